This design comes from an exercise in tuning for small area, a short achievable clock period and few clock cycles per item on the open sky130 flow, not from production work.
RTL that was checked went through simulation tests only; none was proved equivalent to the original.
Runs are listed by start time; runs that overlapped did not see each other's results, and the first one shown may already differ from the original design.
Some runs may be left out. An edit can pass the tests and still lose a function that they never use.
The RTL of run 15 was laid out without a check of its function.
No activity file was given, so power comes from the tool's default toggle rates.

`flow/config.mk`:
```
export PLATFORM = sky130hd
export DESIGN_NAME = infix_expression_evaluator_unit
export DESIGN_NICKNAME = infix_expression_evaluator_unit
export VERILOG_FILES = /design/flow/design.v
export SDC_FILE = /design/flow/constraint.sdc
export NUM_CORES = 4
export LEC_CHECK = 0
export CAP_MARGIN = 20
export CORE_MARGIN = 2
export CORE_UTILIZATION = 40
export SLEW_MARGIN = 20
```
`flow/constraint.sdc`:
```
create_clock -name core_clock -period 14.0 [get_ports {clk}]
set_input_delay 2.8000 -clock core_clock [delete_from_list [all_inputs] [get_ports {clk}]]
set_output_delay 2.8000 -clock core_clock [all_outputs]
set_load 0.01 [all_outputs]
```
`flow/design.v`:
```
package iee_pkg;
    typedef logic [2:0] op_t;
    typedef logic [2:0] status_t;
    localparam op_t OP_NONE = 3'd0;
    localparam op_t OP_ADD  = 3'd1;
    localparam op_t OP_SUB  = 3'd2;
    localparam op_t OP_MUL  = 3'd3;
    localparam op_t OP_DIV  = 3'd4;
    localparam op_t OP_LPAR = 3'd5;
    localparam status_t ST_OK   = 3'd0;
    localparam status_t ST_DIV0 = 3'd1;
    localparam status_t ST_MAL  = 3'd2;
    localparam status_t ST_OVF  = 3'd3;
    localparam status_t ST_SAT  = 3'd4;
    localparam status_t ST_BAD  = 3'd5;
    localparam logic [7:0] CH_PLUS  = 8'h2B;
    localparam logic [7:0] CH_MINUS = 8'h2D;
    localparam logic [7:0] CH_STAR  = 8'h2A;
    localparam logic [7:0] CH_SLASH = 8'h2F;
    localparam logic [7:0] CH_LPAR  = 8'h28;
    localparam logic [7:0] CH_RPAR  = 8'h29;
    localparam logic [7:0] CH_DOT   = 8'h2E;
    localparam logic [7:0] CH_ZERO  = 8'h30;
    localparam logic [7:0] CH_NINE  = 8'h39;
    localparam logic [7:0] CH_SPACE = 8'h20;
    typedef struct packed {
        logic       start;
        op_t        op;
    } alu_req_t;
endpackage
import iee_pkg::*;
module iee_alu #(
    parameter int VW = 48,
    parameter int FB = 16
) (
    input  logic               clk,
    input  logic               rst_n,
    input  iee_pkg::alu_req_t  req,
    input  logic [VW-1:0]      a,
    input  logic [VW-1:0]      b,
    output logic               done,
    output logic [VW-1:0]      res,
    output iee_pkg::status_t   err
);
    localparam int NW  = VW + FB;           
    localparam int PW  = 2 * VW;            
    localparam int CW  = $clog2(NW + 1);
    localparam int MH  = (VW + 1) / 2;      
    localparam logic [1:0] S_IDLE = 2'd0;
    localparam logic [1:0] S_MUL  = 2'd1;
    localparam logic [1:0] S_DIV  = 2'd2;
    localparam logic [1:0] S_FIN  = 2'd3;
    logic [1:0]      state_reg, state_next;
    logic [CW-1:0]   cnt_reg, cnt_next;
    logic [VW-1:0]   x_reg, x_next, y_reg, y_next;
    logic            neg_reg, neg_next;
    logic [PW-1:0]   acc_reg, acc_next;        
    logic [NW-1:0]   num_reg, num_next;        
    logic [VW:0]     rem_reg, rem_next;
    logic            isdiv_reg, isdiv_next;
    logic            done_reg, done_next;
    logic [VW-1:0]   res_reg, res_next;
    iee_pkg::status_t         err_reg;
    iee_pkg::status_t         err_next;
    logic [VW-1:0]   vmax, xa, yb;
    logic [VW:0]     sum, rsh;
    logic [MH-1:0]   ph;
    logic [PW-1:0]   pp, rnd, mag;
    logic [VW-1:0]   lim;
    logic            ovf;
    assign vmax = {1'b0, {(VW-1){1'b1}}};
    assign xa   = a[VW-1] ? (~a + 1'b1) : a;
    assign yb   = b[VW-1] ? (~b + 1'b1) : b;
    assign done = done_reg;
    assign res  = res_reg;
    assign err  = err_reg;
    always_comb
    begin
        state_next = state_reg;
        cnt_next   = cnt_reg;
        x_next     = x_reg;
        y_next     = y_reg;
        neg_next   = neg_reg;
        acc_next   = acc_reg;
        num_next   = num_reg;
        rem_next   = rem_reg;
        isdiv_next = isdiv_reg;
        done_next  = 1'b0;
        res_next   = res_reg;
        err_next   = ST_OK;
        sum        = '0;
        rsh        = '0;
        ph         = '0;
        pp         = '0;
        rnd        = '0;
        mag        = '0;
        lim        = '0;
        ovf        = 1'b0;
        case (state_reg)
            S_IDLE:
            begin
                if (req.start) begin
                    neg_next = a[VW-1] ^ b[VW-1];
                    x_next   = xa;
                    y_next   = yb;
                    acc_next = '0;
                    cnt_next = '0;
                    if (req.op == OP_ADD || req.op == OP_SUB) begin
                        sum = (req.op == OP_ADD) ? ({a[VW-1], a} + {b[VW-1], b})
                                                 : ({a[VW-1], a} - {b[VW-1], b});
                        done_next = 1'b1;
                        if (sum[VW] != sum[VW-1]) begin
                            err_next = ST_SAT;
                            res_next = sum[VW] ? ~vmax : vmax;
                        end else begin
                            res_next = sum[VW-1:0];
                        end
                    end else if (req.op == OP_MUL) begin
                        isdiv_next = 1'b0;
                        state_next = S_MUL;
                    end else if (req.op == OP_DIV) begin
                        if (b == '0) begin
                            done_next = 1'b1;
                            err_next  = ST_DIV0;
                            res_next  = '0;
                        end else begin
                            isdiv_next = 1'b1;
                            num_next   = {xa, {FB{1'b0}}};
                            rem_next   = '0;
                            state_next = S_DIV;
                        end
                    end else begin
                        done_next = 1'b1;
                        err_next  = ST_MAL;
                        res_next  = '0;
                    end
                end
            end
            S_MUL:
            begin
                ph = cnt_reg[0] ? MH'(y_reg >> MH) : y_reg[MH-1:0];
                pp = PW'(x_reg) * PW'(ph);
                acc_next = acc_reg + (cnt_reg[0] ? (pp << MH) : pp);
                cnt_next = cnt_reg + 1'b1;
                if (cnt_reg[0]) state_next = S_FIN;
            end
            S_DIV:
            begin
                rsh = {rem_reg[VW-1:0], num_reg[NW-1]};
                num_next = num_reg << 1;
                if (rsh >= {1'b0, y_reg}) begin
                    rem_next = rsh - {1'b0, y_reg};
                    acc_next = {acc_reg[PW-2:0], 1'b1};
                end else begin
                    rem_next = rsh;
                    acc_next = {acc_reg[PW-2:0], 1'b0};
                end
                cnt_next = cnt_reg + 1'b1;
                if (cnt_reg == CW'(NW - 1)) state_next = S_FIN;
            end
            S_FIN:
            begin
                if (isdiv_reg) begin
                    mag = acc_reg + PW'(({rem_reg, 1'b0} >= {2'b0, y_reg}) ? 1 : 0);
                end else begin
                    rnd = acc_reg + (PW'(1) << (FB - 1));
                    mag = rnd >> FB;
                end
                lim = neg_reg ? (vmax + 1'b1) : vmax;
                ovf = (mag[PW-1:VW] != '0) || (mag[VW-1:0] > lim);
                if (ovf) begin
                    err_next = ST_SAT;
                    mag      = PW'(lim);
                end
                res_next   = neg_reg ? (~mag[VW-1:0] + 1'b1) : mag[VW-1:0];
                done_next  = 1'b1;
                state_next = S_IDLE;
            end
            default: state_next = S_IDLE;
        endcase
    end
    always_ff @(posedge clk or negedge rst_n)
    begin
        if (!rst_n) begin
            state_reg <= S_IDLE;
            done_reg  <= 1'b0;
            err_reg   <= ST_OK;
        end else begin
            state_reg <= state_next;
            done_reg  <= done_next;
            err_reg   <= err_next;
        end
    end
    always_ff @(posedge clk)
    begin
        cnt_reg   <= cnt_next;
        x_reg     <= x_next;
        y_reg     <= y_next;
        neg_reg   <= neg_next;
        acc_reg   <= acc_next;
        num_reg   <= num_next;
        rem_reg   <= rem_next;
        isdiv_reg <= isdiv_next;
        res_reg   <= res_next;
    end
endmodule
import iee_pkg::*;
module infix_expression_evaluator_unit #(
    parameter int STACK_DEPTH     = 16,
    parameter int FRAC_BITS       = 16,
    parameter int VALUE_WIDTH     = 48,
    parameter int MAX_FRAC_DIGITS = 6
) (
    input  logic                    clk,
    input  logic                    rst_n,
    input  logic                    in_valid,
    output logic                    in_ready,
    input  logic [7:0]              char_code,
    input  logic                    last,
    output logic                    out_valid,
    input  logic                    out_ready,
    output logic [VALUE_WIDTH-1:0]  value,
    output logic [2:0]              status
);
    localparam int VW  = VALUE_WIDTH;
    localparam int FB  = FRAC_BITS;
    localparam int AW  = (STACK_DEPTH > 1) ? $clog2(STACK_DEPTH) : 1;
    localparam int CNW = $clog2(STACK_DEPTH + 1);
    localparam int FDW = $clog2(MAX_FRAC_DIGITS + 1);
    localparam int DECW = 4 * MAX_FRAC_DIGITS;      
    localparam int FNW = DECW + FB + 1;             
    localparam int DVW = 4 * MAX_FRAC_DIGITS;       
    localparam int FCW = $clog2(FNW + 1);
    localparam logic [3:0] S_IDLE  = 4'd0;
    localparam logic [3:0] S_CHAR  = 4'd1;
    localparam logic [3:0] S_FDIV  = 4'd2;
    localparam logic [3:0] S_PUSHN = 4'd3;
    localparam logic [3:0] S_DISP  = 4'd4;
    localparam logic [3:0] S_TOPOP = 4'd5;
    localparam logic [3:0] S_RDV   = 4'd6;
    localparam logic [3:0] S_RDV2  = 4'd7;
    localparam logic [3:0] S_ALU   = 4'd8;
    localparam logic [3:0] S_WAIT  = 4'd9;
    localparam logic [3:0] S_FINV  = 4'd10;
    localparam logic [3:0] S_OUT   = 4'd11;
    localparam logic [1:0] K_CH  = 2'd0;    
    localparam logic [1:0] K_END = 2'd1;    
    logic [VW-1:0] vmem [STACK_DEPTH];
    logic [2:0]    omem [STACK_DEPTH];
    logic [VW-1:0] vrd_reg;
    logic [2:0]    ord_reg;
    logic          vwe, owe;
    logic [AW-1:0] vwa, vra, owa, ora;
    logic [VW-1:0] vwd;
    iee_pkg::op_t           owd;
    logic [3:0]     state_reg, state_next;
    logic [7:0]     ch_reg, ch_next;
    logic           last_reg, last_next;
    logic [1:0]     kind_reg, kind_next;
    logic [CNW-1:0] vcnt_reg, vcnt_next, ocnt_reg, ocnt_next;
    logic [VW-1:0]  nacc_reg, nacc_next;
    logic [DECW-1:0] fdec_reg, fdec_next;
    logic [FDW-1:0] fdig_reg, fdig_next;
    logic           innum_reg, innum_next, dot_reg, dot_next, dot2_reg, dot2_next;
    iee_pkg::status_t        err_reg;
    iee_pkg::status_t        err_next;
    iee_pkg::op_t            pend_reg;      
    iee_pkg::op_t            pend_next;
    logic           rpar_reg, rpar_next;      
    logic [VW-1:0]  bval_reg, bval_next;
    logic [FNW-1:0] fnum_reg, fnum_next;
    logic [DVW:0]   frem_reg, frem_next;
    logic [FB+DECW:0] fq_reg, fq_next;
    logic [DVW-1:0] fden_reg, fden_next;
    logic [FCW-1:0] fcnt_reg, fcnt_next;
    logic           ov_reg, ov_next;
    logic [VW-1:0]  oval_reg, oval_next;
    iee_pkg::status_t        ost_reg;
    iee_pkg::status_t        ost_next;
    iee_pkg::alu_req_t       areq;
    logic           adone;
    logic [VW-1:0]  ares;
    iee_pkg::status_t        aerr;
    logic [VW-1:0]  vmax, dv, fv, nx10;
    logic [VW+4:0]  prod10;
    logic           hard, isdig, isws;
    logic [3:0]     dig;
    iee_pkg::op_t            chop;
    logic [DVW:0]   frsh;
    logic [DVW-1:0] pw10;
    logic [VW:0]    fsum;
    assign vmax = {1'b0, {(VW-1){1'b1}}};
    logic [1:0]     prec_top, prec_pend;
    assign prec_top  = (ord_reg == OP_ADD || ord_reg == OP_SUB) ? 2'd1 :
                       (ord_reg == OP_MUL || ord_reg == OP_DIV) ? 2'd2 : 2'd0;
    assign prec_pend = (pend_reg == OP_ADD || pend_reg == OP_SUB) ? 2'd1 :
                       (pend_reg == OP_MUL || pend_reg == OP_DIV) ? 2'd2 : 2'd0;
    assign hard = (err_reg != ST_OK) && (err_reg != ST_SAT);
    iee_alu #(.VW(VW), .FB(FB)) u_alu (
        .clk  (clk),
        .rst_n(rst_n),
        .req  (areq),
        .a    (vrd_reg),
        .b    (bval_reg),
        .done (adone),
        .res  (ares),
        .err  (aerr)
    );
    always_ff @(posedge clk)
    begin
        if (vwe) vmem[vwa] <= vwd;
        if (owe) omem[owa] <= owd;
        vrd_reg <= vmem[vra];
        ord_reg <= omem[ora];
    end
    always_comb
    begin
        pw10 = DVW'(1);
        for (int i = 0; i < MAX_FRAC_DIGITS; i++)
            if (FDW'(i) < fdig_reg) pw10 = DVW'(pw10 * 4'd10);
    end
    assign in_ready  = (state_reg == S_IDLE);
    assign out_valid = ov_reg;
    assign value     = oval_reg;
    assign status    = ost_reg;
    always_comb
    begin
        state_next = state_reg;
        ch_next    = ch_reg;
        last_next  = last_reg;
        kind_next  = kind_reg;
        vcnt_next  = vcnt_reg;
        ocnt_next  = ocnt_reg;
        nacc_next  = nacc_reg;
        fdec_next  = fdec_reg;
        fdig_next  = fdig_reg;
        innum_next = innum_reg;
        dot_next   = dot_reg;
        dot2_next  = dot2_reg;
        err_next   = err_reg;
        pend_next  = pend_reg;
        rpar_next  = rpar_reg;
        bval_next  = bval_reg;
        fnum_next  = fnum_reg;
        frem_next  = frem_reg;
        fq_next    = fq_reg;
        fden_next  = fden_reg;
        fcnt_next  = fcnt_reg;
        ov_next    = ov_reg;
        oval_next  = oval_reg;
        ost_next   = ost_reg;
        vwe = 1'b0; vwa = '0; vwd = '0; vra = '0;
        owe = 1'b0; owa = '0; owd = OP_NONE; ora = '0;
        areq.start = 1'b0;
        areq.op    = OP_NONE;
        isdig  = (ch_reg >= CH_ZERO) && (ch_reg <= CH_NINE);
        isws   = (ch_reg == CH_SPACE) || ((ch_reg >= 8'd9) && (ch_reg <= 8'd13));
        dig    = 4'(ch_reg - CH_ZERO);
        dv     = VW'(dig) << FB;
        prod10 = (VW+5)'(nacc_reg) * 5'd10;
        nx10   = '0;
        frsh   = '0;
        fv     = '0;
        fsum   = '0;
        chop   = OP_NONE;
        case (ch_reg)
            CH_PLUS:  chop = OP_ADD;
            CH_MINUS: chop = OP_SUB;
            CH_STAR:  chop = OP_MUL;
            CH_SLASH: chop = OP_DIV;
            default:  chop = OP_NONE;
        endcase
        if (ov_reg && out_ready) ov_next = 1'b0;
        case (state_reg)
            S_IDLE:
            begin
                if (in_valid) begin
                    ch_next    = char_code;
                    last_next  = last;
                    state_next = S_CHAR;
                end
            end
            S_CHAR:
            begin
                ora = AW'(ocnt_reg - 1'b1);
                if (hard) begin
                    state_next = last_reg ? S_FINV : S_IDLE;
                end else if (isdig) begin
                    if (!innum_reg) begin
                        innum_next = 1'b1; dot_next = 1'b0; dot2_next = 1'b0;
                        fdec_next = '0; fdig_next = '0; nacc_next = '0;
                    end
                    if (innum_reg && dot2_reg) begin
                    end else if (innum_reg && dot_reg) begin
                        if (fdig_reg < FDW'(MAX_FRAC_DIGITS)) begin
                            fdec_next = DECW'(fdec_reg * 4'd10 + DECW'(dig));
                            fdig_next = fdig_reg + 1'b1;
                        end
                    end else begin
                        nx10 = innum_reg ? nacc_reg : '0;
                        prod10 = (VW+5)'(nx10) * 5'd10 + (VW+5)'(dv);
                        if (prod10 > (VW+5)'(vmax)) begin
                            err_next  = ((err_reg == ST_OK) ? ST_SAT : err_reg);
                            nacc_next = vmax;
                        end else begin
                            nacc_next = prod10[VW-1:0];
                        end
                    end
                    state_next = last_reg ? S_DISP : S_IDLE;
                    kind_next  = K_END;
                end else if (ch_reg == CH_DOT) begin
                    if (!innum_reg) begin
                        innum_next = 1'b1; dot_next = 1'b1; dot2_next = 1'b0;
                        fdec_next = '0; fdig_next = '0; nacc_next = '0;
                    end else if (dot_reg) begin
                        dot2_next = 1'b1;
                    end else begin
                        dot_next = 1'b1;
                    end
                    state_next = last_reg ? S_DISP : S_IDLE;
                    kind_next  = K_END;
                end else begin
                    kind_next = K_CH;
                    state_next = S_DISP;
                end
            end
            S_DISP:
            begin
                ora = AW'(ocnt_reg - 1'b1);
                if (innum_reg && !hard) begin
                    innum_next = 1'b0;
                    fnum_next  = FNW'({fdec_reg, {FB{1'b0}}}) + FNW'(pw10 >> 1);
                    fden_next  = pw10;
                    frem_next  = '0;
                    fq_next    = '0;
                    fcnt_next  = '0;
                    state_next = (fdig_reg != '0) ? S_FDIV : S_PUSHN;
                end else if (hard) begin
                    state_next = last_reg ? S_FINV : S_IDLE;
                end else if (kind_reg == K_CH) begin
                    kind_next = K_END;
                    if (isws) begin
                        state_next = last_reg ? S_DISP : S_IDLE;
                    end else if (ch_reg == CH_LPAR) begin
                        if (ocnt_reg >= CNW'(STACK_DEPTH)) begin
                            err_next = ((err_reg == ST_OK || err_reg == ST_SAT) ? ST_OVF : err_reg);
                        end else begin
                            owe = 1'b1; owa = AW'(ocnt_reg); owd = OP_LPAR;
                            ocnt_next = ocnt_reg + 1'b1;
                        end
                        state_next = last_reg ? S_RDV2 : S_IDLE;
                    end else if (ch_reg == CH_RPAR) begin
                        rpar_next  = 1'b1;
                        pend_next  = OP_NONE;
                        state_next = S_TOPOP;
                    end else if (chop != OP_NONE) begin
                        pend_next  = chop;
                        rpar_next  = 1'b0;
                        state_next = S_TOPOP;
                    end else begin
                        err_next   = ((err_reg == ST_OK || err_reg == ST_SAT) ? ST_BAD : err_reg);
                        state_next = last_reg ? S_FINV : S_IDLE;
                    end
                end else begin
                    pend_next  = OP_NONE;
                    rpar_next  = 1'b0;
                    state_next = last_reg ? S_TOPOP : S_IDLE;
                end
            end
            S_FDIV:
            begin
                frsh = {frem_reg[DVW-1:0], fnum_reg[FNW-1]};
                fnum_next = fnum_reg << 1;
                if (frsh >= {1'b0, fden_reg}) begin
                    frem_next = frsh - {1'b0, fden_reg};
                    fq_next   = {fq_reg[FB+DECW-1:0], 1'b1};
                end else begin
                    frem_next = frsh;
                    fq_next   = {fq_reg[FB+DECW-1:0], 1'b0};
                end
                fcnt_next = fcnt_reg + 1'b1;
                if (fcnt_reg == FCW'(FNW - 1)) state_next = S_PUSHN;
            end
            S_PUSHN:
            begin
                fv = (fdig_reg != '0) ? VW'(fq_reg) : '0;
                fsum = {1'b0, nacc_reg} + {1'b0, fv};
                if (fsum > {1'b0, vmax}) begin
                    err_next = ((err_reg == ST_OK) ? ST_SAT : err_reg);
                    fsum = {1'b0, vmax};
                end
                if (vcnt_reg >= CNW'(STACK_DEPTH)) begin
                    err_next = ((err_reg == ST_OK || err_reg == ST_SAT) ? ST_OVF : err_reg);
                end else begin
                    vwe = 1'b1; vwa = AW'(vcnt_reg); vwd = fsum[VW-1:0];
                    vcnt_next = vcnt_reg + 1'b1;
                end
                ora = AW'(ocnt_reg - 1'b1);
                state_next = S_DISP;
            end
            S_TOPOP:
            begin
                ora = AW'(ocnt_reg - 1'b1);
                if (hard) begin
                    state_next = last_reg ? S_FINV : S_IDLE;
                end else if (rpar_reg) begin
                    if (ocnt_reg == '0) begin
                        err_next   = ((err_reg == ST_OK || err_reg == ST_SAT) ? ST_MAL : err_reg);
                        rpar_next  = 1'b0;
                        state_next = last_reg ? S_TOPOP : S_IDLE;
                    end else if (ord_reg == OP_LPAR) begin
                        ocnt_next  = ocnt_reg - 1'b1;
                        rpar_next  = 1'b0;
                        state_next = S_RDV2;
                    end else begin
                        state_next = S_RDV;
                    end
                end else if (pend_reg != OP_NONE) begin
                    if (ocnt_reg != '0 && ord_reg != OP_LPAR &&
                        prec_top >= prec_pend) begin
                        state_next = S_RDV;
                    end else begin
                        if (ocnt_reg >= CNW'(STACK_DEPTH)) begin
                            err_next = ((err_reg == ST_OK || err_reg == ST_SAT) ? ST_OVF : err_reg);
                        end else begin
                            owe = 1'b1; owa = AW'(ocnt_reg); owd = pend_reg;
                            ocnt_next = ocnt_reg + 1'b1;
                        end
                        pend_next  = OP_NONE;
                        state_next = last_reg ? S_RDV2 : S_IDLE;
                    end
                end else if (last_reg) begin
                    if (ocnt_reg == '0) begin
                        state_next = S_FINV;
                    end else if (ord_reg == OP_LPAR) begin
                        err_next   = ((err_reg == ST_OK || err_reg == ST_SAT) ? ST_MAL : err_reg);
                        ocnt_next  = ocnt_reg - 1'b1;
                        state_next = S_FINV;
                    end else begin
                        state_next = S_RDV;
                    end
                end else begin
                    state_next = S_IDLE;
                end
            end
            S_RDV2:
            begin
                ora = AW'(ocnt_reg - 1'b1);
                if (last_reg || rpar_reg || pend_reg != OP_NONE) begin
                    state_next = S_TOPOP;
                end else begin
                    state_next = S_IDLE;
                end
            end
            S_RDV:
            begin
                ocnt_next = ocnt_reg - 1'b1;
                pend_next = pend_reg;
                ch_next   = ch_reg;
                if (vcnt_reg < CNW'(2)) begin
                    err_next   = ((err_reg == ST_OK || err_reg == ST_SAT) ? ST_MAL : err_reg);
                    state_next = last_reg ? S_FINV : S_IDLE;
                end else begin
                    vra = AW'(vcnt_reg - 1'b1);
                    state_next = S_ALU;
                end
                bval_next = '0;
                fden_next = DVW'(ord_reg);
            end
            S_ALU:
            begin
                bval_next  = vrd_reg;
                vra        = AW'(vcnt_reg - 2'd2);
                state_next = S_WAIT;
                fcnt_next  = '0;
            end
            S_WAIT:
            begin
                if (fcnt_reg == '0) begin
                    areq.start = 1'b1;
                    areq.op    = iee_pkg::op_t'(fden_reg[2:0]);
                    fcnt_next  = FCW'(1);
                end
                if (adone) begin
                    err_next  = ((aerr == ST_SAT) ? ((err_reg == ST_OK) ? ST_SAT : err_reg) :
                               ((aerr != ST_OK) && (err_reg == ST_OK || err_reg == ST_SAT)) ? aerr : err_reg);
                    vwe = 1'b1; vwa = AW'(vcnt_reg - 2'd2); vwd = ares;
                    vcnt_next = vcnt_reg - 1'b1;
                    ora = AW'(ocnt_reg - 1'b1);
                    state_next = S_RDV2;
                end
            end
            S_FINV:
            begin
                vra = '0;
                if (!hard && vcnt_reg != CNW'(1)) err_next = ((err_reg == ST_OK || err_reg == ST_SAT) ? ST_MAL : err_reg);
                state_next = S_OUT;
            end
            S_OUT:
            begin
                if (!ov_reg) begin
                    ov_next   = 1'b1;
                    ost_next  = err_reg;
                    oval_next = hard ? '0 : vrd_reg;
                    vcnt_next = '0; ocnt_next = '0;
                    innum_next = 1'b0; dot_next = 1'b0; dot2_next = 1'b0;
                    nacc_next = '0; fdec_next = '0; fdig_next = '0;
                    err_next  = ST_OK;
                    pend_next = OP_NONE; rpar_next = 1'b0;
                    state_next = S_IDLE;
                end
            end
            default: state_next = S_IDLE;
        endcase
    end
    always_ff @(posedge clk or negedge rst_n)
    begin
        if (!rst_n) begin
            state_reg <= S_IDLE;
            vcnt_reg  <= '0;
            ocnt_reg  <= '0;
            innum_reg <= 1'b0;
            dot_reg   <= 1'b0;
            dot2_reg  <= 1'b0;
            nacc_reg  <= '0;
            fdec_reg  <= '0;
            fdig_reg  <= '0;
            err_reg   <= ST_OK;
            pend_reg  <= OP_NONE;
            rpar_reg  <= 1'b0;
            ov_reg    <= 1'b0;
            kind_reg  <= K_CH;
        end else begin
            state_reg <= state_next;
            vcnt_reg  <= vcnt_next;
            ocnt_reg  <= ocnt_next;
            innum_reg <= innum_next;
            dot_reg   <= dot_next;
            dot2_reg  <= dot2_next;
            nacc_reg  <= nacc_next;
            fdec_reg  <= fdec_next;
            fdig_reg  <= fdig_next;
            err_reg   <= err_next;
            pend_reg  <= pend_next;
            rpar_reg  <= rpar_next;
            ov_reg    <= ov_next;
            kind_reg  <= kind_next;
        end
    end
    always_ff @(posedge clk)
    begin
        ch_reg   <= ch_next;
        last_reg <= last_next;
        bval_reg <= bval_next;
        fnum_reg <= fnum_next;
        frem_reg <= frem_next;
        fq_reg   <= fq_next;
        fden_reg <= fden_next;
        fcnt_reg <= fcnt_next;
        oval_reg <= oval_next;
        ost_reg  <= ost_next;
    end
endmodule
```
`flow/run.sh`:
```
#!/bin/bash
# synth_recipe.tcl (not shown) runs the flow's synth.tcl, then flattens the netlist and writes it again
# the make line also repeats each setting of config.mk as NAME=value (left out here)
make -C /OpenROAD-flow-scripts/flow DESIGN_CONFIG=/design/flow/config.mk WORK_HOME=/design/flow/orfs CLKGATE_MAP_FILE= SYNTH_SCRIPT=/design/flow/synth_recipe.tcl finish
```
==> results of run 1 <==
## kinds of logic (layout without fill, tap and decap cells)
| logic type | after synthesis | count (layout) |
|---|---|---|
| buffers and inverters | 1753 | 1585 |
| multiplexers | 131 | 131 |
| flip-flops | 1563 | 1563 |
| adder cells (fa/ha/maj) | 1765 | 1765 |
| AND/OR/NAND/NOR | 5301 | 5301 |
| AO/OA/AOI/OAI | 2509 | 2510 |
| other | 2 | 21 |
| XOR/XNOR | 754 | 754 |
## critical path, delay by kind of cell, from the launching register on
kind,cells,cell delay (ns)
xor+xnor,2,0.80
mux,1,0.29
buf+inv,4,1.00
flops,1,0.40
simple gates,8,1.36
compound gates,14,4.52
fa+ha+maj,9,4.26
## worst min path at each step
stage                             end  depth (start not counted)  slack, ns
final                     nacc_reg[3]                          2       0.52
after global routing      nacc_reg[0]                          2       0.53
after CTS                 nacc_reg[3]                          2       0.52
after detailed placement  nacc_reg[3]                          2       0.50
after global placement    nacc_reg[3]                          2       0.50
after floorplan            ost_reg[2]                          0       0.45
## per-stage QoR
step                      std cells  utilization [%]
final                         17976             43.8
after global routing          17971             43.8
after CTS                     17960             43.8
after detailed placement      17631             42.0
after global placement        17627             41.9
after floorplan               13784                -
## synthesized netlist by cell type, types with 71 or more instances
cell type | instances | share of area, %
a21o_1 | 299 | 1.7
a21oi_1 | 662 | 2.5
a311oi_1 | 151 | 1.0
a31oi_1 | 106 | 0.50
and2_1 | 598 | 2.8
and3_1 | 262 | 1.2
clkbuf_1 | 734 | 2.1
dfrtp_1 | 107 | 2.0
edfxtp_1 | 1405 | 32
fa_1 | 1022 | 16
ha_1 | 743 | 7.0
inv_1 | 969 | 2.8
nand2_1 | 2182 | 6.2
nand2b_1 | 93 | 0.44
nand3_1 | 397 | 1.5
nand4_1 | 140 | 0.66
nor2_1 | 670 | 1.9
nor2b_1 | 434 | 2.1
nor3_1 | 209 | 0.79
o21a_1 | 71 | 0.40
o21ai_0 | 567 | 2.2
o21bai_1 | 87 | 0.50
or3_1 | 87 | 0.41
xnor2_1 | 503 | 3.3
xor2_1 | 250 | 1.7
## cell type report
type / instances / area, µm²
Fill cell: 31414 / 184000
Multi-Input combinational cell: 10469 / 80100
Sequential cell: 1563 / 45900
Tap cell: 4346 / 5440
Clock buffer: 221 / 4670
Inverter: 972 / 3650
Timing Repair Buffer: 284 / 2460
Clock inverter: 108 / 1340
Antenna cell: 13 / 32.5
## placed cells by master (no fill, tap or decap), types with 207 or more instances in the layout
master / instances
nand3_1: 397
nor2_1: 650
fa_1: 1022
inv_1: 968
and2_1: 597
buf_4: 207
o21ai_0: 546
nor2b_1: 429
xor2_1: 250
nand2_1: 2179
nor3_1: 207
a21oi_1: 658
ha_1: 739
edfxtp_1: 1405
a21o_1: 298
and3_1: 261
xnor2_1: 502
## layer usage
layer / GRT usage [%] / routed length (µm) / vias up
met5: 0 / 11 / -
met4: 9.47 / 17700 / 2
met3: 3.65 / 30100 / 680
met2: 40.0 / 192000 / 3775
met1: 33.8 / 180000 / 50836
li1: - / - / 46847
==> impl_metrics.sql, run 1 <==
INSERT INTO impl_metrics (metric_group, metric, value, unit) VALUES
('critical_path', 'critPathKind', 'reg2reg', ''),
('critical_path', 'crit_path_top_delay_cell', 'o41ai_1', ''),
('route', 'route.antenna.remaining_nets', '0', ''),
('synthesis', 'yosys.area_share.xor_xnor', '5.02', '%'),
('grt', 'grt_max_degree', '170', ''),
('grt', 'grt_usage', '24.9', '%'),
('critical_path', 'timing.critical_path.from', 'u_alu.cnt_reg[0]', ''),
('route', 'drt_pass1_iterations', '6', ''),
('run', 'maxCapViolations', '0', ''),
('critical_path', 'critPathMaxStageDelay', '0.86', 'ns'),
('die', 'core.rowCount', '210', ''),
('route', 'wire_per_inst', '23.4', 'µm'),
('timing', 'final_min_period_over_clock_period', '93.0', '%'),
('synthesis', 'ys.flop_type', 'edfxtp_1', ''),
('critical_path', 'arrival_time_of_data_at_the_critical_path_endpoint', '13.58', 'ns'),
('synthesis', 'synth_edf_count', '1405', ''),
('clock_tree', 'tritoncts', 'done', ''),
('critical_path', 'timing.critical_path.to', 'u_alu.acc_reg[93]', ''),
('timing', 'timing.final.ws_setup', '0.975', 'ns'),
('synthesis', 'netlist_area_before_placement', '132000', 'µm²'),
('cells_and_area', 'largest_register_ff_count', '768', ''),
('synthesis', 'synth.mux.area_fraction', '1.09', '%'),
('route', 'remaining_drc_errors', '0', ''),
('cells_and_area', 'area_growth_syn_to_layout', '8.84', '%'),
('critical_path', 'path_common_cell', 'fa_1', ''),
('synthesis', 'synth_cells', '13778', ''),
('placement', 'routabilityCongestion', '0.949', ''),
('cells_and_area', 'fin_nets', '15243', ''),
('timing', 'setup-violations-final', '0', ''),
('grt', 'via_count_of_the_first_global_routing_pass', '99958', ''),
('synthesis', 'synth_compound_area_share', '12.1', '%'),
('die', 'starting_utilization_of_the_core_area', '40.3', '%'),
('synthesis', 'yosys.area_share.simple', '19.4', '%'),
('cells_and_area', 'postLayoutCellArea', '144000', 'µm²'),
('synthesis', 'yosys_warnings', '2', ''),
('die', 'die_w', '578', 'µm'),
('clock_tree', 'path_clk_slew', '0.07', 'ns'),
('placement', 'placement.setup.worst_slack', '1.03', 'ns'),
('route', 'drt_iter0_markers', '10019', ''),
('clock_tree', 'cts_hold_buf', '0', ''),
('synthesis', 'synth-seq-cells', '1563', ''),
('hold_path', 'worst_hold_startpoint', 'nacc_reg[3]', ''),
('synthesis', 'synth.avg_cell_area', '9.58', 'µm²'),
('synthesis', 'synth_comb_area_leader', 'adder cells', ''),
('clock_tree', 'clockBufferDepth', '3', ''),
('die', 'io-pin-count', '66', ''),
('clock_tree', 'cts_root_buffer', 'clkbuf_16', ''),
('critical_path', 'reg2reg_setup_slack', '0.97', 'ns'),
('clock_tree', 'worst_skew_pair.late_latency', '0.90', 'ns'),
('timing', 'transition_time_of_the_tightest_slew_check_pin', '1.29', 'ns'),
('run_status', 'run_status', 'no timing/DRC/antenna violations', ''),
('critical_path', 'timing.critical_path.from_type', 'flip-flop', ''),
('die', 'floorplan.die_area', '334000', 'µm²'),
('placement', 'io_buffer_count', '65', ''),
('clock_tree', 'cts.sinks', '1563', ''),
('die', 'floorplan.core_area', '328000', 'µm²'),
('clock_tree', 'postcts_setup_bufs', '0', ''),
('timing', 'final_hold_viol_count', '0', ''),
('timing', 'hold_slack', '0.519', 'ns'),
('grt', 'globalRoute.totalOverflow', '0', ''),
('timing', 'setup_tns', '0', 'ns'),
('route', 'route.vias.total', '102140', ''),
('timing', 'maxClockFrequency', '0.0768', 'GHz'),
('timing', 'clock-skew-final', '0.101', 'ns'),
('critical_path', 'crit_required', '14.55', 'ns'),
('critical_path', 'crit-reg2reg-capture', 'u_alu.acc_reg[93]', ''),
('critical_path', 'worst_setup_path_end_kind', 'flip-flop', ''),
('synthesis', 'synth.distinct_cells', '109', ''),
('timing', 'grt_setup_unrepaired', 'false', ''),
('route', 'avgViaCountPerCell', '5.68', ''),
('clock_tree', 'ctsHtreeMaxLevel', '4', '');
Testbench counts, summed over its fixed seeds: cycles 161,242, exprs 512.
Power of run 1 is not shown: default switching activity piles up to over one toggle a cycle in this logic, so the estimate is an artifact.
==> run 2, diff against run 1 <==
==> flow/design.v (replaced) <==
package iee_pkg;
    typedef logic [2:0] status_t;
    localparam status_t ST_OK   = 3'd0;
    localparam status_t ST_DIV0 = 3'd1;
    localparam status_t ST_MAL  = 3'd2;
    localparam status_t ST_OVF  = 3'd3;
    localparam status_t ST_SAT  = 3'd4;
    localparam status_t ST_BAD  = 3'd5;
endpackage
import iee_pkg::*;
module iee_alu #(
    parameter int VW = 48,
    parameter int MK = 4,
    parameter int DR = 2
) (
    input  logic            clk,
    input  logic            rst_n,
    input  logic            start,
    input  logic            isdiv,
    input  logic [VW-1:0]   a,
    input  logic [VW-1:0]   b,
    output logic            done,
    output logic [VW-1:0]   res,
    output logic            sat
);
    localparam int NB = 50;                  
    localparam int CW = 6;
    localparam logic [1:0] A_IDLE = 2'd0;
    localparam logic [1:0] A_RUN  = 2'd1;
    localparam logic [1:0] A_FIN  = 2'd2;
    logic [1:0]     st_reg;
    logic [CW-1:0]  cnt_reg;
    logic           div_reg, neg_reg, hs_reg;
    logic [VW-1:0]  ma_reg;                  
    logic [NB-1:0]  mb_reg;                  
    logic [VW-1:0]  mh_reg;                  
    logic [NB-1:0]  ml_reg;                  
    logic [VW-1:0]  xa, yb;
    assign xa = a[VW-1] ? (~a + 1'b1) : a;
    assign yb = b[VW-1] ? (~b + 1'b1) : b;
    logic [CW-1:0]  cnt_n;
    logic [NB-1:0]  mb_n, ml_n;
    logic [VW-1:0]  mh_n;
    logic [VW:0]    r2;
    logic           ge, sk;
    logic [VW+MK-1:0] t;
    always_comb
    begin
        mb_n  = mb_reg;
        ml_n  = ml_reg;
        mh_n  = mh_reg;
        cnt_n = cnt_reg;
        r2    = '0;
        ge    = 1'b0;
        t     = '0;
        sk    = (cnt_reg >= CW'(8)) && (mh_reg[VW-1:VW-8] == 8'd0) &&
                ({mh_reg[VW-9:0], mb_reg[NB-1:NB-8]} < ma_reg);
        if (div_reg) begin
            if (sk) begin
                mh_n  = {mh_reg[VW-9:0], mb_reg[NB-1:NB-8]};
                mb_n  = mb_reg << 8;
                ml_n  = ml_reg << 8;
                cnt_n = cnt_reg - CW'(8);
            end else begin
                for (int s = 0; s < DR; s++) begin
                    r2 = {mh_n, mb_n[NB-1]};
                    ge = (r2 >= {1'b0, ma_reg});
                    if (ge) r2 = r2 - {1'b0, ma_reg};
                    mh_n = r2[VW-1:0];
                    mb_n = mb_n << 1;
                    ml_n = {ml_n[NB-2:0], ge};
                end
                cnt_n = cnt_reg - CW'(DR);
            end
        end else begin
            t     = (VW+MK)'(mh_reg) + (VW+MK)'(ma_reg) * (VW+MK)'(mb_reg[MK-1:0]);
            mh_n  = t[VW+MK-1:MK];
            ml_n  = {2'b00, t[MK-1:0], ml_reg[VW-1:MK]};
            mb_n  = mb_reg >> MK;
            cnt_n = cnt_reg - CW'(1);
        end
    end
    logic [VW-1:0]  p;
    logic           rb, hi, ovf;
    always_comb
    begin
        if (div_reg) begin
            p  = ml_reg[NB-1:2];
            rb = ml_reg[1];
            hi = hs_reg;
        end else begin
            p  = {mh_reg[15:0], ml_reg[VW-1:16]};
            rb = ml_reg[15];
            hi = (mh_reg[VW-1:16] != '0);
        end
        if (neg_reg) ovf = hi || (p[VW-1] && ((p[VW-2:0] != '0) || rb));
        else         ovf = hi || p[VW-1] || ((&p[VW-2:0]) && rb);
        if (ovf) res = neg_reg ? {1'b1, {(VW-1){1'b0}}} : {1'b0, {(VW-1){1'b1}}};
        else     res = (p ^ {VW{neg_reg}}) + VW'(rb ^ neg_reg);
    end
    assign sat  = ovf;
    assign done = (st_reg == A_FIN);
    always_ff @(posedge clk or negedge rst_n)
    begin
        if (!rst_n) begin
            st_reg <= A_IDLE;
        end else begin
            case (st_reg)
                A_IDLE:  if (start) st_reg <= (isdiv && (yb[VW-1:16] == '0) && (yb[15:0] <= xa[VW-1:32])) ? A_FIN : A_RUN;
                A_RUN:   if (cnt_n == '0) st_reg <= A_FIN;
                default: st_reg <= A_IDLE;
            endcase
        end
    end
    always_ff @(posedge clk)
    begin
        if (st_reg == A_IDLE) begin
            if (start) begin
                div_reg <= isdiv;
                neg_reg <= a[VW-1] ^ b[VW-1];
                hs_reg  <= (yb[VW-1:16] == '0) && (yb[15:0] <= xa[VW-1:32]);
                ml_reg  <= '0;
                if (isdiv) begin
                    ma_reg  <= yb;
                    mh_reg  <= VW'(xa[VW-1:32]);
                    mb_reg  <= {xa[31:0], 18'd0};
                    cnt_reg <= CW'(NB);
                end else begin
                    ma_reg  <= xa;
                    mh_reg  <= '0;
                    mb_reg  <= NB'(yb);
                    cnt_reg <= CW'(VW / MK);
                end
            end
        end else if (st_reg == A_RUN) begin
            mb_reg  <= mb_n;
            ml_reg  <= ml_n;
            mh_reg  <= mh_n;
            cnt_reg <= cnt_n;
        end
    end
endmodule
import iee_pkg::*;
module infix_expression_evaluator_unit (
    input  logic            clk,
    input  logic            rst_n,
    input  logic            in_valid,
    output logic            in_ready,
    input  logic [7:0]      char_code,
    input  logic            last,
    output logic            out_valid,
    input  logic            out_ready,
    output logic [47:0]     value,
    output logic [2:0]      status
);
    localparam int VW   = 48;
    localparam int SD   = 16;
    localparam int CNW  = 5;
    localparam int NDBL = 18;           
    localparam int FK   = 6;            
    localparam int CCW  = 2;
    localparam logic [VW-1:0] VMAX = {1'b0, {(VW-1){1'b1}}};
    localparam logic [VW-1:0] VMIN = {1'b1, {(VW-1){1'b0}}};
    localparam logic [2:0] S_ACC  = 3'd0;
    localparam logic [2:0] S_END  = 3'd1;
    localparam logic [2:0] S_CONV = 3'd2;
    localparam logic [2:0] S_RED  = 3'd3;
    localparam logic [2:0] S_MD   = 3'd4;
    localparam logic [2:0] S_OUT  = 3'd5;
    localparam logic [1:0] C_OP  = 2'd0;
    localparam logic [1:0] C_RP  = 2'd1;
    localparam logic [1:0] C_END = 2'd2;
    logic       chv, chv_n;
    logic       c_lst, c_dig, c_dot, c_ws, c_lp, c_rp, c_op, c_md, c_sd;
    logic [3:0] c_d;
    logic       consume;
    assign in_ready = !chv || consume;
    always_ff @(posedge clk or negedge rst_n)
    begin
        if (!rst_n) chv <= 1'b0;
        else        chv <= (in_valid && in_ready) ? 1'b1 : (consume ? 1'b0 : chv);
    end
    always_ff @(posedge clk)
    begin
        if (in_valid && in_ready) begin
            c_lst <= last;
            c_d   <= char_code[3:0];
            c_dig <= (char_code[7:4] == 4'h3) && (char_code[3:0] <= 4'd9);
            c_dot <= (char_code == 8'h2E);
            c_ws  <= (char_code == 8'h20) || ((char_code >= 8'd9) && (char_code <= 8'd13));
            c_lp  <= (char_code == 8'h28);
            c_rp  <= (char_code == 8'h29);
            c_op  <= (char_code == 8'h2A) || (char_code == 8'h2B) ||
                     (char_code == 8'h2D) || (char_code == 8'h2F);
            c_md  <= (char_code == 8'h2A) || (char_code == 8'h2F);
            c_sd  <= (char_code == 8'h2D) || (char_code == 8'h2F);
        end
    end
    logic [2:0]     state_reg, state_n;
    logic [1:0]     ctx_reg, ctx_n;
    logic           pmd_reg, pmd_n, psd_reg, psd_n;      
    logic           elst_reg, elst_n;                    
    logic           cret_reg, cret_n;                    
    logic           fcd_reg, fcd_n;                      
    logic [CCW-1:0] ccnt_reg, ccnt_n;
    logic [NDBL-1:0] t_reg, t_n;
    logic           innum_reg, innum_n, dot_reg, dot_n, dot2_reg, dot2_n;
    logic [30:0]    ip_reg, ip_n;
    logic           nsat_reg, nsat_n;
    logic [3:0]     fb_reg [6];
    logic [3:0]     fb_n [6];
    logic [2:0]     fdig_reg, fdig_n;
    iee_pkg::status_t err_reg;
    iee_pkg::status_t err_n;
    logic [CNW-1:0] vcnt_reg, vcnt_n, ocnt_reg, ocnt_n;
    logic [VW-1:0]  vs [SD];
    logic [2:0]     os [SD];                
    logic           vpush, vpopw, opush, opop;
    logic [VW-1:0]  nval, vres;
    logic [2:0]     onew;
    logic           ov_reg, ov_n;
    logic [VW-1:0]  oval_reg, oval_n;
    iee_pkg::status_t ost_reg;
    iee_pkg::status_t ost_n;
    logic           alu_start, alu_done, alu_sat;
    logic [VW-1:0]  alu_res;
    iee_alu #(.VW(VW)) u_alu (
        .clk   (clk),
        .rst_n (rst_n),
        .start (alu_start),
        .isdiv (os[0][0]),
        .a     (vs[1]),
        .b     (vs[0]),
        .done  (alu_done),
        .res   (alu_res),
        .sat   (alu_sat)
    );
    assign out_valid = ov_reg;
    assign value     = oval_reg;
    assign status    = ost_reg;
    logic [VW:0]    asum;
    logic [VW-1:0]  ares;
    logic           asat;
    assign asum = os[0][0] ? ({vs[1][VW-1], vs[1]} - {vs[0][VW-1], vs[0]})
                           : ({vs[1][VW-1], vs[1]} + {vs[0][VW-1], vs[0]});
    assign asat = (asum[VW] != asum[VW-1]);
    assign ares = asat ? (asum[VW] ? VMIN : VMAX) : asum[VW-1:0];
    logic [17:0]    tq;
    logic [16:0]    fq;
    assign tq = {1'b0, t_reg[NDBL-1:1]} + 18'd1;
    assign fq = (fdig_reg != '0) ? tq[17:1] : 17'd0;
    logic           nsat_close;
    always_comb
    begin
        nsat_close = 1'b0;
        if (nsat_reg) begin
            nval = VMAX;
            nsat_close = (fq != '0);
        end else if (fq[16]) begin
            if (&ip_reg) begin
                nval = VMAX;
                nsat_close = 1'b1;
            end else begin
                nval = {1'b0, ip_reg + 31'd1, 16'd0};
            end
        end else begin
            nval = {1'b0, ip_reg, fq[15:0]};
        end
    end
    logic [34:0]    ipx;
    assign ipx = {ip_reg, 3'b000} + {3'b000, ip_reg, 1'b0} + 35'(c_d);
    logic [3:0]     dd [FK+1][6];
    logic [FK-1:0]  dbits;
    always_comb
    begin
        for (int i = 0; i < 6; i++) dd[0][i] = fb_reg[i];
        for (int k = 0; k < FK; k++) begin
            dbits[FK-1-k] = (dd[k][0] >= 4'd5);
            for (int i = 0; i < 6; i++) begin
                dd[k+1][i] = ((dd[k][i] >= 4'd5) ? ((dd[k][i] - 4'd5) << 1) : (dd[k][i] << 1)) |
                             ((i < 5) ? 4'((dd[k][(i < 5) ? i + 1 : i] >= 4'd5)) : 4'd0);
            end
        end
    end
    logic hard;
    assign hard = (err_reg != ST_OK) && (err_reg != ST_SAT);
    logic           fin, fhard;
    iee_pkg::status_t fst;
    logic [VW-1:0]  fval;
    logic           ohard_n;
    logic           ofe;        
    always_comb
    begin
        state_n  = state_reg;
        ctx_n    = ctx_reg;
        pmd_n    = pmd_reg;
        psd_n    = psd_reg;
        elst_n   = elst_reg;
        cret_n   = cret_reg;
        fcd_n    = fcd_reg;
        ccnt_n   = ccnt_reg;
        t_n      = t_reg;
        innum_n  = innum_reg;
        dot_n    = dot_reg;
        dot2_n   = dot2_reg;
        ip_n     = ip_reg;
        nsat_n   = nsat_reg;
        for (int i = 0; i < 6; i++) fb_n[i] = fb_reg[i];
        fdig_n   = fdig_reg;
        err_n    = err_reg;
        vcnt_n   = vcnt_reg;
        ocnt_n   = ocnt_reg;
        ov_n     = ov_reg;
        oval_n   = oval_reg;
        ost_n    = ost_reg;
        vpush    = 1'b0;
        vpopw    = 1'b0;
        vres     = ares;
        opush    = 1'b0;
        opop     = 1'b0;
        onew     = 3'b100;
        alu_start = 1'b0;
        consume  = 1'b0;
        fin      = 1'b0;
        ofe      = 1'b0;
        ohard_n  = 1'b0;
        fhard    = 1'b0;
        fst      = ST_OK;
        fval     = '0;
        if (ov_reg && out_ready) ov_n = 1'b0;
        case (state_reg)
            S_ACC:
            begin
                if (chv) begin
                    if (hard) begin
                        consume = 1'b1;
                        if (c_lst) fin = 1'b1;
                    end else if (c_dig || c_dot) begin
                        ofe = 1'b1;
                        consume = 1'b1;
                        if (c_lst) state_n = S_END;
                    end else if (innum_reg && (fdig_reg != '0) && !fcd_reg) begin
                        state_n = S_CONV;
                        cret_n  = 1'b0;
                        ccnt_n  = '0;
                    end else begin
                        if (innum_reg) begin
                            if (nsat_close && err_n == ST_OK) err_n = ST_SAT;
                            if (vcnt_reg >= CNW'(SD)) begin
                                if (err_n == ST_OK || err_n == ST_SAT) err_n = ST_OVF;
                            end else begin
                                vpush  = 1'b1;
                                vcnt_n = vcnt_reg + 1'b1;
                            end
                            innum_n = 1'b0;
                            fcd_n   = 1'b0;
                        end
                        consume = 1'b1;
                        state_n = c_lst ? S_END : S_ACC;
                        if (c_lp) begin
                            if (ocnt_reg >= CNW'(SD)) begin
                                if (err_n == ST_OK || err_n == ST_SAT) err_n = ST_OVF;
                            end else begin
                                opush = 1'b1; onew = 3'b100;
                                ocnt_n = ocnt_reg + 1'b1;
                            end
                        end else if (c_rp) begin
                            if (ocnt_reg == '0) begin
                                if (err_n == ST_OK || err_n == ST_SAT) err_n = ST_MAL;
                            end else if (os[0][2]) begin
                                opop = 1'b1;
                                ocnt_n = ocnt_reg - 1'b1;
                            end else begin
                                ctx_n = C_RP; elst_n = c_lst; state_n = S_RED;
                            end
                        end else if (c_op) begin
                            if (ocnt_reg != '0 && !os[0][2] && (os[0][1] || !c_md)) begin
                                ctx_n = C_OP; elst_n = c_lst; pmd_n = c_md; psd_n = c_sd;
                                state_n = S_RED;
                            end else if (ocnt_reg >= CNW'(SD)) begin
                                if (err_n == ST_OK || err_n == ST_SAT) err_n = ST_OVF;
                            end else begin
                                opush = 1'b1; onew = {1'b0, c_md, c_sd};
                                ocnt_n = ocnt_reg + 1'b1;
                            end
                        end else if (!c_ws) begin
                            if (err_n == ST_OK || err_n == ST_SAT) err_n = ST_BAD;
                        end
                    end
                end
            end
            S_END:
            begin
                if (hard) begin
                    fin = 1'b1;
                end else if (innum_reg && (fdig_reg != '0) && !fcd_reg) begin
                    state_n = S_CONV;
                    cret_n  = 1'b1;
                    ccnt_n  = '0;
                end else begin
                    if (innum_reg) begin
                        if (nsat_close && err_n == ST_OK) err_n = ST_SAT;
                        if (vcnt_reg >= CNW'(SD)) begin
                            if (err_n == ST_OK || err_n == ST_SAT) err_n = ST_OVF;
                        end else begin
                            vpush  = 1'b1;
                            vcnt_n = vcnt_reg + 1'b1;
                        end
                        innum_n = 1'b0;
                        fcd_n   = 1'b0;
                    end
                    if ((err_n != ST_OK && err_n != ST_SAT) || ocnt_reg == '0) begin
                        fin = 1'b1;
                    end else if (os[0][2]) begin
                        err_n = ST_MAL;
                        fin = 1'b1;
                    end else begin
                        ctx_n = C_END; state_n = S_RED;
                    end
                end
            end
            S_CONV:
            begin
                for (int i = 0; i < 6; i++) fb_n[i] = dd[FK][i];
                t_n    = {t_reg[NDBL-FK-1:0], dbits};
                ccnt_n = ccnt_reg + 1'b1;
                if (ccnt_reg == CCW'(NDBL / FK - 1)) begin
                    fcd_n   = 1'b1;
                    state_n = cret_reg ? S_END : S_ACC;
                end
            end
            S_RED:
            begin
                if (hard) begin
                    if (ctx_reg == C_END) fin = 1'b1;
                    else state_n = elst_reg ? S_END : S_ACC;
                end else begin
                    logic red;
                    red = 1'b0;
                    case (ctx_reg)
                        C_RP:
                        begin
                            if (ocnt_reg == '0) begin
                                err_n = ST_MAL;
                                state_n = elst_reg ? S_END : S_ACC;
                            end else if (os[0][2]) begin
                                opop = 1'b1;
                                ocnt_n = ocnt_reg - 1'b1;
                                state_n = elst_reg ? S_END : S_ACC;
                            end else begin
                                red = 1'b1;
                            end
                        end
                        C_OP:
                        begin
                            if (ocnt_reg != '0 && !os[0][2] && (os[0][1] || !pmd_reg)) begin
                                red = 1'b1;
                            end else begin
                                if (ocnt_reg >= CNW'(SD)) begin
                                    err_n = ST_OVF;
                                end else begin
                                    opush = 1'b1; onew = {1'b0, pmd_reg, psd_reg};
                                    ocnt_n = ocnt_reg + 1'b1;
                                end
                                state_n = elst_reg ? S_END : S_ACC;
                            end
                        end
                        default:
                        begin
                            if (ocnt_reg == '0) begin
                                fin = 1'b1;
                            end else if (os[0][2]) begin
                                err_n = ST_MAL;
                                fin = 1'b1;
                            end else begin
                                red = 1'b1;
                            end
                        end
                    endcase
                    if (red) begin
                        opop = 1'b1;
                        ocnt_n = ocnt_reg - 1'b1;
                        if (vcnt_reg < CNW'(2)) begin
                            err_n = ST_MAL;
                        end else if (!os[0][1]) begin
                            vpopw = 1'b1; vres = ares;
                            vcnt_n = vcnt_reg - 1'b1;
                            if (asat && err_n == ST_OK) err_n = ST_SAT;
                        end else if (os[0][0] && vs[0] == '0) begin
                            vpopw = 1'b1; vres = '0;
                            vcnt_n = vcnt_reg - 1'b1;
                            err_n = ST_DIV0;
                        end else begin
                            alu_start = 1'b1;
                            state_n = S_MD;
                        end
                    end
                    if (ctx_reg != C_END && !elst_reg) ofe = 1'b1;
                end
            end
            S_MD:
            begin
                if (alu_done) begin
                    vpopw = 1'b1; vres = alu_res;
                    vcnt_n = vcnt_reg - 1'b1;
                    if (alu_sat && err_n == ST_OK) err_n = ST_SAT;
                    state_n = S_RED;
                end
                if (ctx_reg != C_END && !elst_reg && !hard) ofe = 1'b1;
            end
            S_OUT:
            begin
                fin = 1'b1;
            end
            default: state_n = S_ACC;
        endcase
        if (ofe && state_reg != S_ACC) begin
            if (chv && (c_dig || c_dot) && !c_lst) consume = 1'b1;
            else ofe = 1'b0;
        end
        if (ofe) begin
            if (c_dig) begin
                if (!innum_reg) begin
                    innum_n = 1'b1; dot_n = 1'b0; dot2_n = 1'b0;
                    for (int i = 0; i < 6; i++) fb_n[i] = 4'd0;
                    fdig_n = '0; nsat_n = 1'b0;
                    ip_n = 31'(c_d);
                end else if (dot2_reg) begin
                end else if (dot_reg) begin
                    if (fdig_reg < 3'd6) begin
                        fb_n[fdig_reg] = c_d;
                        fdig_n = fdig_reg + 1'b1;
                    end
                end else begin
                    if (nsat_reg || ipx[34:31] != '0) begin
                        nsat_n = 1'b1;
                        if (err_n == ST_OK) err_n = ST_SAT;
                    end else begin
                        ip_n = ipx[30:0];
                    end
                end
            end else begin
                if (!innum_reg) begin
                    innum_n = 1'b1; dot_n = 1'b1; dot2_n = 1'b0;
                    for (int i = 0; i < 6; i++) fb_n[i] = 4'd0;
                    fdig_n = '0; nsat_n = 1'b0;
                    ip_n = '0;
                end else if (dot_reg) begin
                    dot2_n = 1'b1;
                end else begin
                    dot_n = 1'b1;
                end
            end
        end
        if (fin) begin
            fhard = (err_n != ST_OK) && (err_n != ST_SAT);
            fst   = (!fhard && vcnt_n != CNW'(1)) ? ST_MAL : err_n;
            ohard_n = (fst != ST_OK) && (fst != ST_SAT);
            fval  = ohard_n ? '0 : (vpush ? nval : vs[0]);
            if (!ov_reg) begin
                ov_n    = 1'b1;
                oval_n  = fval;
                ost_n   = fst;
                vcnt_n  = '0;
                ocnt_n  = '0;
                innum_n = 1'b0;
                fcd_n   = 1'b0;
                err_n   = ST_OK;
                state_n = S_ACC;
            end else begin
                state_n = S_OUT;
            end
        end
    end
    always_ff @(posedge clk or negedge rst_n)
    begin
        if (!rst_n) begin
            state_reg <= S_ACC;
            ctx_reg   <= C_OP;
            elst_reg  <= 1'b0;
            fcd_reg   <= 1'b0;
            innum_reg <= 1'b0;
            dot_reg   <= 1'b0;
            dot2_reg  <= 1'b0;
            err_reg   <= ST_OK;
            vcnt_reg  <= '0;
            ocnt_reg  <= '0;
            ov_reg    <= 1'b0;
        end else begin
            state_reg <= state_n;
            ctx_reg   <= ctx_n;
            elst_reg  <= elst_n;
            fcd_reg   <= fcd_n;
            innum_reg <= innum_n;
            dot_reg   <= dot_n;
            dot2_reg  <= dot2_n;
            err_reg   <= err_n;
            vcnt_reg  <= vcnt_n;
            ocnt_reg  <= ocnt_n;
            ov_reg    <= ov_n;
        end
    end
    always_ff @(posedge clk)
    begin
        pmd_reg  <= pmd_n;
        psd_reg  <= psd_n;
        cret_reg <= cret_n;
        ccnt_reg <= ccnt_n;
        t_reg    <= t_n;
        ip_reg   <= ip_n;
        nsat_reg <= nsat_n;
        for (int i = 0; i < 6; i++) fb_reg[i] <= fb_n[i];
        fdig_reg <= fdig_n;
        oval_reg <= oval_n;
        ost_reg  <= ost_n;
    end
    always_ff @(posedge clk)
    begin
        if (vpush) begin
            vs[0] <= nval;
            for (int i = 1; i < SD; i++) vs[i] <= vs[i-1];
        end else if (vpopw) begin
            vs[0] <= vres;
            for (int i = 1; i < SD - 1; i++) vs[i] <= vs[i+1];
        end
        if (opush) begin
            os[0] <= onew;
            for (int i = 1; i < SD; i++) os[i] <= os[i-1];
        end else if (opop) begin
            for (int i = 0; i < SD - 1; i++) os[i] <= os[i+1];
        end
    end
endmodule
==> run 2 against run 1 <==
Still clean. Sequential share of layout area rose by 6.8 points. Flip-flop and latch count fell by 369. Clock skew shrank 0.061 ns. Largest cell class unchanged.
==> impl_metrics.sql, run 2 <==
INSERT INTO impl_metrics (metric_group, metric, value, unit) VALUES
('critical_path', 'critPathMaxStageDelay', '0.94', 'ns'),
('synthesis', 'synth_compound_area_share', '14.8', '%'),
('grt', 'globalRoute.totalOverflow', '0', ''),
('grt', 'via_count_of_the_first_global_routing_pass', '67577', ''),
('grt', 'grt_pass1_wl', '426000', 'µm'),
('hold_path', 'hold_depth', '0', ''),
('timing', 'setup-violations-final', '0', ''),
('clock_tree', 'tritoncts', 'done', ''),
('timing', 'maxClockFrequency', '0.115', 'GHz'),
('synthesis', 'synth_edf_count', '1143', ''),
('synthesis', 'synth.distinct_cells', '102', ''),
('clock_tree', 'ctsHtreeMaxLevel', '4', ''),
('route', 'wirelength', '284000', 'µm'),
('synthesis', 'netlist_area_before_placement', '83900', 'µm²'),
('route', 'avgViaCountPerCell', '5.84', ''),
('route', 'drt_pass1_iterations', '10', ''),
('timing', 'grt_setup_unrepaired', 'false', ''),
('clock_tree', 'cts_root_buffer', 'clkbuf_16', ''),
('timing', 'clock-skew-final', '0.0393', 'ns'),
('critical_path', 'worstRegToRegCells', '21', ''),
('timing', 'finalMaxSlewViolations', '0', ''),
('critical_path', 'arrival_time_of_data_at_the_critical_path_endpoint', '9.22', 'ns'),
('synthesis', 'synth_comb_area_leader', 'simple AND/OR/NAND/NOR gates', ''),
('cells_and_area', 'commonest_non_fill_non_tap_cells_in_the_layout', '2701 x nand2_1, 1143 x edfxtp_1, 556 x nor2_1', ''),
('power', 'leak_pwr', '36.4', 'nW'),
('clock_tree', 'cts_hold_buf', '0', ''),
('timing', 'setup_tns', '0', 'ns'),
('power', 'p_comb_share', '55.6', '%'),
('synthesis', 'proportion_of_synthesized_chip_area_in_sequential_cells', '42.3', '%'),
('run', 'maxCapViolations', '0', ''),
('critical_path', 'reg2reg_setup_slack', '5.31', 'ns'),
('placement', 'dp_hpwl', '207000', 'µm'),
('clock_tree', 'clockBufferDepth', '3', ''),
('timing', 'timing.final.ws_setup', '5.31', 'ns'),
('cells_and_area', 'area_growth_syn_to_layout', '9.15', '%'),
('synthesis', 'synth.area.top_cells', 'edfxtp_1 41%, nand2_1 12%, ha_1 6.2%, fa_1 3.4%, xnor2_1 3.4%', ''),
('synthesis', 'ys.flop_type', 'edfxtp_1', ''),
('synthesis', 'post-synth-top-count-cell', 'nand2_1', ''),
('clock_tree', 'cts_made_buffers', '141', ''),
('grt', 'grt_usage', '26.0', '%'),
('critical_path', 'rr_startpoint', 'u_alu.mh_reg[0]', ''),
('power', 'power.switching', '8.83', 'mW'),
('die', 'io-pin-count', '66', ''),
('critical_path', 'crit_path_top_delay_cell', 'o41ai_1', ''),
('clock_tree', 'worst_skew_pair.late_latency', '0.82', 'ns'),
('synthesis', 'synth.avg_cell_area', '8.86', 'µm²'),
('critical_path', 'worst_setup_path_end_kind', 'flip-flop', ''),
('die', 'starting_utilization_of_the_core_area', '40.2', '%'),
('timing', 'final_hold_viol_count', '0', ''),
('hold_path', 'worst_hold_startpoint', 't_reg[0]', ''),
('grt', 'grt_antenna_before_repair', '7', ''),
('route', 'drt_iter0_markers', '8035', ''),
('route', 'route.vias.total', '70999', ''),
('placement', 'placement.setup.worst_slack', '5.58', 'ns'),
('power', 'intPower', '11.1', 'mW'),
('power', 'power.switching_fraction', '44.3', '%'),
('die', 'floorplan.core_area', '209000', 'µm²'),
('power', 'clkPwrFrac', '18.5', '%'),
('grt', 'grt_max_degree', '206', ''),
('synthesis', 'yosys.area_share.simple', '21.5', '%'),
('synthesis', 'synth-seq-cells', '1194', ''),
('critical_path', 'sequence_of_cells_on_the_critical_path', 'ha_1 -> nor2b_1 -> o31a_1 -> o31ai_1 -> o211a_1 -> a31oi_1 -> a31oi_1 -> buf_4 -> o21a_1 -> mux2_2 -> ha_1 -> nor2b_1 -> o31a_1 -> nor3_1 -> nor4_1 -> o41ai_1 -> o21ai_1 -> a21oi_1 -> o21bai_1 -> o311ai_0 -> o211ai_1', ''),
('cells_and_area', 'fillerInstances', '20488', ''),
('clock_tree', 'cts.sinks', '1194', ''),
('synthesis', 'synth-adder-area-share', '9.63', '%'),
('clock_tree', 'cts.repair.resized', '0', ''),
('cells_and_area', 'drive_gt1_share', '5.15', '%'),
('synthesis', 'yosys_warnings', '12', ''),
('clock_tree', 'path_clk_slew', '0.06', 'ns'),
('route', 'remaining_drc_errors', '0', ''),
('placement', 'io_buffer_count', '65', ''),
('cells_and_area', 'layout.cells.most_common', 'nand2_1', ''),
('die', 'core.rowCount', '168', ''),
('critical_path', 'timing.critical_path.from_type', 'flip-flop', ''),
('route', 'wire_per_inst', '23.4', 'µm'),
('timing', 'finalCriticalPeriod', '8.69', 'ns'),
('critical_path', 'crit-reg2reg-capture', 'u_alu.mh_reg[44]', ''),
('synthesis', 'synth-async-reset-ratio', '2.26', '%'),
('hold_path', 'min-delay-path-class', 'reg2reg', ''),
('critical_path', 'crit_required', '14.53', 'ns'),
('die', 'floorplan.die_area', '213000', 'µm²'),
('die', 'die_w', '462', 'µm'),
('critical_path', 'critical_path.max_fanout', '15', ''),
('synthesis', 'yosys.area_share.xor_xnor', '4.94', '%'),
('route', 'route.antenna.remaining_nets', '0', ''),
('power', 'sequential_group_share_of_total_power', '25.9', '%'),
('timing', 'transition_time_of_the_tightest_slew_check_pin', '1.21', 'ns'),
('power', 'p_per_area', '218', 'nW/µm²'),
('timing', 'final_min_period_over_clock_period', '62.1', '%'),
('critical_path', 'critPathKind', 'reg2reg', ''),
('die', 'dieHeight', '462', 'µm'),
('placement', 'routabilityCongestion', '0.970', ''),
('timing', 'slew-limit-headroom', '18.3', '%'),
('hold_path', 'worst_hold_path.endpoint', 't_reg[6]', ''),
('synthesis', 'synth_cells', '9473', ''),
('synthesis', 'synth_largest_type_area_fraction', '40.9', '%'),
('synthesis', 'synth_largest_area_cell', 'edfxtp_1', ''),
('synthesis', 'synth.cells.most_frequent', '2705 x nand2_1, 1143 x edfxtp_1, 562 x nor2_1', ''),
('cells_and_area', 'largest_register_ff_count', '768', ''),
('run_status', 'run_status', 'no timing/DRC/antenna violations', ''),
('cells_and_area', 'fin_nets', '9821', ''),
('clock_tree', 'postcts_setup_bufs', '0', ''),
('power', 'vdd_drop_max', '0.000401', 'V'),
('synthesis', 'synth.mux.area_fraction', '2.73', '%');
-- run 2: layer usage --
| layer | GRT usage, % | vias up | wire (µm) |
|---|---|---|---|
| li1 | - | 32958 | - |
| met2 | 39.2 | 2842 | 123000 |
| met3 | 4.86 | 559 | 22600 |
| met4 | 10.2 | 0 | 11900 |
| met5 | 0 | - | 0 |
| met1 | 36.8 | 34640 | 126000 |
-- run 2: worst max-delay path by stage --
stage	from	to	slack (ns)	cells after the start
final	u_alu.mh_reg[0]	u_alu.mh_reg[44]	5.31	21
after global routing	u_alu.mh_reg[0]	u_alu.mh_reg[44]	4.96	21
after CTS	u_alu.mh_reg[0]	u_alu.mh_reg[44]	5.50	21
after detailed placement	u_alu.mh_reg[0]	u_alu.mh_reg[44]	5.58	21
after global placement	u_alu.mh_reg[0]	u_alu.mh_reg[32]	5.63	24
after floorplan	ocnt_reg[1]	vs[0][0]	0.39	10
-- run 2: layout make-up --
cell class / count / area (µm²) / share of cell area (%)
Tap cell: 2805 / 3510 / 3.83
Clock buffer: 179 / 3690 / 4.03
Inverter: 370 / 1400 / 1.53
Multi-Input combinational cell: 7377 / 45100 / 49.2
Timing Repair Buffer: 165 / 1520 / 1.65
Antenna cell: 5 / 12.5 / 0.0137
Sequential cell: 1194 / 35500 / 38.7
Clock inverter: 70 / 866 / 0.946
-- run 2: cells by family after synthesis --
family | count (synthesis)
and+or+nand+nor | 4230
AOI/OAI and AO/OA | 1905
DFF | 1194
buffers and inverters | 902
adders and majority gates | 559
xor gates and xnor gates | 471
muxes | 212
-- run 2: per-stage QoR --
step	power [mW]	util (%)	instances	hold slack (ns)	area, µm²
after global routing	21.3	43.8	12161	0.445	91600
after detailed placement	16.1	41.6	11908	0.419	86900
after CTS	19.9	43.8	12157	0.439	91500
after global placement	15.9	41.6	11908	0.418	86900
final	19.9	43.8	12165	0.434	91600
after floorplan	13.3	-	9473	0.400	83900
-- run 2: worst max-delay path, delay by kind of cell (launching register included) --
kind	cells	cell delay, ns
muxes	1	0.43
and+or+nand+nor	4	0.86
buffers and inverters	1	0.22
AOI/OAI and AO/OA	13	5.51
DFF	1	0.63
adders and majority gates	2	0.75
-- run 2: power groups by stage --
stage | Sequential [mW] | Combinational [mW] | Clock (mW)
final | 5.17 | 11.1 | 3.68
after global routing | 5.21 | 12.2 | 3.89
after CTS | 5.16 | 11.0 | 3.76
after detailed placement | 5.22 | 10.9 | 0
after global placement | 5.22 | 10.7 | 0
after floorplan | 5.08 | 8.24 | 0
Testbench counts for the RTL of run 2, summed over its fixed seeds: cycles 46,344, exprs 512.
==> run 3, diff against run 2 <==
--- a/flow/design.v
+++ b/flow/design.v
@@ -44,2 +44,3 @@
     logic [VW:0]    r2;
+    logic [VW+1:0]  df;
     logic           ge, sk;
@@ -53,2 +54,3 @@
         r2    = '0;
+        df    = '0;
         ge    = 1'b0;
@@ -66,5 +68,5 @@
                     r2 = {mh_n, mb_n[NB-1]};
-                    ge = (r2 >= {1'b0, ma_reg});
-                    if (ge) r2 = r2 - {1'b0, ma_reg};
-                    mh_n = r2[VW-1:0];
+                    df = {1'b0, r2} - {2'b00, ma_reg};
+                    ge = !df[VW+1];
+                    mh_n = ge ? df[VW-1:0] : r2[VW-1:0];
                     mb_n = mb_n << 1;
@@ -130,4 +132,9 @@
                     mh_reg  <= '0;
-                    mb_reg  <= NB'(yb);
-                    cnt_reg <= CW'(VW / MK);
+                    if (yb[15:0] == '0) begin
+                        mb_reg  <= NB'(yb[VW-1:16]);
+                        cnt_reg <= CW'((VW - 16) / MK);
+                    end else begin
+                        mb_reg  <= NB'(yb);
+                        cnt_reg <= CW'(VW / MK);
+                    end
                 end
@@ -217,3 +224,5 @@
     logic [2:0]     os [SD];                
-    logic           vpush, vpopw, opush, opop;
+    logic           vpush, vpopw, opush, opop, opop2, orep;
+    logic           cgo;                 
+    logic [CNW-1:0] pc;
     logic [VW-1:0]  nval, vres;
@@ -291,2 +300,3 @@
     logic           ofe;        
+    logic           nxt;        
     always_comb
@@ -320,2 +330,6 @@
         opop     = 1'b0;
+        opop2    = 1'b0;
+        orep     = 1'b0;
+        cgo      = 1'b0;
+        pc       = ocnt_reg - 1'b1;
         onew     = 3'b100;
@@ -325,2 +339,3 @@
         ofe      = 1'b0;
+        nxt      = 1'b0;
         ohard_n  = 1'b0;
@@ -344,3 +359,2 @@
                         cret_n  = 1'b0;
-                        ccnt_n  = '0;
                     end else begin
@@ -398,3 +412,2 @@
                     cret_n  = 1'b1;
-                    ccnt_n  = '0;
                 end else begin
@@ -423,9 +436,4 @@
             begin
-                for (int i = 0; i < 6; i++) fb_n[i] = dd[FK][i];
-                t_n    = {t_reg[NDBL-FK-1:0], dbits};
-                ccnt_n = ccnt_reg + 1'b1;
-                if (ccnt_reg == CCW'(NDBL / FK - 1)) begin
-                    fcd_n   = 1'b1;
-                    state_n = cret_reg ? S_END : S_ACC;
-                end
+                cgo = 1'b1;
+                if (ccnt_reg == CCW'(NDBL / FK - 1)) state_n = cret_reg ? S_END : S_ACC;
             end
@@ -488,2 +496,3 @@
                             if (asat && err_n == ST_OK) err_n = ST_SAT;
+                            nxt = 1'b1;
                         end else if (os[0][0] && vs[0] == '0) begin
@@ -493,2 +502,4 @@
                         end else begin
+                            opop = 1'b0;
+                            ocnt_n = ocnt_reg;
                             alu_start = 1'b1;
@@ -503,2 +514,4 @@
                 if (alu_done) begin
+                    opop = 1'b1;
+                    ocnt_n = ocnt_reg - 1'b1;
                     vpopw = 1'b1; vres = alu_res;
@@ -507,2 +520,3 @@
                     state_n = S_RED;
+                    nxt = 1'b1;
                 end
@@ -516,3 +530,44 @@
         endcase
-        if (ofe && state_reg != S_ACC) begin
+        if (nxt) begin
+            case (ctx_reg)
+                C_OP:
+                begin
+                    if (!(pc != '0 && !os[1][2] && (os[1][1] || !pmd_reg))) begin
+                        orep = 1'b1; onew = {1'b0, pmd_reg, psd_reg};
+                        ocnt_n = ocnt_reg;
+                        state_n = elst_reg ? S_END : S_ACC;
+                    end
+                end
+                C_RP:
+                begin
+                    if (pc == '0) begin
+                        err_n = ST_MAL;
+                        state_n = elst_reg ? S_END : S_ACC;
+                    end else if (os[1][2]) begin
+                        opop = 1'b0; opop2 = 1'b1;
+                        ocnt_n = ocnt_reg - 2'd2;
+                        state_n = elst_reg ? S_END : S_ACC;
+                    end
+                end
+                default:
+                begin
+                    if (pc == '0) begin
+                        fin = 1'b1;
+                    end else if (os[1][2]) begin
+                        err_n = ST_MAL;
+                        fin = 1'b1;
+                    end
+                end
+            endcase
+        end
+        if (!cgo && (state_reg == S_RED || state_reg == S_MD) && ctx_reg != C_END && !elst_reg &&
+            chv && !c_dig && !c_dot && innum_reg && (fdig_reg != '0) && !fcd_reg)
+            cgo = 1'b1;
+        if (cgo) begin
+            for (int i = 0; i < 6; i++) fb_n[i] = dd[FK][i];
+            t_n    = {t_reg[NDBL-FK-1:0], dbits};
+            ccnt_n = ccnt_reg + 1'b1;
+            if (ccnt_reg == CCW'(NDBL / FK - 1)) fcd_n = 1'b1;
+        end
+        if (ofe && state_reg != S_ACC && !fin) begin
             if (chv && (c_dig || c_dot) && !c_lst) consume = 1'b1;
@@ -525,3 +580,3 @@
                     for (int i = 0; i < 6; i++) fb_n[i] = 4'd0;
-                    fdig_n = '0; nsat_n = 1'b0;
+                    fdig_n = '0; nsat_n = 1'b0; ccnt_n = '0;
                     ip_n = 31'(c_d);
@@ -545,3 +600,3 @@
                     for (int i = 0; i < 6; i++) fb_n[i] = 4'd0;
-                    fdig_n = '0; nsat_n = 1'b0;
+                    fdig_n = '0; nsat_n = 1'b0; ccnt_n = '0;
                     ip_n = '0;
@@ -558,3 +613,3 @@
             ohard_n = (fst != ST_OK) && (fst != ST_SAT);
-            fval  = ohard_n ? '0 : (vpush ? nval : vs[0]);
+            fval  = ohard_n ? '0 : (vpush ? nval : (vpopw ? vres : vs[0]));
             if (!ov_reg) begin
@@ -628,4 +683,8 @@
             for (int i = 1; i < SD; i++) os[i] <= os[i-1];
+        end else if (orep) begin
+            os[0] <= onew;
         end else if (opop) begin
             for (int i = 0; i < SD - 1; i++) os[i] <= os[i+1];
+        end else if (opop2) begin
+            for (int i = 0; i < SD - 2; i++) os[i] <= os[i+2];
         end
==> run 3 against run 2 <==
Clock skew increased by 0.0071 ns. Clock power increased by 4%. Sequential share of layout area decreased by 0.79 points. Final cell count increased by 1.0%. Utilization increased by 0.19 points. Routed wire length decreased by 1.6%. Largest power group unchanged. Flip-flop and latch count unchanged. Critical path type unchanged. Largest cell class unchanged.
==> impl_metrics.sql, run 3 <==
INSERT INTO impl_metrics (metric_group, metric, value, unit) VALUES
('critical_path', 'timing.critical_path.from', 'u_alu.ma_reg[14]', ''),
('power', 'clkPwrFrac', '20.6', '%'),
('grt', 'grt_antenna_before_repair', '7', ''),
('synthesis', 'synth-seq-cells', '1194', ''),
('synthesis', 'yosys.area_share.xor_xnor', '5.16', '%'),
('route', 'highest_layer', 'met5', ''),
('clock_tree', 'tritoncts', 'done', ''),
('grt', 'grt_pass1_wl', '422000', 'µm'),
('grt', 'via_count_of_the_first_global_routing_pass', '68418', ''),
('power', 'power.switching_fraction', '43.1', '%'),
('synthesis', 'synth.avg_cell_area', '8.77', 'µm²'),
('synthesis', 'synth_cells', '9586', ''),
('hold_path', 'hold_depth', '0', ''),
('clock_tree', 'cts.sinks', '1194', ''),
('synthesis', 'synth-async-reset-ratio', '2.26', '%'),
('critical_path', 'critPathKind', 'reg2reg', ''),
('hold_path', 'worst_hold_path.endpoint', 't_reg[6]', ''),
('synthesis', 'synth.area.top_cells', 'edfxtp_1 39%, nand2_1 12%, ha_1 6.2%, xnor2_1 3.5%, fa_1 3.4%', ''),
('die', 'core.rowCount', '168', ''),
('timing', 'final_min_period_over_clock_period', '69.8', '%'),
('cells_and_area', 'commonest_non_fill_non_tap_cells_in_the_layout', '2797 x nand2_1, 1093 x edfxtp_1, 583 x nor2_1', ''),
('critical_path', 'crit_required', '14.52', 'ns'),
('timing', 'hold_slack', '0.435', 'ns'),
('synthesis', 'synth.mux.area_fraction', '2.81', '%'),
('critical_path', 'reg2reg_setup_slack', '4.22', 'ns'),
('die', 'floorplan.die_area', '214000', 'µm²'),
('synthesis', 'synth_compound_area_share', '14.8', '%'),
('critical_path', 'worstRegToRegCells', '25', ''),
('die', 'die_w', '463', 'µm'),
('power', 'leak_pwr', '36.9', 'nW'),
('synthesis', 'synth-adder-area-share', '9.63', '%'),
('power', 'sequential_group_share_of_total_power', '28.4', '%'),
('synthesis', 'netlist_area_before_placement', '84100', 'µm²'),
('hold_path', 'min-delay-path-class', 'reg2reg', ''),
('synthesis', 'post-synth-top-count-cell', 'nand2_1', ''),
('critical_path', 'timing.critical_path.from_type', 'flip-flop', ''),
('critical_path', 'crit-reg2reg-capture', 'u_alu.mh_reg[5]', ''),
('die', 'dieHeight', '463', 'µm'),
('cells_and_area', 'layout.cells.most_common', 'nand2_1', ''),
('timing', 'grt_setup_unrepaired', 'false', ''),
('critical_path', 'path_common_cell', 'buf_4', ''),
('run', 'maxCapViolations', '0', ''),
('critical_path', 'crit_path_top_delay_cell', 'nand2b_2', ''),
('cells_and_area', 'area_growth_syn_to_layout', '9.58', '%'),
('timing', 'final_hold_viol_count', '0', ''),
('synthesis', 'proportion_of_synthesized_chip_area_in_sequential_cells', '41.6', '%'),
('grt', 'globalRoute.totalOverflow', '0', ''),
('clock_tree', 'cts_made_buffers', '141', ''),
('clock_tree', 'cts_root_buffer', 'clkbuf_16', ''),
('die', 'starting_utilization_of_the_core_area', '40.2', '%'),
('critical_path', 'rr_startpoint', 'u_alu.ma_reg[14]', ''),
('route', 'wire_per_inst', '22.8', 'µm'),
('synthesis', 'synth_edf_count', '1093', ''),
('route', 'wirelength', '280000', 'µm'),
('timing', 'transition_time_of_the_tightest_slew_check_pin', '1.19', 'ns'),
('synthesis', 'synth_largest_area_cell', 'edfxtp_1', ''),
('die', 'io-pin-count', '66', ''),
('route', 'total_met3_wirelength_after_detailed_routing', '18200', 'µm'),
('timing', 'setup-violations-final', '0', ''),
('route', 'avgViaCountPerCell', '5.77', ''),
('route', 'route.vias.total', '70928', ''),
('hold_path', 'worst_hold_startpoint', 't_reg[0]', ''),
('clock_tree', 'worst_skew_pair.late_latency', '0.83', 'ns'),
('synthesis', 'synth_largest_type_area_fraction', '39.0', '%'),
('synthesis', 'synth_comb_area_leader', 'simple AND/OR/NAND/NOR gates', ''),
('synthesis', 'synth.cells.most_frequent', '2798 x nand2_1, 1093 x edfxtp_1, 592 x nor2_1', ''),
('critical_path', 'critPathMaxStageDelay', '0.78', 'ns'),
('synthesis', 'yosys.area_share.simple', '21.9', '%'),
('power', 'vdd_drop_max', '0.000417', 'V'),
('run_status', 'run_status', 'no timing/DRC/antenna violations', ''),
('route', 'route.antenna.remaining_nets', '0', ''),
('timing', 'slew-limit-headroom', '20.2', '%'),
('critical_path', 'arrival_time_of_data_at_the_critical_path_endpoint', '10.30', 'ns'),
('power', 'intPower', '10.6', 'mW'),
('placement', 'routabilityCongestion', '1.04', ''),
('clock_tree', 'cts_hold_buf', '0', ''),
('timing', 'clock-skew-final', '0.0464', 'ns'),
('grt', 'grt_max_degree', '226', ''),
('route', 'drt_iter0_markers', '7250', ''),
('clock_tree', 'ctsHtreeMaxLevel', '4', ''),
('timing', 'finalMaxSlewViolations', '0', ''),
('cells_and_area', 'fin_nets', '9942', ''),
('critical_path', 'critical_path.max_fanout', '34', ''),
('synthesis', 'ys.flop_type', 'edfxtp_1', ''),
('timing', 'maxClockFrequency', '0.102', 'GHz'),
('power', 'p_comb_share', '51.0', '%'),
('route', 'detailroute.wirelength.met2', '127000', 'µm'),
('route', 'met1_length', '120000', 'µm'),
('synthesis', 'yosys_warnings', '12', ''),
('route', 'drt_pass1_iterations', '7', ''),
('clock_tree', 'path_clk_slew', '0.06', 'ns'),
('placement', 'dp_hpwl', '208000', 'µm'),
('clock_tree', 'clockBufferDepth', '3', ''),
('cells_and_area', 'largest_register_ff_count', '768', ''),
('clock_tree', 'cts.repair.resized', '0', ''),
('placement', 'io_buffer_count', '65', ''),
('power', 'power.switching', '8.05', 'mW'),
('grt', 'grt_usage', '25.3', '%'),
('synthesis', 'synth.distinct_cells', '106', ''),
('power', 'p_per_area', '203', 'nW/µm²'),
('timing', 'finalCriticalPeriod', '9.78', 'ns'),
('route', 'remaining_drc_errors', '0', ''),
('critical_path', 'worst_setup_path_end_kind', 'flip-flop', ''),
('timing', 'setup_tns', '0', 'ns'),
('cells_and_area', 'drive_gt1_share', '5.24', '%'),
('die', 'floorplan.core_area', '209000', 'µm²'),
('clock_tree', 'postcts_setup_bufs', '0', '');
run 3: changes by cell type after synthesis, sizes merged, moves of 42 or more:
| cell | previous run | this run |
|---|---|---|
| o211ai | 114 | 51 |
| mux2i | 115 | 157 |
| nand2 | 2705 | 2799 |
| nand3 | 197 | 123 |
| a21oi | 432 | 507 |
| dfxtp | 24 | 74 |
| edfxtp | 1143 | 1093 |
run 3: final cells by class:
cell class,instances,area [µm²]
Clock inverter,90,1180
Antenna cell,5,12.5
Inverter,357,1360
Timing Repair Buffer,174,1570
Sequential cell,1194,35000
Clock buffer,166,3640
Fill cell,20746,117000
Tap cell,2805,3510
Multi-Input combinational cell,7501,45900
run 3: power by group through the flow:
stage	combinational, mW	sequential (mW)	clock, mW
global placement	9.13	5.34	0
CTS	9.46	5.28	3.93
floorplan	7.04	5.05	0
global route	10.4	5.34	4.06
finish	9.51	5.31	3.84
detailed placement	9.39	5.35	0
run 3: worst max-delay path: cells and delay by family, from the launching register on:
kind | cells | cell delay, ns
DFF | 1 | 0.44
and+or+nand+nor | 4 | 1.57
muxes | 2 | 0.67
buffers and inverters | 4 | 1.07
adders and majority gates | 2 | 0.74
AOI/OAI and AO/OA | 13 | 4.91
run 3: kinds of logic after synthesis:
group | after synthesis
adder cells (fa/ha/maj) | 561
flip-flops | 1194
buffers and inverters | 891
AND/OR/NAND/NOR | 4305
AO/OA/AOI/OAI | 1928
multiplexers | 219
XOR/XNOR | 488
run 3: how the worst max path moves through the flow:
stage                        to  slack, ns  depth (start not counted)
2_1_floorplan      oval_reg[11]       0.85                         13
3_3_place_gp   u_alu.mh_reg[38]       3.49                         25
3_5_place_dp    u_alu.mh_reg[5]       4.27                         25
4_1_cts        u_alu.mh_reg[38]       4.20                         24
5_1_grt         u_alu.mh_reg[9]       3.77                         25
6_report        u_alu.mh_reg[5]       4.22                         25
run 3: routing by layer:
metal  vias up  GRT usage (%)
li1      33156              -
met1     34648           33.7
met2      2512           40.5
met3       608           3.86
met4         4           11.5
met5         -              0
run 3: stage by stage:
stage | std cells | setup WS [ns] | total power, mW | instance area [µm²] | utilization, %
after global placement | 12028 | 3.49 | 14.5 | 87300 | 41.7
after detailed placement | 12029 | 4.27 | 14.7 | 87300 | 41.7
after CTS | 12285 | 4.20 | 18.7 | 92100 | 44.0
after global routing | 12288 | 3.77 | 19.8 | 92100 | 44.0
after floorplan | 9586 | 0.847 | 12.1 | 84100 | -
final | 12292 | 4.22 | 18.7 | 92200 | 44.0
Testbench counts for the RTL of run 3, summed over its fixed seeds: cycles 42,317, exprs 512.
==> run 4, diff against run 3 <==
--- a/flow/config.mk
+++ b/flow/config.mk
@@ -7,2 +7,3 @@
 export LEC_CHECK = 0
+export ABC_CLOCK_PERIOD_IN_PS = 4500
 export CAP_MARGIN = 20
@@ -10,2 +11,3 @@
 export CORE_UTILIZATION = 40
+export SETUP_SLACK_MARGIN = 5
 export SLEW_MARGIN = 20
==> run 4 against run 3 <==
Still clean. Via count decreased by 0.20%. Utilization decreased by 0.066 points. Power decreased by 0.85%. Synthesized cell count unchanged. Critical path type unchanged.
==> impl_metrics.sql, run 4 <==
INSERT INTO impl_metrics (metric_group, metric, value, unit) VALUES
('synthesis', 'netlist_area_before_placement', '84100', 'µm²'),
('synthesis', 'synth_cells', '9586', ''),
('critical_path', 'path_common_cell', 'buf_4', ''),
('cells_and_area', 'commonest_non_fill_non_tap_cells_in_the_layout', '2797 x nand2_1, 1093 x edfxtp_1, 584 x nor2_1', ''),
('power', 'vdd_drop_max', '0.000389', 'V'),
('synthesis', 'synth_largest_type_area_fraction', '39.0', '%'),
('clock_tree', 'cts_root_buffer', 'clkbuf_16', ''),
('hold_path', 'min-delay-path-class', 'reg2reg', ''),
('synthesis', 'synth-seq-cells', '1194', ''),
('critical_path', 'worstRegToRegCells', '26', ''),
('die', 'starting_utilization_of_the_core_area', '40.2', '%'),
('cells_and_area', 'area_growth_syn_to_layout', '9.42', '%'),
('route', 'route.antenna.remaining_nets', '0', ''),
('cells_and_area', 'largest_register_ff_count', '768', ''),
('synthesis', 'synth-async-reset-ratio', '2.26', '%'),
('run', 'maxCapViolations', '0', ''),
('grt', 'grt_antenna_before_repair', '12', ''),
('critical_path', 'critical_path.max_fanout', '74', ''),
('route', 'wirelength', '280000', 'µm'),
('timing', 'setup-violations-final', '0', ''),
('cells_and_area', 'drive_gt1_share', '5.26', '%'),
('placement', 'routabilityCongestion', '1.02', ''),
('die', 'core.rowCount', '168', ''),
('critical_path', 'crit_path_top_delay_cell', 'edfxtp_1', ''),
('power', 'post-layout-total-power', '18.5', 'mW'),
('critical_path', 'timing.critical_path.from', 'u_alu.mh_reg[0]', ''),
('cells_and_area', 'finish.cell_count_without_fillers', '12301', ''),
('power', 'p_per_area', '201', 'nW/µm²'),
('die', 'io-pin-count', '66', ''),
('synthesis', 'yosys_warnings', '12', ''),
('route', 'route.vias.total', '70789', ''),
('grt', 'grt_usage', '25.3', '%'),
('synthesis', 'synth.distinct_cells', '106', ''),
('synthesis', 'synth_largest_area_cell', 'edfxtp_1', ''),
('clock_tree', 'cts_made_buffers', '142', ''),
('power', 'leak_pwr', '36.8', 'nW'),
('timing', 'grt_setup_unrepaired', 'false', ''),
('critical_path', 'timing.critical_path.buf_inv', '4', ''),
('route', 'wire_per_inst', '22.8', 'µm'),
('clock_tree', 'cts.sinks', '1194', ''),
('clock_tree', 'clockBufferDepth', '3', ''),
('critical_path', 'critPathKind', 'reg2reg', ''),
('die', 'dieHeight', '463', 'µm'),
('route', 'avgViaCountPerCell', '5.75', ''),
('critical_path', 'crit_required', '14.55', 'ns'),
('timing', 'slew-limit-headroom', '21.0', '%'),
('critical_path', 'timing.critical_path.from_type', 'flip-flop', ''),
('clock_tree', 'cts_hold_buf', '0', ''),
('route', 'remaining_drc_errors', '0', ''),
('grt', 'grt_max_degree', '243', ''),
('critical_path', 'path_depth', '26', ''),
('critical_path', 'rr_startpoint', 'u_alu.mh_reg[0]', ''),
('die', 'die_w', '463', 'µm'),
('grt', 'via_count_of_the_first_global_routing_pass', '68125', ''),
('placement', 'dp_cells', '12033', ''),
('critical_path', 'worst_path_dominant_cell_family', 'compound AO/OA/AOI/OAI gates', ''),
('grt', 'globalRoute.totalOverflow', '0', ''),
('cells_and_area', 'fin_nets', '9951', ''),
('clock_tree', 'worst_skew_pair.late_latency', '0.84', 'ns'),
('timing', 'final_hold_viol_count', '0', ''),
('cells_and_area', 'layout.cells.most_common', 'nand2_1', ''),
('timing', 'finalMaxSlewViolations', '0', ''),
('timing', 'transition_time_of_the_tightest_slew_check_pin', '1.19', 'ns'),
('timing', 'final_min_period_over_clock_period', '61.1', '%'),
('critical_path', 'timing.critical_path.to', 'u_alu.mh_reg[9]', ''),
('synthesis', 'synth.cells.most_frequent', '2798 x nand2_1, 1093 x edfxtp_1, 592 x nor2_1', ''),
('die', 'floorplan.core_area', '209000', 'µm²'),
('synthesis', 'synth.avg_cell_area', '8.77', 'µm²'),
('critical_path', 'critPathMaxStageDelay', '0.65', 'ns'),
('synthesis', 'proportion_of_synthesized_chip_area_in_sequential_cells', '41.6', '%'),
('critical_path', 'arrival_time_of_data_at_the_critical_path_endpoint', '9.11', 'ns'),
('timing', 'clock-skew-final', '0.0544', 'ns'),
('clock_tree', 'ctsHtreeMaxLevel', '4', ''),
('route', 'drt_pass1_iterations', '6', ''),
('synthesis', 'ys.flop_type', 'edfxtp_1', ''),
('critical_path', 'worst_setup_path_end_kind', 'flip-flop', ''),
('grt', 'grt_pass1_wl', '421000', 'µm'),
('placement', 'io_buffer_count', '65', ''),
('clock_tree', 'path_clk_slew', '0.06', 'ns'),
('timing', 'finalCriticalPeriod', '8.56', 'ns'),
('critical_path', 'reg2reg_setup_slack', '5.44', 'ns'),
('synthesis', 'synth_edf_count', '1093', ''),
('die', 'floorplan.die_area', '214000', 'µm²'),
('timing', 'maxClockFrequency', '0.117', 'GHz'),
('critical_path', 'crit-reg2reg-capture', 'u_alu.mh_reg[9]', ''),
('clock_tree', 'tritoncts', 'done', ''),
('synthesis', 'synth.area.top_cells', 'edfxtp_1 39%, nand2_1 12%, ha_1 6.2%, xnor2_1 3.5%, fa_1 3.4%', ''),
('route', 'drt_iter0_markers', '7089', ''),
('placement', 'dp_hpwl', '207000', 'µm'),
('timing', 'setup_tns', '0', 'ns'),
('run_status', 'run_status', 'no timing/DRC/antenna violations', ''),
('timing', 'hold_slack', '0.434', 'ns'),
('synthesis', 'post-synth-top-count-cell', 'nand2_1', '');
run 4: cell counts after synthesis:
No cell type changed its count.
run 4: per-stage QoR:
stage / worst slack [ns] / cell area, µm² / util (%)
after floorplan: 5.79 / 84100 / -
final: 5.44 / 92000 / 43.9
after global placement: 3.08 / 87300 / 41.7
after CTS: 5.23 / 91900 / 43.9
after detailed placement: 4.02 / 87300 / 41.7
after global routing: 5.13 / 92000 / 43.9
run 4: layer usage:
layer	vias up	GRT usage (%)	wire, µm
li1	33179	-	-
met1	34531	33.4	119000
met2	2462	40.5	128000
met3	605	3.74	18000
met4	12	12.6	15300
met5	-	0	72
run 4: cells by family after synthesis:
| group | share of synthesized area (%) |
|---|---|
| multiplexers | 2.81 |
| adder cells (fa/ha/maj) | 9.63 |
| buffers and inverters | 4.04 |
| XOR/XNOR | 5.16 |
| flip-flops | 41.6 |
| AO/OA/AOI/OAI | 14.8 |
| AND/OR/NAND/NOR | 21.9 |
run 4: final cells by class:
class / instances / area [µm²]
Inverter: 357 / 1360
Antenna cell: 5 / 12.5
Sequential cell: 1194 / 35000
Tap cell: 2805 / 3510
Fill cell: 20586 / 117000
Multi-Input combinational cell: 7502 / 45900
Timing Repair Buffer: 181 / 1650
Clock buffer: 178 / 3750
Clock inverter: 79 / 830
run 4: power by group:
part / total, mW / internal [mW] / switching (mW)
sequential: 5.30 / 4.61 / 0.690
combinational: 9.49 / 3.77 / 5.73
clock: 3.71 / 2.11 / 1.60
run 4: worst min path at each step:
stage                     cells after the start          to       start
after floorplan                               0    t_reg[6]    t_reg[0]
after global placement                        0    t_reg[6]    t_reg[0]
after detailed placement                      0    t_reg[6]    t_reg[0]
after CTS                                     0    t_reg[6]    t_reg[0]
after global routing                          0  vs[15][21]  vs[14][21]
final                                         0    t_reg[6]    t_reg[0]
run 4: repair_timing:
item	CTS	global route
gates resized for setup	6	1
gates cloned	1	0
pin swaps	1	0
setup buffers	3	0
endpoints found under the hold margin	0	0
setup endpoints to repair	41	7
==> run 5, diff against run 4 <==
==> flow/design.v (replaced) <==
package iee_pkg;
    typedef logic [2:0] status_t;
    localparam status_t ST_OK   = 3'd0;
    localparam status_t ST_DIV0 = 3'd1;
    localparam status_t ST_MAL  = 3'd2;
    localparam status_t ST_OVF  = 3'd3;
    localparam status_t ST_SAT  = 3'd4;
    localparam status_t ST_BAD  = 3'd5;
endpackage
import iee_pkg::*;
module iee_alu #(
    parameter int VW = 48,
    parameter int MK = 4,
    parameter int DR = 2
) (
    input  logic            clk,
    input  logic            rst_n,
    input  logic            start,
    input  logic            isdiv,
    input  logic [VW-1:0]   a,
    input  logic [VW-1:0]   b,
    output logic            done,
    output logic [VW-1:0]   res,
    output logic            sat
);
    localparam int NB = 50;                  
    localparam int CW = 6;
    localparam logic [1:0] A_IDLE = 2'd0;
    localparam logic [1:0] A_RUN  = 2'd1;
    localparam logic [1:0] A_FIN  = 2'd2;
    logic [1:0]     st_reg;
    logic [CW-1:0]  cnt_reg;
    logic           div_reg, neg_reg, hs_reg;
    logic [VW-1:0]  ma_reg;                  
    logic [NB-1:0]  mb_reg;                  
    logic [VW-1:0]  mh_reg;                  
    logic [NB-1:0]  ml_reg;                  
    logic [VW-1:0]  xa, yb;
    assign xa = a[VW-1] ? (~a + 1'b1) : a;
    assign yb = b[VW-1] ? (~b + 1'b1) : b;
    logic [CW-1:0]  cnt_n;
    logic [NB-1:0]  mb_n, ml_n;
    logic [VW-1:0]  mh_n;
    logic [VW:0]    r2;
    logic [VW+1:0]  df;
    logic           ge, sk;
    logic [VW+MK-1:0] t;
    always_comb
    begin
        mb_n  = mb_reg;
        ml_n  = ml_reg;
        mh_n  = mh_reg;
        cnt_n = cnt_reg;
        r2    = '0;
        df    = '0;
        ge    = 1'b0;
        t     = '0;
        sk    = (cnt_reg >= CW'(8)) && (mh_reg[VW-1:VW-8] == 8'd0) &&
                ({mh_reg[VW-9:0], mb_reg[NB-1:NB-8]} < ma_reg);
        if (div_reg) begin
            if (sk) begin
                mh_n  = {mh_reg[VW-9:0], mb_reg[NB-1:NB-8]};
                mb_n  = mb_reg << 8;
                ml_n  = ml_reg << 8;
                cnt_n = cnt_reg - CW'(8);
            end else begin
                for (int s = 0; s < DR; s++) begin
                    r2 = {mh_n, mb_n[NB-1]};
                    df = {1'b0, r2} - {2'b00, ma_reg};
                    ge = !df[VW+1];
                    mh_n = ge ? df[VW-1:0] : r2[VW-1:0];
                    mb_n = mb_n << 1;
                    ml_n = {ml_n[NB-2:0], ge};
                end
                cnt_n = cnt_reg - CW'(DR);
            end
        end else begin
            t     = (VW+MK)'(mh_reg) + (VW+MK)'(ma_reg) * (VW+MK)'(mb_reg[MK-1:0]);
            mh_n  = t[VW+MK-1:MK];
            ml_n  = {2'b00, t[MK-1:0], ml_reg[VW-1:MK]};
            mb_n  = mb_reg >> MK;
            cnt_n = cnt_reg - CW'(1);
        end
    end
    logic [VW-1:0]  p;
    logic           rb, hi, ovf;
    always_comb
    begin
        if (div_reg) begin
            p  = ml_reg[NB-1:2];
            rb = ml_reg[1];
            hi = hs_reg;
        end else begin
            p  = {mh_reg[15:0], ml_reg[VW-1:16]};
            rb = ml_reg[15];
            hi = (mh_reg[VW-1:16] != '0);
        end
        if (neg_reg) ovf = hi || (p[VW-1] && ((p[VW-2:0] != '0) || rb));
        else         ovf = hi || p[VW-1] || ((&p[VW-2:0]) && rb);
        if (ovf) res = neg_reg ? {1'b1, {(VW-1){1'b0}}} : {1'b0, {(VW-1){1'b1}}};
        else     res = (p ^ {VW{neg_reg}}) + VW'(rb ^ neg_reg);
    end
    assign sat  = ovf;
    assign done = (st_reg == A_FIN);
    always_ff @(posedge clk or negedge rst_n)
    begin
        if (!rst_n) begin
            st_reg <= A_IDLE;
        end else begin
            case (st_reg)
                A_IDLE:  if (start) st_reg <= (isdiv && (yb[VW-1:16] == '0) && (yb[15:0] <= xa[VW-1:32])) ? A_FIN : A_RUN;
                A_RUN:   if (cnt_n == '0) st_reg <= A_FIN;
                default: st_reg <= A_IDLE;
            endcase
        end
    end
    always_ff @(posedge clk)
    begin
        if (st_reg == A_IDLE) begin
            if (start) begin
                div_reg <= isdiv;
                neg_reg <= a[VW-1] ^ b[VW-1];
                hs_reg  <= (yb[VW-1:16] == '0) && (yb[15:0] <= xa[VW-1:32]);
                ml_reg  <= '0;
                if (isdiv) begin
                    ma_reg  <= yb;
                    mh_reg  <= VW'(xa[VW-1:32]);
                    mb_reg  <= {xa[31:0], 18'd0};
                    cnt_reg <= CW'(NB);
                end else begin
                    ma_reg  <= xa;
                    mh_reg  <= '0;
                    if (yb[15:0] == '0) begin
                        mb_reg  <= NB'(yb[VW-1:16]);
                        cnt_reg <= CW'((VW - 16) / MK);
                    end else begin
                        mb_reg  <= NB'(yb);
                        cnt_reg <= CW'(VW / MK);
                    end
                end
            end
        end else if (st_reg == A_RUN) begin
            mb_reg  <= mb_n;
            ml_reg  <= ml_n;
            mh_reg  <= mh_n;
            cnt_reg <= cnt_n;
        end
    end
endmodule
import iee_pkg::*;
module infix_expression_evaluator_unit (
    input  logic            clk,
    input  logic            rst_n,
    input  logic            in_valid,
    output logic            in_ready,
    input  logic [7:0]      char_code,
    input  logic            last,
    output logic            out_valid,
    input  logic            out_ready,
    output logic [47:0]     value,
    output logic [2:0]      status
);
    localparam int VW   = 48;
    localparam int SD   = 16;
    localparam int CNW  = 5;
    localparam int NDBL = 18;           
    localparam int FK   = 6;            
    localparam int CCW  = 2;
    localparam int TQ   = 4;            
    localparam int TW   = VW + 8;
    localparam logic [VW-1:0] VMAX = {1'b0, {(VW-1){1'b1}}};
    localparam logic [VW-1:0] VMIN = {1'b1, {(VW-1){1'b0}}};
    localparam logic [2:0] S_IDLE = 3'd0;
    localparam logic [2:0] S_END  = 3'd1;
    localparam logic [2:0] S_RED  = 3'd3;
    localparam logic [2:0] S_MD   = 3'd4;
    localparam logic [2:0] S_OUT  = 3'd5;
    localparam logic [1:0] C_OP  = 2'd0;
    localparam logic [1:0] C_RP  = 2'd1;
    localparam logic [1:0] C_END = 2'd2;
    localparam logic [2:0] K_NONE = 3'd0;
    localparam logic [2:0] K_LP   = 3'd1;
    localparam logic [2:0] K_RP   = 3'd2;
    localparam logic [2:0] K_OP   = 3'd3;
    localparam logic [2:0] K_BAD  = 3'd4;
    logic       chv, full;
    logic       c_lst, c_dig, c_dot, c_ws, c_lp, c_rp, c_op, c_md, c_sd;
    logic [3:0] c_d;
    logic       consume, take;
    logic [12:0] e0, e1, ein;
    assign in_ready = !full;
    assign take     = in_valid && !full;
    assign {c_lst, c_d, c_dig, c_dot, c_ws, c_lp, c_rp, c_op, c_md, c_sd} = e0;
    always_comb
    begin
        ein = {last, char_code[3:0],
               (char_code[7:4] == 4'h3) && (char_code[3:0] <= 4'd9),
               (char_code == 8'h2E),
               (char_code == 8'h20) || ((char_code >= 8'd9) && (char_code <= 8'd13)),
               (char_code == 8'h28),
               (char_code == 8'h29),
               (char_code == 8'h2A) || (char_code == 8'h2B) || (char_code == 8'h2D) || (char_code == 8'h2F),
               (char_code == 8'h2A) || (char_code == 8'h2F),
               (char_code == 8'h2D) || (char_code == 8'h2F)};
    end
    always_ff @(posedge clk or negedge rst_n)
    begin
        if (!rst_n) begin
            chv  <= 1'b0;
            full <= 1'b0;
        end else begin
            if (consume) begin
                chv  <= full || take;
                full <= 1'b0;
            end else begin
                chv  <= chv || take;
                full <= full || (chv && take);
            end
        end
    end
    always_ff @(posedge clk)
    begin
        if (consume ? !full : !chv) e0 <= ein;
        else if (consume) e0 <= e1;
        if (!consume && chv && take) e1 <= ein;
    end
    logic           innum_reg, innum_n, dot_reg, dot_n, dot2_reg, dot2_n;
    logic           fendp_reg, fendp_n;         
    logic [30:0]    ip_reg, ip_n;
    logic           nsat_reg, nsat_n;           
    logic           fsat_reg, fsat_n;           
    logic [3:0]     fb_reg [6];
    logic [3:0]     fb_n [6];
    logic [2:0]     fdig_reg, fdig_n;
    logic           fcd_reg, fcd_n;             
    logic [CCW-1:0] ccnt_reg, ccnt_n;
    logic [NDBL-1:0] t_reg, t_n;
    logic           tkv, tk_num, tk_sat, tk_lst;
    logic [2:0]     tk_k;
    logic           tk_md, tk_sd;
    logic [VW-1:0]  tk_val;
    logic           emit, tk_take, tk_free;
    logic [2:0]     em_k;
    logic [TW-1:0]  tq_e [TQ];
    logic [TW-1:0]  tq_in;
    logic [2:0]     tq_cnt;
    assign tkv = (tq_cnt != '0);
    assign {tk_num, tk_sat, tk_lst, tk_k, tk_md, tk_sd, tk_val} = tq_e[0];
    logic [17:0]    tq;
    logic [16:0]    fq;
    assign tq = {1'b0, t_reg[NDBL-1:1]} + 18'd1;
    assign fq = (fdig_reg != '0) ? tq[17:1] : 17'd0;
    logic           nsat_close;
    logic [VW-1:0]  nval;
    always_comb
    begin
        nsat_close = 1'b0;
        if (nsat_reg) begin
            nval = VMAX;
            nsat_close = (fq != '0);
        end else if (fq[16]) begin
            if (&ip_reg) begin
                nval = VMAX;
                nsat_close = 1'b1;
            end else begin
                nval = {1'b0, ip_reg + 31'd1, 16'd0};
            end
        end else begin
            nval = {1'b0, ip_reg, fq[15:0]};
        end
    end
    logic [34:0]    ipx;
    assign ipx = {ip_reg, 3'b000} + {3'b000, ip_reg, 1'b0} + 35'(c_d);
    logic [3:0]     dd [FK+1][6];
    logic [FK-1:0]  dbits;
    always_comb
    begin
        for (int i = 0; i < 6; i++) dd[0][i] = fb_reg[i];
        for (int k = 0; k < FK; k++) begin
            dbits[FK-1-k] = (dd[k][0] >= 4'd5);
            for (int i = 0; i < 6; i++) begin
                dd[k+1][i] = ((dd[k][i] >= 4'd5) ? ((dd[k][i] - 4'd5) << 1) : (dd[k][i] << 1)) |
                             ((i < 5) ? 4'((dd[k][(i < 5) ? i + 1 : i] >= 4'd5)) : 4'd0);
            end
        end
    end
    logic           needconv, cgo;
    assign needconv = innum_reg && (fdig_reg != '0) && !fcd_reg;
    always_comb
    begin
        innum_n  = innum_reg;
        dot_n    = dot_reg;
        dot2_n   = dot2_reg;
        fendp_n  = fendp_reg;
        ip_n     = ip_reg;
        nsat_n   = nsat_reg;
        fsat_n   = fsat_reg;
        for (int i = 0; i < 6; i++) fb_n[i] = fb_reg[i];
        fdig_n   = fdig_reg;
        fcd_n    = fcd_reg;
        ccnt_n   = ccnt_reg;
        t_n      = t_reg;
        consume  = 1'b0;
        emit     = 1'b0;
        cgo      = 1'b0;
        em_k     = K_NONE;
        if (c_lp)      em_k = K_LP;
        else if (c_rp) em_k = K_RP;
        else if (c_op) em_k = K_OP;
        else if (!c_ws && !c_dig && !c_dot) em_k = K_BAD;
        if (fendp_reg) begin
            em_k = K_NONE;
            if (needconv) begin
                cgo = 1'b1;
            end else if (tk_free) begin
                emit = 1'b1;
                fendp_n = 1'b0;
            end
        end else if (chv) begin
            if (c_dig) begin
                consume = 1'b1;
                if (c_lst) fendp_n = 1'b1;
                if (!innum_reg) begin
                    innum_n = 1'b1; dot_n = 1'b0; dot2_n = 1'b0;
                    for (int i = 0; i < 6; i++) fb_n[i] = 4'd0;
                    fdig_n = '0; nsat_n = 1'b0; fsat_n = 1'b0; ccnt_n = '0;
                    ip_n = 31'(c_d);
                end else if (dot2_reg) begin
                end else if (dot_reg) begin
                    if (fdig_reg < 3'd6) begin
                        fb_n[fdig_reg] = c_d;
                        fdig_n = fdig_reg + 1'b1;
                    end
                end else begin
                    if (nsat_reg || ipx[34:31] != '0) begin
                        nsat_n = 1'b1;
                        fsat_n = 1'b1;
                    end else begin
                        ip_n = ipx[30:0];
                    end
                end
            end else if (c_dot) begin
                consume = 1'b1;
                if (c_lst) fendp_n = 1'b1;
                if (!innum_reg) begin
                    innum_n = 1'b1; dot_n = 1'b1; dot2_n = 1'b0;
                    for (int i = 0; i < 6; i++) fb_n[i] = 4'd0;
                    fdig_n = '0; nsat_n = 1'b0; fsat_n = 1'b0; ccnt_n = '0;
                    ip_n = '0;
                end else if (dot_reg) begin
                    dot2_n = 1'b1;
                end else begin
                    dot_n = 1'b1;
                end
            end else if (c_ws && !c_lst && !innum_reg) begin
                consume = 1'b1;
            end else if (needconv) begin
                cgo = 1'b1;
            end else if (tk_free) begin
                emit = 1'b1;
                consume = 1'b1;
            end
        end
        if (emit) begin
            innum_n = 1'b0;
            fcd_n   = 1'b0;
        end
        if (cgo) begin
            for (int i = 0; i < 6; i++) fb_n[i] = dd[FK][i];
            t_n    = {t_reg[NDBL-FK-1:0], dbits};
            ccnt_n = ccnt_reg + 1'b1;
            if (ccnt_reg == CCW'(NDBL / FK - 1)) fcd_n = 1'b1;
        end
    end
    always_ff @(posedge clk or negedge rst_n)
    begin
        if (!rst_n) begin
            innum_reg <= 1'b0;
            dot_reg   <= 1'b0;
            dot2_reg  <= 1'b0;
            fendp_reg <= 1'b0;
            fcd_reg   <= 1'b0;
            tq_cnt    <= '0;
        end else begin
            innum_reg <= innum_n;
            dot_reg   <= dot_n;
            dot2_reg  <= dot2_n;
            fendp_reg <= fendp_n;
            fcd_reg   <= fcd_n;
            tq_cnt    <= tq_cnt + 3'(emit) - 3'(tk_take);
        end
    end
    always_ff @(posedge clk)
    begin
        ip_reg   <= ip_n;
        nsat_reg <= nsat_n;
        fsat_reg <= fsat_n;
        for (int i = 0; i < 6; i++) fb_reg[i] <= fb_n[i];
        fdig_reg <= fdig_n;
        ccnt_reg <= ccnt_n;
        t_reg    <= t_n;
        for (int i = 0; i < TQ; i++) begin
            if (emit && (3'(i) == tq_cnt - 3'(tk_take))) tq_e[i] <= tq_in;
            else if (tk_take && i < TQ - 1) tq_e[i] <= tq_e[(i < TQ - 1) ? i + 1 : i];
        end
    end
    assign tq_in = {innum_reg, innum_reg && (fsat_reg || nsat_close), fendp_reg || c_lst,
                    em_k, c_md, c_sd, nval};
    logic [2:0]     state_reg, state_n;
    logic [1:0]     ctx_reg, ctx_n;
    logic           pmd_reg, pmd_n, psd_reg, psd_n;      
    logic           elst_reg, elst_n;                    
    iee_pkg::status_t err_reg;
    iee_pkg::status_t err_n;
    logic [CNW-1:0] vcnt_reg, vcnt_n, ocnt_reg, ocnt_n;
    logic [VW-1:0]  vs [SD];
    logic [2:0]     os [SD];                
    logic           vpush, vpopw, opush, opop, opop2, orep;
    logic [VW-1:0]  vres;
    logic [2:0]     onew;
    logic [CNW-1:0] pc;
    logic           ov_reg, ov_n;
    logic [VW-1:0]  oval_reg, oval_n;
    iee_pkg::status_t ost_reg;
    iee_pkg::status_t ost_n;
    assign tk_take = (state_reg == S_IDLE) && tkv;
    assign tk_free = (tq_cnt != 3'(TQ)) || (state_reg == S_IDLE);
    logic           alu_start, alu_done, alu_sat;
    logic [VW-1:0]  alu_res;
    iee_alu #(.VW(VW)) u_alu (
        .clk   (clk),
        .rst_n (rst_n),
        .start (alu_start),
        .isdiv (os[0][0]),
        .a     (vs[1]),
        .b     (vs[0]),
        .done  (alu_done),
        .res   (alu_res),
        .sat   (alu_sat)
    );
    assign out_valid = ov_reg;
    assign value     = oval_reg;
    assign status    = ost_reg;
    logic [VW:0]    asum;
    logic [VW-1:0]  ares;
    logic           asat;
    assign asum = os[0][0] ? ({vs[1][VW-1], vs[1]} - {vs[0][VW-1], vs[0]})
                           : ({vs[1][VW-1], vs[1]} + {vs[0][VW-1], vs[0]});
    assign asat = (asum[VW] != asum[VW-1]);
    assign ares = asat ? (asum[VW] ? VMIN : VMAX) : asum[VW-1:0];
    logic hard;
    assign hard = (err_reg != ST_OK) && (err_reg != ST_SAT);
    logic           fin, fhard, ohard;
    iee_pkg::status_t fst;
    logic [VW-1:0]  fval;
    logic           nxt;        
    logic           red;
    always_comb
    begin
        state_n  = state_reg;
        ctx_n    = ctx_reg;
        pmd_n    = pmd_reg;
        psd_n    = psd_reg;
        elst_n   = elst_reg;
        err_n    = err_reg;
        vcnt_n   = vcnt_reg;
        ocnt_n   = ocnt_reg;
        ov_n     = ov_reg;
        oval_n   = oval_reg;
        ost_n    = ost_reg;
        vpush    = 1'b0;
        vpopw    = 1'b0;
        vres     = ares;
        opush    = 1'b0;
        opop     = 1'b0;
        opop2    = 1'b0;
        orep     = 1'b0;
        onew     = 3'b100;
        alu_start = 1'b0;
        fin      = 1'b0;
        nxt      = 1'b0;
        red      = 1'b0;
        fhard    = 1'b0;
        ohard    = 1'b0;
        fst      = ST_OK;
        fval     = '0;
        pc       = ocnt_reg - 1'b1;
        if (ov_reg && out_ready) ov_n = 1'b0;
        case (state_reg)
            S_IDLE:
            begin
                if (tkv) begin
                    if (hard) begin
                        if (tk_lst) fin = 1'b1;
                    end else begin
                        if (tk_num) begin
                            if (tk_sat && err_n == ST_OK) err_n = ST_SAT;
                            if (vcnt_reg >= CNW'(SD)) begin
                                if (err_n == ST_OK || err_n == ST_SAT) err_n = ST_OVF;
                            end else begin
                                vpush  = 1'b1;
                                vcnt_n = vcnt_reg + 1'b1;
                            end
                        end
                        state_n = tk_lst ? S_END : S_IDLE;
                        case (tk_k)
                            K_LP:
                            begin
                                if (ocnt_reg >= CNW'(SD)) begin
                                    if (err_n == ST_OK || err_n == ST_SAT) err_n = ST_OVF;
                                end else begin
                                    opush = 1'b1; onew = 3'b100;
                                    ocnt_n = ocnt_reg + 1'b1;
                                end
                            end
                            K_RP:
                            begin
                                if (ocnt_reg == '0) begin
                                    if (err_n == ST_OK || err_n == ST_SAT) err_n = ST_MAL;
                                end else if (os[0][2]) begin
                                    opop = 1'b1;
                                    ocnt_n = ocnt_reg - 1'b1;
                                end else begin
                                    ctx_n = C_RP; elst_n = tk_lst; state_n = S_RED;
                                end
                            end
                            K_OP:
                            begin
                                if (ocnt_reg != '0 && !os[0][2] && (os[0][1] || !tk_md)) begin
                                    ctx_n = C_OP; elst_n = tk_lst; pmd_n = tk_md; psd_n = tk_sd;
                                    state_n = S_RED;
                                end else if (ocnt_reg >= CNW'(SD)) begin
                                    if (err_n == ST_OK || err_n == ST_SAT) err_n = ST_OVF;
                                end else begin
                                    opush = 1'b1; onew = {1'b0, tk_md, tk_sd};
                                    ocnt_n = ocnt_reg + 1'b1;
                                end
                            end
                            K_BAD:
                            begin
                                if (err_n == ST_OK || err_n == ST_SAT) err_n = ST_BAD;
                            end
                            default:
                            begin
                                if (tk_lst) begin
                                    if ((err_n != ST_OK && err_n != ST_SAT) || ocnt_reg == '0) begin
                                        fin = 1'b1;
                                    end else if (os[0][2]) begin
                                        err_n = ST_MAL;
                                        fin = 1'b1;
                                    end else begin
                                        ctx_n = C_END; state_n = S_RED;
                                    end
                                end
                            end
                        endcase
                    end
                end
            end
            S_END:
            begin
                if (hard || ocnt_reg == '0) begin
                    fin = 1'b1;
                end else if (os[0][2]) begin
                    err_n = ST_MAL;
                    fin = 1'b1;
                end else begin
                    ctx_n = C_END; state_n = S_RED;
                end
            end
            S_RED:
            begin
                if (hard) begin
                    if (ctx_reg == C_END) fin = 1'b1;
                    else state_n = elst_reg ? S_END : S_IDLE;
                end else begin
                    case (ctx_reg)
                        C_RP:
                        begin
                            if (ocnt_reg == '0) begin
                                err_n = ST_MAL;
                                state_n = elst_reg ? S_END : S_IDLE;
                            end else if (os[0][2]) begin
                                opop = 1'b1;
                                ocnt_n = ocnt_reg - 1'b1;
                                state_n = elst_reg ? S_END : S_IDLE;
                            end else begin
                                red = 1'b1;
                            end
                        end
                        C_OP:
                        begin
                            if (ocnt_reg != '0 && !os[0][2] && (os[0][1] || !pmd_reg)) begin
                                red = 1'b1;
                            end else begin
                                if (ocnt_reg >= CNW'(SD)) begin
                                    err_n = ST_OVF;
                                end else begin
                                    opush = 1'b1; onew = {1'b0, pmd_reg, psd_reg};
                                    ocnt_n = ocnt_reg + 1'b1;
                                end
                                state_n = elst_reg ? S_END : S_IDLE;
                            end
                        end
                        default:
                        begin
                            if (ocnt_reg == '0) begin
                                fin = 1'b1;
                            end else if (os[0][2]) begin
                                err_n = ST_MAL;
                                fin = 1'b1;
                            end else begin
                                red = 1'b1;
                            end
                        end
                    endcase
                    if (red) begin
                        if (vcnt_reg < CNW'(2)) begin
                            opop = 1'b1;
                            ocnt_n = ocnt_reg - 1'b1;
                            err_n = ST_MAL;
                        end else if (!os[0][1]) begin
                            opop = 1'b1;
                            ocnt_n = ocnt_reg - 1'b1;
                            vpopw = 1'b1; vres = ares;
                            vcnt_n = vcnt_reg - 1'b1;
                            if (asat && err_n == ST_OK) err_n = ST_SAT;
                            nxt = 1'b1;
                        end else if (os[0][0] && vs[0] == '0) begin
                            opop = 1'b1;
                            ocnt_n = ocnt_reg - 1'b1;
                            vpopw = 1'b1; vres = '0;
                            vcnt_n = vcnt_reg - 1'b1;
                            err_n = ST_DIV0;
                        end else begin
                            alu_start = 1'b1;
                            state_n = S_MD;
                        end
                    end
                end
            end
            S_MD:
            begin
                if (alu_done) begin
                    opop = 1'b1;
                    ocnt_n = ocnt_reg - 1'b1;
                    vpopw = 1'b1; vres = alu_res;
                    vcnt_n = vcnt_reg - 1'b1;
                    if (alu_sat && err_n == ST_OK) err_n = ST_SAT;
                    state_n = S_RED;
                    nxt = 1'b1;
                end
            end
            S_OUT:
            begin
                fin = 1'b1;
            end
            default: state_n = S_IDLE;
        endcase
        if (nxt) begin
            case (ctx_reg)
                C_OP:
                begin
                    if (!(pc != '0 && !os[1][2] && (os[1][1] || !pmd_reg))) begin
                        opop = 1'b0; orep = 1'b1; onew = {1'b0, pmd_reg, psd_reg};
                        ocnt_n = ocnt_reg;
                        state_n = elst_reg ? S_END : S_IDLE;
                    end
                end
                C_RP:
                begin
                    if (pc == '0) begin
                        err_n = ST_MAL;
                        state_n = elst_reg ? S_END : S_IDLE;
                    end else if (os[1][2]) begin
                        opop = 1'b0; opop2 = 1'b1;
                        ocnt_n = ocnt_reg - 2'd2;
                        state_n = elst_reg ? S_END : S_IDLE;
                    end
                end
                default:
                begin
                    if (pc == '0) begin
                        fin = 1'b1;
                    end else if (os[1][2]) begin
                        err_n = ST_MAL;
                        fin = 1'b1;
                    end
                end
            endcase
        end
        if (fin) begin
            fhard = (err_n != ST_OK) && (err_n != ST_SAT);
            fst   = (!fhard && vcnt_n != CNW'(1)) ? ST_MAL : err_n;
            ohard = (fst != ST_OK) && (fst != ST_SAT);
            fval  = ohard ? '0 : (vpush ? tk_val : (vpopw ? vres : vs[0]));
            if (!ov_reg) begin
                ov_n    = 1'b1;
                oval_n  = fval;
                ost_n   = fst;
                vcnt_n  = '0;
                ocnt_n  = '0;
                err_n   = ST_OK;
                state_n = S_IDLE;
            end else begin
                state_n = S_OUT;
            end
        end
    end
    always_ff @(posedge clk or negedge rst_n)
    begin
        if (!rst_n) begin
            state_reg <= S_IDLE;
            ctx_reg   <= C_OP;
            elst_reg  <= 1'b0;
            err_reg   <= ST_OK;
            vcnt_reg  <= '0;
            ocnt_reg  <= '0;
            ov_reg    <= 1'b0;
        end else begin
            state_reg <= state_n;
            ctx_reg   <= ctx_n;
            elst_reg  <= elst_n;
            err_reg   <= err_n;
            vcnt_reg  <= vcnt_n;
            ocnt_reg  <= ocnt_n;
            ov_reg    <= ov_n;
        end
    end
    always_ff @(posedge clk)
    begin
        pmd_reg  <= pmd_n;
        psd_reg  <= psd_n;
        oval_reg <= oval_n;
        ost_reg  <= ost_n;
    end
    always_ff @(posedge clk)
    begin
        if (vpush) begin
            vs[0] <= tk_val;
            for (int i = 1; i < SD; i++) vs[i] <= vs[i-1];
        end else if (vpopw) begin
            vs[0] <= vres;
            for (int i = 1; i < SD - 1; i++) vs[i] <= vs[i+1];
        end
        if (opush) begin
            os[0] <= onew;
            for (int i = 1; i < SD; i++) os[i] <= os[i-1];
        end else if (orep) begin
            os[0] <= onew;
        end else if (opop) begin
            for (int i = 0; i < SD - 1; i++) os[i] <= os[i+1];
        end else if (opop2) begin
            for (int i = 0; i < SD - 2; i++) os[i] <= os[i+2];
        end
    end
endmodule
--- a/flow/config.mk
+++ b/flow/config.mk
@@ -7,3 +7,2 @@
 export LEC_CHECK = 0
-export ABC_CLOCK_PERIOD_IN_PS = 4500
 export CAP_MARGIN = 20
@@ -11,3 +10,2 @@
 export CORE_UTILIZATION = 40
-export SETUP_SLACK_MARGIN = 5
 export SLEW_MARGIN = 20
==> run 5 against run 4 <==
Utilization is essentially flat. Die area grew 11%. Flip-flop and latch count grew 237. Fmax grew 1.1%. Synthesized cell count grew 6.6%. Non-clock buffer count shrank 3. Highest routed layer is now met4.
==> impl_metrics.sql, run 5 <==
INSERT INTO impl_metrics (metric_group, metric, value, unit) VALUES
('critical_path', 'timing.critical_path.buf_inv', '3', ''),
('clock_tree', 'ctsHtreeMaxLevel', '4', ''),
('synthesis', 'synth.distinct_cells', '107', ''),
('cells_and_area', 'seqCellArea', '42300', 'µm²'),
('critical_path', 'critPathMaxStageDelay', '0.98', 'ns'),
('critical_path', 'path_depth', '25', ''),
('synthesis', 'post-synth-top-count-cell', 'nand2_1', ''),
('critical_path', 'worst_path_dominant_cell_family', 'compound AO/OA/AOI/OAI gates', ''),
('die', 'io-pin-count', '66', ''),
('run', 'maxCapViolations', '0', ''),
('grt', 'via_count_of_the_first_global_routing_pass', '72648', ''),
('timing', 'finalCriticalPeriod', '8.47', 'ns'),
('die', 'floorplan.core_area', '233000', 'µm²'),
('route', 'route.antenna.remaining_nets', '0', ''),
('grt', 'globalRoute.totalOverflow', '0', ''),
('route', 'total_met3_wirelength_after_detailed_routing', '19200', 'µm'),
('timing', 'grt_setup_unrepaired', 'false', ''),
('critical_path', 'crit_required', '14.56', 'ns'),
('critical_path', 'reg2reg_setup_slack', '5.53', 'ns'),
('cells_and_area', 'area_occupied_by_multi_input_gates', '47800', 'µm²'),
('synthesis', 'synth_cells', '10222', ''),
('synthesis', 'synth-async-reset-ratio', '2.24', '%'),
('route', 'route.vias.total', '75787', ''),
('critical_path', 'critPathKind', 'reg2reg', ''),
('route', 'detailroute.wirelength.met2', '135000', 'µm'),
('synthesis', 'synth-seq-cells', '1431', ''),
('hold_path', 'worst_hold_path.endpoint', 'vs[15][4]', ''),
('clock_tree', 'path_clk_slew', '0.06', 'ns'),
('critical_path', 'crit-reg2reg-capture', 'u_alu.mh_reg[46]', ''),
('timing', 'transition_time_of_the_tightest_slew_check_pin', '1.17', 'ns'),
('cells_and_area', 'registers.top_by_ff_count', 'vs', ''),
('die', 'dieHeight', '488', 'µm'),
('synthesis', 'proportion_of_synthesized_chip_area_in_sequential_cells', '45.2', '%'),
('die', 'floorplan.die_area', '238000', 'µm²'),
('grt', 'grt_max_degree', '219', ''),
('hold_path', 'min-delay-path-class', 'reg2reg', ''),
('critical_path', 'worstRegToRegCells', '25', ''),
('route', 'wire_per_inst', '22.8', 'µm'),
('synthesis', 'netlist_area_before_placement', '93700', 'µm²'),
('timing', 'setup_tns', '0', 'ns'),
('critical_path', 'worst_setup_path_end_kind', 'flip-flop', ''),
('run_status', 'run_status', 'no timing/DRC/antenna violations', ''),
('cells_and_area', 'largest_register_ff_count', '768', ''),
('synthesis', 'synth.area.top_cells', 'edfxtp_1 43%, nand2_1 11%, ha_1 5.6%, xnor2_1 3.2%, fa_1 3.1%', ''),
('route', 'drt_pass1_iterations', '6', ''),
('synthesis', 'synth_edf_count', '1351', ''),
('cells_and_area', 'drive_gt1_share', '5.42', '%'),
('timing', 'clock-skew-final', '0.0639', 'ns'),
('clock_tree', 'clockBufferDepth', '3', ''),
('grt', 'grt_antenna_before_repair', '7', ''),
('synthesis', 'ys.flop_type', 'edfxtp_1', ''),
('cells_and_area', 'fillerInstances', '22445', ''),
('grt', 'grt_pass1_wl', '457000', 'µm'),
('cells_and_area', 'layout.cells.most_common', 'nand2_1', ''),
('route', 'highest_layer', 'met4', ''),
('cells_and_area', 'commonest_non_fill_non_tap_cells_in_the_layout', '2824 x nand2_1, 1351 x edfxtp_1, 621 x nor2_1', ''),
('cells_and_area', 'fin_nets', '10569', ''),
('clock_tree', 'cts_root_buffer', 'clkbuf_16', ''),
('critical_path', 'arrival_time_of_data_at_the_critical_path_endpoint', '9.03', 'ns'),
('clock_tree', 'postcts_setup_bufs', '0', ''),
('critical_path', 'timing.critical_path.from_type', 'flip-flop', ''),
('critical_path', 'rr_startpoint', 'u_alu.mb_reg[49]', ''),
('synthesis', 'synth.cells.most_frequent', '2832 x nand2_1, 1351 x edfxtp_1, 628 x nor2_1', ''),
('placement', 'io_buffer_count', '65', ''),
('synthesis', 'synth.avg_cell_area', '9.16', 'µm²'),
('grt', 'grt_usage', '24.8', '%'),
('synthesis', 'yosys_warnings', '14', ''),
('clock_tree', 'cts.repair.resized', '0', ''),
('timing', 'final_hold_viol_count', '0', ''),
('critical_path', 'crit_path_top_delay_cell', 'a2111oi_0', ''),
('route', 'avgViaCountPerCell', '5.72', ''),
('die', 'starting_utilization_of_the_core_area', '40.2', '%'),
('clock_tree', 'cts.sinks', '1431', ''),
('route', 'met1_length', '134000', 'µm'),
('route', 'remaining_drc_errors', '0', ''),
('clock_tree', 'worst_skew_pair.late_latency', '0.85', 'ns'),
('synthesis', 'synth_largest_type_area_fraction', '43.3', '%'),
('timing', 'maxClockFrequency', '0.118', 'GHz'),
('die', 'die_w', '488', 'µm'),
('cells_and_area', 'area_growth_syn_to_layout', '9.22', '%'),
('clock_tree', 'cts_hold_buf', '0', ''),
('critical_path', 'critical_path.max_fanout', '19', ''),
('die', 'core.rowCount', '177', ''),
('timing', 'setup-violations-final', '0', ''),
('placement', 'routabilityCongestion', '0.984', ''),
('timing', 'finalMaxSlewViolations', '0', ''),
('route', 'drt_iter0_markers', '7976', ''),
('placement', 'dp_hpwl', '219000', 'µm'),
('synthesis', 'synth_largest_area_cell', 'edfxtp_1', ''),
('route', 'wirelength', '302000', 'µm'),
('hold_path', 'worst_hold_startpoint', 'vs[14][4]', ''),
('timing', 'final_min_period_over_clock_period', '60.5', '%'),
('hold_path', 'hold_depth', '0', ''),
('clock_tree', 'tritoncts', 'done', ''),
('clock_tree', 'cts_made_buffers', '161', ''),
('timing', 'slew-limit-headroom', '20.8', '%');
run 5: cell count changes in the layout (fill, tap and decap cells not counted), sizes merged, moves of 45 or more:
cell / before / now
a21oi: 507 / 558
mux2i: 157 / 231
a211oi: 74 / 131
inv: 366 / 411
o21ai: 467 / 554
edfxtp: 1093 / 1351
run 5: routing by layer:
| layer | vias up | track usage [%] |
|---|---|---|
| met1 | 37134 | 34.5 |
| li1 | 35471 | - |
| met5 | - | 0 |
| met3 | 569 | 3.64 |
| met2 | 2613 | 38.7 |
| met4 | 0 | 10.3 |
run 5: final cells by class:
type | instances | area share, %
clock inverters | 86 | 0.822
inverters | 403 | 1.49
multi-input cells | 7816 | 46.7
diodes | 3 | 0.00734
clock buffers | 206 | 4.20
well taps | 3132 | 3.83
flip-flops and latches | 1431 | 41.4
repair buffers | 178 | 1.55
run 5: metrics by stage:
stage | std cells | area (µm²) | setup slack, ns | hold slack (ns) | utilization (%)
after floorplan | 10222 | 93700 | 2.15 | 0.400 | -
final | 13255 | 102000 | 5.53 | 0.442 | 43.9
after global routing | 13253 | 102000 | 5.03 | 0.453 | 43.9
after detailed placement | 12959 | 97100 | 5.81 | 0.436 | 41.7
after CTS | 13251 | 102000 | 5.65 | 0.441 | 43.9
after global placement | 12959 | 97100 | 5.95 | 0.434 | 41.7
run 5: worst max-delay path by stage:
stage,startpoint,end,slack (ns)
2_1_floorplan,vs[0][14],oval_reg[39],2.15
3_3_place_gp,u_alu.mh_reg[1],u_alu.mh_reg[45],5.95
3_5_place_dp,u_alu.mb_reg[49],u_alu.mh_reg[46],5.81
4_1_cts,u_alu.mb_reg[49],u_alu.mh_reg[46],5.65
5_1_grt,u_alu.mb_reg[49],u_alu.mh_reg[46],5.03
6_report,u_alu.mb_reg[49],u_alu.mh_reg[46],5.53
run 5: cells by family after synthesis:
| logic type | share of synthesized area [%] |
|---|---|
| fa+ha+maj | 8.71 |
| flops | 45.2 |
| compound gates | 13.7 |
| mux | 3.54 |
| simple gates | 20.2 |
| buf+inv | 3.96 |
| xor+xnor | 4.67 |
Testbench counts for the RTL of run 5, summed over its fixed seeds: cycles 31,104, exprs 512.
Power of run 5 is not shown: the default activity estimate is doubtful for this run.
==> run 6, diff against run 5 <==
--- a/flow/design.v
+++ b/flow/design.v
@@ -12,4 +12,3 @@
     parameter int VW = 48,
-    parameter int MK = 4,
-    parameter int DR = 2
+    parameter int MK = 4
 ) (
@@ -30,2 +29,3 @@
     localparam logic [1:0] A_FIN  = 2'd2;
+    localparam logic [1:0] A_PREP = 2'd3;
     logic [1:0]     st_reg;
@@ -34,2 +34,3 @@
     logic [VW-1:0]  ma_reg;                  
+    logic [VW+1:0]  d3_reg;                  
     logic [NB-1:0]  mb_reg;                  
@@ -43,5 +44,5 @@
     logic [VW-1:0]  mh_n;
-    logic [VW:0]    r2;
-    logic [VW+1:0]  df;
-    logic           ge, sk;
+    logic [VW+1:0]  r4;
+    logic [VW+2:0]  s1, s2, s3;
+    logic           sk;
     logic [VW+MK-1:0] t;
@@ -53,6 +54,7 @@
         cnt_n = cnt_reg;
-        r2    = '0;
-        df    = '0;
-        ge    = 1'b0;
         t     = '0;
+        r4    = {mh_reg, mb_reg[NB-1:NB-2]};
+        s1    = {1'b0, r4} - {3'b000, ma_reg};
+        s2    = {1'b0, r4} - {2'b00, ma_reg, 1'b0};
+        s3    = {1'b0, r4} - {1'b0, d3_reg};
         sk    = (cnt_reg >= CW'(8)) && (mh_reg[VW-1:VW-8] == 8'd0) &&
@@ -66,11 +68,17 @@
             end else begin
-                for (int s = 0; s < DR; s++) begin
-                    r2 = {mh_n, mb_n[NB-1]};
-                    df = {1'b0, r2} - {2'b00, ma_reg};
-                    ge = !df[VW+1];
-                    mh_n = ge ? df[VW-1:0] : r2[VW-1:0];
-                    mb_n = mb_n << 1;
-                    ml_n = {ml_n[NB-2:0], ge};
+                if (!s3[VW+2]) begin
+                    mh_n = s3[VW-1:0];
+                    ml_n = {ml_reg[NB-3:0], 2'd3};
+                end else if (!s2[VW+2]) begin
+                    mh_n = s2[VW-1:0];
+                    ml_n = {ml_reg[NB-3:0], 2'd2};
+                end else if (!s1[VW+2]) begin
+                    mh_n = s1[VW-1:0];
+                    ml_n = {ml_reg[NB-3:0], 2'd1};
+                end else begin
+                    mh_n = r4[VW-1:0];
+                    ml_n = {ml_reg[NB-3:0], 2'd0};
                 end
-                cnt_n = cnt_reg - CW'(DR);
+                mb_n  = mb_reg << 2;
+                cnt_n = cnt_reg - CW'(2);
             end
@@ -104,2 +112,4 @@
     assign done = (st_reg == A_FIN);
+    logic hs_n;
+    assign hs_n = (ma_reg[VW-1:16] == '0) && (ma_reg[15:0] <= mh_reg[15:0]);
     always_ff @(posedge clk or negedge rst_n)
@@ -110,3 +120,4 @@
             case (st_reg)
-                A_IDLE:  if (start) st_reg <= (isdiv && (yb[VW-1:16] == '0) && (yb[15:0] <= xa[VW-1:32])) ? A_FIN : A_RUN;
+                A_IDLE:  if (start) st_reg <= isdiv ? A_PREP : A_RUN;
+                A_PREP:  st_reg <= hs_n ? A_FIN : A_RUN;
                 A_RUN:   if (cnt_n == '0) st_reg <= A_FIN;
@@ -122,3 +133,2 @@
                 neg_reg <= a[VW-1] ^ b[VW-1];
-                hs_reg  <= (yb[VW-1:16] == '0) && (yb[15:0] <= xa[VW-1:32]);
                 ml_reg  <= '0;
@@ -141,2 +151,5 @@
             end
+        end else if (st_reg == A_PREP) begin
+            hs_reg <= hs_n;
+            d3_reg <= {2'b00, ma_reg} + {1'b0, ma_reg, 1'b0};
         end else if (st_reg == A_RUN) begin
--- a/flow/config.mk
+++ b/flow/config.mk
@@ -10,2 +10,3 @@
 export CORE_UTILIZATION = 40
+export SETUP_SLACK_MARGIN = 5
 export SLEW_MARGIN = 20
==> run 6 against run 5 <==
Still clean. Design area up 6.9%. Synthesized area up 7.0%. Global-route usage about the same. First-iteration DRC count up 14%. Critical path type unchanged.
==> impl_metrics.sql, run 6 <==
INSERT INTO impl_metrics (metric_group, metric, value, unit) VALUES
('run_status', 'run_status', 'no timing/DRC/antenna violations', ''),
('timing', 'timing.final.ws_setup', '6.19', 'ns'),
('clock_tree', 'postcts_setup_bufs', '0', ''),
('synthesis', 'yosys_warnings', '14', ''),
('grt', 'globalRoute.totalOverflow', '0', ''),
('route', 'avgViaCountPerCell', '5.80', ''),
('grt', 'grt_usage', '24.8', '%'),
('timing', 'finalMaxSlewViolations', '0', ''),
('clock_tree', 'cts.repair.resized', '0', ''),
('hold_path', 'min-delay-path-class', 'reg2reg', ''),
('synthesis', 'synth.avg_cell_area', '9.01', 'µm²'),
('route', 'wire_per_inst', '22.7', 'µm'),
('route', 'drt_iter0_markers', '9119', ''),
('synthesis', 'synth.cells.most_frequent', '3118 x nand2_1, 1401 x edfxtp_1, 676 x o21ai_0', ''),
('power', 'post-layout-total-power', '27.8', 'mW'),
('cells_and_area', 'drive_gt1_share', '4.88', '%'),
('timing', 'finalCriticalPeriod', '7.81', 'ns'),
('timing', 'hold_slack', '0.431', 'ns'),
('critical_path', 'worst_setup_path_end_kind', 'flip-flop', ''),
('power', 'vdd_drop_max', '0.00137', 'V'),
('synthesis', 'netlist_area_before_placement', '100000', 'µm²'),
('timing', 'transition_time_of_the_tightest_slew_check_pin', '1.22', 'ns'),
('hold_path', 'worst_hold_startpoint', 'vs[14][14]', ''),
('cells_and_area', 'area_growth_syn_to_layout', '9.12', '%'),
('power', 'leak_pwr', '44.1', 'nW'),
('critical_path', 'crit_path_top_delay_cell', 'edfxtp_1', ''),
('placement', 'placement.setup.worst_slack', '6.27', 'ns'),
('timing', 'setup_tns', '0', 'ns'),
('placement', 'io_buffer_count', '65', ''),
('critical_path', 'reg2reg_setup_slack', '6.19', 'ns'),
('die', 'starting_utilization_of_the_core_area', '40.2', '%'),
('critical_path', 'crit_required', '14.55', 'ns'),
('cells_and_area', 'layout.cells.most_common', 'nand2_1', ''),
('synthesis', 'synth.area.top_cells', 'edfxtp_1 42%, nand2_1 12%, ha_1 6.7%, o21ai_0 3.4%, xnor2_1 3.2%', ''),
('cells_and_area', 'fillerInstances', '24138', ''),
('die', 'floorplan.die_area', '254000', 'µm²'),
('clock_tree', 'cts.sinks', '1481', ''),
('clock_tree', 'worst_skew_pair.late_latency', '0.86', 'ns'),
('die', 'die_w', '504', 'µm'),
('die', 'floorplan.core_area', '249000', 'µm²'),
('route', 'drt_pass1_iterations', '8', ''),
('timing', 'final_min_period_over_clock_period', '55.8', '%'),
('placement', 'dp_hpwl', '237000', 'µm'),
('clock_tree', 'cts_made_buffers', '162', ''),
('grt', 'grt_pass1_wl', '494000', 'µm'),
('cells_and_area', 'commonest_non_fill_non_tap_cells_in_the_layout', '3113 x nand2_1, 1401 x edfxtp_1, 675 x o21ai_0', ''),
('grt', 'grt_antenna_before_repair', '11', ''),
('timing', 'clock-skew-final', '0.0599', 'ns'),
('placement', 'routabilityCongestion', '0.983', ''),
('critical_path', 'critPathKind', 'reg2reg', ''),
('route', 'route.antenna.remaining_nets', '0', ''),
('timing', 'slew-limit-headroom', '18.3', '%'),
('cells_and_area', 'postLayoutCellArea', '109000', 'µm²'),
('critical_path', 'rr_startpoint', 'fb_reg[4][0]', ''),
('clock_tree', 'cts_hold_buf', '0', ''),
('timing', 'final_hold_viol_count', '0', ''),
('critical_path', 'timing.critical_path.to', 'fb_reg[3][1]', ''),
('synthesis', 'synth_cells', '11117', ''),
('critical_path', 'worstRegToRegCells', '36', ''),
('synthesis', 'synth_largest_type_area_fraction', '42.0', '%'),
('cells_and_area', 'finish.cell_count_without_fillers', '14359', ''),
('clock_tree', 'cts_root_buffer', 'clkbuf_16', ''),
('cells_and_area', 'fin_nets', '11588', ''),
('timing', 'maxClockFrequency', '0.128', 'GHz'),
('critical_path', 'timing.critical_path.from_type', 'flip-flop', ''),
('cells_and_area', 'largest_register_ff_count', '768', ''),
('clock_tree', 'tritoncts', 'done', ''),
('synthesis', 'synth_edf_count', '1401', ''),
('synthesis', 'synth-async-reset-ratio', '2.16', '%'),
('power', 'p_per_area', '254', 'nW/µm²'),
('die', 'core.rowCount', '183', ''),
('synthesis', 'ys.flop_type', 'edfxtp_1', ''),
('critical_path', 'critPathMaxStageDelay', '0.41', 'ns'),
('grt', 'grt_max_degree', '227', ''),
('critical_path', 'arrival_time_of_data_at_the_critical_path_endpoint', '8.36', 'ns'),
('synthesis', 'synth-seq-cells', '1481', ''),
('synthesis', 'synth_largest_area_cell', 'edfxtp_1', ''),
('die', 'io-pin-count', '66', ''),
('clock_tree', 'path_clk_slew', '0.06', 'ns'),
('die', 'dieHeight', '504', 'µm'),
('synthesis', 'synth.distinct_cells', '119', ''),
('clock_tree', 'ctsHtreeMaxLevel', '4', ''),
('timing', 'setup-violations-final', '0', ''),
('route', 'wirelength', '325000', 'µm'),
('cells_and_area', 'registers.top_by_ff_count', 'vs', ''),
('grt', 'via_count_of_the_first_global_routing_pass', '79896', ''),
('critical_path', 'crit-reg2reg-capture', 'fb_reg[3][1]', ''),
('critical_path', 'critical_path.max_fanout', '8', ''),
('cells_and_area', 'final_core_utilization', '43.9', '%'),
('run', 'maxCapViolations', '0', ''),
('clock_tree', 'clockBufferDepth', '3', ''),
('timing', 'grt_setup_unrepaired', 'false', ''),
('critical_path', 'timing.critical_path.from', 'fb_reg[4][0]', ''),
('synthesis', 'proportion_of_synthesized_chip_area_in_sequential_cells', '43.8', '%'),
('synthesis', 'post-synth-top-count-cell', 'nand2_1', ''),
('placement', 'dp_cells', '14058', ''),
('route', 'remaining_drc_errors', '0', ''),
('placement', 'placed_cell_area', '104000', 'µm²'),
('route', 'route.vias.total', '83270', '');
run 6: worst min path at each step:
stage | end | slack [ns] | depth (start not counted)
2_1_floorplan | t_reg[6] | 0.40 | 0
3_3_place_gp | vs[15][22] | 0.43 | 0
3_5_place_dp | vs[15][18] | 0.43 | 0
4_1_cts | vs[15][47] | 0.44 | 0
5_1_grt | vs[15][47] | 0.46 | 0
6_report | vs[15][14] | 0.43 | 0
run 6: cell type report:
type                    count  area, µm²  area share, %
clock inverters            86       1030          0.941
well taps                3330       4170           3.81
multi-input cells        8598      52500           48.0
flip-flops and latches   1481      43800           40.1
inverters                 459       1760           1.61
clock buffers             211       4300           3.93
repair buffers            191       1700           1.56
diodes                      3       7.51        0.00687
run 6: cell families (layout without fill, tap and decap cells):
kind of cell | after synthesis | after routing | share of synthesized area (%)
simple gates | 4776 | 4776 | 20.4
compound gates | 2367 | 2367 | 15.0
flops | 1481 | 1481 | 43.8
buf+inv | 1038 | 947 | 4.00
fa+ha+maj | 683 | 683 | 9.63
xor+xnor | 562 | 562 | 4.92
mux | 210 | 210 | 2.25
other cells | 0 | 3 | 0
run 6: where the power goes:
| part | internal (mW) | total, mW | switching (mW) |
|---|---|---|---|
| Clock | 2.42 | 4.34 | 1.91 |
| Sequential | 7.09 | 8.30 | 1.21 |
| Combinational | 5.67 | 15.1 | 9.48 |
run 6: metal layers:
metal	GRT usage, %	vias to the layer above	wire length, µm
met4	12.2	6	17600
met1	34.4	40871	142000
met2	38.2	3055	144000
li1	-	38707	-
met5	0	-	71
met3	3.34	631	22200
run 6: critical path, delay by kind of cell (launching register included):
family	cells	cell delay, ns
AOI/OAI and AO/OA	9	2.39
and+or+nand+nor	10	1.61
xor gates and xnor gates	5	1.29
buffers and inverters	6	0.55
adders and majority gates	6	1.27
DFF	1	0.41
Testbench counts for the RTL of run 6, summed over its fixed seeds: cycles 31,633, exprs 512.
==> run 7, diff against run 6 <==
--- a/flow/design.v
+++ b/flow/design.v
@@ -11,4 +11,3 @@
 module iee_alu #(
-    parameter int VW = 48,
-    parameter int MK = 4
+    parameter int VW = 48
 ) (
@@ -26,2 +25,3 @@
     localparam int CW = 6;
+    localparam int AW = 64;                  
     localparam logic [1:0] A_IDLE = 2'd0;
@@ -32,3 +32,3 @@
     logic [CW-1:0]  cnt_reg;
-    logic           div_reg, neg_reg, hs_reg;
+    logic           div_reg, neg_reg, hi_reg;
     logic [VW-1:0]  ma_reg;                  
@@ -36,4 +36,4 @@
     logic [NB-1:0]  mb_reg;                  
-    logic [VW-1:0]  mh_reg;                  
-    logic [NB-1:0]  ml_reg;                  
+    logic [AW-1:0]  mh_reg;                  
+    logic [AW-1:0]  ml_reg;                  
     logic [VW-1:0]  xa, yb;
@@ -41,51 +41,47 @@
     assign yb = b[VW-1] ? (~b + 1'b1) : b;
+    logic [NB-1:0]  mb_n;
+    logic [AW-1:0]  mh_n, ml_n;
     logic [CW-1:0]  cnt_n;
-    logic [NB-1:0]  mb_n, ml_n;
-    logic [VW-1:0]  mh_n;
+    logic           hi_n, last_n;
     logic [VW+1:0]  r4;
     logic [VW+2:0]  s1, s2, s3;
-    logic           sk;
-    logic [VW+MK-1:0] t;
+    logic [AW+4:0]  t;
     always_comb
     begin
-        mb_n  = mb_reg;
-        ml_n  = ml_reg;
-        mh_n  = mh_reg;
-        cnt_n = cnt_reg;
-        t     = '0;
-        r4    = {mh_reg, mb_reg[NB-1:NB-2]};
-        s1    = {1'b0, r4} - {3'b000, ma_reg};
-        s2    = {1'b0, r4} - {2'b00, ma_reg, 1'b0};
-        s3    = {1'b0, r4} - {1'b0, d3_reg};
-        sk    = (cnt_reg >= CW'(8)) && (mh_reg[VW-1:VW-8] == 8'd0) &&
-                ({mh_reg[VW-9:0], mb_reg[NB-1:NB-8]} < ma_reg);
+        mb_n   = mb_reg;
+        ml_n   = ml_reg;
+        mh_n   = mh_reg;
+        cnt_n  = cnt_reg;
+        hi_n   = hi_reg;
+        last_n = 1'b0;
+        t      = '0;
+        r4     = {mh_reg[VW-1:0], mb_reg[NB-1:NB-2]};
+        s1     = {1'b0, r4} - {3'b000, ma_reg};
+        s2     = {1'b0, r4} - {2'b00, ma_reg, 1'b0};
+        s3     = {1'b0, r4} - {1'b0, d3_reg};
         if (div_reg) begin
-            if (sk) begin
-                mh_n  = {mh_reg[VW-9:0], mb_reg[NB-1:NB-8]};
-                mb_n  = mb_reg << 8;
-                ml_n  = ml_reg << 8;
-                cnt_n = cnt_reg - CW'(8);
+            if (!s3[VW+2]) begin
+                mh_n = AW'(s3[VW-1:0]);
+                ml_n = {ml_reg[AW-3:0], 2'd3};
+            end else if (!s2[VW+2]) begin
+                mh_n = AW'(s2[VW-1:0]);
+                ml_n = {ml_reg[AW-3:0], 2'd2};
+            end else if (!s1[VW+2]) begin
+                mh_n = AW'(s1[VW-1:0]);
+                ml_n = {ml_reg[AW-3:0], 2'd1};
             end else begin
-                if (!s3[VW+2]) begin
-                    mh_n = s3[VW-1:0];
-                    ml_n = {ml_reg[NB-3:0], 2'd3};
-                end else if (!s2[VW+2]) begin
-                    mh_n = s2[VW-1:0];
-                    ml_n = {ml_reg[NB-3:0], 2'd2};
-                end else if (!s1[VW+2]) begin
-                    mh_n = s1[VW-1:0];
-                    ml_n = {ml_reg[NB-3:0], 2'd1};
-                end else begin
-                    mh_n = r4[VW-1:0];
-                    ml_n = {ml_reg[NB-3:0], 2'd0};
-                end
-                mb_n  = mb_reg << 2;
-                cnt_n = cnt_reg - CW'(2);
+                mh_n = AW'(r4[VW-1:0]);
+                ml_n = {ml_reg[AW-3:0], 2'd0};
             end
+            mb_n   = mb_reg << 2;
+            cnt_n  = cnt_reg - CW'(2);
+            last_n = (cnt_reg == CW'(2));
         end else begin
-            t     = (VW+MK)'(mh_reg) + (VW+MK)'(ma_reg) * (VW+MK)'(mb_reg[MK-1:0]);
-            mh_n  = t[VW+MK-1:MK];
-            ml_n  = {2'b00, t[MK-1:0], ml_reg[VW-1:MK]};
-            mb_n  = mb_reg >> MK;
-            cnt_n = cnt_reg - CW'(1);
+            t      = (AW+5)'(ml_reg) + (AW+5)'(mh_reg) * (AW+5)'(mb_reg[3:0]);
+            ml_n   = t[AW-1:0];
+            hi_n   = hi_reg || (t[AW+4:AW] != '0) ||
+                     ((mh_reg[AW-1:AW-4] != '0) && (mb_reg[NB-1:4] != '0));
+            mh_n   = mh_reg << 4;
+            mb_n   = mb_reg >> 4;
+            last_n = (mb_reg[NB-1:4] == '0);
         end
@@ -93,3 +89,3 @@
     logic [VW-1:0]  p;
-    logic           rb, hi, ovf;
+    logic           rb, ovf;
     always_comb
@@ -99,10 +95,8 @@
             rb = ml_reg[1];
-            hi = hs_reg;
         end else begin
-            p  = {mh_reg[15:0], ml_reg[VW-1:16]};
+            p  = ml_reg[AW-1:16];
             rb = ml_reg[15];
-            hi = (mh_reg[VW-1:16] != '0);
         end
-        if (neg_reg) ovf = hi || (p[VW-1] && ((p[VW-2:0] != '0) || rb));
-        else         ovf = hi || p[VW-1] || ((&p[VW-2:0]) && rb);
+        if (neg_reg) ovf = hi_reg || (p[VW-1] && ((p[VW-2:0] != '0) || rb));
+        else         ovf = hi_reg || p[VW-1] || ((&p[VW-2:0]) && rb);
         if (ovf) res = neg_reg ? {1'b1, {(VW-1){1'b0}}} : {1'b0, {(VW-1){1'b1}}};
@@ -112,4 +106,42 @@
     assign done = (st_reg == A_FIN);
-    logic hs_n;
-    assign hs_n = (ma_reg[VW-1:16] == '0) && (ma_reg[15:0] <= mh_reg[15:0]);
+    logic [VW-1:0]  ua, ub, aa, ab, la, lb;
+    logic [5:0]     pa, pb;
+    always_comb
+    begin
+        ua = a ^ {VW{a[VW-1]}};
+        ub = b ^ {VW{b[VW-1]}};
+        aa[VW-1] = 1'b0;
+        ab[VW-1] = 1'b0;
+        for (int i = VW - 2; i >= 0; i--) begin
+            aa[i] = aa[i+1] | ua[i+1];
+            ab[i] = ab[i+1] | ub[i+1];
+        end
+        la = ua & ~aa;
+        lb = ub & ~ab;
+        for (int j = 0; j < 6; j++) begin
+            pa[j] = 1'b0;
+            pb[j] = 1'b0;
+            for (int i = 0; i < VW; i++) begin
+                if ((i >> j) & 1) begin
+                    pa[j] = pa[j] | la[i];
+                    pb[j] = pb[j] | lb[i];
+                end
+            end
+        end
+    end
+    logic [6:0]     msa_reg;
+    logic [5:0]     msd_reg;
+    logic [7:0]     kr;
+    logic [5:0]     k;
+    logic           hs_n;
+    logic [VW+NB-1:0] win;
+    always_comb
+    begin
+        kr = 8'd31 - 8'(msa_reg) + 8'(msd_reg);
+        if (kr[7])               k = 6'd0;
+        else if (kr >= 8'd48)    k = 6'd48;
+        else                     k = {kr[5:1], 1'b0};
+        win  = {mh_reg[VW-1:0], mb_reg} << k;
+        hs_n = (ma_reg[VW-1:16] == '0) && (ma_reg[15:0] <= mh_reg[15:0]);
+    end
     always_ff @(posedge clk or negedge rst_n)
@@ -122,3 +154,3 @@
                 A_PREP:  st_reg <= hs_n ? A_FIN : A_RUN;
-                A_RUN:   if (cnt_n == '0) st_reg <= A_FIN;
+                A_RUN:   if (last_n) st_reg <= A_FIN;
                 default: st_reg <= A_IDLE;
@@ -133,2 +165,5 @@
                 neg_reg <= a[VW-1] ^ b[VW-1];
+                msa_reg <= 7'(pa) + 7'(a[VW-1]);
+                msd_reg <= pb;
+                hi_reg  <= 1'b0;
                 ml_reg  <= '0;
@@ -136,14 +171,11 @@
                     ma_reg  <= yb;
-                    mh_reg  <= VW'(xa[VW-1:32]);
+                    mh_reg  <= AW'(xa[VW-1:32]);
                     mb_reg  <= {xa[31:0], 18'd0};
-                    cnt_reg <= CW'(NB);
                 end else begin
-                    ma_reg  <= xa;
-                    mh_reg  <= '0;
                     if (yb[15:0] == '0) begin
-                        mb_reg  <= NB'(yb[VW-1:16]);
-                        cnt_reg <= CW'((VW - 16) / MK);
+                        mh_reg <= {xa, 16'd0};
+                        mb_reg <= NB'(yb[VW-1:16]);
                     end else begin
-                        mb_reg  <= NB'(yb);
-                        cnt_reg <= CW'(VW / MK);
+                        mh_reg <= AW'(xa);
+                        mb_reg <= NB'(yb);
                     end
@@ -152,4 +184,7 @@
         end else if (st_reg == A_PREP) begin
-            hs_reg <= hs_n;
-            d3_reg <= {2'b00, ma_reg} + {1'b0, ma_reg, 1'b0};
+            hi_reg  <= hs_n;
+            d3_reg  <= {2'b00, ma_reg} + {1'b0, ma_reg, 1'b0};
+            mh_reg  <= AW'(win[VW+NB-1:NB]);
+            mb_reg  <= win[NB-1:0];
+            cnt_reg <= CW'(NB) - CW'(k);
         end else if (st_reg == A_RUN) begin
@@ -159,2 +194,3 @@
             cnt_reg <= cnt_n;
+            hi_reg  <= hi_n;
         end
@@ -178,5 +214,3 @@
     localparam int CNW  = 5;
-    localparam int NDBL = 18;           
-    localparam int FK   = 6;            
-    localparam int CCW  = 2;
+    localparam int FRW  = 36;           
     localparam int TQ   = 4;            
@@ -244,8 +278,4 @@
     logic           fsat_reg, fsat_n;           
-    logic [3:0]     fb_reg [6];
-    logic [3:0]     fb_n [6];
+    logic [FRW-1:0] fr_reg, fr_n;               
     logic [2:0]     fdig_reg, fdig_n;
-    logic           fcd_reg, fcd_n;             
-    logic [CCW-1:0] ccnt_reg, ccnt_n;
-    logic [NDBL-1:0] t_reg, t_n;
     logic           tkv, tk_num, tk_sat, tk_lst;
@@ -263,4 +293,16 @@
     logic [16:0]    fq;
-    assign tq = {1'b0, t_reg[NDBL-1:1]} + 18'd1;
-    assign fq = (fdig_reg != '0) ? tq[17:1] : 17'd0;
+    assign tq = {1'b0, fr_reg[FRW-1:FRW-17]} + 18'd1;
+    assign fq = tq[17:1];
+    logic [FRW-1:0] fw;
+    always_comb
+    begin
+        case (fdig_reg)
+            3'd0:    fw = 36'h199999999;
+            3'd1:    fw = 36'h028f5c28f;
+            3'd2:    fw = 36'h004189374;
+            3'd3:    fw = 36'h00068db8b;
+            3'd4:    fw = 36'h0000a7c5a;
+            default: fw = 36'h000010c6f;
+        endcase
+    end
     logic           nsat_close;
@@ -286,17 +328,2 @@
     assign ipx = {ip_reg, 3'b000} + {3'b000, ip_reg, 1'b0} + 35'(c_d);
-    logic [3:0]     dd [FK+1][6];
-    logic [FK-1:0]  dbits;
-    always_comb
-    begin
-        for (int i = 0; i < 6; i++) dd[0][i] = fb_reg[i];
-        for (int k = 0; k < FK; k++) begin
-            dbits[FK-1-k] = (dd[k][0] >= 4'd5);
-            for (int i = 0; i < 6; i++) begin
-                dd[k+1][i] = ((dd[k][i] >= 4'd5) ? ((dd[k][i] - 4'd5) << 1) : (dd[k][i] << 1)) |
-                             ((i < 5) ? 4'((dd[k][(i < 5) ? i + 1 : i] >= 4'd5)) : 4'd0);
-            end
-        end
-    end
-    logic           needconv, cgo;
-    assign needconv = innum_reg && (fdig_reg != '0) && !fcd_reg;
     always_comb
@@ -310,10 +337,6 @@
         fsat_n   = fsat_reg;
-        for (int i = 0; i < 6; i++) fb_n[i] = fb_reg[i];
+        fr_n     = fr_reg;
         fdig_n   = fdig_reg;
-        fcd_n    = fcd_reg;
-        ccnt_n   = ccnt_reg;
-        t_n      = t_reg;
         consume  = 1'b0;
         emit     = 1'b0;
-        cgo      = 1'b0;
         em_k     = K_NONE;
@@ -325,5 +348,3 @@
             em_k = K_NONE;
-            if (needconv) begin
-                cgo = 1'b1;
-            end else if (tk_free) begin
+            if (tk_free) begin
                 emit = 1'b1;
@@ -337,4 +358,4 @@
                     innum_n = 1'b1; dot_n = 1'b0; dot2_n = 1'b0;
-                    for (int i = 0; i < 6; i++) fb_n[i] = 4'd0;
-                    fdig_n = '0; nsat_n = 1'b0; fsat_n = 1'b0; ccnt_n = '0;
+                    fr_n = '0;
+                    fdig_n = '0; nsat_n = 1'b0; fsat_n = 1'b0;
                     ip_n = 31'(c_d);
@@ -343,3 +364,3 @@
                     if (fdig_reg < 3'd6) begin
-                        fb_n[fdig_reg] = c_d;
+                        fr_n = fr_reg + fw * FRW'(c_d);
                         fdig_n = fdig_reg + 1'b1;
@@ -359,4 +380,4 @@
                     innum_n = 1'b1; dot_n = 1'b1; dot2_n = 1'b0;
-                    for (int i = 0; i < 6; i++) fb_n[i] = 4'd0;
-                    fdig_n = '0; nsat_n = 1'b0; fsat_n = 1'b0; ccnt_n = '0;
+                    fr_n = '0;
+                    fdig_n = '0; nsat_n = 1'b0; fsat_n = 1'b0;
                     ip_n = '0;
@@ -369,4 +390,2 @@
                 consume = 1'b1;
-            end else if (needconv) begin
-                cgo = 1'b1;
             end else if (tk_free) begin
@@ -376,12 +395,3 @@
         end
-        if (emit) begin
-            innum_n = 1'b0;
-            fcd_n   = 1'b0;
-        end
-        if (cgo) begin
-            for (int i = 0; i < 6; i++) fb_n[i] = dd[FK][i];
-            t_n    = {t_reg[NDBL-FK-1:0], dbits};
-            ccnt_n = ccnt_reg + 1'b1;
-            if (ccnt_reg == CCW'(NDBL / FK - 1)) fcd_n = 1'b1;
-        end
+        if (emit) innum_n = 1'b0;
     end
@@ -394,3 +404,2 @@
             fendp_reg <= 1'b0;
-            fcd_reg   <= 1'b0;
             tq_cnt    <= '0;
@@ -401,3 +410,2 @@
             fendp_reg <= fendp_n;
-            fcd_reg   <= fcd_n;
             tq_cnt    <= tq_cnt + 3'(emit) - 3'(tk_take);
@@ -410,6 +418,4 @@
         fsat_reg <= fsat_n;
-        for (int i = 0; i < 6; i++) fb_reg[i] <= fb_n[i];
+        fr_reg   <= fr_n;
         fdig_reg <= fdig_n;
-        ccnt_reg <= ccnt_n;
-        t_reg    <= t_n;
         for (int i = 0; i < TQ; i++) begin
==> run 7 against run 6 <==
Worst setup slack improved by 0.32 ns. Design area increased by 10%. Fmax increased by 4.3%. Synthesized cell count increased by 10%. Flip-flop and latch count increased by 33.
==> impl_metrics.sql, run 7 <==
INSERT INTO impl_metrics (metric_group, metric, value, unit) VALUES
('run_status', 'run_status', 'no timing/DRC/antenna violations', ''),
('die', 'floorplan.core_area', '273000', 'µm²'),
('route', 'route.antenna.remaining_nets', '0', ''),
('critical_path', 'timing.critical_path.from', 'vs[0][20]', ''),
('critical_path', 'worstRegToRegCells', '23', ''),
('grt', 'globalRoute.totalOverflow', '0', ''),
('synthesis', 'synth-async-reset-ratio', '2.05', '%'),
('die', 'io-pin-count', '66', ''),
('route', 'wirelength', '411000', 'µm'),
('critical_path', 'reg2reg_setup_slack', '6.51', 'ns'),
('critical_path', 'rr_startpoint', 'vs[0][20]', ''),
('route', 'drt_pass1_iterations', '10', ''),
('route', 'drt_iter0_markers', '10912', ''),
('placement', 'io_buffer_count', '65', ''),
('cells_and_area', 'fin_nets', '12816', ''),
('timing', 'clock-skew-final', '0.0864', 'ns'),
('die', 'die_w', '528', 'µm'),
('grt', 'global_route.usage.met3', '4.71', '%'),
('placement', 'routabilityCongestion', '1.01', ''),
('placement', 'dp_hpwl', '305000', 'µm'),
('synthesis', 'netlist_area_before_placement', '110000', 'µm²'),
('clock_tree', 'cts_made_buffers', '183', ''),
('clock_tree', 'path_clk_slew', '0.07', 'ns'),
('cells_and_area', 'commonest_non_fill_non_tap_cells_in_the_layout', '3010 x nand2_1, 1435 x edfxtp_1, 812 x nor2_1', ''),
('timing', 'final_min_period_over_clock_period', '53.5', '%'),
('synthesis', 'synth.avg_cell_area', '8.99', 'µm²'),
('cells_and_area', 'area_growth_syn_to_layout', '9.57', '%'),
('cells_and_area', 'registers.top_by_ff_count', 'vs', ''),
('grt', 'globalRouteMet1Util', '38.7', '%'),
('cells_and_area', 'largest_register_ff_count', '768', ''),
('clock_tree', 'cts_root_buffer', 'clkbuf_16', ''),
('hold_path', 'worst_hold_startpoint', 'vs[14][0]', ''),
('synthesis', 'proportion_of_synthesized_chip_area_in_sequential_cells', '40.8', '%'),
('critical_path', 'worst_setup_path_end_kind', 'flip-flop', ''),
('clock_tree', 'worst_skew_pair.late_latency', '0.90', 'ns'),
('synthesis', 'synth.area.top_cells', 'edfxtp_1 39%, nand2_1 10%, ha_1 5.8%, fa_1 5.2%, a21oi_1 3.5%', ''),
('timing', 'grt_setup_unrepaired', 'false', ''),
('clock_tree', 'tritoncts', 'done', ''),
('die', 'core.rowCount', '192', ''),
('synthesis', 'synth.cells.most_frequent', '3017 x nand2_1, 1435 x edfxtp_1, 822 x nor2_1', ''),
('cells_and_area', 'final_core_utilization', '44.0', '%'),
('critical_path', 'timing.critical_path.to', 'oval_reg[35]', ''),
('run', 'maxCapViolations', '0', ''),
('die', 'starting_utilization_of_the_core_area', '40.2', '%'),
('grt', 'grt_antenna_before_repair', '26', ''),
('critical_path', 'crit_required', '14.76', 'ns'),
('cells_and_area', 'layout.cells.most_common', 'nand2_1', ''),
('route', 'remaining_drc_errors', '0', ''),
('clock_tree', 'cts.repair.resized', '0', ''),
('grt', 'busiest_layer', 'met2', ''),
('synthesis', 'synth.distinct_cells', '127', ''),
('synthesis', 'synth_edf_count', '1435', ''),
('grt', 'grt_usage', '28.7', '%'),
('route', 'avgViaCountPerCell', '5.92', ''),
('timing', 'setup-violations-final', '0', ''),
('timing', 'setup_tns', '0', 'ns'),
('synthesis', 'synth-seq-cells', '1514', ''),
('critical_path', 'critical_path.max_fanout', '22', ''),
('timing', 'maxClockFrequency', '0.134', 'GHz'),
('route', 'route.vias.total', '93268', ''),
('clock_tree', 'ctsHtreeMaxLevel', '4', ''),
('hold_path', 'min-delay-path-class', 'reg2reg', ''),
('synthesis', 'ys.flop_type', 'edfxtp_1', ''),
('critical_path', 'critPathKind', 'reg2reg', ''),
('hold_path', 'hold_depth', '0', ''),
('synthesis', 'synth_largest_type_area_fraction', '39.2', '%'),
('timing', 'transition_time_of_the_tightest_slew_check_pin', '1.33', 'ns'),
('clock_tree', 'postcts_setup_bufs', '0', ''),
('critical_path', 'crit-reg2reg-capture', 'oval_reg[35]', ''),
('timing', 'slew-limit-headroom', '10.2', '%'),
('clock_tree', 'clockBufferDepth', '4', ''),
('synthesis', 'synth_largest_area_cell', 'edfxtp_1', ''),
('clock_tree', 'cts.sinks', '1514', ''),
('critical_path', 'timing.critical_path.from_type', 'flip-flop', ''),
('cells_and_area', 'drive_gt1_share', '6.06', '%'),
('clock_tree', 'cts_hold_buf', '0', ''),
('timing', 'finalMaxSlewViolations', '0', ''),
('timing', 'finalCriticalPeriod', '7.49', 'ns'),
('synthesis', 'post-synth-top-count-cell', 'nand2_1', ''),
('grt', 'grt_pass1_wl', '604000', 'µm'),
('die', 'dieHeight', '528', 'µm'),
('grt', 'grt_max_degree', '212', ''),
('synthesis', 'synth_cells', '12225', ''),
('grt', 'globalRouteMet2Util', '44.1', '%'),
('synthesis', 'yosys_warnings', '8', ''),
('die', 'floorplan.die_area', '279000', 'µm²'),
('grt', 'via_count_of_the_first_global_routing_pass', '89820', ''),
('route', 'wire_per_inst', '26.0', 'µm'),
('critical_path', 'arrival_time_of_data_at_the_critical_path_endpoint', '8.25', 'ns'),
('timing', 'final_hold_viol_count', '0', '');
[run 7: changes by cell type after synthesis, sizes merged, moves of 46 or more]
cell,previous run,this run
xnor2,362,421
inv,455,600
clkbuf,477,549
nand2,3118,3018
mux2i,160,357
a21oi,607,775
fa,147,283
a311oi,62,16
o221ai,27,73
nor2,631,828
[run 7: worst min-delay path by stage]
| stage | slack, ns | end |
|---|---|---|
| 4_1_cts | 0.44 | vs[15][0] |
| 5_1_grt | 0.46 | vs[15][24] |
| 6_report | 0.45 | vs[15][0] |
| 3_3_place_gp | 0.43 | vs[15][35] |
| 3_5_place_dp | 0.43 | vs[15][19] |
| 2_1_floorplan | 0.42 | tq_e[3][55] |
[run 7: critical path, stage by stage (launching register included)]
cell,delay [ns]
dfxtp_1,0.44
nor4_1,0.70
nand4_1,0.40
nor2_2,0.40
and4bb_1,0.30
nand2_1,0.13
nor4_4,0.22
nand2_1,0.17
or3_1,0.39
or4_4,0.45
and2_1,0.19
xnor2_1,0.12
ha_1,0.46
and4_1,0.31
and3_1,0.20
o2111ai_2,0.20
and2_1,0.30
xnor2_1,0.44
xor2_4,0.44
buf_4,0.43
o2111ai_1,0.21
o211ai_1,0.17
o22a_1,0.18
and2_1,0.12
[run 7: kinds of logic after synthesis]
family,after synthesis,synth area share (%)
fa+ha+maj,794,11.0
xor+xnor,599,4.83
simple gates,4961,19.4
other cells,1,0.00341
flops,1514,40.8
mux,430,4.09
buf+inv,1281,4.53
compound gates,2645,15.3
[run 7: area by class of cell]
class                      instances  area, µm²
antenna                           16       40.0
sequential                      1514      44800
fill                           26554     153000
timing repair buffer             277       2310
clock buffer                     229       4850
inverter                         603       2280
tap                             3589       4490
clock inverter                   105       1000
multi-input combinational       9430      60600
[run 7: layer usage]
layer  share of wire (%)  up-vias
li1                    -    42627
met1                  42    45980
met2                  44     3768
met4                 6.1       12
met3                 7.6      881
met5               0.019        -
[run 7: per-stage QoR]
stage	area (µm²)	instances	hold WS, ns	worst slack [ns]
final	120000	15763	0.448	6.51
after global routing	120000	15754	0.465	6.03
after detailed placement	114000	15411	0.434	6.72
after CTS	120000	15745	0.438	6.69
after global placement	114000	15410	0.430	6.79
after floorplan	110000	12225	0.423	1.59
Testbench counts for the RTL of run 7, summed over its fixed seeds: cycles 25,432, exprs 512.
Power of run 7 is not shown: the default activity estimate is doubtful for this run.
==> run 8, diff against run 7 <==
--- a/flow/design.v
+++ b/flow/design.v
@@ -21,3 +21,4 @@
     output logic [VW-1:0]   res,
-    output logic            sat
+    output logic            sat,
+    output logic            div0
 );
@@ -32,3 +33,3 @@
     logic [CW-1:0]  cnt_reg;
-    logic           div_reg, neg_reg, hi_reg;
+    logic           div_reg, neg_reg, hi_reg, d0_reg;
     logic [VW-1:0]  ma_reg;                  
@@ -105,2 +106,3 @@
     assign sat  = ovf;
+    assign div0 = d0_reg;
     assign done = (st_reg == A_FIN);
@@ -168,2 +170,3 @@
                 hi_reg  <= 1'b0;
+                d0_reg  <= 1'b0;
                 ml_reg  <= '0;
@@ -185,2 +188,3 @@
             hi_reg  <= hs_n;
+            d0_reg  <= (ma_reg == '0);
             d3_reg  <= {2'b00, ma_reg} + {1'b0, ma_reg, 1'b0};
@@ -275,2 +279,4 @@
     logic           fendp_reg, fendp_n;         
+    logic           fcl_reg, fcl_n;             
+    logic           em_l, fresh;
     logic [30:0]    ip_reg, ip_n;
@@ -295,3 +301,3 @@
     assign fq = tq[17:1];
-    logic [FRW-1:0] fw;
+    logic [FRW-1:0] fw_reg, fw_n, fw_nx;
     always_comb
@@ -299,8 +305,7 @@
         case (fdig_reg)
-            3'd0:    fw = 36'h199999999;
-            3'd1:    fw = 36'h028f5c28f;
-            3'd2:    fw = 36'h004189374;
-            3'd3:    fw = 36'h00068db8b;
-            3'd4:    fw = 36'h0000a7c5a;
-            default: fw = 36'h000010c6f;
+            3'd0:    fw_nx = 36'h028f5c28f;
+            3'd1:    fw_nx = 36'h004189374;
+            3'd2:    fw_nx = 36'h00068db8b;
+            3'd3:    fw_nx = 36'h0000a7c5a;
+            default: fw_nx = 36'h000010c6f;
         endcase
@@ -334,2 +339,3 @@
         fendp_n  = fendp_reg;
+        fcl_n    = fcl_reg;
         ip_n     = ip_reg;
@@ -338,2 +344,3 @@
         fr_n     = fr_reg;
+        fw_n     = fw_reg;
         fdig_n   = fdig_reg;
@@ -341,2 +348,4 @@
         emit     = 1'b0;
+        em_l     = c_lst;
+        fresh    = 1'b0;
         em_k     = K_NONE;
@@ -348,2 +357,3 @@
             em_k = K_NONE;
+            em_l = 1'b1;
             if (tk_free) begin
@@ -351,5 +361,13 @@
                 fendp_n = 1'b0;
+                fresh = 1'b1;
             end
         end else if (chv) begin
-            if (c_dig) begin
+            if ((c_dig || c_dot) && innum_reg && fcl_reg) begin
+                em_k = K_NONE;
+                em_l = 1'b0;
+                if (tk_free) begin
+                    emit = 1'b1;
+                    fresh = 1'b1;
+                end
+            end else if (c_dig) begin
                 consume = 1'b1;
@@ -357,6 +375,3 @@
                 if (!innum_reg) begin
-                    innum_n = 1'b1; dot_n = 1'b0; dot2_n = 1'b0;
-                    fr_n = '0;
-                    fdig_n = '0; nsat_n = 1'b0; fsat_n = 1'b0;
-                    ip_n = 31'(c_d);
+                    fresh = 1'b1;
                 end else if (dot2_reg) begin
@@ -364,3 +379,4 @@
                     if (fdig_reg < 3'd6) begin
-                        fr_n = fr_reg + fw * FRW'(c_d);
+                        fr_n = fr_reg + fw_reg * FRW'(c_d);
+                        fw_n = fw_nx;
                         fdig_n = fdig_reg + 1'b1;
@@ -379,6 +395,3 @@
                 if (!innum_reg) begin
-                    innum_n = 1'b1; dot_n = 1'b1; dot2_n = 1'b0;
-                    fr_n = '0;
-                    fdig_n = '0; nsat_n = 1'b0; fsat_n = 1'b0;
-                    ip_n = '0;
+                    fresh = 1'b1;
                 end else if (dot_reg) begin
@@ -388,4 +401,5 @@
                 end
-            end else if (c_ws && !c_lst && !innum_reg) begin
+            end else if (c_ws && !c_lst) begin
                 consume = 1'b1;
+                if (innum_reg) fcl_n = 1'b1;
             end else if (tk_free) begin
@@ -395,3 +409,18 @@
         end
-        if (emit) innum_n = 1'b0;
+        if (emit) begin
+            innum_n = 1'b0;
+            fcl_n   = 1'b0;
+        end
+        if (fresh && chv) begin
+            if (c_dig || c_dot) begin
+                consume = 1'b1;
+                if (c_lst) fendp_n = 1'b1;
+                innum_n = 1'b1; dot_n = c_dot; dot2_n = 1'b0; fcl_n = 1'b0;
+                fr_n = '0; fw_n = 36'h199999999;
+                fdig_n = '0; nsat_n = 1'b0; fsat_n = 1'b0;
+                ip_n = c_dig ? 31'(c_d) : 31'd0;
+            end else if (c_ws && !c_lst) begin
+                consume = 1'b1;
+            end
+        end
     end
@@ -404,2 +433,3 @@
             fendp_reg <= 1'b0;
+            fcl_reg   <= 1'b0;
             tq_cnt    <= '0;
@@ -410,2 +440,3 @@
             fendp_reg <= fendp_n;
+            fcl_reg   <= fcl_n;
             tq_cnt    <= tq_cnt + 3'(emit) - 3'(tk_take);
@@ -419,2 +450,3 @@
         fr_reg   <= fr_n;
+        fw_reg   <= fw_n;
         fdig_reg <= fdig_n;
@@ -425,3 +457,3 @@
     end
-    assign tq_in = {innum_reg, innum_reg && (fsat_reg || nsat_close), fendp_reg || c_lst,
+    assign tq_in = {innum_reg, innum_reg && (fsat_reg || nsat_close), em_l,
                     em_k, c_md, c_sd, nval};
@@ -441,2 +473,5 @@
     logic           ov_reg, ov_n;
+    logic           op_reg, op_n;               
+    iee_pkg::status_t opst_reg;
+    iee_pkg::status_t opst_n;
     logic [VW-1:0]  oval_reg, oval_n;
@@ -446,3 +481,3 @@
     assign tk_free = (tq_cnt != 3'(TQ)) || (state_reg == S_IDLE);
-    logic           alu_start, alu_done, alu_sat;
+    logic           alu_start, alu_done, alu_sat, alu_d0;
     logic [VW-1:0]  alu_res;
@@ -457,3 +492,4 @@
         .res   (alu_res),
-        .sat   (alu_sat)
+        .sat   (alu_sat),
+        .div0  (alu_d0)
     );
@@ -465,4 +501,5 @@
     logic           asat;
-    assign asum = os[0][0] ? ({vs[1][VW-1], vs[1]} - {vs[0][VW-1], vs[0]})
-                           : ({vs[1][VW-1], vs[1]} + {vs[0][VW-1], vs[0]});
+    logic [VW:0]    abx;
+    assign abx  = {vs[0][VW-1], vs[0]} ^ {(VW+1){os[0][0]}};
+    assign asum = {vs[1][VW-1], vs[1]} + abx + (VW+1)'(os[0][0]);
     assign asat = (asum[VW] != asum[VW-1]);
@@ -473,3 +510,2 @@
     iee_pkg::status_t fst;
-    logic [VW-1:0]  fval;
     logic           nxt;        
@@ -489,2 +525,4 @@
         ost_n    = ost_reg;
+        op_n     = 1'b0;
+        opst_n   = opst_reg;
         vpush    = 1'b0;
@@ -504,5 +542,9 @@
         fst      = ST_OK;
-        fval     = '0;
         pc       = ocnt_reg - 1'b1;
         if (ov_reg && out_ready) ov_n = 1'b0;
+        if (op_reg) begin
+            ov_n   = 1'b1;
+            ost_n  = opst_reg;
+            oval_n = ((opst_reg != ST_OK) && (opst_reg != ST_SAT)) ? '0 : vs[0];
+        end
         case (state_reg)
@@ -647,8 +689,2 @@
                             nxt = 1'b1;
-                        end else if (os[0][0] && vs[0] == '0) begin
-                            opop = 1'b1;
-                            ocnt_n = ocnt_reg - 1'b1;
-                            vpopw = 1'b1; vres = '0;
-                            vcnt_n = vcnt_reg - 1'b1;
-                            err_n = ST_DIV0;
                         end else begin
@@ -667,5 +703,9 @@
                     vcnt_n = vcnt_reg - 1'b1;
-                    if (alu_sat && err_n == ST_OK) err_n = ST_SAT;
                     state_n = S_RED;
-                    nxt = 1'b1;
+                    if (alu_d0) begin
+                        err_n = ST_DIV0;
+                    end else begin
+                        if (alu_sat && err_n == ST_OK) err_n = ST_SAT;
+                        nxt = 1'b1;
+                    end
                 end
@@ -714,7 +754,5 @@
             ohard = (fst != ST_OK) && (fst != ST_SAT);
-            fval  = ohard ? '0 : (vpush ? tk_val : (vpopw ? vres : vs[0]));
-            if (!ov_reg) begin
-                ov_n    = 1'b1;
-                oval_n  = fval;
-                ost_n   = fst;
+            if (!ov_reg && !op_reg) begin
+                op_n    = 1'b1;
+                opst_n  = fst;
                 vcnt_n  = '0;
@@ -738,2 +776,3 @@
             ov_reg    <= 1'b0;
+            op_reg    <= 1'b0;
         end else begin
@@ -746,2 +785,3 @@
             ov_reg    <= ov_n;
+            op_reg    <= op_n;
         end
@@ -754,2 +794,3 @@
         ost_reg  <= ost_n;
+        opst_reg <= opst_n;
     end
==> run 8 against run 7 <==
Sequential share of layout area fell by 0.48 points. Worst setup slack improved by 0.52 ns. Synthesized area increased by 3.0%. Worst hold slack lost 0.018 ns. Routed wire length down 1.7%. Synthesized cell count up 5.2%. Critical path depth down 5. Flip-flop and latch count increased by 43. Global-route usage down 1.4 points. Clock skew is 0.021 ns lower. First-iteration DRC count is 8.7% higher.
==> impl_metrics.sql, run 8 <==
INSERT INTO impl_metrics (metric_group, metric, value, unit) VALUES
('run_status', 'run_status', 'no timing/DRC/antenna violations', ''),
('grt', 'globalRouteMet2Util', '40.0', '%'),
('clock_tree', 'cts.sinks', '1557', ''),
('die', 'dieHeight', '536', 'µm'),
('cells_and_area', 'fin_nets', '13350', ''),
('clock_tree', 'ctsHtreeMaxLevel', '4', ''),
('grt', 'global_route.usage.met3', '6.46', '%'),
('synthesis', 'synth-seq-cells', '1557', ''),
('timing', 'final_min_period_over_clock_period', '49.8', '%'),
('critical_path', 'crit_required', '14.58', 'ns'),
('cells_and_area', 'largest_register_ff_count', '768', ''),
('critical_path', 'worst_path_dominant_cell_family', 'compound AO/OA/AOI/OAI gates', ''),
('synthesis', 'synth_cells', '12856', ''),
('critical_path', 'sequence_of_cells_on_the_critical_path', 'buf_4 -> nand2_1 -> fa_1 -> fa_1 -> fa_1 -> inv_1 -> ha_1 -> a211oi_1 -> nor2_1 -> o21ai_0 -> o221ai_1 -> o21ai_0 -> a41oi_1 -> o2111ai_1 -> o31ai_1 -> xor2_1 -> nor4_1 -> a311oi_1', ''),
('clock_tree', 'worst_skew_pair.late_latency', '0.89', 'ns'),
('cells_and_area', 'registers.top_by_ff_count', 'vs', ''),
('run', 'maxCapViolations', '0', ''),
('timing', 'slew-limit-headroom', '12.2', '%'),
('route', 'drt_iter0_markers', '11856', ''),
('route', 'avgViaCountPerCell', '5.91', ''),
('grt', 'grt_usage', '27.3', '%'),
('route', 'route.vias.total', '97202', ''),
('cells_and_area', 'seqCellArea', '45500', 'µm²'),
('grt', 'grt_antenna_before_repair', '29', ''),
('route', 'wire_per_inst', '24.6', 'µm'),
('die', 'die_w', '536', 'µm'),
('placement', 'placement.setup.worst_slack', '7.23', 'ns'),
('synthesis', 'yosys_warnings', '8', ''),
('clock_tree', 'cts_hold_buf', '0', ''),
('cells_and_area', 'area_growth_syn_to_layout', '9.43', '%'),
('placement', 'dp_hpwl', '292000', 'µm'),
('grt', 'via_count_of_the_first_global_routing_pass', '91163', ''),
('cells_and_area', 'final_core_utilization', '43.9', '%'),
('grt', 'globalRoute.totalOverflow', '0', ''),
('clock_tree', 'path_clk_slew', '0.06', 'ns'),
('critical_path', 'critPathMaxStageDelay', '0.70', 'ns'),
('cells_and_area', 'commonest_non_fill_non_tap_cells_in_the_layout', '3306 x nand2_1, 1416 x edfxtp_1, 789 x o21ai_0', ''),
('placement', 'routabilityCongestion', '1.06', ''),
('route', 'route.antenna.remaining_nets', '0', ''),
('die', 'floorplan.core_area', '282000', 'µm²'),
('synthesis', 'synth.area.top_cells', 'edfxtp_1 38%, nand2_1 11%, ha_1 5.6%, fa_1 5.2%, o21ai_0 3.5%', ''),
('synthesis', 'ys.flop_type', 'edfxtp_1', ''),
('critical_path', 'worst_setup_path_end_kind', 'flip-flop', ''),
('timing', 'final_hold_viol_count', '0', ''),
('route', 'drt_pass1_iterations', '8', ''),
('timing', 'maxClockFrequency', '0.144', 'GHz'),
('die', 'floorplan.die_area', '287000', 'µm²'),
('timing', 'finalCriticalPeriod', '6.97', 'ns'),
('die', 'core.rowCount', '195', ''),
('placement', 'dp_cells', '16090', ''),
('hold_path', 'min-delay-path-class', 'reg2reg', ''),
('placement', 'io_buffer_count', '65', ''),
('route', 'wirelength', '404000', 'µm'),
('timing', 'clock-skew-final', '0.0654', 'ns'),
('synthesis', 'synth_largest_area_cell', 'edfxtp_1', ''),
('synthesis', 'synth_edf_count', '1416', ''),
('die', 'io-pin-count', '66', ''),
('timing', 'grt_setup_unrepaired', 'false', ''),
('clock_tree', 'cts_made_buffers', '187', ''),
('cells_and_area', 'drive_gt1_share', '6.00', '%'),
('timing', 'timing.final.ws_setup', '7.03', 'ns'),
('grt', 'grt_max_degree', '234', ''),
('synthesis', 'post-synth-top-count-cell', 'nand2_1', ''),
('timing', 'setup_tns', '0', 'ns'),
('timing', 'setup-violations-final', '0', ''),
('critical_path', 'critPathKind', 'reg2reg', ''),
('die', 'starting_utilization_of_the_core_area', '40.1', '%'),
('critical_path', 'timing.critical_path.buf_inv', '2', ''),
('synthesis', 'synth.avg_cell_area', '8.80', 'µm²'),
('synthesis', 'synth_largest_type_area_fraction', '37.6', '%'),
('clock_tree', 'cts.repair.resized', '0', ''),
('grt', 'busiest_layer', 'met2', ''),
('cells_and_area', 'fillerInstances', '27703', ''),
('timing', 'finalMaxSlewViolations', '0', ''),
('clock_tree', 'postcts_setup_bufs', '0', ''),
('synthesis', 'synth.distinct_cells', '106', ''),
('timing', 'transition_time_of_the_tightest_slew_check_pin', '1.31', 'ns'),
('clock_tree', 'cts_root_buffer', 'clkbuf_16', ''),
('synthesis', 'synth.cells.most_frequent', '3313 x nand2_1, 1416 x edfxtp_1, 790 x o21ai_0', ''),
('clock_tree', 'clockBufferDepth', '4', ''),
('critical_path', 'critical_path.max_fanout', '64', ''),
('critical_path', 'arrival_time_of_data_at_the_critical_path_endpoint', '7.54', 'ns'),
('critical_path', 'path_common_cell', 'fa_1', ''),
('cells_and_area', 'layout.cells.most_common', 'nand2_1', ''),
('synthesis', 'netlist_area_before_placement', '113000', 'µm²'),
('cells_and_area', 'area_occupied_by_multi_input_gates', '62800', 'µm²'),
('critical_path', 'timing.critical_path.from_type', 'flip-flop', ''),
('grt', 'grt_pass1_wl', '598000', 'µm'),
('cells_and_area', 'finish.cell_count_without_fillers', '16439', ''),
('route', 'remaining_drc_errors', '0', ''),
('grt', 'globalRouteMet1Util', '36.9', '%'),
('synthesis', 'proportion_of_synthesized_chip_area_in_sequential_cells', '40.2', '%'),
('clock_tree', 'tritoncts', 'done', ''),
('synthesis', 'synth-async-reset-ratio', '2.12', '%'),
('critical_path', 'crit_path_top_delay_cell', 'buf_4', '');
-- run 8: changes by cell type in the layout (fill, tap and decap cells not counted), sizes merged, moves of 51 or more --
cell / previous run / this run
nand2: 3018 / 3313
o21ai: 644 / 804
nor2: 828 / 726
mux2i: 357 / 282
xnor2: 421 / 348
dfxtp: 48 / 108
xor2: 175 / 227
a211oi: 99 / 150
-- run 8: cell families after synthesis --
family | Yosys count | share of synthesized area (%)
xor gates and xnor gates | 576 | 4.47
buffers and inverters | 1362 | 4.66
DFF | 1557 | 40.2
and+or+nand+nor | 5238 | 19.8
other | 1 | 0.00331
AOI/OAI and AO/OA | 2964 | 16.7
adders and majority gates | 799 | 10.8
muxes | 359 | 3.37
-- run 8: stage by stage --
step | hold slack (ns) | area [µm²]
after floorplan | 0.400 | 113000
after global placement | 0.417 | 117000
after detailed placement | 0.413 | 117000
after CTS | 0.427 | 124000
after global routing | 0.448 | 124000
final | 0.429 | 124000
-- run 8: worst register-to-register path: stages (launching register included) --
cell and delay, ns:
edfxtp_1 0.50, buf_4 0.70, nand2_1 0.18, fa_1 0.50, fa_1 0.52, fa_1 0.55, inv_1 0.04, ha_1 0.36
a211oi_1 0.28, nor2_1 0.10, o21ai_0 0.51, o221ai_1 0.26, o21ai_0 0.43, a41oi_1 0.50, o2111ai_1 0.52, o31ai_1 0.17
xor2_1 0.17, nor4_1 0.26, a311oi_1 0.14
-- run 8: area by class of cell --
| class | instances | area share (%) |
|---|---|---|
| flip-flops and latches | 1557 | 36.8 |
| well taps | 3743 | 3.78 |
| diodes | 6 | 0.0121 |
| inverters | 557 | 1.70 |
| clock buffers | 231 | 4.03 |
| repair buffers | 298 | 1.99 |
| multi-input cells | 9937 | 50.7 |
| clock inverters | 110 | 1.04 |
-- run 8: routing by layer --
| metal | up-vias | part of all wire, % |
|---|---|---|
| met2 | 4423 | 42 |
| met5 | - | 0.069 |
| met3 | 1114 | 9.6 |
| met4 | 28 | 6.5 |
| met1 | 46884 | 42 |
| li1 | 44753 | - |
-- run 8: worst paths after layout --
path | slack, ns | endpoint | cells past startpoint | startpoint
min in group asynchronous | 2.09 | dot2_reg | 1 | rst_n
worst min-delay path | 0.43 | ost_reg[2] | 0 | opst_reg[2]
worst min register to register | 0.43 | ost_reg[2] | 0 | opst_reg[2]
worst max-delay path | 7.03 | u_alu.hi_reg | 18 | u_alu.mb_reg[1]
max in group asynchronous | 11.19 | op_reg | 1 | rst_n
worst max register to register | 7.03 | u_alu.hi_reg | 18 | u_alu.mb_reg[1]
Testbench counts for the RTL of run 8, summed over its fixed seeds: cycles 24,866, exprs 512.
Power of run 8 is not shown: the default activity estimate is doubtful for this run.
==> run 9, diff against run 8 <==
==> flow/flow/run.sh (new file) <==
#!/bin/bash
# Layout: the standard layout (standard.sh), with the timing repair aiming
# further below the clock period (SETUP_SLACK_MARGIN 8 instead of 5). The clock
# period, the constraints and every other setting are the standard flow's own.
set -euo pipefail
sed -e 's/SETUP_SLACK_MARGIN=5/SETUP_SLACK_MARGIN=8/' standard.sh > standard_m.sh
grep -q 'SETUP_SLACK_MARGIN=8' standard_m.sh
bash standard_m.sh > layout.log 2>&1
==> flow/standard.sh (new file) <==
#!/bin/bash
# synth_recipe.tcl (not shown) runs the flow's synth.tcl, then flattens the netlist and writes it again
# the make line also repeats each setting of config.mk as NAME=value (left out here)
make -C /OpenROAD-flow-scripts/flow DESIGN_CONFIG=/design/flow/config.mk WORK_HOME=/design/flow/orfs CLKGATE_MAP_FILE= SYNTH_SCRIPT=/design/flow/synth_recipe.tcl "${@:-finish}"
removed: flow/run.sh
==> run 9 against run 8 <==
Fmax is 13% higher. Global-route usage is 0.42 points lower. Die area stayed put. Clock skew is 0.049 ns higher. Worst hold slack worse by 0.0036 ns. Synthesized cell count stayed put. Design area is 0.23% lower. Flip-flop and latch count stayed put. Utilization is 0.10 points lower. Worst setup slack better by 0.81 ns.
==> impl_metrics.sql, run 9 <==
INSERT INTO impl_metrics (metric_group, metric, value, unit) VALUES
('die', 'dieHeight', '536', 'µm'),
('route', 'route.antenna.remaining_nets', '0', ''),
('cells_and_area', 'registers.top_by_ff_count', 'vs', ''),
('die', 'floorplan.core_area', '282000', 'µm²'),
('route', 'drt_iter0_markers', '11722', ''),
('critical_path', 'crit_path_top_delay_cell', 'o21ai_0', ''),
('synthesis', 'synth.distinct_cells', '106', ''),
('synthesis', 'synth_edf_count', '1416', ''),
('timing', 'timing.final.ws_setup', '7.84', 'ns'),
('clock_tree', 'cts_hold_buf', '0', ''),
('die', 'floorplan.die_area', '287000', 'µm²'),
('die', 'core.rowCount', '195', ''),
('grt', 'grt_antenna_before_repair', '12', ''),
('run_status', 'run_status', 'no timing/DRC/antenna violations', ''),
('cells_and_area', 'area_growth_syn_to_layout', '9.18', '%'),
('timing', 'finalMaxSlewViolations', '0', ''),
('route', 'drt_pass1_iterations', '9', ''),
('die', 'die_w', '536', 'µm'),
('run', 'maxCapViolations', '0', ''),
('cells_and_area', 'layout.cells.most_common', 'nand2_1', ''),
('clock_tree', 'cts_root_buffer', 'clkbuf_16', ''),
('die', 'starting_utilization_of_the_core_area', '40.1', '%'),
('synthesis', 'yosys_warnings', '8', ''),
('critical_path', 'arrival_time_of_data_at_the_critical_path_endpoint', '6.92', 'ns'),
('critical_path', 'critPathKind', 'reg2reg', ''),
('timing', 'maxClockFrequency', '0.162', 'GHz'),
('timing', 'setup-violations-final', '0', ''),
('cells_and_area', 'commonest_non_fill_non_tap_cells_in_the_layout', '3303 x nand2_1, 1416 x edfxtp_1, 784 x o21ai_0', ''),
('critical_path', 'critical_path.max_fanout', '54', ''),
('route', 'route.vias.total', '96876', ''),
('placement', 'dp_hpwl', '290000', 'µm'),
('route', 'wirelength', '398000', 'µm'),
('timing', 'slew-limit-headroom', '14.3', '%'),
('cells_and_area', 'fin_nets', '13358', ''),
('hold_path', 'min-delay-path-class', 'reg2reg', ''),
('synthesis', 'post-synth-top-count-cell', 'nand2_1', ''),
('synthesis', 'synth-seq-cells', '1557', ''),
('die', 'io-pin-count', '66', ''),
('clock_tree', 'clockBufferDepth', '4', ''),
('clock_tree', 'cts.sinks', '1557', ''),
('synthesis', 'synth_cells', '12856', ''),
('grt', 'grt_pass1_wl', '590000', 'µm'),
('cells_and_area', 'largest_register_ff_count', '768', ''),
('placement', 'routabilityCongestion', '1.04', ''),
('timing', 'transition_time_of_the_tightest_slew_check_pin', '1.28', 'ns'),
('timing', 'finalCriticalPeriod', '6.16', 'ns'),
('timing', 'grt_setup_unrepaired', 'true', ''),
('grt', 'grt_max_degree', '215', ''),
('synthesis', 'netlist_area_before_placement', '113000', 'µm²'),
('critical_path', 'timing.critical_path.from_type', 'flip-flop', ''),
('clock_tree', 'path_clk_slew', '0.07', 'ns'),
('timing', 'final_min_period_over_clock_period', '44.0', '%'),
('placement', 'placement.setup.worst_slack', '7.31', 'ns'),
('synthesis', 'proportion_of_synthesized_chip_area_in_sequential_cells', '40.2', '%'),
('clock_tree', 'ctsHtreeMaxLevel', '4', ''),
('route', 'wire_per_inst', '24.2', 'µm'),
('synthesis', 'synth.avg_cell_area', '8.80', 'µm²'),
('placement', 'io_buffer_count', '65', ''),
('synthesis', 'synth.cells.most_frequent', '3313 x nand2_1, 1416 x edfxtp_1, 790 x o21ai_0', ''),
('cells_and_area', 'drive_gt1_share', '5.98', '%'),
('synthesis', 'synth-async-reset-ratio', '2.12', '%'),
('timing', 'final_hold_viol_count', '0', ''),
('critical_path', 'crit_required', '14.76', 'ns'),
('route', 'avgViaCountPerCell', '5.90', ''),
('cells_and_area', 'final_core_utilization', '43.8', '%'),
('clock_tree', 'cts_made_buffers', '188', ''),
('critical_path', 'worst_setup_path_end_kind', 'flip-flop', ''),
('grt', 'globalRoute.totalOverflow', '0', ''),
('critical_path', 'critPathMaxStageDelay', '0.84', 'ns'),
('synthesis', 'synth_largest_area_cell', 'edfxtp_1', ''),
('synthesis', 'synth.area.top_cells', 'edfxtp_1 38%, nand2_1 11%, ha_1 5.6%, fa_1 5.2%, o21ai_0 3.5%', ''),
('clock_tree', 'worst_skew_pair.late_latency', '0.92', 'ns'),
('clock_tree', 'tritoncts', 'done', ''),
('route', 'remaining_drc_errors', '0', ''),
('timing', 'clock-skew-final', '0.114', 'ns'),
('synthesis', 'synth_largest_type_area_fraction', '37.6', '%'),
('synthesis', 'ys.flop_type', 'edfxtp_1', ''),
('grt', 'grt_usage', '26.9', '%'),
('timing', 'setup_tns', '0', 'ns'),
('grt', 'via_count_of_the_first_global_routing_pass', '89683', ''),
('critical_path', 'sequence_of_cells_on_the_critical_path', 'buf_4 -> buf_4 -> mux2i_1 -> and4_1 -> nand4b_1 -> a2111oi_0 -> a311oi_1 -> or2_1 -> o21ai_0 -> o21ai_0 -> a21oi_1', '');
-- run 9: path summary, 6_finish.rpt --
check                              startpoint    endpoint  slack (ns)  cells past startpoint
worst max register to register  u_alu.div_reg   vs[0][11]        7.84                     11
max in group asynchronous               rst_n      op_reg       11.48                      2
worst min register to register    opst_reg[2]  ost_reg[2]        0.43                      0
worst min-delay path              opst_reg[2]  ost_reg[2]        0.43                      0
worst max-delay path            u_alu.div_reg   vs[0][11]        7.84                     11
min in group asynchronous               rst_n         chv        1.98                      2
-- run 9: final cells by class --
type	instances	area, µm²
tap	3743	4680
sequential	1557	45500
inverter	557	2110
clock inverter	85	688
clock buffer	244	5020
antenna	5	12.5
fill	27806	158000
timing repair buffer	305	2570
multi-input combinational	9937	62900
-- run 9: stage by stage --
step	std cells	cell area [µm²]	hold slack, ns
final	16433	124000	0.426
after global routing	16429	124000	0.436
after CTS	16404	123000	0.428
after detailed placement	16071	117000	0.416
after global placement	16067	117000	0.415
after floorplan	12856	113000	0.400
-- run 9: cell families (layout without fill, tap and decap cells) --
kind of cell    Yosys count  in the layout  share of synthesized area (%)
mux                     359            359                           3.37
xor+xnor                576            576                           4.47
flops                  1557           1557                           40.2
compound gates         2964           2964                           16.7
simple gates           5238           5238                           19.8
fa+ha+maj               799            799                           10.8
other cells               1              6                        0.00331
buf+inv                1362           1191                           4.66
-- run 9: routing by layer --
metal | share of wire (%) | GRT usage [%] | up-vias
met4 | 5.5 | 12.5 | 8
met3 | 9.2 | 5.89 | 955
met2 | 42 | 38.9 | 4305
met1 | 44 | 38.0 | 46843
met5 | 0.015 | 0 | -
li1 | - | - | 44765
-- run 9: repair_timing --
item / in CTS / in global routing
gates resized for setup: 18 / 47
endpoints found under the setup margin: 46 / 345
setup buffers: 4 / 23
-- run 9: critical path, delay by kind of cell (launching register included) --
family	cells	cell delay, ns
DFF	1	0.34
buffers and inverters	2	1.15
AOI/OAI and AO/OA	5	2.66
and+or+nand+nor	3	1.19
muxes	1	0.72
Power of run 9 is not shown: the default activity estimate is doubtful for this run.
==> run 10, diff against run 9 <==
==> flow/run.sh (new file) <==
#!/bin/bash
# synth_recipe.tcl (not shown) runs the flow's synth.tcl, then flattens the netlist and writes it again
# the make line also repeats each setting of config.mk as NAME=value (left out here)
make -C /OpenROAD-flow-scripts/flow DESIGN_CONFIG=/design/flow/config.mk WORK_HOME=/design/flow/orfs CLKGATE_MAP_FILE= SYNTH_SCRIPT=/design/flow/synth_recipe.tcl finish
--- a/flow/config.mk
+++ b/flow/config.mk
@@ -10,3 +10,2 @@
 export CORE_UTILIZATION = 40
-export SETUP_SLACK_MARGIN = 5
 export SLEW_MARGIN = 20
removed: flow/flow/run.sh
removed: flow/standard.sh
==> run 10 against run 9 <==
Now fails the layout checks on capacitance limit, slew limit. Routed wire length rose by 0.97%. Non-clock buffer count fell by 9. Clock skew fell by 0.049 ns. Via count rose by 0.15%. Fmax fell by 11%. Final cell count barely moved. Global-route usage rose by 0.30 points. Critical path depth rose by 6. Worst hold slack improved by 0.00084 ns. Critical path type unchanged.
==> impl_metrics.sql, run 10 <==
INSERT INTO impl_metrics (metric_group, metric, value, unit) VALUES
('run_status', 'run_status', 'finished with violations', ''),
('run_status', 'failed_checks', 'capacitance limit, slew limit', ''),
('timing', 'setup-violations-final', '0', ''),
('timing', 'setup_tns', '0', 'ns'),
('placement', 'io_buffer_count', '65', ''),
('critical_path', 'critical_path.max_fanout', '45', ''),
('critical_path', 'rr_startpoint', 'u_alu.msa_reg[5]', ''),
('hold_path', 'worst_hold_startpoint', 'opst_reg[2]', ''),
('timing', 'clock-skew-final', '0.0647', 'ns'),
('clock_tree', 'tritoncts', 'done', ''),
('clock_tree', 'ctsHtreeMaxLevel', '4', ''),
('route', 'route.antenna.remaining_nets', '0', ''),
('timing', 'transition_time_of_the_tightest_slew_check_pin', '1.50', 'ns'),
('route', 'remaining_drc_errors', '0', ''),
('route', 'wire_per_inst', '24.5', 'µm'),
('clock_tree', 'cts_hold_buf', '0', ''),
('clock_tree', 'cts_root_buffer', 'clkbuf_16', ''),
('clock_tree', 'worst_skew_pair.late_latency', '0.88', 'ns'),
('synthesis', 'yosys_warnings', '8', ''),
('grt', 'via_count_of_the_first_global_routing_pass', '90435', ''),
('placement', 'dp_hpwl', '290000', 'µm'),
('die', 'dieHeight', '536', 'µm'),
('grt', 'grt_pass1_wl', '596000', 'µm'),
('cells_and_area', 'fin_nets', '13343', ''),
('cells_and_area', 'area_growth_syn_to_layout', '9.04', '%'),
('synthesis', 'synth_largest_type_area_fraction', '37.6', '%'),
('placement', 'routabilityCongestion', '1.07', ''),
('cells_and_area', 'commonest_non_fill_non_tap_cells_in_the_layout', '3306 x nand2_1, 1416 x edfxtp_1, 788 x o21ai_0', ''),
('synthesis', 'synth_edf_count', '1416', ''),
('clock_tree', 'path_clk_slew', '0.06', 'ns'),
('synthesis', 'ys.flop_type', 'edfxtp_1', ''),
('critical_path', 'sequence_of_cells_on_the_critical_path', 'ha_1 -> inv_1 -> ha_1 -> or3b_2 -> nand3_1 -> or3_1 -> a2111oi_4 -> buf_4 -> clkinv_2 -> buf_4 -> nand2_1 -> o221a_2 -> a31o_2 -> nor4_1 -> a21oi_1 -> o211ai_1 -> o21ai_1', ''),
('timing', 'final_min_period_over_clock_period', '49.5', '%'),
('route', 'wirelength', '402000', 'µm'),
('critical_path', 'critPathMaxStageDelay', '0.92', 'ns'),
('timing', 'grt_setup_unrepaired', 'false', ''),
('clock_tree', 'cts_made_buffers', '182', ''),
('run', 'maxCapViolations', '1', ''),
('synthesis', 'synth_cells', '12856', ''),
('grt', 'grt_antenna_before_repair', '13', ''),
('clock_tree', 'cts.repair.resized', '0', ''),
('synthesis', 'synth-seq-cells', '1557', ''),
('critical_path', 'worstRegToRegCells', '17', ''),
('die', 'floorplan.core_area', '282000', 'µm²'),
('grt', 'globalRoute.totalOverflow', '0', ''),
('grt', 'grt_usage', '27.2', '%'),
('timing', 'final_hold_viol_count', '0', ''),
('hold_path', 'hold_depth', '0', ''),
('synthesis', 'proportion_of_synthesized_chip_area_in_sequential_cells', '40.2', '%'),
('grt', 'grt_max_degree', '230', ''),
('synthesis', 'synth.distinct_cells', '106', ''),
('route', 'route.vias.total', '97023', ''),
('timing', 'maxClockFrequency', '0.144', 'GHz'),
('critical_path', 'worst_setup_path_end_kind', 'flip-flop', ''),
('die', 'io-pin-count', '66', ''),
('cells_and_area', 'fillerInstances', '27769', ''),
('critical_path', 'crit_required', '14.58', 'ns'),
('route', 'avgViaCountPerCell', '5.91', ''),
('cells_and_area', 'registers.top_by_ff_count', 'vs', ''),
('timing', 'slew-limit-headroom', '-0.518', '%'),
('critical_path', 'timing.critical_path.from', 'u_alu.msa_reg[5]', ''),
('synthesis', 'synth.area.top_cells', 'edfxtp_1 38%, nand2_1 11%, ha_1 5.6%, fa_1 5.2%, o21ai_0 3.5%', ''),
('clock_tree', 'cts.sinks', '1557', ''),
('critical_path', 'critPathKind', 'reg2reg', ''),
('synthesis', 'synth_largest_area_cell', 'edfxtp_1', ''),
('synthesis', 'netlist_area_before_placement', '113000', 'µm²'),
('synthesis', 'synth-async-reset-ratio', '2.12', '%'),
('die', 'core.rowCount', '195', ''),
('synthesis', 'synth.avg_cell_area', '8.80', 'µm²'),
('clock_tree', 'postcts_setup_bufs', '0', ''),
('cells_and_area', 'layout.cells.most_common', 'nand2_1', ''),
('critical_path', 'crit_path_top_delay_cell', 'nor4_1', ''),
('die', 'floorplan.die_area', '287000', 'µm²'),
('die', 'die_w', '536', 'µm'),
('critical_path', 'timing.critical_path.from_type', 'flip-flop', ''),
('synthesis', 'synth.cells.most_frequent', '3313 x nand2_1, 1416 x edfxtp_1, 790 x o21ai_0', ''),
('die', 'starting_utilization_of_the_core_area', '40.1', '%'),
('route', 'drt_iter0_markers', '11820', ''),
('synthesis', 'post-synth-top-count-cell', 'nand2_1', ''),
('critical_path', 'arrival_time_of_data_at_the_critical_path_endpoint', '7.51', 'ns'),
('clock_tree', 'clockBufferDepth', '4', ''),
('cells_and_area', 'drive_gt1_share', '5.85', '%'),
('timing', 'finalMaxSlewViolations', '1', ''),
('cells_and_area', 'largest_register_ff_count', '768', ''),
('hold_path', 'min-delay-path-class', 'reg2reg', ''),
('timing', 'finalCriticalPeriod', '6.93', 'ns'),
('route', 'drt_pass1_iterations', '8', '');
-- run 10: cell count changes in the layout (fill, tap and decap cells not counted), moves of 4 or more --
cell / delta
clkinv_1: +4
buf_6: -11
clkbuf_8: +4
bufinv_16: +6
buf_12: +4
buf_8: -4
o21ai_0: +4
clkinv_2: +6
clkbuf_1: -22
clkbuf_16: -6
-- run 10: per-stage QoR --
| stage | instance area (µm²) | utilization (%) | cells | setup WS [ns] | hold slack (ns) |
|---|---|---|---|---|---|
| 5_1_grt | 123000 | 43.8 | 16413 | 6.94 | 0.429 |
| 6_report | 123000 | 43.8 | 16419 | 7.07 | 0.426 |
| 4_1_cts | 123000 | 43.8 | 16410 | 7.42 | 0.427 |
| 3_3_place_gp | 117000 | 41.7 | 16086 | 7.60 | 0.416 |
| 2_1_floorplan | 113000 | - | 12856 | 1.67 | 0.400 |
| 3_5_place_dp | 117000 | 41.7 | 16088 | 7.48 | 0.415 |
-- run 10: logic make-up after synthesis --
family | share of synthesized area (%)
AO/OA/AOI/OAI | 16.7
XOR/XNOR | 4.47
adder cells (fa/ha/maj) | 10.8
buffers and inverters | 4.66
flip-flops | 40.2
multiplexers | 3.37
other | 0.00331
AND/OR/NAND/NOR | 19.8
-- run 10: final timing paths --
path	endpoint	slack, ns
min reg2reg	ost_reg[2]	0.43
min in group asynchronous	chv	2.01
max reg2reg	u_alu.mh_reg[47]	7.07
max in group asynchronous	op_reg	11.49
max	u_alu.mh_reg[47]	7.07
min	ost_reg[2]	0.43
-- run 10: final cells by class --
| type | count | area, µm² | area share (%) |
|---|---|---|---|
| diodes | 7 | 17.5 | 0.0142 |
| clock buffers | 220 | 4840 | 3.92 |
| clock inverters | 102 | 980 | 0.794 |
| inverters | 557 | 2100 | 1.70 |
| multi-input cells | 9937 | 62800 | 50.9 |
| flip-flops and latches | 1557 | 45500 | 36.9 |
| well taps | 3743 | 4680 | 3.80 |
| repair buffers | 296 | 2470 | 2.01 |
-- run 10: worst max-delay path, delay by kind of cell, from the launching register on --
| family | cells | cell delay [ns] |
|---|---|---|
| AO/OA/AOI/OAI | 6 | 1.22 |
| adder cells (fa/ha/maj) | 2 | 0.64 |
| buffers and inverters | 4 | 1.46 |
| flip-flops | 1 | 0.39 |
| AND/OR/NAND/NOR | 5 | 2.80 |
-- run 10: routing by layer --
metal | vias up | part of all wire (%) | global-route usage [%]
li1 | 44738 | - | -
met1 | 46725 | 42 | 37.3
met2 | 4393 | 41 | 39.4
met3 | 1157 | 9.7 | 6.25
met4 | 10 | 6.6 | 15.1
met5 | - | 0.024 | 0.0666
Power of run 10 is not shown: the default activity estimate is doubtful for this run.
==> run 11, diff against run 10 <==
==> flow/flow/run.sh (new file) <==
#!/bin/bash
# Layout: the standard layout (standard.sh), with the timing repair aiming
# further below the clock period (SETUP_SLACK_MARGIN 10 instead of 5). The clock
# period, the constraints and every other setting are the standard flow's own.
set -euo pipefail
sed -e 's/SETUP_SLACK_MARGIN=5/SETUP_SLACK_MARGIN=10/' standard.sh > standard_m.sh
grep -q 'SETUP_SLACK_MARGIN=10' standard_m.sh
bash standard_m.sh > layout.log 2>&1
==> flow/standard.sh (new file) <==
#!/bin/bash
# synth_recipe.tcl (not shown) runs the flow's synth.tcl, then flattens the netlist and writes it again
# the make line also repeats each setting of config.mk as NAME=value (left out here)
make -C /OpenROAD-flow-scripts/flow DESIGN_CONFIG=/design/flow/config.mk WORK_HOME=/design/flow/orfs CLKGATE_MAP_FILE= SYNTH_SCRIPT=/design/flow/synth_recipe.tcl "${@:-finish}"
--- a/flow/config.mk
+++ b/flow/config.mk
@@ -10,2 +10,3 @@
 export CORE_UTILIZATION = 40
+export SETUP_SLACK_MARGIN = 5
 export SLEW_MARGIN = 20
removed: flow/run.sh
==> run 11 against run 10 <==
Now clean on timing, DRC and antenna. Die area is the same. Worst setup slack gained 1.5 ns. First-iteration DRC count grew 18%. Utilization grew 5.6 points. Design area grew 13%. Critical path depth grew 2. Final cell count grew 4.3%. Fmax grew 29%. Clock skew grew 0.026 ns. Register-to-register slack gained 1.5 ns. Global-route usage grew 1.8 points. Critical path type unchanged. Highest routed layer unchanged.
==> impl_metrics.sql, run 11 <==
INSERT INTO impl_metrics (metric_group, metric, value, unit) VALUES
('run_status', 'run_status', 'no timing/DRC/antenna violations', ''),
('timing', 'final_min_period_over_clock_period', '38.5', '%'),
('cells_and_area', 'registers.top_by_ff_count', 'vs', ''),
('critical_path', 'crit_required', '14.71', 'ns'),
('timing', 'slew-limit-headroom', '6.02', '%'),
('critical_path', 'critPathMaxStageDelay', '0.54', 'ns'),
('critical_path', 'critical_path.max_fanout', '7', ''),
('route', 'route.vias.total', '103962', ''),
('timing', 'setup-violations-final', '0', ''),
('clock_tree', 'clockBufferDepth', '4', ''),
('route', 'remaining_drc_errors', '0', ''),
('timing', 'setup_tns', '0', 'ns'),
('critical_path', 'sequence_of_cells_on_the_critical_path', 'buf_12 -> buf_16 -> buf_12 -> nand2_4 -> fa_1 -> inv_2 -> fa_1 -> fa_1 -> ha_4 -> nand3_4 -> or3_4 -> o221ai_4 -> o21ai_4 -> a41oi_4 -> o2111ai_4 -> o31ai_4 -> xor2_1 -> nor4_1 -> a311oi_1', ''),
('die', 'dieHeight', '536', 'µm'),
('synthesis', 'yosys.area_share.xor_xnor', '4.47', '%'),
('cells_and_area', 'fin_nets', '14030', ''),
('timing', 'clock-skew-final', '0.0909', 'ns'),
('run', 'maxCapViolations', '0', ''),
('synthesis', 'synth-async-reset-ratio', '2.12', '%'),
('synthesis', 'synth.cells.most_frequent', '3313 x nand2_1, 1416 x edfxtp_1, 790 x o21ai_0', ''),
('cells_and_area', 'area_occupied_by_multi_input_gates', '69800', 'µm²'),
('cells_and_area', 'finish.cell_count_without_fillers', '17132', ''),
('timing', 'finalMaxSlewViolations', '0', ''),
('critical_path', 'timing.critical_path.buf_inv', '4', ''),
('cells_and_area', 'seqCellArea', '45500', 'µm²'),
('clock_tree', 'cts.sinks', '1557', ''),
('timing', 'transition_time_of_the_tightest_slew_check_pin', '1.40', 'ns'),
('clock_tree', 'tritoncts', 'done', ''),
('cells_and_area', 'area_growth_syn_to_layout', '22.9', '%'),
('synthesis', 'synth.distinct_cells', '106', ''),
('synthesis', 'netlist_area_before_placement', '113000', 'µm²'),
('route', 'avgViaCountPerCell', '6.07', ''),
('synthesis', 'synth.mux.area_fraction', '3.37', '%'),
('timing', 'final_hold_viol_count', '0', ''),
('synthesis', 'yosys.area_share.simple', '19.8', '%'),
('synthesis', 'synth_largest_area_cell', 'edfxtp_1', ''),
('die', 'floorplan.die_area', '287000', 'µm²'),
('clock_tree', 'path_clk_slew', '0.06', 'ns'),
('placement', 'placement.setup.worst_slack', '7.87', 'ns'),
('cells_and_area', 'fillerInstances', '26202', ''),
('timing', 'hold_slack', '0.403', 'ns'),
('critical_path', 'path_common_cell', 'fa_1', ''),
('die', 'starting_utilization_of_the_core_area', '40.1', '%'),
('timing', 'grt_setup_unrepaired', 'true', ''),
('synthesis', 'synth_compound_area_share', '16.7', '%'),
('cells_and_area', 'drive_gt1_share', '18.2', '%'),
('critical_path', 'critPathKind', 'reg2reg', ''),
('synthesis', 'synth.area.top_cells', 'edfxtp_1 38%, nand2_1 11%, ha_1 5.6%, fa_1 5.2%, o21ai_0 3.5%', ''),
('synthesis', 'yosys_warnings', '8', ''),
('synthesis', 'synth_edf_count', '1416', ''),
('cells_and_area', 'largest_register_ff_count', '768', ''),
('timing', 'maxClockFrequency', '0.185', 'GHz'),
('synthesis', 'synth_largest_type_area_fraction', '37.6', '%'),
('clock_tree', 'ctsHtreeMaxLevel', '4', ''),
('hold_path', 'min-delay-path-class', 'reg2reg', ''),
('synthesis', 'proportion_of_synthesized_chip_area_in_sequential_cells', '40.2', '%'),
('critical_path', 'arrival_time_of_data_at_the_critical_path_endpoint', '6.10', 'ns'),
('grt', 'grt_usage', '29.0', '%'),
('grt', 'via_count_of_the_first_global_routing_pass', '95924', ''),
('route', 'route.antenna.remaining_nets', '0', ''),
('clock_tree', 'cts_made_buffers', '183', ''),
('timing', 'finalCriticalPeriod', '5.39', 'ns'),
('cells_and_area', 'layout.cells.most_common', 'nand2_1', ''),
('synthesis', 'synth-seq-cells', '1557', ''),
('clock_tree', 'cts_hold_buf', '0', ''),
('placement', 'routabilityCongestion', '1.07', ''),
('grt', 'grt_antenna_before_repair', '36', ''),
('die', 'core.rowCount', '195', ''),
('critical_path', 'crit_path_top_delay_cell', 'fa_1', ''),
('route', 'drt_pass1_iterations', '14', ''),
('critical_path', 'worst_path_dominant_cell_family', 'adder cells', ''),
('route', 'wirelength', '436000', 'µm'),
('clock_tree', 'cts_root_buffer', 'clkbuf_16', ''),
('die', 'die_w', '536', 'µm'),
('synthesis', 'synth_comb_area_leader', 'simple AND/OR/NAND/NOR gates', ''),
('synthesis', 'synth.avg_cell_area', '8.80', 'µm²'),
('cells_and_area', 'commonest_non_fill_non_tap_cells_in_the_layout', '3208 x nand2_1, 1416 x edfxtp_1, 675 x nor2_1', ''),
('die', 'floorplan.core_area', '282000', 'µm²'),
('synthesis', 'post-synth-top-count-cell', 'nand2_1', ''),
('placement', 'dp_cells', '16067', ''),
('critical_path', 'worst_setup_path_end_kind', 'flip-flop', ''),
('grt', 'grt_pass1_wl', '632000', 'µm'),
('grt', 'globalRoute.totalOverflow', '0', ''),
('clock_tree', 'worst_skew_pair.late_latency', '0.92', 'ns'),
('route', 'wire_per_inst', '25.4', 'µm'),
('timing', 'timing.final.ws_setup', '8.61', 'ns'),
('grt', 'grt_max_degree', '190', ''),
('synthesis', 'synth_cells', '12856', ''),
('placement', 'dp_hpwl', '287000', 'µm'),
('synthesis', 'synth-adder-area-share', '10.8', '%'),
('synthesis', 'ys.flop_type', 'edfxtp_1', ''),
('critical_path', 'timing.critical_path.from_type', 'flip-flop', ''),
('placement', 'io_buffer_count', '65', ''),
('die', 'io-pin-count', '66', ''),
('route', 'drt_iter0_markers', '13890', '');
## run 11: cell count changes in the layout (fill, tap and decap cells not counted), moves of 77 or more
cell / before / now
buf_12: 7 / 93
a21oi_1: 758 / 606
o21ai_0: 788 / 653
nand2_1: 3306 / 3208
buf_4: 220 / 566
buf_6: 0 / 151
ha_1: 502 / 425
a21oi_2: 2 / 106
## run 11: path summary, 6_finish.rpt
kind	cells past startpoint	startpoint	to	slack [ns]
hold / removal	0	vs[14][13]	vs[15][13]	0.40
min in group asynchronous	2	rst_n	full	1.99
hold reg to reg	0	vs[14][13]	vs[15][13]	0.40
setup / recovery	19	u_alu.mb_reg[3]	u_alu.hi_reg	8.61
setup reg to reg	19	u_alu.mb_reg[3]	u_alu.hi_reg	8.61
max in group asynchronous	2	rst_n	ocnt_reg[0]	11.49
## run 11: final cells by class
| class | count | share of cell area (%) |
|---|---|---|
| multi-input cells | 9939 | 50.2 |
| flip-flops and latches | 1557 | 32.7 |
| repair buffers | 977 | 7.68 |
| clock buffers | 219 | 3.47 |
| well taps | 3743 | 3.37 |
| inverters | 557 | 1.54 |
| clock inverters | 113 | 0.910 |
| diodes | 24 | 0.0432 |
| repair inverters | 3 | 0.0315 |
## run 11: logic make-up (layout without fill, tap and decap cells)
kind of cell,after synthesis,count (layout)
other,1,25
adder cells (fa/ha/maj),799,799
buffers and inverters,1362,1869
XOR/XNOR,576,576
AND/OR/NAND/NOR,5238,5240
flip-flops,1557,1557
AO/OA/AOI/OAI,2964,2964
multiplexers,359,359
## run 11: timing repair
| action | 4_1_cts | 5_1_grt |
|---|---|---|
| resized for setup | 1441 | 558 |
| setup buffers | 484 | 158 |
| endpoints found under the hold margin | 0 | 0 |
| pin swaps | 455 | 346 |
| endpoints found under the setup margin | 1708 | 998 |
| cloned | 53 | 11 |
## run 11: metal layers
| layer | GRT usage (%) | routed length (µm) |
|---|---|---|
| met1 | 38.1 | 174000 |
| met2 | 41.5 | 178000 |
| met3 | 10.2 | 52100 |
| met4 | 15.7 | 30900 |
| met5 | 1.35 | 733 |
## run 11: metrics by stage
step	cell area, µm²	utilization [%]
finish	139000	49.3
global route	139000	49.3
CTS	135000	47.9
detailed placement	118000	41.8
global placement	118000	41.8
floorplan	114000	-
Power of run 11 is not shown: default switching activity piles up to over one toggle a cycle in this logic, so the estimate is an artifact.
==> run 12, diff against run 11 <==
--- a/flow/design.v
+++ b/flow/design.v
@@ -27,7 +27,9 @@
     localparam int AW = 64;                  
-    localparam logic [1:0] A_IDLE = 2'd0;
-    localparam logic [1:0] A_RUN  = 2'd1;
-    localparam logic [1:0] A_FIN  = 2'd2;
-    localparam logic [1:0] A_PREP = 2'd3;
-    logic [1:0]     st_reg;
+    localparam logic [2:0] A_IDLE = 3'd0;
+    localparam logic [2:0] A_RUN  = 3'd1;
+    localparam logic [2:0] A_FIN  = 3'd2;
+    localparam logic [2:0] A_PREP = 3'd3;
+    localparam logic [2:0] A_CPA  = 3'd4;
+    logic [2:0]     st_reg;
+    logic [AW-1:0]  mc_reg, mc_n;            
     logic [CW-1:0]  cnt_reg;
@@ -48,3 +50,5 @@
     logic [VW+2:0]  s1, s2, s3;
-    logic [AW+4:0]  t;
+    logic [AW-1:0]  pr [4];
+    logic [AW-1:0]  u1, u2, u3, u4, c1, c2, c3, c4;
+    logic [AW:0]    cpa;
     always_comb
@@ -57,3 +61,5 @@
         last_n = 1'b0;
-        t      = '0;
+        mc_n   = mc_reg;
+        for (int r = 0; r < 4; r++) pr[r] = '0;
+        {c1, u1} = '0; {c2, u2} = '0; {c3, u3} = '0; {c4, u4} = '0;
         r4     = {mh_reg[VW-1:0], mb_reg[NB-1:NB-2]};
@@ -80,5 +86,13 @@
         end else begin
-            t      = (AW+5)'(ml_reg) + (AW+5)'(mh_reg) * (AW+5)'(mb_reg[3:0]);
-            ml_n   = t[AW-1:0];
-            hi_n   = hi_reg || (t[AW+4:AW] != '0) ||
+            for (int r = 0; r < 4; r++)
+                pr[r] = mb_reg[r] ? (mh_reg << r) : '0;
+            u1 = ml_reg ^ mc_reg ^ pr[0]; c1 = (ml_reg & mc_reg) | (ml_reg & pr[0]) | (mc_reg & pr[0]);
+            u2 = pr[1] ^ pr[2] ^ pr[3]; c2 = (pr[1] & pr[2]) | (pr[1] & pr[3]) | (pr[2] & pr[3]);
+            u3 = u1 ^ {c1[AW-2:0], 1'b0} ^ u2; c3 = (u1 & {c1[AW-2:0], 1'b0}) | (u1 & u2) | ({c1[AW-2:0], 1'b0} & u2);
+            u4 = u3 ^ {c3[AW-2:0], 1'b0} ^ {c2[AW-2:0], 1'b0}; c4 = (u3 & {c3[AW-2:0], 1'b0}) | (u3 & {c2[AW-2:0], 1'b0}) | ({c3[AW-2:0], 1'b0} & {c2[AW-2:0], 1'b0});
+            ml_n   = u4;
+            mc_n   = {c4[AW-2:0], 1'b0};
+            hi_n   = hi_reg || c1[AW-1] || c2[AW-1] || c3[AW-1] || c4[AW-1] ||
+                     (mb_reg[1] && mh_reg[AW-1]) || (mb_reg[2] && (mh_reg[AW-1:AW-2] != '0)) ||
+                     (mb_reg[3] && (mh_reg[AW-1:AW-3] != '0)) ||
                      ((mh_reg[AW-1:AW-4] != '0) && (mb_reg[NB-1:4] != '0));
@@ -89,2 +103,3 @@
     end
+    assign cpa = {1'b0, ml_reg} + {1'b0, mc_reg};
     logic [VW-1:0]  p;
@@ -156,3 +171,4 @@
                 A_PREP:  st_reg <= hs_n ? A_FIN : A_RUN;
-                A_RUN:   if (last_n) st_reg <= A_FIN;
+                A_RUN:   if (last_n) st_reg <= div_reg ? A_FIN : A_CPA;
+                A_CPA:   st_reg <= A_FIN;
                 default: st_reg <= A_IDLE;
@@ -172,2 +188,3 @@
                 ml_reg  <= '0;
+                mc_reg  <= '0;
                 if (isdiv) begin
@@ -196,2 +213,3 @@
             ml_reg  <= ml_n;
+            mc_reg  <= mc_n;
             mh_reg  <= mh_n;
@@ -199,2 +217,5 @@
             hi_reg  <= hi_n;
+        end else if (st_reg == A_CPA) begin
+            ml_reg  <= cpa[AW-1:0];
+            hi_reg  <= hi_reg || cpa[AW];
         end
@@ -301,12 +322,72 @@
     assign fq = tq[17:1];
-    logic [FRW-1:0] fw_reg, fw_n, fw_nx;
+    logic [FRW-1:0] fpr, fpa, fpb;
     always_comb
     begin
-        case (fdig_reg)
-            3'd0:    fw_nx = 36'h028f5c28f;
-            3'd1:    fw_nx = 36'h004189374;
-            3'd2:    fw_nx = 36'h00068db8b;
-            3'd3:    fw_nx = 36'h0000a7c5a;
-            default: fw_nx = 36'h000010c6f;
+        case ({fdig_reg[1:0], c_d})
+            6'd0: fpa = 36'h000000000;
+            6'd1: fpa = 36'h199999999;
+            6'd2: fpa = 36'h333333332;
+            6'd3: fpa = 36'h4cccccccb;
+            6'd4: fpa = 36'h666666664;
+            6'd5: fpa = 36'h7fffffffd;
+            6'd6: fpa = 36'h999999996;
+            6'd7: fpa = 36'hb3333332f;
+            6'd8: fpa = 36'hcccccccc8;
+            6'd9: fpa = 36'he66666661;
+            6'd16: fpa = 36'h000000000;
+            6'd17: fpa = 36'h028f5c28f;
+            6'd18: fpa = 36'h051eb851e;
+            6'd19: fpa = 36'h07ae147ad;
+            6'd20: fpa = 36'h0a3d70a3c;
+            6'd21: fpa = 36'h0cccccccb;
+            6'd22: fpa = 36'h0f5c28f5a;
+            6'd23: fpa = 36'h11eb851e9;
+            6'd24: fpa = 36'h147ae1478;
+            6'd25: fpa = 36'h170a3d707;
+            6'd32: fpa = 36'h000000000;
+            6'd33: fpa = 36'h004189374;
+            6'd34: fpa = 36'h0083126e8;
+            6'd35: fpa = 36'h00c49ba5c;
+            6'd36: fpa = 36'h010624dd0;
+            6'd37: fpa = 36'h0147ae144;
+            6'd38: fpa = 36'h0189374b8;
+            6'd39: fpa = 36'h01cac082c;
+            6'd40: fpa = 36'h020c49ba0;
+            6'd41: fpa = 36'h024dd2f14;
+            6'd48: fpa = 36'h000000000;
+            6'd49: fpa = 36'h00068db8b;
+            6'd50: fpa = 36'h000d1b716;
+            6'd51: fpa = 36'h0013a92a1;
+            6'd52: fpa = 36'h001a36e2c;
+            6'd53: fpa = 36'h0020c49b7;
+            6'd54: fpa = 36'h002752542;
+            6'd55: fpa = 36'h002de00cd;
+            6'd56: fpa = 36'h00346dc58;
+            6'd57: fpa = 36'h003afb7e3;
+            default: fpa = '0;
         endcase
+        case ({fdig_reg[0], c_d})
+            5'd0: fpb = 36'h000000000;
+            5'd1: fpb = 36'h0000a7c5a;
+            5'd2: fpb = 36'h00014f8b4;
+            5'd3: fpb = 36'h0001f750e;
+            5'd4: fpb = 36'h00029f168;
+            5'd5: fpb = 36'h000346dc2;
+            5'd6: fpb = 36'h0003eea1c;
+            5'd7: fpb = 36'h000496676;
+            5'd8: fpb = 36'h00053e2d0;
+            5'd9: fpb = 36'h0005e5f2a;
+            5'd16: fpb = 36'h000000000;
+            5'd17: fpb = 36'h000010c6f;
+            5'd18: fpb = 36'h0000218de;
+            5'd19: fpb = 36'h00003254d;
+            5'd20: fpb = 36'h0000431bc;
+            5'd21: fpb = 36'h000053e2b;
+            5'd22: fpb = 36'h000064a9a;
+            5'd23: fpb = 36'h000075709;
+            5'd24: fpb = 36'h000086378;
+            5'd25: fpb = 36'h000096fe7;
+            default: fpb = '0;
+        endcase
+        fpr = fdig_reg[2] ? fpb : fpa;
     end
@@ -344,3 +425,2 @@
         fr_n     = fr_reg;
-        fw_n     = fw_reg;
         fdig_n   = fdig_reg;
@@ -379,4 +459,3 @@
                     if (fdig_reg < 3'd6) begin
-                        fr_n = fr_reg + fw_reg * FRW'(c_d);
-                        fw_n = fw_nx;
+                        fr_n = fr_reg + fpr;
                         fdig_n = fdig_reg + 1'b1;
@@ -418,3 +497,3 @@
                 innum_n = 1'b1; dot_n = c_dot; dot2_n = 1'b0; fcl_n = 1'b0;
-                fr_n = '0; fw_n = 36'h199999999;
+                fr_n = '0;
                 fdig_n = '0; nsat_n = 1'b0; fsat_n = 1'b0;
@@ -450,3 +529,2 @@
         fr_reg   <= fr_n;
-        fw_reg   <= fw_n;
         fdig_reg <= fdig_n;
==> flow/flow/run.sh (replaced) <==
#!/bin/bash
# Layout: the standard layout (standard.sh), with the timing repair aiming
# further below the clock period (SETUP_SLACK_MARGIN 8 instead of 5). The clock
# period, the constraints and every other setting are the standard flow's own.
set -euo pipefail
sed -e 's/SETUP_SLACK_MARGIN=5/SETUP_SLACK_MARGIN=8/' standard.sh > standard_m.sh
grep -q 'SETUP_SLACK_MARGIN=8' standard_m.sh
bash standard_m.sh > layout.log 2>&1
==> run 12 against run 11 <==
Sequential share of layout area rose by 4.7 points. Design area fell by 10%. Via count fell by 6.6%. Worst setup slack got worse by 0.57 ns. Routed wire length fell by 7.4%. First-iteration DRC count fell by 13%. Highest routed layer unchanged.
==> impl_metrics.sql, run 12 <==
INSERT INTO impl_metrics (metric_group, metric, value, unit) VALUES
('run_status', 'run_status', 'no timing/DRC/antenna violations', ''),
('route', 'drt_pass1_iterations', '9', ''),
('synthesis', 'synth_edf_count', '1477', ''),
('clock_tree', 'cts.sinks', '1583', ''),
('timing', 'maxClockFrequency', '0.168', 'GHz'),
('cells_and_area', 'layout.cells.most_common', 'nand2_1', ''),
('clock_tree', 'clockBufferDepth', '4', ''),
('clock_tree', 'worst_skew_pair.late_latency', '0.90', 'ns'),
('synthesis', 'synth.area.top_cells', 'edfxtp_1 39%, nand2_1 9.9%, ha_1 5.3%, fa_1 4.5%, o21ai_0 3.3%', ''),
('synthesis', 'proportion_of_synthesized_chip_area_in_sequential_cells', '40.8', '%'),
('grt', 'via_count_of_the_first_global_routing_pass', '90636', ''),
('critical_path', 'reg2reg_setup_slack', '8.04', 'ns'),
('die', 'io-pin-count', '66', ''),
('clock_tree', 'cts_root_buffer', 'clkbuf_16', ''),
('synthesis', 'yosys_warnings', '9', ''),
('timing', 'final_min_period_over_clock_period', '42.6', '%'),
('die', 'starting_utilization_of_the_core_area', '40.1', '%'),
('timing', 'final_hold_viol_count', '0', ''),
('cells_and_area', 'registers.top_by_ff_count', 'vs', ''),
('route', 'wire_per_inst', '24.6', 'µm'),
('synthesis', 'synth.avg_cell_area', '8.92', 'µm²'),
('clock_tree', 'path_clk_slew', '0.06', 'ns'),
('route', 'wirelength', '403000', 'µm'),
('clock_tree', 'ctsHtreeMaxLevel', '4', ''),
('placement', 'dp_hpwl', '290000', 'µm'),
('synthesis', 'ys.flop_type', 'edfxtp_1', ''),
('synthesis', 'synth_largest_area_cell', 'edfxtp_1', ''),
('timing', 'setup-violations-final', '0', ''),
('placement', 'routabilityCongestion', '1.05', ''),
('synthesis', 'synth-async-reset-ratio', '2.15', '%'),
('die', 'floorplan.die_area', '290000', 'µm²'),
('critical_path', 'crit_required', '14.61', 'ns'),
('cells_and_area', 'area_growth_syn_to_layout', '8.96', '%'),
('critical_path', 'critPathKind', 'reg2reg', ''),
('grt', 'globalRoute.totalOverflow', '0', ''),
('placement', 'io_buffer_count', '65', ''),
('synthesis', 'netlist_area_before_placement', '114000', 'µm²'),
('timing', 'grt_setup_unrepaired', 'true', ''),
('critical_path', 'arrival_time_of_data_at_the_critical_path_endpoint', '6.57', 'ns'),
('clock_tree', 'tritoncts', 'done', ''),
('grt', 'grt_antenna_before_repair', '24', ''),
('cells_and_area', 'drive_gt1_share', '5.54', '%'),
('route', 'drt_iter0_markers', '12151', ''),
('timing', 'slew-limit-headroom', '8.45', '%'),
('die', 'core.rowCount', '196', ''),
('synthesis', 'synth.cells.most_frequent', '3011 x nand2_1, 1477 x edfxtp_1, 764 x o21ai_0', ''),
('critical_path', 'timing.critical_path.from_type', 'flip-flop', ''),
('hold_path', 'min-delay-path-class', 'reg2reg', ''),
('grt', 'grt_pass1_wl', '596000', 'µm'),
('grt', 'grt_usage', '26.8', '%'),
('critical_path', 'worst_setup_path_end_kind', 'flip-flop', ''),
('route', 'avgViaCountPerCell', '5.92', ''),
('cells_and_area', 'fillerInstances', '27913', ''),
('cells_and_area', 'largest_register_ff_count', '768', ''),
('timing', 'finalMaxSlewViolations', '0', ''),
('timing', 'finalCriticalPeriod', '5.96', 'ns'),
('grt', 'grt_max_degree', '234', ''),
('die', 'floorplan.core_area', '285000', 'µm²'),
('die', 'die_w', '539', 'µm'),
('synthesis', 'synth_largest_type_area_fraction', '38.8', '%'),
('run', 'maxCapViolations', '0', ''),
('timing', 'clock-skew-final', '0.0837', 'ns'),
('cells_and_area', 'fin_nets', '13254', ''),
('synthesis', 'synth-seq-cells', '1583', ''),
('timing', 'setup_tns', '0', 'ns'),
('cells_and_area', 'commonest_non_fill_non_tap_cells_in_the_layout', '2999 x nand2_1, 1477 x edfxtp_1, 756 x o21ai_0', ''),
('route', 'route.antenna.remaining_nets', '0', ''),
('die', 'dieHeight', '539', 'µm'),
('synthesis', 'synth_cells', '12810', ''),
('clock_tree', 'cts_made_buffers', '186', ''),
('critical_path', 'critical_path.max_fanout', '43', ''),
('synthesis', 'post-synth-top-count-cell', 'nand2_1', ''),
('route', 'route.vias.total', '97120', ''),
('synthesis', 'synth.distinct_cells', '118', ''),
('timing', 'transition_time_of_the_tightest_slew_check_pin', '1.34', 'ns'),
('route', 'remaining_drc_errors', '0', '');
==> run 12: metal layers <==
metal	global-route usage (%)	wire length (µm)
met2	39.3	169000
met3	6.31	38700
met5	0	147
met4	13.7	24300
met1	36.8	171000
==> run 12: worst paths after layout <==
kind,start,endpoint,depth (start not counted)
setup / recovery,u_alu.msd_reg[1],u_alu.mb_reg[39],14
hold / removal,vs[14][20],vs[15][20],0
setup reg to reg,u_alu.msd_reg[1],u_alu.mb_reg[39],14
max in group asynchronous,rst_n,op_reg,2
min in group asynchronous,rst_n,full,2
hold reg to reg,vs[14][20],vs[15][20],0
==> run 12: kinds of logic (layout without fill, tap and decap cells) <==
logic type,Yosys count,count (layout),share of synthesized area [%]
other,1,10,0.00328
multiplexers,403,403,3.69
flip-flops,1583,1583,40.8
buffers and inverters,1432,1265,4.87
AND/OR/NAND/NOR,5082,5082,19.6
AO/OA/AOI/OAI,2987,2987,16.7
adder cells (fa/ha/maj),745,745,9.84
XOR/XNOR,577,577,4.43
==> run 12: metrics by stage <==
step / util (%) / hold WS, ns / worst slack (ns) / cells / cell area [µm²]
after detailed placement: 41.6 / 0.432 / 7.83 / 16063 / 118000
after floorplan: - / 0.400 / 8.08 / 12810 / 114000
after global routing: 43.7 / 0.451 / 7.89 / 16407 / 125000
after CTS: 43.7 / 0.434 / 8.06 / 16399 / 124000
after global placement: 41.6 / 0.431 / 7.92 / 16063 / 118000
final: 43.7 / 0.432 / 8.04 / 16414 / 125000
==> run 12: repair_timing <==
item                       in CTS  in global routing
hold buffers                    0                  0
setup endpoints to repair       5                 73
cloned                          0                  0
pin swaps                       0                  0
setup buffers                   1                  5
resized for setup               3                 19
hold endpoints to repair        0                  0
==> run 12: critical path: stages (launching register included) <==
cell	delay, ns
edfxtp_1	0.37
ha_1	0.30
ha_1	0.28
buf_4	0.45
clkinv_1	0.55
a2111oi_4	0.45
buf_4	0.51
buf_4	0.59
nand2_1	0.48
o22ai_1	0.30
a21oi_1	0.12
mux2i_2	0.22
a22oi_1	0.26
a222oi_1	0.52
o221ai_1	0.20
==> run 12: cell type report <==
class | count | area [µm²] | share of cell area (%)
Multi-Input combinational cell | 9795 | 62500 | 50.2
Sequential cell | 1583 | 46600 | 37.5
Clock buffer | 252 | 5040 | 4.04
Tap cell | 3762 | 4710 | 3.78
Inverter | 656 | 2480 | 1.99
Timing Repair Buffer | 274 | 2350 | 1.89
Clock inverter | 83 | 823 | 0.661
Antenna cell | 9 | 22.5 | 0.0181
Testbench counts for the RTL of run 12, summed over its fixed seeds: cycles 25,201, exprs 512.
Power of run 12 is not shown: the default activity estimate is doubtful for this run.
==> run 13, diff against run 12 <==
--- a/flow/design.v
+++ b/flow/design.v
@@ -240,3 +240,3 @@
     localparam int FRW  = 36;           
-    localparam int TQ   = 4;            
+    localparam int TQ   = 5;            
     localparam int TW   = VW + 8;
@@ -307,3 +307,4 @@
     logic [2:0]     fdig_reg, fdig_n;
-    logic           tkv, tk_num, tk_sat, tk_lst;
+    logic           tkv;                        
+    logic           tk_num, tk_sat, tk_lst;
     logic [2:0]     tk_k;
@@ -313,7 +314,8 @@
     logic [2:0]     em_k;
-    logic [TW-1:0]  tq_e [TQ];
+    logic [TW-1:0]  tq_h;
+    logic [TW-1:0]  tq_e [TQ-1];
     logic [TW-1:0]  tq_in;
-    logic [2:0]     tq_cnt;
-    assign tkv = (tq_cnt != '0);
-    assign {tk_num, tk_sat, tk_lst, tk_k, tk_md, tk_sd, tk_val} = tq_e[0];
+    logic [2:0]     tq_cnt;                     
+    logic [1:0]     tq_wp, tq_rp;
+    assign {tk_num, tk_sat, tk_lst, tk_k, tk_md, tk_sd, tk_val} = tq_h;
     logic [17:0]    tq;
@@ -514,2 +516,5 @@
             tq_cnt    <= '0;
+            tq_wp     <= '0;
+            tq_rp     <= '0;
+            tkv       <= 1'b0;
         end else begin
@@ -520,3 +525,18 @@
             fcl_reg   <= fcl_n;
-            tq_cnt    <= tq_cnt + 3'(emit) - 3'(tk_take);
+            if (tk_take || !tkv) begin
+                if (tq_cnt != '0) begin
+                    tkv   <= 1'b1;
+                    tq_rp <= (tq_rp == 2'(TQ - 2)) ? 2'd0 : tq_rp + 2'd1;
+                    if (emit) begin
+                        tq_wp <= (tq_wp == 2'(TQ - 2)) ? 2'd0 : tq_wp + 2'd1;
+                    end else begin
+                        tq_cnt <= tq_cnt - 3'd1;
+                    end
+                end else begin
+                    tkv <= emit;
+                end
+            end else if (emit) begin
+                tq_wp  <= (tq_wp == 2'(TQ - 2)) ? 2'd0 : tq_wp + 2'd1;
+                tq_cnt <= tq_cnt + 3'd1;
+            end
         end
@@ -530,6 +550,8 @@
         fdig_reg <= fdig_n;
-        for (int i = 0; i < TQ; i++) begin
-            if (emit && (3'(i) == tq_cnt - 3'(tk_take))) tq_e[i] <= tq_in;
-            else if (tk_take && i < TQ - 1) tq_e[i] <= tq_e[(i < TQ - 1) ? i + 1 : i];
+        if (tk_take || !tkv) begin
+            if (tq_cnt != '0) tq_h <= tq_e[tq_rp];
+            else              tq_h <= tq_in;
         end
+        for (int i = 0; i < TQ - 1; i++)
+            if (emit && !((tk_take || !tkv) && tq_cnt == '0) && (2'(i) == tq_wp)) tq_e[i] <= tq_in;
     end
@@ -544,3 +566,4 @@
     logic [CNW-1:0] vcnt_reg, vcnt_n, ocnt_reg, ocnt_n;
-    logic [VW-1:0]  vs [SD];
+    logic [VW-1:0]  vt, vn;
+    logic [VW-1:0]  vr [SD-2];
     logic [2:0]     os [SD];                
@@ -558,3 +581,3 @@
     assign tk_take = (state_reg == S_IDLE) && tkv;
-    assign tk_free = (tq_cnt != 3'(TQ)) || (state_reg == S_IDLE);
+    assign tk_free = (tq_cnt != 3'(TQ - 1)) || !tkv || (state_reg == S_IDLE);
     logic           alu_start, alu_done, alu_sat, alu_d0;
@@ -566,4 +589,4 @@
         .isdiv (os[0][0]),
-        .a     (vs[1]),
-        .b     (vs[0]),
+        .a     (vn),
+        .b     (vt),
         .done  (alu_done),
@@ -580,4 +603,4 @@
     logic [VW:0]    abx;
-    assign abx  = {vs[0][VW-1], vs[0]} ^ {(VW+1){os[0][0]}};
-    assign asum = {vs[1][VW-1], vs[1]} + abx + (VW+1)'(os[0][0]);
+    assign abx  = {vt[VW-1], vt} ^ {(VW+1){os[0][0]}};
+    assign asum = {vn[VW-1], vn} + abx + (VW+1)'(os[0][0]);
     assign asat = (asum[VW] != asum[VW-1]);
@@ -625,3 +648,3 @@
             ost_n  = opst_reg;
-            oval_n = ((opst_reg != ST_OK) && (opst_reg != ST_SAT)) ? '0 : vs[0];
+            oval_n = ((opst_reg != ST_OK) && (opst_reg != ST_SAT)) ? '0 : vt;
         end
@@ -877,7 +900,8 @@
         if (vpush) begin
-            vs[0] <= tk_val;
-            for (int i = 1; i < SD; i++) vs[i] <= vs[i-1];
+            vt <= tk_val;
+            vn <= vt;
+            if (vcnt_reg >= CNW'(2)) vr[4'(vcnt_reg - 2'd2)] <= vn;
         end else if (vpopw) begin
-            vs[0] <= vres;
-            for (int i = 1; i < SD - 1; i++) vs[i] <= vs[i+1];
+            vt <= vres;
+            if (vcnt_reg >= CNW'(3)) vn <= vr[4'(vcnt_reg - 2'd3)];
         end
==> flow/flow/run.sh (replaced) <==
#!/bin/bash
# Layout: the standard layout (standard.sh), with the timing repair aiming
# further below the clock period (SETUP_SLACK_MARGIN 10 instead of 5). The clock
# period, the constraints and every other setting are the standard flow's own.
set -euo pipefail
sed -e 's/SETUP_SLACK_MARGIN=5/SETUP_SLACK_MARGIN=10/' standard.sh > standard_m.sh
grep -q 'SETUP_SLACK_MARGIN=10' standard_m.sh
bash standard_m.sh > layout.log 2>&1
==> run 13 against run 12 <==
Routed wire length increased by 21%. Fmax increased by 31%. Critical path depth decreased by 3. Via count increased by 3.6%. Synthesized area decreased by 0.76%. Global-route usage increased by 5.8 points. Worst setup slack improved by 1.4 ns. Synthesized cell count decreased by 13%. Highest routed layer unchanged. Utilization increased by 5.9 points. Non-clock buffer count increased by 745. Clock-buffer cell count decreased by 15.
==> impl_metrics.sql, run 13 <==
INSERT INTO impl_metrics (metric_group, metric, value, unit) VALUES
('clock_tree', 'cts_hold_buf', '0', ''),
('grt', 'grt_pass1_wl', '687000', 'µm'),
('timing', 'hold_slack', '0.454', 'ns'),
('run', 'maxCapViolations', '0', ''),
('synthesis', 'yosys_warnings', '7', ''),
('route', 'wire_per_inst', '31.3', 'µm'),
('critical_path', 'timing.critical_path.buf_inv', '1', ''),
('die', 'starting_utilization_of_the_core_area', '40.2', '%'),
('clock_tree', 'cts_made_buffers', '191', ''),
('critical_path', 'critPathKind', 'reg2reg', ''),
('critical_path', 'critPathMaxStageDelay', '0.81', 'ns'),
('synthesis', 'synth_largest_type_area_fraction', '40.6', '%'),
('die', 'core.rowCount', '195', ''),
('placement', 'dp_hpwl', '317000', 'µm'),
('critical_path', 'sequence_of_cells_on_the_critical_path', 'nor2_1 -> nand4_4 -> o21a_1 -> xor2_1 -> or3_1 -> nor4_4 -> buf_12 -> o211ai_1 -> o21ai_0 -> o31a_1 -> a211o_1', ''),
('critical_path', 'critical_path.max_fanout', '66', ''),
('critical_path', 'crit_path_top_delay_cell', 'xor2_1', ''),
('grt', 'grt_max_degree', '145', ''),
('die', 'die_w', '537', 'µm'),
('critical_path', 'worst_path_dominant_cell_family', 'compound AO/OA/AOI/OAI gates', ''),
('timing', 'grt_setup_unrepaired', 'true', ''),
('route', 'route.antenna.remaining_nets', '0', ''),
('die', 'floorplan.core_area', '282000', 'µm²'),
('timing', 'maxClockFrequency', '0.221', 'GHz'),
('synthesis', 'synth.avg_cell_area', '10.2', 'µm²'),
('cells_and_area', 'postLayoutCellArea', '140000', 'µm²'),
('timing', 'finalCriticalPeriod', '4.53', 'ns'),
('route', 'drt_iter0_markers', '13535', ''),
('route', 'route.vias.total', '100645', ''),
('synthesis', 'synth.distinct_cells', '113', ''),
('grt', 'globalRoute.totalOverflow', '0', ''),
('cells_and_area', 'commonest_non_fill_non_tap_cells_in_the_layout', '1532 x edfxtp_1, 927 x nand2_1, 690 x nor2_1', ''),
('critical_path', 'worst_setup_path_end_kind', 'flip-flop', ''),
('die', 'io-pin-count', '66', ''),
('synthesis', 'synth_largest_area_cell', 'edfxtp_1', ''),
('synthesis', 'synth.cells.most_frequent', '1532 x edfxtp_1, 984 x nand2_1, 815 x a21oi_1', ''),
('cells_and_area', 'area_growth_syn_to_layout', '23.5', '%'),
('synthesis', 'ys.flop_type', 'edfxtp_1', ''),
('synthesis', 'synth-async-reset-ratio', '2.37', '%'),
('cells_and_area', 'final_core_utilization', '49.6', '%'),
('placement', 'placed_cell_area', '119000', 'µm²'),
('timing', 'slew-limit-headroom', '11.1', '%'),
('synthesis', 'netlist_area_before_placement', '113000', 'µm²'),
('clock_tree', 'clockBufferDepth', '4', ''),
('timing', 'transition_time_of_the_tightest_slew_check_pin', '1.33', 'ns'),
('die', 'floorplan.die_area', '288000', 'µm²'),
('route', 'avgViaCountPerCell', '6.44', ''),
('clock_tree', 'tritoncts', 'done', ''),
('clock_tree', 'worst_skew_pair.late_latency', '0.96', 'ns'),
('route', 'remaining_drc_errors', '0', ''),
('timing', 'clock-skew-final', '0.134', 'ns'),
('synthesis', 'proportion_of_synthesized_chip_area_in_sequential_cells', '42.7', '%'),
('critical_path', 'arrival_time_of_data_at_the_critical_path_endpoint', '5.23', 'ns'),
('synthesis', 'synth-seq-cells', '1643', ''),
('critical_path', 'crit_required', '14.70', 'ns'),
('grt', 'via_count_of_the_first_global_routing_pass', '94762', ''),
('clock_tree', 'cts_root_buffer', 'clkbuf_16', ''),
('synthesis', 'synth.area.top_cells', 'edfxtp_1 41%, ha_1 5.5%, fa_1 4.5%, mux2i_1 3.7%, a21oi_1 3.6%', ''),
('cells_and_area', 'layout.cells.most_common', 'edfxtp_1', ''),
('route', 'wirelength', '490000', 'µm'),
('cells_and_area', 'drive_gt1_share', '22.5', '%'),
('timing', 'finalMaxSlewViolations', '0', ''),
('cells_and_area', 'registers.top_by_ff_count', 'vr', ''),
('die', 'dieHeight', '537', 'µm'),
('cells_and_area', 'fin_nets', '12477', ''),
('hold_path', 'min-delay-path-class', 'reg2reg', ''),
('route', 'drt_pass1_iterations', '11', ''),
('timing', 'setup-violations-final', '0', ''),
('clock_tree', 'ctsHtreeMaxLevel', '4', ''),
('grt', 'grt_antenna_before_repair', '37', ''),
('synthesis', 'synth_cells', '11148', ''),
('cells_and_area', 'largest_register_ff_count', '672', ''),
('clock_tree', 'cts.sinks', '1643', ''),
('placement', 'io_buffer_count', '65', ''),
('placement', 'routabilityCongestion', '1.09', ''),
('synthesis', 'post-synth-top-count-cell', 'edfxtp_1', ''),
('run_status', 'run_status', 'no timing/DRC/antenna violations', ''),
('timing', 'setup_tns', '0', 'ns'),
('critical_path', 'timing.critical_path.from_type', 'flip-flop', ''),
('clock_tree', 'path_clk_slew', '0.06', 'ns'),
('synthesis', 'synth_edf_count', '1532', ''),
('grt', 'grt_usage', '32.6', '%'),
('timing', 'final_min_period_over_clock_period', '32.4', '%'),
('timing', 'final_hold_viol_count', '0', '');
run 13: cell count changes after synthesis, sizes merged, moves of 39 or more:
cell,change
a211oi,+59
a21o,+63
a21oi,+87
a222oi,+51
clkbuf,-120
edfxtp,+55
inv,-49
mux2,+39
mux2i,+86
mux4,+145
nand2,-2026
nor2,+137
o22ai,-45
run 13: path summary, 6_finish.rpt:
check | start | endpoint | slack (ns) | depth (start not counted)
max | vt[1] | u_alu.mh_reg[20] | 9.47 | 11
min | fr_reg[8] | fr_reg[8] | 0.45 | 2
max reg2reg | vt[1] | u_alu.mh_reg[20] | 9.47 | 11
min reg2reg | fr_reg[8] | fr_reg[8] | 0.45 | 2
max in group asynchronous | rst_n | u_alu.st_reg[1] | 11.43 | 2
min in group asynchronous | rst_n | ov_reg | 2.03 | 2
run 13: cells by family after synthesis:
logic type | count (synthesis) | synth area share, %
compound gates | 3113 | 17.5
xor+xnor | 597 | 4.61
fa+ha+maj | 756 | 10.0
buf+inv | 1276 | 4.39
flops | 1643 | 42.7
mux | 673 | 7.74
other cells | 1 | 0.00331
simple gates | 3089 | 13.0
run 13: layout make-up:
class / count / area (µm²)
multi-input cells: 8242 / 67600
clock buffers: 237 / 5050
diodes: 33 / 82.6
well taps: 3743 / 4680
clock inverters: 97 / 1010
repair inverters: 4 / 27.5
flip-flops and latches: 1643 / 48400
repair buffers: 1019 / 10800
fillers: 25191 / 142000
inverters: 607 / 2380
run 13: what timing repair did:
item                       in CTS  in global routing
resized for setup            1365                609
pin swaps                     304                322
setup buffers                 427                231
setup endpoints to repair    1556                610
cloned                         55                 20
run 13: worst reg2reg max path: cells and delay by family (launching register included):
family | cells | cell delay (ns)
AOI/OAI and AO/OA | 5 | 1.67
xor gates and xnor gates | 1 | 0.81
buffers and inverters | 1 | 0.25
and+or+nand+nor | 4 | 1.07
DFF | 1 | 0.57
run 13: per-stage QoR:
stage | instances | worst slack, ns
6_report | 15625 | 9.47
5_1_grt | 15595 | 9.28
4_1_cts | 15338 | 9.53
3_5_place_dp | 14522 | 7.83
3_3_place_gp | 14522 | 7.81
2_1_floorplan | 11148 | 9.56
run 13: per-layer routing:
layer	wire length, µm	up-vias	track usage (%)
li1	-	42586	-
met1	185000	49691	41.4
met2	209000	6434	48.5
met3	55500	1904	9.83
met4	38800	30	20.2
met5	791	-	0.461
Testbench counts for the RTL of run 13, summed over its fixed seeds: cycles 24,566, exprs 512.
Power of run 13 is not shown: the default activity estimate is doubtful for this run.
==> run 14, diff against run 13 <==
--- a/flow/design.v
+++ b/flow/design.v
@@ -148,6 +148,5 @@
     end
-    logic [6:0]     msa_reg;
-    logic [5:0]     msd_reg;
+    logic [5:0]     k_reg;                   
     logic [7:0]     kr;
-    logic [5:0]     k;
+    logic [5:0]     k, ks;
     logic           hs_n;
@@ -156,6 +155,7 @@
     begin
-        kr = 8'd31 - 8'(msa_reg) + 8'(msd_reg);
-        if (kr[7])               k = 6'd0;
-        else if (kr >= 8'd48)    k = 6'd48;
-        else                     k = {kr[5:1], 1'b0};
+        kr = 8'd31 - 8'(pa) - 8'(a[VW-1]) + 8'(pb);
+        if (kr[7])               ks = 6'd0;
+        else if (kr >= 8'd48)    ks = 6'd48;
+        else                     ks = {kr[5:1], 1'b0};
+        k = k_reg;
         win  = {mh_reg[VW-1:0], mb_reg} << k;
@@ -183,4 +183,3 @@
                 neg_reg <= a[VW-1] ^ b[VW-1];
-                msa_reg <= 7'(pa) + 7'(a[VW-1]);
-                msd_reg <= pb;
+                k_reg   <= ks;
                 hi_reg  <= 1'b0;
--- a/flow/config.mk
+++ b/flow/config.mk
@@ -12 +12,2 @@
 export SLEW_MARGIN = 20
+export TNS_END_PERCENT = 10
==> run 14 against run 13 <==
Sequential share of layout area up 1.8 points. Flip-flop and latch count is 8 lower. Register-to-register slack worse by 0.23 ns. Final cell count decreased by 2.8%. Worst hold slack better by 0.0094 ns. Synthesized area is 1.0% lower. Utilization is 2.2 points lower. Critical endpoint is now u_alu.k_reg[3]. Largest cell class unchanged.
==> impl_metrics.sql, run 14 <==
INSERT INTO impl_metrics (metric_group, metric, value, unit) VALUES
('run_status', 'run_status', 'no timing/DRC/antenna violations', ''),
('grt', 'grt_usage', '29.5', '%'),
('timing', 'finalCriticalPeriod', '4.76', 'ns'),
('critical_path', 'crit-reg2reg-capture', 'u_alu.k_reg[3]', ''),
('route', 'wirelength', '437000', 'µm'),
('die', 'io-pin-count', '66', ''),
('placement', 'dp_hpwl', '288000', 'µm'),
('synthesis', 'netlist_area_before_placement', '112000', 'µm²'),
('die', 'floorplan.core_area', '279000', 'µm²'),
('grt', 'grt_antenna_before_repair', '22', ''),
('critical_path', 'sequence_of_cells_on_the_critical_path', 'nand4_1 -> inv_1 -> buf_4 -> buf_4 -> buf_4 -> buf_4 -> nand3_1 -> o221ai_1 -> a221oi_2 -> o21ai_1 -> or4_4 -> a21oi_2 -> ha_1 -> inv_1 -> ha_4 -> fa_2 -> a21o_1 -> a21oi_2 -> o21bai_1 -> a21oi_2 -> xor2_1 -> a211o_1 -> a21oi_2 -> and2_1', ''),
('synthesis', 'synth.area.top_cells', 'edfxtp_1 41%, ha_1 5.6%, fa_1 4.6%, mux4_2 4.4%, a21oi_1 3.7%', ''),
('route', 'route.vias.total', '94411', ''),
('cells_and_area', 'seqCellArea', '48200', 'µm²'),
('power', 'p_per_area', '173', 'nW/µm²'),
('timing', 'slew-limit-headroom', '5.54', '%'),
('route', 'avgViaCountPerCell', '6.22', ''),
('critical_path', 'timing.critical_path.buf_inv', '6', ''),
('route', 'wire_per_inst', '28.8', 'µm'),
('synthesis', 'proportion_of_synthesized_chip_area_in_sequential_cells', '42.9', '%'),
('die', 'floorplan.die_area', '285000', 'µm²'),
('timing', 'transition_time_of_the_tightest_slew_check_pin', '1.41', 'ns'),
('synthesis', 'synth-seq-cells', '1635', ''),
('cells_and_area', 'drive_gt1_share', '17.5', '%'),
('hold_path', 'hold_depth', '2', ''),
('critical_path', 'timing.critical_path.from_type', 'flip-flop', ''),
('clock_tree', 'cts.sinks', '1635', ''),
('critical_path', 'worst_path_dominant_cell_family', 'compound AO/OA/AOI/OAI gates', ''),
('placement', 'dp_cells', '14320', ''),
('synthesis', 'synth_edf_count', '1524', ''),
('critical_path', 'critPathMaxStageDelay', '0.53', 'ns'),
('grt', 'globalRoute.totalOverflow', '0', ''),
('timing', 'finalMaxSlewViolations', '0', ''),
('timing', 'clock-skew-final', '0.0888', 'ns'),
('critical_path', 'reg2reg_setup_slack', '9.24', 'ns'),
('clock_tree', 'cts_root_buffer', 'clkbuf_16', ''),
('critical_path', 'path_depth', '24', ''),
('clock_tree', 'cts_hold_buf', '0', ''),
('synthesis', 'synth_largest_area_cell', 'edfxtp_1', ''),
('synthesis', 'synth.distinct_cells', '91', ''),
('critical_path', 'arrival_time_of_data_at_the_critical_path_endpoint', '5.50', 'ns'),
('synthesis', 'post-synth-top-count-cell', 'edfxtp_1', ''),
('cells_and_area', 'area_growth_syn_to_layout', '17.9', '%'),
('synthesis', 'synth_largest_type_area_fraction', '40.8', '%'),
('die', 'die_w', '534', 'µm'),
('cells_and_area', 'area_occupied_by_multi_input_gates', '62900', 'µm²'),
('power', 'leak_pwr', '50.0', 'nW'),
('die', 'dieHeight', '534', 'µm'),
('placement', 'io_buffer_count', '65', ''),
('critical_path', 'rr_startpoint', 'vt[46]', ''),
('synthesis', 'yosys_warnings', '7', ''),
('synthesis', 'synth-async-reset-ratio', '2.39', '%'),
('clock_tree', 'clockBufferDepth', '4', ''),
('grt', 'grt_max_degree', '145', ''),
('power', 'vdd_drop_max', '0.000169', 'V'),
('synthesis', 'ys.flop_type', 'edfxtp_1', ''),
('cells_and_area', 'registers.top_by_ff_count', 'vr', ''),
('cells_and_area', 'largest_register_ff_count', '672', ''),
('die', 'starting_utilization_of_the_core_area', '40.2', '%'),
('timing', 'grt_setup_unrepaired', 'true', ''),
('cells_and_area', 'layout.cells.most_common', 'edfxtp_1', ''),
('timing', 'final_min_period_over_clock_period', '34.0', '%'),
('clock_tree', 'tritoncts', 'done', ''),
('grt', 'grt_pass1_wl', '629000', 'µm'),
('route', 'route.antenna.remaining_nets', '0', ''),
('critical_path', 'timing.critical_path.from', 'vt[46]', ''),
('die', 'core.rowCount', '194', ''),
('clock_tree', 'path_clk_slew', '0.06', 'ns'),
('critical_path', 'worstRegToRegCells', '24', ''),
('critical_path', 'critical_path.max_fanout', '8', ''),
('timing', 'setup-violations-final', '0', ''),
('hold_path', 'worst_hold_path.endpoint', 'fr_reg[12]', ''),
('critical_path', 'crit_path_top_delay_cell', 'edfxtp_1', ''),
('cells_and_area', 'fillerInstances', '25671', ''),
('run', 'maxCapViolations', '0', ''),
('cells_and_area', 'finish.cell_count_without_fillers', '15188', ''),
('clock_tree', 'cts_made_buffers', '190', ''),
('critical_path', 'critPathKind', 'reg2reg', ''),
('placement', 'routabilityCongestion', '1.01', ''),
('grt', 'via_count_of_the_first_global_routing_pass', '90519', ''),
('timing', 'maxClockFrequency', '0.210', 'GHz'),
('hold_path', 'worst_hold_startpoint', 'fr_reg[12]', ''),
('synthesis', 'synth_cells', '10980', ''),
('hold_path', 'min-delay-path-class', 'reg2reg', ''),
('critical_path', 'crit_required', '14.74', 'ns'),
('timing', 'setup_tns', '0', 'ns'),
('critical_path', 'worst_setup_path_end_kind', 'flip-flop', ''),
('clock_tree', 'ctsHtreeMaxLevel', '4', ''),
('synthesis', 'synth.cells.most_frequent', '1524 x edfxtp_1, 1087 x nand2_1, 831 x a21oi_1', ''),
('cells_and_area', 'commonest_non_fill_non_tap_cells_in_the_layout', '1524 x edfxtp_1, 1063 x nand2_1, 733 x a21oi_1', ''),
('cells_and_area', 'fin_nets', '12074', ''),
('synthesis', 'synth.avg_cell_area', '10.2', 'µm²'),
('route', 'remaining_drc_errors', '0', ''),
('clock_tree', 'worst_skew_pair.late_latency', '0.91', 'ns'),
('timing', 'final_hold_viol_count', '0', ''),
('route', 'drt_iter0_markers', '12158', ''),
('route', 'drt_pass1_iterations', '8', '');
[run 14: tightest hold or removal path: stages (launching register included)]
cell and delay (ns):
dfxtp_1 0.32, nand2_1 0.05, a21oi_1 0.05
[run 14: how the worst max path moves through the flow]
| stage | endpoint | slack, ns |
|---|---|---|
| after floorplan | vt[36] | 9.07 |
| final | u_alu.k_reg[3] | 9.24 |
| after detailed placement | fr_reg[33] | 7.67 |
| after global routing | u_alu.k_reg[3] | 9.06 |
| after global placement | fr_reg[35] | 7.59 |
| after CTS | value[23] | 9.34 |
[run 14: routing by layer]
metal	part of all wire, %	vias up	track usage [%]	routed length (µm)
li1	-	41214	-	-
met1	40	46865	39.7	175000
met2	44	5210	45.4	193000
met3	9.7	1110	5.92	42500
met4	6.0	12	14.7	26200
met5	0.019	-	0	81
[run 14: what timing repair did]
action | in CTS | in global routing
pin swaps | 321 | 104
resized for setup | 829 | 197
endpoints found under the setup margin | 1533 | 1704
setup buffers | 382 | 84
gates cloned | 47 | 3
[run 14: per-stage QoR]
| stage | power (mW) | cell area (µm²) | hold WS, ns | worst slack, ns | utilization [%] |
|---|---|---|---|---|---|
| after global placement | 15.4 | 117000 | 0.447 | 7.59 | 41.9 |
| after global routing | 23.7 | 132000 | 0.482 | 9.06 | 47.4 |
| after floorplan | 12.3 | 112000 | 0.400 | 9.07 | - |
| final | 22.9 | 132000 | 0.464 | 9.24 | 47.4 |
| after CTS | 22.4 | 131000 | 0.463 | 9.34 | 46.9 |
| after detailed placement | 15.5 | 117000 | 0.455 | 7.67 | 41.9 |
[run 14: where the power goes]
group          internal [mW]  switching (mW)
sequential              6.39           0.537
clock                   2.82            2.11
combinational           4.34            6.68
[run 14: cell type report]
type / count / share of cell area (%)
antenna: 13 / 0.0246
clock buffer: 240 / 3.77
clock inverter: 98 / 0.748
inverter: 625 / 1.80
multi-input combinational: 8050 / 47.6
sequential: 1635 / 36.4
tap: 3724 / 3.52
timing repair buffer: 802 / 6.17
timing repair inverter: 1 / 0.00567
[run 14: cells by family after synthesis]
| group | synth area share [%] |
|---|---|
| compound gates | 16.7 |
| xor+xnor | 4.58 |
| fa+ha+maj | 10.2 |
| buf+inv | 4.38 |
| flops | 42.9 |
| mux | 8.26 |
| simple gates | 13.0 |
Testbench counts for the RTL of run 14, summed over its fixed seeds: cycles 24,566, exprs 512.
==> run 15, diff against run 14 <==
--- a/flow/design.v
+++ b/flow/design.v
@@ -31,5 +31,3 @@
     localparam logic [2:0] A_PREP = 3'd3;
-    localparam logic [2:0] A_CPA  = 3'd4;
     logic [2:0]     st_reg;
-    logic [AW-1:0]  mc_reg, mc_n;            
     logic [CW-1:0]  cnt_reg;
@@ -50,5 +48,3 @@
     logic [VW+2:0]  s1, s2, s3;
-    logic [AW-1:0]  pr [4];
-    logic [AW-1:0]  u1, u2, u3, u4, c1, c2, c3, c4;
-    logic [AW:0]    cpa;
+    logic [AW+4:0]  t;
     always_comb
@@ -61,5 +57,3 @@
         last_n = 1'b0;
-        mc_n   = mc_reg;
-        for (int r = 0; r < 4; r++) pr[r] = '0;
-        {c1, u1} = '0; {c2, u2} = '0; {c3, u3} = '0; {c4, u4} = '0;
+        t      = '0;
         r4     = {mh_reg[VW-1:0], mb_reg[NB-1:NB-2]};
@@ -86,13 +80,5 @@
         end else begin
-            for (int r = 0; r < 4; r++)
-                pr[r] = mb_reg[r] ? (mh_reg << r) : '0;
-            u1 = ml_reg ^ mc_reg ^ pr[0]; c1 = (ml_reg & mc_reg) | (ml_reg & pr[0]) | (mc_reg & pr[0]);
-            u2 = pr[1] ^ pr[2] ^ pr[3]; c2 = (pr[1] & pr[2]) | (pr[1] & pr[3]) | (pr[2] & pr[3]);
-            u3 = u1 ^ {c1[AW-2:0], 1'b0} ^ u2; c3 = (u1 & {c1[AW-2:0], 1'b0}) | (u1 & u2) | ({c1[AW-2:0], 1'b0} & u2);
-            u4 = u3 ^ {c3[AW-2:0], 1'b0} ^ {c2[AW-2:0], 1'b0}; c4 = (u3 & {c3[AW-2:0], 1'b0}) | (u3 & {c2[AW-2:0], 1'b0}) | ({c3[AW-2:0], 1'b0} & {c2[AW-2:0], 1'b0});
-            ml_n   = u4;
-            mc_n   = {c4[AW-2:0], 1'b0};
-            hi_n   = hi_reg || c1[AW-1] || c2[AW-1] || c3[AW-1] || c4[AW-1] ||
-                     (mb_reg[1] && mh_reg[AW-1]) || (mb_reg[2] && (mh_reg[AW-1:AW-2] != '0)) ||
-                     (mb_reg[3] && (mh_reg[AW-1:AW-3] != '0)) ||
+            t      = (AW+5)'(ml_reg) + (AW+5)'(mh_reg) * (AW+5)'(mb_reg[3:0]);
+            ml_n   = t[AW-1:0];
+            hi_n   = hi_reg || (t[AW+4:AW] != '0) ||
                      ((mh_reg[AW-1:AW-4] != '0) && (mb_reg[NB-1:4] != '0));
@@ -103,3 +89,2 @@
     end
-    assign cpa = {1'b0, ml_reg} + {1'b0, mc_reg};
     logic [VW-1:0]  p;
@@ -171,4 +156,3 @@
                 A_PREP:  st_reg <= hs_n ? A_FIN : A_RUN;
-                A_RUN:   if (last_n) st_reg <= div_reg ? A_FIN : A_CPA;
-                A_CPA:   st_reg <= A_FIN;
+                A_RUN:   if (last_n) st_reg <= A_FIN;
                 default: st_reg <= A_IDLE;
@@ -187,3 +171,2 @@
                 ml_reg  <= '0;
-                mc_reg  <= '0;
                 if (isdiv) begin
@@ -212,3 +195,2 @@
             ml_reg  <= ml_n;
-            mc_reg  <= mc_n;
             mh_reg  <= mh_n;
@@ -216,5 +198,2 @@
             hi_reg  <= hi_n;
-        end else if (st_reg == A_CPA) begin
-            ml_reg  <= cpa[AW-1:0];
-            hi_reg  <= hi_reg || cpa[AW];
         end
==> flow/flow/run.sh (replaced) <==
#!/bin/bash
# Layout: the standard layout (standard.sh), with the timing repair aiming
# further below the clock period (SETUP_SLACK_MARGIN 9.5 instead of 5). The clock
# period, the constraints and every other setting are the standard flow's own.
set -euo pipefail
sed -e 's/SETUP_SLACK_MARGIN=5/SETUP_SLACK_MARGIN=9.5/' standard.sh > standard_m.sh
grep -q 'SETUP_SLACK_MARGIN=9.5' standard_m.sh
bash standard_m.sh > layout.log 2>&1
--- a/flow/config.mk
+++ b/flow/config.mk
@@ -10,2 +10,3 @@
 export CORE_UTILIZATION = 40
+export CTS_BUF_LIST = sky130_fd_sc_hd__clkbuf_4 sky130_fd_sc_hd__clkbuf_8
 export SETUP_SLACK_MARGIN = 5
==> run 15 against run 14 <==
Still clean. Final cell count down 2.9%. Die area down 3.9%. Critical path depth down 3. Fmax down 12%. Worst setup slack worse by 0.67 ns. Clock-buffer cell count up 140. First-iteration DRC count down 8.1%. Non-clock buffer count down 126. Worst hold slack worse by 0.010 ns. Synthesized cell count down 3.0%. Flip-flop and latch count down 62. Critical path type unchanged.
==> impl_metrics.sql, run 15 <==
INSERT INTO impl_metrics (metric_group, metric, value, unit) VALUES
('run_status', 'run_status', 'no timing/DRC/antenna violations', ''),
('cells_and_area', 'postLayoutCellArea', '125000', 'µm²'),
('synthesis', 'synth.distinct_cells', '105', ''),
('route', 'remaining_drc_errors', '0', ''),
('grt', 'globalRoute.totalOverflow', '0', ''),
('critical_path', 'crit_required', '14.83', 'ns'),
('synthesis', 'ys.flop_type', 'edfxtp_1', ''),
('timing', 'maxClockFrequency', '0.184', 'GHz'),
('synthesis', 'netlist_area_before_placement', '108000', 'µm²'),
('critical_path', 'critPathMaxStageDelay', '0.56', 'ns'),
('grt', 'grt_max_degree', '92', ''),
('timing', 'transition_time_of_the_tightest_slew_check_pin', '1.36', 'ns'),
('synthesis', 'post-synth-top-count-cell', 'edfxtp_1', ''),
('timing', 'finalMaxSlewViolations', '0', ''),
('timing', 'final_min_period_over_clock_period', '38.8', '%'),
('cells_and_area', 'largest_register_ff_count', '672', ''),
('synthesis', 'proportion_of_synthesized_chip_area_in_sequential_cells', '42.9', '%'),
('route', 'drt_pass1_iterations', '8', ''),
('clock_tree', 'clockBufferDepth', '4', ''),
('run', 'maxCapViolations', '0', ''),
('timing', 'grt_setup_unrepaired', 'true', ''),
('route', 'avgViaCountPerCell', '6.27', ''),
('die', 'floorplan.die_area', '274000', 'µm²'),
('cells_and_area', 'fillerInstances', '25033', ''),
('clock_tree', 'cts_hold_buf', '0', ''),
('clock_tree', 'cts.sinks', '1573', ''),
('synthesis', 'synth_edf_count', '1463', ''),
('placement', 'placed_cell_area', '113000', 'µm²'),
('cells_and_area', 'registers.top_by_ff_count', 'vr', ''),
('synthesis', 'synth_largest_type_area_fraction', '40.7', '%'),
('cells_and_area', 'drive_gt1_share', '16.1', '%'),
('synthesis', 'synth_cells', '10646', ''),
('die', 'io-pin-count', '66', ''),
('route', 'drt_iter0_markers', '11173', ''),
('clock_tree', 'ctsHtreeMaxLevel', '5', ''),
('placement', 'dp_hpwl', '305000', 'µm'),
('clock_tree', 'worst_skew_pair.late_latency', '1.02', 'ns'),
('hold_path', 'min-delay-path-class', 'reg2reg', ''),
('critical_path', 'worst_setup_path_end_kind', 'flip-flop', ''),
('die', 'die_w', '523', 'µm'),
('timing', 'slew-limit-headroom', '8.60', '%'),
('placement', 'io_buffer_count', '65', ''),
('critical_path', 'crit_path_top_delay_cell', 'fa_1', ''),
('die', 'core.rowCount', '190', ''),
('timing', 'finalCriticalPeriod', '5.43', 'ns'),
('cells_and_area', 'fin_nets', '11691', ''),
('synthesis', 'synth.avg_cell_area', '10.1', 'µm²'),
('synthesis', 'synth-async-reset-ratio', '2.42', '%'),
('cells_and_area', 'area_growth_syn_to_layout', '15.6', '%'),
('grt', 'grt_pass1_wl', '634000', 'µm'),
('timing', 'setup_tns', '0', 'ns'),
('route', 'wirelength', '448000', 'µm'),
('timing', 'clock-skew-final', '0.0722', 'ns'),
('route', 'route.antenna.remaining_nets', '0', ''),
('synthesis', 'yosys_warnings', '6', ''),
('critical_path', 'path_common_cell', 'fa_1', ''),
('timing', 'setup-violations-final', '0', ''),
('critical_path', 'sequence_of_cells_on_the_critical_path', 'buf_12 -> buf_16 -> buf_12 -> nand2_4 -> fa_1 -> inv_1 -> fa_1 -> fa_1 -> ha_4 -> a221oi_2 -> o21ai_1 -> a221oi_2 -> o21a_2 -> a31o_4 -> buf_6 -> o21ai_4 -> a221o_1 -> a31oi_4 -> nor2_2 -> or4b_4 -> a31oi_1', ''),
('die', 'starting_utilization_of_the_core_area', '40.2', '%'),
('cells_and_area', 'layout.cells.most_common', 'edfxtp_1', ''),
('critical_path', 'critical_path.max_fanout', '6', ''),
('die', 'dieHeight', '523', 'µm'),
('clock_tree', 'cts_made_buffers', '285', ''),
('placement', 'routabilityCongestion', '1.03', ''),
('die', 'floorplan.core_area', '268000', 'µm²'),
('clock_tree', 'tritoncts', 'done', ''),
('synthesis', 'synth.area.top_cells', 'edfxtp_1 41%, ha_1 6.0%, nand2_1 4.4%, mux4_2 4.1%, a21oi_1 3.7%', ''),
('route', 'route.vias.total', '92382', ''),
('grt', 'grt_usage', '31.7', '%'),
('cells_and_area', 'commonest_non_fill_non_tap_cells_in_the_layout', '1463 x edfxtp_1, 1231 x nand2_1, 782 x nor2_1', ''),
('grt', 'via_count_of_the_first_global_routing_pass', '88965', ''),
('route', 'wire_per_inst', '30.4', 'µm'),
('critical_path', 'critPathKind', 'reg2reg', ''),
('synthesis', 'synth.cells.most_frequent', '1463 x edfxtp_1, 1253 x nand2_1, 811 x nor2_1', ''),
('clock_tree', 'cts_root_buffer', 'clkbuf_8', ''),
('synthesis', 'synth-seq-cells', '1573', ''),
('clock_tree', 'path_clk_slew', '0.06', 'ns'),
('grt', 'grt_antenna_before_repair', '29', ''),
('critical_path', 'arrival_time_of_data_at_the_critical_path_endpoint', '6.27', 'ns'),
('timing', 'final_hold_viol_count', '0', ''),
('critical_path', 'timing.critical_path.from_type', 'flip-flop', ''),
('synthesis', 'synth_largest_area_cell', 'edfxtp_1', '');
-- run 15: cell types whose count changed after synthesis, sizes merged, moves of 39 or more --
| cell | delta |
|---|---|
| o21ai | -116 |
| nand2 | +166 |
| and2 | -172 |
| fa | -60 |
| clkbuf | -39 |
| nor2 | +103 |
| inv | -191 |
| edfxtp | -61 |
-- run 15: through the flow --
step	hold WS, ns	cells	setup slack, ns	util, %
3_5_place_dp	0.450	13864	7.07	42.0
2_1_floorplan	0.400	10646	8.39	-
4_1_cts	0.458	14658	8.62	46.0
6_report	0.453	14740	8.57	46.5
3_3_place_gp	0.444	13864	7.14	42.0
5_1_grt	0.479	14728	8.47	46.5
-- run 15: kinds of logic (layout without fill, tap and decap cells) --
| family | after synthesis | count (layout) | synth area share (%) |
|---|---|---|---|
| AO/OA/AOI/OAI | 2908 | 2908 | 17.3 |
| XOR/XNOR | 580 | 580 | 4.73 |
| adder cells (fa/ha/maj) | 713 | 713 | 9.65 |
| buffers and inverters | 1076 | 1604 | 3.88 |
| flip-flops | 1573 | 1573 | 42.9 |
| multiplexers | 591 | 591 | 7.83 |
| other | 0 | 14 | 0 |
| AND/OR/NAND/NOR | 3205 | 3205 | 13.6 |
-- run 15: worst paths after layout --
path / from / end / slack (ns) / depth (start not counted)
min reg2reg: fr_reg[16] / fr_reg[16] / 0.45 / 2
max in group asynchronous: rst_n / vcnt_reg[0] / 11.47 / 2
max: u_alu.mb_reg[2] / u_alu.ml_reg[43] / 8.57 / 21
max reg2reg: u_alu.mb_reg[2] / u_alu.ml_reg[43] / 8.57 / 21
min in group asynchronous: rst_n / tq_wp[0] / 1.94 / 2
min: fr_reg[16] / fr_reg[16] / 0.45 / 2
-- run 15: what timing repair did --
item                                    4_1_cts  5_1_grt
setup buffers                               270       57
pin swaps                                   146       55
resized for setup                           442      152
endpoints found under the setup margin      485      625
gates cloned                                 28       10
-- run 15: final cells by class --
cell class	count	area, µm²	area share, %
inverters	432	1650	1.33
repair buffers	676	6660	5.34
multi-input cells	7997	59800	48.0
clock inverters	116	1020	0.818
well taps	3552	4440	3.56
clock buffers	380	4680	3.75
flip-flops and latches	1573	46300	37.2
diodes	14	35.0	0.0281
-- run 15: routing by layer --
| metal | vias up | share of wire [%] | global-route usage, % | wire length, µm |
|---|---|---|---|---|
| met1 | 46016 | 39 | 40.5 | 176000 |
| met5 | - | 0.023 | 0 | 104 |
| met2 | 4836 | 44 | 49.2 | 199000 |
| met4 | 14 | 7.4 | 19.7 | 33300 |
| li1 | 40336 | - | - | - |
| met3 | 1180 | 8.9 | 6.43 | 39800 |
-- run 15: worst max-delay path, delay by kind of cell, from the launching register on --
family                     cells  cell delay (ns)
AOI/OAI and AO/OA              9             1.92
buffers and inverters          5             0.62
DFF                            1             0.38
and+or+nand+nor                3             0.60
adders and majority gates      4             1.76
Power of run 15 is not shown: the default activity estimate is doubtful for this run.
==> run 16, diff against run 15 <==
==> flow/design.v: back to that of run 14 <==
==> flow/flow/run.sh (replaced) <==
#!/bin/bash
# Layout: the standard layout (standard.sh), with the timing repair aiming
# further below the clock period (SETUP_SLACK_MARGIN 10 instead of 5). The clock
# period, the constraints and every other setting are the standard flow's own.
set -euo pipefail
sed -e 's/SETUP_SLACK_MARGIN=5/SETUP_SLACK_MARGIN=10/' standard.sh > standard_m.sh
grep -q 'SETUP_SLACK_MARGIN=10' standard_m.sh
bash standard_m.sh > layout.log 2>&1
--- a/flow/config.mk
+++ b/flow/config.mk
@@ -9,4 +9,3 @@
 export CORE_MARGIN = 2
-export CORE_UTILIZATION = 40
-export CTS_BUF_LIST = sky130_fd_sc_hd__clkbuf_4 sky130_fd_sc_hd__clkbuf_8
+export CORE_UTILIZATION = 55
 export SETUP_SLACK_MARGIN = 5
==> run 16 against run 15 <==
Still clean on timing, DRC and antenna. Routed wire length rose by 0.79%. Flip-flop and latch count grew 62. Synthesized area is 4.1% higher. Non-clock buffer count grew 62. First-iteration DRC count increased by 34%. Synthesized cell count is 3.1% higher. Via count rose by 4.6%.
==> impl_metrics.sql, run 16 <==
INSERT INTO impl_metrics (metric_group, metric, value, unit) VALUES
('power', 'leak_pwr', '49.5', 'nW'),
('timing', 'clock-skew-final', '0.0725', 'ns'),
('cells_and_area', 'commonest_non_fill_non_tap_cells_in_the_layout', '1524 x edfxtp_1, 1065 x nand2_1, 752 x a21oi_1', ''),
('clock_tree', 'tritoncts', 'done', ''),
('synthesis', 'synth_edf_count', '1524', ''),
('hold_path', 'min-delay-path-class', 'reg2reg', ''),
('clock_tree', 'path_clk_slew', '0.06', 'ns'),
('critical_path', 'timing.critical_path.from_type', 'flip-flop', ''),
('synthesis', 'synth.cells.most_frequent', '1524 x edfxtp_1, 1087 x nand2_1, 831 x a21oi_1', ''),
('clock_tree', 'cts_hold_buf', '0', ''),
('grt', 'grt_max_degree', '145', ''),
('run', 'maxCapViolations', '0', ''),
('die', 'die_w', '456', 'µm'),
('timing', 'grt_setup_unrepaired', 'true', ''),
('synthesis', 'synth-seq-cells', '1635', ''),
('timing', 'slew-limit-headroom', '4.28', '%'),
('placement', 'io_buffer_count', '65', ''),
('clock_tree', 'clockBufferDepth', '3', ''),
('grt', 'grt_antenna_before_repair', '49', ''),
('die', 'core.rowCount', '165', ''),
('die', 'starting_utilization_of_the_core_area', '55.4', '%'),
('cells_and_area', 'area_growth_syn_to_layout', '15.4', '%'),
('cells_and_area', 'postLayoutCellArea', '130000', 'µm²'),
('die', 'io-pin-count', '66', ''),
('placement', 'placed_cell_area', '116000', 'µm²'),
('route', 'remaining_drc_errors', '0', ''),
('timing', 'setup_tns', '0', 'ns'),
('synthesis', 'netlist_area_before_placement', '112000', 'µm²'),
('critical_path', 'critPathKind', 'reg2reg', ''),
('route', 'drt_pass1_iterations', '7', ''),
('clock_tree', 'ctsHtreeMaxLevel', '4', ''),
('cells_and_area', 'layout.cells.most_common', 'edfxtp_1', ''),
('cells_and_area', 'registers.top_by_ff_count', 'vr', ''),
('timing', 'maxClockFrequency', '0.210', 'GHz'),
('timing', 'finalMaxSlewViolations', '0', ''),
('cells_and_area', 'seqCellArea', '48200', 'µm²'),
('timing', 'finalCriticalPeriod', '4.77', 'ns'),
('cells_and_area', 'largest_register_ff_count', '672', ''),
('power', 'p_per_area', '175', 'nW/µm²'),
('synthesis', 'synth_cells', '10980', ''),
('run_status', 'run_status', 'no timing/DRC/antenna violations', ''),
('grt', 'globalRoute.totalOverflow', '0', ''),
('route', 'wirelength', '451000', 'µm'),
('placement', 'routabilityCongestion', '1.05', ''),
('synthesis', 'synth_largest_type_area_fraction', '40.8', '%'),
('die', 'floorplan.core_area', '203000', 'µm²'),
('synthesis', 'synth.avg_cell_area', '10.2', 'µm²'),
('critical_path', 'critical_path.max_fanout', '10', ''),
('synthesis', 'post-synth-top-count-cell', 'edfxtp_1', ''),
('grt', 'grt_pass1_wl', '642000', 'µm'),
('timing', 'hold_slack', '0.460', 'ns'),
('critical_path', 'crit_required', '14.61', 'ns'),
('synthesis', 'yosys_warnings', '7', ''),
('critical_path', 'worst_setup_path_end_kind', 'flip-flop', ''),
('cells_and_area', 'drive_gt1_share', '16.1', '%'),
('synthesis', 'synth-async-reset-ratio', '2.39', '%'),
('synthesis', 'proportion_of_synthesized_chip_area_in_sequential_cells', '42.9', '%'),
('critical_path', 'arrival_time_of_data_at_the_critical_path_endpoint', '5.38', 'ns'),
('route', 'route.antenna.remaining_nets', '0', ''),
('grt', 'via_count_of_the_first_global_routing_pass', '91355', ''),
('synthesis', 'synth_largest_area_cell', 'edfxtp_1', ''),
('grt', 'grt_usage', '42.2', '%'),
('power', 'post-layout-total-power', '22.6', 'mW'),
('cells_and_area', 'fillerInstances', '15916', ''),
('synthesis', 'synth.distinct_cells', '91', ''),
('route', 'drt_iter0_markers', '14997', ''),
('die', 'floorplan.die_area', '208000', 'µm²'),
('clock_tree', 'cts_made_buffers', '177', ''),
('route', 'avgViaCountPerCell', '6.87', ''),
('die', 'dieHeight', '456', 'µm'),
('route', 'route.vias.total', '96607', ''),
('cells_and_area', 'fin_nets', '12005', ''),
('clock_tree', 'worst_skew_pair.late_latency', '0.90', 'ns'),
('route', 'wire_per_inst', '32.1', 'µm'),
('synthesis', 'synth.area.top_cells', 'edfxtp_1 41%, ha_1 5.6%, fa_1 4.6%, mux4_2 4.4%, a21oi_1 3.7%', ''),
('timing', 'final_hold_viol_count', '0', ''),
('placement', 'dp_hpwl', '309000', 'µm'),
('clock_tree', 'cts_root_buffer', 'clkbuf_16', ''),
('synthesis', 'ys.flop_type', 'edfxtp_1', ''),
('power', 'vdd_drop_max', '0.000221', 'V'),
('timing', 'transition_time_of_the_tightest_slew_check_pin', '1.43', 'ns'),
('timing', 'setup-violations-final', '0', ''),
('clock_tree', 'cts.sinks', '1635', ''),
('cells_and_area', 'area_occupied_by_multi_input_gates', '62300', 'µm²'),
('timing', 'final_min_period_over_clock_period', '34.1', '%');
## run 16: cell count changes after synthesis, sizes merged, moves of 61 or more
cell | previous run | this run
inv | 429 | 620
and2 | 162 | 334
nand2 | 1253 | 1087
o21ai | 680 | 796
nor2 | 811 | 708
edfxtp | 1463 | 1524
## run 16: path summary, 6_finish.rpt
path	startpoint	end	slack (ns)	cells past startpoint
max	vt[34]	u_alu.k_reg[3]	9.23	21
min	fr_reg[15]	fr_reg[15]	0.46	2
max reg2reg	vt[34]	u_alu.k_reg[3]	9.23	21
min reg2reg	fr_reg[15]	fr_reg[15]	0.46	2
max in group asynchronous	rst_n	vcnt_reg[0]	11.26	2
min in group asynchronous	rst_n	u_alu.st_reg[0]	2.12	2
## run 16: worst max-delay path: stages, from the launching register on
cell and delay (ns):
edfxtp_1 1.01, nand3_1 0.29, o22ai_4 0.26, nand2_2 0.11, nor3_4 0.16, nand2_2 0.08
a21o_1 0.20, a21o_1 0.18, nor2_2 0.15, a31oi_2 0.12, ha_1 0.31, inv_2 0.05
buf_6 0.11, fa_2 0.38, a21o_1 0.18, a21oi_2 0.16, o21bai_1 0.09, a21oi_2 0.16
xor2_1 0.16, a211o_1 0.13, a21oi_2 0.04, and2_1 0.18
## run 16: cell type report
| type | instances | area share (%) |
|---|---|---|
| diodes | 23 | 0.0444 |
| repair buffers | 738 | 5.69 |
| clock inverters | 116 | 1.07 |
| well taps | 2672 | 2.58 |
| multi-input cells | 8059 | 48.1 |
| inverters | 625 | 1.84 |
| clock buffers | 204 | 3.51 |
| flip-flops and latches | 1635 | 37.2 |
## run 16: power by group
group | leakage, nW | switching, mW | internal (mW)
Combinational | 31.9 | 6.59 | 4.07
Sequential | 14.7 | 0.709 | 6.40
Clock | 2.84 | 2.17 | 2.68
## run 16: per-layer routing
layer,vias to the layer above,track usage (%),routed length [µm]
li1,41067,-,-
met1,47634,56.3,170000
met2,6516,60.6,189000
met3,1350,13.6,60000
met4,40,24.1,31600
met5,-,0.597,360
## run 16: what timing repair did
item / in CTS / in global routing
gates resized for setup: 744 / 117
pin swaps: 253 / 30
setup buffers: 360 / 68
gates cloned: 50 / 3
endpoints found under the setup margin: 1580 / 1241
## run 16: through the flow
step / cells / utilization, % / worst slack [ns]
2_1_floorplan: 10980 / - / 9.07
3_3_place_gp: 13247 / 57.1 / 7.90
3_5_place_dp: 13248 / 57.1 / 7.89
4_1_cts: 13978 / 63.4 / 9.38
5_1_grt: 14056 / 64.0 / 9.12
6_report: 14072 / 64.0 / 9.23
## run 16: kinds of logic (layout without fill, tap and decap cells)
| family | Yosys count | after routing | synth area share [%] |
|---|---|---|---|
| adders and majority gates | 756 | 756 | 10.2 |
| buffers and inverters | 1298 | 1683 | 4.38 |
| DFF | 1635 | 1635 | 42.9 |
| other | 0 | 23 | 0 |
| xor gates and xnor gates | 582 | 582 | 4.58 |
| AOI/OAI and AO/OA | 2981 | 2981 | 16.7 |
| and+or+nand+nor | 3086 | 3098 | 13.0 |
| muxes | 642 | 642 | 8.26 |
Testbench counts for the RTL of run 16, summed over its fixed seeds: cycles 24,566, exprs 512.
==> run 17, diff against run 16 <==
==> flow/flow/run.sh (replaced) <==
#!/bin/bash
# Layout: the standard layout (standard.sh) with two changes to how it is
# made: the timing repair aims further below the clock period
# (SETUP_SLACK_MARGIN 9.5 instead of 5), and the buffers that the flow puts on
# every input and output port are sky130_fd_sc_hd__buf_4 instead of the default
# delay buffer. The clock period, the constraints and every other setting are
# the standard flow's own.
set -euo pipefail
sed -e 's/SETUP_SLACK_MARGIN=5/SETUP_SLACK_MARGIN=9.5/' standard.sh > standard_m.sh
grep -q 'SETUP_SLACK_MARGIN=9.5' standard_m.sh
export BUFFER_PORTS_ARGS="-buffer_cell sky130_fd_sc_hd__buf_4"
bash standard_m.sh > layout.log 2>&1
--- a/flow/config.mk
+++ b/flow/config.mk
@@ -9,3 +9,4 @@
 export CORE_MARGIN = 2
-export CORE_UTILIZATION = 55
+export CORE_UTILIZATION = 40
+export CTS_BUF_LIST = sky130_fd_sc_hd__clkbuf_4 sky130_fd_sc_hd__clkbuf_8
 export SETUP_SLACK_MARGIN = 5
==> run 17 against run 16 <==
Global-route usage down 14 points. Clock power down 4%. Non-clock buffer count down 152. Sequential share of layout area increased by 0.57 points. First-iteration DRC count is 19% lower. Worst hold slack better by 0.00081 ns. Largest cell class unchanged. Highest routed layer unchanged.
==> impl_metrics.sql, run 17 <==
INSERT INTO impl_metrics (metric_group, metric, value, unit) VALUES
('grt', 'grt_antenna_before_repair', '32', ''),
('timing', 'setup-violations-final', '0', ''),
('run', 'maxCapViolations', '0', ''),
('synthesis', 'synth-seq-cells', '1635', ''),
('clock_tree', 'worst_skew_pair.late_latency', '1.07', 'ns'),
('hold_path', 'hold_depth', '0', ''),
('grt', 'via_count_of_the_first_global_routing_pass', '89562', ''),
('cells_and_area', 'registers.top_by_ff_count', 'vr', ''),
('grt', 'grt_pass1_wl', '606000', 'µm'),
('power', 'vdd_drop_max', '0.000137', 'V'),
('clock_tree', 'cts_root_buffer', 'clkbuf_8', ''),
('critical_path', 'worstRegToRegCells', '12', ''),
('die', 'floorplan.core_area', '279000', 'µm²'),
('synthesis', 'yosys_warnings', '7', ''),
('synthesis', 'synth.cells.most_frequent', '1524 x edfxtp_1, 1087 x nand2_1, 831 x a21oi_1', ''),
('cells_and_area', 'final_core_utilization', '45.7', '%'),
('timing', 'hold_slack', '0.460', 'ns'),
('route', 'route.vias.total', '93619', ''),
('synthesis', 'synth_edf_count', '1524', ''),
('timing', 'grt_setup_unrepaired', 'true', ''),
('cells_and_area', 'finish.cell_count_without_fillers', '15161', ''),
('timing', 'final_hold_viol_count', '0', ''),
('cells_and_area', 'postLayoutCellArea', '128000', 'µm²'),
('power', 'p_per_area', '167', 'nW/µm²'),
('timing', 'timing.final.ws_setup', '9.20', 'ns'),
('hold_path', 'worst_hold_startpoint', 'tq_h[48]', ''),
('placement', 'io_buffer_count', '65', ''),
('timing', 'maxClockFrequency', '0.208', 'GHz'),
('clock_tree', 'cts_hold_buf', '0', ''),
('placement', 'dp_hpwl', '285000', 'µm'),
('hold_path', 'min-delay-path-class', 'reg2reg', ''),
('synthesis', 'ys.flop_type', 'edfxtp_1', ''),
('clock_tree', 'ctsHtreeMaxLevel', '5', ''),
('cells_and_area', 'drive_gt1_share', '15.4', '%'),
('cells_and_area', 'layout.cells.most_common', 'edfxtp_1', ''),
('synthesis', 'synth_cells', '10980', ''),
('timing', 'finalMaxSlewViolations', '0', ''),
('critical_path', 'crit-reg2reg-capture', 'u_alu.mb_reg[43]', ''),
('die', 'core.rowCount', '194', ''),
('timing', 'finalCriticalPeriod', '4.80', 'ns'),
('synthesis', 'synth_largest_area_cell', 'edfxtp_1', ''),
('synthesis', 'post-synth-top-count-cell', 'edfxtp_1', ''),
('cells_and_area', 'largest_register_ff_count', '672', ''),
('route', 'wirelength', '420000', 'µm'),
('placement', 'routabilityCongestion', '1.02', ''),
('hold_path', 'worst_hold_path.endpoint', 'psd_reg', ''),
('route', 'drt_pass1_iterations', '9', ''),
('placement', 'placement.setup.worst_slack', '7.76', 'ns'),
('critical_path', 'timing.critical_path.from_type', 'flip-flop', ''),
('critical_path', 'critical_path.max_fanout', '9', ''),
('grt', 'globalRoute.totalOverflow', '0', ''),
('cells_and_area', 'fillerInstances', '26232', ''),
('route', 'avgViaCountPerCell', '6.17', ''),
('timing', 'setup_tns', '0', 'ns'),
('power', 'leak_pwr', '48.5', 'nW'),
('critical_path', 'reg2reg_setup_slack', '9.20', 'ns'),
('timing', 'transition_time_of_the_tightest_slew_check_pin', '1.35', 'ns'),
('critical_path', 'critPathKind', 'reg2reg', ''),
('grt', 'grt_max_degree', '108', ''),
('die', 'floorplan.die_area', '285000', 'µm²'),
('cells_and_area', 'area_growth_syn_to_layout', '13.7', '%'),
('critical_path', 'critPathMaxStageDelay', '0.65', 'ns'),
('timing', 'clock-skew-final', '0.113', 'ns'),
('synthesis', 'proportion_of_synthesized_chip_area_in_sequential_cells', '42.9', '%'),
('critical_path', 'worst_path_dominant_cell_family', 'simple AND/OR/NAND/NOR gates', ''),
('route', 'drt_iter0_markers', '12114', ''),
('cells_and_area', 'fin_nets', '11967', ''),
('synthesis', 'netlist_area_before_placement', '112000', 'µm²'),
('synthesis', 'synth.avg_cell_area', '10.2', 'µm²'),
('critical_path', 'rr_startpoint', 'vt[9]', ''),
('clock_tree', 'cts_made_buffers', '300', ''),
('clock_tree', 'path_clk_slew', '0.07', 'ns'),
('route', 'route.antenna.remaining_nets', '0', ''),
('synthesis', 'synth.distinct_cells', '91', ''),
('power', 'post-layout-total-power', '21.2', 'mW'),
('clock_tree', 'clockBufferDepth', '4', ''),
('critical_path', 'sequence_of_cells_on_the_critical_path', 'buf_4 -> or4_4 -> or3_1 -> or3_4 -> or4_1 -> or2_1 -> nor2_1 -> nand2_1 -> o41ai_1 -> xnor2_1 -> a221oi_1 -> a21oi_1', ''),
('critical_path', 'crit_required', '14.77', 'ns'),
('route', 'wire_per_inst', '27.7', 'µm'),
('critical_path', 'arrival_time_of_data_at_the_critical_path_endpoint', '5.57', 'ns'),
('synthesis', 'synth_largest_type_area_fraction', '40.8', '%'),
('die', 'starting_utilization_of_the_core_area', '40.2', '%'),
('route', 'remaining_drc_errors', '0', ''),
('clock_tree', 'cts.sinks', '1635', ''),
('run_status', 'run_status', 'no timing/DRC/antenna violations', ''),
('die', 'io-pin-count', '66', ''),
('critical_path', 'timing.critical_path.buf_inv', '1', ''),
('placement', 'dp_cells', '14294', ''),
('timing', 'final_min_period_over_clock_period', '34.3', '%'),
('die', 'die_w', '534', 'µm'),
('synthesis', 'synth-async-reset-ratio', '2.39', '%'),
('synthesis', 'synth.area.top_cells', 'edfxtp_1 41%, ha_1 5.6%, fa_1 4.6%, mux4_2 4.4%, a21oi_1 3.7%', ''),
('grt', 'grt_usage', '28.2', '%'),
('placement', 'placed_cell_area', '117000', 'µm²'),
('cells_and_area', 'commonest_non_fill_non_tap_cells_in_the_layout', '1524 x edfxtp_1, 1071 x nand2_1, 783 x a21oi_1', ''),
('critical_path', 'timing.critical_path.from', 'vt[9]', ''),
('die', 'dieHeight', '534', 'µm'),
('timing', 'slew-limit-headroom', '9.51', '%'),
('critical_path', 'worst_setup_path_end_kind', 'flip-flop', ''),
('clock_tree', 'tritoncts', 'done', ''),
('critical_path', 'crit_path_top_delay_cell', 'a221oi_1', '');
run 17: cell types whose count changed in the layout (fill, tap and decap cells not counted), sizes merged, moves of 2 or more:
cell	before	now
nor2b	84	81
diode	23	11
bufinv	17	9
clkinv	85	121
or3	73	71
buf	655	561
inv	622	626
bufbuf	17	15
clkdlybuf4s50	40	0
nor2	714	708
clkbuf	206	394
dlygate4sd2	24	0
run 17: power by group:
| part | internal, mW | switching, mW | leakage, nW |
|---|---|---|---|
| clock | 2.44 | 2.23 | 3.08 |
| combinational | 3.57 | 6.08 | 30.7 |
| sequential | 6.39 | 0.540 | 14.8 |
| total | 12.4 | 8.84 | 48.5 |
run 17: layout make-up:
class                      instances  area (µm²)  area share [%]
clock inverter                   146        1090           0.854
tap                             3724        4660            3.65
sequential                      1635       48200            37.8
timing repair inverter             1        7.51         0.00588
inverter                         625        2390            1.87
multi-input combinational       8049       61100            47.9
timing repair buffer             586        5330            4.18
antenna                           11        27.5          0.0216
clock buffer                     384        4800            3.76
run 17: worst max-delay path by stage:
stage / to / slack [ns] / cells after the start
5_1_grt: u_alu.k_reg[1] / 9.17 / 25
2_1_floorplan: u_alu.mc_reg[10] / 8.69 / 9
3_3_place_gp: u_alu.mh_reg[1] / 7.88 / 18
3_5_place_dp: u_alu.k_reg[1] / 7.76 / 23
6_report: u_alu.mb_reg[43] / 9.20 / 12
4_1_cts: u_alu.ml_reg[62] / 9.32 / 13
run 17: cell families after synthesis:
group | after synthesis | share of synthesized area [%]
xor gates and xnor gates | 582 | 4.58
DFF | 1635 | 42.9
adders and majority gates | 756 | 10.2
buffers and inverters | 1298 | 4.38
muxes | 642 | 8.26
AOI/OAI and AO/OA | 2981 | 16.7
and+or+nand+nor | 3086 | 13.0
run 17: routing by layer:
layer | global-route usage [%] | routed length, µm | part of all wire [%] | up-vias
met1 | 38.5 | 172000 | 41 | 46484
li1 | - | - | - | 41001
met4 | 12.9 | 21400 | 5.1 | 16
met2 | 43.4 | 186000 | 44 | 5052
met3 | 5.53 | 40000 | 9.5 | 1066
met5 | 0 | 113 | 0.027 | -
run 17: worst reg2reg max path: stages, from the launching register on:
cell and delay, ns:
edfxtp_1 0.36, buf_4 0.21, or4_4 0.58, or3_1 0.35
or3_4 0.41, or4_1 0.51, or2_1 0.32, nor2_1 0.22
nand2_1 0.15, o41ai_1 0.33, xnor2_1 0.37, a221oi_1 0.65
a21oi_1 0.07
run 17: timing repair:
action | CTS | global route
setup endpoints to repair | 851 | 906
gates cloned | 19 | 7
resized for setup | 282 | 197
pin swaps | 63 | 70
setup buffers | 200 | 99
==> run 18, diff against run 17 <==
--- a/flow/config.mk
+++ b/flow/config.mk
@@ -11,2 +11,3 @@
 export CTS_BUF_LIST = sky130_fd_sc_hd__clkbuf_4 sky130_fd_sc_hd__clkbuf_8
+export CTS_CLUSTER_SIZE = 30
 export SETUP_SLACK_MARGIN = 5
==> run 18 against run 17 <==
Worst setup slack is the same. Clock skew unchanged. Critical path depth unchanged. Fmax stayed put. Register-to-register slack about the same. Final cell count stayed put. Global-route usage unchanged. Worst hold slack is the same. Utilization is the same. Sequential share of layout area stayed put. Largest cell class unchanged. Highest routed layer unchanged.
==> impl_metrics.sql, run 18 <==
INSERT INTO impl_metrics (metric_group, metric, value, unit) VALUES
('power', 'post-layout-total-power', '21.2', 'mW'),
('synthesis', 'synth_compound_area_share', '16.7', '%'),
('cells_and_area', 'drive_gt1_share', '15.4', '%'),
('timing', 'slew-limit-headroom', '9.51', '%'),
('route', 'wirelength', '420000', 'µm'),
('clock_tree', 'cts_made_buffers', '300', ''),
('timing', 'transition_time_of_the_tightest_slew_check_pin', '1.35', 'ns'),
('timing', 'final_hold_viol_count', '0', ''),
('clock_tree', 'tritoncts', 'done', ''),
('hold_path', 'min-delay-path-class', 'reg2reg', ''),
('grt', 'grt_pass1_wl', '606000', 'µm'),
('clock_tree', 'clockBufferDepth', '4', ''),
('cells_and_area', 'largest_register_ff_count', '672', ''),
('synthesis', 'proportion_of_synthesized_chip_area_in_sequential_cells', '42.9', '%'),
('cells_and_area', 'registers.top_by_ff_count', 'vr', ''),
('power', 'vdd_drop_max', '0.000137', 'V'),
('run_status', 'run_status', 'no timing/DRC/antenna violations', ''),
('route', 'drt_pass1_iterations', '9', ''),
('synthesis', 'synth_comb_area_leader', 'compound AO/OA/AOI/OAI gates', ''),
('grt', 'via_count_of_the_first_global_routing_pass', '89562', ''),
('synthesis', 'synth.mux.area_fraction', '8.26', '%'),
('synthesis', 'netlist_area_before_placement', '112000', 'µm²'),
('route', 'drt_iter0_markers', '12114', ''),
('power', 'p_comb_share', '45.4', '%'),
('power', 'sequential_group_share_of_total_power', '32.6', '%'),
('clock_tree', 'cts_hold_buf', '0', ''),
('die', 'dieHeight', '534', 'µm'),
('synthesis', 'synth_edf_count', '1524', ''),
('placement', 'routabilityCongestion', '1.02', ''),
('timing', 'maxClockFrequency', '0.208', 'GHz'),
('synthesis', 'synth.area.top_cells', 'edfxtp_1 41%, ha_1 5.6%, fa_1 4.6%, mux4_2 4.4%, a21oi_1 3.7%', ''),
('timing', 'finalCriticalPeriod', '4.80', 'ns'),
('die', 'starting_utilization_of_the_core_area', '40.2', '%'),
('cells_and_area', 'commonest_non_fill_non_tap_cells_in_the_layout', '1524 x edfxtp_1, 1071 x nand2_1, 783 x a21oi_1', ''),
('timing', 'hold_slack', '0.460', 'ns'),
('synthesis', 'synth.avg_cell_area', '10.2', 'µm²'),
('timing', 'clock-skew-final', '0.113', 'ns'),
('route', 'remaining_drc_errors', '0', ''),
('synthesis', 'post-synth-top-count-cell', 'edfxtp_1', ''),
('timing', 'setup_tns', '0', 'ns'),
('die', 'io-pin-count', '66', ''),
('route', 'avgViaCountPerCell', '6.17', ''),
('power', 'leak_pwr', '48.5', 'nW'),
('critical_path', 'worst_setup_path_end_kind', 'flip-flop', ''),
('cells_and_area', 'fillerInstances', '26232', ''),
('cells_and_area', 'layout.cells.most_common', 'edfxtp_1', ''),
('route', 'route.vias.total', '93619', ''),
('synthesis', 'synth-adder-area-share', '10.2', '%'),
('synthesis', 'yosys.area_share.simple', '13.0', '%'),
('synthesis', 'synth-seq-cells', '1635', ''),
('critical_path', 'arrival_time_of_data_at_the_critical_path_endpoint', '5.57', 'ns'),
('grt', 'grt_usage', '28.2', '%'),
('die', 'floorplan.core_area', '279000', 'µm²'),
('power', 'intPower', '12.4', 'mW'),
('clock_tree', 'cts_root_buffer', 'clkbuf_8', ''),
('clock_tree', 'path_clk_slew', '0.07', 'ns'),
('die', 'floorplan.die_area', '285000', 'µm²'),
('power', 'clkPwrFrac', '22.0', '%'),
('critical_path', 'critPathKind', 'reg2reg', ''),
('cells_and_area', 'fin_nets', '11967', ''),
('cells_and_area', 'area_growth_syn_to_layout', '13.7', '%'),
('placement', 'io_buffer_count', '65', ''),
('clock_tree', 'ctsHtreeMaxLevel', '5', ''),
('synthesis', 'synth.cells.most_frequent', '1524 x edfxtp_1, 1087 x nand2_1, 831 x a21oi_1', ''),
('run', 'maxCapViolations', '0', ''),
('critical_path', 'critical_path.max_fanout', '9', ''),
('placement', 'dp_hpwl', '285000', 'µm'),
('die', 'die_w', '534', 'µm'),
('grt', 'globalRoute.totalOverflow', '0', ''),
('power', 'power.switching', '8.84', 'mW'),
('synthesis', 'ys.flop_type', 'edfxtp_1', ''),
('route', 'wire_per_inst', '27.7', 'µm'),
('synthesis', 'yosys_warnings', '7', ''),
('critical_path', 'timing.critical_path.from_type', 'flip-flop', ''),
('power', 'p_per_area', '167', 'nW/µm²'),
('timing', 'grt_setup_unrepaired', 'true', ''),
('grt', 'grt_max_degree', '108', ''),
('route', 'route.antenna.remaining_nets', '0', ''),
('synthesis', 'synth_cells', '10980', ''),
('timing', 'setup-violations-final', '0', ''),
('die', 'core.rowCount', '194', ''),
('timing', 'final_min_period_over_clock_period', '34.3', '%'),
('clock_tree', 'worst_skew_pair.late_latency', '1.07', 'ns'),
('critical_path', 'crit_required', '14.77', 'ns'),
('synthesis', 'synth-async-reset-ratio', '2.39', '%'),
('synthesis', 'synth.distinct_cells', '91', ''),
('power', 'power.switching_fraction', '41.6', '%'),
('synthesis', 'synth_largest_type_area_fraction', '40.8', '%'),
('grt', 'grt_antenna_before_repair', '32', ''),
('synthesis', 'synth_largest_area_cell', 'edfxtp_1', ''),
('timing', 'finalMaxSlewViolations', '0', ''),
('synthesis', 'yosys.area_share.xor_xnor', '4.58', '%'),
('clock_tree', 'cts.sinks', '1635', '');
[run 18: cell counts in the layout (fill, tap and decap cells not counted)]
No cell type changed its count.
[run 18: critical path: stages, from the launching register on]
cell and delay (ns):
edfxtp_1 0.36, buf_4 0.21, or4_4 0.57, or3_1 0.35, or3_4 0.41, or4_1 0.51
or2_1 0.32, nor2_1 0.22, nand2_1 0.15, o41ai_1 0.33, xnor2_1 0.37, a221oi_1 0.65
a21oi_1 0.07
[run 18: layout make-up]
cell class | instances | area, µm² | area share [%]
Timing Repair inverter | 1 | 7.51 | 0.00588
Sequential cell | 1635 | 48200 | 37.8
Tap cell | 3724 | 4660 | 3.65
Multi-Input combinational cell | 8049 | 61100 | 47.9
Timing Repair Buffer | 586 | 5330 | 4.18
Clock inverter | 146 | 1090 | 0.854
Inverter | 625 | 2390 | 1.87
Clock buffer | 384 | 4800 | 3.76
Antenna cell | 11 | 27.5 | 0.0216
[run 18: worst paths after layout]
kind	end	cells past startpoint	start	slack [ns]
max	u_alu.mb_reg[43]	12	vt[9]	9.20
min	psd_reg	0	tq_h[48]	0.46
max reg2reg	u_alu.mb_reg[43]	12	vt[9]	9.20
min reg2reg	psd_reg	0	tq_h[48]	0.46
max in group asynchronous	op_reg	1	rst_n	11.55
min in group asynchronous	chv	1	rst_n	1.80
[run 18: stage by stage]
stage	setup slack [ns]	cell area (µm²)	util, %	cells
3_5_place_dp	7.76	117000	41.8	14294
2_1_floorplan	8.69	112000	-	10980
3_3_place_gp	7.88	117000	41.8	14294
4_1_cts	9.32	126000	45.1	15043
5_1_grt	9.17	128000	45.7	15151
6_report	9.20	128000	45.7	15161
[run 18: cells by family (layout without fill, tap and decap cells)]
group	count (synthesis)	count (layout)
xor+xnor	582	582
other cells	0	11
mux	642	642
fa+ha+maj	756	756
buf+inv	1298	1742
compound gates	2981	2981
flops	1635	1635
simple gates	3086	3088
[run 18: power by group through the flow]
| stage | registers [mW] | clock network (mW) | logic, mW |
|---|---|---|---|
| 6_report | 6.93 | 4.66 | 9.65 |
| 5_1_grt | 6.98 | 4.94 | 10.2 |
| 2_1_floorplan | 6.80 | 0 | 5.49 |
| 3_5_place_dp | 7.20 | 0 | 8.20 |
| 3_3_place_gp | 7.18 | 0 | 8.14 |
| 4_1_cts | 6.93 | 4.75 | 9.12 |
[run 18: repair_timing]
action,CTS,global route
cloned,19,7
resized for setup,282,197
setup buffers,200,99
pin swaps,63,70
endpoints found under the setup margin,851,906
[run 18: metal layers]
layer | track usage (%) | wire, µm | vias up
met4 | 12.9 | 21400 | 16
met1 | 38.5 | 172000 | 46484
met2 | 43.4 | 186000 | 5052
met3 | 5.53 | 40000 | 1066
met5 | 0 | 113 | -
li1 | - | - | 41001
==> run 19, diff against run 18 <==
==> flow/flow/run.sh (replaced) <==
#!/bin/bash
# Layout: the standard layout (standard.sh) with two changes to how it is
# made: the timing repair aims further below the clock period
# (SETUP_SLACK_MARGIN 9.75 instead of 5), and the buffers that the flow puts on
# every input and output port are sky130_fd_sc_hd__buf_4 instead of the default
# delay buffer. The clock period, the constraints and every other setting are
# the standard flow's own.
set -euo pipefail
sed -e 's/SETUP_SLACK_MARGIN=5/SETUP_SLACK_MARGIN=9.75/' standard.sh > standard_m.sh
grep -q 'SETUP_SLACK_MARGIN=9.75' standard_m.sh
export BUFFER_PORTS_ARGS="-buffer_cell sky130_fd_sc_hd__buf_4"
bash standard_m.sh > layout.log 2>&1
--- a/flow/config.mk
+++ b/flow/config.mk
@@ -7,3 +7,3 @@
 export LEC_CHECK = 0
-export CAP_MARGIN = 20
+export CAP_MARGIN = 30
 export CORE_MARGIN = 2
@@ -11,5 +11,4 @@
 export CTS_BUF_LIST = sky130_fd_sc_hd__clkbuf_4 sky130_fd_sc_hd__clkbuf_8
-export CTS_CLUSTER_SIZE = 30
 export SETUP_SLACK_MARGIN = 5
-export SLEW_MARGIN = 20
+export SLEW_MARGIN = 30
 export TNS_END_PERCENT = 10
==> run 19 against run 18 <==
Power up 2.4%. Non-clock buffer count up 90. Largest cell class unchanged. Final cell count up 0.63%. Worst setup slack better by 0.076 ns. Clock-buffer cell count up 14. Highest routed layer unchanged. Die area unchanged. Utilization up 0.75 points. First-iteration DRC count down 2.8%. Still clean.
==> impl_metrics.sql, run 19 <==
INSERT INTO impl_metrics (metric_group, metric, value, unit) VALUES
('synthesis', 'synth.cells.most_frequent', '1524 x edfxtp_1, 1087 x nand2_1, 831 x a21oi_1', ''),
('cells_and_area', 'fillerInstances', '25999', ''),
('die', 'floorplan.die_area', '285000', 'µm²'),
('cells_and_area', 'postLayoutCellArea', '130000', 'µm²'),
('synthesis', 'synth_largest_area_cell', 'edfxtp_1', ''),
('clock_tree', 'ctsHtreeMaxLevel', '5', ''),
('critical_path', 'rr_startpoint', 'vt[0]', ''),
('route', 'wire_per_inst', '27.8', 'µm'),
('synthesis', 'netlist_area_before_placement', '112000', 'µm²'),
('timing', 'finalMaxSlewViolations', '0', ''),
('run_status', 'run_status', 'no timing/DRC/antenna violations', ''),
('cells_and_area', 'seqCellArea', '48200', 'µm²'),
('critical_path', 'critPathMaxStageDelay', '0.47', 'ns'),
('clock_tree', 'cts_root_buffer', 'clkbuf_8', ''),
('placement', 'placed_cell_area', '117000', 'µm²'),
('cells_and_area', 'drive_gt1_share', '16.9', '%'),
('power', 'intPower', '12.7', 'mW'),
('placement', 'routabilityCongestion', '1.02', ''),
('timing', 'final_min_period_over_clock_period', '33.7', '%'),
('clock_tree', 'cts.sinks', '1635', ''),
('placement', 'dp_hpwl', '285000', 'µm'),
('critical_path', 'arrival_time_of_data_at_the_critical_path_endpoint', '5.50', 'ns'),
('critical_path', 'critical_path.max_fanout', '7', ''),
('die', 'starting_utilization_of_the_core_area', '40.2', '%'),
('route', 'remaining_drc_errors', '0', ''),
('critical_path', 'sequence_of_cells_on_the_critical_path', 'buf_4 -> clkinvlp_4 -> ha_1 -> nand2_1 -> o21ai_0 -> xnor2_1 -> or2_2 -> or3_4 -> nor4_4 -> buf_12 -> buf_12 -> nor2_1 -> a21oi_1 -> o22ai_1 -> a211o_1', ''),
('power', 'post-layout-total-power', '21.8', 'mW'),
('cells_and_area', 'area_growth_syn_to_layout', '15.5', '%'),
('power', 'power.switching_fraction', '41.4', '%'),
('grt', 'globalRoute.totalOverflow', '0', ''),
('synthesis', 'yosys_warnings', '7', ''),
('timing', 'setup_tns', '0', 'ns'),
('synthesis', 'synth-seq-cells', '1635', ''),
('critical_path', 'crit_path_top_delay_cell', 'a21oi_1', ''),
('timing', 'grt_setup_unrepaired', 'true', ''),
('power', 'p_comb_share', '46.5', '%'),
('power', 'leak_pwr', '49.4', 'nW'),
('die', 'die_w', '534', 'µm'),
('timing', 'finalCriticalPeriod', '4.72', 'ns'),
('cells_and_area', 'commonest_non_fill_non_tap_cells_in_the_layout', '1524 x edfxtp_1, 1066 x nand2_1, 760 x a21oi_1', ''),
('synthesis', 'synth_cells', '10980', ''),
('timing', 'hold_slack', '0.458', 'ns'),
('clock_tree', 'tritoncts', 'done', ''),
('power', 'clkPwrFrac', '21.5', '%'),
('timing', 'slew-limit-headroom', '24.7', '%'),
('critical_path', 'timing.critical_path.from', 'vt[0]', ''),
('power', 'vdd_drop_max', '0.000143', 'V'),
('synthesis', 'synth-async-reset-ratio', '2.39', '%'),
('clock_tree', 'path_clk_slew', '0.06', 'ns'),
('route', 'avgViaCountPerCell', '6.18', ''),
('grt', 'via_count_of_the_first_global_routing_pass', '90727', ''),
('cells_and_area', 'registers.top_by_ff_count', 'vr', ''),
('run', 'maxCapViolations', '0', ''),
('grt', 'grt_usage', '28.7', '%'),
('grt', 'grt_max_degree', '108', ''),
('die', 'io-pin-count', '66', ''),
('synthesis', 'synth.distinct_cells', '91', ''),
('critical_path', 'critPathKind', 'reg2reg', ''),
('critical_path', 'worst_setup_path_end_kind', 'flip-flop', ''),
('route', 'route.vias.total', '94276', ''),
('placement', 'io_buffer_count', '65', ''),
('route', 'route.antenna.remaining_nets', '0', ''),
('synthesis', 'post-synth-top-count-cell', 'edfxtp_1', ''),
('power', 'p_per_area', '168', 'nW/µm²'),
('cells_and_area', 'fin_nets', '12056', ''),
('timing', 'clock-skew-final', '0.110', 'ns'),
('power', 'sequential_group_share_of_total_power', '32.0', '%'),
('timing', 'maxClockFrequency', '0.212', 'GHz'),
('timing', 'transition_time_of_the_tightest_slew_check_pin', '1.12', 'ns'),
('cells_and_area', 'layout.cells.most_common', 'edfxtp_1', ''),
('clock_tree', 'clockBufferDepth', '4', ''),
('grt', 'grt_antenna_before_repair', '31', ''),
('critical_path', 'path_common_cell', 'buf_12', ''),
('synthesis', 'synth.area.top_cells', 'edfxtp_1 41%, ha_1 5.6%, fa_1 4.6%, mux4_2 4.4%, a21oi_1 3.7%', ''),
('synthesis', 'proportion_of_synthesized_chip_area_in_sequential_cells', '42.9', '%'),
('route', 'drt_pass1_iterations', '14', ''),
('cells_and_area', 'largest_register_ff_count', '672', ''),
('grt', 'grt_pass1_wl', '615000', 'µm'),
('synthesis', 'synth.avg_cell_area', '10.2', 'µm²'),
('critical_path', 'timing.critical_path.from_type', 'flip-flop', ''),
('cells_and_area', 'area_occupied_by_multi_input_gates', '61700', 'µm²'),
('die', 'core.rowCount', '194', ''),
('synthesis', 'synth_largest_type_area_fraction', '40.8', '%'),
('die', 'dieHeight', '534', 'µm'),
('route', 'drt_iter0_markers', '11772', ''),
('synthesis', 'synth_edf_count', '1524', ''),
('die', 'floorplan.core_area', '279000', 'µm²'),
('synthesis', 'ys.flop_type', 'edfxtp_1', ''),
('timing', 'setup-violations-final', '0', ''),
('timing', 'final_hold_viol_count', '0', ''),
('hold_path', 'worst_hold_startpoint', 'fr_reg[15]', ''),
('hold_path', 'min-delay-path-class', 'reg2reg', ''),
('critical_path', 'worst_path_dominant_cell_family', 'simple AND/OR/NAND/NOR gates', ''),
('clock_tree', 'cts_made_buffers', '301', ''),
('critical_path', 'timing.critical_path.buf_inv', '4', ''),
('clock_tree', 'worst_skew_pair.late_latency', '1.08', 'ns'),
('power', 'power.switching', '9.02', 'mW'),
('critical_path', 'crit_required', '14.78', 'ns'),
('route', 'wirelength', '425000', 'µm');
==> run 19: cell count changes in the layout (fill, tap and decap cells not counted), sizes merged <==
| cell | change |
|---|---|
| and2 | -1 |
| inv | +1 |
| clkinv | -8 |
| clkbuf | +8 |
| bufinv | -1 |
| diode | +2 |
| clkinvlp | -2 |
| buf | +96 |
==> run 19: per-stage QoR <==
step                      util (%)  cells  setup slack (ns)
after floorplan                  -  10980              8.69
after global placement        41.8  14294              7.88
after detailed placement      41.9  14297              7.77
after CTS                     46.0  15158              9.28
after global routing          46.4  15244              9.07
final                         46.5  15256              9.28
==> run 19: repair_timing <==
item,4_1_cts,5_1_grt
hold endpoints to repair,0,0
hold buffers,0,0
gates cloned,32,2
endpoints found under the setup margin,1075,1151
setup buffers,294,73
resized for setup,588,99
pin swaps,205,42
==> run 19: area by class of cell <==
cell class | instances | area share [%]
antenna | 13 | 0.0251
clock buffer | 398 | 3.80
clock inverter | 137 | 0.786
inverter | 625 | 1.84
multi-input combinational | 8048 | 47.6
sequential | 1635 | 37.2
tap | 3724 | 3.59
timing repair buffer | 676 | 5.19
==> run 19: path summary, 6_finish.rpt <==
kind                                         end  slack, ns  cells past startpoint
worst max-delay path            u_alu.mh_reg[37]       9.28                     15
worst min-delay path                  fr_reg[15]       0.46                      2
worst max register to register  u_alu.mh_reg[37]       9.28                     15
worst min register to register        fr_reg[15]       0.46                      2
max in group asynchronous                 op_reg      11.57                      1
min in group asynchronous               tq_rp[0]       1.82                      1
==> run 19: worst reg2reg max path, cell delays in order, from the launching register on <==
cell and delay (ns):
edfxtp_1 0.33, buf_4 0.33, clkinvlp_4 0.36, ha_1 0.30
nand2_1 0.13, o21ai_0 0.11, xnor2_1 0.34, or2_2 0.41
or3_4 0.34, nor4_4 0.37, buf_12 0.17, buf_12 0.11
nor2_1 0.04, a21oi_1 0.47, o22ai_1 0.35, a211o_1 0.34
==> run 19: routing by layer <==
layer	vias to the layer above	wire length [µm]	GRT usage [%]
li1	41148	-	-
met1	46814	171000	38.7
met2	5182	187000	44.0
met3	1112	42300	6.02
met4	20	23500	14.0
met5	-	122	0
==> run 19: cell families (layout without fill, tap and decap cells) <==
| logic type | after synthesis | after routing | share of synthesized area, % |
|---|---|---|---|
| AND/OR/NAND/NOR | 3086 | 3087 | 13.0 |
| buffers and inverters | 1298 | 1836 | 4.38 |
| AO/OA/AOI/OAI | 2981 | 2981 | 16.7 |
| XOR/XNOR | 582 | 582 | 4.58 |
| other | 0 | 13 | 0 |
| multiplexers | 642 | 642 | 8.26 |
| flip-flops | 1635 | 1635 | 42.9 |
| adder cells (fa/ha/maj) | 756 | 756 | 10.2 |
==> run 19: power by group through the flow <==
stage | logic, mW | clock network (mW) | registers (mW)
after CTS | 9.70 | 4.77 | 6.99
after detailed placement | 8.22 | 0 | 7.21
final | 10.1 | 4.68 | 6.96
after global placement | 8.14 | 0 | 7.18
after global routing | 10.7 | 4.96 | 7.00
after floorplan | 5.49 | 0 | 6.80

-- re-timing with driven ports --
In the flow no input, the clock included, has a driving cell. The finished layouts below were timed again as built, in two steps.
Step 1: set_driving_cell puts a clkbuf_16 on clk and a buf_2 on each other input, an assumption about the parent block.
Step 2, shift: input delay + t, output delay - t, t = (earliest + latest rising clock arrival at the registers) / 2. This alone moves slack from input paths to output paths.
Slacks: ideal ports / drivers / drivers and shift; pairs: ideal ports / drivers.
| run | t (ns) | setup slack, ns | worst setup path at the end |
|---|---|---|---|
| run 1 | 0.941 | 0.975 / 0.975 / 0.975 | register to register |
| run 2 | 0.886 | 5.311 / 5.311 / 5.311 | register to register |
| run 3 | 0.886 | 4.224 / 4.224 / 4.224 | register to register |
| run 4 | 0.901 | 5.442 / 5.442 / 5.442 | register to register |
| run 5 | 0.910 | 5.532 / 5.532 / 5.532 | register to register |
| run 6 | 0.916 | 6.190 / 6.190 / 6.190 | register to register |
| run 7 | 0.948 | 6.514 / 6.514 / 6.514 | register to register |
| run 8 | 0.954 | 7.033 / 7.033 / 7.033 | register to register |
| run 9 | 0.960 | 7.839 / 7.839 / 7.839 | register to register |
| run 10 | 0.945 | 7.065 / 7.065 / 7.065 | register to register |
| run 11 | 0.984 | 8.608 / 8.608 / 8.608 | register to register |
| run 12 | 0.962 | 8.042 / 8.042 / 8.042 | register to register |
| run 13 | 0.999 | 9.467 / 9.467 / 9.339 | input to register |
| run 14 | 0.953 | 9.238 / 9.238 / 9.238 | register to register |
| run 15 | 1.059 | 8.568 / 8.568 / 8.568 | register to register |
| run 16 | 0.955 | 9.233 / 9.233 / 9.233 | register to register |
| run 17 | 1.113 | 9.199 / 9.199 / 9.199 | register to register |
| run 18 | 1.113 | 9.199 / 9.199 / 9.199 | register to register |
| run 19 | 1.108 | 9.275 / 9.275 / 9.275 | register to register |
The setup slack of run 13, which loses most, moves by 0.000 ns with the drivers and by -0.128 ns with both steps.
